Source: an optimization exercise on an open RTL-to-GDS flow (aim: small area, a short achievable clock period and few clock cycles per item). Production flows keep margins and buffers that such runs may drop.
Where RTL was checked, it was by simulation tests only, not by an equivalence proof against the original.
Runs are listed by start time; runs that overlapped did not see each other's results, and the first one shown may already differ from the original design.
Some runs may be left out. An edit can pass the tests and still lose a function that they never use.
For runs 12, 13 and 37, only the layout was checked, not whether the RTL still works.
The clock port is modelled as an ideal driver; clocking choices that lean on that would not hold on a real chip.
Power is estimated from default activity; no workload was simulated.

==> design.v <==
`default_nettype none
package dma_pkg;
  typedef logic [32-1:0] dma_addr_t;
  typedef logic [31:0] dma_len_t;
  typedef logic [4-1:0] dma_ce_t;
  typedef struct packed {
    dma_addr_t src;
    dma_addr_t dst;
    dma_len_t  len;
  } dma_cfg_t;
  typedef enum logic [2:0] {
    SEQ_IDLE,
    SEQ_RD_CHECK,
    SEQ_RD_WAIT,
    SEQ_WR_CHECK,
    SEQ_WR_WAIT
  } seq_state_t;
endpackage
`default_nettype wire
`default_nettype none
package mst_pkg;
  typedef logic [32-1:0] mst_data_t;
  typedef enum logic [1:0] {
    CMD_IDLE,
    CMD_RUN,
    CMD_WAIT,
    CMD_DONE
  } cmd_state_t;
endpackage
`default_nettype wire
`timescale 1ns/1ps
`default_nettype none
module dma_regs
(
  input  wire logic      Bus2IP_Clk,
  input  wire logic      rst,
  input  mst_pkg::mst_data_t      bus2ip_data,
  input  dma_pkg::dma_ce_t        bus2ip_wrce,
  input  dma_pkg::dma_ce_t        bus2ip_rdce,
  input  wire logic      busy,
  output mst_pkg::mst_data_t      ip2bus_data,
  output logic           ip2bus_wrack,
  output logic           ip2bus_rdack,
  output dma_pkg::dma_cfg_t       cfg,
  output logic           start
);
  localparam dma_pkg::dma_ce_t ce_src = dma_pkg::dma_ce_t'(1) << (4 - 1);
  localparam dma_pkg::dma_ce_t ce_dst = dma_pkg::dma_ce_t'(1) << (4 - 2);
  localparam dma_pkg::dma_ce_t ce_len = dma_pkg::dma_ce_t'(1) << (4 - 3);
  localparam dma_pkg::dma_ce_t ce_go  = dma_pkg::dma_ce_t'(1) << (4 - 4);
  always_ff @(posedge Bus2IP_Clk)
  begin
    if (rst)
    begin
      cfg   <= '0;
      start <= 1'b0;
    end
    else
    begin
      start <= (bus2ip_wrce == ce_go) && (bus2ip_data == mst_pkg::mst_data_t'(32'h0000_00CC));
      case (bus2ip_wrce)
        ce_src: cfg.src <= dma_pkg::dma_addr_t'(bus2ip_data);
        ce_dst: cfg.dst <= dma_pkg::dma_addr_t'(bus2ip_data);
        ce_len: cfg.len <= dma_pkg::dma_len_t'(bus2ip_data);
        default: ;
      endcase
    end
  end
  always_comb
  begin
    case (bus2ip_rdce)
      ce_src: ip2bus_data = mst_pkg::mst_data_t'(cfg.src);
      ce_dst: ip2bus_data = mst_pkg::mst_data_t'(cfg.dst);
      ce_len: ip2bus_data = mst_pkg::mst_data_t'(cfg.len);
      ce_go:  ip2bus_data = {{(32-1){1'b0}}, busy};
      default: ip2bus_data = '0;
    endcase
  end
  assign ip2bus_wrack = |bus2ip_wrce;
  assign ip2bus_rdack = |bus2ip_rdce;
endmodule
`default_nettype wire
`timescale 1ns/1ps
`default_nettype none
module data_fifo
#(
  parameter int depth = 16
)
(
  input  wire logic      Bus2IP_Clk,
  input  wire logic      rst,
  input  wire logic      push,
  input  mst_pkg::mst_data_t      din,
  input  wire logic      pop,
  output mst_pkg::mst_data_t      dout,
  output logic           full,
  output logic           empty
);
  localparam int ptr_w = $clog2(depth);
  mst_pkg::mst_data_t        mem [depth];
  logic [ptr_w-1:0] wr_ptr_q;
  logic [ptr_w-1:0] rd_ptr_q;
  logic [ptr_w:0]   count_q;
  always_ff @(posedge Bus2IP_Clk)
  begin
    if (push)
      mem[wr_ptr_q] <= din;
  end
  always_ff @(posedge Bus2IP_Clk)
  begin
    if (rst)
    begin
      wr_ptr_q <= '0;
      rd_ptr_q <= '0;
      count_q  <= '0;
    end
    else
    begin
      if (push)
        wr_ptr_q <= wr_ptr_q + 1'b1;
      if (pop)
        rd_ptr_q <= rd_ptr_q + 1'b1;
      if (push && !pop)
        count_q <= count_q + 1'b1;
      else if (pop && !push)
        count_q <= count_q - 1'b1;
    end
  end
  assign dout  = mem[rd_ptr_q];
  assign full  = (count_q == (ptr_w+1)'(depth));
  assign empty = (count_q == '0);
endmodule
`default_nettype wire
`timescale 1ns/1ps
`default_nettype none
module dma_sequencer
(
  input  wire logic  Bus2IP_Clk,
  input  wire logic  rst,
  input  wire logic  start,
  input  wire logic  fifo_full,
  input  wire logic  fifo_empty,
  input  wire logic  len_zero,
  output logic       busy,
  output logic       cmd_go,
  output logic       cmd_rd,
  input  wire logic  cmd_ready,
  input  wire logic  cmd_done
);
  dma_pkg::seq_state_t state_q;
  logic       go_q;
  logic       rd_q;
  always_ff @(posedge Bus2IP_Clk)
  begin
    if (rst)
    begin
      state_q <= dma_pkg::SEQ_IDLE;
      go_q    <= 1'b0;
      rd_q    <= 1'b0;
    end
    else
    begin
      go_q <= 1'b0;
      case (state_q)
        dma_pkg::SEQ_IDLE:
          if (start)
            state_q <= dma_pkg::SEQ_RD_CHECK;
        dma_pkg::SEQ_RD_CHECK:
          if (fifo_full || len_zero)
            state_q <= dma_pkg::SEQ_WR_CHECK;
          else if (cmd_ready)
          begin
            go_q    <= 1'b1;
            rd_q    <= 1'b1;
            state_q <= dma_pkg::SEQ_RD_WAIT;
          end
        dma_pkg::SEQ_RD_WAIT:
          if (cmd_done)
            state_q <= dma_pkg::SEQ_RD_CHECK;
        dma_pkg::SEQ_WR_CHECK:
          if (fifo_empty)
          begin
            if (len_zero)
              state_q <= dma_pkg::SEQ_IDLE;
            else
              state_q <= dma_pkg::SEQ_RD_CHECK;
          end
          else if (cmd_ready)
          begin
            go_q    <= 1'b1;
            rd_q    <= 1'b0;
            state_q <= dma_pkg::SEQ_WR_WAIT;
          end
        dma_pkg::SEQ_WR_WAIT:
          if (cmd_done)
            state_q <= dma_pkg::SEQ_WR_CHECK;
        default:
          state_q <= dma_pkg::SEQ_IDLE;
      endcase
    end
  end
  assign cmd_go  = go_q;
  assign cmd_rd  = rd_q;
  assign busy    = (state_q != dma_pkg::SEQ_IDLE);
endmodule
`default_nettype wire
`timescale 1ns/1ps
`default_nettype none
module dma_xfer_counter
(
  input  wire logic     Bus2IP_Clk,
  input  wire logic     rst,
  input  wire logic     start,
  input  dma_pkg::dma_cfg_t      cfg,
  output logic          len_zero,
  input  wire logic     cmd_rd,
  input  wire logic     cmd_done,
  output dma_pkg::dma_addr_t     cmd_addr
);
  dma_pkg::dma_addr_t src_q;
  dma_pkg::dma_addr_t dst_q;
  dma_pkg::dma_len_t  remain_q;
  always_ff @(posedge Bus2IP_Clk)
  begin
    if (rst)
    begin
      src_q    <= '0;
      dst_q    <= '0;
      remain_q <= '0;
    end
    else if (start)
    begin
      src_q    <= cfg.src;
      dst_q    <= cfg.dst;
      remain_q <= cfg.len;
    end
    else if (cmd_done)
    begin
      if (cmd_rd)
      begin
        src_q <= src_q + dma_pkg::dma_addr_t'(4);
        if (remain_q > dma_pkg::dma_len_t'(4))
          remain_q <= remain_q - dma_pkg::dma_len_t'(4);
        else
          remain_q <= '0;
      end
      else
      begin
        dst_q <= dst_q + dma_pkg::dma_addr_t'(4);
      end
    end
  end
  assign cmd_addr = cmd_rd ? src_q : dst_q;
  assign len_zero = (remain_q == '0);
endmodule
`default_nettype wire
`timescale 1ns/1ps
`default_nettype none
module mst_cmd_fsm
(
  input  wire logic Bus2IP_Clk,
  input  wire logic rst,
  input  wire logic cmd_go,
  input  wire logic cmd_rd,
  input  dma_pkg::dma_addr_t      cmd_addr,
  output logic      cmd_ready,
  output logic      cmd_done,
  input  wire logic bus2ip_mst_cmdack,
  input  wire logic bus2ip_mst_cmplt,
  output logic      mstrd_req,
  output logic      mstwr_req,
  output dma_pkg::dma_addr_t mst_addr
);
  mst_pkg::cmd_state_t state_q;
  always_ff @(posedge Bus2IP_Clk)
  begin
    if (rst)
    begin
      state_q   <= mst_pkg::CMD_IDLE;
      mstrd_req <= 1'b0;
      mstwr_req <= 1'b0;
    end
    else
    begin
      case (state_q)
        mst_pkg::CMD_IDLE:
          if (cmd_go)
          begin
            state_q   <= mst_pkg::CMD_RUN;
            mstrd_req <= cmd_rd;
            mstwr_req <= !cmd_rd;
          end
        mst_pkg::CMD_RUN:
          if (bus2ip_mst_cmplt)
          begin
            state_q   <= mst_pkg::CMD_DONE;
            mstrd_req <= 1'b0;
            mstwr_req <= 1'b0;
          end
          else if (bus2ip_mst_cmdack)
          begin
            state_q   <= mst_pkg::CMD_WAIT;
            mstrd_req <= 1'b0;
            mstwr_req <= 1'b0;
          end
        mst_pkg::CMD_WAIT:
          if (bus2ip_mst_cmplt)
            state_q <= mst_pkg::CMD_DONE;
        mst_pkg::CMD_DONE:
          state_q <= mst_pkg::CMD_IDLE;
        default:
          state_q <= mst_pkg::CMD_IDLE;
      endcase
    end
  end
  always_ff @(posedge Bus2IP_Clk)
  begin
    if (state_q == mst_pkg::CMD_IDLE && cmd_go)
      mst_addr <= cmd_addr;
  end
  assign cmd_ready = (state_q == mst_pkg::CMD_IDLE);
  assign cmd_done  = (state_q == mst_pkg::CMD_DONE);
endmodule
`default_nettype wire
`timescale 1ns/1ps
`default_nettype none
module simple_dma
(
  input  wire logic      Bus2IP_Clk,
  input  wire logic      rst,
  input  mst_pkg::mst_data_t      bus2ip_data,
  input  dma_pkg::dma_ce_t        bus2ip_wrce,
  input  dma_pkg::dma_ce_t        bus2ip_rdce,
  output mst_pkg::mst_data_t      ip2bus_data,
  output logic           ip2bus_wrack,
  output logic           ip2bus_rdack,
  input  wire logic      bus2ip_mst_cmdack,
  input  wire logic      bus2ip_mst_cmplt,
  input  mst_pkg::mst_data_t      bus2ip_mstrd_d,
  input  wire logic      bus2ip_mstrd_src_rdy_n,
  input  wire logic      bus2ip_mstwr_dst_rdy_n,
  output logic           ip2bus_mstrd_req,
  output logic           ip2bus_mstwr_req,
  output dma_pkg::dma_addr_t      ip2bus_mst_addr,
  output mst_pkg::mst_data_t      ip2bus_mstwr_d
);
  dma_pkg::dma_cfg_t cfg;
  logic     start;
  logic     busy;
  logic     xfer_load;
  logic     len_zero;
  logic     fifo_full;
  logic     fifo_empty;
  logic     fifo_push;
  logic     fifo_pop;
  logic      cmd_go;
  logic      cmd_rd;
  logic      cmd_ready;
  logic      cmd_done;
  dma_pkg::dma_addr_t cmd_addr;
  assign xfer_load = start && !busy;
  assign fifo_push = !bus2ip_mstrd_src_rdy_n;
  assign fifo_pop  = !bus2ip_mstwr_dst_rdy_n;
  dma_regs u_regs (
    .Bus2IP_Clk(Bus2IP_Clk), .rst(rst),
    .bus2ip_data(bus2ip_data), .bus2ip_wrce(bus2ip_wrce), .bus2ip_rdce(bus2ip_rdce),
    .busy(busy), .ip2bus_data(ip2bus_data),
    .ip2bus_wrack(ip2bus_wrack), .ip2bus_rdack(ip2bus_rdack),
    .cfg(cfg), .start(start)
  );
  dma_sequencer u_seq (
    .Bus2IP_Clk(Bus2IP_Clk), .rst(rst), .start(start),
    .fifo_full(fifo_full), .fifo_empty(fifo_empty), .len_zero(len_zero),
    .busy(busy), .cmd_go(cmd_go), .cmd_rd(cmd_rd),
    .cmd_ready(cmd_ready), .cmd_done(cmd_done)
  );
  dma_xfer_counter u_ctr (
    .Bus2IP_Clk(Bus2IP_Clk), .rst(rst), .start(xfer_load), .cfg(cfg),
    .len_zero(len_zero), .cmd_rd(cmd_rd), .cmd_done(cmd_done),
    .cmd_addr(cmd_addr)
  );
  mst_cmd_fsm u_cmd (
    .Bus2IP_Clk(Bus2IP_Clk), .rst(rst), .cmd_go(cmd_go), .cmd_rd(cmd_rd),
    .cmd_addr(cmd_addr), .cmd_ready(cmd_ready), .cmd_done(cmd_done),
    .bus2ip_mst_cmdack(bus2ip_mst_cmdack), .bus2ip_mst_cmplt(bus2ip_mst_cmplt),
    .mstrd_req(ip2bus_mstrd_req), .mstwr_req(ip2bus_mstwr_req),
    .mst_addr(ip2bus_mst_addr)
  );
  data_fifo u_fifo (
    .Bus2IP_Clk(Bus2IP_Clk), .rst(rst),
    .push(fifo_push), .din(bus2ip_mstrd_d),
    .pop(fifo_pop), .dout(ip2bus_mstwr_d),
    .full(fifo_full), .empty(fifo_empty)
  );
endmodule
`default_nettype wire
==> run.sh <==
#!/bin/bash
# synth_recipe.tcl (not shown) runs the flow's synth.tcl, then flattens the netlist and writes it again
# the make line also repeats each setting of config.mk as NAME=value (left out here)
make -C /OpenROAD-flow-scripts/flow DESIGN_CONFIG=/design/flow/config.mk WORK_HOME=/design/flow/orfs CLKGATE_MAP_FILE= SYNTH_SCRIPT=/design/flow/synth_recipe.tcl finish
==> config.mk <==
export PLATFORM = sky130hd
export DESIGN_NAME = simple_dma
export DESIGN_NICKNAME = simple_dma
export VERILOG_FILES = /design/flow/design.v
export SDC_FILE = /design/flow/constraint.sdc
export NUM_CORES = 4
export LEC_CHECK = 0
export CAP_MARGIN = 20
export CORE_MARGIN = 2
export CORE_UTILIZATION = 40
export SLEW_MARGIN = 20
==> constraint.sdc <==
create_clock -name core_clock -period 5.0 [get_ports {Bus2IP_Clk}]
set_input_delay 1.0000 -clock core_clock [delete_from_list [all_inputs] [get_ports {Bus2IP_Clk}]]
set_output_delay 1.0000 -clock core_clock [all_outputs]
set_load 0.01 [all_outputs]
==> summary.txt, run 1 <==
- The number of max-capacitance violations reported is 0.
- The total iterations of the first detailed-routing run is 9.
- The run finished with no timing, DRC or antenna violations.
- Hold repair after CTS inserted 0 buffers.
- The most common cell after layout, fill and taps aside is sky130_fd_sc_hd__edfxtp_1.
- The clock transition at the registers of the reported paths is 0.06 ns.
- OpenSTA, run right after detailed placement, puts the worst setup slack at ~0.97 ns.
- The die covers between 70000 and 80000 sq um.
- The count of endpoints failing hold in the final timing report is 0.
- The endpoint required time on the critical path is about 4.0 ns.
- The initial antenna violation count is 3.
- Adding up every negative setup slack in the final design gives 0 ns.
- The analysis attributes to cell leakage a power of around 12 nW.
- At the end of the flow the core is filled with cells to roughly 48%.
- The max-slew violation total from the final report is 0.
- After clock tree synthesis, the setup repair step added 0 buffers.
- The time the final worst path needs with I/O delays and setup is approximately 4.3 ns.
- Global routing consumed, over all layers together, 19.7% of the routing resources.
- The critical path startpoint category is a register.
- Of the available clock period, the critical path in the final layout requires 87.0%.
- Entering global routing, the biggest net connects 130 pins.
- At the pin with the least slew margin, the transition time is roughly 1.1 ns.
- For this run, asynchronously set or reset flops after synthesis account for 0%.
- Detailed routing inserted a total of 19000 vias.
- The routability congestion estimate is ~0.9.
- The maximum achievable frequency is 230 MHz.
- In this run the mean area of a mapped cell was 14.7 sq um.
- Cell internal power was estimated by the tool at about 11 mW.
- TritonCTS created 83 clock buffers.
- The top cell types in the final layout, fill and taps aside, are sky130_fd_sc_hd__edfxtp_1 (544), sky130_fd_sc_hd__nand2_1 (265), sky130_fd_sc_hd__dfxtp_1 (214).
- The setup skew after layout is approximately 0.026 ns.
- In this run the vertical extent of the chip is between 200 and 300 um.
- Setup repair after global routing left no endpoint under its margin.
- The clock latency of the later-clocked register in the worst-skew pair is ~0.64 ns.
- The worst hold path belongs to the class register to register.
- The clock drives 763 sinks.
- The fraction of final layout cells with drive strength greater than 1 is between 10% and 20%.
- Setup violations remaining at the end of the flow were counted as 0.
- Of the total power, the clock network draws ~44%.
- The core region is approximately 77000 sq um.
- The clock tree from TritonCTS is done.
- The number of nets in the layout is ~2400.
- The clock tree buffer depth is 3.
- The sequential-to-total area share from yosys stat is 66.8%.
- The count of buffers added on input and output ports is ~180.
- The area growth from synthesis to layout is 19.0%.
- The routed design has between 70 and 80 mm of wire.
- The initialized floorplan defines just over 100 standard-cell rows.
- The register bit total from synthesis is between 700 and 800.
- After detailed routing, the average wire length per cell comes to between 20 and 25 um.
- The worst setup path is captured at a primary output.
- approximately 180 I/O pins were placed.
- The worst slew margin relative to its limit is 27.3%.
- The post-synth design cell area is a little over 30000 sq um.
- The switching power total is around 3.1 mW.
- The power density over cell area is about 380 nW/um^2.
- The filler cells instantiated in the layout total 6622.
- The number of enable-type register cells in the synthesized netlist is 544.
- The switching part of the total is around 22%.
- The leftover overflow at the end of global routing is 0.
- STA puts the critical path data arrival time at about 3.4 ns.
- The initial DRC count is 2021.
- The maximum ir drop on the vdd rail is around 0.00032 V.
- The most used flip-flop cell after synthesis is sky130_fd_sc_hd__edfxtp_1.
- The synthesized net count is approximately 2200.
- From left edge to right edge, the die measures roughly 280 um.
- After detailed routing, the number of vias per cell comes to between 5 and 6.
- The global-route wire length before repair is 118 mm.
- The kind of critical path is register to primary output.
- Along the worst path, the maximum fanout reaches 39.
- Counting every instance in the synthesized netlist gives approximately 2100.
- The number of global-route vias before repair is roughly 19000.
- The count of instances resized after the clock tree is built is 0.
- In this run, flip-flops and latches consume roughly 50% of the power.
- The multi-input logic area is ~9700 sq um.
- The count of different cell masters after synthesis is between 50 and 60.
- In the final layout, flip-flops and latches occupy ~21000 sq um.
- After detailed routing, the number of remaining DRC violations is 0.
- Combinational logic burns ~6.5% of the power.
- In this run the clock root is driven by a sky130_fd_sc_hd__clkbuf_16.
- The count of H-tree levels built during CTS is 3.
- After legalization and detailed placement, the total HPWL measured between 40 and 50 mm.
- The warning count from the yosys run is 5.
- The final worst setup slack is approximately 0.65 ns.
- The initial core utilization is 40.2%.
- The final antenna-violating net count is 0.
layout make-up:
class / count / area share, %
flip-flops and latches: 763 / 56.2
diodes: 1 / 0.00678
clock buffers: 105 / 6.02
clock inverters: 47 / 1.38
repair buffers: 229 / 6.07
multi-input cells: 1169 / 26.3
inverters: 52 / 0.529
well taps: 1040 / 3.53
state kept, by name (all words and copies together), names as in the netlist, 4 cells and up, named ones only:
| name | flops |
|---|---|
| u_ctr.remain_q | 32 |
| u_regs.cfg | 96 |
| u_fifo.count_q | 5 |
| u_fifo.mem | 512 |
| u_fifo.wr_ptr_q | 4 |
| u_cmd.mst_addr | 32 |
| u_ctr.dst_q | 32 |
| u_fifo.rd_ptr_q | 4 |
| u_ctr.src_q | 32 |
metal layers:
layer	vias up	part of all wire, %	global-route usage (%)
met4	6	2.8	6.80
met2	693	50	32.8
met5	-	0.046	0
met1	9722	41	25.9
met3	133	6.8	3.53
li1	8458	-	-
final timing paths:
kind | slack (ns) | depth (start not counted) | to | from
min reg2reg | 0.45 | 2 | u_ctr.dst_q[0]$_SDFFE_PP0P_ | u_ctr.dst_q[0]$_SDFFE_PP0P_
max reg2reg | 2.01 | 7 | u_ctr.src_q[31]$_SDFFE_PP0P_ | u_cmd.state_q[1]$_SDFFE_PP0P_
max | 0.65 | 4 | ip2bus_mstwr_d[24] | register
min | 0.45 | 2 | u_ctr.dst_q[0]$_SDFFE_PP0P_ | u_ctr.dst_q[0]$_SDFFE_PP0P_
synthesized netlist by cell type (19+ instances only):
master | n | area share [%]
sky130_fd_sc_hd__a211oi_1 | 53 | 1.3
sky130_fd_sc_hd__a21oi_1 | 120 | 1.9
sky130_fd_sc_hd__a222oi_1 | 31 | 1.0
sky130_fd_sc_hd__clkbuf_1 | 94 | 1.1
sky130_fd_sc_hd__dfxtp_1 | 219 | 14
sky130_fd_sc_hd__edfxtp_1 | 544 | 53
sky130_fd_sc_hd__inv_1 | 52 | 0.63
sky130_fd_sc_hd__mux2_2 | 28 | 1.0
sky130_fd_sc_hd__mux4_2 | 160 | 12
sky130_fd_sc_hd__nand2_1 | 266 | 3.2
sky130_fd_sc_hd__nand3_1 | 37 | 0.60
sky130_fd_sc_hd__nor2_1 | 131 | 1.6
sky130_fd_sc_hd__nor3_1 | 23 | 0.37
sky130_fd_sc_hd__nor4_1 | 19 | 0.38
sky130_fd_sc_hd__xnor2_1 | 48 | 1.4
sky130_fd_sc_hd__xor2_1 | 45 | 1.3
per-stage QoR:
stage	cell area (sq um)	total power, mW	hold slack, ns	instances
floorplan	31000	7.57	0.433	2106
global placement	34100	7.96	0.441	3253
detailed placement	34100	7.98	0.449	3253
CTS	36900	14.1	0.458	3405
global route	36900	14.4	0.480	3405
finish	36900	13.9	0.453	3406
worst max-delay path: stages (launching register included):
cell and delay [ns]:
sky130_fd_sc_hd__dfxtp_4 0.69, sky130_fd_sc_hd__buf_12 0.37, sky130_fd_sc_hd__mux4_2 0.55, sky130_fd_sc_hd__mux4_2 0.48, sky130_fd_sc_hd__clkdlybuf4s50_1 0.59
kinds of logic after synthesis:
| kind of cell | count (synthesis) | synth area share (%) |
|---|---|---|
| AOI/OAI and AO/OA | 267 | 5.64 |
| xor gates and xnor gates | 93 | 2.63 |
| adders and majority gates | 18 | 0.751 |
| buffers and inverters | 174 | 2.18 |
| DFF | 763 | 66.8 |
| muxes | 197 | 12.9 |
| and+or+nand+nor | 594 | 9.01 |
power groups by stage:
| stage | sequential, mW | clock [mW] | combinational, mW |
|---|---|---|---|
| after floorplan | 7.02 | 0 | 0.549 |
| after global placement | 7.06 | 0 | 0.898 |
| after detailed placement | 7.07 | 0 | 0.917 |
| after CTS | 6.93 | 6.20 | 0.921 |
| after global routing | 6.94 | 6.44 | 0.984 |
| final | 6.93 | 6.07 | 0.909 |
Testbench counts, summed over its fixed seeds: cycles 100,362, words 6,547.
==> run 2, diff against run 1 <==
==> design.v (replaced) <==
`default_nettype none
package dma_pkg;
  typedef logic [32-1:0] dma_addr_t;
  typedef logic [31:0] dma_len_t;
  typedef logic [4-1:0] dma_ce_t;
  typedef struct packed {
    dma_addr_t src;
    dma_addr_t dst;
    dma_len_t  len;
  } dma_cfg_t;
  typedef enum logic [2:0] {
    SEQ_IDLE,
    SEQ_RD_CHECK,
    SEQ_RD_WAIT,
    SEQ_WR_CHECK,
    SEQ_WR_WAIT
  } seq_state_t;
endpackage
`default_nettype wire
`default_nettype none
package mst_pkg;
  typedef logic [32-1:0] mst_data_t;
  typedef enum logic [1:0] {
    CMD_IDLE,
    CMD_RUN,
    CMD_WAIT,
    CMD_DONE
  } cmd_state_t;
endpackage
`default_nettype wire
`timescale 1ns/1ps
`default_nettype none
module dma_regs
(
  input  wire logic      Bus2IP_Clk,
  input  wire logic      rst,
  input  mst_pkg::mst_data_t      bus2ip_data,
  input  dma_pkg::dma_ce_t        bus2ip_wrce,
  input  dma_pkg::dma_ce_t        bus2ip_rdce,
  input  wire logic      busy,
  output mst_pkg::mst_data_t      ip2bus_data,
  output logic           ip2bus_wrack,
  output logic           ip2bus_rdack,
  output dma_pkg::dma_cfg_t       cfg,
  output logic           key
);
  always_ff @(posedge Bus2IP_Clk)
  begin
    if (rst)
      cfg <= '0;
    else
    begin
      if (bus2ip_wrce[3])
        cfg.src <= dma_pkg::dma_addr_t'(bus2ip_data);
      if (bus2ip_wrce[2])
        cfg.dst <= dma_pkg::dma_addr_t'(bus2ip_data);
      if (bus2ip_wrce[1])
        cfg.len <= dma_pkg::dma_len_t'(bus2ip_data);
    end
  end
  assign key = bus2ip_wrce[0] && (bus2ip_data == mst_pkg::mst_data_t'(32'h0000_00CC));
  assign ip2bus_data = ({32{bus2ip_rdce[3]}} & mst_pkg::mst_data_t'(cfg.src))
                     | ({32{bus2ip_rdce[2]}} & mst_pkg::mst_data_t'(cfg.dst))
                     | ({32{bus2ip_rdce[1]}} & mst_pkg::mst_data_t'(cfg.len))
                     | {{(32-1){1'b0}}, bus2ip_rdce[0] & busy};
  assign ip2bus_wrack = |bus2ip_wrce;
  assign ip2bus_rdack = |bus2ip_rdce;
endmodule
`default_nettype wire
`timescale 1ns/1ps
`default_nettype none
module simple_dma
(
  input  wire logic      Bus2IP_Clk,
  input  wire logic      rst,
  input  mst_pkg::mst_data_t      bus2ip_data,
  input  dma_pkg::dma_ce_t        bus2ip_wrce,
  input  dma_pkg::dma_ce_t        bus2ip_rdce,
  output mst_pkg::mst_data_t      ip2bus_data,
  output logic           ip2bus_wrack,
  output logic           ip2bus_rdack,
  input  wire logic      bus2ip_mst_cmdack,
  input  wire logic      bus2ip_mst_cmplt,
  input  mst_pkg::mst_data_t      bus2ip_mstrd_d,
  input  wire logic      bus2ip_mstrd_src_rdy_n,
  input  wire logic      bus2ip_mstwr_dst_rdy_n,
  output logic           ip2bus_mstrd_req,
  output logic           ip2bus_mstwr_req,
  output dma_pkg::dma_addr_t      ip2bus_mst_addr,
  output mst_pkg::mst_data_t      ip2bus_mstwr_d
);
  dma_pkg::dma_cfg_t cfg;
  logic     key;
  logic     busy_q;
  logic     rdreq_q;
  logic     wrreq_q;
  dma_pkg::dma_addr_t addr_q;
  dma_pkg::dma_addr_t next_q;
  logic [32-3:0] words_q;
  logic     part_q;
  mst_pkg::mst_data_t data_q;
  logic     start;
  logic     rd_cmplt;
  logic     wr_cmplt;
  logic     accept;
  logic     none_left;
  dma_regs u_regs (
    .Bus2IP_Clk(Bus2IP_Clk), .rst(rst),
    .bus2ip_data(bus2ip_data), .bus2ip_wrce(bus2ip_wrce), .bus2ip_rdce(bus2ip_rdce),
    .busy(busy_q), .ip2bus_data(ip2bus_data),
    .ip2bus_wrack(ip2bus_wrack), .ip2bus_rdack(ip2bus_rdack),
    .cfg(cfg), .key(key)
  );
  assign start     = key && !busy_q && (cfg.len != '0);
  assign rd_cmplt  = !bus2ip_mstrd_src_rdy_n;
  assign wr_cmplt  = !bus2ip_mstwr_dst_rdy_n;
  assign accept    = bus2ip_mst_cmdack || bus2ip_mst_cmplt;
  assign none_left = (words_q == '0) && !part_q;
  always_ff @(posedge Bus2IP_Clk)
  begin
    if (rst)
    begin
      busy_q  <= 1'b0;
      rdreq_q <= 1'b0;
      wrreq_q <= 1'b0;
    end
    else
    begin
      busy_q  <= start || (busy_q && !(wr_cmplt && none_left));
      rdreq_q <= start || (rdreq_q && !accept) || (busy_q && wr_cmplt && !none_left);
      wrreq_q <= (wrreq_q && !accept) || (busy_q && rd_cmplt);
    end
  end
  always_ff @(posedge Bus2IP_Clk)
  begin
    if (!busy_q)
    begin
      addr_q  <= cfg.src;
      next_q  <= cfg.dst;
      words_q <= cfg.len[32-1:2];
      part_q  <= |cfg.len[1:0];
    end
    else
    begin
      if (bus2ip_mst_cmplt)
      begin
        addr_q <= next_q;
        next_q <= addr_q + dma_pkg::dma_addr_t'(4);
      end
      if (rd_cmplt)
      begin
        if (words_q != '0)
          words_q <= words_q - 1'b1;
        else
          part_q  <= 1'b0;
      end
    end
  end
  always_ff @(posedge Bus2IP_Clk)
  begin
    if (rd_cmplt)
      data_q <= bus2ip_mstrd_d;
  end
  assign ip2bus_mstrd_req = rdreq_q;
  assign ip2bus_mstwr_req = wrreq_q;
  assign ip2bus_mst_addr  = addr_q;
  assign ip2bus_mstwr_d   = data_q;
endmodule
`default_nettype wire
==> run 2 against run 1 <==
Against the previous run: cell count fell by 58%; non-clock buffer count fell by 39; synthesized cell count fell by 57%; highest routed layer is now met4; cell area fell by 65%; combinational power fell by 42%; worst setup slack improved by 0.23 ns; utilization rose by 4.3 points; global-route usage rose by 0.74 points; clock skew fell by 0.017 ns; via count fell by 59%; still clean on timing, DRC and antenna; clock power fell by about 70%.
==> summary.txt, run 2 <==
- The run finished with no timing, DRC or antenna violations.
- The count of boundary I/O pins is 178 (unchanged).
- The sequential-to-total area share from yosys stat is 56.8% (-10 points).
- In the layout the commonest cells are sky130_fd_sc_hd__clkdlybuf4s50_1 (173), sky130_fd_sc_hd__nor2_1 (168), sky130_fd_sc_hd__edfxtp_1 (127).
- The floorplan die height is 164 um (-42%).
- STA classifies the critical path endpoint as a primary output.
- The setup skew after layout is 0.00817 ns (-0.0174 ns).
- The count of mapped cells out of synthesis is 916 (-57%).
- The fraction of registers with async set or reset after synthesis is 0% (unchanged).
- The TritonCTS buffer count is 26 (-69%).
- The number of max-capacitance violations reported is 0 (unchanged).
- The largest fanout on the critical path came to 18 (-54%).
- The clock transition at the registers of the reported paths is 0.05 ns (about the same).
- The number of enable-type register cells in the synthesized netlist is 127 (-77%).
- The count of instances resized after the clock tree is built came to 0 (unchanged).
- The final routed DRC violation total is 0 (unchanged).
- The initial DRC count is 708 (-65%).
- The static leakage is 5.17 nW (-57%).
- The total instance count after detailed placement is 1376 (-58%).
- The all-layer global routing usage is 20.4% (+0.74 points).
- The total of buffers placed on input and output ports is 177 (unchanged).
- Ranked by flip-flop count, first place goes to u_regs.cfg.
- The clock latency of the later-clocked register in the worst-skew pair came to 0.53 ns (-0.11 ns).
- The measured slew at the worst slew-check pin is 0.798 ns (-0.286 ns).
- The type of the most critical hold path is register to register.
- The most common cell after layout, fill and taps aside is sky130_fd_sc_hd__clkdlybuf4s50_1.
- The clock tree buffer depth is 3 (unchanged).
- The leftover overflow at the end of global routing is 0 (unchanged).
- The maximum achievable frequency is 243 MHz (+5.7%).
- The number of global-route vias before repair came to 7313 (-62%).
- The worst hold path begins at wrreq_q$_SDFF_PP0_.
- The final clock period utilization by the worst path was 82.3% (-4.7 points).
- The global-route wire length before repair was 42.5 mm (-64%).
- The time the final worst path needs with I/O delays and setup came to 4.12 ns (-0.233 ns).
- Setup repair after global routing left no endpoint under its margin.
- The data arrival at the endpoint of the critical path came to 3.12 ns (-0.23 ns).
- The max-slew violation total from the final report came to 0 (unchanged).
- The endpoint required time on the critical path was 4.00 ns (about the same).
- The post-DP HPWL is 19.1 mm (-61%).
- The routability congestion estimate is 0.781 (-16%).
- The cell sitting at the root of the clock tree is a sky130_fd_sc_hd__clkbuf_16.
- The total wire length after detailed routing is 28.0 mm (-64%).
- The total clock sinks is 226 (-70%).
- The warning count from the yosys run is 2 (-3).
- The kind of critical path is input port to primary output.
- The wire length per cell after detailed routing came to 19.7 um (-15%).
- The core outline area was 25100 sq um (-67%).
- The number of vias per cell was 5.52 (-1.1%).
- The total iterations of the first detailed-routing run came to 7 (-2).
- The biggest area consumer among synthesized cells is sky130_fd_sc_hd__edfxtp_1.
- The top-area cell type share of the netlist area is 37.4% (-15 points).
- The count of different cell masters after synthesis is 47 (-20%).
- The clock tree from TritonCTS is done.
- The initial antenna violation count is 1 (-2).
- The count of endpoints failing hold in the final timing report is 0 (unchanged).
- The count of standard-cell rows is 58 (-43%).
- The setup total negative slack is 0 ns (unchanged).
- The worst slew margin relative to its limit is 46.3% (+19 points).
- The synthesized area divided by synthesized cell count is 11.1 sq um (-24%).
- The worst hold slack across all endpoints is 0.507 ns (+0.0549 ns).
- The count of endpoints failing setup in the final report is 0 (unchanged).
- Tracing the worst setup path back leads to its startpoint at bus2ip_rdce[2].
- The instance area after placement is 12200 sq um (-64%).
- The register bit total from synthesis is 226 (-70%).
- The final antenna-violating net count is 0 (unchanged).
- The post-synth design cell area was 10200 sq um (-67%).
- The most used flip-flop cell after synthesis is sky130_fd_sc_hd__edfxtp_1.
- Sorting the synthesized cells by area gives the leading types as sky130_fd_sc_hd__edfxtp_1 (37%), sky130_fd_sc_hd__dfxtp_1 (19%), sky130_fd_sc_hd__mux2i_1 (9.4%).
- The fraction of final layout cells with drive strength greater than 1 is 9.87% (-7.3 points).
- The most frequently used cell type in the post-synthesis netlist is sky130_fd_sc_hd__nor2_1.
- The critical path startpoint category is an input port.
- The area growth from synthesis to layout is 28.3%.
- The commonest cells after synthesis are sky130_fd_sc_hd__nor2_1 (168), sky130_fd_sc_hd__edfxtp_1 (127), sky130_fd_sc_hd__dfxtp_1 (99), sky130_fd_sc_hd__mux2i_1 (96), sky130_fd_sc_hd__clkbuf_1 (43).
- The count of H-tree levels built during CTS is 1 (-2).
- The die width is 164 um (-42%).
- The power density over cell area is 349 nW/um^2 (-7.6%).
- The flip-flop count of the largest register after layout is 96 (-81%).
- The post-layout instance count excluding filler cells is 1425 (-58%).
- The number of nets in the layout came to 1154 (-52%).
- The area of the die was 26800 sq um (-66%).
- The synthesized net count is 996 (-55%).
- The largest net degree at the start of global routing is 67 (-48%).
- The maximum ir drop on the vdd rail was 0.000209 V (-34%).
- The cell area after layout is 13100 sq um (-65%).
- The hold-fix buffer count after cts is 0 (unchanged).
- The reg-to-reg startpoint is words_q[0]$_DFFE_PP_.
- The number of vias in the routed layout is 7865 (-59%).
- The initial core utilization came to 40.6% (+0.40 points).
- The setup fix buffers added after clock tree synthesis is 0 (unchanged).
run 2: stage by stage:
step / util (%) / worst slack [ns] / total power, mW
global placement: 48.7 / 0.971 / 2.74
finish: 52.1 / 0.884 / 4.56
global route: 52.1 / 0.769 / 4.73
floorplan: - / 1.31 / 2.46
CTS: 52.1 / 0.912 / 4.60
detailed placement: 48.7 / 0.917 / 2.75
run 2: kinds of logic (layout without fill, tap and decap cells):
| group | after synthesis | count (layout) | synth area share, % |
|---|---|---|---|
| simple gates | 305 | 305 | 14.9 |
| flops | 226 | 226 | 56.8 |
| mux | 131 | 131 | 13.3 |
| compound gates | 127 | 127 | 8.71 |
| buf+inv | 99 | 277 | 3.74 |
| xor+xnor | 26 | 26 | 2.23 |
| fa+ha+maj | 2 | 2 | 0.245 |
| other cells | 0 | 1 | 0 |
run 2: per-layer routing:
layer  track usage [%]  up-vias  share of wire, %
li1                  -     3749                 -
met1              28.3     3776                44
met2              33.3      300                47
met3              3.48       40               7.0
met4              5.06        0               1.9
met5                 0        -                 0
run 2: worst max-delay path: stages:
cell	delay, ns
sky130_fd_sc_hd__clkdlybuf4s50_1	0.80
sky130_fd_sc_hd__buf_4	0.41
sky130_fd_sc_hd__a222oi_1	0.34
sky130_fd_sc_hd__inv_1	0.07
sky130_fd_sc_hd__clkdlybuf4s50_1	0.48
run 2: report_power, final:
| part | internal [mW] | leakage (nW) | switching [mW] |
|---|---|---|---|
| clock network | 1.10 | 0.423 | 0.748 |
| logic | 0.282 | 2.49 | 0.246 |
| registers | 2.08 | 2.26 | 0.103 |
run 2: path summary, 6_finish.rpt:
kind | endpoint | slack [ns] | depth (start not counted)
hold reg to reg | wrreq_q$_SDFF_PP0_ | 0.51 | 2
hold / removal | wrreq_q$_SDFF_PP0_ | 0.51 | 2
setup / recovery | ip2bus_data[7] | 0.88 | 5
setup reg to reg | words_q[16]$_DFFE_PP_ | 2.02 | 7
run 2: layout make-up:
class	count	area, sq um
multi-input combinational	591	4030
fill	2282	12000
clock inverter	10	91.3
tap	330	413
timing repair buffer	190	1850
clock buffer	38	757
inverter	39	146
sequential	226	5800
antenna	1	2.50
Testbench counts for the RTL of run 2, summed over its fixed seeds: cycles 59,953, words 6,547.
==> run 3, diff against run 2 <==
--- a/config.mk
+++ b/config.mk
@@ -6,6 +6,8 @@
 export NUM_CORES = 4
 export LEC_CHECK = 0
+export ABC_CLOCK_PERIOD_IN_PS = 2000
 export CAP_MARGIN = 20
 export CORE_MARGIN = 2
 export CORE_UTILIZATION = 40
+export SETUP_SLACK_MARGIN = 2.5
 export SLEW_MARGIN = 20
==> run 3 against run 2 <==
Against the previous run: non-clock buffer count grew 51; critical path depth is the same; utilization grew 2.4 points; cell area grew 4.6%; clock skew grew 0.0055 ns; synthesized area is the same; clock power shrank 3%; wire length grew 8.3%.
==> summary.txt, run 3 <==
- The run finished with no timing, DRC or antenna violations.
- The filler cell count in the final layout is 2265 (-0.74%).
- Setup repair after global routing could not meet its margin everywhere.
- The critical path capture point is ip2bus_data[23].
- The number of vias per cell is 5.57 (+0.92%).
- The maximum ir drop on the vdd rail was 0.000212 V (+1.7%).
- The flip-flop count of the largest register after layout is 96 (unchanged).
- The initial DRC count is 664 (-6.2%).
- The part of the total power dissipated in the clock network is 39.5% (-1.1 points).
- The area of the die is 26800 sq um (unchanged).
- The max-slew violation total from the final report was 0 (unchanged).
- The number of global-route vias before repair is 7740 (+5.8%).
- The total wire length after detailed routing is 30.4 mm (+8.3%).
- The core outline area was 25100 sq um (unchanged).
- The power density over cell area came to 334 nW/um^2 (-4.2%).
- The cell sitting at the root of the clock tree is a sky130_fd_sc_hd__clkbuf_16.
- The internal power is 3.45 mW (-0.30%).
- The delay contributed by the slowest stage of the critical path came to 0.37 ns (-0.43 ns).
- The count of mapped cells out of synthesis is 916 (unchanged).
- The switching part of the total was 24.4% (+0.36 points).
- The TritonCTS buffer count is 25 (-3.8%).
- The post-synth design cell area is 10200 sq um (unchanged).
- The worst slew margin relative to its limit was 43.4% (-2.9 points).
- The area added between synthesis and finish is 34.2%.
- The clock latency of the later-clocked register in the worst-skew pair is 0.52 ns (about the same).
- The clock tree from TritonCTS is done.
- The most frequently used cell type in the post-synthesis netlist is sky130_fd_sc_hd__nor2_1.
- The maximum achievable frequency was 349 MHz (+44%).
- The count of standard-cell rows came to 58 (unchanged).
- The post-DP HPWL was 19.2 mm (+0.36%).
- The count of boundary I/O pins is 178 (unchanged).
- The switching power total was 1.12 mW (+1.7%).
- Walking the worst path, the cells encountered are buf_16, buf_12, a222oi_1, inv_1, buf_2.
- The top-area cell type share of the netlist area came to 37.4% (unchanged).
- The final clock period utilization by the worst path came to 57.3% (-25 points).
- The kind of end point of the critical path is a primary output.
- The all-layer global routing usage is 22.2% (+1.8 points).
- In the layout the commonest cells are sky130_fd_sc_hd__nor2_1 (168), sky130_fd_sc_hd__edfxtp_1 (127), sky130_fd_sc_hd__clkdlybuf4s50_1 (120).
- The count of H-tree levels built during CTS is 1 (unchanged).
- The worst register-to-register path ends at next_q[18]$_DFFE_PP_.
- By startpoint and endpoint, the worst setup path is classified as input port to primary output.
- The total iterations of the first detailed-routing run came to 7 (unchanged).
- The most used flip-flop cell after synthesis is sky130_fd_sc_hd__edfxtp_1.
- The static leakage is 5.73 nW (+11%).
- The final antenna-violating net count is 0 (unchanged).
- The die width is 164 um (unchanged).
- The number of vias in the routed layout came to 8210 (+4.4%).
- The largest net degree at the start of global routing was 79 (+18%).
- The fraction of final layout cells with drive strength greater than 1 came to 18.0% (+8.1 points).
- The clock transition at the registers of the reported paths is 0.06 ns (about the same).
- The wire length per cell after detailed routing came to 20.6 um (+4.7%).
- The number of nets in the layout is 1205 (+4.4%).
- The share of power burned in combinational logic is 12.9% (+1.3 points).
- The floorplan die height is 164 um (unchanged).
- The final routed DRC violation total is 0 (unchanged).
- The slack of the worst reg-to-reg path was 2.61 ns (+0.59 ns).
- The path depth of the worst reg2reg path is 6 (-1).
- The clock tree buffer depth is 3 (unchanged).
- The most common cell after layout, fill and taps aside is sky130_fd_sc_hd__nor2_1.
- The worst hold path belongs to the class register to register.
- The critical path startpoint category is an input port.
- The critical path starts at bus2ip_rdce[3].
- The synthesized area divided by synthesized cell count is 11.1 sq um (unchanged).
- The routability congestion estimate came to 0.830 (+6.4%).
- Counting instances in the post-synthesis netlist gives the leading cell types as sky130_fd_sc_hd__nor2_1 (168), sky130_fd_sc_hd__edfxtp_1 (127), sky130_fd_sc_hd__dfxtp_1 (99), sky130_fd_sc_hd__mux2i_1 (96), sky130_fd_sc_hd__clkbuf_1 (43).
- The synthesized net count is 996 (unchanged).
- The sequential-to-total area share from yosys stat is 56.8% (unchanged).
- The setup total negative slack is 0 ns (unchanged).
- The count of different cell masters after synthesis is 47 (unchanged).
- The data arrival at the endpoint of the critical path was 1.87 ns (-1.25 ns).
- The total of buffers placed on input and output ports is 177 (unchanged).
- The leftover overflow at the end of global routing is 0 (unchanged).
- The number of diodes was 0 (-1).
- The initial core utilization is 40.6% (unchanged).
- The count of endpoints failing setup in the final report is 0 (unchanged).
- The fraction of registers with async set or reset after synthesis was 0% (unchanged).
- The biggest area consumer among synthesized cells is sky130_fd_sc_hd__edfxtp_1.
- The count of endpoints failing hold in the final timing report is 0 (unchanged).
- The reg-to-reg startpoint is addr_q[3]$_DFFE_PP_.
- The number of max-capacitance violations reported came to 0 (unchanged).
- The total clock sinks is 226 (unchanged).
- Sorting the synthesized cells by area gives the leading types as sky130_fd_sc_hd__edfxtp_1 (37%), sky130_fd_sc_hd__dfxtp_1 (19%), sky130_fd_sc_hd__mux2i_1 (9.4%).
- The time the final worst path needs with I/O delays and setup came to 2.87 ns (-1.25 ns).
- The sequential group share of total power was 47.6% (-0.2 points).
- For this design, the slowest cell found on the critical path is sky130_fd_sc_hd__a222oi_1.
- The measured slew at the worst slew-check pin is 0.848 ns (+0.0504 ns).
- The initial antenna violation count is 1 (unchanged).
- The global-route wire length before repair is 45.9 mm (+7.8%).
- The register bit total from synthesis came to 226 (unchanged).
- The worst hold slack across all endpoints is 0.503 ns (-0.00479 ns).
- The warning count from the yosys run came to 2 (unchanged).
- The hold-fix buffer count after cts is 0 (unchanged).
- The largest fanout on the critical path was 5 (-13).
- The setup skew after layout is 0.0137 ns (+0.00550 ns).
- The top register by number of flip-flops is u_regs.cfg.
- The endpoint required time on the critical path is 4.00 ns (about the same).
- The number of enable-type register cells in the synthesized netlist was 127 (unchanged).
## run 3: cell counts after synthesis
Identical to the previous run, type by type.
## run 3: area by class of cell
| cell class | count | area [sq um] | area share (%) |
|---|---|---|---|
| clock inverter | 14 | 120 | 0.878 |
| multi-input combinational | 592 | 4130 | 30.2 |
| inverter | 39 | 146 | 1.07 |
| sequential | 226 | 5800 | 42.4 |
| clock buffer | 32 | 682 | 4.98 |
| timing repair buffer | 241 | 2400 | 17.5 |
| tap | 330 | 413 | 3.02 |
## run 3: cells by family after synthesis
group           share of synthesized area [%]
fa+ha+maj                               0.245
xor+xnor                                 2.23
mux                                      13.3
simple gates                             14.9
buf+inv                                  3.74
flops                                    56.8
compound gates                           8.71
## run 3: metal layers
layer | GRT usage, % | share of wire [%]
met1 | 30.8 | 44
met2 | 36.2 | 46
met3 | 3.94 | 7.9
met4 | 5.54 | 2.2
met5 | 0 | 0.033
## run 3: timing repair
| action | 4_1_cts | 5_1_grt |
|---|---|---|
| setup endpoints to repair | 110 | 125 |
| setup buffers | 34 | 7 |
| resized for setup | 211 | 15 |
| gates cloned | 11 | 0 |
| pin swaps | 35 | 20 |
## run 3: power groups by stage
stage | registers (mW) | logic, mW | clock network [mW]
3_3_place_gp | 2.22 | 0.518 | 0
3_5_place_dp | 2.22 | 0.527 | 0
5_1_grt | 2.19 | 0.639 | 1.91
4_1_cts | 2.17 | 0.582 | 1.83
6_report | 2.17 | 0.591 | 1.80
2_1_floorplan | 2.20 | 0.271 | 0
## run 3: through the flow
| stage | setup slack [ns] | power (mW) | area, sq um | util (%) | std cells |
|---|---|---|---|---|---|
| after CTS | 2.13 | 4.59 | 13600 | 54.0 | 1467 |
| after floorplan | 2.34 | 2.47 | 10300 | - | 916 |
| after detailed placement | 0.983 | 2.75 | 12300 | 48.8 | 1376 |
| after global placement | 1.03 | 2.74 | 12300 | 48.8 | 1376 |
| after global routing | 2.06 | 4.74 | 13700 | 54.5 | 1474 |
| final | 2.13 | 4.57 | 13700 | 54.5 | 1474 |
## run 3: worst min-delay path by stage
stage | end | from | depth (start not counted) | slack [ns]
after floorplan | rdreq_q$_SDFF_PP0_ | part_q$_SDFFCE_PP0P_ | 2 | 0.48
after global placement | wrreq_q$_SDFF_PP0_ | wrreq_q$_SDFF_PP0_ | 2 | 0.50
after detailed placement | wrreq_q$_SDFF_PP0_ | wrreq_q$_SDFF_PP0_ | 2 | 0.49
after CTS | wrreq_q$_SDFF_PP0_ | wrreq_q$_SDFF_PP0_ | 2 | 0.51
after global routing | u_regs.cfg[77]$_SDFFE_PP0P_ | u_regs.cfg[77]$_SDFFE_PP0P_ | 2 | 0.55
final | wrreq_q$_SDFF_PP0_ | wrreq_q$_SDFF_PP0_ | 2 | 0.50
## run 3: critical path: cells and delay by family
kind | cells | cell delay [ns]
buf+inv | 4 | 0.49
compound gates | 1 | 0.37
==> run 4, diff against run 3 <==
==> flow/run.sh (new file) <==
#!/bin/bash
# Standard layout, but the port buffers are plain buffers instead of delay cells.
set -euo pipefail
export BUFFER_PORTS_ARGS="-buffer_cell sky130_fd_sc_hd__buf_2"
bash standard.sh synth > synth.log 2>&1
bash standard.sh finish > layout.log 2>&1
==> standard.sh (new file) <==
#!/bin/bash
# synth_recipe.tcl (not shown) runs the flow's synth.tcl, then flattens the netlist and writes it again
# the make line also repeats each setting of config.mk as NAME=value (left out here)
make -C /OpenROAD-flow-scripts/flow DESIGN_CONFIG=/design/flow/config.mk WORK_HOME=/design/flow/orfs CLKGATE_MAP_FILE= SYNTH_SCRIPT=/design/flow/synth_recipe.tcl "${@:-finish}"
removed: run.sh
==> run 4 against run 3 <==
Against the previous run: still clean; utilization decreased by 4.0 points; first-iteration DRC count increased by 19%; clock power increased by 7%; non-clock buffer count decreased by 39; wire length decreased by 4.0%; hold slack improved by 0.0043 ns; clock skew increased by 0.010 ns; synthesized cell count unchanged; critical path depth unchanged; sequential share of layout area increased by 3.3 points; largest cell class unchanged.
==> summary.txt, run 4 <==
- The initial DRC count is 792 (+19%).
- The hold-fix buffer count after cts is 0 (unchanged).
- The static leakage is 5.44 nW (-5.1%).
- Ranked by instance count, the synthesized netlist is headed by sky130_fd_sc_hd__nor2_1 (168), sky130_fd_sc_hd__edfxtp_1 (127), sky130_fd_sc_hd__dfxtp_1 (99), sky130_fd_sc_hd__mux2i_1 (96), sky130_fd_sc_hd__clkbuf_1 (43).
- For this design, the slowest cell found on the critical path is sky130_fd_sc_hd__a222oi_1.
- The count of mapped cells out of synthesis came to 916 (unchanged).
- The most used flip-flop cell after synthesis is sky130_fd_sc_hd__edfxtp_1.
- The total wire length after detailed routing came to 29.2 mm (-4.0%).
- The synthesized net count was 996 (unchanged).
- The largest net degree at the start of global routing came to 73 (-7.6%).
- The setup total negative slack is 0 ns (unchanged).
- The count of endpoints failing hold in the final timing report was 0 (unchanged).
- The clock tree buffer depth was 3 (unchanged).
- The sequential-to-total area share from yosys stat is 56.8% (unchanged).
- The type of the most critical hold path is register to register.
- The count of different cell masters after synthesis is 47 (unchanged).
- The register with the most flip-flops in the final layout is u_regs.cfg.
- Leaving out fill and tap cells, the most frequent cells in the layout are sky130_fd_sc_hd__buf_2 (169), sky130_fd_sc_hd__nor2_1 (168), sky130_fd_sc_hd__edfxtp_1 (127).
- The endpoint required time on the critical path came to 4.00 ns (about the same).
- The number of diodes was 0 (unchanged).
- The maximum ir drop on the vdd rail is 0.000213 V (+0.49%).
- The biggest area consumer among synthesized cells is sky130_fd_sc_hd__edfxtp_1.
- From synthesis to final layout, the design area changed by 24.4%.
- The final antenna-violating net count is 0 (unchanged).
- The TritonCTS buffer count is 25 (unchanged).
- The total clock sinks is 226 (unchanged).
- The number of vias in the routed layout came to 8079 (-1.6%).
- The measured slew at the worst slew-check pin is 0.828 ns (-0.0207 ns).
- The number of max-capacitance violations reported is 0 (unchanged).
- Clock tree synthesis selected as its root buffer the cell sky130_fd_sc_hd__clkbuf_16.
- The setup skew after layout was 0.0239 ns (+0.0102 ns).
- The slack of the worst reg-to-reg path is 2.56 ns (-0.05 ns).
- Setup repair after global routing could not meet its margin everywhere.
- The flip-flop count of the largest register after layout is 96 (unchanged).
- The max-slew violation total from the final report came to 0 (unchanged).
- The count of boundary I/O pins is 178 (unchanged).
- The core outline area is 25100 sq um (unchanged).
- The clock latency of the later-clocked register in the worst-skew pair came to 0.54 ns (+0.02 ns).
- In the post-synthesis netlist, the biggest area contributors are sky130_fd_sc_hd__edfxtp_1 (37%), sky130_fd_sc_hd__dfxtp_1 (19%), sky130_fd_sc_hd__mux2i_1 (9.4%).
- The top-area cell type share of the netlist area is 37.4% (unchanged).
- The total of buffers placed on input and output ports is 177 (unchanged).
- The flow ran to the end and the layout has no timing, DRC or antenna violations.
- The warning count from the yosys run is 2 (unchanged).
- The worst slew margin relative to its limit is 44.3% (+0.87 points).
- The time the final worst path needs with I/O delays and setup is 2.85 ns (-0.0195 ns).
- The number of vias per cell was 5.63 (+1.1%).
- The post-DP HPWL was 18.1 mm (-5.5%).
- The delay contributed by the slowest stage of the critical path is 0.37 ns (about the same).
- The wire length per cell after detailed routing came to 20.3 um (-1.3%).
- The routability congestion estimate was 0.804 (-3.2%).
- TritonCTS built the clock tree.
- The global-route wire length before repair came to 43.7 mm (-4.8%).
- The number of nets in the layout is 1166 (-3.2%).
- The total power is 4.60 mW (+0.77%).
- The count of standard-cell rows is 58 (unchanged).
- The floorplan die height is 164 um (unchanged).
- The data arrival at the endpoint of the critical path is 1.85 ns (-0.02 ns).
- The power density over cell area came to 363 nW/um^2 (+8.7%).
- The clock transition at the registers of the reported paths is 0.06 ns (about the same).
- The leftover overflow at the end of global routing is 0 (unchanged).
- The post-synth design cell area is 10200 sq um (unchanged).
- The count of H-tree levels built during CTS is 1 (unchanged).
- The fraction of final layout cells with drive strength greater than 1 was 27.6% (+9.6 points).
- The initial core utilization was 40.6% (unchanged).
- The final clock period utilization by the worst path came to 56.9% (-0.39 points).
- The synthesized area divided by synthesized cell count is 11.1 sq um (unchanged).
- The register bit total from synthesis is 226 (unchanged).
- The number of global-route vias before repair came to 7355 (-5.0%).
- The number of enable-type register cells in the synthesized netlist is 127 (unchanged).
- The all-layer global routing usage is 21.2% (-1.0 points).
- The initial antenna violation count was 1 (unchanged).
- The total iterations of the first detailed-routing run is 7 (unchanged).
- The worst setup path is captured at a primary output.
- Traced cell by cell, the critical path runs through buf_16, buf_12, a222oi_1, inv_1, buf_2.
- The largest fanout on the critical path was 8 (+3).
- The count of endpoints failing setup in the final report is 0 (unchanged).
- The die width came to 164 um (unchanged).
- The library cell used most frequently in the layout, excluding fill and tap cells, is sky130_fd_sc_hd__buf_2.
- The maximum achievable frequency is 351 MHz (+0.68%).
- sky130_fd_sc_hd__nor2_1 is the most common cell in the netlist.
- The final routed DRC violation total was 0 (unchanged).
- The critical path startpoint category is an input port.
- The area of the die came to 26800 sq um (unchanged).
- The fraction of registers with async set or reset after synthesis is 0% (unchanged).
- The worst setup path is of the input port to primary output kind.
-- run 4: cell types whose count changed in the layout (fill, tap and decap cells not counted), sizes merged, moves of 2 or more --
cell           change
buf               +95
clkdlybuf4s50    -120
dlymetal6s2s       -7
dlygate4sd2        -7
clkinv             -3
bufinv             +2
-- run 4: worst paths after layout --
| path | startpoint | to | cells past startpoint |
|---|---|---|---|
| worst max-delay path | bus2ip_rdce[2] | ip2bus_data[4] | 5 |
| worst max register to register | words_q[15]$_DFFE_PP_ | words_q[29]$_DFFE_PP_ | 6 |
| worst min-delay path | wrreq_q$_SDFF_PP0_ | wrreq_q$_SDFF_PP0_ | 2 |
| worst min register to register | wrreq_q$_SDFF_PP0_ | wrreq_q$_SDFF_PP0_ | 2 |
-- run 4: metal layers --
layer / share of wire (%) / track usage [%]
met3: 8.1 / 3.63
met5: 0.045 / 0
met2: 46 / 33.7
met4: 2.0 / 5.62
met1: 43 / 30.1
-- run 4: final cells by class --
class	count	area, sq um
Inverter	39	146
Sequential cell	226	5800
Timing Repair Buffer	202	1310
Tap cell	330	413
Fill cell	2312	12400
Multi-Input combinational cell	592	4160
Clock inverter	14	178
Clock buffer	32	683
-- run 4: metrics by stage --
step / setup WS, ns / std cells / utilization, % / hold slack, ns / cell area, sq um
floorplan: 2.34 / 916 / - / 0.477 / 10300
global placement: 1.83 / 1372 / 45.3 / 0.480 / 11400
detailed placement: 1.80 / 1372 / 45.3 / 0.490 / 11400
CTS: 2.18 / 1430 / 50.1 / 0.506 / 12600
global route: 2.12 / 1435 / 50.5 / 0.548 / 12700
finish: 2.15 / 1435 / 50.5 / 0.507 / 12700
-- run 4: repair_timing --
action | 4_1_cts | 5_1_grt
resized for setup | 31 | 11
gates cloned | 7 | 0
pin swaps | 28 | 7
setup buffers | 5 | 5
endpoints found under the setup margin | 87 | 77
-- run 4: cells by family after synthesis --
group / count (synthesis) / share of synthesized area (%)
adder cells (fa/ha/maj): 2 / 0.245
flip-flops: 226 / 56.8
buffers and inverters: 99 / 3.74
multiplexers: 131 / 13.3
AO/OA/AOI/OAI: 127 / 8.71
XOR/XNOR: 26 / 2.23
AND/OR/NAND/NOR: 305 / 14.9
-- run 4: power breakdown --
group,internal (mW),total [mW],switching [mW]
logic,0.228,0.493,0.264
clock network,1.17,1.93,0.760
registers,2.08,2.18,0.0996
-- run 4: worst max-delay path, delay by kind of cell --
| family | cells | cell delay [ns] |
|---|---|---|
| AO/OA/AOI/OAI | 1 | 0.37 |
| buffers and inverters | 4 | 0.48 |
==> run 5, diff against run 4 <==
==> flow/run.sh (replaced) <==
#!/bin/bash
# Standard synthesis and layout; the port buffers use the cell named below.
set -euo pipefail
export BUFFER_PORTS_ARGS=-buffer_cell\ sky130_fd_sc_hd__buf_2
bash standard.sh synth > synth.log 2>&1
bash standard.sh finish > layout.log 2>&1
--- a/config.mk
+++ b/config.mk
@@ -6,4 +6,5 @@
 export NUM_CORES = 4
 export LEC_CHECK = 0
+export ABC_AREA = 1
 export ABC_CLOCK_PERIOD_IN_PS = 2000
 export CAP_MARGIN = 20
==> run 5 against run 4 <==
Against the previous run: critical path type unchanged; hold slack lost 0.029 ns; die area grew 4.1%; largest power group unchanged; clock skew shrank 0.011 ns; synthesized cell count grew 38%; worst setup slack gained 0.086 ns; utilization grew 0.14 points; cell count grew 25%; via count grew 17%; cell area grew 4.1%; still clean; fmax grew 3.1%.
==> summary.txt, run 5 <==
- The complex-gate fraction of the synthesized area came to 15.5% (+6.8 points).
- The path depth of the worst reg2reg path is 8 (+2).
- The global-route wire length before repair is 52.8 mm (+21%).
- The delay contributed by the slowest stage of the critical path came to 0.23 ns (-0.14 ns).
- The setup skew after layout is 0.0127 ns (-0.0111 ns).
- The area share of fa/ha/maj cells after synthesis was 0.235% (-0.0099 points).
- The all-layer global routing usage came to 24.2% (+3.0 points).
- The hold-fix buffer count after cts came to 0 (unchanged).
- The register bit total from synthesis came to 226 (unchanged).
- The floorplan die height is 167 um (+2.0%).
- The post-layout instance count excluding filler cells was 1790 (+25%).
- The biggest area consumer among synthesized cells is sky130_fd_sc_hd__edfxtp_1.
- The path with the worst hold slack has its endpoint at wrreq_q$_SDFF_PP0_.
- The number of diodes is 0 (unchanged).
- The largest net degree at the start of global routing was 99 (+36%).
- The simple-gate area share of the yosys netlist was 20.7% (+5.7 points).
- The maximum ir drop on the vdd rail is 0.000239 V (+12%).
- The data arrival at the endpoint of the critical path was 1.76 ns (-0.09 ns).
- The clock latency of the later-clocked register in the worst-skew pair is 0.54 ns (about the same).
- The maximum achievable frequency is 362 MHz (+3.1%).
- In this run the most critical hold path is launched from wrreq_q$_SDFF_PP0_.
- The kind of critical path is input port to primary output.
- The slack of the worst reg-to-reg path was 2.79 ns (+0.23 ns).
- The count of standard-cell rows is 59 (+1.7%).
- The final worst setup slack is 2.24 ns (+0.0865 ns).
- The total of buffers placed on input and output ports came to 177 (unchanged).
- The setup total negative slack is 0 ns (unchanged).
- Sorting the synthesized cells by area gives the leading types as sky130_fd_sc_hd__edfxtp_1 (36%), sky130_fd_sc_hd__dfxtp_1 (19%), sky130_fd_sc_hd__nand2_1 (9.4%).
- The number of vias in the routed layout is 9483 (+17%).
- The post-synth design cell area is 10600 sq um (+4.2%).
- The worst-case setup slack after placement is 1.44 ns (-0.367 ns).
- The sequential-to-total area share from yosys stat came to 54.5% (-2.3 points).
- The final antenna-violating net count is 0 (unchanged).
- The synthesized net count is 1345 (+35%).
- The number of cells traversed by the worst hold path is 2 (unchanged).
- The synthesized area divided by synthesized cell count was 8.40 sq um (-25%).
- The count of boundary I/O pins is 178 (unchanged).
- The count of H-tree levels built during CTS is 1 (unchanged).
- Counting instances in the post-synthesis netlist gives the leading cell types as sky130_fd_sc_hd__nand2_1 (266), sky130_fd_sc_hd__nor2_1 (168), sky130_fd_sc_hd__o21ai_0 (152), sky130_fd_sc_hd__edfxtp_1 (127), sky130_fd_sc_hd__inv_1 (123).
- The signal on the critical path passes through buf_6, clkinv_16, o221ai_4, buf_2.
- The leftover overflow at the end of global routing came to 0 (unchanged).
- The worst slew margin relative to its limit is 33.7% (-11 points).
- Leaving out fill and tap cells, the most frequent cell in the layout is sky130_fd_sc_hd__nand2_1.
- The power density over cell area is 351 nW/um^2 (-3.2%).
- The reg-to-reg startpoint is busy_q$_SDFF_PP0_.
- The warning count from the yosys run is 2 (unchanged).
- The measured slew at the worst slew-check pin is 0.993 ns (+0.165 ns).
- The multi-input logic area is 4370 sq um (+5.1%).
- The worst hold slack across all endpoints is 0.478 ns (-0.0286 ns).
- The area share of xor/xnor cells in the synthesized design is 2.23% (-0.0078 points).
- Yosys instantiated no cell more often than sky130_fd_sc_hd__nand2_1.
- The area of the die is 27900 sq um (+4.1%).
- The cell with the biggest individual delay on the critical path is sky130_fd_sc_hd__o221ai_4.
- The flip-flop count of the largest register after layout came to 96 (unchanged).
- The area added between synthesis and finish is 24.2%.
- The initial core utilization is 40.8% (+0.17 points).
- The mux cell area share after synthesis is 0% (-13 points).
- The most used flip-flop cell after synthesis is sky130_fd_sc_hd__edfxtp_1.
- The number of max-capacitance violations reported came to 0 (unchanged).
- The count of mapped cells out of synthesis is 1265 (+38%).
- The combined flip-flop and latch cell area is 5800 sq um (unchanged).
- The total clock sinks is 226 (unchanged).
- The total instance count after detailed placement was 1727 (+26%).
- The filler cell count in the final layout is 2452 (+6.1%).
- The max-slew violation total from the final report is 0 (unchanged).
- The fraction of final layout cells with drive strength greater than 1 came to 22.4% (-5.2 points).
- The initial antenna violation count is 0 (-1).
- The worst setup path is launched from an input port.
- The core outline area is 26100 sq um (+3.8%).
- In the layout the commonest cells are sky130_fd_sc_hd__nand2_1 (261), sky130_fd_sc_hd__buf_2 (169), sky130_fd_sc_hd__nor2_1 (167).
- The total wire length after detailed routing came to 34.5 mm (+18%).
- The TritonCTS buffer count is 26 (+4.0%).
- The wire length per cell after detailed routing is 19.3 um (-5.2%).
- The number of nets in the layout is 1515 (+30%).
- Setup repair after global routing could not meet its margin everywhere.
- The largest fanout on the critical path came to 14 (+6).
- STA classifies the critical path endpoint as a primary output.
- The clock tree from TritonCTS is done.
- In this run the critical register-to-register path is captured at rdreq_q$_SDFF_PP0_.
- The flow ran to the end and the layout has no timing, DRC or antenna violations.
- The top-area cell type share of the netlist area is 35.9% (-1.5 points).
- The count of endpoints failing setup in the final report was 0 (unchanged).
- The clock transition at the registers of the reported paths is 0.06 ns (about the same).
- The root buffer cell chosen for the clock tree is sky130_fd_sc_hd__clkbuf_16.
- The initial DRC count came to 739 (-6.7%).
- The count of different cell masters after synthesis is 39 (-17%).
- The number of global-route vias before repair is 8895 (+21%).
- The number of vias per cell is 5.30 (-5.9%).
- The final routed DRC violation total is 0 (unchanged).
- Counting flops per register, the top entry is u_regs.cfg.
- The clock tree buffer depth came to 3 (unchanged).
- The die width is 167 um (+2.0%).
- The count of endpoints failing hold in the final timing report was 0 (unchanged).
- The static leakage was 5.40 nW (-0.74%).
- The total iterations of the first detailed-routing run is 5 (-2).
- The post-DP HPWL is 22.9 mm (+26%).
- The fraction of registers with async set or reset after synthesis came to 0% (unchanged).
- The type of the most critical hold path is register to register.
- The number of enable-type register cells in the synthesized netlist is 127 (unchanged).
- The combinational family with the most area after synthesis is simple AND/OR/NAND/NOR gates.
- The endpoint required time on the critical path is 4.00 ns (about the same).
- The final clock period utilization by the worst path is 55.2% (-1.7 points).
- The time the final worst path needs with I/O delays and setup is 2.76 ns (-0.0865 ns).
- The routability congestion estimate was 0.916 (+14%).
==> run 5: cell families after synthesis <==
family	Yosys count
AO/OA/AOI/OAI	301
AND/OR/NAND/NOR	519
flip-flops	226
XOR/XNOR	27
buffers and inverters	190
adder cells (fa/ha/maj)	2
==> run 5: worst max-delay path by stage <==
stage / slack [ns] / depth (start not counted) / to / from
2_1_floorplan: 2.50 / 5 / ip2bus_wrack / bus2ip_wrce[3]
3_3_place_gp: 1.51 / 6 / ip2bus_data[0] / bus2ip_rdce[1]
3_5_place_dp: 1.44 / 6 / ip2bus_data[0] / bus2ip_rdce[1]
4_1_cts: 2.27 / 7 / ip2bus_data[0] / bus2ip_rdce[1]
5_1_grt: 2.23 / 5 / ip2bus_data[30] / bus2ip_rdce[1]
6_report: 2.24 / 4 / ip2bus_data[13] / bus2ip_rdce[3]
==> run 5: metrics by stage <==
stage	util, %	total power, mW	cell area (sq um)
CTS	50.0	4.63	13000
floorplan	-	2.50	10700
detailed placement	45.3	2.72	11800
finish	50.7	4.64	13200
global route	50.7	4.80	13200
global placement	45.3	2.71	11800
==> run 5: power breakdown <==
part	switching [mW]	total (mW)	internal (mW)
clock network	0.779	1.89	1.11
logic	0.350	0.559	0.209
registers	0.0915	2.19	2.10
total	1.22	4.64	3.42
==> run 5: what timing repair did <==
item,4_1_cts,5_1_grt
setup buffers,11,0
gates resized for setup,58,27
endpoints found under the setup margin,34,34
pin swaps,2,2
cloned,3,1
==> run 5: area by class of cell <==
cell class / instances / share of cell area, %
flip-flops and latches: 226 / 43.9
multi-input cells: 849 / 33.1
repair buffers: 196 / 8.90
clock buffers: 37 / 5.78
inverters: 132 / 4.13
well taps: 335 / 3.18
clock inverters: 11 / 0.626
repair inverters: 4 / 0.341
==> run 5: layer usage <==
| metal | share of wire [%] | track usage (%) | routed length, um |
|---|---|---|---|
| met3 | 8.2 | 4.40 | 2840 |
| met5 | 0 | 0 | 0 |
| met1 | 44 | 33.5 | 15200 |
| met2 | 44 | 37.9 | 15200 |
| met4 | 3.7 | 9.03 | 1260 |
==> run 5: worst max-delay path, delay by kind of cell <==
family	cells	cell delay, ns
AO/OA/AOI/OAI	1	0.23
buffers and inverters	3	0.51
==> run 6, diff against run 5 <==
==> flow/run.sh (replaced) <==
#!/bin/bash
# Standard synthesis and layout; the port buffers use the cell named below.
set -euo pipefail
export BUFFER_PORTS_ARGS=-buffer_cell\ sky130_fd_sc_hd__buf_1
bash standard.sh synth > synth.log 2>&1
bash standard.sh finish > layout.log 2>&1
--- a/config.mk
+++ b/config.mk
@@ -6,9 +6,10 @@
 export NUM_CORES = 4
 export LEC_CHECK = 0
-export ABC_AREA = 1
 export ABC_CLOCK_PERIOD_IN_PS = 2000
 export CAP_MARGIN = 20
 export CORE_MARGIN = 2
-export CORE_UTILIZATION = 40
+export CORE_UTILIZATION = 65
+export CTS_CLUSTER_DIAMETER = 100
+export CTS_CLUSTER_SIZE = 30
 export SETUP_SLACK_MARGIN = 2.5
 export SLEW_MARGIN = 20
==> run 6 against run 5 <==
Against the previous run: power decreased by 20%; global-route usage is 8.8 points higher; first-iteration DRC count increased by 49%; highest routed layer unchanged; sequential share of layout area rose by 4.2 points; largest power group unchanged.
==> summary.txt, run 6 <==
- The maximum ir drop on the vdd rail is 0.000258 V (+7.9%).
- The clock tree buffer depth came to 3 (unchanged).
- The count of H-tree levels built during CTS is 1 (unchanged).
- The post-layout instance count excluding filler cells is 1303 (-27%).
- The global routing stage identified its most utilized layer as met2.
- The largest net degree at the start of global routing is 86 (-13%).
- The worst slew margin relative to its limit is 22.6% (-11 points).
- The floorplan die height was 129 um (-23%).
- The met1 global-route usage was 47.1% (+14 points).
- The total power is 3.69 mW (-20%).
- After synthesis, the cell types taking the most area are sky130_fd_sc_hd__edfxtp_1 (37%), sky130_fd_sc_hd__dfxtp_1 (19%), sky130_fd_sc_hd__mux2i_1 (9.4%).
- sky130_fd_sc_hd__edfxtp_1 takes more of the synthesized area than any other cell.
- The worst hold slack across all endpoints is 0.517 ns (+0.0384 ns).
- The count of endpoints failing hold in the final timing report is 0 (unchanged).
- The instance area after placement is 11000 sq um (-6.6%).
- The number of max-capacitance violations reported was 0 (unchanged).
- The total clock sinks is 226 (unchanged).
- The critical path starts at bus2ip_rdce[3].
- The maximum achievable frequency is 340 MHz (-6.3%).
- The initial core utilization was 66.8% (+26 points).
- The critical path goes through buf_12, buf_16, a222oi_1, inv_1, buf_6.
- The initial DRC count is 1104 (+49%).
- The synthesized net count is 996 (-26%).
- The final clock period utilization by the worst path is 58.9% (+3.7 points).
- The warning count from the yosys run is 2 (unchanged).
- The number of vias per cell is 6.44 (+21%).
- The cell with the biggest individual delay on the critical path is sky130_fd_sc_hd__a222oi_1.
- The count of standard-cell rows came to 45 (-24%).
- The setup skew after layout is 0.0234 ns (+0.0107 ns).
- The kind of end point of the critical path is a primary output.
- The hold-fix buffer count after cts was 0 (unchanged).
- The number of vias in the routed layout is 8387 (-12%).
- The total iterations of the first detailed-routing run was 9 (+4).
- The initial antenna violation count is 0 (unchanged).
- The fraction of final layout cells with drive strength greater than 1 is 12.8% (-9.6 points).
- The measured slew at the worst slew-check pin is 1.16 ns (+0.169 ns).
- The setup total negative slack was 0 ns (unchanged).
- The wire length per cell after detailed routing is 22.3 um (+15%).
- The core outline area is 15300 sq um (-41%).
- The total wire length after detailed routing is 29.0 mm (-16%).
- The flow ran to the end and the layout has no timing, DRC or antenna violations.
- The kind of critical path is input port to primary output.
- In this run the critical register-to-register path is launched from words_q[15]$_DFFE_PP_.
- The total buffers and inverters traversed by the critical path is 4 (+1).
- The register bit total from synthesis is 226 (unchanged).
- The sequential-to-total area share from yosys stat was 56.8% (+2.3 points).
- The count of mapped cells out of synthesis is 916 (-28%).
- The all-layer global routing usage is 33.0% (+8.8 points).
- The area added between synthesis and finish is 18.3%.
- The combined flip-flop and latch cell area is 5800 sq um (unchanged).
- Among all flip-flop cells after synthesis, the most frequent one is sky130_fd_sc_hd__edfxtp_1.
- The number of diodes is 0 (unchanged).
- The met2 routing resource usage after global routing was 53.2% (+15 points).
- The library cell used most frequently in the layout, excluding fill and tap cells, is sky130_fd_sc_hd__nor2_1.
- The endpoint required time on the critical path is 4.00 ns (about the same).
- The type of the most critical hold path is register to register.
- The filler cell count in the final layout came to 1043 (-57%).
- The die width is 129 um (-23%).
- The cell area after layout was 12100 sq um (-8.6%).
- Setup repair after global routing could not meet its margin everywhere.
- The number of nets in the layout was 1168 (-23%).
- The area of the die was 16700 sq um (-40%).
- The clock latency of the later-clocked register in the worst-skew pair is 0.47 ns (-0.07 ns).
- The most frequently used cell type in the post-synthesis netlist is sky130_fd_sc_hd__nor2_1.
- The count of different cell masters after synthesis is 47 (+21%).
- The final antenna-violating net count is 0 (unchanged).
- The delay contributed by the slowest stage of the critical path is 0.36 ns (+0.13 ns).
- u_regs.cfg holds more flip-flops than any other register.
- The time the final worst path needs with I/O delays and setup is 2.95 ns (+0.185 ns).
- Counting instances in the post-synthesis netlist gives the leading cell types as sky130_fd_sc_hd__nor2_1 (168), sky130_fd_sc_hd__edfxtp_1 (127), sky130_fd_sc_hd__dfxtp_1 (99), sky130_fd_sc_hd__mux2i_1 (96), sky130_fd_sc_hd__clkbuf_1 (43).
- The library cells used most frequently in the layout, excluding fill and tap cells, are sky130_fd_sc_hd__nor2_1 (168), sky130_fd_sc_hd__buf_1 (156), sky130_fd_sc_hd__edfxtp_1 (127).
- The power density over cell area came to 306 nW/um^2 (-13%).
- The count of boundary I/O pins is 178 (unchanged).
- The synthesized area divided by synthesized cell count is 11.1 sq um (+33%).
- The total of buffers placed on input and output ports is 177 (unchanged).
- The total instance count after detailed placement is 1255 (-27%).
- The largest fanout on the critical path was 4 (-10).
- The global-route wire length before repair is 42.8 mm (-19%).
- The number of global-route vias before repair is 7645 (-14%).
- The clock transition at the registers of the reported paths came to 0.12 ns (+0.06 ns).
- The final routed DRC violation total is 0 (unchanged).
- The data arrival at the endpoint of the critical path came to 1.95 ns (+0.19 ns).
- The worst hold path begins at wrreq_q$_SDFF_PP0_.
- TritonCTS built the clock tree.
- The multi-input logic area was 4150 sq um (-5.1%).
- Broken down by cell family, the worst path's largest delay share belongs to buffers and inverters.
- The max-slew violation total from the final report is 0 (unchanged).
- The number of enable-type register cells in the synthesized netlist is 127 (unchanged).
- The post-synth design cell area is 10200 sq um (-4.0%).
- STA classifies the critical path startpoint as an input port.
- The global routing usage on met3 was 3.88% (-0.52 points).
- The routability congestion estimate was 0.826 (-9.8%).
- The fraction of registers with async set or reset after synthesis is 0% (unchanged).
- The static leakage came to 4.82 nW (-11%).
- The post-DP HPWL was 16.9 mm (-26%).
- The flip-flop count of the largest register after layout is 96 (unchanged).
- Clock tree synthesis selected as its root buffer the cell sky130_fd_sc_hd__clkbuf_16.
- The TritonCTS buffer count is 11 (-58%).
- The leftover overflow at the end of global routing is 0 (unchanged).
- The top-area cell type share of the netlist area came to 37.4% (+1.5 points).
- The count of endpoints failing setup in the final report was 0 (unchanged).
-- run 6: cell count changes after synthesis, sizes merged, moves of 23 or more --
cell    before  now
a222oi       0   31
mux2         0   35
o21ai      176   15
or4          0   23
a21oi       78   29
nand2      273   14
o221ai      27    0
mux2i        0   96
inv        130   39
-- run 6: worst paths after layout --
path | slack [ns] | end | cells past startpoint
worst max-delay path | 2.05 | ip2bus_data[30] | 5
worst min-delay path | 0.52 | wrreq_q$_SDFF_PP0_ | 2
worst max register to register | 2.55 | words_q[29]$_DFFE_PP_ | 5
worst min register to register | 0.52 | wrreq_q$_SDFF_PP0_ | 2
-- run 6: cells by family (layout without fill, tap and decap cells) --
| group | count (synthesis) | count (layout) | share of synthesized area, % |
|---|---|---|---|
| compound gates | 127 | 128 | 8.71 |
| xor+xnor | 26 | 26 | 2.23 |
| fa+ha+maj | 2 | 2 | 0.245 |
| buf+inv | 99 | 274 | 3.74 |
| flops | 226 | 226 | 56.8 |
| mux | 131 | 131 | 13.3 |
| simple gates | 305 | 305 | 14.9 |
-- run 6: power breakdown --
part | switching [mW] | total [mW] | internal, mW
sequential | 0.103 | 2.18 | 2.08
clock | 0.579 | 1.00 | 0.425
combinational | 0.279 | 0.505 | 0.226
-- run 6: per-stage QoR --
step	utilization, %	worst slack, ns
2_1_floorplan	-	2.34
3_3_place_gp	72.2	1.90
3_5_place_dp	72.2	1.89
4_1_cts	77.1	2.08
5_1_grt	79.0	2.05
6_report	79.0	2.05
-- run 6: layer usage --
layer  vias up  wire length (um)
met5         -                 0
li1       3756                 -
met4         0               946
met3        72              2850
met2       526             13600
met1      4033             11600
-- run 6: worst reg2reg max path: stages, from the launching register on --
cell	delay [ns]
sky130_fd_sc_hd__edfxtp_1	0.51
sky130_fd_sc_hd__nor4_2	0.41
sky130_fd_sc_hd__nand4b_1	0.26
sky130_fd_sc_hd__buf_4	0.26
sky130_fd_sc_hd__or4b_2	0.64
sky130_fd_sc_hd__a31oi_1	0.21
-- run 6: timing repair --
action / CTS / global route
resized for setup: 53 / 29
gates cloned: 9 / 4
pin swaps: 35 / 9
setup buffers: 6 / 12
setup endpoints to repair: 82 / 75
-- run 6: area by class of cell --
class                   count  area share, %
well taps                 211           2.19
flip-flops and latches    226           48.1
inverters                  39           1.21
clock inverters             1          0.135
repair buffers            218           11.5
clock buffers              16           2.44
multi-input cells         592           34.4
==> run 7, diff against run 6 <==
--- a/flow/run.sh
+++ b/flow/run.sh
@@ -3,4 +3,5 @@
 set -euo pipefail
 export BUFFER_PORTS_ARGS=-buffer_cell\ sky130_fd_sc_hd__buf_1
+export DONT_USE_CELLS=sky130_fd_sc_hd__a222oi_1\ sky130_fd_sc_hd__or4_1\ sky130_fd_sc_hd__or4_2\ sky130_fd_sc_hd__or4_4\ sky130_fd_sc_hd__nor4_1\ sky130_fd_sc_hd__nor4_2\ sky130_fd_sc_hd__nor4_4
 bash standard.sh synth > synth.log 2>&1
 bash standard.sh finish > layout.log 2>&1
==> run 7 against run 6 <==
Against the previous run: non-clock buffer count unchanged; sequential cell count unchanged; utilization unchanged; critical endpoint unchanged; critical path depth unchanged; wire length unchanged; combinational power about the same; synthesized area unchanged.
==> summary.txt, run 7 <==
- The flow ran to the end and the layout has no timing, DRC or antenna violations.
- The synthesized area divided by synthesized cell count is 11.1 sq um (unchanged).
- The count of endpoints failing setup in the final report came to 0 (unchanged).
- The delay contributed by the slowest stage of the critical path came to 0.36 ns (about the same).
- The count of standard-cell rows is 45 (unchanged).
- The cell with the biggest individual delay on the critical path is sky130_fd_sc_hd__a222oi_1.
- The cell family contributing the most delay on the critical path is buffers and inverters.
- The die width was 129 um (unchanged).
- The internal power is 2.73 mW (unchanged).
- The initial antenna violation count is 0 (unchanged).
- The area added between synthesis and finish was 18.3% (unchanged).
- The flip-flop count of the largest register after layout came to 96 (unchanged).
- The switching part of the total came to 26.1% (unchanged).
- The post-layout instance count excluding filler cells was 1303 (unchanged).
- The share of power burned in combinational logic is 13.7% (about the same).
- The final clock period utilization by the worst path is 58.9% (unchanged).
- The kind of end point of the critical path is a primary output.
- The fraction of final layout cells with drive strength greater than 1 is 12.8% (unchanged).
- The number of vias per cell is 6.44 (unchanged).
- The worst setup path is of the input port to primary output kind.
- The worst slew margin relative to its limit was 22.6% (unchanged).
- The path class of the tightest hold or removal check is register to register.
- The clock transition at the registers of the reported paths is 0.12 ns (about the same).
- The number of max-capacitance violations reported is 0 (unchanged).
- The initial core utilization is 66.8% (unchanged).
- The area of the die came to 16700 sq um (unchanged).
- The register bit total from synthesis is 226 (unchanged).
- The final antenna-violating net count is 0 (unchanged).
- The total iterations of the first detailed-routing run was 9 (unchanged).
- The largest net degree at the start of global routing is 86 (unchanged).
- The data arrival at the endpoint of the critical path is 1.95 ns (about the same).
- The count of different cell masters after synthesis was 47 (unchanged).
- The final core utilization is 79.0% (unchanged).
- The post-DP HPWL is 16.9 mm (unchanged).
- The count of H-tree levels built during CTS is 1 (unchanged).
- In this run the clock root is driven by a sky130_fd_sc_hd__clkbuf_16.
- The part of the total power dissipated in the clock network is 27.2% (about the same).
- The all-layer global routing usage is 33.0% (unchanged).
- The count of mapped cells out of synthesis is 916 (unchanged).
- The maximum ir drop on the vdd rail is 0.000258 V (unchanged).
- The endpoint required time on the critical path is 4.00 ns (about the same).
- The TritonCTS buffer count is 11 (unchanged).
- The filler cell count in the final layout was 1043 (unchanged).
- Setup repair after global routing could not meet its margin everywhere.
- The floorplan die height is 129 um (unchanged).
- Among all flip-flop cells after synthesis, the most frequent one is sky130_fd_sc_hd__edfxtp_1.
- The count of boundary I/O pins is 178 (unchanged).
- The routability congestion estimate was 0.826 (unchanged).
- The setup total negative slack is 0 ns (unchanged).
- The total of buffers placed on input and output ports is 177 (unchanged).
- Among all cell types in the netlist, the one instantiated most often is sky130_fd_sc_hd__nor2_1.
- The leftover overflow at the end of global routing is 0 (unchanged).
- The final routed DRC violation total is 0 (unchanged).
- The wire length per cell after detailed routing is 22.3 um (unchanged).
- The sequential-to-total area share from yosys stat is 56.8% (unchanged).
- The post-synth design cell area came to 10200 sq um (unchanged).
- The core outline area is 15300 sq um (unchanged).
- The warning count from the yosys run is 2 (unchanged).
- Counting instances in the post-synthesis netlist gives the leading cell types as sky130_fd_sc_hd__nor2_1 (168), sky130_fd_sc_hd__edfxtp_1 (127), sky130_fd_sc_hd__dfxtp_1 (99), sky130_fd_sc_hd__mux2i_1 (96), sky130_fd_sc_hd__clkbuf_1 (43).
- The initial DRC count is 1104 (unchanged).
- The critical path goes through buf_12, buf_16, a222oi_1, inv_1, buf_6.
- The count of endpoints failing hold in the final timing report was 0 (unchanged).
- The number of nets in the layout is 1168 (unchanged).
- sky130_fd_sc_hd__edfxtp_1 takes more of the synthesized area than any other cell.
- The number of diodes is 0 (unchanged).
- The number of vias in the routed layout is 8387 (unchanged).
- The sequential group share of total power came to 59.1% (about the same).
- The instance area after placement came to 11000 sq um (unchanged).
- The clock tree buffer depth is 3 (unchanged).
- The global-route wire length before repair is 42.8 mm (unchanged).
- The maximum achievable frequency was 340 MHz (unchanged).
- The power density over cell area is 306 nW/um^2 (unchanged).
- The library cell used most frequently in the layout, excluding fill and tap cells, is sky130_fd_sc_hd__nor2_1.
- The measured slew at the worst slew-check pin is 1.16 ns (unchanged).
- The total wire length after detailed routing is 29.0 mm (unchanged).
- The fraction of registers with async set or reset after synthesis is 0% (unchanged).
- In the post-synthesis netlist, the biggest area contributors are sky130_fd_sc_hd__edfxtp_1 (37%), sky130_fd_sc_hd__dfxtp_1 (19%), sky130_fd_sc_hd__mux2i_1 (9.4%).
- The switching power total is 0.961 mW (unchanged).
- The critical path startpoint category is an input port.
- The static leakage came to 4.82 nW (unchanged).
- The top register by number of flip-flops is u_regs.cfg.
- The total instance count after detailed placement is 1255 (unchanged).
- TritonCTS built the clock tree.
- The setup skew after layout was 0.0234 ns (unchanged).
- The max-slew violation total from the final report is 0 (unchanged).
- The total buffers and inverters traversed by the critical path is 4 (unchanged).
- The largest fanout on the critical path came to 4 (unchanged).
- The top-area cell type share of the netlist area was 37.4% (unchanged).
- The cell area after layout was 12100 sq um (unchanged).
- The number of enable-type register cells in the synthesized netlist was 127 (unchanged).
- The total clock sinks came to 226 (unchanged).
- The clock latency of the later-clocked register in the worst-skew pair is 0.47 ns (about the same).
- The time the final worst path needs with I/O delays and setup is 2.95 ns (unchanged).
- The synthesized net count is 996 (unchanged).
- In the layout the commonest cells are sky130_fd_sc_hd__nor2_1 (168), sky130_fd_sc_hd__buf_1 (156), sky130_fd_sc_hd__edfxtp_1 (127).
- The number of global-route vias before repair came to 7645 (unchanged).
run 7: cell counts in the layout (fill, tap and decap cells not counted):
Identical to the previous run, type by type.
run 7: cell families after synthesis:
| logic type | Yosys count | share of synthesized area (%) |
|---|---|---|
| buffers and inverters | 99 | 3.74 |
| adders and majority gates | 2 | 0.245 |
| DFF | 226 | 56.8 |
| xor gates and xnor gates | 26 | 2.23 |
| and+or+nand+nor | 305 | 14.9 |
| AOI/OAI and AO/OA | 127 | 8.71 |
| muxes | 131 | 13.3 |
run 7: routing by layer:
metal | track usage (%) | vias up | part of all wire [%]
met5 | 0 | - | 0
met4 | 10.6 | 0 | 3.3
met3 | 3.88 | 72 | 9.8
met2 | 53.2 | 526 | 47
met1 | 47.1 | 4033 | 40
li1 | - | 3756 | -
run 7: area by class of cell:
type	count	area, sq um	share of cell area (%)
Sequential cell	226	5800	48.1
Multi-Input combinational cell	592	4150	34.4
Timing Repair Buffer	218	1390	11.5
Clock buffer	16	294	2.44
Tap cell	211	264	2.19
Inverter	39	146	1.21
Clock inverter	1	16.3	0.135
run 7: path summary, 6_finish.rpt:
kind	startpoint	to	slack [ns]	cells past startpoint
worst min-delay path	wrreq_q$_SDFF_PP0_	wrreq_q$_SDFF_PP0_	0.52	2
worst max-delay path	bus2ip_rdce[3]	ip2bus_data[30]	2.05	5
worst max register to register	words_q[15]$_DFFE_PP_	words_q[29]$_DFFE_PP_	2.55	5
worst min register to register	wrreq_q$_SDFF_PP0_	wrreq_q$_SDFF_PP0_	0.52	2
run 7: power groups by stage:
| stage | clock (mW) | combinational, mW | sequential [mW] |
|---|---|---|---|
| after global placement | 0 | 0.407 | 2.21 |
| after global routing | 1.07 | 0.546 | 2.19 |
| after CTS | 1.00 | 0.467 | 2.17 |
| final | 1.00 | 0.505 | 2.18 |
| after floorplan | 0 | 0.271 | 2.20 |
| after detailed placement | 0 | 0.415 | 2.21 |
run 7: stage by stage:
step	hold WS [ns]	setup WS [ns]	power (mW)
global route	0.548	2.05	3.81
floorplan	0.477	2.34	2.47
global placement	0.478	1.90	2.62
detailed placement	0.488	1.89	2.63
finish	0.517	2.05	3.69
CTS	0.516	2.08	3.64
run 7: tightest hold or removal path, cell delays in order (launching register included):
cell                      delay, ns
sky130_fd_sc_hd__dfxtp_1       0.35
sky130_fd_sc_hd__a22oi_1       0.06
sky130_fd_sc_hd__nor2_1        0.08
run 7: what timing repair did:
item                                    in CTS  in global routing
pin swaps                                   35                  9
hold buffers                                 0                  0
setup buffers                                6                 12
cloned                                       9                  4
endpoints found under the setup margin      82                 75
gates resized for setup                     53                 29
==> run 8, diff against run 7 <==
--- a/config.mk
+++ b/config.mk
@@ -12,4 +12,4 @@
 export CTS_CLUSTER_DIAMETER = 100
 export CTS_CLUSTER_SIZE = 30
-export SETUP_SLACK_MARGIN = 2.5
+export SETUP_SLACK_MARGIN = 2.2
 export SLEW_MARGIN = 20
==> run 8 against run 7 <==
Against the previous run: register-to-register slack worse by 0.19 ns; sequential power hardly changed; fmax shrank 1.0%; sequential share of layout area grew 0.60 points; cell area down 1.2%; largest cell class unchanged; largest power group unchanged.
==> summary.txt, run 8 <==
- The hold-fix buffer count after cts is 0 (unchanged).
- The count of endpoints failing hold in the final timing report came to 0 (unchanged).
- The clock root buffer master is sky130_fd_sc_hd__clkbuf_16.
- The warning count from the yosys run is 2 (unchanged).
- The maximum ir drop on the vdd rail is 0.000254 V (-1.6%).
- The fraction of registers with async set or reset after synthesis is 0% (unchanged).
- The count of endpoints failing setup in the final report came to 0 (unchanged).
- The count of standard-cell rows is 45 (unchanged).
- The count of different cell masters after synthesis is 47 (unchanged).
- The power density over cell area is 307 nW/um^2 (+0.53%).
- The critical path startpoint category is an input port.
- The flip-flop count of the largest register after layout is 96 (unchanged).
- The sequential-to-total area share from yosys stat is 56.8% (unchanged).
- The final antenna-violating net count was 0 (unchanged).
- The mux cell area share after synthesis is 13.3% (unchanged).
- The largest net degree at the start of global routing is 57 (-34%).
- TritonCTS built the clock tree.
- The core outline area is 15300 sq um (unchanged).
- The simple-gate area share of the yosys netlist came to 14.9% (unchanged).
- The worst setup path is captured at a primary output.
- The final core utilization is 78.1% (-0.97 points).
- The register bit total from synthesis is 226 (unchanged).
- The number of global-route vias before repair is 7444 (-2.6%).
- The worst slew margin relative to its limit is 47.3% (+25 points).
- The area of the die came to 16700 sq um (unchanged).
- The complex-gate fraction of the synthesized area is 8.71% (unchanged).
- The synthesized net count is 996 (unchanged).
- The area share of xor/xnor cells in the synthesized design came to 2.23% (unchanged).
- The biggest area consumer among synthesized cells is sky130_fd_sc_hd__edfxtp_1.
- The total iterations of the first detailed-routing run is 7 (-2).
- The post-synth design cell area is 10200 sq um (unchanged).
- The synthesized area divided by synthesized cell count is 11.1 sq um (unchanged).
- The static leakage is 4.76 nW (-1.4%).
- The total of buffers placed on input and output ports is 177 (unchanged).
- The wire length per cell after detailed routing is 21.6 um (-3.0%).
- The post-layout instance count excluding filler cells is 1294 (-0.69%).
- sky130_fd_sc_hd__nor2_1 is the most common cell in the netlist.
- Leaving out fill and tap cells, the most frequent cells in the layout are sky130_fd_sc_hd__nor2_1 (168), sky130_fd_sc_hd__buf_1 (158), sky130_fd_sc_hd__edfxtp_1 (127).
- The data arrival at the endpoint of the critical path is 1.98 ns (+0.03 ns).
- After synthesis, the largest family of logic cells by area is simple AND/OR/NAND/NOR gates.
- The final routed DRC violation total is 0 (unchanged).
- The run finished with no timing, DRC or antenna violations.
- The number of vias per cell is 6.31 (-1.9%).
- The total instance count after detailed placement is 1256 (+0.080%).
- The clock tree buffer depth was 3 (unchanged).
- Relative to the synthesized area, the layout overhead comes to 16.8%.
- The total wire length after detailed routing was 27.9 mm (-3.6%).
- The setup skew after layout is 0.0220 ns (-0.00144 ns).
- By startpoint and endpoint, the worst setup path is classified as input port to primary output.
- Ranked by total cell area, the synthesized netlist is headed by sky130_fd_sc_hd__edfxtp_1 (37%), sky130_fd_sc_hd__dfxtp_1 (19%), sky130_fd_sc_hd__mux2i_1 (9.4%).
- The total clock sinks was 226 (unchanged).
- The setup total negative slack was 0 ns (unchanged).
- The most used flip-flop cell after synthesis is sky130_fd_sc_hd__edfxtp_1.
- The max-slew violation total from the final report was 0 (unchanged).
- The clock latency of the later-clocked register in the worst-skew pair is 0.47 ns (about the same).
- The commonest cells after synthesis are sky130_fd_sc_hd__nor2_1 (168), sky130_fd_sc_hd__edfxtp_1 (127), sky130_fd_sc_hd__dfxtp_1 (99), sky130_fd_sc_hd__mux2i_1 (96), sky130_fd_sc_hd__clkbuf_1 (43).
- The cell area after layout is 11900 sq um (-1.2%).
- The routability congestion estimate is 0.820 (-0.74%).
- The time the final worst path needs with I/O delays and setup is 2.98 ns (+0.0312 ns).
- The count of mapped cells out of synthesis was 916 (unchanged).
- The largest fanout on the critical path is 5 (+1).
- The leftover overflow at the end of global routing was 0 (unchanged).
- The min-delay analysis places its worst path in the category register to register.
- The floorplan die height is 129 um (unchanged).
- The final clock period utilization by the worst path came to 59.5% (+0.62 points).
- The post-DP HPWL is 16.8 mm (-0.68%).
- The top register by number of flip-flops is u_regs.cfg.
- The area share of fa/ha/maj cells after synthesis came to 0.245% (unchanged).
- The endpoint required time on the critical path came to 4.00 ns (about the same).
- The initial core utilization was 66.8% (unchanged).
- The fraction of final layout cells with drive strength greater than 1 is 10.9% (-1.9 points).
- The global-route wire length before repair is 41.0 mm (-4.1%).
- The TritonCTS buffer count is 11 (unchanged).
- The initial antenna violation count is 1 (+1).
- The number of vias in the routed layout is 8167 (-2.6%).
- The number of enable-type register cells in the synthesized netlist is 127 (unchanged).
- The number of nets in the layout is 1158 (-0.86%).
- The instance area after placement was 11000 sq um (-0.13%).
- The clock transition at the registers of the reported paths is 0.12 ns (about the same).
- The initial DRC count was 871 (-21%).
- The all-layer global routing usage came to 31.8% (-1.2 points).
- The number of max-capacitance violations reported is 0 (unchanged).
- The maximum achievable frequency came to 336 MHz (-1.0%).
- The library cell used most frequently in the layout, excluding fill and tap cells, is sky130_fd_sc_hd__nor2_1.
- The count of H-tree levels built during CTS was 1 (unchanged).
- The count of boundary I/O pins is 178 (unchanged).
- The top-area cell type share of the netlist area is 37.4% (unchanged).
- Setup repair after global routing could not meet its margin everywhere.
- The die width is 129 um (unchanged).
- The measured slew at the worst slew-check pin came to 0.783 ns (-0.378 ns).
==> run 8: metrics by stage <==
| stage | worst slack (ns) | power, mW | hold WS, ns |
|---|---|---|---|
| global placement | 1.88 | 2.61 | 0.475 |
| CTS | 2.06 | 3.64 | 0.512 |
| global route | 2.02 | 3.78 | 0.527 |
| detailed placement | 1.88 | 2.62 | 0.483 |
| floorplan | 2.28 | 2.46 | 0.477 |
| finish | 2.02 | 3.66 | 0.507 |
==> run 8: power by group <==
| part | total, mW | leakage [nW] | internal, mW | switching [mW] |
|---|---|---|---|---|
| Sequential | 2.17 | 2.26 | 2.08 | 0.0973 |
| Clock | 0.997 | 0.149 | 0.424 | 0.573 |
| Combinational | 0.492 | 2.35 | 0.218 | 0.274 |
| Total | 3.66 | 4.76 | 2.72 | 0.944 |
==> run 8: worst paths after layout <==
| path | to | slack (ns) | startpoint | cells after the start |
|---|---|---|---|---|
| setup / recovery | ip2bus_data[31] | 2.02 | bus2ip_rdce[3] | 5 |
| hold / removal | wrreq_q$_SDFF_PP0_ | 0.51 | wrreq_q$_SDFF_PP0_ | 2 |
| setup reg to reg | next_q[22]$_DFFE_PP_ | 2.36 | addr_q[2]$_DFFE_PP_ | 5 |
| hold reg to reg | wrreq_q$_SDFF_PP0_ | 0.51 | wrreq_q$_SDFF_PP0_ | 2 |
==> run 8: what timing repair did <==
item | in CTS | in global routing
setup buffers | 5 | 3
gates cloned | 9 | 3
setup endpoints to repair | 60 | 60
resized for setup | 44 | 27
pin swaps | 32 | 6
==> run 8: per-layer routing <==
layer,GRT usage (%),up-vias,routed length [um]
met2,51.8,452,13100
li1,-,3739,-
met5,0,-,0
met3,5.82,64,2640
met1,43.0,3912,11200
met4,11.6,0,952
==> run 8: logic make-up (layout without fill, tap and decap cells) <==
kind of cell	count (synthesis)	after routing
compound gates	127	127
fa+ha+maj	2	2
buf+inv	99	265
xor+xnor	26	26
simple gates	305	305
flops	226	226
mux	131	131
other cells	0	1
==> run 8: critical path, cell delays in order <==
cell,delay [ns]
sky130_fd_sc_hd__buf_12,0.13
sky130_fd_sc_hd__buf_12,0.15
sky130_fd_sc_hd__a222oi_1,0.47
sky130_fd_sc_hd__inv_1,0.08
sky130_fd_sc_hd__buf_1,0.14
==> run 8: final cells by class <==
| class | count | area [sq um] |
|---|---|---|
| flip-flops and latches | 226 | 5800 |
| multi-input cells | 591 | 4060 |
| fillers | 1028 | 3340 |
| repair buffers | 209 | 1340 |
| clock buffers | 16 | 294 |
| well taps | 211 | 264 |
| inverters | 39 | 146 |
| clock inverters | 1 | 16.3 |
| diodes | 1 | 2.50 |
==> run 9, diff against run 8 <==
--- a/design.v
+++ b/design.v
@@ -45,17 +45,14 @@
   output logic           key
 );
+  mst_pkg::mst_data_t wdata;
+  assign wdata = rst ? '0 : bus2ip_data;
   always_ff @(posedge Bus2IP_Clk)
   begin
-    if (rst)
-      cfg <= '0;
-    else
-    begin
-      if (bus2ip_wrce[3])
-        cfg.src <= dma_pkg::dma_addr_t'(bus2ip_data);
-      if (bus2ip_wrce[2])
-        cfg.dst <= dma_pkg::dma_addr_t'(bus2ip_data);
-      if (bus2ip_wrce[1])
-        cfg.len <= dma_pkg::dma_len_t'(bus2ip_data);
-    end
+    if (rst || bus2ip_wrce[3])
+      cfg.src <= dma_pkg::dma_addr_t'(wdata);
+    if (rst || bus2ip_wrce[2])
+      cfg.dst <= dma_pkg::dma_addr_t'(wdata);
+    if (rst || bus2ip_wrce[1])
+      cfg.len <= dma_pkg::dma_len_t'(wdata);
   end
   assign key = bus2ip_wrce[0] && (bus2ip_data == mst_pkg::mst_data_t'(32'h0000_00CC));
==> flow/run.sh (replaced) <==
#!/bin/bash
# The standard flow (standard.sh) with two changes:
#  - the port buffers are sky130_fd_sc_hd__buf_1 cells (the standard flow picks delay cells);
#  - a few slow combinational cells are added to the platform's don't-use list,
#    for synthesis and layout alike. Registers are mapped exactly as in the
#    standard synthesis; only combinational gate choice changes.
set -euo pipefail
export BUFFER_PORTS_ARGS="-buffer_cell sky130_fd_sc_hd__buf_1"
DU="sky130_fd_sc_hd__probe_p_8 sky130_fd_sc_hd__probec_p_8 sky130_fd_sc_hd__lpflow_bleeder_1 sky130_fd_sc_hd__lpflow_clkbufkapwr_1 sky130_fd_sc_hd__lpflow_clkbufkapwr_16 sky130_fd_sc_hd__lpflow_clkbufkapwr_2 sky130_fd_sc_hd__lpflow_clkbufkapwr_4 sky130_fd_sc_hd__lpflow_clkbufkapwr_8 sky130_fd_sc_hd__lpflow_clkinvkapwr_1 sky130_fd_sc_hd__lpflow_clkinvkapwr_16 sky130_fd_sc_hd__lpflow_clkinvkapwr_2 sky130_fd_sc_hd__lpflow_clkinvkapwr_4 sky130_fd_sc_hd__lpflow_clkinvkapwr_8 sky130_fd_sc_hd__lpflow_decapkapwr_12 sky130_fd_sc_hd__lpflow_decapkapwr_3 sky130_fd_sc_hd__lpflow_decapkapwr_4 sky130_fd_sc_hd__lpflow_decapkapwr_6 sky130_fd_sc_hd__lpflow_decapkapwr_8 sky130_fd_sc_hd__lpflow_inputiso0n_1 sky130_fd_sc_hd__lpflow_inputiso0p_1 sky130_fd_sc_hd__lpflow_inputiso1n_1 sky130_fd_sc_hd__lpflow_inputiso1p_1 sky130_fd_sc_hd__lpflow_inputisolatch_1 sky130_fd_sc_hd__lpflow_isobufsrc_1 sky130_fd_sc_hd__lpflow_isobufsrc_16 sky130_fd_sc_hd__lpflow_isobufsrc_2 sky130_fd_sc_hd__lpflow_isobufsrc_4 sky130_fd_sc_hd__lpflow_isobufsrc_8 sky130_fd_sc_hd__lpflow_isobufsrckapwr_16 sky130_fd_sc_hd__lpflow_lsbuf_lh_hl_isowell_tap_1 sky130_fd_sc_hd__lpflow_lsbuf_lh_hl_isowell_tap_2 sky130_fd_sc_hd__lpflow_lsbuf_lh_hl_isowell_tap_4 sky130_fd_sc_hd__lpflow_lsbuf_lh_isowell_4 sky130_fd_sc_hd__lpflow_lsbuf_lh_isowell_tap_1 sky130_fd_sc_hd__lpflow_lsbuf_lh_isowell_tap_2 sky130_fd_sc_hd__lpflow_lsbuf_lh_isowell_tap_4 sky130_fd_sc_hd__a222oi_1 sky130_fd_sc_hd__or4_1 sky130_fd_sc_hd__or4_2 sky130_fd_sc_hd__or4_4 sky130_fd_sc_hd__nor4_1 sky130_fd_sc_hd__nor4_2 sky130_fd_sc_hd__nor4_4"
bash standard.sh "DONT_USE_CELLS=$DU" synth > synth.log 2>&1
bash standard.sh "DONT_USE_CELLS=$DU" finish > layout.log 2>&1
--- a/config.mk
+++ b/config.mk
@@ -12,4 +12,4 @@
 export CTS_CLUSTER_DIAMETER = 100
 export CTS_CLUSTER_SIZE = 30
-export SETUP_SLACK_MARGIN = 2.2
+export SETUP_SLACK_MARGIN = 2.5
 export SLEW_MARGIN = 20
==> run 9 against run 8 <==
Against the previous run: sequential share of layout area grew 8.8 points; count of clock-buffer cells in the layout shrank 5; critical path type unchanged; largest power group unchanged; sequential cell count is the same; clock power shrank 3.2%; still clean on timing, DRC and antenna; cell count shrank 13%.
==> summary.txt, run 9 <==
- The share of power burned in combinational logic is 12.3% (-1.1 points).
- The total wire length after detailed routing came to 25.3 mm (-9.5%).
- The kind of end point of the critical path is a primary output.
- The top-area cell type share of the netlist area is 67.1% (+30 points).
- The worst slew margin relative to its limit was 33.9% (-13 points).
- The maximum ir drop on the vdd rail is 0.000343 V (+35%).
- The fraction of registers with async set or reset after synthesis is 0% (unchanged).
- Leaving out fill and tap cells, the most frequent cell in the layout is sky130_fd_sc_hd__edfxtp_1.
- The initial core utilization is 66.1% (-0.69 points).
- The maximum achievable frequency is 373 MHz (+11%).
- The floorplan die height was 128 um (-1.0%).
- The instance area after placement is 10800 sq um (-1.7%).
- The area of the die came to 16400 sq um (-2.1%).
- The reg-to-reg critical path endpoint is words_q[10]$_DFFE_PP_.
- In the synthesized netlist the dominant register cell turns out to be sky130_fd_sc_hd__edfxtp_1.
- The number of enable-type register cells in the synthesized netlist is 223 (+76%).
- The flip-flop count of the largest register after layout came to 96 (unchanged).
- The final routed DRC violation total is 0 (unchanged).
- The setup total negative slack was 0 ns (unchanged).
- The final core utilization is 78.0% (-0.11 points).
- The count of mapped cells out of synthesis is 771 (-16%).
- The clock latency of the later-clocked register in the worst-skew pair is 0.48 ns (about the same).
- The count of different cell masters after synthesis is 46 (-2.1%).
- The worst setup path startpoint is bus2ip_rdce[3].
- The internal power was 2.89 mW (+6.2%).
- The measured slew at the worst slew-check pin is 0.991 ns (+0.208 ns).
- The switching power total came to 0.950 mW (+0.61%).
- The critical path capture point is ip2bus_data[26].
- The final clock period utilization by the worst path is 53.7% (-5.8 points).
- The initial antenna violation count is 0 (-1).
- The number of global-route vias before repair is 6829 (-8.3%).
- The biggest area consumer among synthesized cells is sky130_fd_sc_hd__edfxtp_1.
- The largest net degree at the start of global routing is 73 (+28%).
- The count of H-tree levels built during CTS was 1 (unchanged).
- The routability congestion estimate was 0.844 (+3.0%).
- The clock root buffer master is sky130_fd_sc_hd__clkbuf_16.
- The top layer used by detailed routing is met4.
- The die width is 128 um (-1.0%).
- The final antenna-violating net count came to 0 (unchanged).
- The core outline area is 15100 sq um (-1.1%).
- The all-layer global routing usage is 30.4% (-1.3 points).
- The clock tree buffer depth was 3 (unchanged).
- The synthesized net count is 851 (-15%).
- The filler cell count in the final layout came to 962 (-6.4%).
- The time the final worst path needs with I/O delays and setup was 2.68 ns (-0.292 ns).
- The area added between synthesis and finish is 17.9%.
- The path depth of the worst reg2reg path is 8 (+3).
- The total iterations of the first detailed-routing run is 5 (-2).
- The count of endpoints failing hold in the final timing report is 0 (unchanged).
- The power density over cell area is 326 nW/um^2 (+6.1%).
- The total power came to 3.84 mW (+4.8%).
- The largest fanout on the critical path is 8 (+3).
- The number of vias per cell is 6.18 (-2.1%).
- The static leakage is 4.20 nW (-12%).
- The register bit total from synthesis is 226 (unchanged).
- The data arrival at the endpoint of the critical path came to 1.68 ns (-0.30 ns).
- The count of standard-cell rows came to 45 (unchanged).
- The clock transition at the registers of the reported paths came to 0.11 ns (about the same).
- The critical path startpoint category is an input port.
- The fraction of final layout cells with drive strength greater than 1 is 17.4% (+6.5 points).
- The number of max-capacitance violations reported is 0 (unchanged).
- The combined flip-flop and latch cell area is 6760 sq um (+17%).
- The total instance count after detailed placement is 1105 (-12%).
- The warning count from the yosys run came to 2 (unchanged).
- The top register by number of flip-flops is u_regs.cfg.
- The number of diodes came to 0 (-1).
- In this run the worst hold path is classified as register to register.
- The endpoint required time on the critical path is 4.00 ns (about the same).
- Among all cell types in the netlist, the one instantiated most often is sky130_fd_sc_hd__edfxtp_1.
- The total clock sinks is 226 (unchanged).
- The max-slew violation total from the final report was 0 (unchanged).
- The post-DP HPWL came to 15.4 mm (-7.9%).
- The worst setup path is of the input port to primary output kind.
- The cell area after layout was 11800 sq um (-1.2%).
- The count of endpoints failing setup in the final report was 0 (unchanged).
- After synthesis, the most frequently instantiated cells are sky130_fd_sc_hd__edfxtp_1 (223), sky130_fd_sc_hd__nor2_1 (103), sky130_fd_sc_hd__nand2_1 (79), sky130_fd_sc_hd__a21oi_1 (52), sky130_fd_sc_hd__xor2_1 (38).
- The setup skew after layout is 0.0255 ns (+0.00353 ns).
- The met3 layer wire length in the routed design is 2.18 mm (-18%).
- The post-layout instance count excluding filler cells was 1131 (-13%).
- The leftover overflow at the end of global routing was 0 (unchanged).
- The TritonCTS buffer count came to 11 (unchanged).
- The startpoint identified for the worst register-to-register timing path is words_q[0]$_DFFE_PP_.
- The initial DRC count is 667 (-23%).
- The sum of met2 wire segment lengths after detailed routing is 12.4 mm (-5.7%).
- The top cell types in the final layout, fill and taps aside, are sky130_fd_sc_hd__edfxtp_1 (223), sky130_fd_sc_hd__buf_1 (141), sky130_fd_sc_hd__nor2_1 (101).
- Setup repair after global routing could not meet its margin everywhere.
- The part of the total power dissipated in the clock network is 25.2% (-2.0 points).
- The synthesized area divided by synthesized cell count is 12.9 sq um (+16%).
- The switching part of the total is 24.7% (-1.0 points).
- The sequential-to-total area share from yosys stat is 67.7% (+11 points).
- The post-synth design cell area came to 9980 sq um (-2.1%).
- The hold-fix buffer count after cts came to 0 (unchanged).
- Yosys attributes the largest share of cell area to sky130_fd_sc_hd__edfxtp_1 (67%), sky130_fd_sc_hd__mux2_2 (4.1%), sky130_fd_sc_hd__nor2_1 (3.9%).
- The routed length on met1 is 9.95 mm (-11%).
- The count of boundary I/O pins is 178 (unchanged).
- The wire length per cell after detailed routing is 22.4 um (+3.6%).
- The number of vias in the routed layout is 6989 (-14%).
- The clock tree from TritonCTS is done.
- The flow ran to the end and the layout has no timing, DRC or antenna violations.
- The multi-input logic area is 3260 sq um (-20%).
- The slack of the worst reg-to-reg path is 2.61 ns (+0.25 ns).
- The sequential group share of total power is 62.6% (+3.3 points).
- The total of buffers placed on input and output ports is 177 (unchanged).
- The global-route wire length before repair is 37.4 mm (-8.8%).
- The number of nets in the layout was 1023 (-12%).
-- run 9: layer usage --
layer	up-vias	GRT usage (%)
li1	3175	-
met1	3398	42.3
met2	355	51.1
met3	61	4.30
met4	0	8.79
met5	-	0
-- run 9: worst min-delay path by stage --
stage / start / to / slack, ns / depth (start not counted)
2_1_floorplan: next_q[29]$_DFFE_PP_ / addr_q[29]$_DFFE_PP_ / 0.52 / 1
3_3_place_gp: wrreq_q$_SDFF_PP0_ / wrreq_q$_SDFF_PP0_ / 0.52 / 2
3_5_place_dp: rdreq_q$_SDFF_PP0_ / rdreq_q$_SDFF_PP0_ / 0.51 / 2
4_1_cts: rdreq_q$_SDFF_PP0_ / rdreq_q$_SDFF_PP0_ / 0.54 / 2
5_1_grt: wrreq_q$_SDFF_PP0_ / wrreq_q$_SDFF_PP0_ / 0.57 / 2
6_report: rdreq_q$_SDFF_PP0_ / rdreq_q$_SDFF_PP0_ / 0.54 / 2
-- run 9: cell type report --
| type | instances | share of cell area, % |
|---|---|---|
| Clock buffer | 11 | 2.34 |
| Clock inverter | 2 | 0.181 |
| Inverter | 4 | 0.128 |
| Multi-Input combinational cell | 502 | 27.7 |
| Sequential cell | 226 | 57.5 |
| Tap cell | 188 | 2.00 |
| Timing Repair Buffer | 198 | 10.2 |
-- run 9: metrics by stage --
| step | setup slack, ns | hold WS (ns) |
|---|---|---|
| 2_1_floorplan | 2.45 | 0.523 |
| 3_3_place_gp | 2.07 | 0.517 |
| 3_5_place_dp | 2.05 | 0.507 |
| 4_1_cts | 2.32 | 0.542 |
| 5_1_grt | 2.29 | 0.569 |
| 6_report | 2.32 | 0.539 |
-- run 9: cells by family after synthesis --
logic type,after synthesis,share of synthesized area [%]
compound gates,102,6.21
fa+ha+maj,2,0.251
flops,226,67.7
mux,36,4.06
simple gates,312,15.6
xor+xnor,50,4.39
buf+inv,43,1.79
-- run 9: critical path, stage by stage --
cell,delay [ns]
sky130_fd_sc_hd__buf_12,0.13
sky130_fd_sc_hd__buf_16,0.16
sky130_fd_sc_hd__a22oi_2,0.18
sky130_fd_sc_hd__nand2_1,0.08
sky130_fd_sc_hd__buf_2,0.14
-- run 9: timing repair --
| action | in CTS | in global routing |
|---|---|---|
| cloned | 10 | 2 |
| gates resized for setup | 90 | 20 |
| setup endpoints to repair | 64 | 53 |
| pin swaps | 24 | 26 |
| setup buffers | 1 | 0 |
-- run 9: power by group through the flow --
stage	combinational [mW]	sequential (mW)	clock, mW
after floorplan	0.235	2.42	0
after global placement	0.380	2.42	0
after detailed placement	0.391	2.43	0
after CTS	0.457	2.40	0.973
after global routing	0.510	2.42	1.02
final	0.471	2.40	0.965
Testbench counts for the RTL of run 9, summed over its fixed seeds: cycles 59,953, words 6,547.
==> run 10, diff against run 9 <==
--- a/config.mk
+++ b/config.mk
@@ -12,4 +12,4 @@
 export CTS_CLUSTER_DIAMETER = 100
 export CTS_CLUSTER_SIZE = 30
-export SETUP_SLACK_MARGIN = 2.5
+export SETUP_SLACK_MARGIN = 2.2
 export SLEW_MARGIN = 20
==> run 10 against run 9 <==
Against the previous run: cell area is 5.3% lower; worst setup slack worse by 0.11 ns; clock power is 1% higher; synthesized cell count stayed put; count of clock-buffer cells in the layout is 2 higher; die area stayed put; combinational power is 15% lower; highest routed layer unchanged.
==> summary.txt, run 10 <==
- The flow ran to the end and the layout has no timing, DRC or antenna violations.
- The worst register-to-register path ends at words_q[12]$_DFFE_PP_.
- The endpoint required time on the critical path came to 4.00 ns (about the same).
- Yosys attributes the largest share of cell area to sky130_fd_sc_hd__edfxtp_1 (67%), sky130_fd_sc_hd__mux2_2 (4.1%), sky130_fd_sc_hd__nor2_1 (3.9%).
- Walking the worst path, the cells encountered are buf_1, buf_12, a22oi_1, nand2_1, buf_1.
- The total clock sinks is 226 (unchanged).
- The path depth of the worst reg2reg path came to 6 (-2).
- The commonest cells after synthesis are sky130_fd_sc_hd__edfxtp_1 (223), sky130_fd_sc_hd__nor2_1 (103), sky130_fd_sc_hd__nand2_1 (79), sky130_fd_sc_hd__a21oi_1 (52), sky130_fd_sc_hd__xor2_1 (38).
- The number of nets in the layout is 1011 (-1.2%).
- The filler cell count in the final layout was 1034 (+7.5%).
- The simple-gate area share of the yosys netlist came to 15.6% (unchanged).
- The total wire length after detailed routing came to 23.1 mm (-8.7%).
- The count of endpoints failing hold in the final timing report is 0 (unchanged).
- The final antenna-violating net count is 0 (unchanged).
- The setup fix buffers added after clock tree synthesis came to 0 (-1).
- The measured slew at the worst slew-check pin is 0.975 ns (-0.0164 ns).
- The setup skew after layout is 0.0237 ns (-0.00179 ns).
- The synthesized area divided by synthesized cell count is 12.9 sq um (unchanged).
- The initial DRC count is 733 (+9.9%).
- The tightest min-delay check is of the register to register type.
- The total iterations of the first detailed-routing run is 7 (+2).
- The time the final worst path needs with I/O delays and setup is 2.80 ns (+0.113 ns).
- The power density over cell area was 338 nW/um^2 (+3.6%).
- The number of global-route vias before repair was 6687 (-2.1%).
- The most used flip-flop cell after synthesis is sky130_fd_sc_hd__edfxtp_1.
- The maximum achievable frequency is 357 MHz (-4.0%).
- The kind of critical path is input port to primary output.
- The count of different cell masters after synthesis is 46 (unchanged).
- The number of max-capacitance violations reported is 0 (unchanged).
- The sequential-to-total area share from yosys stat is 67.7% (unchanged).
- The number of enable-type register cells in the synthesized netlist is 223 (unchanged).
- The post-synth design cell area came to 9980 sq um (unchanged).
- The hold-fix buffer count after cts is 0 (unchanged).
- The register bit total from synthesis is 226 (unchanged).
- The clock transition at the registers of the reported paths is 0.11 ns (about the same).
- The cell with the biggest individual delay on the critical path is sky130_fd_sc_hd__buf_12.
- The final clock period utilization by the worst path came to 55.9% (+2.3 points).
- The delay contributed by the slowest stage of the critical path is 0.24 ns (+0.06 ns).
- The complex-gate fraction of the synthesized area came to 6.21% (unchanged).
- TritonCTS built the clock tree.
- The fraction of registers with async set or reset after synthesis is 0% (unchanged).
- The clock latency of the later-clocked register in the worst-skew pair is 0.48 ns (about the same).
- The warning count from the yosys run was 2 (unchanged).
- The count of mapped cells out of synthesis came to 771 (unchanged).
- The reg-to-reg startpoint is words_q[8]$_DFFE_PP_.
- The flip-flop count of the largest register after layout is 96 (unchanged).
- The max-slew violation total from the final report is 0 (unchanged).
- The clock tree buffer depth is 3 (unchanged).
- The end point of the most critical hold path is wrreq_q$_SDFF_PP0_.
- The post-DP HPWL came to 15.4 mm (about the same).
- STA classifies the critical path endpoint as a primary output.
- The slack of the worst reg-to-reg path is 2.40 ns (-0.21 ns).
- The static leakage came to 3.91 nW (-6.9%).
- The setup total negative slack is 0 ns (unchanged).
- The leftover overflow at the end of global routing is 0 (unchanged).
- The initial core utilization was 66.1% (unchanged).
- By instance count, the leading cell after synthesis is sky130_fd_sc_hd__edfxtp_1.
- The count of boundary I/O pins is 178 (unchanged).
- The largest fanout on the critical path was 33 (+25).
- The synthesized net count is 851 (unchanged).
- The die width was 128 um (unchanged).
- The number of cells traversed by the worst hold path came to 2 (unchanged).
- The TritonCTS buffer count was 11 (unchanged).
- The top cell types in the final layout, fill and taps aside, are sky130_fd_sc_hd__edfxtp_1 (223), sky130_fd_sc_hd__buf_1 (176), sky130_fd_sc_hd__nor2_1 (103).
- The biggest area contributor in the post-synthesis netlist is sky130_fd_sc_hd__edfxtp_1.
- The worst hold slack across all endpoints was 0.542 ns (+0.00306 ns).
- The area share of fa/ha/maj cells after synthesis is 0.251% (unchanged).
- The number of vias per cell was 6.16 (-0.25%).
- The floorplan die height came to 128 um (unchanged).
- The most numerous cell type found on the critical path is sky130_fd_sc_hd__buf_1.
- The mux cell area share after synthesis is 4.06% (unchanged).
- The worst setup path is launched from an input port.
- The number of vias in the routed layout is 6904 (-1.2%).
- The final core utilization was 73.8% (-4.1 points).
- The count of H-tree levels built during CTS is 1 (unchanged).
- The top-area cell type share of the netlist area was 67.1% (unchanged).
- Setup repair after global routing could not meet its margin everywhere.
- The core outline area is 15100 sq um (unchanged).
- Leaving out fill and tap cells, the most frequent cell in the layout is sky130_fd_sc_hd__edfxtp_1.
- The count of endpoints failing setup in the final report was 0 (unchanged).
- The number of diodes is 0 (unchanged).
- The initial antenna violation count was 0 (unchanged).
- After synthesis, the largest family of logic cells by area is simple AND/OR/NAND/NOR gates.
- The wire length per cell after detailed routing is 20.6 um (-7.8%).
- More flip-flops sit in one register than any other, and that register is u_regs.cfg.
- The worst slew margin relative to its limit is 35.0% (+1.1 points).
- The all-layer global routing usage was 27.9% (-2.5 points).
- The count of standard-cell rows came to 45 (unchanged).
- The total buffers and inverters traversed by the critical path is 3 (unchanged).
- The area of the die came to 16400 sq um (unchanged).
- The data arrival at the endpoint of the critical path is 1.80 ns (+0.12 ns).
- The global-route wire length before repair is 35.3 mm (-5.8%).
- The routability congestion estimate is 0.830 (-1.7%).
- The total power is 3.76 mW (-1.9%).
- The final routed DRC violation total is 0 (unchanged).
- The fraction of final layout cells with drive strength greater than 1 is 8.37% (-9.0 points).
- The area added between synthesis and finish is 11.6%.
- The maximum ir drop on the vdd rail is 0.000363 V (+5.8%).
- The tree is rooted in a sky130_fd_sc_hd__clkbuf_16.
- The area share of xor/xnor cells in the synthesized design was 4.39% (unchanged).
- The kind of cell with the highest combined delay along the critical path is buffers and inverters.
- The hold path startpoint is wrreq_q$_SDFF_PP0_.
- The largest net degree at the start of global routing is 75 (+2.7%).
- The total of buffers placed on input and output ports is 177 (unchanged).
[run 10: timing repair]
action | in CTS | in global routing
resized for setup | 13 | 4
endpoints found under the setup margin | 63 | 47
gates cloned | 0 | 0
pin swaps | 0 | 1
hold endpoints to repair | 0 | 0
[run 10: worst register-to-register path: cells and delay by family (launching register included)]
kind,cells,cell delay (ns)
buffers and inverters,1,0.28
flip-flops,1,0.45
AO/OA/AOI/OAI,1,0.07
AND/OR/NAND/NOR,4,1.51
[run 10: per-layer routing]
metal	share of wire [%]	global-route usage, %
met5	0	0
met2	49	45.5
met4	1.8	6.66
met3	8.6	4.80
met1	41	40.0
[run 10: worst max path at each step]
stage,slack (ns),startpoint,end,cells past startpoint
2_1_floorplan,2.31,bus2ip_rdce[3],ip2bus_data[23],4
3_3_place_gp,1.68,bus2ip_rdce[2],ip2bus_rdack,5
3_5_place_dp,1.64,bus2ip_rdce[2],ip2bus_data[8],5
4_1_cts,2.21,bus2ip_rdce[3],ip2bus_data[21],5
5_1_grt,2.17,bus2ip_rdce[3],ip2bus_data[23],5
6_report,2.20,bus2ip_rdce[3],ip2bus_data[21],5
[run 10: power breakdown]
group          total [mW]  switching, mW  internal [mW]
Clock               0.978          0.563          0.415
Combinational       0.398          0.240          0.158
Sequential           2.39          0.119           2.27
Total                3.76          0.922           2.84
[run 10: cell type report]
| type | instances | area [sq um] | share of cell area [%] |
|---|---|---|---|
| sequential | 226 | 6760 | 60.7 |
| multi-input combinational | 502 | 3060 | 27.4 |
| timing repair buffer | 186 | 773 | 6.94 |
| clock buffer | 13 | 283 | 2.54 |
| tap | 188 | 235 | 2.11 |
| clock inverter | 1 | 16.3 | 0.146 |
| inverter | 4 | 15.0 | 0.135 |
[run 10: logic make-up (layout without fill, tap and decap cells)]
logic type / count (synthesis) / after routing
simple gates: 312 / 312
buf+inv: 43 / 204
fa+ha+maj: 2 / 2
mux: 36 / 36
xor+xnor: 50 / 50
compound gates: 102 / 102
flops: 226 / 226
[run 10: through the flow]
stage / cell area, sq um / std cells / setup WS (ns)
2_1_floorplan: 9990 / 771 / 2.31
3_3_place_gp: 10800 / 1106 / 1.68
3_5_place_dp: 10800 / 1106 / 1.64
4_1_cts: 11100 / 1120 / 2.21
5_1_grt: 11100 / 1120 / 2.17
6_report: 11100 / 1120 / 2.20
==> run 11, diff against run 10 <==
--- a/config.mk
+++ b/config.mk
@@ -9,7 +9,7 @@
 export CAP_MARGIN = 20
 export CORE_MARGIN = 2
-export CORE_UTILIZATION = 65
-export CTS_CLUSTER_DIAMETER = 100
-export CTS_CLUSTER_SIZE = 30
-export SETUP_SLACK_MARGIN = 2.2
+export CORE_UTILIZATION = 80
+export CTS_CLUSTER_DIAMETER = 80
+export CTS_CLUSTER_SIZE = 20
+export SETUP_SLACK_MARGIN = 2.3
 export SLEW_MARGIN = 20
==> run 11 against run 10 <==
Against the previous run: the flow now stops in global routing; synthesized cell count did not move; synthesized area did not move.
==> summary.txt, run 11 <==
- The routability congestion estimate is 0.888 (+7.0%).
- By instance count, the leading cell after synthesis is sky130_fd_sc_hd__edfxtp_1.
- The number of enable-type register cells in the synthesized netlist is 223 (unchanged).
- The total clock sinks came to 226 (unchanged).
- The worst-path endpoint category is a top-level output.
- The register bit total from synthesis came to 226 (unchanged).
- The fraction of registers with async set or reset after synthesis came to 0% (unchanged).
- The floorplan die height is 116 um (-9.6%).
- The count of H-tree levels built during CTS is 1 (unchanged).
- In the synthesized netlist the dominant register cell turns out to be sky130_fd_sc_hd__edfxtp_1.
- The die width is 116 um (-9.6%).
- The initial antenna violation count is 3.
- Ranked by instance count, the synthesized netlist is headed by sky130_fd_sc_hd__edfxtp_1 (223), sky130_fd_sc_hd__nor2_1 (103), sky130_fd_sc_hd__nand2_1 (79), sky130_fd_sc_hd__a21oi_1 (52), sky130_fd_sc_hd__xor2_1 (38).
- Summed over all instances, the cell type with the most area after synthesis is sky130_fd_sc_hd__edfxtp_1.
- The instance area after placement came to 10800 sq um (-0.30%).
- The hold-fix buffer count after cts is 0 (unchanged).
- The top-area cell type share of the netlist area is 67.1% (unchanged).
- The count of standard-cell rows is 40 (-11%).
- The synthesized area divided by synthesized cell count is 12.9 sq um (unchanged).
- The synthesized net count is 851 (unchanged).
- In the post-synthesis netlist, the biggest area contributors are sky130_fd_sc_hd__edfxtp_1 (67%), sky130_fd_sc_hd__mux2_2 (4.1%), sky130_fd_sc_hd__nor2_1 (3.9%).
- The sequential-to-total area share from yosys stat came to 67.7% (unchanged).
- The total of buffers placed on input and output ports is 177 (unchanged).
- When the global-route repair_timing finished, the worst setup path ended at ip2bus_data[21].
- The count of boundary I/O pins is 178 (unchanged).
- The tool reported: "[ERROR DPL-0033] detailed placement checks failed during check placement".
- The stage where the run ended is global routing.
- The flow did not finish.
- The count of mapped cells out of synthesis is 771 (unchanged).
- The count of different cell masters after synthesis was 46 (unchanged).
- Clock tree synthesis selected as its root buffer the cell sky130_fd_sc_hd__clkbuf_16.
- The initial core utilization came to 82.4% (+16 points).
- Entering global routing, the biggest net connects between 70 and 80 pins.
- The warning count from the yosys run came to 2 (unchanged).
- The post-DP HPWL is 16.8 mm (+8.9%).
- The post-synth design cell area is 9980 sq um (unchanged).
- The TritonCTS buffer count is 15 (+4).
- The total instance count after detailed placement was 1085 (-1.9%).
- The clock tree buffer depth is 3 (unchanged).
## run 11: metrics by stage
step / hold WS (ns) / setup slack [ns]
floorplan: 0.523 / 2.31
detailed placement: 0.499 / 1.52
CTS: 0.518 / 2.24
global placement: 0.479 / 1.52
## run 11: how the worst max path moves through the flow
stage / start / end / slack, ns
after floorplan: bus2ip_rdce[3] / ip2bus_data[23] / 2.31
after global placement: bus2ip_rdce[2] / ip2bus_data[30] / 1.52
after detailed placement: bus2ip_rdce[2] / ip2bus_data[30] / 1.52
after CTS: bus2ip_rdce[3] / ip2bus_data[23] / 2.24
## run 11: cells by family after synthesis
logic type | synth area share (%)
buf+inv | 1.79
mux | 4.06
simple gates | 15.6
fa+ha+maj | 0.251
flops | 67.7
xor+xnor | 4.39
compound gates | 6.21
## run 11: power by group through the flow
| stage | Clock, mW | Sequential (mW) | Combinational [mW] |
|---|---|---|---|
| CTS | 1.17 | 2.40 | 0.458 |
| detailed placement | 0 | 2.43 | 0.397 |
| global placement | 0 | 2.42 | 0.374 |
| floorplan | 0 | 2.41 | 0.226 |
## run 11: what timing repair did
action | in CTS
cloned | 7
resized for setup | 77
endpoints found under the setup margin | 55
pin swaps | 13
setup buffers | 1
==> run 12, diff against run 11 <==
--- a/design.v
+++ b/design.v
@@ -147,8 +147,8 @@
       if (rd_cmplt)
       begin
-        if (words_q != '0)
+        if (part_q)
+          part_q  <= 1'b0;
+        else
           words_q <= words_q - 1'b1;
-        else
-          part_q  <= 1'b0;
       end
     end
--- a/config.mk
+++ b/config.mk
@@ -9,7 +9,7 @@
 export CAP_MARGIN = 20
 export CORE_MARGIN = 2
-export CORE_UTILIZATION = 80
-export CTS_CLUSTER_DIAMETER = 80
-export CTS_CLUSTER_SIZE = 20
-export SETUP_SLACK_MARGIN = 2.3
+export CORE_UTILIZATION = 65
+export CTS_CLUSTER_DIAMETER = 100
+export CTS_CLUSTER_SIZE = 30
+export SETUP_SLACK_MARGIN = 2.4
 export SLEW_MARGIN = 20
==> run 12 against run 11 <==
Against the previous run: now clean on timing, DRC and antenna; synthesized cell count up 0.26%; synthesized area up 0.21%.
==> summary.txt, run 12 <==
- The run finished with no timing, DRC or antenna violations.
- On the critical path, the stage with the largest delay is an instance of sky130_fd_sc_hd__buf_12.
- The worst setup path startpoint is bus2ip_rdce[3].
- The critical path ends at ip2bus_data[29].
- The commonest cells after synthesis are sky130_fd_sc_hd__edfxtp_1 (223), sky130_fd_sc_hd__nor2_1 (101), sky130_fd_sc_hd__nand2_1 (80), sky130_fd_sc_hd__a21oi_1 (54).
- The flip-flop count of the largest register after layout is 96.
- The setup skew after layout is around 0.025 ns.
- The instance area after placement came to 10800 sq um (+0.51%).
- The delay contributed by the slowest stage of the critical path is 0.15 ns.
- The largest fanout on the critical path is 5.
- In this run the tightest slew margin relative to its limit is 33.7%.
- After layout, the worst setup slack is roughly 2.3 ns.
- The endpoint required time on the critical path is approximately 4 ns.
- The critical path startpoint category is an input port.
- The static leakage is ~4.2 nW.
- Entering global routing, the biggest net connects ~90 pins.
- Setup repair after global routing could not meet its margin everywhere.
- The count of mapped cells out of synthesis is 773 (+0.26%).
- The post-synth design cell area is 10000 sq um (+0.21%).
- The final routed DRC violation total is 0.
- After global routing the overflow that remains totals 0.
- The largest total area in the synthesized netlist belongs to sky130_fd_sc_hd__edfxtp_1.
- The startpoint identified for the worst register-to-register timing path is addr_q[2]$_DFFE_PP_.
- After clock tree synthesis, the clock-pin slew on the worst setup and hold paths is about 0.11 ns.
- Among all flip-flop cells after synthesis, the most frequent one is sky130_fd_sc_hd__edfxtp_1.
- STA classifies the critical path endpoint as a primary output.
- The count of H-tree levels built during CTS is 1 (unchanged).
- The detail route stage leaves a number of antenna-violating nets equal to 0.
- By instance count, the cell type seen most on the critical path is sky130_fd_sc_hd__buf_12.
- The reg-to-reg critical path endpoint is next_q[10]$_DFFE_PP_.
- The path class of the tightest hold or removal check is register to register.
- Excluding fillers, the count of instances in the completed layout stands at about 1100.
- The total wire length after detailed routing is approximately 27 mm.
- Traced cell by cell, the critical path runs through buf_12, buf_12, a22oi_2, nand2_1, buf_2.
- The total iterations of the first detailed-routing run is 5.
- The met3 layer wire length in the routed design is 2.69 mm.
- After detailed routing, the wire length on met1 is 10.8 mm.
- The setup total negative slack is 0 ns.
- The path depth of the worst reg2reg path is 5.
- The count of standard-cell rows is 45 (+13%).
- The total of buffers placed on input and output ports was 177 (unchanged).
- The floorplan step defined a core boundary enclosing between 15000 and 20000 sq um.
- The clock tree from TritonCTS is done.
- The measured slew at the worst slew-check pin is 0.995 ns.
- The number of vias in the routed layout is 7242.
- Static timing analysis puts the maximum clock frequency at ~370 MHz.
- After detailed routing, the average wire length per cell comes to around 24 um.
- The floorplan die height is 128 um (+11%).
- The synthesized area divided by synthesized cell count was 12.9 sq um (about the same).
- The synthesized net count came to 853 (+0.24%).
- The total buffers and inverters traversed by the critical path is 3.
- The count of different cell masters after synthesis came to 42 (-8.7%).
- In the layout the commonest cells are sky130_fd_sc_hd__edfxtp_1 (223), sky130_fd_sc_hd__buf_1 (140), sky130_fd_sc_hd__nor2_1 (99).
- The routability congestion estimate is 0.859 (-3.2%).
- The register bit total from synthesis is 226 (unchanged).
- The number of max-capacitance violations reported is 0.
- After routing the design area is 11800 sq um.
- The design draws ~3.9 mW.
- The cell family contributing the most delay on the critical path is buffers and inverters.
- The later pin in the worst-skew pair is clocked with a latency of about 0.48 ns.
- The sequential-to-total area share from yosys stat is 67.6% (-0.14 points).
- The fraction of final layout cells with drive strength greater than 1 is ~16%.
- The initial antenna violation count is 0.
- The total instance count after detailed placement came to 1106 (+1.9%).
- Global routing used 33.0% of the available tracks.
- The final core utilization is 77.7%.
- The clock root buffer master is sky130_fd_sc_hd__clkbuf_16.
- The initial core utilization is 66.0% (-16 points).
- The worst-case setup slack after placement is 2.09 ns (+0.569 ns).
- The final clock period utilization by the worst path is a little over half.
- Relative to the synthesized area, the layout overhead comes to 17.7%.
- sky130_fd_sc_hd__edfxtp_1 is the most common cell in the netlist.
- The top layer used by detailed routing is met4.
- The total clock sinks came to 226 (unchanged).
- The count of endpoints failing setup in the final report is 0.
- The sum of met2 wire segment lengths after detailed routing is 12.6 mm.
- The number of nets in the layout is 1025.
- Yosys attributes the largest share of cell area to sky130_fd_sc_hd__edfxtp_1 (67%), sky130_fd_sc_hd__mux2_2 (3.9%), sky130_fd_sc_hd__nor2_1 (3.8%).
- The kind of critical path is input port to primary output.
- In this run, the number of DRC markers left after iteration 0 of detailed routing was slightly below 900.
- Dividing total power by cell area gives a power density of about 330 nW/um^2.
- The most common cell after layout, fill and taps aside is sky130_fd_sc_hd__edfxtp_1.
- The number of global-route vias before repair is about 7000.
- The warning count from the yosys run is 2 (unchanged).
- The fraction of registers with async set or reset after synthesis came to 0% (unchanged).
- The hold-fix buffer count after cts came to 0 (unchanged).
- 0 antenna diodes ended up in the layout.
- The post-DP HPWL is 16.5 mm (-1.7%).
- The global-route wire length before repair is 40.2 mm.
- The top register by number of flip-flops is u_regs.cfg.
- The maximum ir drop on the vdd rail is 0.000306 V.
- The worst hold slack across all endpoints is ~0.52 ns.
- The TritonCTS buffer count is 11 (-4).
- The slack of the worst reg-to-reg path is between 2 and 3 ns.
- The count of endpoints failing hold in the final timing report came to 0.
- The number of enable-type register cells in the synthesized netlist was 223 (unchanged).
- The data arrival at the endpoint of the critical path is 1.70 ns.
- Counting buffers and inverters, the worst setup path is 5 cells deep.
- The max-slew violation total from the final report is 0.
- The count of boundary I/O pins is 178 (unchanged).
- The die width is 128 um (+11%).
- The top-area cell type share of the netlist area came to 67.0% (-0.14 points).
- The clock tree buffer depth was 3 (unchanged).
- The area of the die is 16400 sq um.
- For the finished layout, the period the worst path requires is about 2.7 ns.
- The number of vias per cell is 6.38.
==> run 12: cell count changes after synthesis, moves of 4 or more <==
| cell | delta |
|---|---|
| sky130_fd_sc_hd__xnor2_1 | +9 |
| sky130_fd_sc_hd__xor2_1 | -9 |
| sky130_fd_sc_hd__and4_1 | +7 |
| sky130_fd_sc_hd__nand4_1 | -6 |
| sky130_fd_sc_hd__or3_1 | -4 |
==> run 12: worst min-delay path by stage <==
stage / cells after the start / end / start
after floorplan: 2 / rdreq_q$_SDFF_PP0_ / rdreq_q$_SDFF_PP0_
after global placement: 2 / wrreq_q$_SDFF_PP0_ / wrreq_q$_SDFF_PP0_
after detailed placement: 2 / wrreq_q$_SDFF_PP0_ / wrreq_q$_SDFF_PP0_
after CTS: 2 / rdreq_q$_SDFF_PP0_ / rdreq_q$_SDFF_PP0_
after global routing: 2 / wrreq_q$_SDFF_PP0_ / wrreq_q$_SDFF_PP0_
final: 2 / wrreq_q$_SDFF_PP0_ / wrreq_q$_SDFF_PP0_
==> run 12: per-layer routing <==
metal | vias to the layer above | track usage [%]
met2 | 433 | 52.6
li1 | 3186 | -
met3 | 54 | 6.39
met5 | - | 0
met1 | 3569 | 46.0
met4 | 0 | 12.2
==> run 12: kinds of logic after synthesis <==
| family | synth area share [%] |
|---|---|
| compound gates | 6.27 |
| xor+xnor | 4.38 |
| fa+ha+maj | 0.250 |
| buf+inv | 1.71 |
| flops | 67.6 |
| mux | 3.94 |
| simple gates | 15.9 |
==> run 12: layout make-up <==
type	count	area [sq um]
Clock buffer	14	287
Clock inverter	1	16.3
Fill cell	936	3380
Inverter	6	22.5
Multi-Input combinational cell	502	3260
Sequential cell	226	6760
Tap cell	188	235
Timing Repair Buffer	198	1190
==> run 12: worst register-to-register path, stage by stage, from the launching register on <==
cell and delay [ns]:
sky130_fd_sc_hd__edfxtp_1 0.71, sky130_fd_sc_hd__ha_1 0.54, sky130_fd_sc_hd__and2_1 0.49, sky130_fd_sc_hd__nand3_1 0.16, sky130_fd_sc_hd__xor2_1 0.15, sky130_fd_sc_hd__a21oi_1 0.08
==> run 12: where the power goes <==
group          internal [mW]  total, mW  switching [mW]
logic                  0.210      0.475           0.265
clock network          0.418      0.987           0.569
registers               2.27       2.42           0.145
total                   2.90       3.88           0.979
==> run 12: what timing repair did <==
item	in CTS	in global routing
gates resized for setup	95	11
setup buffers	1	2
pin swaps	17	7
gates cloned	11	0
endpoints found under the setup margin	33	39
==> run 13, diff against run 12 <==
--- a/config.mk
+++ b/config.mk
@@ -10,6 +10,6 @@
 export CORE_MARGIN = 2
 export CORE_UTILIZATION = 65
-export CTS_CLUSTER_DIAMETER = 100
-export CTS_CLUSTER_SIZE = 30
-export SETUP_SLACK_MARGIN = 2.4
+export CTS_CLUSTER_DIAMETER = 60
+export CTS_CLUSTER_SIZE = 20
+export SETUP_SLACK_MARGIN = 2.2
 export SLEW_MARGIN = 20
==> run 13 against run 12 <==
Against the previous run: register-to-register slack lost 0.22 ns; still clean; critical endpoint is now ip2bus_data[31]; critical path type unchanged; wire length shrank 10%; power grew 4.9%; global-route usage shrank 3.3 points; synthesized area is the same.
==> summary.txt, run 13 <==
- The total iterations of the first detailed-routing run is 6 (+1).
- The highest metal layer carrying signal wires in the routed design is met4.
- TritonCTS built the clock tree.
- The core outline area is 15100 sq um (unchanged).
- The count of standard-cell rows was 45 (unchanged).
- By area the synthesized netlist is led by sky130_fd_sc_hd__edfxtp_1 (67%), sky130_fd_sc_hd__mux2_2 (3.9%), sky130_fd_sc_hd__nor2_1 (3.8%).
- The count of different cell masters after synthesis came to 42 (unchanged).
- The largest net degree at the start of global routing is 89 (unchanged).
- The path depth of the worst reg2reg path is 7 (+2).
- The setup total negative slack is 0 ns (unchanged).
- The largest fanout on the critical path is 33 (+28).
- The count of mapped cells out of synthesis was 773 (unchanged).
- The clock transition at the registers of the reported paths is 0.08 ns (-0.03 ns).
- The final routed DRC violation total is 0 (unchanged).
- The maximum ir drop on the vdd rail is 0.000270 V (-12%).
- u_regs.cfg holds more flip-flops than any other register.
- The global-route wire length before repair came to 37.2 mm (-7.3%).
- The total of buffers placed on input and output ports is 177 (unchanged).
- The number of vias in the routed layout came to 7051 (-2.6%).
- The floorplan die height is 128 um (unchanged).
- The most numerous cell type found on the critical path is sky130_fd_sc_hd__buf_1.
- The routed length on met1 is 9.86 mm (-9.0%).
- After synthesis, the most frequently instantiated cells are sky130_fd_sc_hd__edfxtp_1 (223), sky130_fd_sc_hd__nor2_1 (101), sky130_fd_sc_hd__nand2_1 (80), sky130_fd_sc_hd__a21oi_1 (54).
- The number of global-route vias before repair is 6884 (-2.5%).
- The met3 layer wire length in the routed design is 2.21 mm (-18%).
- The post-synth design cell area was 10000 sq um (unchanged).
- The synthesized net count is 853 (unchanged).
- The total buffers and inverters traversed by the critical path is 3 (unchanged).
- The final antenna-violating net count is 0 (unchanged).
- The cell area after layout came to 11300 sq um (-3.6%).
- The maximum achievable frequency is 360 MHz (-2.9%).
- The total clock sinks is 226 (unchanged).
- The clock root buffer master is sky130_fd_sc_hd__clkbuf_16.
- The static leakage is 4.00 nW (-5.0%).
- The filler cell count in the final layout was 1028 (+9.8%).
- Setup repair after global routing could not meet its margin everywhere.
- The signal on the critical path passes through buf_1, buf_12, a22oi_1, nand2_1, buf_1.
- The die width was 128 um (unchanged).
- The sequential-to-total area share from yosys stat is 67.6% (unchanged).
- The worst hold slack across all endpoints is 0.532 ns (+0.00821 ns).
- The data arrival at the endpoint of the critical path came to 1.78 ns (+0.08 ns).
- The clock tree buffer depth is 3 (unchanged).
- The worst hold path begins at rdreq_q$_SDFF_PP0_.
- The routability congestion estimate is 0.837 (-2.6%).
- The max-slew violation total from the final report is 0 (unchanged).
- The measured slew at the worst slew-check pin is 0.934 ns (-0.0604 ns).
- The sum of met2 wire segment lengths after detailed routing was 11.9 mm (-5.7%).
- The critical path is of the input port to primary output type.
- The wire length per cell after detailed routing was 21.6 um (-9.9%).
- The endpoint required time on the critical path was 4.00 ns (about the same).
- The critical path startpoint category is an input port.
- The number of nets in the layout is 1016 (-0.88%).
- The number of cells traversed by the worst hold path came to 2 (unchanged).
- The fraction of registers with async set or reset after synthesis is 0% (unchanged).
- The final clock period utilization by the worst path was 55.5% (+1.6 points).
- The instance area after placement was 10800 sq um (about the same).
- The most common cell in the synthesized netlist is sky130_fd_sc_hd__edfxtp_1.
- The register bit total from synthesis is 226 (unchanged).
- The slack of the worst reg-to-reg path came to 2.34 ns (-0.22 ns).
- The number of diodes is 0 (unchanged).
- The synthesized area divided by synthesized cell count came to 12.9 sq um (unchanged).
- The multi-input logic area was 3080 sq um (-5.5%).
- The top-area cell type share of the netlist area is 67.0% (unchanged).
- The number of vias per cell is 6.23 (-2.4%).
- The fraction of final layout cells with drive strength greater than 1 is 8.58% (-7.9 points).
- The worst hold path belongs to the class register to register.
- The run finished with no timing, DRC or antenna violations.
- The warning count from the yosys run is 2 (unchanged).
- The top cell types in the final layout, fill and taps aside, are sky130_fd_sc_hd__edfxtp_1 (223), sky130_fd_sc_hd__buf_1 (176), sky130_fd_sc_hd__nor2_1 (101).
- The count of H-tree levels built during CTS is 1 (unchanged).
- The area of the die is 16400 sq um (unchanged).
- The flip-flop count of the largest register after layout is 96 (unchanged).
- Leaving out fill and tap cells, the most frequent cell in the layout is sky130_fd_sc_hd__edfxtp_1.
- The number of enable-type register cells in the synthesized netlist is 223 (unchanged).
- The cell family contributing the most delay on the critical path is buffers and inverters.
- The power density over cell area is 359 nW/um^2 (+8.8%).
- The initial DRC count came to 695 (-22%).
- The number of max-capacitance violations reported is 0 (unchanged).
- The reg-to-reg startpoint is words_q[0]$_DFFE_PP_.
- The setup skew after layout is 0.0117 ns (-0.0129 ns).
- The TritonCTS buffer count is 16 (+5).
- The post-DP HPWL is 16.0 mm (-2.9%).
- The initial core utilization came to 66.0% (unchanged).
- The cell with the biggest individual delay on the critical path is sky130_fd_sc_hd__buf_12.
- The clock latency of the later-clocked register in the worst-skew pair is 0.48 ns (about the same).
- The total wire length after detailed routing was 24.4 mm (-10%).
- The count of boundary I/O pins is 178 (unchanged).
- The all-layer global routing usage is 29.7% (-3.3 points).
- Among all flip-flop cells after synthesis, the most frequent one is sky130_fd_sc_hd__edfxtp_1.
- STA classifies the critical path endpoint as a primary output.
- The count of endpoints failing setup in the final report came to 0 (unchanged).
- The endpoint identified for the worst register-to-register timing path is words_q[24]$_DFFE_PP_.
- The delay contributed by the slowest stage of the critical path came to 0.23 ns (+0.08 ns).
- The leftover overflow at the end of global routing came to 0 (unchanged).
- The combined flip-flop and latch cell area is 6760 sq um (unchanged).
- The biggest area consumer among synthesized cells is sky130_fd_sc_hd__edfxtp_1.
- From synthesis to final layout, the design area changed by 13.4%.
- The initial antenna violation count came to 0 (unchanged).
- The end point of the most critical hold path is rdreq_q$_SDFF_PP0_.
- The count of endpoints failing hold in the final timing report came to 0 (unchanged).
- The worst slew margin relative to its limit is 37.7% (+4.0 points).
- The time the final worst path needs with I/O delays and setup is 2.78 ns (+0.0797 ns).
==> run 13: report_power, final <==
part	total [mW]	internal [mW]	switching (mW)
combinational	0.403	0.161	0.242
clock	1.26	0.631	0.631
sequential	2.40	2.27	0.132
total	4.07	3.06	1.01
==> run 13: metrics by stage <==
step,instances,power (mW),util (%),setup WS [ns]
floorplan,773,2.65,-,2.20
global placement,1105,2.82,71.4,2.05
detailed placement,1105,2.84,71.4,2.04
CTS,1131,4.07,74.7,2.20
global route,1132,4.19,74.9,2.19
finish,1132,4.07,74.9,2.22
==> run 13: final cells by class <==
type | count | share of cell area [%]
sequential | 226 | 59.6
multi-input combinational | 502 | 27.1
timing repair buffer | 184 | 6.77
clock buffer | 20 | 3.85
tap | 188 | 2.07
clock inverter | 6 | 0.386
inverter | 6 | 0.198
==> run 13: worst reg2reg max path, delay by kind of cell (launching register included) <==
family / cells / cell delay [ns]
AOI/OAI and AO/OA: 1 / 0.08
buffers and inverters: 1 / 0.09
DFF: 1 / 0.45
xor gates and xnor gates: 1 / 0.16
adders and majority gates: 1 / 0.18
and+or+nand+nor: 3 / 1.41
==> run 13: worst max-delay path by stage <==
stage | slack (ns) | cells after the start | from | to
floorplan | 2.20 | 1 | bus2ip_mstrd_src_rdy_n | words_q[0]$_DFFE_PP_
global placement | 2.05 | 5 | bus2ip_rdce[3] | ip2bus_data[31]
detailed placement | 2.04 | 5 | bus2ip_rdce[3] | ip2bus_data[31]
CTS | 2.20 | 5 | bus2ip_rdce[1] | ip2bus_data[31]
global route | 2.19 | 5 | bus2ip_rdce[3] | ip2bus_data[31]
finish | 2.22 | 5 | bus2ip_rdce[3] | ip2bus_data[31]
==> run 13: cells by family (layout without fill, tap and decap cells) <==
family,Yosys count,after routing,synth area share [%]
XOR/XNOR,50,50,4.38
flip-flops,226,226,67.6
buffers and inverters,45,216,1.71
AO/OA/AOI/OAI,102,102,6.27
AND/OR/NAND/NOR,313,313,15.9
multiplexers,35,35,3.94
adder cells (fa/ha/maj),2,2,0.250
==> run 13: per-layer routing <==
metal	vias to the layer above	track usage [%]
li1	3164	-
met4	0	7.50
met5	-	0
met3	34	3.55
met1	3468	43.4
met2	385	48.4
==> run 13: what timing repair did <==
action,4_1_cts,5_1_grt
resized for setup,7,2
setup buffers,0,1
setup endpoints to repair,32,43
hold buffers,0,0
==> run 14, diff against run 13 <==
--- a/design.v
+++ b/design.v
@@ -133,6 +133,4 @@
     if (!busy_q)
     begin
-      addr_q  <= cfg.src;
-      next_q  <= cfg.dst;
       words_q <= cfg.len[32-1:2];
       part_q  <= |cfg.len[1:0];
@@ -140,9 +138,4 @@
     else
     begin
-      if (bus2ip_mst_cmplt)
-      begin
-        addr_q <= next_q;
-        next_q <= addr_q + dma_pkg::dma_addr_t'(4);
-      end
       if (rd_cmplt)
       begin
@@ -153,4 +146,19 @@
       end
     end
+  end
+  logic     addr_load;
+  logic     addr_step;
+  logic     addr_hold;
+  assign addr_load = !busy_q;
+  assign addr_step = busy_q && bus2ip_mst_cmplt;
+  assign addr_hold = busy_q && !bus2ip_mst_cmplt;
+  always_ff @(posedge Bus2IP_Clk)
+  begin
+    addr_q <= ({32{addr_load}} & cfg.src)
+            | ({32{addr_step}} & next_q)
+            | ({32{addr_hold}} & addr_q);
+    next_q <= ({32{addr_load}} & cfg.dst)
+            | ({32{addr_step}} & (addr_q + dma_pkg::dma_addr_t'(4)))
+            | ({32{addr_hold}} & next_q);
   end
   always_ff @(posedge Bus2IP_Clk)
--- a/config.mk
+++ b/config.mk
@@ -12,4 +12,4 @@
 export CTS_CLUSTER_DIAMETER = 60
 export CTS_CLUSTER_SIZE = 20
-export SETUP_SLACK_MARGIN = 2.2
+export SETUP_SLACK_MARGIN = 2.0
 export SLEW_MARGIN = 20
==> run 14 against run 13 <==
Against the previous run: wire length shrank 0.79%; synthesized cell count up 14%; power decreased by 2.5%; largest power group unchanged.
==> summary.txt, run 14 <==
- The measured slew at the worst slew-check pin is 0.974 ns (+0.0394 ns).
- The count of endpoints failing hold in the final timing report was 0 (unchanged).
- The fraction of final layout cells with drive strength greater than 1 is 5.45% (-3.1 points).
- The cell family contributing the most delay on the critical path is buffers and inverters.
- The time the final worst path needs with I/O delays and setup is 2.94 ns (+0.164 ns).
- The total clock sinks is 226 (unchanged).
- The top-area cell type share of the netlist area came to 48.1% (-19 points).
- The warning count from the yosys run is 2 (unchanged).
- The number of enable-type register cells in the synthesized netlist is 159 (-29%).
- The number of diodes came to 0 (unchanged).
- The number of global-route vias before repair is 6747 (-2.0%).
- The type of the most critical hold path is register to register.
- The combined flip-flop and latch cell area is 6120 sq um (-9.5%).
- Walking the worst path, the cells encountered are buf_2, buf_6, a22oi_1, nand2_1, buf_1.
- The endpoint required time on the critical path is 4.00 ns (about the same).
- The final antenna-violating net count is 0 (unchanged).
- Counting flops per register, the top entry is u_regs.cfg.
- The area of the die is 16300 sq um (-0.72%).
- The filler cell count in the final layout is 1100 (+7.0%).
- The leftover overflow at the end of global routing is 0 (unchanged).
- The floorplan die height is 128 um (-0.36%).
- The final clock period utilization by the worst path is 58.8% (+3.3 points).
- The clock tree from TritonCTS is done.
- The switching power total is 1.01 mW (+0.15%).
- The post-DP HPWL is 16.5 mm (+2.7%).
- The sequential group share of total power is 58.5% (-0.6 points).
- The clock tree buffer depth is 3 (unchanged).
- The setup total negative slack came to 0 ns (unchanged).
- The number of nets in the layout is 1118 (+10%).
- The power density over cell area is 355 nW/um^2 (-0.92%).
- The synthesized net count is 964 (+13%).
- The total wire length after detailed routing is 24.2 mm (-0.79%).
- The count of different cell masters after synthesis is 44 (+4.8%).
- The number of max-capacitance violations reported is 0 (unchanged).
- The TritonCTS buffer count came to 15 (-1).
- Setup repair after global routing left no endpoint under its margin.
- The total of buffers placed on input and output ports is 177 (unchanged).
- The register bit total from synthesis is 226 (unchanged).
- The fraction of registers with async set or reset after synthesis is 0% (unchanged).
- The clock transition at the registers of the reported paths is 0.08 ns (about the same).
- Summed over all instances, the cell type with the most area after synthesis is sky130_fd_sc_hd__edfxtp_1.
- The count of boundary I/O pins is 178 (unchanged).
- The hold-fix buffer count after cts is 0 (unchanged).
- The post-synth design cell area is 9930 sq um (-0.74%).
- The number of vias per cell came to 5.93 (-4.7%).
- The worst-case setup slack after placement is 1.61 ns (-0.429 ns).
- The share of power burned in combinational logic is 11.3% (+1.4 points).
- The initial core utilization is 65.8% (-0.24 points).
- The data arrival at the endpoint of the critical path is 1.94 ns (+0.16 ns).
- The flip-flop count of the largest register after layout is 96 (unchanged).
- Ranked by instance count, the synthesized netlist is headed by sky130_fd_sc_hd__edfxtp_1 (159), sky130_fd_sc_hd__nor2_1 (118), sky130_fd_sc_hd__a21oi_1 (85), sky130_fd_sc_hd__nand2_1 (79), sky130_fd_sc_hd__dfxtp_1 (67).
- The worst slew margin relative to its limit is 34.8% (-2.9 points).
- The total iterations of the first detailed-routing run is 5 (-1).
- CTS placed an instance of sky130_fd_sc_hd__clkbuf_16 at the clock tree root.
- The static leakage is 4.10 nW (+2.4%).
- For this design, the slowest cell found on the critical path is sky130_fd_sc_hd__buf_2.
- The global-route wire length before repair came to 37.0 mm (-0.52%).
- The initial DRC count is 552 (-21%).
- The total buffers and inverters traversed by the critical path was 3 (unchanged).
- The delay contributed by the slowest stage of the critical path is 0.31 ns (+0.08 ns).
- The final worst setup slack came to 2.06 ns (-0.164 ns).
- The total instance count after detailed placement is 1209 (+9.4%).
- The area added between synthesis and finish is 12.5%.
- The count of endpoints failing setup in the final report was 0 (unchanged).
- The all-layer global routing usage is 29.4% (-0.23 points).
- The setup skew after layout is 0.0215 ns (+0.00987 ns).
- The initial antenna violation count is 0 (unchanged).
- The post-layout instance count excluding filler cells was 1233 (+8.9%).
- The final routed DRC violation total is 0 (unchanged).
- The count of mapped cells out of synthesis is 884 (+14%).
- The die width is 128 um (-0.36%).
- The switching part of the total is 25.4% (+0.67 points).
- The count of standard-cell rows came to 45 (unchanged).
- The most used flip-flop cell after synthesis is sky130_fd_sc_hd__edfxtp_1.
- The count of H-tree levels built during CTS was 1 (unchanged).
- The most common cell in the synthesized netlist is sky130_fd_sc_hd__edfxtp_1.
- The part of the total power dissipated in the clock network came to 30.2% (-0.8 points).
- The internal power is 2.96 mW (-3.3%).
- The critical path is of the input port to primary output type.
- The maximum achievable frequency is 340 MHz (-5.6%).
- The most common cell after layout, fill and taps aside is sky130_fd_sc_hd__buf_1.
- The max-slew violation total from the final report is 0 (unchanged).
- The synthesized area divided by synthesized cell count is 11.2 sq um (-13%).
- The maximum ir drop on the vdd rail is 0.000367 V (+36%).
- The kind of end point of the critical path is a primary output.
- The sequential-to-total area share from yosys stat came to 61.6% (-6.0 points).
- The largest fanout on the critical path is 20 (-39%).
- The largest net degree at the start of global routing is 74 (-17%).
- The clock latency of the later-clocked register in the worst-skew pair is 0.48 ns (about the same).
- The routability congestion estimate is 0.852 (+1.8%).
- The core outline area came to 15100 sq um (-0.37%).
- The number of vias in the routed layout came to 7317 (+3.8%).
- The multi-input logic area came to 3590 sq um (+17%).
- The critical path startpoint category is an input port.
- The run finished with no timing, DRC or antenna violations.
- The wire length per cell after detailed routing is 19.6 um (-8.9%).
- Sorting the synthesized cells by area gives the leading types as sky130_fd_sc_hd__edfxtp_1 (48%), sky130_fd_sc_hd__dfxtp_1 (14%), sky130_fd_sc_hd__nor2_1 (4.5%).
- Leaving out fill and tap cells, the most frequent cells in the layout are sky130_fd_sc_hd__buf_1 (174), sky130_fd_sc_hd__edfxtp_1 (159), sky130_fd_sc_hd__nor2_1 (118).
==> run 14: cell count changes in the layout (fill, tap and decap cells not counted), sizes merged, moves of 17 or more <==
cell,delta
mux2i,+35
mux2,-26
nor2b,+17
o21ai,+21
nor2,+17
a21oi,+31
dfxtp,+64
edfxtp,-64
==> run 14: stage by stage <==
stage / utilization [%] / instance area [sq um] / hold slack (ns) / power (mW)
final: 74.0 / 11200 / 0.475 / 3.97
after global routing: 74.0 / 11200 / 0.495 / 4.10
after CTS: 74.0 / 11200 / 0.476 / 3.97
after detailed placement: 71.1 / 10700 / 0.458 / 2.80
after global placement: 71.1 / 10700 / 0.448 / 2.79
after floorplan: - / 9930 / 0.437 / 2.61
==> run 14: layer usage <==
metal  track usage [%]  share of wire (%)  up-vias
met1              43.9                 43     3491
met4              6.46                1.7        0
li1                  -                  -     3493
met2              47.2                 47      302
met3              3.64                8.2       31
met5                 0                  0        -
==> run 14: worst paths after layout <==
path                   startpoint               endpoint  slack, ns  cells past startpoint
max                bus2ip_rdce[2]        ip2bus_data[30]       2.06                      5
min            next_q[12]$_DFF_P_     next_q[12]$_DFF_P_       0.48                      2
max reg2reg  words_q[0]$_DFFE_PP_  words_q[18]$_DFFE_PP_       2.54                      7
min reg2reg    next_q[12]$_DFF_P_     next_q[12]$_DFF_P_       0.48                      2
==> run 14: cell families (layout without fill, tap and decap cells) <==
kind of cell	Yosys count	after routing	synth area share (%)
buffers and inverters	58	219	2.26
DFF	226	226	61.6
and+or+nand+nor	353	353	18.3
adders and majority gates	2	2	0.252
xor gates and xnor gates	46	46	4.06
muxes	44	44	4.55
AOI/OAI and AO/OA	155	155	8.96
==> run 14: what timing repair did <==
| action | CTS | global route |
|---|---|---|
| setup buffers | 0 | 0 |
| hold endpoints to repair | 0 | 0 |
| endpoints found under the setup margin | 25 | 1 |
| cloned | 0 | 0 |
| gates resized for setup | 2 | 1 |
==> run 14: power groups by stage <==
stage	Clock (mW)	Sequential, mW	Combinational [mW]
floorplan	0	2.34	0.271
global placement	0	2.35	0.437
detailed placement	0	2.36	0.444
CTS	1.20	2.32	0.447
global route	1.26	2.34	0.499
finish	1.20	2.32	0.448
==> run 14: worst register-to-register path, stage by stage, from the launching register on <==
cell and delay (ns):
sky130_fd_sc_hd__edfxtp_1 0.45, sky130_fd_sc_hd__inv_1 0.11, sky130_fd_sc_hd__ha_1 0.21, sky130_fd_sc_hd__nor4b_1 0.27, sky130_fd_sc_hd__nor4b_4 0.59, sky130_fd_sc_hd__nand3_1 0.26
sky130_fd_sc_hd__xor2_1 0.20, sky130_fd_sc_hd__a21oi_1 0.08
==> run 14: final cells by class <==
type | instances | area share [%]
Clock inverter | 1 | 0.0784
Timing Repair Buffer | 188 | 6.79
Tap cell | 188 | 2.11
Clock buffer | 23 | 3.82
Multi-Input combinational cell | 600 | 32.2
Sequential cell | 226 | 54.8
Inverter | 7 | 0.235
Testbench counts for the RTL of run 14, summed over its fixed seeds: cycles 59,953, words 6,547.
==> run 15, diff against run 14 <==
--- a/config.mk
+++ b/config.mk
@@ -12,4 +12,4 @@
 export CTS_CLUSTER_DIAMETER = 60
 export CTS_CLUSTER_SIZE = 20
-export SETUP_SLACK_MARGIN = 2.0
+export SETUP_SLACK_MARGIN = 2.35
 export SLEW_MARGIN = 20
==> run 15 against run 14 <==
Against the previous run: via count up 5.8%; hold slack worse by 0.00073 ns; synthesized cell count unchanged; sequential power about the same; global-route usage up 2.9 points; utilization up 4.4 points; critical path depth unchanged; register-to-register slack better by 0.05 ns; fmax up 9.3%; die area unchanged; cell area up 6.0%.
==> summary.txt, run 15 <==
- The run finished with no timing, DRC or antenna violations.
- The most frequently used cell type in the post-synthesis netlist is sky130_fd_sc_hd__edfxtp_1.
- The global routing usage on met3 is 6.03% (+2.4 points).
- The setup skew after layout came to 0.0192 ns (-0.00228 ns).
- The count of mapped cells out of synthesis is 884 (unchanged).
- The initial core utilization came to 65.8% (unchanged).
- The synthesized net count was 964 (unchanged).
- The area of the die is 16300 sq um (unchanged).
- The data arrival at the endpoint of the critical path is 1.69 ns (-0.25 ns).
- The end point of the most critical hold path is next_q[24]$_DFF_P_.
- The endpoint identified for the worst register-to-register timing path is words_q[23]$_DFFE_PP_.
- The fraction of final layout cells with drive strength greater than 1 is 13.3% (+7.8 points).
- The number of cells traversed by the worst hold path is 2 (unchanged).
- The warning count from the yosys run was 2 (unchanged).
- The kind of critical path is input port to primary output.
- The initial antenna violation count came to 0 (unchanged).
- The worst hold slack across all endpoints is 0.474 ns (-0.000726 ns).
- The clock latency of the later-clocked register in the worst-skew pair is 0.49 ns (about the same).
- The final antenna-violating net count is 0 (unchanged).
- The post-DP HPWL is 16.5 mm (+0.21%).
- The clock root buffer master is sky130_fd_sc_hd__clkbuf_16.
- The synthesized area divided by synthesized cell count came to 11.2 sq um (unchanged).
- The count of H-tree levels built during CTS is 1 (unchanged).
- The clock transition at the registers of the reported paths is 0.08 ns (about the same).
- The met1 global-route usage is 45.0% (+1.1 points).
- The total clock sinks is 226 (unchanged).
- The path depth of the worst reg2reg path is 5 (-2).
- The top-area cell type share of the netlist area came to 48.1% (unchanged).
- The largest net degree at the start of global routing is 78 (+5.4%).
- The core outline area is 15100 sq um (unchanged).
- The static leakage is 4.42 nW (+7.8%).
- The area added between synthesis and finish is 19.2%.
- TritonCTS built the clock tree.
- The count of boundary I/O pins came to 178 (unchanged).
- The clock tree buffer depth came to 3 (unchanged).
- The time the final worst path needs with I/O delays and setup is 2.69 ns (-0.250 ns).
- The number of diodes is 0 (unchanged).
- The met2 routing resource usage after global routing is 51.6% (+4.4 points).
- In this run the critical register-to-register path is launched from words_q[15]$_DFFE_PP_.
- Of all cell types, the one taking the most synthesized area is sky130_fd_sc_hd__edfxtp_1.
- The die width is 128 um (unchanged).
- The count of endpoints failing hold in the final timing report is 0 (unchanged).
- The leftover overflow at the end of global routing is 0 (unchanged).
- The largest fanout on the critical path is 8 (-60%).
- By area the synthesized netlist is led by sky130_fd_sc_hd__edfxtp_1 (48%), sky130_fd_sc_hd__dfxtp_1 (14%), sky130_fd_sc_hd__nor2_1 (4.5%).
- The total iterations of the first detailed-routing run is 5 (unchanged).
- u_regs.cfg holds more flip-flops than any other register.
- The worst slew margin relative to its limit is 33.6% (-1.2 points).
- The total of buffers placed on input and output ports is 177 (unchanged).
- The most common cell after layout, fill and taps aside is sky130_fd_sc_hd__edfxtp_1.
- The count of endpoints failing setup in the final report came to 0 (unchanged).
- The final core utilization is 78.4% (+4.4 points).
- The commonest cells after synthesis are sky130_fd_sc_hd__edfxtp_1 (159), sky130_fd_sc_hd__nor2_1 (118), sky130_fd_sc_hd__a21oi_1 (85), sky130_fd_sc_hd__nand2_1 (79), sky130_fd_sc_hd__dfxtp_1 (67).
- The number of vias in the routed layout is 7739 (+5.8%).
- The post-synth design cell area is 9930 sq um (unchanged).
- The initial DRC count is 824 (+49%).
- The most congested layer reported by global routing is met2.
- The total wire length after detailed routing is 26.6 mm (+9.9%).
- The startpoint identified for the worst hold timing path is next_q[24]$_DFF_P_.
- The wire length per cell after detailed routing is 21.3 um (+8.5%).
- The number of vias per cell is 6.20 (+4.4%).
- The TritonCTS buffer count was 16 (+1).
- The setup total negative slack is 0 ns (unchanged).
- The endpoint required time on the critical path came to 4.00 ns (about the same).
- The power density over cell area was 354 nW/um^2 (-0.30%).
- The flip-flop count of the largest register after layout is 96 (unchanged).
- The hold-fix buffer count after cts is 0 (unchanged).
- The sequential-to-total area share from yosys stat came to 61.6% (unchanged).
- The worst setup path is captured at a primary output.
- The number of max-capacitance violations reported is 0 (unchanged).
- The final clock period utilization by the worst path is 53.8% (-5.0 points).
- The type of the most critical hold path is register to register.
- The slack of the worst reg-to-reg path is 2.59 ns (+0.05 ns).
- The number of nets in the layout was 1131 (+1.2%).
- The maximum ir drop on the vdd rail is 0.000334 V (-9.2%).
- The most used flip-flop cell after synthesis is sky130_fd_sc_hd__edfxtp_1.
- The global-route wire length before repair was 39.7 mm (+7.1%).
- The number of global-route vias before repair was 7023 (+4.1%).
- The routability congestion estimate is 0.911 (+6.8%).
- The floorplan die height is 128 um (unchanged).
- STA classifies the critical path startpoint as an input port.
- In the layout the commonest cells are sky130_fd_sc_hd__edfxtp_1 (159), sky130_fd_sc_hd__buf_1 (142), sky130_fd_sc_hd__nor2_1 (118).
- Setup repair after global routing could not meet its margin everywhere.
- The measured slew at the worst slew-check pin is 0.996 ns (+0.0219 ns).
- The fraction of registers with async set or reset after synthesis is 0% (unchanged).
- The register bit total from synthesis came to 226 (unchanged).
- The count of standard-cell rows is 45 (unchanged).
- The number of enable-type register cells in the synthesized netlist is 159 (unchanged).
- The maximum achievable frequency is 372 MHz (+9.3%).
- The all-layer global routing usage came to 32.3% (+2.9 points).
- The final routed DRC violation total is 0 (unchanged).
- The max-slew violation total from the final report was 0 (unchanged).
- The count of different cell masters after synthesis was 44 (unchanged).
run 15: changes by cell type in the layout (fill, tap and decap cells not counted), moves of 5 or more:
| cell | delta |
|---|---|
| sky130_fd_sc_hd__a22oi_1 | -33 |
| sky130_fd_sc_hd__a22oi_2 | +33 |
| sky130_fd_sc_hd__buf_1 | -32 |
| sky130_fd_sc_hd__buf_2 | +27 |
| sky130_fd_sc_hd__buf_16 | +10 |
| sky130_fd_sc_hd__buf_12 | +5 |
run 15: logic make-up after synthesis:
family / after synthesis / share of synthesized area, %
compound gates: 155 / 8.96
xor+xnor: 46 / 4.06
fa+ha+maj: 2 / 0.252
buf+inv: 58 / 2.26
flops: 226 / 61.6
mux: 44 / 4.55
simple gates: 353 / 18.3
run 15: critical path: stages:
cell and delay (ns):
sky130_fd_sc_hd__buf_12 0.13, sky130_fd_sc_hd__buf_16 0.16, sky130_fd_sc_hd__a22oi_2 0.16, sky130_fd_sc_hd__nand2_1 0.09, sky130_fd_sc_hd__buf_2 0.15
run 15: metrics by stage:
step	instances	instance area, sq um	setup WS, ns	power (mW)
final	1249	11800	2.31	4.19
after global routing	1249	11800	2.28	4.33
after detailed placement	1208	10700	2.09	2.80
after floorplan	884	9930	2.31	2.61
after global placement	1208	10700	2.11	2.79
after CTS	1246	11700	2.34	4.18
run 15: area by class of cell:
| cell class | count | area (sq um) |
|---|---|---|
| Clock buffer | 23 | 458 |
| Clock inverter | 5 | 65.1 |
| Fill cell | 993 | 3250 |
| Inverter | 7 | 26.3 |
| Multi-Input combinational cell | 600 | 3760 |
| Sequential cell | 226 | 6120 |
| Tap cell | 188 | 235 |
| Timing Repair Buffer | 200 | 1170 |
run 15: worst max-delay path by stage:
stage / startpoint / end / slack (ns) / cells after the start
2_1_floorplan: bus2ip_rdce[3] / ip2bus_data[23] / 2.31 / 4
3_3_place_gp: bus2ip_mst_cmplt / next_q[29]$_DFF_P_ / 2.11 / 6
3_5_place_dp: bus2ip_mst_cmplt / next_q[29]$_DFF_P_ / 2.09 / 6
4_1_cts: bus2ip_rdce[3] / ip2bus_data[8] / 2.34 / 5
5_1_grt: bus2ip_rdce[3] / ip2bus_data[7] / 2.28 / 5
6_report: bus2ip_rdce[3] / ip2bus_data[17] / 2.31 / 5
run 15: what timing repair did:
item / CTS / global route
setup buffers: 0 / 2
setup endpoints to repair: 33 / 42
hold endpoints to repair: 0 / 0
gates cloned: 10 / 1
pin swaps: 13 / 25
gates resized for setup: 80 / 18
run 15: power breakdown:
group	internal (mW)	switching, mW
clock network	0.706	0.631
logic	0.229	0.287
registers	2.18	0.154
run 15: routing by layer:
layer  vias to the layer above  wire [um]
li1                       3525          -
met1                      3671      10600
met2                       465      12400
met3                        78       2630
met4                         0       1020
met5                         -          0
==> run 16, diff against run 15 <==
--- a/config.mk
+++ b/config.mk
@@ -12,4 +12,4 @@
 export CTS_CLUSTER_DIAMETER = 60
 export CTS_CLUSTER_SIZE = 20
-export SETUP_SLACK_MARGIN = 2.35
+export SETUP_SLACK_MARGIN = 2.2
 export SLEW_MARGIN = 20
==> run 16 against run 15 <==
Against the previous run: worst setup slack got worse by 0.083 ns; sequential share of layout area rose by 2.9 points; wire length fell by 8.9%; hold slack barely moved; first-iteration DRC count fell by 21%; synthesized cell count did not move; non-clock buffer count fell by 12; critical endpoint is now ip2bus_data[21].
==> summary.txt, run 16 <==
- The final routed DRC violation total is 0 (unchanged).
- The flow ran to the end and the layout has no timing, DRC or antenna violations.
- The top register by number of flip-flops is u_regs.cfg.
- The final antenna-violating net count came to 0 (unchanged).
- In the post-synthesis netlist, the biggest area contributors are sky130_fd_sc_hd__edfxtp_1 (48%), sky130_fd_sc_hd__dfxtp_1 (14%), sky130_fd_sc_hd__nor2_1 (4.5%).
- The sequential group share of total power is 58.5% (+2.7 points).
- The static leakage is 4.11 nW (-6.9%).
- The measured slew at the worst slew-check pin is 0.962 ns (-0.0335 ns).
- The initial DRC count is 652 (-21%).
- The number of vias in the routed layout is 7345 (-5.1%).
- The core outline area was 15100 sq um (unchanged).
- The total clock sinks is 226 (unchanged).
- The switching part of the total came to 25.3% (-0.31 points).
- The sequential-to-total area share from yosys stat was 61.6% (unchanged).
- The worst setup path is captured at a primary output.
- The post-layout instance count excluding filler cells was 1233 (-1.3%).
- The maximum ir drop on the vdd rail is 0.000341 V (+2.2%).
- The fraction of final layout cells with drive strength greater than 1 is 5.65% (-7.6 points).
- The count of endpoints failing hold in the final timing report is 0 (unchanged).
- The critical path startpoint category is an input port.
- The final clock period utilization by the worst path is 55.5% (+1.7 points).
- The number of diodes came to 0 (unchanged).
- The synthesized area divided by synthesized cell count is 11.2 sq um (unchanged).
- The floorplan die height is 128 um (unchanged).
- The largest net degree at the start of global routing came to 74 (-5.1%).
- The top-area cell type share of the netlist area is 48.1% (unchanged).
- The multi-input logic area is 3600 sq um (-4.1%).
- The die width was 128 um (unchanged).
- The post-DP HPWL is 16.5 mm (-0.21%).
- Counting instances in the post-synthesis netlist gives the leading cell types as sky130_fd_sc_hd__edfxtp_1 (159), sky130_fd_sc_hd__nor2_1 (118), sky130_fd_sc_hd__a21oi_1 (85), sky130_fd_sc_hd__nand2_1 (79), sky130_fd_sc_hd__dfxtp_1 (67).
- The leftover overflow at the end of global routing is 0 (unchanged).
- The total iterations of the first detailed-routing run is 6 (+1).
- The global-route wire length before repair is 37.0 mm (-6.7%).
- The most common cell after layout, fill and taps aside is sky130_fd_sc_hd__buf_1.
- The register bit total from synthesis was 226 (unchanged).
- The combined flip-flop and latch cell area is 6120 sq um (unchanged).
- The endpoint required time on the critical path was 4.00 ns (about the same).
- The wire length per cell after detailed routing was 19.7 um (-7.7%).
- The share of power burned in combinational logic is 11.4% (-0.9 points).
- The count of different cell masters after synthesis came to 44 (unchanged).
- The clock latency of the later-clocked register in the worst-skew pair is 0.47 ns (-0.02 ns).
- The fraction of registers with async set or reset after synthesis is 0% (unchanged).
- The count of instances resized after the clock tree is built is 8 (-90%).
- The post-synth design cell area is 9930 sq um (unchanged).
- The kind of critical path is input port to primary output.
- The count of mapped cells out of synthesis is 884 (unchanged).
- The part of the total power dissipated in the clock network came to 30.1% (-1.8 points).
- The setup skew after layout is 0.0140 ns (-0.00521 ns).
- The TritonCTS buffer count is 15 (-1).
- The synthesized net count is 964 (unchanged).
- The maximum achievable frequency is 361 MHz (-3.0%).
- Setup repair after global routing could not meet its margin everywhere.
- The clock root buffer master is sky130_fd_sc_hd__clkbuf_16.
- The filler cell count in the final layout was 1091 (+9.9%).
- The top layer used by detailed routing is met4.
- The path class of the tightest hold or removal check is register to register.
- The setup fix buffers added after clock tree synthesis came to 0 (unchanged).
- The count of endpoints failing setup in the final report is 0 (unchanged).
- The warning count from the yosys run was 2 (unchanged).
- The all-layer global routing usage came to 29.4% (-2.9 points).
- The initial core utilization came to 65.8% (unchanged).
- The data arrival at the endpoint of the critical path came to 1.77 ns (+0.08 ns).
- The clock tree from TritonCTS is done.
- The largest fanout on the critical path came to 33 (+25).
- The number of nets in the layout came to 1118 (-1.1%).
- The most frequently used cell type in the post-synthesis netlist is sky130_fd_sc_hd__edfxtp_1.
- The initial antenna violation count came to 0 (unchanged).
- The area of the die is 16300 sq um (unchanged).
- In the synthesized netlist the dominant register cell turns out to be sky130_fd_sc_hd__edfxtp_1.
- The clock transition at the registers of the reported paths came to 0.08 ns (about the same).
- The internal power is 2.96 mW (-5.0%).
- The biggest area consumer among synthesized cells is sky130_fd_sc_hd__edfxtp_1.
- The count of H-tree levels built during CTS is 1 (unchanged).
- The flip-flop count of the largest register after layout is 96 (unchanged).
- The count of boundary I/O pins is 178 (unchanged).
- The total wire length after detailed routing is 24.2 mm (-8.9%).
- The count of standard-cell rows is 45 (unchanged).
- The met3 layer wire length in the routed design was 1.79 mm (-32%).
- The setup total negative slack is 0 ns (unchanged).
- The worst slew margin relative to its limit is 35.6% (+1.9 points).
- In the layout the commonest cells are sky130_fd_sc_hd__buf_1 (174), sky130_fd_sc_hd__edfxtp_1 (159), sky130_fd_sc_hd__nor2_1 (118).
- Relative to the synthesized area, the layout overhead comes to 12.9%.
- The total of buffers placed on input and output ports was 177 (unchanged).
- The max-slew violation total from the final report is 0 (unchanged).
- The number of vias per cell came to 5.96 (-3.9%).
- The number of max-capacitance violations reported came to 0 (unchanged).
- The routability congestion estimate is 0.852 (-6.4%).
- The sum of met2 wire segment lengths after detailed routing was 11.3 mm (-8.5%).
- The hold-fix buffer count after cts is 0 (unchanged).
- The total instance count after detailed placement came to 1209 (+0.083%).
- The clock tree buffer depth came to 3 (unchanged).
- The number of enable-type register cells in the synthesized netlist came to 159 (unchanged).
- The routed length on met1 is 10.7 mm (+0.78%).
- The time the final worst path needs with I/O delays and setup was 2.77 ns (+0.0832 ns).
- The switching power total was 1.00 mW (-6.5%).
- The power density over cell area is 354 nW/um^2 (-0.11%).
- The number of global-route vias before repair was 6742 (-4.0%).
run 16: per-layer routing:
metal,track usage (%),up-vias
li1,-,3503
met1,43.8,3513
met2,47.2,300
met3,3.64,29
met4,6.46,0
met5,0,-
run 16: kinds of logic (layout without fill, tap and decap cells):
group | Yosys count | in the layout | synth area share [%]
flops | 226 | 226 | 61.6
compound gates | 155 | 155 | 8.96
fa+ha+maj | 2 | 2 | 0.252
buf+inv | 58 | 219 | 2.26
mux | 44 | 44 | 4.55
simple gates | 353 | 353 | 18.3
xor+xnor | 46 | 46 | 4.06
run 16: final cells by class:
class | instances | area share [%]
Tap cell | 188 | 2.10
Multi-Input combinational cell | 600 | 32.1
Sequential cell | 226 | 54.6
Inverter | 7 | 0.234
Clock inverter | 1 | 0.0781
Clock buffer | 23 | 3.81
Timing Repair Buffer | 188 | 7.05
run 16: stage by stage:
step | hold slack, ns | setup slack (ns) | area [sq um] | util [%] | total power, mW
finish | 0.475 | 2.23 | 11200 | 74.3 | 3.97
global route | 0.495 | 2.20 | 11200 | 74.3 | 4.10
floorplan | 0.437 | 2.20 | 9930 | - | 2.61
CTS | 0.476 | 2.20 | 11200 | 74.1 | 3.97
global placement | 0.448 | 1.66 | 10700 | 71.1 | 2.79
detailed placement | 0.458 | 1.61 | 10700 | 71.1 | 2.80
run 16: final timing paths:
check                             from                    end  slack [ns]  depth (start not counted)
setup / recovery        bus2ip_rdce[3]        ip2bus_data[21]        2.23                          5
hold / removal      next_q[18]$_DFF_P_     next_q[18]$_DFF_P_        0.47                          2
setup reg to reg  words_q[0]$_DFFE_PP_  words_q[18]$_DFFE_PP_        2.52                          7
hold reg to reg     next_q[18]$_DFF_P_     next_q[18]$_DFF_P_        0.47                          2
run 16: power groups by stage:
| stage | logic [mW] | registers (mW) | clock network, mW |
|---|---|---|---|
| after floorplan | 0.271 | 2.34 | 0 |
| after global placement | 0.437 | 2.35 | 0 |
| after detailed placement | 0.444 | 2.36 | 0 |
| after CTS | 0.450 | 2.32 | 1.20 |
| after global routing | 0.504 | 2.34 | 1.26 |
| final | 0.453 | 2.32 | 1.19 |
run 16: worst max-delay path: stages:
cell and delay [ns]:
sky130_fd_sc_hd__buf_1 0.10, sky130_fd_sc_hd__buf_12 0.19, sky130_fd_sc_hd__a22oi_1 0.26, sky130_fd_sc_hd__nand2_1 0.08
sky130_fd_sc_hd__buf_1 0.13
==> run 17, diff against run 16 <==
==> flow/run.sh (replaced) <==
#!/bin/bash
# The standard flow (standard.sh) with these changes:
#  - synthesis maps combinational logic with flow/abc_map.script (see flow/synth.tcl);
#  - the port buffers are sky130_fd_sc_hd__buf_1 cells (the standard flow picks delay cells);
#  - a few slow combinational cells are added to the platform's don't-use list,
#    for synthesis and layout alike.
# Registers are mapped exactly as in the standard synthesis.
set -euo pipefail
W=$(pwd)
export BUFFER_PORTS_ARGS="-buffer_cell sky130_fd_sc_hd__buf_1"
export MY_ABC_SCRIPT=$W/flow/abc_map.script
export FLOW_SYNTH_TCL=$W/synth_recipe.tcl
DU="sky130_fd_sc_hd__probe_p_8 sky130_fd_sc_hd__probec_p_8 sky130_fd_sc_hd__lpflow_bleeder_1 sky130_fd_sc_hd__lpflow_clkbufkapwr_1 sky130_fd_sc_hd__lpflow_clkbufkapwr_16 sky130_fd_sc_hd__lpflow_clkbufkapwr_2 sky130_fd_sc_hd__lpflow_clkbufkapwr_4 sky130_fd_sc_hd__lpflow_clkbufkapwr_8 sky130_fd_sc_hd__lpflow_clkinvkapwr_1 sky130_fd_sc_hd__lpflow_clkinvkapwr_16 sky130_fd_sc_hd__lpflow_clkinvkapwr_2 sky130_fd_sc_hd__lpflow_clkinvkapwr_4 sky130_fd_sc_hd__lpflow_clkinvkapwr_8 sky130_fd_sc_hd__lpflow_decapkapwr_12 sky130_fd_sc_hd__lpflow_decapkapwr_3 sky130_fd_sc_hd__lpflow_decapkapwr_4 sky130_fd_sc_hd__lpflow_decapkapwr_6 sky130_fd_sc_hd__lpflow_decapkapwr_8 sky130_fd_sc_hd__lpflow_inputiso0n_1 sky130_fd_sc_hd__lpflow_inputiso0p_1 sky130_fd_sc_hd__lpflow_inputiso1n_1 sky130_fd_sc_hd__lpflow_inputiso1p_1 sky130_fd_sc_hd__lpflow_inputisolatch_1 sky130_fd_sc_hd__lpflow_isobufsrc_1 sky130_fd_sc_hd__lpflow_isobufsrc_16 sky130_fd_sc_hd__lpflow_isobufsrc_2 sky130_fd_sc_hd__lpflow_isobufsrc_4 sky130_fd_sc_hd__lpflow_isobufsrc_8 sky130_fd_sc_hd__lpflow_isobufsrckapwr_16 sky130_fd_sc_hd__lpflow_lsbuf_lh_hl_isowell_tap_1 sky130_fd_sc_hd__lpflow_lsbuf_lh_hl_isowell_tap_2 sky130_fd_sc_hd__lpflow_lsbuf_lh_hl_isowell_tap_4 sky130_fd_sc_hd__lpflow_lsbuf_lh_isowell_4 sky130_fd_sc_hd__lpflow_lsbuf_lh_isowell_tap_1 sky130_fd_sc_hd__lpflow_lsbuf_lh_isowell_tap_2 sky130_fd_sc_hd__lpflow_lsbuf_lh_isowell_tap_4 sky130_fd_sc_hd__a222oi_1 sky130_fd_sc_hd__or4_1 sky130_fd_sc_hd__or4_2 sky130_fd_sc_hd__or4_4 sky130_fd_sc_hd__nor4_1 sky130_fd_sc_hd__nor4_2 sky130_fd_sc_hd__nor4_4"
bash standard.sh "DONT_USE_CELLS=$DU" SYNTH_SCRIPT=$W/flow/synth.tcl synth > synth.log 2>&1
bash standard.sh "DONT_USE_CELLS=$DU" SYNTH_SCRIPT=$W/flow/synth.tcl finish > layout.log 2>&1
==> flow/abc_map.script (new file) <==
strash
&get -n
&st
&dch
&nf -a
&put
==> flow/synth.tcl (new file) <==
# The standard flow's synthesis script (synth_recipe.tcl) unchanged, except that the
# combinational mapping calls ABC with flow/abc_map.script instead of ORFS's
# abc_speed.script. Registers are mapped before ABC runs, so they come out
# exactly as in the standard synthesis.
proc abc {args} {
  set i [lsearch -exact $args -script]
  if {$i >= 0 && [string match *abc_speed* [lindex $args [expr {$i+1}]]]} {
    lset args [expr {$i+1}] $::env(MY_ABC_SCRIPT)
  }
  puts "abc wrapper: $args"
  yosys abc {*}$args
}
source $::env(FLOW_SYNTH_TCL)
==> run 17 against run 16 <==
Against the previous run: worst setup slack worse by 0.019 ns; first-iteration DRC count is 41% higher; sequential power hardly changed; sequential share of layout area is 0.87 points lower; power is 2.1% higher; sequential cell count stayed put; global-route usage is 3.1 points higher; clock skew is 0.0052 ns higher; wire length is 14% higher; count of clock-buffer cells in the layout is 1 lower; critical endpoint is now ip2bus_data[31].
==> summary.txt, run 17 <==
- The number of vias in the routed layout is 7944 (+8.2%).
- The count of H-tree levels built during CTS is 1 (unchanged).
- The time the final worst path needs with I/O delays and setup came to 2.79 ns (+0.0189 ns).
- The area growth from synthesis to layout is 18.7%.
- The data arrival at the endpoint of the critical path came to 1.79 ns (+0.02 ns).
- The initial DRC count was 919 (+41%).
- The type of the most critical hold path is register to register.
- The global-route wire length before repair is 40.1 mm (+8.3%).
- The synthesized net count is 924 (-4.1%).
- The share of power burned in combinational logic is 10.9% (-0.5 points).
- The flow ran to the end and the layout has no timing, DRC or antenna violations.
- The internal power is 3.00 mW (+1.1%).
- The kind of end point of the critical path is a primary output.
- The critical path startpoint category is an input port.
- The endpoint required time on the critical path came to 4.00 ns (about the same).
- The initial antenna violation count came to 0 (unchanged).
- The final routed DRC violation total was 0 (unchanged).
- Traced cell by cell, the critical path runs through clkbuf_4, buf_12, a22oi_1, nand2_1, clkbuf_2.
- The sequential-to-total area share from yosys stat is 63.7% (+2.1 points).
- The count of endpoints failing hold in the final timing report came to 0 (unchanged).
- The top-area cell type share of the netlist area came to 49.7% (+1.6 points).
- The floorplan die height is 126 um (-1.6%).
- The count of mapped cells out of synthesis is 844 (-4.5%).
- In this run the critical register-to-register path is captured at words_q[22]$_DFFE_PP_.
- The most frequently used cell type in the post-synthesis netlist is sky130_fd_sc_hd__edfxtp_1.
- The final core utilization is 78.7% (+4.4 points).
- The TritonCTS buffer count came to 16 (+1).
- For hold timing, the worst endpoint is next_q[15]$_DFF_P_.
- The wire length per cell after detailed routing is 22.0 um (+12%).
- The count of standard-cell rows is 44 (-2.2%).
- The met2 routing resource usage after global routing is 52.1% (+5.0 points).
- The filler cell count in the final layout came to 952 (-13%).
- The number of cells traversed by the worst hold path came to 2 (unchanged).
- The post-synth design cell area was 9600 sq um (-3.3%).
- The count of different cell masters after synthesis was 36 (-18%).
- The worst slew margin relative to its limit is 51.0% (+15 points).
- The clock root buffer master is sky130_fd_sc_hd__clkbuf_16.
- The global routing usage on met3 is 5.43% (+1.8 points).
- By area the synthesized netlist is led by sky130_fd_sc_hd__edfxtp_1 (50%), sky130_fd_sc_hd__dfxtp_1 (14%), sky130_fd_sc_hd__a22oi_1 (7.2%).
- The global routing stage identified its most utilized layer as met2.
- The largest net degree at the start of global routing is 64 (-14%).
- The most used flip-flop cell after synthesis is sky130_fd_sc_hd__edfxtp_1.
- The total clock sinks is 226 (unchanged).
- The flip-flop count of the largest register after layout is 96 (unchanged).
- The warning count from the yosys run is 2 (unchanged).
- The clock transition at the registers of the reported paths is 0.08 ns (about the same).
- The fraction of final layout cells with drive strength greater than 1 is 5.96% (+0.31 points).
- The path depth of the worst reg2reg path is 7 (unchanged).
- The die width is 126 um (-1.6%).
- The number of vias per cell is 6.31 (+6.0%).
- Leaving out fill and tap cells, the most frequent cells in the layout are sky130_fd_sc_hd__buf_1 (170), sky130_fd_sc_hd__edfxtp_1 (159), sky130_fd_sc_hd__nand2_1 (94).
- The most common cell after layout, fill and taps aside is sky130_fd_sc_hd__buf_1.
- The top register by number of flip-flops is u_regs.cfg.
- The final clock period utilization by the worst path came to 55.8% (+0.38 points).
- The area of the die was 15800 sq um (-3.2%).
- The number of global-route vias before repair was 7334 (+8.8%).
- The number of enable-type register cells in the synthesized netlist came to 159 (unchanged).
- TritonCTS built the clock tree.
- The initial core utilization is 66.3% (+0.53 points).
- The power density over cell area is 356 nW/um^2 (+0.48%).
- Setup repair after global routing could not meet its margin everywhere.
- The clock latency of the later-clocked register in the worst-skew pair is 0.49 ns (+0.02 ns).
- The switching power total is 1.05 mW (+5.2%).
- The core outline area came to 14500 sq um (-4.0%).
- The count of boundary I/O pins was 178 (unchanged).
- The measured slew at the worst slew-check pin is 0.734 ns (-0.228 ns).
- The routability congestion estimate came to 0.940 (+10%).
- The synthesized area divided by synthesized cell count is 11.4 sq um (+1.3%).
- The maximum achievable frequency was 358 MHz (-0.68%).
- The setup total negative slack was 0 ns (unchanged).
- The biggest area contributor in the post-synthesis netlist is sky130_fd_sc_hd__edfxtp_1.
- The static leakage is 3.99 nW (-2.9%).
- The part of the total power dissipated in the clock network came to 31.5% (+1.4 points).
- The all-layer global routing usage is 32.6% (+3.1 points).
- The post-DP HPWL is 17.6 mm (+6.8%).
- The cell with the biggest individual delay on the critical path is sky130_fd_sc_hd__clkbuf_4.
- The worst register-to-register path begins at words_q[0]$_DFFE_PP_.
- The fraction of registers with async set or reset after synthesis is 0% (unchanged).
- The kind of critical path is input port to primary output.
- The total buffers and inverters traversed by the critical path was 3 (unchanged).
- The max-slew violation total from the final report came to 0 (unchanged).
- The register bit total from synthesis is 226 (unchanged).
- The total wire length after detailed routing came to 27.6 mm (+14%).
- Among cell families on the critical path, the largest total delay comes from buffers and inverters.
- The delay contributed by the slowest stage of the critical path is 0.18 ns (-0.08 ns).
- The sequential group share of total power is 57.6% (-0.9 points).
- The setup skew after layout came to 0.0192 ns (+0.00518 ns).
- The hold path startpoint is next_q[15]$_DFF_P_.
- The final antenna-violating net count is 0 (unchanged).
- The total iterations of the first detailed-routing run came to 5 (-1).
- The count of endpoints failing setup in the final report is 0 (unchanged).
- The switching part of the total was 26.0% (+0.75 points).
- The number of max-capacitance violations reported came to 0 (unchanged).
- The total of buffers placed on input and output ports is 177 (unchanged).
- The clock tree buffer depth is 3 (unchanged).
- The commonest cells after synthesis are sky130_fd_sc_hd__edfxtp_1 (159), sky130_fd_sc_hd__nand2_1 (94), sky130_fd_sc_hd__nor2_1 (94), sky130_fd_sc_hd__a22oi_1 (92), sky130_fd_sc_hd__dfxtp_1 (67).
- The slack of the worst reg-to-reg path came to 2.38 ns (-0.14 ns).
- The number of nets in the layout came to 1144 (+2.3%).
- The largest fanout on the critical path came to 9 (-73%).
- The number of diodes is 0 (unchanged).
- The met1 global-route usage is 46.4% (+2.6 points).
- The maximum ir drop on the vdd rail is 0.000326 V (-4.4%).
- The leftover overflow at the end of global routing is 0 (unchanged).
==> run 17: changes by cell type after synthesis, sizes merged, moves of 9 or more <==
cell,change
buf,-13
mux2,-9
a22oi,+58
nor2b,-20
mux2i,-35
xnor2,+17
xor2,-21
clkbuf,-38
nor2,-24
nand2,+15
a21oi,-53
clkinv,+42
o21ai,+35
==> run 17: how the worst max path moves through the flow <==
stage	startpoint	endpoint	slack, ns	depth (start not counted)
5_1_grt	busy_q$_SDFF_PP0_	ip2bus_data[0]	2.15	4
3_3_place_gp	bus2ip_rdce[3]	ip2bus_data[18]	2.07	5
6_report	bus2ip_rdce[2]	ip2bus_data[31]	2.21	5
4_1_cts	busy_q$_SDFF_PP0_	ip2bus_data[0]	2.10	4
2_1_floorplan	bus2ip_mstrd_src_rdy_n	words_q[0]$_DFFE_PP_	2.20	1
3_5_place_dp	bus2ip_rdce[3]	ip2bus_data[31]	2.06	5
==> run 17: cell families (layout without fill, tap and decap cells) <==
logic type                 after synthesis  count (layout)  synth area share [%]
AOI/OAI and AO/OA                      208             208                  14.0
and+or+nand+nor                        324             325                  16.6
DFF                                    226             226                  63.7
adders and majority gates                2               2                 0.261
xor gates and xnor gates                42              42                  3.83
buffers and inverters                   42             271                  1.64
==> run 17: what timing repair did <==
action,CTS,global route
resized for setup,7,26
hold buffers,0,0
pin swaps,1,3
setup buffers,0,5
cloned,1,6
setup endpoints to repair,60,58
==> run 17: power by group through the flow <==
stage	sequential [mW]	combinational (mW)	clock [mW]
2_1_floorplan	2.34	0.221	0
3_3_place_gp	2.36	0.397	0
3_5_place_dp	2.37	0.406	0
4_1_cts	2.33	0.412	1.27
5_1_grt	2.35	0.485	1.34
6_report	2.33	0.442	1.28
==> run 17: stage by stage <==
step	area, sq um	power [mW]	hold WS [ns]	setup slack, ns	instances
finish	11400	4.05	0.490	2.21	1258
global route	11400	4.17	0.504	2.15	1258
CTS	11100	4.01	0.487	2.10	1246
detailed placement	10600	2.77	0.465	2.06	1217
global placement	10600	2.76	0.458	2.07	1217
floorplan	9610	2.56	0.443	2.20	844
==> run 17: routing by layer <==
metal	vias up	share of wire, %
li1	3611	-
met1	3754	39
met2	524	47
met3	55	11
met4	0	3.0
met5	-	0
==> run 17: cell type report <==
class | instances | area (sq um) | share of cell area, %
timing repair buffer | 201 | 1010 | 8.83
tap | 184 | 230 | 2.02
multi-input combinational | 577 | 3390 | 29.7
inverter | 42 | 159 | 1.39
clock buffer | 22 | 444 | 3.90
clock inverter | 6 | 48.8 | 0.428
sequential | 226 | 6120 | 53.7
==> run 17: tightest hold or removal path, stage by stage (launching register included) <==
cell,delay (ns)
sky130_fd_sc_hd__dfxtp_1,0.34
sky130_fd_sc_hd__a22oi_1,0.06
sky130_fd_sc_hd__nand2_1,0.06
==> run 18, diff against run 17 <==
==> flow/abc_map.script (replaced) <==
strash
dch
map -a
topo
==> run 18 against run 17 <==
Against the previous run: still clean on timing, DRC and antenna; synthesized cell count up 7.2%; utilization grew 0.93 points; die area down 0.86%; count of clock-buffer cells in the layout is 2 higher; worst setup slack improved by 0.018 ns; register-to-register slack worse by 0.06 ns; combinational power rose by 5.4%; wire length shrank 0.34%; cell count increased by 4.5%; hold slack got worse by 0.040 ns; sequential share of layout area down 0.46 points; critical path depth unchanged; highest routed layer unchanged.
==> summary.txt, run 18 <==
- The library cell used most frequently in the layout, excluding fill and tap cells, is sky130_fd_sc_hd__buf_1.
- The routed length on met1 came to 10.8 mm (+0.36%).
- The total of buffers placed on input and output ports was 177 (unchanged).
- The worst register-to-register path ends at words_q[29]$_DFFE_PP_.
- The warning count from the yosys run was 2 (unchanged).
- The routability congestion estimate came to 0.861 (-8.4%).
- The die width is 125 um (-0.43%).
- The leftover overflow at the end of global routing is 0 (unchanged).
- The area of the die came to 15600 sq um (-0.86%).
- The sequential-to-total area share from yosys stat is 64.3% (+0.57 points).
- The count of standard-cell rows is 44 (unchanged).
- The count of different cell masters after synthesis is 23 (-36%).
- The initial antenna violation count is 0 (unchanged).
- The sum of met2 wire segment lengths after detailed routing is 12.5 mm (-4.0%).
- The number of max-capacitance violations reported came to 0 (unchanged).
- The detailed router used layers up to and including met4.
- The TritonCTS buffer count is 16 (unchanged).
- In the layout the commonest cells are sky130_fd_sc_hd__buf_1 (163), sky130_fd_sc_hd__edfxtp_1 (159), sky130_fd_sc_hd__clkinv_1 (126).
- By count the netlist is led by sky130_fd_sc_hd__edfxtp_1 (159), sky130_fd_sc_hd__clkinv_1 (129), sky130_fd_sc_hd__nand2_1 (109), sky130_fd_sc_hd__nor2_1 (107), sky130_fd_sc_hd__o21ai_0 (100).
- The fraction of registers with async set or reset after synthesis is 0% (unchanged).
- The critical path is of the input port to primary output type.
- The clock root buffer master is sky130_fd_sc_hd__clkbuf_16.
- The total iterations of the first detailed-routing run is 7 (+2).
- The fraction of final layout cells with drive strength greater than 1 is 8.13% (+2.2 points).
- The count of mapped cells out of synthesis is 905 (+7.2%).
- The number of enable-type register cells in the synthesized netlist is 159 (unchanged).
- The synthesized net count is 985 (+6.6%).
- The synthesized area divided by synthesized cell count is 10.5 sq um (-7.6%).
- The final routed DRC violation total is 0 (unchanged).
- The count of endpoints failing setup in the final report is 0 (unchanged).
- The critical path startpoint category is an input port.
- The switching power total is 1.06 mW (+0.51%).
- The path depth of the worst reg2reg path was 10 (+3).
- The final clock period utilization by the worst path is 55.5% (-0.36 points).
- The end point of the most critical hold path is addr_q[3]$_DFF_P_.
- The number of vias per cell came to 6.15 (-2.6%).
- The wire length per cell after detailed routing is 20.9 um (-4.7%).
- The number of cells traversed by the worst hold path was 2 (unchanged).
- The area growth from synthesis to layout is 20.7%.
- The count of H-tree levels built during CTS is 1 (unchanged).
- The final antenna-violating net count is 0 (unchanged).
- The core outline area is 14400 sq um (-0.38%).
- The register bit total from synthesis was 226 (unchanged).
- The post-DP HPWL is 16.9 mm (-3.9%).
- The number of global-route vias before repair is 7501 (+2.3%).
- The largest fanout on the critical path came to 5 (-4).
- The maximum achievable frequency was 361 MHz (+0.65%).
- The static leakage was 4.08 nW (+2.2%).
- The maximum ir drop on the vdd rail is 0.000317 V (-2.7%).
- The number of diodes is 0 (unchanged).
- The reg-to-reg startpoint is words_q[0]$_DFFE_PP_.
- The post-synth design cell area is 9520 sq um (-0.89%).
- The measured slew at the worst slew-check pin came to 0.981 ns (+0.247 ns).
- The run finished with no timing, DRC or antenna violations.
- The met3 layer wire length in the routed design is 3.42 mm (+13%).
- The initial DRC count is 902 (-1.8%).
- The top-area cell type share of the netlist area is 50.2% (+0.44 points).
- The filler cell count in the final layout came to 971 (+2.0%).
- The sequential group share of total power is 55.7% (-1.9 points).
- The max-slew violation total from the final report was 0 (unchanged).
- The setup total negative slack is 0 ns (unchanged).
- Setup repair after global routing could not meet its margin everywhere.
- The count of boundary I/O pins came to 178 (unchanged).
- The flip-flop count of the largest register after layout was 96 (unchanged).
- The total wire length after detailed routing is 27.5 mm (-0.34%).
- The slack of the worst reg-to-reg path was 2.32 ns (-0.06 ns).
- The total clock sinks came to 226 (unchanged).
- The floorplan die height was 125 um (-0.43%).
- The kind of end point of the critical path is a primary output.
- The worst hold slack across all endpoints is 0.451 ns (-0.0396 ns).
- The clock transition at the registers of the reported paths came to 0.06 ns (-0.02 ns).
- The time the final worst path needs with I/O delays and setup came to 2.77 ns (-0.0181 ns).
- sky130_fd_sc_hd__edfxtp_1 is the most common cell in the netlist.
- The hold path startpoint is next_q[3]$_DFF_P_.
- The switching part of the total is 25.6% (-0.45 points).
- The endpoint required time on the critical path was 4.00 ns (about the same).
- The setup skew after layout was 0.0247 ns (+0.00548 ns).
- The clock tree buffer depth is 3 (unchanged).
- The worst slew margin relative to its limit is 34.6% (-16 points).
- The hold-fix buffer count after cts is 0 (unchanged).
- Sorting the synthesized cells by area gives the leading types as sky130_fd_sc_hd__edfxtp_1 (50%), sky130_fd_sc_hd__dfxtp_1 (14%), sky130_fd_sc_hd__a22oi_1 (7.5%).
- sky130_fd_sc_hd__edfxtp_1 takes more of the synthesized area than any other cell.
- The all-layer global routing usage is 33.8% (+1.2 points).
- TritonCTS built the clock tree.
- The number of vias in the routed layout is 8086 (+1.8%).
- The top register by number of flip-flops is u_regs.cfg.
- The global-route wire length before repair is 41.4 mm (+3.2%).
- The initial core utilization is 66.0% (-0.34 points).
- The clock latency of the later-clocked register in the worst-skew pair is 0.49 ns (about the same).
- The data arrival at the endpoint of the critical path is 1.77 ns (-0.02 ns).
- The largest net degree at the start of global routing is 50 (-22%).
- The number of nets in the layout was 1201 (+5.0%).
- The share of power burned in combinational logic came to 11.3% (+0.4 points).
- The power density over cell area is 361 nW/um^2 (+1.5%).
- The part of the total power dissipated in the clock network is 33.1% (+1.6 points).
- The most used flip-flop cell after synthesis is sky130_fd_sc_hd__edfxtp_1.
- The count of endpoints failing hold in the final timing report came to 0 (unchanged).
- The internal power is 3.08 mW (+2.9%).
- The min-delay analysis places its worst path in the category register to register.
run 18: cell types whose count changed in the layout (fill, tap and decap cells not counted), sizes merged, moves of 14 or more:
cell / previous run / this run
a21oi: 32 / 17
and4: 14 / 0
clkinv: 46 / 129
nand2: 94 / 109
nor2b: 32 / 0
o21ai: 59 / 100
run 18: final cells by class:
cell class / count / area (sq um) / area share, %
Tap cell: 184 / 230 / 2.00
Timing Repair Buffer: 196 / 1020 / 8.87
Clock buffer: 24 / 473 / 4.12
Clock inverter: 4 / 62.6 / 0.545
Timing Repair inverter: 2 / 20.0 / 0.174
Multi-Input combinational cell: 550 / 3060 / 26.6
Sequential cell: 226 / 6120 / 53.3
Inverter: 129 / 509 / 4.43
run 18: through the flow:
step	instances	cell area (sq um)	setup WS [ns]	util, %	power, mW
after global routing	1315	11500	2.12	79.6	4.27
final	1315	11500	2.23	79.6	4.14
after CTS	1310	11300	2.16	78.3	4.11
after floorplan	905	9540	2.20	-	2.56
after global placement	1277	10500	1.44	73.0	2.74
after detailed placement	1277	10500	1.40	73.0	2.75
run 18: power by group through the flow:
stage	logic (mW)	clock network (mW)	registers [mW]
6_report	0.466	1.37	2.31
2_1_floorplan	0.228	0	2.33
3_5_place_dp	0.415	0	2.34
5_1_grt	0.512	1.44	2.32
3_3_place_gp	0.407	0	2.33
4_1_cts	0.438	1.37	2.30
run 18: routing by layer:
| metal | vias to the layer above | track usage (%) |
|---|---|---|
| met5 | - | 0 |
| met4 | 0 | 11.0 |
| met3 | 67 | 7.53 |
| met2 | 558 | 51.9 |
| met1 | 3786 | 48.8 |
| li1 | 3675 | - |
run 18: logic make-up after synthesis:
family                     after synthesis  share of synthesized area (%)
xor gates and xnor gates                26                           2.39
AOI/OAI and AO/OA                      230                           15.0
DFF                                    226                           64.3
and+or+nand+nor                        292                           13.0
buffers and inverters                  129                           5.09
adders and majority gates                2                          0.263
run 18: worst max path at each step:
stage                            from               endpoint  slack [ns]
6_report               bus2ip_rdce[3]        ip2bus_data[28]        2.23
5_1_grt          words_q[0]$_DFFE_PP_  words_q[29]$_DFFE_PP_        2.12
4_1_cts                bus2ip_rdce[3]        ip2bus_data[15]        2.16
3_5_place_dp           bus2ip_rdce[1]        ip2bus_data[11]        1.40
3_3_place_gp           bus2ip_rdce[1]        ip2bus_data[11]        1.44
2_1_floorplan  bus2ip_mstrd_src_rdy_n   words_q[0]$_DFFE_PP_        2.20
run 18: what timing repair did:
action | CTS | global route
setup endpoints to repair | 38 | 43
pin swaps | 0 | 4
resized for setup | 41 | 41
cloned | 5 | 4
setup buffers | 0 | 1
run 18: worst max-delay path, stage by stage:
cell and delay [ns]:
sky130_fd_sc_hd__buf_6 0.13, sky130_fd_sc_hd__buf_12 0.15, sky130_fd_sc_hd__a22oi_1 0.22, sky130_fd_sc_hd__o21ai_0 0.13
sky130_fd_sc_hd__buf_1 0.14
==> run 19, diff against run 18 <==
==> flow/abc_map.script (replaced) <==
&get -n
&st
&syn2
&dch -f
&nf -R 50
&put
==> run 19 against run 18 <==
Against the previous run: synthesized area shrank 2.7%; non-clock buffer count fell by 2; combinational power fell by 14%; cell count fell by 8.3%; clock skew fell by 0.0041 ns; count of clock-buffer cells in the layout down 3; worst setup slack worse by 0.017 ns; sequential cell count is the same; utilization down 0.46 points; critical path type unchanged; largest cell class unchanged.
==> summary.txt, run 19 <==
- The total instance count after detailed placement is 1174 (-8.1%).
- The largest fanout on the critical path came to 33 (+28).
- The warning count from the yosys run is 2 (unchanged).
- The count of H-tree levels built during CTS is 1 (unchanged).
- The final clock period utilization by the worst path came to 55.8% (+0.35 points).
- The measured slew at the worst slew-check pin is 0.887 ns (-0.0940 ns).
- The final antenna-violating net count was 0 (unchanged).
- The most used flip-flop cell after synthesis is sky130_fd_sc_hd__edfxtp_1.
- The total clock sinks came to 226 (unchanged).
- Sorting the synthesized cells by how often they occur yields sky130_fd_sc_hd__edfxtp_1 (159), sky130_fd_sc_hd__nor2_1 (152), sky130_fd_sc_hd__nand2_1 (84), sky130_fd_sc_hd__dfxtp_1 (67), sky130_fd_sc_hd__a22oi_1 (49).
- The count of endpoints failing setup in the final report is 0 (unchanged).
- The simple-gate area share of the yosys netlist is 17.5% (+4.6 points).
- The floorplan die height is 123 um (-1.3%).
- The clock transition at the registers of the reported paths is 0.08 ns (+0.02 ns).
- The synthesized net count is 884 (-10%).
- The fraction of final layout cells with drive strength greater than 1 is 6.82% (-1.3 points).
- The count of boundary I/O pins is 178 (unchanged).
- The combinational family with the most area after synthesis is simple AND/OR/NAND/NOR gates.
- The count of mapped cells out of synthesis is 804 (-11%).
- The number of vias in the routed layout is 7570 (-6.4%).
- The critical path in this run is classified as input port to primary output.
- The static leakage is 3.98 nW (-2.4%).
- The post-DP HPWL came to 17.4 mm (+3.1%).
- The synthesized area divided by synthesized cell count is 11.5 sq um (+9.5%).
- The wire length per cell after detailed routing is 21.6 um (+2.9%).
- The number of vias per cell was 6.28 (+2.1%).
- TritonCTS built the clock tree.
- The initial antenna violation count was 0 (unchanged).
- The setup skew after layout is 0.0206 ns (-0.00410 ns).
- The clock latency of the later-clocked register in the worst-skew pair was 0.49 ns (about the same).
- Setup repair after global routing could not meet its margin everywhere.
- Leaving out fill and tap cells, the most frequent cell in the layout is sky130_fd_sc_hd__buf_1.
- Yosys attributes the largest share of cell area to sky130_fd_sc_hd__edfxtp_1 (52%), sky130_fd_sc_hd__dfxtp_1 (14%), sky130_fd_sc_hd__nor2_1 (6.2%).
- The worst slew margin relative to its limit was 40.9% (+6.3 points).
- The number of max-capacitance violations reported was 0 (unchanged).
- The number of global-route vias before repair is 7254 (-3.3%).
- The all-layer global routing usage is 33.5% (-0.32 points).
- The top register by number of flip-flops is u_regs.cfg.
- The multi-input logic area came to 3220 sq um (+5.3%).
- The final core utilization is 79.2% (-0.46 points).
- The area added between synthesis and finish is 18.7%.
- The root buffer cell chosen for the clock tree is sky130_fd_sc_hd__clkbuf_16.
- The number of nets in the layout is 1096 (-8.7%).
- Yosys instantiated no cell more often than sky130_fd_sc_hd__edfxtp_1.
- The largest net degree at the start of global routing is 61 (+22%).
- The top-area cell type share of the netlist area was 51.6% (+1.4 points).
- The number of enable-type register cells in the synthesized netlist is 159 (unchanged).
- The mux cell area share after synthesis was 0% (unchanged).
- The total wire length after detailed routing is 26.0 mm (-5.6%).
- The TritonCTS buffer count is 16 (unchanged).
- The complex-gate fraction of the synthesized area is 11.8% (-3.2 points).
- The leftover overflow at the end of global routing came to 0 (unchanged).
- The maximum ir drop on the vdd rail was 0.000414 V (+30%).
- The area of the die came to 15200 sq um (-2.6%).
- The area share of fa/ha/maj cells after synthesis is 0.270% (+0.0073 points).
- The clock tree buffer depth is 3 (unchanged).
- The top cell types in the final layout, fill and taps aside, are sky130_fd_sc_hd__buf_1 (175), sky130_fd_sc_hd__edfxtp_1 (159), sky130_fd_sc_hd__nor2_1 (150).
- The endpoint required time on the critical path was 4.00 ns (about the same).
- The total of buffers placed on input and output ports is 177 (unchanged).
- The count of endpoints failing hold in the final timing report was 0 (unchanged).
- The global-route wire length before repair was 38.7 mm (-6.4%).
- The flow ran to the end and the layout has no timing, DRC or antenna violations.
- The flip-flop count of the largest register after layout is 96 (unchanged).
- The post-synth design cell area is 9260 sq um (-2.7%).
- The worst setup path is launched from an input port.
- The die width is 123 um (-1.3%).
- The register bit total from synthesis came to 226 (unchanged).
- The count of standard-cell rows came to 43 (-2.3%).
- The filler cell count in the final layout is 896 (-7.7%).
- The count of different cell masters after synthesis came to 32 (+39%).
- The initial DRC count is 812 (-10%).
- The max-slew violation total from the final report came to 0 (unchanged).
- The final routed DRC violation total is 0 (unchanged).
- The maximum achievable frequency is 358 MHz (-0.62%).
- The core outline area is 13900 sq um (-3.8%).
- The post-layout instance count excluding filler cells is 1206 (-8.3%).
- The routability congestion estimate is 0.883 (+2.6%).
- The total iterations of the first detailed-routing run is 7 (unchanged).
- The power density over cell area came to 379 nW/um^2 (+5.1%).
- The largest total area in the synthesized netlist belongs to sky130_fd_sc_hd__edfxtp_1.
- The fraction of registers with async set or reset after synthesis came to 0% (unchanged).
- The number of diodes was 0 (unchanged).
- The initial core utilization is 66.7% (+0.72 points).
- The time the final worst path needs with I/O delays and setup is 2.79 ns (+0.0174 ns).
- The kind of end point of the critical path is a primary output.
- The area share of xor/xnor cells in the synthesized design came to 4.07% (+1.7 points).
- The setup total negative slack is 0 ns (unchanged).
- The data arrival at the endpoint of the critical path is 1.79 ns (+0.02 ns).
- The type of the most critical hold path is register to register.
- The combined flip-flop and latch cell area is 6120 sq um (+0.14%).
- The sequential-to-total area share from yosys stat is 66.1% (+1.8 points).
-- run 19: layout make-up --
cell class / count / area share [%]
timing repair buffer: 194 / 7.55
inverter: 6 / 0.205
clock buffer: 21 / 4.10
sequential: 226 / 55.7
tap: 180 / 2.05
clock inverter: 7 / 1.08
multi-input combinational: 572 / 29.3
-- run 19: final timing paths --
| check | end | slack (ns) | from | cells after the start |
|---|---|---|---|---|
| max | ip2bus_data[22] | 2.21 | bus2ip_rdce[2] | 5 |
| min | next_q[13]$_DFF_P_ | 0.49 | next_q[13]$_DFF_P_ | 2 |
| max reg2reg | words_q[29]$_DFFE_PP_ | 2.31 | words_q[0]$_DFFE_PP_ | 9 |
| min reg2reg | next_q[13]$_DFF_P_ | 0.49 | next_q[13]$_DFF_P_ | 2 |
-- run 19: critical path, cell delays in order --
cell and delay, ns:
sky130_fd_sc_hd__buf_1 0.13, sky130_fd_sc_hd__buf_12 0.24, sky130_fd_sc_hd__a22oi_1 0.14, sky130_fd_sc_hd__nand2_1 0.10, sky130_fd_sc_hd__buf_1 0.18
-- run 19: cell families after synthesis --
group           Yosys count
flops                   226
compound gates          170
simple gates            357
fa+ha+maj                 2
buf+inv                   6
xor+xnor                 43
-- run 19: what timing repair did --
item	in CTS	in global routing
pin swaps	1	3
resized for setup	18	21
endpoints found under the setup margin	38	49
hold buffers	0	0
hold endpoints to repair	0	0
setup buffers	1	3
-- run 19: power by group --
part           leakage (nW)  internal (mW)  switching [mW]
logic                  1.47          0.162           0.242
registers              2.24           2.18           0.138
clock network         0.271          0.800           0.638
-- run 19: stage by stage --
step / setup WS [ns] / instance area [sq um] / hold slack [ns] / power, mW
floorplan: 2.20 / 9270 / 0.444 / 2.54
global placement: 1.59 / 10300 / 0.451 / 2.72
detailed placement: 1.61 / 10300 / 0.465 / 2.74
CTS: 2.20 / 10900 / 0.484 / 4.15
global route: 2.17 / 11000 / 0.516 / 4.29
finish: 2.21 / 11000 / 0.486 / 4.16
-- run 19: routing by layer --
layer,share of wire [%],vias to the layer above,track usage [%]
li1,-,3414,-
met3,12,54,5.40
met4,2.6,0,11.9
met1,38,3605,45.8
met5,0,-,0
met2,48,497,54.8
==> run 20, diff against run 19 <==
==> flow/abc_map.script (replaced) <==
&get -n
&st
&syn2
&dch -f
&nf -R 20
&put
==> run 20 against run 19 <==
Against the previous run: hold slack worse by 0.0027 ns; global-route usage is 0.46 points lower; sequential cell count stayed put; first-iteration DRC count is 30% higher; non-clock buffer count is 6 lower; die area is 0.28% higher; count of clock-buffer cells in the layout is 1 higher; critical path depth stayed put; clock power is 7% lower; register-to-register slack hardly changed; power is 2.2% lower; largest cell class unchanged.
==> summary.txt, run 20 <==
- The setup fix buffers added after clock tree synthesis is 0 (-1).
- The number of diodes is 0 (unchanged).
- The fraction of registers with async set or reset after synthesis is 0% (unchanged).
- The critical path is of the input port to primary output type.
- The top-area cell type share of the netlist area is 51.4% (-0.15 points).
- The global-route wire length before repair was 38.2 mm (-1.3%).
- The most frequently used cell type in the post-synthesis netlist is sky130_fd_sc_hd__edfxtp_1.
- The core outline area is 13900 sq um (+0.39%).
- The largest net degree at the start of global routing is 68 (+11%).
- The post-synth design cell area was 9290 sq um (+0.30%).
- The number of vias per cell was 6.34 (+0.95%).
- The sequential-to-total area share from yosys stat came to 65.9% (-0.20 points).
- The final clock period utilization by the worst path is 56.3% (+0.44 points).
- The count of endpoints failing hold in the final timing report is 0 (unchanged).
- The initial antenna violation count came to 0 (unchanged).
- The number of nets in the layout came to 1100 (+0.36%).
- The max-slew violation total from the final report was 0 (unchanged).
- The static leakage is 3.92 nW (-1.5%).
- The clock tree buffer depth came to 3 (unchanged).
- The maximum ir drop on the vdd rail is 0.000267 V (-36%).
- More flip-flops sit in one register than any other, and that register is u_regs.cfg.
- The delay contributed by the slowest stage of the critical path is 0.29 ns (+0.05 ns).
- The endpoint required time on the critical path is 4.00 ns (about the same).
- The clock transition at the registers of the reported paths is 0.08 ns (about the same).
- The maximum achievable frequency is 355 MHz (-0.78%).
- The die width came to 124 um (+0.14%).
- The worst setup path is launched from an input port.
- The register bit total from synthesis came to 226 (unchanged).
- The worst slew margin relative to its limit is 34.3% (-6.5 points).
- The slowest stage of the critical path is the sky130_fd_sc_hd__a22oi_1 cell.
- Ranked by total cell area, the synthesized netlist is headed by sky130_fd_sc_hd__edfxtp_1 (51%), sky130_fd_sc_hd__dfxtp_1 (14%), sky130_fd_sc_hd__nor2_1 (6.4%).
- The setup skew after layout came to 0.0150 ns (-0.00556 ns).
- The worst hold slack across all endpoints is 0.483 ns (-0.00272 ns).
- The warning count from the yosys run is 2 (unchanged).
- The measured slew at the worst slew-check pin is 0.983 ns (+0.0958 ns).
- The final antenna-violating net count came to 0 (unchanged).
- The synthesized net count was 894 (+1.1%).
- The count of standard-cell rows is 43 (unchanged).
- The routability congestion estimate is 0.894 (+1.2%).
- Leaving out fill and tap cells, the most frequent cells in the layout are sky130_fd_sc_hd__buf_1 (175), sky130_fd_sc_hd__edfxtp_1 (159), sky130_fd_sc_hd__nor2_1 (155).
- The flip-flop count of the largest register after layout is 96 (unchanged).
- The total of buffers placed on input and output ports is 177 (unchanged).
- The biggest area consumer among synthesized cells is sky130_fd_sc_hd__edfxtp_1.
- The hold-fix buffer count after cts is 0 (unchanged).
- The final routed DRC violation total is 0 (unchanged).
- The clock latency of the later-clocked register in the worst-skew pair is 0.48 ns (about the same).
- The count of boundary I/O pins is 178 (unchanged).
- The synthesized area divided by synthesized cell count is 11.4 sq um (-0.93%).
- The count of H-tree levels built during CTS is 1 (unchanged).
- The count of mapped cells out of synthesis came to 814 (+1.2%).
- Leaving out fill and tap cells, the most frequent cell in the layout is sky130_fd_sc_hd__buf_1.
- The all-layer global routing usage is 33.0% (-0.46 points).
- The total wire length after detailed routing is 25.5 mm (-1.9%).
- The number of global-route vias before repair came to 7218 (-0.50%).
- The floorplan die height is 124 um (+0.14%).
- The most used flip-flop cell after synthesis is sky130_fd_sc_hd__edfxtp_1.
- The area of the die is 15300 sq um (+0.28%).
- Relative to the synthesized area, the layout overhead comes to 16.9%.
- By count the netlist is led by sky130_fd_sc_hd__edfxtp_1 (159), sky130_fd_sc_hd__nor2_1 (158), sky130_fd_sc_hd__nand2_1 (90), sky130_fd_sc_hd__dfxtp_1 (67), sky130_fd_sc_hd__a22oi_1 (50).
- The number of vias in the routed layout came to 7667 (+1.3%).
- The count of different cell masters after synthesis came to 31 (-3.1%).
- The total buffers and inverters traversed by the critical path is 3 (unchanged).
- The post-DP HPWL is 17.3 mm (-0.91%).
- The number of enable-type register cells in the synthesized netlist is 159 (unchanged).
- Setup repair after global routing could not meet its margin everywhere.
- The total clock sinks is 226 (unchanged).
- The largest fanout on the critical path came to 33 (unchanged).
- The setup total negative slack is 0 ns (unchanged).
- The worst setup path is captured at a primary output.
- The clock tree from TritonCTS is done.
- The cell family contributing the most delay on the critical path is buffers and inverters.
- The number of max-capacitance violations reported was 0 (unchanged).
- Walking the worst path, the cells encountered are buf_1, buf_12, a22oi_1, nand2_1, buf_1.
- The time the final worst path needs with I/O delays and setup is 2.81 ns (+0.0220 ns).
- The clock root buffer master is sky130_fd_sc_hd__clkbuf_16.
- The data arrival at the endpoint of the critical path is 1.81 ns (+0.02 ns).
- The run finished with no timing, DRC or antenna violations.
- The initial DRC count is 1059 (+30%).
- The initial core utilization was 66.6% (about the same).
- The fraction of final layout cells with drive strength greater than 1 came to 4.66% (-2.2 points).
- The power density over cell area is 375 nW/um^2 (-1.1%).
- The wire length per cell after detailed routing is 21.1 um (-2.2%).
- The type of the most critical hold path is register to register.
- The leftover overflow at the end of global routing is 0 (unchanged).
- The cell seen most often among critical-path stages is sky130_fd_sc_hd__buf_1.
- The count of endpoints failing setup in the final report is 0 (unchanged).
- The total iterations of the first detailed-routing run is 6 (-1).
- The TritonCTS buffer count is 16 (unchanged).
[run 20: cell count changes after synthesis, moves of 4 or more]
cell and change:
sky130_fd_sc_hd__nand3_1 +4, sky130_fd_sc_hd__nor2_1 +6, sky130_fd_sc_hd__xor2_1 +4, sky130_fd_sc_hd__nand2_1 +6
[run 20: worst paths after layout]
kind,to,cells past startpoint,slack (ns),start
setup / recovery,ip2bus_data[29],5,2.19,bus2ip_rdce[2]
hold / removal,next_q[8]$_DFF_P_,1,0.48,u_regs.cfg[40]$_DFFE_PP_
setup reg to reg,words_q[26]$_DFFE_PP_,9,2.32,words_q[0]$_DFFE_PP_
hold reg to reg,next_q[8]$_DFF_P_,1,0.48,u_regs.cfg[40]$_DFFE_PP_
[run 20: cell families (layout without fill, tap and decap cells)]
logic type | Yosys count | in the layout | share of synthesized area (%)
flops | 226 | 226 | 65.9
buf+inv | 5 | 221 | 0.202
xor+xnor | 44 | 44 | 4.15
compound gates | 170 | 170 | 11.8
fa+ha+maj | 2 | 2 | 0.269
simple gates | 367 | 367 | 17.7
[run 20: worst reg2reg max path: cells and delay by family (launching register included)]
kind / cells / cell delay, ns
adders and majority gates: 1 / 0.20
AOI/OAI and AO/OA: 1 / 0.09
DFF: 1 / 0.43
and+or+nand+nor: 5 / 1.42
buffers and inverters: 1 / 0.08
xor gates and xnor gates: 1 / 0.18
[run 20: per-stage QoR]
stage | worst slack [ns] | power, mW | area [sq um] | utilization (%) | instances
floorplan | 2.20 | 2.55 | 9290 | - | 814
global placement | 1.80 | 2.73 | 10300 | 73.7 | 1182
detailed placement | 1.76 | 2.75 | 10300 | 73.7 | 1182
CTS | 2.20 | 4.06 | 10800 | 77.8 | 1210
global route | 2.17 | 4.20 | 10900 | 77.9 | 1210
finish | 2.19 | 4.07 | 10900 | 77.9 | 1210
[run 20: power by group]
part | leakage (nW) | switching, mW | internal, mW | total [mW]
combinational | 1.43 | 0.240 | 0.159 | 0.399
clock | 0.259 | 0.630 | 0.714 | 1.34
sequential | 2.24 | 0.143 | 2.18 | 2.33
[run 20: final cells by class]
cell class | count | area (sq um)
sequential | 226 | 6120
inverter | 5 | 18.8
clock inverter | 6 | 65.1
timing repair buffer | 188 | 785
clock buffer | 22 | 464
fill | 922 | 3080
tap | 180 | 225
multi-input combinational | 583 | 3180
[run 20: timing repair]
action	4_1_cts	5_1_grt
pin swaps	0	0
gates cloned	0	0
setup endpoints to repair	36	22
gates resized for setup	10	3
[run 20: per-layer routing]
| metal | wire length, um | track usage (%) | vias up | share of wire, % |
|---|---|---|---|---|
| met5 | 0 | 0 | - | 0 |
| li1 | - | - | 3429 | - |
| met2 | 12100 | 52.7 | 548 | 47 |
| met1 | 9980 | 46.4 | 3621 | 39 |
| met4 | 729 | 11.1 | 0 | 2.9 |
| met3 | 2750 | 5.58 | 69 | 11 |
==> run 21, diff against run 20 <==
--- a/config.mk
+++ b/config.mk
@@ -12,4 +12,5 @@
 export CTS_CLUSTER_DIAMETER = 60
 export CTS_CLUSTER_SIZE = 20
+export PLACE_DENSITY = 0.8
 export SETUP_SLACK_MARGIN = 2.2
 export SLEW_MARGIN = 20
==> run 21 against run 20 <==
Against the previous run: critical endpoint unchanged; fmax grew 0.49%; first-iteration DRC count shrank 19%; highest routed layer unchanged; still clean; power shrank 4.4%.
==> summary.txt, run 21 <==
- The instance area after placement is 10300 sq um (unchanged).
- The number of enable-type register cells in the synthesized netlist is 159 (unchanged).
- The most frequently used cell type in the post-synthesis netlist is sky130_fd_sc_hd__edfxtp_1.
- In the post-synthesis netlist, the biggest area contributors are sky130_fd_sc_hd__edfxtp_1 (51%), sky130_fd_sc_hd__dfxtp_1 (14%), sky130_fd_sc_hd__nor2_1 (6.4%).
- The number of cells traversed by the worst hold path is 2 (+1).
- The total of buffers placed on input and output ports came to 177 (unchanged).
- The initial DRC count is 863 (-19%).
- The final core utilization is 77.2% (-0.67 points).
- The count of different cell masters after synthesis is 31 (unchanged).
- The leftover overflow at the end of global routing is 0 (unchanged).
- The count of cell instances traversed by the critical path is 5 (unchanged).
- The clock latency of the later-clocked register in the worst-skew pair came to 0.48 ns (about the same).
- The final routed DRC violation total was 0 (unchanged).
- The clock tree buffer depth is 3 (unchanged).
- The post-synth design cell area is 9290 sq um (unchanged).
- The library cell used most frequently in the layout, excluding fill and tap cells, is sky130_fd_sc_hd__buf_1.
- The flip-flop count of the largest register after layout is 96 (unchanged).
- The largest individual stage delay along the critical path comes from the cell sky130_fd_sc_hd__a22oi_1.
- The worst setup path is captured at a primary output.
- The all-layer global routing usage was 32.0% (-1.1 points).
- The post-DP HPWL is 16.1 mm (-7.0%).
- The synthesized area divided by synthesized cell count is 11.4 sq um (unchanged).
- The number of nets in the layout is 1099 (-0.091%).
- The largest fanout on the critical path is 33 (unchanged).
- The run finished with no timing, DRC or antenna violations.
- The endpoint required time on the critical path is 4.00 ns (about the same).
- The setup fix buffers added after clock tree synthesis came to 0 (unchanged).
- The time the final worst path needs with I/O delays and setup is 2.80 ns (-0.0138 ns).
- The max-slew violation total from the final report is 0 (unchanged).
- The area of the die is 15300 sq um (unchanged).
- Leaving out fill and tap cells, the most frequent cells in the layout are sky130_fd_sc_hd__buf_1 (175), sky130_fd_sc_hd__edfxtp_1 (159), sky130_fd_sc_hd__nor2_1 (156).
- The count of mapped cells out of synthesis is 814 (unchanged).
- The final antenna-violating net count is 0 (unchanged).
- The synthesized net count was 894 (unchanged).
- The maximum ir drop on the vdd rail came to 0.000367 V (+38%).
- The worst setup path is of the input port to primary output kind.
- The count of boundary I/O pins was 178 (unchanged).
- The commonest cells after synthesis are sky130_fd_sc_hd__edfxtp_1 (159), sky130_fd_sc_hd__nor2_1 (158), sky130_fd_sc_hd__nand2_1 (90), sky130_fd_sc_hd__dfxtp_1 (67), sky130_fd_sc_hd__a22oi_1 (50).
- The count of H-tree levels built during CTS is 1 (unchanged).
- The warning count from the yosys run is 2 (unchanged).
- The worst slew margin relative to its limit is 24.6% (-9.7 points).
- The signal on the critical path passes through buf_1, buf_12, a22oi_1, nand2_1, buf_1.
- The number of diodes is 0 (unchanged).
- The number of global-route vias before repair is 6995 (-3.1%).
- The measured slew at the worst slew-check pin is 1.13 ns (+0.143 ns).
- The top-area cell type share of the netlist area is 51.4% (unchanged).
- sky130_fd_sc_hd__edfxtp_1 takes more of the synthesized area than any other cell.
- The fraction of registers with async set or reset after synthesis is 0% (unchanged).
- TritonCTS built the clock tree.
- The clock transition at the registers of the reported paths is 0.07 ns (about the same).
- The count of endpoints failing setup in the final report is 0 (unchanged).
- The type of the most critical hold path is register to register.
- The core outline area is 13900 sq um (unchanged).
- From synthesis to final layout, the design area changed by 15.9%.
- The number of max-capacitance violations reported is 0 (unchanged).
- The register bit total from synthesis is 226 (unchanged).
- The die width was 124 um (unchanged).
- The critical path startpoint category is an input port.
- The initial core utilization is 66.6% (unchanged).
- The wire length per cell after detailed routing came to 20.2 um (-4.3%).
- The worst hold slack across all endpoints came to 0.479 ns (-0.00385 ns).
- The most used flip-flop cell after synthesis is sky130_fd_sc_hd__edfxtp_1.
- The total buffers and inverters traversed by the critical path is 3 (unchanged).
- In this design, the largest share of critical-path delay is due to buffers and inverters.
- The routability congestion estimate is 0.909 (+1.8%).
- The power density over cell area is 362 nW/um^2 (-3.5%).
- The maximum achievable frequency came to 357 MHz (+0.49%).
- The static leakage is 3.88 nW (-1.1%).
- The hold-fix buffer count after cts is 0 (unchanged).
- The data arrival at the endpoint of the critical path came to 1.80 ns (about the same).
- The sequential-to-total area share from yosys stat was 65.9% (unchanged).
- The number of vias in the routed layout was 7502 (-2.2%).
- The total wire length after detailed routing is 24.4 mm (-4.5%).
- The number of vias per cell was 6.21 (-2.0%).
- The final clock period utilization by the worst path is 56.0% (-0.28 points).
- The total clock sinks is 226 (unchanged).
- The fraction of final layout cells with drive strength greater than 1 was 3.79% (-0.87 points).
- The setup total negative slack came to 0 ns (unchanged).
- The cell sitting at the root of the clock tree is a sky130_fd_sc_hd__clkbuf_16.
- The global-route wire length before repair came to 36.9 mm (-3.3%).
- The count of standard-cell rows came to 43 (unchanged).
- The cell area after layout was 10800 sq um (-0.86%).
- The initial antenna violation count is 0 (unchanged).
- The largest net degree at the start of global routing is 60 (-12%).
- The delay contributed by the slowest stage of the critical path is 0.27 ns (-0.02 ns).
- The path depth of the worst reg2reg path is 8 (-1).
- The TritonCTS buffer count came to 15 (-1).
- The top register by number of flip-flops is u_regs.cfg.
- The count of endpoints failing hold in the final timing report is 0 (unchanged).
- Setup repair after global routing could not meet its margin everywhere.
- In this design, the critical path's most frequently occurring cell is sky130_fd_sc_hd__buf_1.
- The setup skew after layout is 0.0210 ns (+0.00599 ns).
- The floorplan die height was 124 um (unchanged).
- The total iterations of the first detailed-routing run is 6 (unchanged).
- The count of instances resized after the clock tree is built is 8 (-2).
==> run 21: cell counts after synthesis <==
Identical to the previous run, type by type.
==> run 21: power breakdown <==
part,internal [mW],switching (mW),total [mW]
Combinational,0.160,0.236,0.395
Sequential,2.18,0.139,2.32
Clock,0.572,0.603,1.18
==> run 21: area by class of cell <==
class	instances	area, sq um
Clock buffer	23	405
Clock inverter	3	23.8
Fill cell	975	3170
Inverter	5	18.8
Multi-Input combinational cell	583	3180
Sequential cell	226	6120
Tap cell	180	225
Timing Repair Buffer	188	785
==> run 21: final timing paths <==
kind	slack, ns	startpoint	endpoint
max	2.20	bus2ip_rdce[2]	ip2bus_data[29]
min	0.48	next_q[20]$_DFF_P_	next_q[20]$_DFF_P_
max reg2reg	2.31	addr_q[10]$_DFF_P_	next_q[31]$_DFF_P_
min reg2reg	0.48	next_q[20]$_DFF_P_	next_q[20]$_DFF_P_
==> run 21: worst min-delay path, cell delays in order, from the launching register on <==
cell and delay, ns:
sky130_fd_sc_hd__dfxtp_1 0.33, sky130_fd_sc_hd__a22oi_1 0.06, sky130_fd_sc_hd__o21ai_0 0.06
==> run 21: cell families (layout without fill, tap and decap cells) <==
| logic type | after synthesis | in the layout | share of synthesized area [%] |
|---|---|---|---|
| compound gates | 170 | 170 | 11.8 |
| simple gates | 367 | 367 | 17.7 |
| fa+ha+maj | 2 | 2 | 0.269 |
| xor+xnor | 44 | 44 | 4.15 |
| flops | 226 | 226 | 65.9 |
| buf+inv | 5 | 219 | 0.202 |
==> run 21: per-layer routing <==
metal | global-route usage (%) | share of wire (%) | wire, um | up-vias
li1 | - | - | - | 3416
met1 | 46.3 | 40 | 9690 | 3541
met2 | 49.6 | 46 | 11200 | 485
met3 | 4.66 | 11 | 2710 | 60
met4 | 11.6 | 3.3 | 794 | 0
met5 | 0 | 0 | 0 | -
==> run 21: metrics by stage <==
| stage | cells | setup WS, ns | total power [mW] |
|---|---|---|---|
| 6_report | 1208 | 2.20 | 3.89 |
| 5_1_grt | 1208 | 2.18 | 4.02 |
| 4_1_cts | 1208 | 2.21 | 3.88 |
| 3_5_place_dp | 1182 | 1.74 | 2.74 |
| 3_3_place_gp | 1182 | 1.76 | 2.73 |
| 2_1_floorplan | 814 | 2.20 | 2.55 |
==> run 22, diff against run 21 <==
--- a/config.mk
+++ b/config.mk
@@ -12,5 +12,5 @@
 export CTS_CLUSTER_DIAMETER = 60
 export CTS_CLUSTER_SIZE = 20
-export PLACE_DENSITY = 0.8
+export PLACE_DENSITY = 0.92
 export SETUP_SLACK_MARGIN = 2.2
 export SLEW_MARGIN = 20
==> run 22 against run 21 <==
Against the previous run: still clean on timing, DRC and antenna; sequential power about the same; cell area up 0.49%; hold slack better by 0.0074 ns; cell count up 0.17%; wire length up 1.3%; utilization up 0.38 points; first-iteration DRC count up 25%; via count up 2.8%; sequential share of layout area down 0.28 points; synthesized cell count unchanged; global-route usage down 0.30 points; critical endpoint unchanged; largest power group unchanged; highest routed layer unchanged.
==> summary.txt, run 22 <==
- The worst slew margin relative to its limit came to 37.2% (+13 points).
- The share of power burned in combinational logic is 10.4% (+0.2 points).
- The floorplan die height is 124 um (unchanged).
- The max-slew violation total from the final report is 0 (unchanged).
- The critical path startpoint category is an input port.
- The data arrival at the endpoint of the critical path came to 1.84 ns (+0.04 ns).
- Leaving out fill and tap cells, the most frequent cells in the layout are sky130_fd_sc_hd__buf_1 (175), sky130_fd_sc_hd__edfxtp_1 (159), sky130_fd_sc_hd__nor2_1 (157).
- The count of mapped cells out of synthesis is 814 (unchanged).
- The setup path with the least slack is of type input port to primary output.
- The setup skew after layout was 0.0160 ns (-0.00499 ns).
- The number of diodes was 0 (unchanged).
- The most common cell after layout, fill and taps aside is sky130_fd_sc_hd__buf_1.
- The register bit total from synthesis came to 226 (unchanged).
- The sequential group share of total power was 59.5% (-0.2 points).
- The number of vias per cell was 6.37 (+2.6%).
- The core outline area is 13900 sq um (unchanged).
- The filler cell count in the final layout was 844 (-13%).
- More flip-flops sit in one register than any other, and that register is u_regs.cfg.
- The all-layer global routing usage is 31.7% (-0.30 points).
- The count of H-tree levels built during CTS is 1 (unchanged).
- The slowest stage of the critical path belongs to the cell sky130_fd_sc_hd__a22oi_1.
- The wire length per cell after detailed routing is 20.4 um (+1.1%).
- By instance count, the leading cell after synthesis is sky130_fd_sc_hd__edfxtp_1.
- The endpoint required time on the critical path was 4.00 ns (about the same).
- The static leakage is 3.90 nW (+0.47%).
- The switching power total is 0.972 mW (-0.61%).
- The total clock sinks is 226 (unchanged).
- The final antenna-violating net count is 0 (unchanged).
- The global-route wire length before repair came to 36.5 mm (-1.1%).
- The multi-input logic area came to 3180 sq um (unchanged).
- The combined flip-flop and latch cell area is 6120 sq um (unchanged).
- In the synthesized netlist, the cells that appear most often are sky130_fd_sc_hd__edfxtp_1 (159), sky130_fd_sc_hd__nor2_1 (158), sky130_fd_sc_hd__nand2_1 (90), sky130_fd_sc_hd__dfxtp_1 (67), sky130_fd_sc_hd__a22oi_1 (50).
- The die width is 124 um (unchanged).
- The kind of end point of the critical path is a primary output.
- The number of max-capacitance violations reported is 0 (unchanged).
- The total wire length after detailed routing was 24.7 mm (+1.3%).
- The final worst setup slack is 2.16 ns (-0.0409 ns).
- The fraction of final layout cells with drive strength greater than 1 is 4.17% (+0.38 points).
- Summed over all instances, the cell type with the most area after synthesis is sky130_fd_sc_hd__edfxtp_1.
- The number of nets in the layout was 1102 (+0.27%).
- The clock root buffer master is sky130_fd_sc_hd__clkbuf_16.
- The final routed DRC violation total is 0 (unchanged).
- The number of global-route vias before repair was 7152 (+2.2%).
- The count of endpoints failing setup in the final report was 0 (unchanged).
- The setup total negative slack is 0 ns (unchanged).
- The total power is 3.90 mW (+0.15%).
- The count of standard-cell rows is 43 (unchanged).
- The leftover overflow at the end of global routing came to 0 (unchanged).
- The cell area after layout is 10800 sq um (+0.49%).
- The maximum ir drop on the vdd rail is 0.000310 V (-16%).
- The hold-fix buffer count after cts is 0 (unchanged).
- The TritonCTS buffer count is 15 (unchanged).
- The fraction of registers with async set or reset after synthesis is 0% (unchanged).
- The part of the total power dissipated in the clock network is 30.1% (about the same).
- The power density over cell area came to 360 nW/um^2 (-0.34%).
- The final clock period utilization by the worst path came to 56.8% (+0.82 points).
- TritonCTS built the clock tree.
- The total iterations of the first detailed-routing run is 7 (+1).
- Setup repair after global routing left no endpoint under its margin.
- The clock transition at the registers of the reported paths is 0.08 ns (about the same).
- The warning count from the yosys run is 2 (unchanged).
- The worst-case setup slack after placement is 1.54 ns (-0.197 ns).
- The clock tree buffer depth is 3 (unchanged).
- The area of the die is 15300 sq um (unchanged).
- The cell seen most often among critical-path stages is sky130_fd_sc_hd__buf_1.
- The delay contributed by the slowest stage of the critical path is 0.32 ns (+0.05 ns).
- The largest net degree at the start of global routing is 67 (+12%).
- The largest fanout on the critical path is 33 (unchanged).
- The flip-flop count of the largest register after layout is 96 (unchanged).
- The synthesized area divided by synthesized cell count is 11.4 sq um (unchanged).
- The post-layout instance count excluding filler cells is 1210 (+0.17%).
- The count of endpoints failing hold in the final timing report was 0 (unchanged).
- The initial DRC count is 1076 (+25%).
- The initial antenna violation count came to 0 (unchanged).
- The run finished with no timing, DRC or antenna violations.
- The total instance count after detailed placement is 1184 (+0.17%).
- The synthesized net count is 894 (unchanged).
- The maximum achievable frequency was 352 MHz (-1.4%).
- The count of different cell masters after synthesis is 31 (unchanged).
- The post-DP HPWL is 15.8 mm (-1.7%).
- The clock latency of the later-clocked register in the worst-skew pair is 0.47 ns (about the same).
- The routability congestion estimate is 0.899 (-1.1%).
- The type of the most critical hold path is register to register.
- The signal on the critical path passes through buf_1, buf_12, a22oi_1, nand2_1, buf_1.
- The instance area after placement was 10300 sq um (+0.27%).
- The post-synth design cell area is 9290 sq um (unchanged).
- The time the final worst path needs with I/O delays and setup is 2.84 ns (+0.0409 ns).
- The number of vias in the routed layout is 7713 (+2.8%).
- The count of boundary I/O pins is 178 (unchanged).
- The measured slew at the worst slew-check pin came to 0.942 ns (-0.184 ns).
- Yosys attributes the largest share of cell area to sky130_fd_sc_hd__edfxtp_1 (51%), sky130_fd_sc_hd__dfxtp_1 (14%), sky130_fd_sc_hd__nor2_1 (6.4%).
- Among all flip-flop cells after synthesis, the most frequent one is sky130_fd_sc_hd__edfxtp_1.
- The sequential-to-total area share from yosys stat is 65.9% (unchanged).
- The number of enable-type register cells in the synthesized netlist is 159 (unchanged).
- The total of buffers placed on input and output ports was 177 (unchanged).
- The area added between synthesis and finish is 16.5%.
- The top-area cell type share of the netlist area is 51.4% (unchanged).
- The initial core utilization is 66.6% (unchanged).
- The switching part of the total is 24.9% (-0.19 points).
- The internal power is 2.93 mW (+0.40%).
-- run 22: changes by cell type in the layout (fill, tap and decap cells not counted), sizes merged --
cell / delta
clkbuf: +1
inv: -1
buf: +3
clkinv: -1
-- run 22: cell families after synthesis --
group                      synth area share [%]
AOI/OAI and AO/OA                          11.8
xor gates and xnor gates                   4.15
adders and majority gates                 0.269
buffers and inverters                     0.202
DFF                                        65.9
and+or+nand+nor                            17.7
-- run 22: area by class of cell --
cell class | instances | share of cell area (%)
clock inverters | 1 | 0.104
clock buffers | 24 | 3.88
flip-flops and latches | 226 | 56.6
inverters | 5 | 0.174
repair buffers | 191 | 7.73
well taps | 180 | 2.08
multi-input cells | 583 | 29.4
-- run 22: power by group through the flow --
| stage | clock (mW) | sequential (mW) | combinational, mW |
|---|---|---|---|
| global placement | 0 | 2.34 | 0.374 |
| finish | 1.17 | 2.32 | 0.406 |
| detailed placement | 0 | 2.35 | 0.390 |
| global route | 1.25 | 2.34 | 0.444 |
| floorplan | 0 | 2.34 | 0.209 |
| CTS | 1.18 | 2.31 | 0.397 |
-- run 22: path summary, 6_finish.rpt --
path	slack (ns)	start	to	cells past startpoint
worst min-delay path	0.49	next_q[31]$_DFF_P_	next_q[31]$_DFF_P_	2
worst min register to register	0.49	next_q[31]$_DFF_P_	next_q[31]$_DFF_P_	2
worst max-delay path	2.16	bus2ip_rdce[2]	ip2bus_data[29]	5
worst max register to register	2.37	addr_q[10]$_DFF_P_	next_q[31]$_DFF_P_	8
-- run 22: per-layer routing --
layer | up-vias | GRT usage (%) | part of all wire, %
met1 | 3551 | 42.2 | 36
met4 | 0 | 13.4 | 4.2
li1 | 3434 | - | -
met2 | 621 | 50.7 | 47
met3 | 107 | 6.73 | 13
met5 | - | 0 | 0
-- run 22: repair_timing --
item / 4_1_cts / 5_1_grt
setup buffers: 0 / 1
pin swaps: 0 / 0
resized for setup: 10 / 8
endpoints found under the setup margin: 33 / 26
-- run 22: per-stage QoR --
step | hold WS, ns | util (%)
2_1_floorplan | 0.444 | -
3_3_place_gp | 0.453 | 73.8
3_5_place_dp | 0.464 | 73.9
4_1_cts | 0.485 | 77.2
5_1_grt | 0.517 | 77.6
6_report | 0.487 | 77.6
-- run 22: worst max-delay path: cells and delay by family --
| kind | cells | cell delay [ns] |
|---|---|---|
| buf+inv | 3 | 0.42 |
| compound gates | 1 | 0.32 |
| simple gates | 1 | 0.09 |
==> run 23, diff against run 22 <==
--- a/flow/run.sh
+++ b/flow/run.sh
@@ -13,3 +13,3 @@
 DU="sky130_fd_sc_hd__probe_p_8 sky130_fd_sc_hd__probec_p_8 sky130_fd_sc_hd__lpflow_bleeder_1 sky130_fd_sc_hd__lpflow_clkbufkapwr_1 sky130_fd_sc_hd__lpflow_clkbufkapwr_16 sky130_fd_sc_hd__lpflow_clkbufkapwr_2 sky130_fd_sc_hd__lpflow_clkbufkapwr_4 sky130_fd_sc_hd__lpflow_clkbufkapwr_8 sky130_fd_sc_hd__lpflow_clkinvkapwr_1 sky130_fd_sc_hd__lpflow_clkinvkapwr_16 sky130_fd_sc_hd__lpflow_clkinvkapwr_2 sky130_fd_sc_hd__lpflow_clkinvkapwr_4 sky130_fd_sc_hd__lpflow_clkinvkapwr_8 sky130_fd_sc_hd__lpflow_decapkapwr_12 sky130_fd_sc_hd__lpflow_decapkapwr_3 sky130_fd_sc_hd__lpflow_decapkapwr_4 sky130_fd_sc_hd__lpflow_decapkapwr_6 sky130_fd_sc_hd__lpflow_decapkapwr_8 sky130_fd_sc_hd__lpflow_inputiso0n_1 sky130_fd_sc_hd__lpflow_inputiso0p_1 sky130_fd_sc_hd__lpflow_inputiso1n_1 sky130_fd_sc_hd__lpflow_inputiso1p_1 sky130_fd_sc_hd__lpflow_inputisolatch_1 sky130_fd_sc_hd__lpflow_isobufsrc_1 sky130_fd_sc_hd__lpflow_isobufsrc_16 sky130_fd_sc_hd__lpflow_isobufsrc_2 sky130_fd_sc_hd__lpflow_isobufsrc_4 sky130_fd_sc_hd__lpflow_isobufsrc_8 sky130_fd_sc_hd__lpflow_isobufsrckapwr_16 sky130_fd_sc_hd__lpflow_lsbuf_lh_hl_isowell_tap_1 sky130_fd_sc_hd__lpflow_lsbuf_lh_hl_isowell_tap_2 sky130_fd_sc_hd__lpflow_lsbuf_lh_hl_isowell_tap_4 sky130_fd_sc_hd__lpflow_lsbuf_lh_isowell_4 sky130_fd_sc_hd__lpflow_lsbuf_lh_isowell_tap_1 sky130_fd_sc_hd__lpflow_lsbuf_lh_isowell_tap_2 sky130_fd_sc_hd__lpflow_lsbuf_lh_isowell_tap_4 sky130_fd_sc_hd__a222oi_1 sky130_fd_sc_hd__or4_1 sky130_fd_sc_hd__or4_2 sky130_fd_sc_hd__or4_4 sky130_fd_sc_hd__nor4_1 sky130_fd_sc_hd__nor4_2 sky130_fd_sc_hd__nor4_4"
 bash standard.sh "DONT_USE_CELLS=$DU" SYNTH_SCRIPT=$W/flow/synth.tcl synth > synth.log 2>&1
-bash standard.sh "DONT_USE_CELLS=$DU" SYNTH_SCRIPT=$W/flow/synth.tcl finish > layout.log 2>&1
+bash standard.sh "DONT_USE_CELLS=$DU" SYNTH_SCRIPT=$W/flow/synth.tcl RECOVER_POWER=100 finish > layout.log 2>&1
--- a/config.mk
+++ b/config.mk
@@ -12,5 +12,5 @@
 export CTS_CLUSTER_DIAMETER = 60
 export CTS_CLUSTER_SIZE = 20
-export PLACE_DENSITY = 0.92
+export PLACE_DENSITY = 0.8
 export SETUP_SLACK_MARGIN = 2.2
 export SLEW_MARGIN = 20
==> run 23 against run 22 <==
Against the previous run: now fails the layout checks on max-capacitance violations, max-slew violations; non-clock buffer count fell by 3; utilization fell by 0.71 points; worst setup slack got worse by 0.80 ns; sequential cell count did not move; first-iteration DRC count fell by 27%; via count fell by 2.7%; power fell by 0.28%; sequential share of layout area rose by 0.52 points; clock skew rose by 0.0075 ns; cell count fell by 0.17%; register-to-register slack got worse by 1.0 ns; critical endpoint is now u_regs.cfg[70]$_DFFE_PP_; largest cell class unchanged.
==> summary.txt, run 23 <==
- The floorplan die height is 124 um (unchanged).
- The final antenna-violating net count is 0 (unchanged).
- The count of mapped cells out of synthesis is 814 (unchanged).
- The wire length per cell after detailed routing is 20.1 um (-1.6%).
- The worst setup path startpoint is rst.
- The checks that failed were max-capacitance violations, max-slew violations.
- The number of diodes is 0 (unchanged).
- The total clock sinks is 226 (unchanged).
- In this run the critical register-to-register path is captured at words_q[23]$_DFFE_PP_.
- The kind of critical path is input port to register.
- The number of cells traversed by the worst hold path is 2 (unchanged).
- The sequential-to-total area share from yosys stat is 65.9% (unchanged).
- The count of boundary I/O pins is 178 (unchanged).
- The slack of the worst reg-to-reg path is 1.37 ns (-1.00 ns).
- The clock transition at the registers of the reported paths is 0.08 ns (about the same).
- The total instance count after detailed placement was 1182 (-0.17%).
- TritonCTS built the clock tree.
- The time the final worst path needs with I/O delays and setup is 3.64 ns (+0.800 ns).
- The total of buffers placed on input and output ports came to 177 (unchanged).
- The most used flip-flop cell after synthesis is sky130_fd_sc_hd__edfxtp_1.
- The area of the die is 15300 sq um (unchanged).
- The worst slew margin relative to its limit was -66.6% (-100 points).
- The warning count from the yosys run is 2 (unchanged).
- The fraction of final layout cells with drive strength greater than 1 is 2.82% (-1.4 points).
- The clock tree buffer depth is 3 (unchanged).
- Setup repair after global routing could not meet its margin everywhere.
- The total iterations of the first detailed-routing run is 6 (-1).
- The hold-fix buffer count after cts is 0 (unchanged).
- The number of max-capacitance violations reported was 5 (+5).
- The leftover overflow at the end of global routing is 0 (unchanged).
- The count of different cell masters after synthesis is 31 (unchanged).
- The count of H-tree levels built during CTS came to 1 (unchanged).
- The total wire length after detailed routing is 24.2 mm (-1.7%).
- The number of vias per cell was 6.21 (-2.5%).
- The max-slew violation total from the final report is 219 (+219).
- The final clock period utilization by the worst path is 72.8% (+16 points).
- The count of endpoints failing setup in the final report is 0 (unchanged).
- The synthesized area divided by synthesized cell count is 11.4 sq um (unchanged).
- The startpoint identified for the worst hold timing path is next_q[20]$_DFF_P_.
- Ranked by flip-flop count, first place goes to u_regs.cfg.
- The flip-flop count of the largest register after layout came to 96 (unchanged).
- Yosys instantiated no cell more often than sky130_fd_sc_hd__edfxtp_1.
- The number of enable-type register cells in the synthesized netlist came to 159 (unchanged).
- The all-layer global routing usage is 32.0% (+0.30 points).
- The setup skew after layout is 0.0235 ns (+0.00751 ns).
- The data arrival at the endpoint of the critical path came to 3.78 ns (+1.94 ns).
- The register bit total from synthesis is 226 (unchanged).
- The end point of the most critical hold path is next_q[20]$_DFF_P_.
- The global-route wire length before repair was 36.9 mm (+1.1%).
- The setup total negative slack is 0 ns (unchanged).
- The synthesized net count came to 894 (unchanged).
- The number of global-route vias before repair is 6995 (-2.2%).
- In this run the critical register-to-register path is launched from busy_q$_SDFF_PP0_.
- The largest total area in the synthesized netlist belongs to sky130_fd_sc_hd__edfxtp_1.
- The post-layout instance count excluding filler cells came to 1208 (-0.17%).
- The sum of met2 wire segment lengths after detailed routing is 11.2 mm (-3.3%).
- The static leakage was 3.85 nW (-1.3%).
- The post-DP HPWL is 16.1 mm (+1.7%).
- Sorting the synthesized cells by area gives the leading types as sky130_fd_sc_hd__edfxtp_1 (51%), sky130_fd_sc_hd__dfxtp_1 (14%), sky130_fd_sc_hd__nor2_1 (6.4%).
- The highest layer touched by signal routing is met4.
- The routability congestion estimate was 0.909 (+1.1%).
- Leaving out fill and tap cells, the most frequent cells in the layout are sky130_fd_sc_hd__buf_1 (174), sky130_fd_sc_hd__edfxtp_1 (159), sky130_fd_sc_hd__nor2_1 (156).
- The clock latency of the later-clocked register in the worst-skew pair came to 0.49 ns (+0.02 ns).
- The critical path startpoint category is an input port.
- The core outline area is 13900 sq um (unchanged).
- The cell with the biggest individual delay on the critical path is sky130_fd_sc_hd__clkbuf_1.
- The initial antenna violation count is 0 (unchanged).
- The final core utilization is 76.9% (-0.71 points).
- The final routed DRC violation total came to 0 (unchanged).
- The die width was 124 um (unchanged).
- The largest fanout on the critical path is 38 (+15%).
- The number of nets in the layout is 1099 (-0.27%).
- The area added between synthesis and finish is 15.4%.
- The path depth of the worst reg2reg path came to 3 (-5).
- The met3 layer wire length in the routed design is 2.74 mm (-15%).
- The count of standard-cell rows was 43 (unchanged).
- The largest net degree at the start of global routing is 60 (-10%).
- Ranked by instance count, the synthesized netlist is headed by sky130_fd_sc_hd__edfxtp_1 (159), sky130_fd_sc_hd__nor2_1 (158), sky130_fd_sc_hd__nand2_1 (90), sky130_fd_sc_hd__dfxtp_1 (67), sky130_fd_sc_hd__a22oi_1 (50).
- The initial DRC count is 784 (-27%).
- The number of vias in the routed layout was 7505 (-2.7%).
- The maximum ir drop on the vdd rail was 0.000365 V (+18%).
- The routed length on met1 is 9.51 mm (+7.2%).
- The measured slew at the worst slew-check pin is 2.50 ns (+1.56 ns).
- The post-synth design cell area came to 9290 sq um (unchanged).
- The count of endpoints failing hold in the final timing report came to 0 (unchanged).
- The kind of end point of the critical path is a register.
- The TritonCTS buffer count was 15 (unchanged).
- The delay contributed by the slowest stage of the critical path is 1.35 ns (+1.03 ns).
- The power density over cell area came to 363 nW/um^2 (+0.64%).
- Walking the worst path, the cells encountered are clkbuf_1, or2_0, buf_4.
- The library cell used most frequently in the layout, excluding fill and tap cells, is sky130_fd_sc_hd__buf_1.
- The initial core utilization came to 66.6% (unchanged).
- The top-area cell type share of the netlist area is 51.4% (unchanged).
- The clock root buffer master is sky130_fd_sc_hd__clkbuf_16.
- The maximum achievable frequency came to 275 MHz (-22%).
- The endpoint required time on the critical path is 5.14 ns (+1.14 ns).
- The flow ran to the end, but the layout failed its checks.
- The type of the most critical hold path is register to register.
- The fraction of registers with async set or reset after synthesis came to 0% (unchanged).
run 23: routing by layer:
metal  GRT usage [%]  vias up
met2            49.6      505
met5               0        -
met1            46.3     3512
met4            11.6        0
li1                -     3425
met3            4.66       63
run 23: cells by family after synthesis:
family	Yosys count	share of synthesized area, %
adder cells (fa/ha/maj)	2	0.269
flip-flops	226	65.9
XOR/XNOR	44	4.15
AO/OA/AOI/OAI	170	11.8
buffers and inverters	5	0.202
AND/OR/NAND/NOR	367	17.7
run 23: how the worst max path moves through the flow:
stage / end / slack, ns / cells after the start
detailed placement: ip2bus_data[0] / 1.74 / 5
finish: u_regs.cfg[70]$_DFFE_PP_ / 1.36 / 3
global route: u_regs.cfg[6]$_DFFE_PP_ / 1.15 / 3
floorplan: words_q[0]$_DFFE_PP_ / 2.20 / 1
CTS: ip2bus_data[27] / 2.21 / 5
global placement: ip2bus_data[0] / 1.76 / 5
run 23: cell type report:
type                    count  area (sq um)
flip-flops and latches    226          6120
fillers                   988          3220
multi-input cells         583          3160
repair buffers            188           761
clock buffers              23           405
well taps                 180           225
clock inverters             3          23.8
inverters                   5          18.8
run 23: critical path: cells and delay by family:
family | cells | cell delay, ns
buffers and inverters | 2 | 1.84
and+or+nand+nor | 1 | 0.93
run 23: metrics by stage:
stage                     hold slack (ns)  worst slack (ns)  cell area, sq um  power, mW
after detailed placement            0.459              1.74             10300       2.74
after global routing                0.504              1.15             10700       4.02
after CTS                           0.480              2.21             10700       3.88
final                               0.479              1.36             10700       3.89
after global placement              0.459              1.76             10300       2.73
after floorplan                     0.444              2.20              9290       2.55
run 23: repair_timing:
action / CTS / global route
endpoints found under the hold margin: 0 / 0
setup buffers: 0 / 0
gates resized for setup: 8 / 6
pin swaps: 0 / 0
setup endpoints to repair: 33 / 19
run 23: where the power goes:
group          internal, mW  switching (mW)  leakage, nW
registers              2.18           0.137         2.24
clock network         0.572           0.601        0.206
logic                 0.158           0.236         1.40
total                  2.91           0.973         3.85
==> run 24, diff against run 23 <==
--- a/flow/run.sh
+++ b/flow/run.sh
@@ -13,3 +13,3 @@
 DU="sky130_fd_sc_hd__probe_p_8 sky130_fd_sc_hd__probec_p_8 sky130_fd_sc_hd__lpflow_bleeder_1 sky130_fd_sc_hd__lpflow_clkbufkapwr_1 sky130_fd_sc_hd__lpflow_clkbufkapwr_16 sky130_fd_sc_hd__lpflow_clkbufkapwr_2 sky130_fd_sc_hd__lpflow_clkbufkapwr_4 sky130_fd_sc_hd__lpflow_clkbufkapwr_8 sky130_fd_sc_hd__lpflow_clkinvkapwr_1 sky130_fd_sc_hd__lpflow_clkinvkapwr_16 sky130_fd_sc_hd__lpflow_clkinvkapwr_2 sky130_fd_sc_hd__lpflow_clkinvkapwr_4 sky130_fd_sc_hd__lpflow_clkinvkapwr_8 sky130_fd_sc_hd__lpflow_decapkapwr_12 sky130_fd_sc_hd__lpflow_decapkapwr_3 sky130_fd_sc_hd__lpflow_decapkapwr_4 sky130_fd_sc_hd__lpflow_decapkapwr_6 sky130_fd_sc_hd__lpflow_decapkapwr_8 sky130_fd_sc_hd__lpflow_inputiso0n_1 sky130_fd_sc_hd__lpflow_inputiso0p_1 sky130_fd_sc_hd__lpflow_inputiso1n_1 sky130_fd_sc_hd__lpflow_inputiso1p_1 sky130_fd_sc_hd__lpflow_inputisolatch_1 sky130_fd_sc_hd__lpflow_isobufsrc_1 sky130_fd_sc_hd__lpflow_isobufsrc_16 sky130_fd_sc_hd__lpflow_isobufsrc_2 sky130_fd_sc_hd__lpflow_isobufsrc_4 sky130_fd_sc_hd__lpflow_isobufsrc_8 sky130_fd_sc_hd__lpflow_isobufsrckapwr_16 sky130_fd_sc_hd__lpflow_lsbuf_lh_hl_isowell_tap_1 sky130_fd_sc_hd__lpflow_lsbuf_lh_hl_isowell_tap_2 sky130_fd_sc_hd__lpflow_lsbuf_lh_hl_isowell_tap_4 sky130_fd_sc_hd__lpflow_lsbuf_lh_isowell_4 sky130_fd_sc_hd__lpflow_lsbuf_lh_isowell_tap_1 sky130_fd_sc_hd__lpflow_lsbuf_lh_isowell_tap_2 sky130_fd_sc_hd__lpflow_lsbuf_lh_isowell_tap_4 sky130_fd_sc_hd__a222oi_1 sky130_fd_sc_hd__or4_1 sky130_fd_sc_hd__or4_2 sky130_fd_sc_hd__or4_4 sky130_fd_sc_hd__nor4_1 sky130_fd_sc_hd__nor4_2 sky130_fd_sc_hd__nor4_4"
 bash standard.sh "DONT_USE_CELLS=$DU" SYNTH_SCRIPT=$W/flow/synth.tcl synth > synth.log 2>&1
-bash standard.sh "DONT_USE_CELLS=$DU" SYNTH_SCRIPT=$W/flow/synth.tcl RECOVER_POWER=100 finish > layout.log 2>&1
+bash standard.sh "DONT_USE_CELLS=$DU" SYNTH_SCRIPT=$W/flow/synth.tcl  finish > layout.log 2>&1
--- a/config.mk
+++ b/config.mk
@@ -10,6 +10,6 @@
 export CORE_MARGIN = 2
 export CORE_UTILIZATION = 65
-export CTS_CLUSTER_DIAMETER = 60
-export CTS_CLUSTER_SIZE = 20
+export CTS_CLUSTER_DIAMETER = 80
+export CTS_CLUSTER_SIZE = 30
 export PLACE_DENSITY = 0.8
 export SETUP_SLACK_MARGIN = 2.2
==> run 24 against run 23 <==
Against the previous run: now clean on timing, DRC and antenna; first-iteration DRC count is 8.8% higher; non-clock buffer count is the same; hold slack improved by 0.0068 ns; sequential cell count unchanged; critical path depth grew 2; via count fell by 1.1%; highest routed layer unchanged.
==> summary.txt, run 24 <==
- The number of nets in the layout came to 1095 (-0.36%).
- The TritonCTS buffer count was 11 (-4).
- The count of mapped cells out of synthesis is 814 (unchanged).
- The kind of critical path is input port to primary output.
- The number of enable-type register cells in the synthesized netlist is 159 (unchanged).
- The clock transition at the registers of the reported paths is 0.10 ns (+0.02 ns).
- The total iterations of the first detailed-routing run was 8 (+2).
- The total of buffers placed on input and output ports is 177 (unchanged).
- The total wire length after detailed routing came to 24.1 mm (-0.65%).
- The top-area cell type share of the netlist area is 51.4% (unchanged).
- The flip-flop count of the largest register after layout is 96 (unchanged).
- The library cell used most frequently in the layout, excluding fill and tap cells, is sky130_fd_sc_hd__buf_1.
- The cell with the biggest individual delay on the critical path is sky130_fd_sc_hd__a22oi_1.
- The wire length per cell after detailed routing is 20.1 um (+0.18%).
- The run finished with no timing, DRC or antenna violations.
- The final antenna-violating net count is 0 (unchanged).
- The count of standard-cell rows came to 43 (unchanged).
- The total power is 3.69 mW (-5.0%).
- The largest net degree at the start of global routing is 60 (unchanged).
- The max-slew violation total from the final report is 0 (-100%).
- The setup fix buffers added after clock tree synthesis is 0 (unchanged).
- The share of power burned in combinational logic is 10.7% (+0.6 points).
- The static leakage is 3.82 nW (-0.71%).
- The leftover overflow at the end of global routing is 0 (unchanged).
- The number of global-route vias before repair is 6910 (-1.2%).
- The switching part of the total was 25.2% (+0.19 points).
- The worst slew margin relative to its limit is 26.5% (+93 points).
- The number of vias in the routed layout was 7424 (-1.1%).
- The initial DRC count is 853 (+8.8%).
- The most frequently used cell type in the post-synthesis netlist is sky130_fd_sc_hd__edfxtp_1.
- The delay contributed by the slowest stage of the critical path is 0.26 ns (-1.09 ns).
- The register bit total from synthesis is 226 (unchanged).
- The number of vias per cell was 6.20 (-0.25%).
- In the layout the commonest cells are sky130_fd_sc_hd__buf_1 (175), sky130_fd_sc_hd__edfxtp_1 (159), sky130_fd_sc_hd__nor2_1 (156).
- The total clock sinks was 226 (unchanged).
- The internal power came to 2.76 mW (-5.2%).
- The count of different cell masters after synthesis is 31 (unchanged).
- The time the final worst path needs with I/O delays and setup came to 2.80 ns (-0.843 ns).
- The floorplan die height came to 124 um (unchanged).
- The final clock period utilization by the worst path is 56.0% (-17 points).
- The core outline area came to 13900 sq um (unchanged).
- The initial antenna violation count was 0 (unchanged).
- The endpoint required time on the critical path is 4.00 ns (-1.14 ns).
- The all-layer global routing usage is 31.5% (-0.47 points).
- The maximum achievable frequency was 357 MHz (+30%).
- The post-layout instance count excluding filler cells came to 1198 (-0.83%).
- The routability congestion estimate is 0.909 (unchanged).
- The worst hold slack across all endpoints is 0.486 ns (+0.00682 ns).
- The part of the total power dissipated in the clock network is 26.4% (-3.8 points).
- The cell seen most often among critical-path stages is sky130_fd_sc_hd__buf_1.
- In the synthesized netlist, the cells that appear most often are sky130_fd_sc_hd__edfxtp_1 (159), sky130_fd_sc_hd__nor2_1 (158), sky130_fd_sc_hd__nand2_1 (90), sky130_fd_sc_hd__dfxtp_1 (67), sky130_fd_sc_hd__a22oi_1 (50).
- The signal on the critical path passes through buf_1, buf_12, a22oi_1, nand2_1, buf_1.
- The most used flip-flop cell after synthesis is sky130_fd_sc_hd__edfxtp_1.
- The count of boundary I/O pins is 178 (unchanged).
- The final core utilization is 76.4% (-0.51 points).
- The total buffers and inverters traversed by the critical path was 3 (+1).
- The cell family contributing the most delay on the critical path is buffers and inverters.
- The global-route wire length before repair is 36.6 mm (-1.0%).
- The count of H-tree levels built during CTS is 1 (unchanged).
- Relative to the synthesized area, the layout overhead comes to 14.6%.
- The initial core utilization is 66.6% (unchanged).
- STA classifies the critical path endpoint as a primary output.
- The data arrival at the endpoint of the critical path is 1.80 ns (-1.98 ns).
- The biggest area consumer among synthesized cells is sky130_fd_sc_hd__edfxtp_1.
- The fraction of registers with async set or reset after synthesis is 0% (unchanged).
- The largest fanout on the critical path came to 33 (-13%).
- Counting flops per register, the top entry is u_regs.cfg.
- The clock latency of the later-clocked register in the worst-skew pair is 0.47 ns (-0.02 ns).
- The final routed DRC violation total is 0 (unchanged).
- The warning count from the yosys run came to 2 (unchanged).
- The clock tree from TritonCTS is done.
- The area of the die was 15300 sq um (unchanged).
- The synthesized area divided by synthesized cell count is 11.4 sq um (unchanged).
- The sequential-to-total area share from yosys stat is 65.9% (unchanged).
- The die width is 124 um (unchanged).
- Setup repair after global routing could not meet its margin everywhere.
- The post-synth design cell area is 9290 sq um (unchanged).
- The power density over cell area is 347 nW/um^2 (-4.4%).
- The sequential group share of total power is 62.8% (+3.1 points).
- The count of endpoints failing hold in the final timing report is 0 (unchanged).
- The total instance count after detailed placement came to 1182 (unchanged).
- The worst setup path is launched from an input port.
- The number of max-capacitance violations reported is 0 (-5).
- The setup total negative slack is 0 ns (unchanged).
- The clock tree buffer depth is 3 (unchanged).
- The setup skew after layout is 0.0236 ns (+0.0000681 ns).
- The type of the most critical hold path is register to register.
- The number of diodes is 0 (unchanged).
- The post-DP HPWL came to 16.1 mm (unchanged).
- The tree is rooted in a sky130_fd_sc_hd__clkbuf_16.
- The maximum ir drop on the vdd rail was 0.000370 V (+1.6%).
- After synthesis, the cell types taking the most area are sky130_fd_sc_hd__edfxtp_1 (51%), sky130_fd_sc_hd__dfxtp_1 (14%), sky130_fd_sc_hd__nor2_1 (6.4%).
- The switching power total is 0.932 mW (-4.3%).
- The measured slew at the worst slew-check pin is 1.10 ns (-1.40 ns).
- The count of endpoints failing setup in the final report came to 0 (unchanged).
- The synthesized net count is 894 (unchanged).
- The hold-fix buffer count after cts came to 0 (unchanged).
- The fraction of final layout cells with drive strength greater than 1 is 3.44% (+0.62 points).
[run 24: routing by layer]
| metal | part of all wire [%] | GRT usage (%) | up-vias |
|---|---|---|---|
| met5 | 0 | 0 | - |
| met4 | 2.1 | 8.59 | 0 |
| met3 | 12 | 5.30 | 39 |
| met2 | 46 | 49.8 | 472 |
| met1 | 40 | 45.6 | 3500 |
| li1 | - | - | 3413 |
[run 24: per-stage QoR]
stage | instance area [sq um] | worst slack [ns]
2_1_floorplan | 9290 | 2.20
3_3_place_gp | 10300 | 1.76
3_5_place_dp | 10300 | 1.74
4_1_cts | 10600 | 2.21
5_1_grt | 10600 | 2.17
6_report | 10600 | 2.20
[run 24: worst reg2reg max path, stage by stage, from the launching register on]
cell,delay [ns]
sky130_fd_sc_hd__dfxtp_1,0.51
sky130_fd_sc_hd__and4_1,0.30
sky130_fd_sc_hd__and4_1,0.31
sky130_fd_sc_hd__and4_1,0.29
sky130_fd_sc_hd__and4_1,0.27
sky130_fd_sc_hd__nand4_1,0.24
sky130_fd_sc_hd__nor3_1,0.35
sky130_fd_sc_hd__xnor2_1,0.15
sky130_fd_sc_hd__o21ai_0,0.08
[run 24: logic make-up after synthesis]
family	after synthesis	synth area share, %
AND/OR/NAND/NOR	367	17.7
buffers and inverters	5	0.202
XOR/XNOR	44	4.15
flip-flops	226	65.9
adder cells (fa/ha/maj)	2	0.269
AO/OA/AOI/OAI	170	11.8
[run 24: what timing repair did]
item | CTS | global route
hold endpoints to repair | 0 | 0
endpoints found under the setup margin | 33 | 23
pin swaps | 0 | 0
gates resized for setup | 8 | 7
[run 24: power groups by stage]
| stage | logic [mW] | clock network, mW | registers, mW |
|---|---|---|---|
| after floorplan | 0.209 | 0 | 2.34 |
| final | 0.396 | 0.977 | 2.32 |
| after global placement | 0.375 | 0 | 2.35 |
| after global routing | 0.438 | 1.03 | 2.34 |
| after CTS | 0.392 | 0.969 | 2.31 |
| after detailed placement | 0.386 | 0 | 2.36 |
[run 24: area by class of cell]
cell class | instances | area [sq um]
Sequential cell | 226 | 6120
Fill cell | 989 | 3290
Multi-Input combinational cell | 583 | 3190
Timing Repair Buffer | 188 | 785
Clock buffer | 15 | 290
Tap cell | 180 | 225
Inverter | 5 | 18.8
Clock inverter | 1 | 16.3
[run 24: worst paths after layout]
check	cells after the start	start	slack, ns	endpoint
setup reg to reg	8	addr_q[10]$_DFF_P_	2.38	next_q[31]$_DFF_P_
hold / removal	2	next_q[20]$_DFF_P_	0.49	next_q[20]$_DFF_P_
hold reg to reg	2	next_q[20]$_DFF_P_	0.49	next_q[20]$_DFF_P_
setup / recovery	5	bus2ip_rdce[2]	2.20	ip2bus_data[31]
==> run 25, diff against run 24 <==
--- a/config.mk
+++ b/config.mk
@@ -10,6 +10,6 @@
 export CORE_MARGIN = 2
 export CORE_UTILIZATION = 65
-export CTS_CLUSTER_DIAMETER = 80
-export CTS_CLUSTER_SIZE = 30
+export CTS_CLUSTER_DIAMETER = 70
+export CTS_CLUSTER_SIZE = 25
 export PLACE_DENSITY = 0.8
 export SETUP_SLACK_MARGIN = 2.2
==> run 25 against run 24 <==
Against the previous run: synthesized cell count stayed put; critical path type unchanged; sequential share of layout area is 0.42 points lower; still clean; critical endpoint is now ip2bus_data[29]; largest cell class unchanged; via count is 0.34% higher; wire length is 1.0% higher; critical path depth stayed put; combinational power hardly changed.
==> summary.txt, run 25 <==
- The count of different cell masters after synthesis is 31 (unchanged).
- In the layout the commonest cells are sky130_fd_sc_hd__buf_1 (175), sky130_fd_sc_hd__edfxtp_1 (159), sky130_fd_sc_hd__nor2_1 (157).
- The initial core utilization was 66.6% (unchanged).
- The final worst setup slack is 2.19 ns (-0.0114 ns).
- The setup total negative slack is 0 ns (unchanged).
- Setup repair after global routing could not meet its margin everywhere.
- In the post-synthesis netlist, the biggest area contributors are sky130_fd_sc_hd__edfxtp_1 (51%), sky130_fd_sc_hd__dfxtp_1 (14%), sky130_fd_sc_hd__nor2_1 (6.4%).
- The simple-gate area share of the yosys netlist came to 17.7% (unchanged).
- The met1 global-route usage was 46.4% (+0.83 points).
- The area of the die is 15300 sq um (unchanged).
- The count of H-tree levels built during CTS is 1 (unchanged).
- The time the final worst path needs with I/O delays and setup was 2.81 ns (+0.0114 ns).
- The total instance count after detailed placement came to 1182 (unchanged).
- The clock transition at the registers of the reported paths came to 0.10 ns (about the same).
- The sequential-to-total area share from yosys stat is 65.9% (unchanged).
- The post-layout instance count excluding filler cells is 1201 (+0.25%).
- The leftover overflow at the end of global routing is 0 (unchanged).
- The cell with the biggest individual delay on the critical path is sky130_fd_sc_hd__a22oi_1.
- The count of mapped cells out of synthesis came to 814 (unchanged).
- The cell that appears most often on the critical path is sky130_fd_sc_hd__buf_1.
- The post-synth design cell area is 9290 sq um (unchanged).
- The fraction of final layout cells with drive strength greater than 1 came to 3.92% (+0.48 points).
- The kind of critical path is input port to primary output.
- The type of the most critical hold path is register to register.
- The count of standard-cell rows is 43 (unchanged).
- The run finished with no timing, DRC or antenna violations.
- The most used flip-flop cell after synthesis is sky130_fd_sc_hd__edfxtp_1.
- The TritonCTS buffer count was 13 (+2).
- The total iterations of the first detailed-routing run was 5 (-3).
- The setup skew after layout is 0.0117 ns (-0.0119 ns).
- The area share of fa/ha/maj cells after synthesis is 0.269% (unchanged).
- The delay contributed by the slowest stage of the critical path is 0.27 ns (about the same).
- The signal on the critical path passes through buf_1, buf_12, a22oi_1, nand2_1, buf_1.
- The synthesized area divided by synthesized cell count was 11.4 sq um (unchanged).
- The filler cell count in the final layout is 958 (-3.1%).
- The instance area after placement is 10300 sq um (unchanged).
- The count of endpoints failing hold in the final timing report was 0 (unchanged).
- The largest net degree at the start of global routing was 60 (unchanged).
- The initial antenna violation count is 0 (unchanged).
- The slack of the worst reg-to-reg path came to 2.33 ns (-0.05 ns).
- The top-area cell type share of the netlist area came to 51.4% (unchanged).
- By instance count, the leading cell after synthesis is sky130_fd_sc_hd__edfxtp_1.
- The number of max-capacitance violations reported was 0 (unchanged).
- The setup fix buffers added after clock tree synthesis came to 0 (unchanged).
- The total clock sinks is 226 (unchanged).
- The kind of end point of the critical path is a primary output.
- The biggest area consumer among synthesized cells is sky130_fd_sc_hd__edfxtp_1.
- The cell family contributing the most delay on the critical path is buffers and inverters.
- The core outline area is 13900 sq um (unchanged).
- The number of nets in the layout is 1097 (+0.18%).
- The total wire length after detailed routing is 24.3 mm (+1.0%).
- The clock tree buffer depth is 3 (unchanged).
- The number of enable-type register cells in the synthesized netlist is 159 (unchanged).
- The largest fanout on the critical path is 33 (unchanged).
- The power density over cell area is 357 nW/um^2 (+2.8%).
- The number of diodes is 0 (unchanged).
- The static leakage is 3.86 nW (+1.1%).
- The routability congestion estimate is 0.909 (unchanged).
- The combinational family with the most area after synthesis is simple AND/OR/NAND/NOR gates.
- The count of endpoints failing setup in the final report came to 0 (unchanged).
- The fraction of registers with async set or reset after synthesis is 0% (unchanged).
- The clock tree from TritonCTS is done.
- The complex-gate fraction of the synthesized area is 11.8% (unchanged).
- The worst hold slack across all endpoints is 0.485 ns (-0.000813 ns).
- The wire length per cell after detailed routing was 20.3 um (+0.75%).
- The cell sitting at the root of the clock tree is a sky130_fd_sc_hd__clkbuf_16.
- The flip-flop count of the largest register after layout was 96 (unchanged).
- The maximum achievable frequency was 356 MHz (-0.40%).
- The top register by number of flip-flops is u_regs.cfg.
- The layer flagged by global routing as most heavily used is met2.
- The register bit total from synthesis is 226 (unchanged).
- The final clock period utilization by the worst path is 56.2% (+0.23 points).
- The synthesized net count came to 894 (unchanged).
- The cell area after layout came to 10700 sq um (+0.74%).
- The global-route wire length before repair came to 37.0 mm (+1.2%).
- The warning count from the yosys run is 2 (unchanged).
- The all-layer global routing usage is 32.0% (+0.54 points).
- The count of boundary I/O pins came to 178 (unchanged).
- The global routing usage on met3 is 4.75% (-0.55 points).
- Counting instances in the post-synthesis netlist gives the leading cell types as sky130_fd_sc_hd__edfxtp_1 (159), sky130_fd_sc_hd__nor2_1 (158), sky130_fd_sc_hd__nand2_1 (90), sky130_fd_sc_hd__dfxtp_1 (67), sky130_fd_sc_hd__a22oi_1 (50).
- The maximum ir drop on the vdd rail came to 0.000302 V (-18%).
- Compared with the post-synthesis result, the final layout area differs by 15.5%.
- The total buffers and inverters traversed by the critical path is 3 (unchanged).
- The number of vias in the routed layout is 7449 (+0.34%).
- The clock latency of the later-clocked register in the worst-skew pair is 0.47 ns (about the same).
- The critical path startpoint category is an input port.
- The total of buffers placed on input and output ports is 177 (unchanged).
- The floorplan die height is 124 um (unchanged).
- The initial DRC count is 826 (-3.2%).
- The worst slew margin relative to its limit was 22.9% (-3.6 points).
- The endpoint required time on the critical path came to 4.00 ns (about the same).
- The die width is 124 um (unchanged).
- The number of global-route vias before repair was 6974 (+0.93%).
- The number of vias per cell is 6.20 (about the same).
- The final routed DRC violation total came to 0 (unchanged).
- The met2 routing resource usage after global routing was 50.8% (+1.0 points).
- The most common cell after layout, fill and taps aside is sky130_fd_sc_hd__buf_1.
- The measured slew at the worst slew-check pin was 1.15 ns (+0.0536 ns).
- The final antenna-violating net count is 0 (unchanged).
- The post-DP HPWL is 16.1 mm (unchanged).
- The max-slew violation total from the final report is 0 (unchanged).
- The area share of xor/xnor cells in the synthesized design is 4.15% (unchanged).
- The data arrival at the endpoint of the critical path came to 1.81 ns (about the same).
- The worst-case setup slack after placement came to 1.74 ns (unchanged).
- The mux cell area share after synthesis was 0% (unchanged).
-- run 25: power by group --
part / switching [mW] / total (mW) / leakage (nW) / internal (mW)
sequential: 0.138 / 2.32 / 2.24 / 2.18
combinational: 0.237 / 0.397 / 1.44 / 0.160
clock: 0.586 / 1.11 / 0.189 / 0.519
total: 0.961 / 3.82 / 3.86 / 2.86
-- run 25: through the flow --
| step | util, % | total power, mW |
|---|---|---|
| 4_1_cts | 76.7 | 3.81 |
| 6_report | 77.0 | 3.82 |
| 3_5_place_dp | 73.7 | 2.74 |
| 5_1_grt | 77.0 | 3.95 |
| 2_1_floorplan | - | 2.55 |
| 3_3_place_gp | 73.7 | 2.73 |
-- run 25: repair_timing --
| item | CTS | global route |
|---|---|---|
| hold buffers | 0 | 0 |
| resized for setup | 8 | 7 |
| endpoints found under the setup margin | 33 | 21 |
| cloned | 0 | 0 |
-- run 25: routing by layer --
metal	wire, um	vias to the layer above
met4	652	0
met1	9830	3554
met3	2540	49
li1	-	3420
met5	0	-
met2	11300	426
-- run 25: final cells by class --
class | instances | area (sq um) | share of cell area (%)
clock buffer | 16 | 358 | 3.34
clock inverter | 3 | 25.0 | 0.233
inverter | 5 | 18.8 | 0.175
multi-input combinational | 583 | 3190 | 29.8
sequential | 226 | 6120 | 57.1
tap | 180 | 225 | 2.10
timing repair buffer | 188 | 785 | 7.32
-- run 25: kinds of logic (layout without fill, tap and decap cells) --
kind of cell | after synthesis | count (layout)
and+or+nand+nor | 367 | 367
DFF | 226 | 226
AOI/OAI and AO/OA | 170 | 170
xor gates and xnor gates | 44 | 44
buffers and inverters | 5 | 212
adders and majority gates | 2 | 2
-- run 25: path summary, 6_finish.rpt --
path,startpoint,end,depth (start not counted)
max reg2reg,addr_q[2]$_DFF_P_,next_q[26]$_DFF_P_,7
min,u_regs.cfg[42]$_DFFE_PP_,next_q[10]$_DFF_P_,1
min reg2reg,u_regs.cfg[42]$_DFFE_PP_,next_q[10]$_DFF_P_,1
max,bus2ip_rdce[2],ip2bus_data[29],5
==> run 26, diff against run 25 <==
--- a/design.v
+++ b/design.v
@@ -94,5 +94,5 @@
   dma_pkg::dma_addr_t addr_q;
   dma_pkg::dma_addr_t next_q;
-  logic [32-3:0] words_q;
+  logic [32-3:0] words_nq;
   logic     part_q;
   mst_pkg::mst_data_t data_q;
@@ -113,5 +113,5 @@
   assign wr_cmplt  = !bus2ip_mstwr_dst_rdy_n;
   assign accept    = bus2ip_mst_cmdack || bus2ip_mst_cmplt;
-  assign none_left = (words_q == '0) && !part_q;
+  assign none_left = (&words_nq) && !part_q;
   always_ff @(posedge Bus2IP_Clk)
   begin
@@ -129,21 +129,22 @@
     end
   end
+  logic                   words_dec;
+  logic [32-3:0] words_carry;
+  assign words_dec = busy_q && rd_cmplt && !part_q;
+  always_comb
+  begin
+    words_carry[0] = words_dec;
+    for (int i = 1; i < 32-2; i++)
+      words_carry[i] = words_carry[i-1] && words_nq[i-1];
+  end
   always_ff @(posedge Bus2IP_Clk)
   begin
+    for (int i = 0; i < 32-2; i++)
+      if (!busy_q || words_carry[i])
+        words_nq[i] <= busy_q ? !words_nq[i] : !cfg.len[i+2];
     if (!busy_q)
-    begin
-      words_q <= cfg.len[32-1:2];
-      part_q  <= |cfg.len[1:0];
-    end
-    else
-    begin
-      if (rd_cmplt)
-      begin
-        if (part_q)
-          part_q  <= 1'b0;
-        else
-          words_q <= words_q - 1'b1;
-      end
-    end
+      part_q <= |cfg.len[1:0];
+    else if (rd_cmplt)
+      part_q <= 1'b0;
   end
   logic     addr_load;
==> run 26 against run 25 <==
Against the previous run: highest routed layer unchanged; non-clock buffer count increased by 12; die area fell by 1.9%; hold slack better by 0.0076 ns; synthesized cell count is 7.5% lower; sequential share of layout area is 0.16 points higher.
==> summary.txt, run 26 <==
- The initial antenna violation count is 0 (unchanged).
- The post-synth design cell area is 9100 sq um (-2.0%).
- The all-layer global routing usage is 31.3% (-0.75 points).
- The power density over cell area is 356 nW/um^2 (-0.18%).
- The count of H-tree levels built during CTS was 1 (unchanged).
- The most common cell after layout, fill and taps aside is sky130_fd_sc_hd__buf_1.
- The post-DP HPWL was 15.7 mm (-2.4%).
- The floorplan die height came to 122 um (-0.95%).
- The count of endpoints failing hold in the final timing report was 0 (unchanged).
- Yosys attributes the largest share of cell area to sky130_fd_sc_hd__edfxtp_1 (52%), sky130_fd_sc_hd__dfxtp_1 (15%), sky130_fd_sc_hd__nor2_1 (4.7%).
- The maximum achievable frequency is 357 MHz (+0.36%).
- The count of different cell masters after synthesis was 33 (+6.5%).
- The largest total area in the synthesized netlist belongs to sky130_fd_sc_hd__edfxtp_1.
- The most congested layer reported by global routing is met2.
- The number of vias in the routed layout is 7073 (-5.0%).
- The count of standard-cell rows is 43 (unchanged).
- The number of cells traversed by the worst hold path is 1 (unchanged).
- The wire length per cell after detailed routing is 20.6 um (+1.8%).
- The number of enable-type register cells in the synthesized netlist is 159 (unchanged).
- Setup repair after global routing could not meet its margin everywhere.
- The multi-input logic area is 3000 sq um (-6.0%).
- In the synthesized netlist the dominant register cell turns out to be sky130_fd_sc_hd__edfxtp_1.
- The endpoint required time on the critical path is 4.00 ns (about the same).
- The worst-case setup slack after placement is 1.52 ns (-0.214 ns).
- The measured slew at the worst slew-check pin came to 0.893 ns (-0.259 ns).
- The total wire length after detailed routing came to 23.8 mm (-2.3%).
- The run finished with no timing, DRC or antenna violations.
- The total iterations of the first detailed-routing run was 5 (unchanged).
- The routability congestion estimate is 0.869 (-4.4%).
- The area added between synthesis and finish is 17.4%.
- The count of endpoints failing setup in the final report is 0 (unchanged).
- The largest fanout on the critical path is 17 (-48%).
- The type of the most critical hold path is register to register.
- The warning count from the yosys run is 2 (unchanged).
- The total of buffers placed on input and output ports is 177 (unchanged).
- The sequential-to-total area share from yosys stat is 67.2% (+1.3 points).
- The setup total negative slack is 0 ns (unchanged).
- The final routed DRC violation total is 0 (unchanged).
- The delay contributed by the slowest stage of the critical path is 0.19 ns (-0.08 ns).
- The post-layout instance count excluding filler cells came to 1153 (-4.0%).
- The met2 routing resource usage after global routing was 53.5% (+2.7 points).
- The tree is rooted in a sky130_fd_sc_hd__clkbuf_16.
- The cell family contributing the most delay on the critical path is buffers and inverters.
- The max-slew violation total from the final report is 0 (unchanged).
- The kind of end point of the critical path is a primary output.
- The final worst setup slack is 2.20 ns (+0.0101 ns).
- The total clock sinks was 226 (unchanged).
- The fraction of final layout cells with drive strength greater than 1 is 5.55% (+1.6 points).
- The synthesized area divided by synthesized cell count came to 12.1 sq um (+6.0%).
- The hold-fix buffer count after cts is 0 (unchanged).
- Walking the worst path, the cells encountered are clkbuf_2, buf_12, a22oi_2, nand2_1, buf_1.
- The static leakage is 3.80 nW (-1.6%).
- The TritonCTS buffer count is 13 (unchanged).
- The final clock period utilization by the worst path is 56.0% (-0.20 points).
- The clock tree buffer depth is 3 (unchanged).
- The clock latency of the later-clocked register in the worst-skew pair is 0.47 ns (about the same).
- The number of diodes was 0 (unchanged).
- The number of vias per cell was 6.13 (-1.1%).
- The largest net degree at the start of global routing is 51 (-15%).
- The time the final worst path needs with I/O delays and setup is 2.80 ns (-0.0101 ns).
- The die width was 122 um (-0.95%).
- The total buffers and inverters traversed by the critical path was 3 (unchanged).
- The core outline area is 13800 sq um (-1.2%).
- The setup skew after layout is 0.0194 ns (+0.00771 ns).
- The worst setup path is of the input port to primary output kind.
- More flip-flops sit in one register than any other, and that register is u_regs.cfg.
- The initial core utilization was 66.1% (-0.54 points).
- The count of mapped cells out of synthesis is 753 (-7.5%).
- The path depth of the worst reg2reg path is 8 (+1).
- The fraction of registers with async set or reset after synthesis is 0% (unchanged).
- The count of cell instances traversed by the critical path is 5 (unchanged).
- The number of nets in the layout is 1047 (-4.6%).
- The clock transition at the registers of the reported paths is 0.09 ns (about the same).
- Among all stages on the critical path, the largest delay is contributed by sky130_fd_sc_hd__buf_12.
- The global-route wire length before repair came to 35.7 mm (-3.6%).
- The critical path startpoint category is an input port.
- The synthesized net count is 832 (-6.9%).
- After synthesis, the most frequently instantiated cells are sky130_fd_sc_hd__edfxtp_1 (159), sky130_fd_sc_hd__nor2_1 (115), sky130_fd_sc_hd__nand2_1 (95), sky130_fd_sc_hd__dfxtp_1 (67), sky130_fd_sc_hd__a22oi_1 (49).
- The filler cell count in the final layout is 935 (-2.4%).
- The area of the die is 15000 sq um (-1.9%).
- The leftover overflow at the end of global routing is 0 (unchanged).
- The final antenna-violating net count is 0 (unchanged).
- The combined flip-flop and latch cell area came to 6120 sq um (unchanged).
- The global routing usage on met3 is 4.79% (+0.035 points).
- The initial DRC count is 798 (-3.4%).
- The total instance count after detailed placement came to 1126 (-4.7%).
- The number of global-route vias before repair came to 6974 (unchanged).
- Leaving out fill and tap cells, the most frequent cells in the layout are sky130_fd_sc_hd__buf_1 (173), sky130_fd_sc_hd__edfxtp_1 (159), sky130_fd_sc_hd__nor2_1 (114).
- The count of boundary I/O pins came to 178 (unchanged).
- The flip-flop count of the largest register after layout is 96 (unchanged).
- The met1 global-route usage was 39.8% (-6.7 points).
- The maximum ir drop on the vdd rail is 0.000289 V (-4.3%).
- The number of max-capacitance violations reported is 0 (unchanged).
- The register bit total from synthesis is 226 (unchanged).
- The worst slew margin relative to its limit was 40.5% (+18 points).
- The data arrival at the endpoint of the critical path is 1.80 ns (about the same).
- TritonCTS built the clock tree.
- The most frequently used cell type in the post-synthesis netlist is sky130_fd_sc_hd__edfxtp_1.
- The top-area cell type share of the netlist area was 52.4% (+1.0 points).
## run 26: cell count changes after synthesis, sizes merged, moves of 3 or more
cell   previous run  this run
nor2            158       115
and2              3         6
xor2             28        22
nor3             21         9
or3               6         0
nand2            90        95
o21ai            26        33
mux2i             0        29
o21a              0         9
xnor2            16         2
a21oi            34         9
nand3            20        17
a31oi             8         2
## run 26: layer usage
layer  routed length, um  up-vias
li1                    -     3245
met1                8760     3363
met2               12000      395
met3                2170       70
met4                 864        0
met5                   0        -
## run 26: through the flow
step / utilization [%] / power [mW] / instance area (sq um) / hold slack (ns)
finish: 77.6 / 3.81 / 10700 / 0.493
global route: 77.6 / 3.92 / 10700 / 0.505
CTS: 77.1 / 3.79 / 10600 / 0.494
detailed placement: 73.5 / 2.69 / 10100 / 0.469
global placement: 73.5 / 2.67 / 10100 / 0.458
floorplan: - / 2.51 / 9110 / 0.444
## run 26: cell families after synthesis
kind of cell               after synthesis  share of synthesized area, %
buffers and inverters                    7                         0.289
DFF                                    226                          67.2
adders and majority gates                1                         0.137
and+or+nand+nor                        312                          15.6
xor gates and xnor gates                24                          2.31
AOI/OAI and AO/OA                      154                          11.3
muxes                                   29                          3.19
## run 26: power by group
| group | switching, mW | internal (mW) |
|---|---|---|
| Clock | 0.592 | 0.543 |
| Sequential | 0.124 | 2.18 |
| Combinational | 0.218 | 0.146 |
| Total | 0.934 | 2.87 |
## run 26: cell type report
type / instances / area share, %
repair buffers: 200 / 8.64
clock buffers: 16 / 3.15
clock inverters: 4 / 0.515
flip-flops and latches: 226 / 57.2
well taps: 180 / 2.11
inverters: 7 / 0.293
multi-input cells: 520 / 28.1
## run 26: timing repair
action                                  CTS  global route
gates resized for setup                  20             8
setup buffers                             4             2
pin swaps                                 3             3
gates cloned                              0             1
endpoints found under the setup margin   39            21
## run 26: final timing paths
check / start / endpoint / slack (ns)
worst min-delay path: u_regs.cfg[42]$_DFFE_PP_ / next_q[10]$_DFF_P_ / 0.49
worst max register to register: part_q$_SDFFCE_PP0P_ / words_nq[27]$_DFFE_PP_ / 2.27
worst max-delay path: bus2ip_rdce[2] / ip2bus_data[29] / 2.20
worst min register to register: u_regs.cfg[42]$_DFFE_PP_ / next_q[10]$_DFF_P_ / 0.49
Testbench counts for the RTL of run 26, summed over its fixed seeds: cycles 59,953, words 6,547.
==> run 27, diff against run 26 <==
==> flow/abc_map.script (replaced) <==
&get -n
&st
&syn2
&dch -f
&nf -R 50
&put
==> run 27 against run 26 <==
Against the previous run: synthesized area shrank 0.23%; global-route usage is 1.1 points higher; utilization is essentially flat; first-iteration DRC count rose by 8.1%; count of clock-buffer cells in the layout rose by 1; die area down 0.23%; sequential cell count unchanged; clock skew shrank 0.0045 ns; non-clock buffer count is 4 lower; fmax is 1.5% lower; via count grew 3.7%; largest power group unchanged; highest routed layer unchanged.
==> summary.txt, run 27 <==
- The run finished with no timing, DRC or antenna violations.
- The library cell used most frequently in the layout, excluding fill and tap cells, is sky130_fd_sc_hd__buf_1.
- The final clock period utilization by the worst path was 56.9% (+0.88 points).
- The sequential-to-total area share from yosys stat is 67.3% (+0.16 points).
- The power density over cell area is 353 nW/um^2 (-0.97%).
- The number of enable-type register cells in the synthesized netlist was 159 (unchanged).
- The delay contributed by the slowest stage of the critical path is 0.25 ns (+0.06 ns).
- The count of endpoints failing hold in the final timing report is 0 (unchanged).
- The final core utilization is 77.6% (about the same).
- The worst slew margin relative to its limit came to 40.3% (-0.18 points).
- The number of cells traversed by the worst hold path is 1 (unchanged).
- The total of buffers placed on input and output ports came to 177 (unchanged).
- The clock tree buffer depth is 3 (unchanged).
- The count of boundary I/O pins is 178 (unchanged).
- The combined flip-flop and latch cell area came to 6130 sq um (+0.10%).
- The internal power was 2.83 mW (-1.6%).
- The time the final worst path needs with I/O delays and setup is 2.84 ns (+0.0439 ns).
- The measured slew at the worst slew-check pin is 0.896 ns (+0.00272 ns).
- The area of the die came to 14900 sq um (-0.23%).
- The global-route wire length before repair is 37.0 mm (+3.8%).
- The leftover overflow at the end of global routing was 0 (unchanged).
- The number of vias per cell was 6.39 (+4.2%).
- The number of max-capacitance violations reported is 0 (unchanged).
- The complex-gate fraction of the synthesized area was 11.6% (+0.34 points).
- The filler cell count in the final layout came to 893 (-4.5%).
- The part of the total power dissipated in the clock network is 28.7% (-1.1 points).
- The clock latency of the later-clocked register in the worst-skew pair is 0.47 ns (about the same).
- The cell family contributing the most delay on the critical path is buffers and inverters.
- The count of H-tree levels built during CTS came to 1 (unchanged).
- The path with the worst hold slack has its endpoint at next_q[6]$_DFF_P_.
- The initial core utilization is 66.0% (-0.15 points).
- The count of mapped cells out of synthesis is 750 (-0.40%).
- The post-synth design cell area was 9080 sq um (-0.23%).
- The TritonCTS buffer count is 13 (unchanged).
- The reg-to-reg startpoint is part_q$_SDFFCE_PP0P_.
- The count of different cell masters after synthesis is 33 (unchanged).
- The switching power total is 0.941 mW (+0.68%).
- By area, the combinational part of the netlist is dominated by simple AND/OR/NAND/NOR gates.
- The worst setup path is captured at a primary output.
- The hold-fix buffer count after cts is 0 (unchanged).
- The largest net degree at the start of global routing is 60 (+18%).
- The count of endpoints failing setup in the final report is 0 (unchanged).
- The setup total negative slack is 0 ns (unchanged).
- Sorting the synthesized cells by area gives the leading types as sky130_fd_sc_hd__edfxtp_1 (53%), sky130_fd_sc_hd__dfxtp_1 (15%), sky130_fd_sc_hd__nor2_1 (4.6%).
- The total wire length after detailed routing came to 25.2 mm (+5.8%).
- The setup skew after layout is 0.0149 ns (-0.00447 ns).
- The most used flip-flop cell after synthesis is sky130_fd_sc_hd__edfxtp_1.
- The reg-to-reg critical path endpoint is busy_q$_SDFF_PP0_.
- The die width is 122 um (-0.11%).
- The max-slew violation total from the final report was 0 (unchanged).
- By count the netlist is led by sky130_fd_sc_hd__edfxtp_1 (159), sky130_fd_sc_hd__nor2_1 (112), sky130_fd_sc_hd__nand2_1 (94), sky130_fd_sc_hd__dfxtp_1 (67), sky130_fd_sc_hd__a22oi_1 (48).
- Ranked by flip-flop count, first place goes to u_regs.cfg.
- The clock tree from TritonCTS is done.
- The flip-flop count of the largest register after layout came to 96 (unchanged).
- The path depth of the worst reg2reg path is 10 (+2).
- The fraction of final layout cells with drive strength greater than 1 is 6.20% (+0.65 points).
- The final antenna-violating net count came to 0 (unchanged).
- Relative to the synthesized area, the layout overhead comes to 17.6%.
- The number of global-route vias before repair is 7096 (+1.7%).
- The maximum ir drop on the vdd rail was 0.000303 V (+4.6%).
- The endpoint required time on the critical path is 4.00 ns (about the same).
- The mux cell area share after synthesis is 3.20% (+0.0075 points).
- The switching part of the total is 25.0% (+0.42 points).
- The maximum achievable frequency is 352 MHz (-1.5%).
- The total iterations of the first detailed-routing run was 6 (+1).
- The critical path startpoint category is an input port.
- The simple-gate area share of the yosys netlist is 15.3% (-0.32 points).
- In this run the worst hold path is classified as register to register.
- The largest fanout on the critical path came to 16 (-1).
- The all-layer global routing usage is 32.4% (+1.1 points).
- The biggest area consumer among synthesized cells is sky130_fd_sc_hd__edfxtp_1.
- The core outline area is 13800 sq um (unchanged).
- The wire length per cell after detailed routing is 21.9 um (+6.3%).
- The sequential group share of total power was 61.3% (+0.7 points).
- The total buffers and inverters traversed by the critical path is 3 (unchanged).
- The number of vias in the routed layout is 7335 (+3.7%).
- The static leakage was 3.78 nW (-0.52%).
- The synthesized area divided by synthesized cell count is 12.1 sq um (+0.17%).
- The area share of fa/ha/maj cells after synthesis came to 0.138% (+0.00032 points).
- The startpoint identified for the worst hold timing path is u_regs.cfg[38]$_DFFE_PP_.
- The top cell types in the final layout, fill and taps aside, are sky130_fd_sc_hd__buf_1 (173), sky130_fd_sc_hd__edfxtp_1 (159), sky130_fd_sc_hd__nor2_1 (108).
- Walking the worst path, the cells encountered are buf_4, clkbuf_16, a22oi_1, nand2_1, buf_1.
- The routability congestion estimate came to 0.878 (+1.1%).
- The data arrival at the endpoint of the critical path was 1.84 ns (+0.04 ns).
- The top-area cell type share of the netlist area was 52.6% (+0.12 points).
- The share of power burned in combinational logic is 9.9% (+0.3 points).
- The synthesized net count is 829 (-0.36%).
- Setup repair after global routing could not meet its margin everywhere.
- The number of nets in the layout is 1040 (-0.67%).
- The post-DP HPWL was 15.8 mm (+0.73%).
- The number of diodes is 0 (unchanged).
- The total clock sinks came to 226 (unchanged).
- The initial DRC count is 863 (+8.1%).
- The count of standard-cell rows is 43 (unchanged).
- The clock root buffer master is sky130_fd_sc_hd__clkbuf_16.
- The multi-input logic area is 3020 sq um (+0.54%).
- The worst setup path is of the input port to primary output kind.
- The register bit total from synthesis is 226 (unchanged).
- The final routed DRC violation total is 0 (unchanged).
- The cell with the biggest individual delay on the critical path is sky130_fd_sc_hd__a22oi_1.
- The warning count from the yosys run is 2 (unchanged).
- The fraction of registers with async set or reset after synthesis came to 0% (unchanged).
- The floorplan die height is 122 um (-0.11%).
- The most frequently used cell type in the post-synthesis netlist is sky130_fd_sc_hd__edfxtp_1.
- The slack of the worst reg-to-reg path is 2.35 ns (+0.08 ns).
- The initial antenna violation count was 0 (unchanged).
- The area share of xor/xnor cells in the synthesized design is 2.12% (-0.19 points).
- The clock transition at the registers of the reported paths is 0.09 ns (about the same).
run 27: layout make-up:
class,count,area share (%)
Clock buffer,17,3.18
Clock inverter,4,0.293
Inverter,7,0.293
Multi-Input combinational cell,517,28.2
Sequential cell,226,57.3
Tap cell,180,2.11
Timing Repair Buffer,196,8.56
run 27: kinds of logic after synthesis:
| logic type | Yosys count |
|---|---|
| AOI/OAI and AO/OA | 158 |
| xor gates and xnor gates | 22 |
| adders and majority gates | 1 |
| buffers and inverters | 7 |
| DFF | 226 |
| muxes | 29 |
| and+or+nand+nor | 307 |
run 27: what timing repair did:
item                                    in CTS  in global routing
resized for setup                           19                 27
endpoints found under the setup margin      44                 43
setup buffers                                0                  4
cloned                                       0                  2
pin swaps                                    0                  5
run 27: worst max-delay path by stage:
stage / start / end / slack [ns] / depth (start not counted)
after floorplan: bus2ip_mstrd_src_rdy_n / words_nq[14]$_DFFE_PP_ / 2.38 / 6
after global placement: bus2ip_rdce[3] / ip2bus_data[13] / 1.74 / 5
after detailed placement: bus2ip_rdce[3] / ip2bus_data[18] / 1.62 / 5
after CTS: bus2ip_rdce[3] / ip2bus_data[14] / 2.20 / 5
after global routing: bus2ip_rdce[2] / ip2bus_data[3] / 2.13 / 5
final: bus2ip_rdce[2] / ip2bus_data[3] / 2.16 / 5
run 27: per-layer routing:
metal | up-vias | GRT usage (%) | part of all wire (%)
met2 | 525 | 55.6 | 50
met4 | 0 | 10.5 | 2.4
met1 | 3526 | 42.7 | 37
li1 | 3237 | - | -
met3 | 47 | 4.93 | 11
met5 | - | 0 | 0
run 27: power by group through the flow:
stage | clock, mW | sequential, mW | combinational [mW]
after floorplan | 0 | 2.33 | 0.175
after global placement | 0 | 2.33 | 0.335
after detailed placement | 0 | 2.34 | 0.350
after CTS | 1.08 | 2.30 | 0.358
after global routing | 1.15 | 2.33 | 0.409
final | 1.08 | 2.31 | 0.375
run 27: through the flow:
stage	setup slack, ns	total power, mW	cells	area, sq um	hold slack (ns)
global placement	1.74	2.67	1119	10100	0.447
detailed placement	1.62	2.69	1119	10100	0.472
CTS	2.20	3.75	1140	10500	0.495
global route	2.13	3.89	1147	10700	0.506
floorplan	2.38	2.50	750	9090	0.444
finish	2.16	3.77	1147	10700	0.494
==> run 28, diff against run 27 <==
==> flow/abc_map.script (replaced) <==
&get -n
&st
&syn2
&dch -f
&nf -R 20
&put
--- a/config.mk
+++ b/config.mk
@@ -13,4 +13,4 @@
 export CTS_CLUSTER_SIZE = 25
 export PLACE_DENSITY = 0.8
-export SETUP_SLACK_MARGIN = 2.2
+export SETUP_SLACK_MARGIN = 2.3
 export SLEW_MARGIN = 20
==> run 28 against run 27 <==
Against the previous run: still clean; synthesized cell count grew 0.40%; sequential power about the same; hold slack got worse by 0.011 ns; sequential cell count did not move; clock skew increased by 0.012 ns; via count rose by 0.12%; register-to-register slack lost 0.09 ns; global-route usage decreased by 1.2 points; count of clock-buffer cells in the layout rose by 3; worst setup slack improved by 0.10 ns; critical path type is now register to register; critical endpoint is now words_nq[29]$_DFFE_PP_; largest cell class unchanged; largest power group unchanged; highest routed layer unchanged.
==> summary.txt, run 28 <==
- The clock root buffer master is sky130_fd_sc_hd__clkbuf_16.
- The largest net degree at the start of global routing is 74 (+23%).
- The top cell types in the final layout, fill and taps aside, are sky130_fd_sc_hd__buf_1 (165), sky130_fd_sc_hd__edfxtp_1 (159), sky130_fd_sc_hd__nor2_1 (114).
- The total iterations of the first detailed-routing run is 5 (-1).
- The count of endpoints failing setup in the final report is 0 (unchanged).
- The endpoint required time on the critical path is 5.19 ns (+1.19 ns).
- The total clock sinks is 226 (unchanged).
- The largest fanout on the critical path came to 4 (-12).
- The worst hold slack across all endpoints is 0.483 ns (-0.0109 ns).
- The fraction of final layout cells with drive strength greater than 1 came to 9.98% (+3.8 points).
- The count of H-tree levels built during CTS came to 1 (unchanged).
- The core outline area came to 13800 sq um (unchanged).
- The run finished with no timing, DRC or antenna violations.
- Sorting the synthesized cells by how often they occur yields sky130_fd_sc_hd__edfxtp_1 (159), sky130_fd_sc_hd__nor2_1 (115), sky130_fd_sc_hd__nand2_1 (95), sky130_fd_sc_hd__dfxtp_1 (67), sky130_fd_sc_hd__a22oi_1 (49).
- The die width is 122 um (+0.11%).
- The clock tree from TritonCTS is done.
- The area of the die is 15000 sq um (+0.23%).
- The hold-fix buffer count after cts is 0 (unchanged).
- The wire length per cell after detailed routing is 21.9 um (about the same).
- The maximum achievable frequency is 365 MHz (+3.7%).
- The all-layer global routing usage is 31.1% (-1.2 points).
- The time the final worst path needs with I/O delays and setup is 2.74 ns (-0.102 ns).
- The number of vias per cell was 6.32 (-1.2%).
- The final clock period utilization by the worst path came to 54.8% (-2.0 points).
- The most common cell after layout, fill and taps aside is sky130_fd_sc_hd__buf_1.
- The number of nets in the layout was 1055 (+1.4%).
- The count of standard-cell rows was 43 (unchanged).
- The post-DP HPWL is 15.4 mm (-2.3%).
- The flip-flop count of the largest register after layout is 96 (unchanged).
- The static leakage is 3.95 nW (+4.4%).
- The final routed DRC violation total is 0 (unchanged).
- The post-layout instance count excluding filler cells is 1162 (+1.3%).
- The initial antenna violation count is 0 (unchanged).
- The sequential-to-total area share from yosys stat is 67.2% (-0.16 points).
- The count of endpoints failing hold in the final timing report came to 0 (unchanged).
- The type of the most critical hold path is register to register.
- The synthesized net count came to 832 (+0.36%).
- The warning count from the yosys run was 2 (unchanged).
- The final antenna-violating net count is 0 (unchanged).
- The top-area cell type share of the netlist area is 52.4% (-0.12 points).
- The initial core utilization was 66.1% (+0.15 points).
- The total instance count after detailed placement is 1123 (+0.36%).
- The total wire length after detailed routing is 25.5 mm (+1.3%).
- The clock tree buffer depth was 3 (unchanged).
- The synthesized design spends more area on one cell type than any other, namely sky130_fd_sc_hd__edfxtp_1.
- The leftover overflow at the end of global routing is 0 (unchanged).
- The critical path startpoint category is a register.
- The post-synth design cell area is 9100 sq um (+0.23%).
- The number of global-route vias before repair was 7009 (-1.2%).
- The register bit total from synthesis is 226 (unchanged).
- The setup skew after layout came to 0.0272 ns (+0.0123 ns).
- By startpoint and endpoint, the worst setup path is classified as register to register.
- The synthesized area divided by synthesized cell count is 12.1 sq um (-0.17%).
- The most used flip-flop cell after synthesis is sky130_fd_sc_hd__edfxtp_1.
- The worst-case setup slack after placement is 1.48 ns (-0.135 ns).
- The number of max-capacitance violations reported is 0 (unchanged).
- Counting flops per register, the top entry is u_regs.cfg.
- The worst slew margin relative to its limit came to 39.5% (-0.75 points).
- The number of vias in the routed layout was 7344 (+0.12%).
- Setup repair after global routing could not meet its margin everywhere.
- The global-route wire length before repair is 35.5 mm (-4.1%).
- The max-slew violation total from the final report is 0 (unchanged).
- The TritonCTS buffer count came to 13 (unchanged).
- The area added between synthesis and finish is 22.1%.
- The kind of end point of the critical path is a register.
- The total of buffers placed on input and output ports is 177 (unchanged).
- The initial DRC count is 774 (-10%).
- The count of mapped cells out of synthesis is 753 (+0.40%).
- The final worst setup slack is 2.26 ns (+0.102 ns).
- The data arrival at the endpoint of the critical path is 2.93 ns (+1.09 ns).
- The floorplan die height came to 122 um (+0.11%).
- The number of enable-type register cells in the synthesized netlist was 159 (unchanged).
- The routability congestion estimate is 0.831 (-5.4%).
- The power density over cell area is 346 nW/um^2 (-1.9%).
- The setup total negative slack is 0 ns (unchanged).
- The measured slew at the worst slew-check pin is 0.904 ns (+0.00796 ns).
- The count of different cell masters after synthesis is 33 (unchanged).
- The most frequently used cell type in the post-synthesis netlist is sky130_fd_sc_hd__edfxtp_1.
- Ranked by total cell area, the synthesized netlist is headed by sky130_fd_sc_hd__edfxtp_1 (52%), sky130_fd_sc_hd__dfxtp_1 (15%), sky130_fd_sc_hd__nor2_1 (4.7%).
- The count of boundary I/O pins is 178 (unchanged).
- The clock transition at the registers of the reported paths is 0.10 ns (about the same).
- The clock latency of the later-clocked register in the worst-skew pair was 0.47 ns (about the same).
- The maximum ir drop on the vdd rail is 0.000348 V (+15%).
- The number of diodes is 0 (unchanged).
- The final core utilization is 80.7% (+3.1 points).
- The fraction of registers with async set or reset after synthesis is 0% (unchanged).
run 28: cell count changes after synthesis, moves of 2 or more:
cell and delta:
sky130_fd_sc_hd__a21o_1 -2, sky130_fd_sc_hd__a31oi_1 -2, sky130_fd_sc_hd__and4_1 +3, sky130_fd_sc_hd__nand4_1 -2, sky130_fd_sc_hd__nor2_1 +3, sky130_fd_sc_hd__xor2_1 +2
run 28: stage by stage:
stage               power (mW)  instance area, sq um
floorplan                 2.51                  9120
global placement          2.67                 10100
detailed placement        2.69                 10100
CTS                       3.79                 10700
global route              3.96                 11100
finish                    3.85                 11100
run 28: cell families after synthesis:
kind of cell	share of synthesized area, %
flops	67.2
mux	3.19
fa+ha+maj	0.137
compound gates	11.3
simple gates	15.6
buf+inv	0.289
xor+xnor	2.31
run 28: routing by layer:
layer	vias up	part of all wire [%]	GRT usage (%)
met1	3614	35	38.3
li1	3258	-	-
met5	-	0	0
met2	415	51	54.5
met3	57	10	5.95
met4	0	3.3	12.0
run 28: final timing paths:
| kind | from | to | slack (ns) | cells past startpoint |
|---|---|---|---|---|
| setup / recovery | part_q$_SDFFCE_PP0P_ | words_nq[29]$_DFFE_PP_ | 2.26 | 8 |
| hold / removal | u_regs.cfg[46]$_DFFE_PP_ | next_q[14]$_DFF_P_ | 0.48 | 1 |
| setup reg to reg | part_q$_SDFFCE_PP0P_ | words_nq[29]$_DFFE_PP_ | 2.26 | 8 |
| hold reg to reg | u_regs.cfg[46]$_DFFE_PP_ | next_q[14]$_DFF_P_ | 0.48 | 1 |
run 28: cell type report:
| class | count | area [sq um] |
|---|---|---|
| fillers | 857 | 2660 |
| multi-input cells | 520 | 3150 |
| inverters | 7 | 31.3 |
| clock buffers | 20 | 373 |
| clock inverters | 1 | 20.0 |
| well taps | 180 | 225 |
| repair buffers | 208 | 1200 |
| flip-flops and latches | 226 | 6120 |
run 28: power breakdown:
part | internal [mW] | leakage, nW | switching (mW)
clock | 0.531 | 0.189 | 0.586
combinational | 0.177 | 1.56 | 0.236
sequential | 2.18 | 2.20 | 0.132
run 28: what timing repair did:
action,4_1_cts,5_1_grt
pin swaps,6,12
cloned,2,7
resized for setup,38,49
setup buffers,3,5
setup endpoints to repair,70,38
run 28: worst max-delay path: stages (launching register included):
cell	delay (ns)
sky130_fd_sc_hd__edfxtp_1	0.41
sky130_fd_sc_hd__nand4b_1	0.29
sky130_fd_sc_hd__nor4b_4	0.30
sky130_fd_sc_hd__nand4_1	0.22
sky130_fd_sc_hd__nor2_2	0.15
sky130_fd_sc_hd__and4_4	0.25
sky130_fd_sc_hd__nand3_2	0.09
sky130_fd_sc_hd__or4b_4	0.57
sky130_fd_sc_hd__o21ai_2	0.18
==> run 29, diff against run 28 <==
--- a/config.mk
+++ b/config.mk
@@ -9,8 +9,8 @@
 export CAP_MARGIN = 20
 export CORE_MARGIN = 2
-export CORE_UTILIZATION = 65
+export CORE_UTILIZATION = 72
 export CTS_CLUSTER_DIAMETER = 70
 export CTS_CLUSTER_SIZE = 25
 export PLACE_DENSITY = 0.8
-export SETUP_SLACK_MARGIN = 2.3
+export SETUP_SLACK_MARGIN = 2.25
 export SLEW_MARGIN = 20
==> run 29 against run 28 <==
Against the previous run: first-iteration DRC count grew 8.0%; combinational power decreased by 4%; hold slack better by 0.017 ns; register-to-register slack improved by 0.08 ns.
==> summary.txt, run 29 <==
- The flow ran to the end and the layout has no timing, DRC or antenna violations.
- The synthesized net count is 832 (unchanged).
- The maximum achievable frequency was 368 MHz (+0.90%).
- The max-slew violation total from the final report is 0 (unchanged).
- The initial antenna violation count came to 0 (unchanged).
- The final clock period utilization by the worst path is 54.3% (-0.49 points).
- The share of power burned in combinational logic is 10.3% (-0.4 points).
- The static leakage was 3.86 nW (-2.2%).
- The endpoint identified for the worst register-to-register timing path is words_nq[28]$_DFFE_PP_.
- The total buffers and inverters traversed by the critical path is 3 (+3).
- The maximum ir drop on the vdd rail is 0.000434 V (+25%).
- The switching part of the total came to 24.8% (about the same).
- The part of the total power dissipated in the clock network came to 29.5% (+0.4 points).
- The kind of end point of the critical path is a primary output.
- The largest net degree at the start of global routing is 53 (-28%).
- The wire length per cell after detailed routing came to 22.4 um (+2.0%).
- TritonCTS built the clock tree.
- The cell family contributing the most delay on the critical path is buffers and inverters.
- The count of H-tree levels built during CTS came to 1 (unchanged).
- The area of the die is 13600 sq um (-9.4%).
- The top-area cell type share of the netlist area came to 52.4% (unchanged).
- The critical path startpoint category is an input port.
- The largest fanout on the critical path is 9 (+5).
- The count of standard-cell rows is 41 (-4.7%).
- The clock transition at the registers of the reported paths is 0.09 ns (about the same).
- The TritonCTS buffer count was 13 (unchanged).
- The floorplan die height is 116 um (-4.8%).
- The all-layer global routing usage is 34.4% (+3.2 points).
- The count of mapped cells out of synthesis is 753 (unchanged).
- The delay contributed by the slowest stage of the critical path is 0.21 ns (-0.36 ns).
- The synthesized area divided by synthesized cell count is 12.1 sq um (unchanged).
- The switching power total is 0.953 mW (about the same).
- The power density over cell area was 354 nW/um^2 (+2.3%).
- The die width was 116 um (-4.8%).
- The total of buffers placed on input and output ports is 177 (unchanged).
- In the post-synthesis netlist, the cell with the most instances is sky130_fd_sc_hd__edfxtp_1.
- After synthesis, the cell types taking the most area are sky130_fd_sc_hd__edfxtp_1 (52%), sky130_fd_sc_hd__dfxtp_1 (15%), sky130_fd_sc_hd__nor2_1 (4.7%).
- The post-synth design cell area is 9100 sq um (unchanged).
- The global-route wire length before repair is 35.4 mm (-0.39%).
- The number of enable-type register cells in the synthesized netlist is 159 (unchanged).
- The kind of critical path is input port to primary output.
- In this run the most critical hold path is launched from next_q[9]$_DFF_P_.
- The final worst setup slack is 2.28 ns (+0.0243 ns).
- Relative to the synthesized area, the layout overhead comes to 19.4%.
- The number of vias in the routed layout is 7394 (+0.68%).
- The cell that appears most often on the critical path is sky130_fd_sc_hd__buf_12.
- Counting flops per register, the top entry is u_regs.cfg.
- The total iterations of the first detailed-routing run was 6 (+1).
- The flip-flop count of the largest register after layout is 96 (unchanged).
- The worst slew margin relative to its limit is 33.0% (-6.6 points).
- The reg-to-reg startpoint is part_q$_SDFFCE_PP0P_.
- Setup repair after global routing could not meet its margin everywhere.
- The worst-case setup slack after placement is 1.53 ns (+0.0431 ns).
- The register bit total from synthesis was 226 (unchanged).
- The setup skew after layout was 0.0183 ns (-0.00887 ns).
- The count of different cell masters after synthesis is 33 (unchanged).
- The measured slew at the worst slew-check pin is 1.01 ns (+0.102 ns).
- The total clock sinks came to 226 (unchanged).
- The clock latency of the later-clocked register in the worst-skew pair is 0.47 ns (about the same).
- The critical path goes through buf_12, buf_12, a22oi_1, nand2_1, buf_1.
- The number of nets in the layout is 1050 (-0.47%).
- In this run the clock root is driven by a sky130_fd_sc_hd__clkbuf_16.
- The number of vias per cell was 6.44 (+1.8%).
- The core outline area is 12500 sq um (-9.5%).
- The worst hold slack across all endpoints is 0.499 ns (+0.0165 ns).
- The initial DRC count is 836 (+8.0%).
- The path depth of the worst reg2reg path is 8 (unchanged).
- The most used flip-flop cell after synthesis is sky130_fd_sc_hd__edfxtp_1.
- The commonest cells after synthesis are sky130_fd_sc_hd__edfxtp_1 (159), sky130_fd_sc_hd__nor2_1 (115), sky130_fd_sc_hd__nand2_1 (95), sky130_fd_sc_hd__dfxtp_1 (67), sky130_fd_sc_hd__a22oi_1 (49).
- The number of diodes came to 0 (unchanged).
- The total wire length after detailed routing is 25.7 mm (+0.89%).
- The count of endpoints failing setup in the final report is 0 (unchanged).
- The time the final worst path needs with I/O delays and setup is 2.72 ns (-0.0243 ns).
- The warning count from the yosys run is 2 (unchanged).
- The initial core utilization is 73.0% (+6.9 points).
- The slack of the worst reg-to-reg path is 2.34 ns (+0.08 ns).
- The post-DP HPWL is 16.0 mm (+3.9%).
- The post-layout instance count excluding filler cells was 1149 (-1.1%).
- The end point of the most critical hold path is next_q[9]$_DFF_P_.
- The number of max-capacitance violations reported is 0 (unchanged).
- The total power is 3.84 mW (about the same).
- The sequential-to-total area share from yosys stat is 67.2% (unchanged).
- The count of endpoints failing hold in the final timing report is 0 (unchanged).
- In this run the worst hold path is classified as register to register.
- The number of global-route vias before repair is 6963 (-0.66%).
- The internal power was 2.89 mW (about the same).
- The fraction of final layout cells with drive strength greater than 1 was 7.68% (-2.3 points).
- The count of boundary I/O pins was 178 (unchanged).
- The endpoint required time on the critical path is 4.00 ns (-1.19 ns).
- The biggest area consumer among synthesized cells is sky130_fd_sc_hd__edfxtp_1.
- The total instance count after detailed placement is 1118 (-0.45%).
- The clock tree buffer depth was 3 (unchanged).
- The library cell used most frequently in the layout, excluding fill and tap cells, is sky130_fd_sc_hd__buf_1.
- Leaving out fill and tap cells, the most frequent cells in the layout are sky130_fd_sc_hd__buf_1 (169), sky130_fd_sc_hd__edfxtp_1 (159), sky130_fd_sc_hd__nor2_1 (114).
- The data arrival at the endpoint of the critical path is 1.72 ns (-1.21 ns).
- The sequential group share of total power came to 60.2% (about the same).
- The fraction of registers with async set or reset after synthesis is 0% (unchanged).
- The cell with the biggest individual delay on the critical path is sky130_fd_sc_hd__a22oi_1.
- The final routed DRC violation total is 0 (unchanged).
- The leftover overflow at the end of global routing was 0 (unchanged).
- The final antenna-violating net count is 0 (unchanged).
- The routability congestion estimate is 0.864 (+4.0%).
- The hold-fix buffer count after cts is 0 (unchanged).
- The number of cells traversed by the worst hold path is 1 (unchanged).
- The setup total negative slack is 0 ns (unchanged).
[run 29: power by group through the flow]
| stage | logic [mW] | registers, mW | clock network, mW |
|---|---|---|---|
| after floorplan | 0.176 | 2.33 | 0 |
| after global placement | 0.333 | 2.33 | 0 |
| after detailed placement | 0.348 | 2.35 | 0 |
| after CTS | 0.358 | 2.30 | 1.13 |
| after global routing | 0.429 | 2.33 | 1.19 |
| final | 0.396 | 2.32 | 1.13 |
[run 29: kinds of logic after synthesis]
family / Yosys count / synth area share (%)
AOI/OAI and AO/OA: 154 / 11.3
buffers and inverters: 7 / 0.289
muxes: 29 / 3.19
xor gates and xnor gates: 24 / 2.31
and+or+nand+nor: 312 / 15.6
DFF: 226 / 67.2
adders and majority gates: 1 / 0.137
[run 29: area by class of cell]
class,count,area (sq um)
Tap cell,172,215
Sequential cell,226,6120
Fill cell,611,1600
Multi-Input combinational cell,520,3080
Timing Repair Buffer,203,1030
Clock inverter,4,55.1
Inverter,7,31.3
Clock buffer,17,340
[run 29: worst max-delay path by stage]
stage,start,end,cells after the start
floorplan,part_q$_SDFFCE_PP0P_,words_nq[28]$_DFFE_PP_,8
global placement,bus2ip_rdce[3],ip2bus_data[29],5
detailed placement,bus2ip_rdce[3],ip2bus_data[14],5
CTS,part_q$_SDFFCE_PP0P_,words_nq[27]$_DFFE_PP_,8
global route,part_q$_SDFFCE_PP0P_,words_nq[29]$_DFFE_PP_,8
finish,bus2ip_rdce[2],ip2bus_data[28],5
[run 29: routing by layer]
metal | vias to the layer above | global-route usage (%) | routed length, um
met5 | - | 0 | 0
met4 | 0 | 13.4 | 1050
met3 | 93 | 6.33 | 3000
met2 | 503 | 59.5 | 12800
met1 | 3543 | 43.4 | 8840
li1 | 3255 | - | -
[run 29: metrics by stage]
step	util [%]	area (sq um)
2_1_floorplan	-	9110
3_3_place_gp	81.1	10100
3_5_place_dp	81.1	10100
4_1_cts	84.9	10600
5_1_grt	87.2	10900
6_report	87.2	10900
[run 29: what timing repair did]
item | 4_1_cts | 5_1_grt
resized for setup | 17 | 42
gates cloned | 0 | 6
pin swaps | 2 | 9
setup endpoints to repair | 38 | 36
setup buffers | 3 | 0
==> run 30, diff against run 29 <==
--- a/config.mk
+++ b/config.mk
@@ -9,8 +9,8 @@
 export CAP_MARGIN = 20
 export CORE_MARGIN = 2
-export CORE_UTILIZATION = 72
+export CORE_UTILIZATION = 77
 export CTS_CLUSTER_DIAMETER = 70
 export CTS_CLUSTER_SIZE = 25
-export PLACE_DENSITY = 0.8
-export SETUP_SLACK_MARGIN = 2.25
+export PLACE_DENSITY = 0.85
+export SETUP_SLACK_MARGIN = 2.2
 export SLEW_MARGIN = 20
==> run 30 against run 29 <==
Against the previous run: synthesized cell count is the same; register-to-register slack lost 0.11 ns; clock skew grew 0.0056 ns; critical path depth is the same; worst setup slack lost 0.10 ns; synthesized area is the same; cell area shrank 1.6%; power shrank 0.33%; cell count shrank 2.9%; still clean on timing, DRC and antenna; wire length grew 11%.
==> summary.txt, run 30 <==
- The library cell used most frequently in the layout, excluding fill and tap cells, is sky130_fd_sc_hd__buf_1.
- The sequential-to-total area share from yosys stat is 67.2% (unchanged).
- The count of boundary I/O pins is 178 (unchanged).
- The wire length per cell after detailed routing is 25.7 um (+15%).
- The area of the die came to 12700 sq um (-6.3%).
- The tightest min-delay check is of the register to register type.
- The TritonCTS buffer count came to 13 (unchanged).
- The fraction of registers with async set or reset after synthesis is 0% (unchanged).
- The post-DP HPWL was 16.2 mm (+1.1%).
- The total buffers and inverters traversed by the critical path came to 3 (unchanged).
- The number of nets in the layout is 1046 (-0.38%).
- The multi-input logic area is 3010 sq um (-2.1%).
- The setup skew after layout is 0.0240 ns (+0.00563 ns).
- The final clock period utilization by the worst path is 56.3% (+2.0 points).
- The most frequently used cell type in the post-synthesis netlist is sky130_fd_sc_hd__edfxtp_1.
- The critical path startpoint category is an input port.
- The worst slew margin relative to its limit was 23.3% (-9.7 points).
- The slack of the worst reg-to-reg path is 2.23 ns (-0.11 ns).
- The fraction of final layout cells with drive strength greater than 1 is 5.34% (-2.3 points).
- The setup total negative slack is 0 ns (unchanged).
- The combined flip-flop and latch cell area came to 6120 sq um (unchanged).
- The number of global-route vias before repair came to 7551 (+8.4%).
- The warning count from the yosys run is 2 (unchanged).
- The final core utilization came to 93.3% (+6.1 points).
- The count of standard-cell rows is 39 (-4.9%).
- The filler cell count in the final layout is 364 (-40%).
- The total iterations of the first detailed-routing run is 7 (+1).
- The count of mapped cells out of synthesis came to 753 (unchanged).
- STA classifies the critical path endpoint as a primary output.
- The core outline area is 11500 sq um (-8.0%).
- The number of enable-type register cells in the synthesized netlist is 159 (unchanged).
- The number of max-capacitance violations reported is 0 (unchanged).
- The maximum ir drop on the vdd rail is 0.000525 V (+21%).
- The largest net degree at the start of global routing came to 61 (+15%).
- The endpoint required time on the critical path is 4.00 ns (about the same).
- The largest fanout on the critical path is 33 (+24).
- The final routed DRC violation total is 0 (unchanged).
- The initial core utilization was 79.4% (+6.4 points).
- The slowest stage of the critical path belongs to the cell sky130_fd_sc_hd__a22oi_1.
- The cell family contributing the most delay on the critical path is buffers and inverters.
- Counting instances in the post-synthesis netlist gives the leading cell types as sky130_fd_sc_hd__edfxtp_1 (159), sky130_fd_sc_hd__nor2_1 (115), sky130_fd_sc_hd__nand2_1 (95), sky130_fd_sc_hd__dfxtp_1 (67), sky130_fd_sc_hd__a22oi_1 (49).
- The area added between synthesis and finish is 17.5%.
- Clock tree synthesis selected as its root buffer the cell sky130_fd_sc_hd__clkbuf_16.
- Setup repair after global routing could not meet its margin everywhere.
- The routability congestion estimate is 0.859 (-0.59%).
- The power density over cell area came to 358 nW/um^2 (+1.3%).
- The cell area after layout came to 10700 sq um (-1.6%).
- The synthesized area divided by synthesized cell count is 12.1 sq um (unchanged).
- The static leakage was 3.81 nW (-1.4%).
- The max-slew violation total from the final report is 0 (unchanged).
- The delay contributed by the slowest stage of the critical path is 0.26 ns (+0.05 ns).
- The flow ran to the end and the layout has no timing, DRC or antenna violations.
- The synthesized net count is 832 (unchanged).
- The kind of critical path is input port to primary output.
- The biggest area consumer among synthesized cells is sky130_fd_sc_hd__edfxtp_1.
- The top-area cell type share of the netlist area is 52.4% (unchanged).
- The initial DRC count is 1462 (+75%).
- The count of H-tree levels built during CTS was 1 (unchanged).
- The count of endpoints failing setup in the final report was 0 (unchanged).
- The number of diodes came to 0 (unchanged).
- The all-layer global routing usage was 40.2% (+5.8 points).
- The register bit total from synthesis is 226 (unchanged).
- The number of vias in the routed layout is 7952 (+7.5%).
- The global-route wire length before repair came to 39.4 mm (+11%).
- The total power was 3.83 mW (-0.33%).
- The flip-flop count of the largest register after layout is 96 (unchanged).
- The total of buffers placed on input and output ports was 177 (unchanged).
- The time the final worst path needs with I/O delays and setup came to 2.82 ns (+0.100 ns).
- The count of endpoints failing hold in the final timing report is 0 (unchanged).
- The total instance count after detailed placement is 1086 (-2.9%).
- The maximum achievable frequency came to 355 MHz (-3.6%).
- The floorplan die height is 113 um (-3.2%).
- In the layout the commonest cells are sky130_fd_sc_hd__buf_1 (173), sky130_fd_sc_hd__edfxtp_1 (159), sky130_fd_sc_hd__nor2_1 (115).
- The clock tree buffer depth is 3 (unchanged).
- The count of different cell masters after synthesis is 33 (unchanged).
- The number of vias per cell is 7.13 (+11%).
- The total clock sinks was 226 (unchanged).
- The total wire length after detailed routing is 28.7 mm (+11%).
- The measured slew at the worst slew-check pin is 1.15 ns (+0.145 ns).
- The top register by number of flip-flops is u_regs.cfg.
- The post-layout instance count excluding filler cells is 1116 (-2.9%).
- The critical path goes through buf_1, buf_12, a22oi_1, nand2_1, buf_1.
- The initial antenna violation count is 0 (unchanged).
- The cell seen most often among critical-path stages is sky130_fd_sc_hd__buf_1.
- In the post-synthesis netlist, the biggest area contributors are sky130_fd_sc_hd__edfxtp_1 (52%), sky130_fd_sc_hd__dfxtp_1 (15%), sky130_fd_sc_hd__nor2_1 (4.7%).
- The post-synth design cell area came to 9100 sq um (unchanged).
- The leftover overflow at the end of global routing was 0 (unchanged).
- The clock latency of the later-clocked register in the worst-skew pair is 0.47 ns (about the same).
- The hold-fix buffer count after cts is 0 (unchanged).
- The clock transition at the registers of the reported paths came to 0.10 ns (about the same).
- The instance area after placement is 10100 sq um (-0.56%).
- TritonCTS built the clock tree.
- In the synthesized netlist the dominant register cell turns out to be sky130_fd_sc_hd__edfxtp_1.
- The die width is 113 um (-3.2%).
- The final antenna-violating net count was 0 (unchanged).
- The data arrival at the endpoint of the critical path is 1.82 ns (+0.10 ns).
run 30: per-stage QoR:
stage / setup WS (ns) / hold slack [ns]
after CTS: 2.18 / 0.493
final: 2.18 / 0.493
after global placement: 1.65 / 0.453
after global routing: 2.12 / 0.523
after floorplan: 2.26 / 0.444
after detailed placement: 1.64 / 0.464
run 30: what timing repair did:
item | CTS | global route
hold endpoints to repair | 0 | 0
resized for setup | 23 | 12
pin swaps | 4 | 3
gates cloned | 0 | 3
setup buffers | 3 | 3
setup endpoints to repair | 39 | 23
run 30: cell families after synthesis:
| family | after synthesis | synth area share, % |
|---|---|---|
| multiplexers | 29 | 3.19 |
| buffers and inverters | 7 | 0.289 |
| AO/OA/AOI/OAI | 154 | 11.3 |
| AND/OR/NAND/NOR | 312 | 15.6 |
| flip-flops | 226 | 67.2 |
| XOR/XNOR | 24 | 2.31 |
| adder cells (fa/ha/maj) | 1 | 0.137 |
run 30: path summary, 6_finish.rpt:
path / from / end / depth (start not counted)
max: bus2ip_rdce[1] / ip2bus_data[31] / 5
min: next_q[15]$_DFF_P_ / next_q[15]$_DFF_P_ / 2
max reg2reg: part_q$_SDFFCE_PP0P_ / words_nq[28]$_DFFE_PP_ / 8
min reg2reg: next_q[15]$_DFF_P_ / next_q[15]$_DFF_P_ / 2
run 30: report_power, final:
part | switching (mW) | total (mW) | internal [mW]
logic | 0.245 | 0.396 | 0.151
clock network | 0.611 | 1.11 | 0.501
registers | 0.140 | 2.32 | 2.18
run 30: cell type report:
cell class / instances / area share, %
clock buffer: 19 / 3.25
clock inverter: 2 / 0.257
inverter: 7 / 0.292
multi-input combinational: 520 / 28.1
sequential: 226 / 57.2
tap: 143 / 1.67
timing repair buffer: 199 / 9.17
run 30: worst min-delay path, cell delays in order (launching register included):
cell,delay [ns]
sky130_fd_sc_hd__dfxtp_1,0.34
sky130_fd_sc_hd__a22oi_1,0.06
sky130_fd_sc_hd__o21ai_0,0.07
run 30: routing by layer:
layer | share of wire (%) | vias up | global-route usage (%)
li1 | - | 3252 | -
met1 | 30 | 3632 | 47.5
met2 | 49 | 878 | 71.2
met3 | 14 | 190 | 7.34
met4 | 7.2 | 0 | 19.7
met5 | 0 | - | 0
==> run 31, diff against run 30 <==
--- a/config.mk
+++ b/config.mk
@@ -9,8 +9,8 @@
 export CAP_MARGIN = 20
 export CORE_MARGIN = 2
-export CORE_UTILIZATION = 77
+export CORE_UTILIZATION = 72
 export CTS_CLUSTER_DIAMETER = 70
 export CTS_CLUSTER_SIZE = 25
-export PLACE_DENSITY = 0.85
+export PLACE_DENSITY = 0.8
 export SETUP_SLACK_MARGIN = 2.2
 export SLEW_MARGIN = 20
==> run 31 against run 30 <==
Against the previous run: synthesized cell count unchanged; sequential cell count unchanged; combinational power decreased by 7.8%; wire length shrank 17%; cell area shrank 0.67%; power is 0.82% lower; critical path type unchanged; die area increased by 6.7%; clock power barely moved; largest power group unchanged; sequential power is essentially flat.
==> summary.txt, run 31 <==
- The setup skew after layout is 0.0182 ns (-0.00572 ns).
- The flip-flop count of the largest register after layout is 96 (unchanged).
- The number of diodes is 0 (unchanged).
- The count of different cell masters after synthesis is 33 (unchanged).
- The total clock sinks is 226 (unchanged).
- The clock tree buffer depth came to 3 (unchanged).
- The post-synth design cell area is 9100 sq um (unchanged).
- The wire length per cell after detailed routing is 20.9 um (-19%).
- The final antenna-violating net count is 0 (unchanged).
- The measured slew at the worst slew-check pin is 1.01 ns (-0.143 ns).
- The routability congestion estimate was 0.864 (+0.59%).
- The clock transition at the registers of the reported paths is 0.09 ns (about the same).
- The instance area after placement is 10100 sq um (+0.56%).
- The kind of end point of the critical path is a primary output.
- The synthesized area divided by synthesized cell count is 12.1 sq um (unchanged).
- The count of standard-cell rows is 41 (+5.1%).
- The number of nets in the layout is 1044 (-0.19%).
- The clock latency of the later-clocked register in the worst-skew pair came to 0.47 ns (about the same).
- The worst slew margin relative to its limit is 32.8% (+9.5 points).
- The endpoint required time on the critical path is 4.00 ns (about the same).
- The top-area cell type share of the netlist area is 52.4% (unchanged).
- The top register by number of flip-flops is u_regs.cfg.
- The all-layer global routing usage was 34.4% (-5.8 points).
- The core outline area is 12500 sq um (+8.7%).
- The number of enable-type register cells in the synthesized netlist is 159 (unchanged).
- The count of boundary I/O pins came to 178 (unchanged).
- The final worst setup slack is 2.24 ns (+0.0539 ns).
- The initial DRC count is 734 (-50%).
- The time the final worst path needs with I/O delays and setup is 2.76 ns (-0.0539 ns).
- The power density over cell area is 358 nW/um^2 (-0.16%).
- The clock tree from TritonCTS is done.
- The final routed DRC violation total is 0 (unchanged).
- The count of H-tree levels built during CTS is 1 (unchanged).
- The data arrival at the endpoint of the critical path is 1.76 ns (-0.06 ns).
- The most frequently used cell type in the post-synthesis netlist is sky130_fd_sc_hd__edfxtp_1.
- The hold-fix buffer count after cts is 0 (unchanged).
- In the layout the commonest cells are sky130_fd_sc_hd__buf_1 (175), sky130_fd_sc_hd__edfxtp_1 (159), sky130_fd_sc_hd__nor2_1 (114).
- The leftover overflow at the end of global routing is 0 (unchanged).
- The area of the die came to 13600 sq um (+6.7%).
- The fraction of registers with async set or reset after synthesis is 0% (unchanged).
- The total power is 3.80 mW (-0.82%).
- The cell area after layout is 10600 sq um (-0.67%).
- The initial core utilization is 73.0% (-6.4 points).
- The number of max-capacitance violations reported is 0 (unchanged).
- The maximum ir drop on the vdd rail is 0.000426 V (-19%).
- The post-layout instance count excluding filler cells is 1143 (+2.4%).
- The switching part of the total is 24.4% (-1.6 points).
- The sequential-to-total area share from yosys stat is 67.2% (unchanged).
- The total instance count after detailed placement is 1118 (+2.9%).
- The sequential group share of total power is 60.8% (+0.2 points).
- The most used flip-flop cell after synthesis is sky130_fd_sc_hd__edfxtp_1.
- The number of global-route vias before repair is 6968 (-7.7%).
- The warning count from the yosys run came to 2 (unchanged).
- The synthesized net count came to 832 (unchanged).
- Sorting the synthesized cells by area gives the leading types as sky130_fd_sc_hd__edfxtp_1 (52%), sky130_fd_sc_hd__dfxtp_1 (15%), sky130_fd_sc_hd__nor2_1 (4.7%).
- The count of endpoints failing setup in the final report came to 0 (unchanged).
- The floorplan die height is 116 um (+3.3%).
- The max-slew violation total from the final report was 0 (unchanged).
- The post-DP HPWL came to 16.0 mm (-1.1%).
- The biggest area consumer among synthesized cells is sky130_fd_sc_hd__edfxtp_1.
- The maximum achievable frequency is 362 MHz (+2.0%).
- The internal power was 2.87 mW (+1.3%).
- The total iterations of the first detailed-routing run was 8 (+1).
- The static leakage is 3.77 nW (-1.1%).
- The worst-case setup slack after placement came to 1.53 ns (-0.113 ns).
- Setup repair after global routing could not meet its margin everywhere.
- The die width is 116 um (+3.3%).
- The count of mapped cells out of synthesis is 753 (unchanged).
- The most common cell after layout, fill and taps aside is sky130_fd_sc_hd__buf_1.
- The switching power total is 0.927 mW (-6.8%).
- The fraction of final layout cells with drive strength greater than 1 is 4.74% (-0.61 points).
- The count of endpoints failing hold in the final timing report is 0 (unchanged).
- The final clock period utilization by the worst path is 55.3% (-1.1 points).
- The flow ran to the end and the layout has no timing, DRC or antenna violations.
- Ranked by instance count, the synthesized netlist is headed by sky130_fd_sc_hd__edfxtp_1 (159), sky130_fd_sc_hd__nor2_1 (115), sky130_fd_sc_hd__nand2_1 (95), sky130_fd_sc_hd__dfxtp_1 (67), sky130_fd_sc_hd__a22oi_1 (49).
- The number of cells traversed by the worst hold path is 2 (unchanged).
- The share of power burned in combinational logic is 9.6% (-0.7 points).
- The largest net degree at the start of global routing came to 53 (-13%).
- The setup total negative slack is 0 ns (unchanged).
- The path depth of the worst reg2reg path came to 8 (unchanged).
- The critical path in this run is classified as input port to primary output.
- The number of vias in the routed layout is 7193 (-9.5%).
- The largest fanout on the critical path is 33 (unchanged).
- The clock root buffer master is sky130_fd_sc_hd__clkbuf_16.
- The total wire length after detailed routing is 23.9 mm (-17%).
- The part of the total power dissipated in the clock network is 29.6% (+0.6 points).
- The area added between synthesis and finish is 16.7%.
- The register bit total from synthesis is 226 (unchanged).
- The number of vias per cell was 6.29 (-12%).
- The total of buffers placed on input and output ports is 177 (unchanged).
- The initial antenna violation count is 0 (unchanged).
- The global-route wire length before repair came to 35.4 mm (-10%).
- The worst setup path is launched from an input port.
- The TritonCTS buffer count is 13 (unchanged).
- The type of the most critical hold path is register to register.
run 31: cell counts after synthesis:
No cell type changed its count.
run 31: timing repair:
| item | in CTS | in global routing |
|---|---|---|
| gates resized for setup | 12 | 11 |
| pin swaps | 2 | 3 |
| setup buffers | 3 | 0 |
| endpoints found under the setup margin | 38 | 36 |
run 31: area by class of cell:
class | count | area (sq um)
multi-input cells | 520 | 2990
clock inverters | 4 | 55.1
inverters | 7 | 31.3
fillers | 680 | 1840
well taps | 172 | 215
flip-flops and latches | 226 | 6120
clock buffers | 17 | 340
repair buffers | 197 | 872
run 31: metal layers:
layer	vias up	track usage [%]	wire, um
li1	3246	-	-
met1	3450	43.4	8710
met2	436	59.4	12100
met3	61	6.38	2360
met4	0	13.5	738
met5	-	0	0
run 31: critical path: stages:
cell and delay (ns):
sky130_fd_sc_hd__buf_1 0.13, sky130_fd_sc_hd__buf_12 0.23, sky130_fd_sc_hd__a22oi_1 0.13, sky130_fd_sc_hd__nand2_1 0.10, sky130_fd_sc_hd__buf_1 0.16
run 31: final timing paths:
check	from	endpoint	slack, ns
worst min register to register	next_q[4]$_DFF_P_	next_q[4]$_DFF_P_	0.50
worst min-delay path	next_q[4]$_DFF_P_	next_q[4]$_DFF_P_	0.50
worst max-delay path	bus2ip_rdce[2]	ip2bus_data[6]	2.24
worst max register to register	part_q$_SDFFCE_PP0P_	words_nq[28]$_DFFE_PP_	2.33
run 31: cell families (layout without fill, tap and decap cells):
| family | count (synthesis) | after routing | share of synthesized area (%) |
|---|---|---|---|
| and+or+nand+nor | 312 | 312 | 15.6 |
| DFF | 226 | 226 | 67.2 |
| AOI/OAI and AO/OA | 154 | 154 | 11.3 |
| muxes | 29 | 29 | 3.19 |
| xor gates and xnor gates | 24 | 24 | 2.31 |
| buffers and inverters | 7 | 225 | 0.289 |
| adders and majority gates | 1 | 1 | 0.137 |
run 31: metrics by stage:
step                hold slack (ns)  util, %
finish                        0.501     85.2
floorplan                     0.444        -
CTS                           0.496     84.8
global route                  0.512     85.2
detailed placement            0.472     81.1
global placement              0.449     81.1
run 31: power by group through the flow:
stage	registers (mW)	clock network (mW)	logic (mW)
global placement	2.33	0	0.333
CTS	2.30	1.13	0.356
floorplan	2.33	0	0.176
global route	2.33	1.20	0.399
detailed placement	2.35	0	0.348
finish	2.31	1.13	0.365
==> run 32, diff against run 31 <==
--- a/flow/run.sh
+++ b/flow/run.sh
@@ -11,4 +11,5 @@
 export MY_ABC_SCRIPT=$W/flow/abc_map.script
 export FLOW_SYNTH_TCL=$W/synth_recipe.tcl
+if [[ -f $W/flow/pre_resize.tcl ]]; then export PRE_RESIZE_TCL=$W/flow/pre_resize.tcl; fi
 DU="sky130_fd_sc_hd__probe_p_8 sky130_fd_sc_hd__probec_p_8 sky130_fd_sc_hd__lpflow_bleeder_1 sky130_fd_sc_hd__lpflow_clkbufkapwr_1 sky130_fd_sc_hd__lpflow_clkbufkapwr_16 sky130_fd_sc_hd__lpflow_clkbufkapwr_2 sky130_fd_sc_hd__lpflow_clkbufkapwr_4 sky130_fd_sc_hd__lpflow_clkbufkapwr_8 sky130_fd_sc_hd__lpflow_clkinvkapwr_1 sky130_fd_sc_hd__lpflow_clkinvkapwr_16 sky130_fd_sc_hd__lpflow_clkinvkapwr_2 sky130_fd_sc_hd__lpflow_clkinvkapwr_4 sky130_fd_sc_hd__lpflow_clkinvkapwr_8 sky130_fd_sc_hd__lpflow_decapkapwr_12 sky130_fd_sc_hd__lpflow_decapkapwr_3 sky130_fd_sc_hd__lpflow_decapkapwr_4 sky130_fd_sc_hd__lpflow_decapkapwr_6 sky130_fd_sc_hd__lpflow_decapkapwr_8 sky130_fd_sc_hd__lpflow_inputiso0n_1 sky130_fd_sc_hd__lpflow_inputiso0p_1 sky130_fd_sc_hd__lpflow_inputiso1n_1 sky130_fd_sc_hd__lpflow_inputiso1p_1 sky130_fd_sc_hd__lpflow_inputisolatch_1 sky130_fd_sc_hd__lpflow_isobufsrc_1 sky130_fd_sc_hd__lpflow_isobufsrc_16 sky130_fd_sc_hd__lpflow_isobufsrc_2 sky130_fd_sc_hd__lpflow_isobufsrc_4 sky130_fd_sc_hd__lpflow_isobufsrc_8 sky130_fd_sc_hd__lpflow_isobufsrckapwr_16 sky130_fd_sc_hd__lpflow_lsbuf_lh_hl_isowell_tap_1 sky130_fd_sc_hd__lpflow_lsbuf_lh_hl_isowell_tap_2 sky130_fd_sc_hd__lpflow_lsbuf_lh_hl_isowell_tap_4 sky130_fd_sc_hd__lpflow_lsbuf_lh_isowell_4 sky130_fd_sc_hd__lpflow_lsbuf_lh_isowell_tap_1 sky130_fd_sc_hd__lpflow_lsbuf_lh_isowell_tap_2 sky130_fd_sc_hd__lpflow_lsbuf_lh_isowell_tap_4 sky130_fd_sc_hd__a222oi_1 sky130_fd_sc_hd__or4_1 sky130_fd_sc_hd__or4_2 sky130_fd_sc_hd__or4_4 sky130_fd_sc_hd__nor4_1 sky130_fd_sc_hd__nor4_2 sky130_fd_sc_hd__nor4_4"
 bash standard.sh "DONT_USE_CELLS=$DU" SYNTH_SCRIPT=$W/flow/synth.tcl synth > synth.log 2>&1
==> flow/pre_resize.tcl (new file) <==
# Hook run by ORFS's resize step (PRE_RESIZE_TCL), before repair_design.
# Each register-read select drives one gate per data bit, so its port buffer
# is made strong enough to drive them all; the read-data and acknowledge
# outputs get a slightly stronger port buffer than the default.
foreach port [get_ports {bus2ip_rdce[*]}] {
  set net [get_nets -of_objects $port]
  foreach pin [get_pins -of_objects $net] {
    set inst [get_cells -of_objects $pin]
    puts "size_io: [get_full_name $inst] -> sky130_fd_sc_hd__buf_16"
    replace_cell [get_full_name $inst] sky130_fd_sc_hd__buf_16
  }
}
foreach port [get_ports {ip2bus_data[*] ip2bus_wrack ip2bus_rdack}] {
  set net [get_nets -of_objects $port]
  foreach pin [get_pins -of_objects $net] {
    if {[get_property $pin direction] eq "output"} {
      set inst [get_cells -of_objects $pin]
      puts "size_io: [get_full_name $inst] -> sky130_fd_sc_hd__buf_2"
      replace_cell [get_full_name $inst] sky130_fd_sc_hd__buf_2
    }
  }
}
==> run 32 against run 31 <==
Against the previous run: the flow now stops in placement repair; synthesized cell count is the same; synthesized area is the same.
==> summary.txt, run 32 <==
- Among all cell types in the netlist, the one instantiated most often is sky130_fd_sc_hd__edfxtp_1.
- The count of standard-cell rows was 41 (unchanged).
- The flow stopped in placement repair.
- The most used flip-flop cell after synthesis is sky130_fd_sc_hd__edfxtp_1.
- The combinational family with the most area after synthesis is simple AND/OR/NAND/NOR gates.
- The complex-gate fraction of the synthesized area is 11.3% (unchanged).
- By area the synthesized netlist is led by sky130_fd_sc_hd__edfxtp_1 (52%), sky130_fd_sc_hd__dfxtp_1 (15%), sky130_fd_sc_hd__nor2_1 (4.7%).
- The simple-gate area share of the yosys netlist is 15.6% (unchanged).
- The number of enable-type register cells in the synthesized netlist is 159 (unchanged).
- The floorplan die height is 116 um (unchanged).
- The register bit total from synthesis is 226 (unchanged).
- The initial core utilization came to 73.0% (unchanged).
- The first error in the log reads "[ERROR STA-0100] unsupported object type Port".
- The warning count from the yosys run is 2 (unchanged).
- The count of mapped cells out of synthesis was 753 (unchanged).
- The sequential-to-total area share from yosys stat came to 67.2% (unchanged).
- The post-synth design cell area is 9100 sq um (unchanged).
- The top-area cell type share of the netlist area is 52.4% (unchanged).
- The synthesized area divided by synthesized cell count is 12.1 sq um (unchanged).
- The die width came to 116 um (unchanged).
- Summed over all instances, the cell type with the most area after synthesis is sky130_fd_sc_hd__edfxtp_1.
- The fraction of registers with async set or reset after synthesis is 0% (unchanged).
- The count of different cell masters after synthesis came to 33 (unchanged).
- The mux cell area share after synthesis is 3.19% (unchanged).
- The flow did not finish.
- The routability congestion estimate is 0.864 (unchanged).
- The area share of xor/xnor cells in the synthesized design was 2.31% (unchanged).
- The synthesized net count was 832 (unchanged).
- The area share of fa/ha/maj cells after synthesis is 0.137% (unchanged).
- The total of buffers placed on input and output ports is 177 (unchanged).
- Ranked by instance count, the synthesized netlist is headed by sky130_fd_sc_hd__edfxtp_1 (159), sky130_fd_sc_hd__nor2_1 (115), sky130_fd_sc_hd__nand2_1 (95), sky130_fd_sc_hd__dfxtp_1 (67), sky130_fd_sc_hd__a22oi_1 (49).
- The count of boundary I/O pins is 178 (unchanged).
-- run 32: power groups by stage --
stage	logic, mW	clock network (mW)	registers [mW]
after floorplan	0.176	0	2.33
after global placement	0.333	0	2.33
-- run 32: worst min path at each step --
stage / from / endpoint / slack (ns) / depth (start not counted)
floorplan: next_q[4]$_DFF_P_ / next_q[4]$_DFF_P_ / 0.44 / 2
global placement: u_regs.cfg[42]$_DFFE_PP_ / next_q[10]$_DFF_P_ / 0.45 / 1
-- run 32: metrics by stage --
step,cell area (sq um),power (mW)
after global placement,10100,2.66
after floorplan,9110,2.51
-- run 32: cells by family after synthesis --
kind of cell	count (synthesis)
AND/OR/NAND/NOR	312
flip-flops	226
AO/OA/AOI/OAI	154
multiplexers	29
XOR/XNOR	24
buffers and inverters	7
adder cells (fa/ha/maj)	1
==> run 33, diff against run 32 <==
==> flow/pre_resize.tcl (replaced) <==
# Hook run by ORFS's resize step (PRE_RESIZE_TCL), before repair_design.
# Each register-read select drives one gate per data bit, so its port buffer
# is made strong enough to drive them all; the read-data and acknowledge
# outputs get a slightly stronger port buffer than the default.
set block [ord::get_db_block]
foreach bt [$block getBTerms] {
  set name [$bt getName]
  set net [$bt getNet]
  if {$net eq "NULL"} { continue }
  if {[string match {bus2ip_rdce*} $name]} {
    foreach it [$net getITerms] {
      set inst [[$it getInst] getName]
      puts "size_io: $inst -> sky130_fd_sc_hd__buf_16"
      replace_cell $inst sky130_fd_sc_hd__buf_16
    }
  } elseif {[string match {ip2bus_data*} $name] || $name eq "ip2bus_wrack" || $name eq "ip2bus_rdack"} {
    foreach it [$net getITerms] {
      if {[$it isOutputSignal]} {
        set inst [[$it getInst] getName]
        puts "size_io: $inst -> sky130_fd_sc_hd__buf_2"
        replace_cell $inst sky130_fd_sc_hd__buf_2
      }
    }
  }
}
==> run 33 against run 32 <==
Against the previous run: the run now finishes clean; synthesized area unchanged; synthesized cell count stayed put.
==> summary.txt, run 33 <==
- The run finished with no timing, DRC or antenna violations.
- The most frequently used cell type in the post-synthesis netlist is sky130_fd_sc_hd__edfxtp_1.
- Clock tree synthesis inserted a total of 13 buffers.
- The die covers about 14000 sq um.
- The number of global-route vias before repair is about 7100.
- Ranked by flip-flop count, first place goes to u_regs.cfg.
- The area added between synthesis and finish is 18.2%.
- The clock tree from TritonCTS is done.
- The worst slew margin relative to its limit is a little over a third.
- The worst setup path is launched from an input port.
- CTS saw approximately 230 sinks.
- In this run, placement finished with an instance count of approximately 1100.
- The first global-routing pass estimated ~37 mm of wire.
- The first routing iteration left ~870 violations.
- The count of mapped cells out of synthesis is 753 (unchanged).
- At the pin with the least slew margin, the transition time is between 0.9 and 1 ns.
- The kind of end point of the critical path is a primary output.
- On the final layout, the worst clock skew is ~0.028 ns.
- For this design the ratio of total power to cell area is 354 nW/um^2.
- The static leakage is ~3.9 nW.
- The final routed DRC violation total is 0.
- The count of standard-cell rows is 41 (unchanged).
- The synthesized area divided by synthesized cell count was 12.1 sq um (unchanged).
- The delay contributed by the slowest stage of the critical path is 0.26 ns.
- The met1 global-route usage is about 44%.
- After the last flow step, the layout net total stands at 1046.
- The maximum achievable frequency is 358 MHz.
- The post-synth design cell area is 9100 sq um (unchanged).
- The total of buffers placed on input and output ports is 177 (unchanged).
- Setup violations remaining at the end of the flow were counted as 0.
- The clock passes through at most 3 buffers.
- The worst path in the final design needs a cycle of 2.79 ns, including I/O delays and setup.
- The routability congestion estimate is 0.864 (unchanged).
- The met2 routing resource usage after global routing is about 62%.
- The worst hold slack across all endpoints is just under 0.5 ns.
- The initial core utilization is 73.0% (unchanged).
- The top-area cell type share of the netlist area was 52.4% (unchanged).
- Counting the fill cells in the layout gives about 670.
- The register bit total from synthesis is 226 (unchanged).
- The count of H-tree levels built during CTS is 1.
- The min-delay analysis places its worst path in the category register to register.
- The total iterations of the first detailed-routing run is 6.
- The final clock period utilization by the worst path is 55.8%.
- The data arrival at the endpoint of the critical path is around 1.8 ns.
- In the global route stage, overall resource usage came out at a little over a third.
- Among all stages on the critical path, the largest delay is contributed by sky130_fd_sc_hd__a22oi_1.
- The fraction of final layout cells with drive strength greater than 1 is 8.93%.
- The fraction of registers with async set or reset after synthesis is 0% (unchanged).
- The sequential-to-total area share from yosys stat is 67.2% (unchanged).
- The die width came to 116 um (unchanged).
- The number of diodes is 0.
- The most congested layer reported by global routing is met2.
- The number of enable-type register cells in the synthesized netlist is 159 (unchanged).
- The floorplan die height is 116 um (unchanged).
- In the layout the commonest cells are sky130_fd_sc_hd__edfxtp_1 (159), sky130_fd_sc_hd__buf_1 (138), sky130_fd_sc_hd__nor2_1 (114).
- Setup repair after global routing could not meet its margin everywhere.
- In the routed layout, each cell is associated on average with a via count of roughly 6.5.
- The number of vias in the routed layout is about 7400.
- The later pin in the worst-skew pair is clocked with a latency of around 0.48 ns.
- Once layout is complete, the cells apart from fillers number around 1100.
- The setup total negative slack is 0 ns.
- The clock transition at the registers of the reported paths is approximately 0.10 ns.
- Global routing finished with a remaining overflow of 0.
- The count of endpoints failing hold in the final timing report is 0.
- Once detail routing completed, the nets flagged for antenna violations numbered 0.
- The initial antenna violation count is 0.
- The global routing usage on met3 is a little over 6%.
- The total wire length after detailed routing is 24.9 mm.
- The critical path goes through buf_16, buf_6, a22oi_1, nand2_1, buf_2.
- The max-slew violation total from the final report is 0.
- In this run the worst path has a maximum fanout of 33.
- The post-DP HPWL is roughly 16 mm.
- The synthesized net count is 832 (unchanged).
- Max-cap violations in this run came to 0.
- The hold-fix buffer count after cts is 0.
- The most used flip-flop cell after synthesis is sky130_fd_sc_hd__edfxtp_1.
- Summed over all instances, the cell type with the most area after synthesis is sky130_fd_sc_hd__edfxtp_1.
- The kind of critical path is input port to primary output.
- The count of different cell masters after synthesis is 33 (unchanged).
- The most common cell after layout, fill and taps aside is sky130_fd_sc_hd__edfxtp_1.
- The flip-flop count of the largest register after layout is 96.
- The count of boundary I/O pins is 178 (unchanged).
- The core outline area is 12500 sq um.
- The wire length per cell after detailed routing is roughly 22 um.
- In this run the clock root is driven by a sky130_fd_sc_hd__clkbuf_16.
- The largest net degree at the start of global routing is 53.
- STA puts the critical path data required time at ~4.0 ns.
- Sorting the synthesized cells by area gives the leading types as sky130_fd_sc_hd__edfxtp_1 (52%), sky130_fd_sc_hd__dfxtp_1 (15%), sky130_fd_sc_hd__nor2_1 (4.7%).
- The warning count from the yosys run is 2 (unchanged).
- The maximum ir drop on the vdd rail is ~0.00037 V.
- After synthesis, the most frequently instantiated cells are sky130_fd_sc_hd__edfxtp_1 (159), sky130_fd_sc_hd__nor2_1 (115), sky130_fd_sc_hd__nand2_1 (95), sky130_fd_sc_hd__dfxtp_1 (67), sky130_fd_sc_hd__a22oi_1 (49).
-- run 33: kinds of logic after synthesis --
group,after synthesis,share of synthesized area (%)
compound gates,154,11.3
buf+inv,7,0.289
mux,29,3.19
flops,226,67.2
fa+ha+maj,1,0.137
xor+xnor,24,2.31
simple gates,312,15.6
-- run 33: metrics by stage --
| step | power (mW) | area (sq um) | setup slack [ns] | utilization, % |
|---|---|---|---|---|
| floorplan | 2.51 | 9110 | 2.26 | - |
| global placement | 2.66 | 10100 | 1.58 | 81.1 |
| detailed placement | 2.71 | 10300 | 1.78 | 82.2 |
| CTS | 3.78 | 10700 | 2.20 | 85.8 |
| global route | 3.91 | 10800 | 2.16 | 86.3 |
| finish | 3.80 | 10800 | 2.21 | 86.3 |
-- run 33: timing repair --
action                                 in CTS  in global routing
setup buffers                               3                  2
gates resized for setup                     5                  9
endpoints found under the hold margin       0                  0
pin swaps                                   2                  2
setup endpoints to repair                  38                 14
gates cloned                                0                  0
-- run 33: layer usage --
layer	wire [um]	part of all wire (%)
met5	0	0
met4	958	3.8
met3	2440	9.8
met2	12800	51
met1	8780	35
-- run 33: path summary, 6_finish.rpt --
kind	from	endpoint	slack, ns	cells after the start
max	bus2ip_rdce[2]	ip2bus_data[15]	2.21	5
min	u_regs.cfg[42]$_DFFE_PP_	next_q[10]$_DFF_P_	0.48	1
max reg2reg	part_q$_SDFFCE_PP0P_	words_nq[28]$_DFFE_PP_	2.27	8
min reg2reg	u_regs.cfg[42]$_DFFE_PP_	next_q[10]$_DFF_P_	0.48	1
-- run 33: area by class of cell --
cell class | instances | area [sq um] | share of cell area, %
inverter | 7 | 31.3 | 0.291
clock inverter | 3 | 43.8 | 0.407
tap | 172 | 215 | 2.00
sequential | 226 | 6120 | 56.9
multi-input combinational | 520 | 3010 | 27.9
timing repair buffer | 199 | 996 | 9.26
clock buffer | 19 | 348 | 3.23
-- run 33: worst max-delay path, delay by kind of cell --
| family | cells | cell delay, ns |
|---|---|---|
| and+or+nand+nor | 1 | 0.07 |
| buffers and inverters | 3 | 0.44 |
| AOI/OAI and AO/OA | 1 | 0.26 |
-- run 33: where the power goes --
group,switching [mW],internal [mW],leakage [nW]
Clock,0.601,0.505,0.187
Combinational,0.224,0.161,1.51
Sequential,0.130,2.18,2.20
==> run 34, diff against run 33 <==
--- a/flow/run.sh
+++ b/flow/run.sh
@@ -11,5 +11,7 @@
 export MY_ABC_SCRIPT=$W/flow/abc_map.script
 export FLOW_SYNTH_TCL=$W/synth_recipe.tcl
+# optional ORFS step hooks: flow/pre_resize.tcl and flow/pre_cts.tcl
 if [[ -f $W/flow/pre_resize.tcl ]]; then export PRE_RESIZE_TCL=$W/flow/pre_resize.tcl; fi
+if [[ -f $W/flow/pre_cts.tcl ]]; then export PRE_CTS_TCL=$W/flow/pre_cts.tcl; fi
 DU="sky130_fd_sc_hd__probe_p_8 sky130_fd_sc_hd__probec_p_8 sky130_fd_sc_hd__lpflow_bleeder_1 sky130_fd_sc_hd__lpflow_clkbufkapwr_1 sky130_fd_sc_hd__lpflow_clkbufkapwr_16 sky130_fd_sc_hd__lpflow_clkbufkapwr_2 sky130_fd_sc_hd__lpflow_clkbufkapwr_4 sky130_fd_sc_hd__lpflow_clkbufkapwr_8 sky130_fd_sc_hd__lpflow_clkinvkapwr_1 sky130_fd_sc_hd__lpflow_clkinvkapwr_16 sky130_fd_sc_hd__lpflow_clkinvkapwr_2 sky130_fd_sc_hd__lpflow_clkinvkapwr_4 sky130_fd_sc_hd__lpflow_clkinvkapwr_8 sky130_fd_sc_hd__lpflow_decapkapwr_12 sky130_fd_sc_hd__lpflow_decapkapwr_3 sky130_fd_sc_hd__lpflow_decapkapwr_4 sky130_fd_sc_hd__lpflow_decapkapwr_6 sky130_fd_sc_hd__lpflow_decapkapwr_8 sky130_fd_sc_hd__lpflow_inputiso0n_1 sky130_fd_sc_hd__lpflow_inputiso0p_1 sky130_fd_sc_hd__lpflow_inputiso1n_1 sky130_fd_sc_hd__lpflow_inputiso1p_1 sky130_fd_sc_hd__lpflow_inputisolatch_1 sky130_fd_sc_hd__lpflow_isobufsrc_1 sky130_fd_sc_hd__lpflow_isobufsrc_16 sky130_fd_sc_hd__lpflow_isobufsrc_2 sky130_fd_sc_hd__lpflow_isobufsrc_4 sky130_fd_sc_hd__lpflow_isobufsrc_8 sky130_fd_sc_hd__lpflow_isobufsrckapwr_16 sky130_fd_sc_hd__lpflow_lsbuf_lh_hl_isowell_tap_1 sky130_fd_sc_hd__lpflow_lsbuf_lh_hl_isowell_tap_2 sky130_fd_sc_hd__lpflow_lsbuf_lh_hl_isowell_tap_4 sky130_fd_sc_hd__lpflow_lsbuf_lh_isowell_4 sky130_fd_sc_hd__lpflow_lsbuf_lh_isowell_tap_1 sky130_fd_sc_hd__lpflow_lsbuf_lh_isowell_tap_2 sky130_fd_sc_hd__lpflow_lsbuf_lh_isowell_tap_4 sky130_fd_sc_hd__a222oi_1 sky130_fd_sc_hd__or4_1 sky130_fd_sc_hd__or4_2 sky130_fd_sc_hd__or4_4 sky130_fd_sc_hd__nor4_1 sky130_fd_sc_hd__nor4_2 sky130_fd_sc_hd__nor4_4"
 bash standard.sh "DONT_USE_CELLS=$DU" SYNTH_SCRIPT=$W/flow/synth.tcl synth > synth.log 2>&1
==> flow/pre_cts.tcl (new file) <==
# Hook run by ORFS's CTS step (PRE_CTS_TCL), after placement.
# The port buffer of each register-read select is strong enough to drive the
# select's 32 gates itself, so the buffers placement added behind it go.
set block [ord::get_db_block]
foreach bt [$block getBTerms] {
  if {![string match {bus2ip_rdce*} [$bt getName]]} { continue }
  foreach it [[$bt getNet] getITerms] {
    set pbuf [$it getInst]
    foreach ot [$pbuf getITerms] {
      if {![$ot isOutputSignal]} { continue }
      foreach lt [[$ot getNet] getITerms] {
        set li [$lt getInst]
        if {$li eq $pbuf} { continue }
        set m [[$li getMaster] getName]
        if {[string match {sky130_fd_sc_hd__buf_*} $m] || [string match {sky130_fd_sc_hd__clkbuf_*} $m]} {
          puts "pre_cts: removing [$li getName] ($m) behind [$pbuf getName]"
          remove_buffers [$li getName]
        }
      }
    }
  }
}
==> run 34 against run 33 <==
Against the previous run: still clean on timing, DRC and antenna; register-to-register slack better by 0.02 ns; global-route usage is 0.17 points lower; synthesized cell count stayed put; cell area is 0.46% lower; cell count is 0.26% lower; worst setup slack better by 0.080 ns; first-iteration DRC count is 1.9% higher; clock skew is 0.0014 ns higher; clock power hardly changed; largest cell class unchanged.
==> summary.txt, run 34 <==
- The run finished with no timing, DRC or antenna violations.
- The number of vias per cell came to 6.42 (-0.86%).
- The data arrival at the endpoint of the critical path is 2.90 ns (+1.11 ns).
- The initial antenna violation count came to 0 (unchanged).
- The setup total negative slack is 0 ns (unchanged).
- The clock latency of the later-clocked register in the worst-skew pair is 0.48 ns (about the same).
- The synthesized area divided by synthesized cell count is 12.1 sq um (unchanged).
- The warning count from the yosys run was 2 (unchanged).
- The endpoint required time on the critical path is 5.19 ns (+1.19 ns).
- The routability congestion estimate came to 0.864 (unchanged).
- The initial core utilization is 73.0% (unchanged).
- The measured slew at the worst slew-check pin is 0.948 ns (-0.00357 ns).
- The leftover overflow at the end of global routing was 0 (unchanged).
- The TritonCTS buffer count is 13 (unchanged).
- The maximum ir drop on the vdd rail is 0.000384 V (+2.9%).
- The final core utilization is 85.9% (-0.40 points).
- The count of different cell masters after synthesis is 33 (unchanged).
- The final antenna-violating net count is 0 (unchanged).
- The final clock period utilization by the worst path is 54.2% (-1.6 points).
- The die width is 116 um (unchanged).
- The largest net degree at the start of global routing was 53 (unchanged).
- The synthesized net count is 832 (unchanged).
- The fraction of final layout cells with drive strength greater than 1 was 8.24% (-0.69 points).
- The most frequently used cell type in the post-synthesis netlist is sky130_fd_sc_hd__edfxtp_1.
- The top-area cell type share of the netlist area came to 52.4% (unchanged).
- The global-route wire length before repair was 36.5 mm (-0.30%).
- The static leakage is 3.89 nW (-0.46%).
- The library cell used most frequently in the layout, excluding fill and tap cells, is sky130_fd_sc_hd__edfxtp_1.
- The all-layer global routing usage is 35.4% (-0.17 points).
- The post-DP HPWL came to 16.3 mm (unchanged).
- The hold-fix buffer count after cts came to 0 (unchanged).
- The total power is 3.80 mW (-0.16%).
- The total of buffers placed on input and output ports was 177 (unchanged).
- The worst slew margin relative to its limit was 36.8% (+0.24 points).
- The max-slew violation total from the final report is 0 (unchanged).
- The post-synth design cell area is 9100 sq um (unchanged).
- The number of diodes is 0 (unchanged).
- Setup repair after global routing left no endpoint under its margin.
- The top register by number of flip-flops is u_regs.cfg.
- The floorplan die height is 116 um (unchanged).
- The core outline area is 12500 sq um (unchanged).
- The sequential-to-total area share from yosys stat is 67.2% (unchanged).
- The final routed DRC violation total was 0 (unchanged).
- The total wire length after detailed routing is 24.6 mm (-1.3%).
- The critical path startpoint category is a register.
- The flip-flop count of the largest register after layout is 96 (unchanged).
- The worst setup path is of the register to register kind.
- The synthesized design spends more area on one cell type than any other, namely sky130_fd_sc_hd__edfxtp_1.
- The number of nets in the layout is 1043 (-0.29%).
- STA classifies the critical path endpoint as a register.
- For this run, the leading register cell type out of synthesis is sky130_fd_sc_hd__edfxtp_1.
- The time the final worst path needs with I/O delays and setup is 2.71 ns (-0.0797 ns).
- The worst setup path startpoint is part_q$_SDFFCE_PP0P_.
- The wire length per cell after detailed routing is 21.5 um (-1.0%).
- The number of global-route vias before repair was 7074 (-0.099%).
- TritonCTS built the clock tree.
- In the layout the commonest cells are sky130_fd_sc_hd__edfxtp_1 (159), sky130_fd_sc_hd__buf_1 (138), sky130_fd_sc_hd__nor2_1 (114).
- The setup skew after layout is 0.0289 ns (+0.00143 ns).
- The clock transition at the registers of the reported paths is 0.10 ns (about the same).
- The count of boundary I/O pins is 178 (unchanged).
- The area added between synthesis and finish is 17.6%.
- In this run the worst hold path is classified as register to register.
- The power density over cell area came to 355 nW/um^2 (+0.31%).
- The number of max-capacitance violations reported is 0 (unchanged).
- The total clock sinks is 226 (unchanged).
- The count of mapped cells out of synthesis came to 753 (unchanged).
- The filler cell count in the final layout is 679 (+1.8%).
- The maximum achievable frequency came to 369 MHz (+2.9%).
- The count of endpoints failing hold in the final timing report is 0 (unchanged).
- After synthesis, the cell types taking the most area are sky130_fd_sc_hd__edfxtp_1 (52%), sky130_fd_sc_hd__dfxtp_1 (15%), sky130_fd_sc_hd__nor2_1 (4.7%).
- The initial DRC count is 889 (+1.9%).
- The register bit total from synthesis is 226 (unchanged).
- The largest fanout on the critical path is 4 (-88%).
- The area of the die is 13600 sq um (unchanged).
- Ranked by instance count, the synthesized netlist is headed by sky130_fd_sc_hd__edfxtp_1 (159), sky130_fd_sc_hd__nor2_1 (115), sky130_fd_sc_hd__nand2_1 (95), sky130_fd_sc_hd__dfxtp_1 (67), sky130_fd_sc_hd__a22oi_1 (49).
- The hold path startpoint is u_regs.cfg[42]$_DFFE_PP_.
- The count of endpoints failing setup in the final report was 0 (unchanged).
- The count of standard-cell rows was 41 (unchanged).
- The instance area after placement is 10300 sq um (unchanged).
- The number of vias in the routed layout is 7338 (-1.1%).
- In this run the critical register-to-register path is launched from part_q$_SDFFCE_PP0P_.
- The number of enable-type register cells in the synthesized netlist was 159 (unchanged).
- The total iterations of the first detailed-routing run is 6 (unchanged).
- The fraction of registers with async set or reset after synthesis was 0% (unchanged).
- The cell area after layout is 10700 sq um (-0.46%).
[run 34: final timing paths]
kind	to	slack [ns]	depth (start not counted)
min	next_q[10]$_DFF_P_	0.48	1
max reg2reg	words_nq[28]$_DFFE_PP_	2.29	8
min reg2reg	next_q[10]$_DFF_P_	0.48	1
max	words_nq[28]$_DFFE_PP_	2.29	8
[run 34: where the power goes]
group,switching (mW),leakage [nW],internal [mW]
Clock,0.602,0.187,0.505
Sequential,0.128,2.20,2.18
Combinational,0.222,1.50,0.158
Total,0.952,3.89,2.85
[run 34: what timing repair did]
action	in CTS	in global routing
resized for setup	2	6
setup endpoints to repair	6	4
pin swaps	2	2
setup buffers	3	2
cloned	0	0
[run 34: cell families after synthesis]
group                      count (synthesis)  share of synthesized area, %
adders and majority gates                  1                         0.137
AOI/OAI and AO/OA                        154                          11.3
DFF                                      226                          67.2
and+or+nand+nor                          312                          15.6
muxes                                     29                          3.19
xor gates and xnor gates                  24                          2.31
buffers and inverters                      7                         0.289
[run 34: layout make-up]
class	count	area [sq um]	area share, %
clock buffer	19	348	3.25
sequential	226	6120	57.1
tap	172	215	2.01
inverter	7	31.3	0.292
multi-input combinational	520	2990	27.9
timing repair buffer	196	966	9.02
clock inverter	3	43.8	0.409
[run 34: stage by stage]
step | worst slack [ns] | hold slack (ns) | instances
after detailed placement | 1.78 | 0.468 | 1118
after global placement | 1.58 | 0.449 | 1118
final | 2.29 | 0.484 | 1143
after floorplan | 2.26 | 0.444 | 753
after CTS | 2.24 | 0.488 | 1140
after global routing | 2.16 | 0.509 | 1143
[run 34: worst max-delay path, stage by stage, from the launching register on]
cell	delay (ns)
sky130_fd_sc_hd__edfxtp_1	0.40
sky130_fd_sc_hd__nand4b_1	0.28
sky130_fd_sc_hd__nor4b_4	0.31
sky130_fd_sc_hd__nand4_1	0.20
sky130_fd_sc_hd__nor2_2	0.19
sky130_fd_sc_hd__and4_4	0.24
sky130_fd_sc_hd__nand3_1	0.09
sky130_fd_sc_hd__or4b_4	0.55
sky130_fd_sc_hd__o21ai_1	0.17
[run 34: per-layer routing]
| layer | global-route usage [%] | share of wire (%) | vias up |
|---|---|---|---|
| met1 | 44.4 | 36 | 3522 |
| met4 | 14.4 | 3.8 | 0 |
| met3 | 5.76 | 9.3 | 92 |
| met2 | 61.9 | 51 | 483 |
| li1 | - | - | 3241 |
| met5 | 0 | 0 | - |
==> run 35, diff against run 34 <==
--- a/config.mk
+++ b/config.mk
@@ -13,4 +13,4 @@
 export CTS_CLUSTER_SIZE = 25
 export PLACE_DENSITY = 0.8
-export SETUP_SLACK_MARGIN = 2.2
+export SETUP_SLACK_MARGIN = 2.35
 export SLEW_MARGIN = 20
==> run 35 against run 34 <==
Against the previous run: still clean; first-iteration DRC count up 11%; utilization is 0.59 points higher; fmax down 0.12%; critical path type unchanged.
==> summary.txt, run 35 <==
- The TritonCTS buffer count is 13 (unchanged).
- The data arrival at the endpoint of the critical path is 2.91 ns (about the same).
- The number of enable-type register cells in the synthesized netlist is 159 (unchanged).
- The total clock sinks was 226 (unchanged).
- The core outline area was 12500 sq um (unchanged).
- The measured slew at the worst slew-check pin is 0.973 ns (+0.0253 ns).
- The die width is 116 um (unchanged).
- The total wire length after detailed routing is 24.3 mm (-1.4%).
- The path depth of the worst reg2reg path was 8 (unchanged).
- The biggest area contributor in the post-synthesis netlist is sky130_fd_sc_hd__edfxtp_1.
- The top-area cell type share of the netlist area is 52.4% (unchanged).
- The min-delay analysis places its worst path in the category register to register.
- The count of endpoints failing setup in the final report is 0 (unchanged).
- Tracing the worst setup path back leads to its startpoint at part_q$_SDFFCE_PP0P_.
- The cell area after layout is 10800 sq um (+0.69%).
- The max-slew violation total from the final report is 0 (unchanged).
- The setup skew after layout is 0.0296 ns (+0.000636 ns).
- The total of buffers placed on input and output ports was 177 (unchanged).
- The post-DP HPWL is 15.6 mm (-4.6%).
- The number of diodes was 0 (unchanged).
- The power density over cell area was 351 nW/um^2 (-1.1%).
- The register with the most flip-flops in the final layout is u_regs.cfg.
- The count of different cell masters after synthesis came to 33 (unchanged).
- The final antenna-violating net count came to 0 (unchanged).
- The area of the die is 13600 sq um (unchanged).
- In this run the critical register-to-register path is launched from part_q$_SDFFCE_PP0P_.
- The time the final worst path needs with I/O delays and setup is 2.72 ns (+0.00322 ns).
- The initial antenna violation count is 0 (unchanged).
- The run finished with no timing, DRC or antenna violations.
- The slack of the worst reg-to-reg path is 2.28 ns (about the same).
- The number of max-capacitance violations reported is 0 (unchanged).
- The maximum ir drop on the vdd rail was 0.000491 V (+28%).
- The floorplan die height is 116 um (unchanged).
- The final clock period utilization by the worst path came to 54.3% (+0.064 points).
- The final worst setup slack is 2.28 ns (-0.00322 ns).
- The sequential-to-total area share from yosys stat is 67.2% (unchanged).
- TritonCTS built the clock tree.
- The flip-flop count of the largest register after layout is 96 (unchanged).
- The count of mapped cells out of synthesis came to 753 (unchanged).
- The post-synth design cell area is 9100 sq um (unchanged).
- The clock latency of the later-clocked register in the worst-skew pair was 0.48 ns (about the same).
- The number of vias per cell is 6.42 (about the same).
- The worst hold slack across all endpoints came to 0.487 ns (+0.00311 ns).
- Among all flip-flop cells after synthesis, the most frequent one is sky130_fd_sc_hd__edfxtp_1.
- The total iterations of the first detailed-routing run is 5 (-1).
- The number of global-route vias before repair is 7001 (-1.0%).
- STA classifies the critical path startpoint as a register.
- The fraction of registers with async set or reset after synthesis was 0% (unchanged).
- The worst-case setup slack after placement came to 1.91 ns (+0.128 ns).
- The number of nets in the layout was 1045 (+0.19%).
- The worst slew margin relative to its limit is 35.1% (-1.7 points).
- The instance area after placement is 10200 sq um (about the same).
- The most critical setup path has its endpoint at words_nq[27]$_DFFE_PP_.
- The largest fanout on the critical path is 4 (unchanged).
- The clock transition at the registers of the reported paths came to 0.10 ns (about the same).
- Setup repair after global routing could not meet its margin everywhere.
- The warning count from the yosys run is 2 (unchanged).
- The count of endpoints failing hold in the final timing report is 0 (unchanged).
- The delay contributed by the slowest stage of the critical path is 0.58 ns (+0.03 ns).
- The setup total negative slack came to 0 ns (unchanged).
- The leftover overflow at the end of global routing is 0 (unchanged).
- The kind of end point of the critical path is a register.
- The count of standard-cell rows is 41 (unchanged).
- The library cells used most frequently in the layout, excluding fill and tap cells, are sky130_fd_sc_hd__edfxtp_1 (159), sky130_fd_sc_hd__buf_1 (138), sky130_fd_sc_hd__nor2_1 (114).
- The synthesized net count is 832 (unchanged).
- The filler cell count in the final layout was 643 (-5.3%).
- The static leakage was 3.90 nW (+0.38%).
- The all-layer global routing usage is 34.7% (-0.70 points).
- The endpoint required time on the critical path is 5.20 ns (about the same).
- The register bit total from synthesis came to 226 (unchanged).
- The initial DRC count was 989 (+11%).
- The global-route wire length before repair was 35.3 mm (-3.2%).
- The cell with the biggest individual delay on the critical path is sky130_fd_sc_hd__or4b_4.
- The initial core utilization is 73.0% (unchanged).
- By count the netlist is led by sky130_fd_sc_hd__edfxtp_1 (159), sky130_fd_sc_hd__nor2_1 (115), sky130_fd_sc_hd__nand2_1 (95), sky130_fd_sc_hd__dfxtp_1 (67), sky130_fd_sc_hd__a22oi_1 (49).
- The wire length per cell after detailed routing came to 21.2 um (-1.5%).
- The most frequently used cell type in the post-synthesis netlist is sky130_fd_sc_hd__edfxtp_1.
- The kind of critical path is register to register.
- The synthesized area divided by synthesized cell count is 12.1 sq um (unchanged).
- The fraction of final layout cells with drive strength greater than 1 is 9.47% (+1.2 points).
- The final routed DRC violation total is 0 (unchanged).
- From synthesis to final layout, the design area changed by 18.4%.
- The routability congestion estimate is 0.868 (+0.46%).
- The most common cell after layout, fill and taps aside is sky130_fd_sc_hd__edfxtp_1.
- The number of vias in the routed layout is 7349 (+0.15%).
- Sorting the synthesized cells by area gives the leading types as sky130_fd_sc_hd__edfxtp_1 (52%), sky130_fd_sc_hd__dfxtp_1 (15%), sky130_fd_sc_hd__nor2_1 (4.7%).
- Traced cell by cell, the critical path runs through nand4b_1, nor4b_4, nand4_1, nor2_2, and4_4, nand3_2, or4b_4, o21ai_2.
- The reg-to-reg critical path endpoint is words_nq[27]$_DFFE_PP_.
- The largest net degree at the start of global routing is 45 (-15%).
- The maximum achievable frequency is 368 MHz (-0.12%).
- The count of boundary I/O pins was 178 (unchanged).
[run 35: cells by family after synthesis]
kind of cell,after synthesis,synth area share (%)
flip-flops,226,67.2
adder cells (fa/ha/maj),1,0.137
AO/OA/AOI/OAI,154,11.3
buffers and inverters,7,0.289
AND/OR/NAND/NOR,312,15.6
multiplexers,29,3.19
XOR/XNOR,24,2.31
[run 35: metrics by stage]
| step | power (mW) | util [%] | std cells |
|---|---|---|---|
| CTS | 3.76 | 85.6 | 1139 |
| detailed placement | 2.71 | 82.2 | 1116 |
| global route | 3.89 | 86.5 | 1144 |
| floorplan | 2.51 | - | 753 |
| finish | 3.78 | 86.5 | 1144 |
| global placement | 2.66 | 81.1 | 1116 |
[run 35: timing repair]
item / 4_1_cts / 5_1_grt
hold buffers: 0 / 0
setup buffers: 5 / 4
gates resized for setup: 7 / 12
pin swaps: 4 / 8
setup endpoints to repair: 10 / 27
[run 35: how the worst min path moves through the flow]
stage	start	to	slack (ns)	cells past startpoint
4_1_cts	u_regs.cfg[40]$_DFFE_PP_	next_q[8]$_DFF_P_	0.49	1
5_1_grt	u_regs.cfg[48]$_DFFE_PP_	next_q[16]$_DFF_P_	0.51	1
3_5_place_dp	u_regs.cfg[40]$_DFFE_PP_	next_q[8]$_DFF_P_	0.46	1
3_3_place_gp	u_regs.cfg[38]$_DFFE_PP_	next_q[6]$_DFF_P_	0.45	1
6_report	u_regs.cfg[40]$_DFFE_PP_	next_q[8]$_DFF_P_	0.49	1
2_1_floorplan	next_q[4]$_DFF_P_	next_q[4]$_DFF_P_	0.44	2
[run 35: critical path: cells and delay by family (launching register included)]
family           cells  cell delay [ns]
AND/OR/NAND/NOR      7             1.86
flip-flops           1             0.41
AO/OA/AOI/OAI        1             0.17
[run 35: final cells by class]
class	count	area (sq um)	share of cell area, %
timing repair buffer	198	1000	9.28
sequential	226	6120	56.7
multi-input combinational	520	3030	28.1
tap	172	215	2.00
inverter	7	38.8	0.360
clock buffer	19	348	3.23
clock inverter	2	28.8	0.267
[run 35: metal layers]
layer	vias up	global-route usage [%]	wire [um]
met5	-	0	0
li1	3248	-	-
met4	0	16.3	833
met1	3518	42.6	8490
met2	511	61.8	12700
met3	72	4.05	2290
[run 35: power by group]
part | internal [mW] | switching (mW) | leakage, nW | total, mW
registers | 2.18 | 0.130 | 2.20 | 2.31
logic | 0.162 | 0.216 | 1.52 | 0.378
clock network | 0.502 | 0.589 | 0.181 | 1.09
==> run 36, diff against run 35 <==
==> flow/run.sh (replaced) <==
#!/bin/bash
# The standard flow (standard.sh) with these changes:
#  - synthesis maps combinational logic with flow/abc_map.script (see flow/synth.tcl);
#  - the port buffers are sky130_fd_sc_hd__buf_1 cells (the standard flow picks delay cells);
#  - a few slow combinational cells are added to the platform's don't-use list,
#    for synthesis and layout alike.
# Registers are mapped exactly as in the standard synthesis.
set -euo pipefail
W=$(pwd)
export BUFFER_PORTS_ARGS="-buffer_cell sky130_fd_sc_hd__buf_1"
export MY_ABC_SCRIPT=$W/flow/abc_map.script
export FLOW_SYNTH_TCL=$W/synth_recipe.tcl
# optional ORFS step hooks: flow/pre_resize.tcl and flow/pre_cts.tcl
if [[ -f $W/flow/pre_resize.tcl ]]; then export PRE_RESIZE_TCL=$W/flow/pre_resize.tcl; fi
if [[ -f $W/flow/pre_cts.tcl ]]; then export PRE_CTS_TCL=$W/flow/pre_cts.tcl; fi
DU="sky130_fd_sc_hd__probe_p_8 sky130_fd_sc_hd__probec_p_8 sky130_fd_sc_hd__lpflow_bleeder_1 sky130_fd_sc_hd__lpflow_clkbufkapwr_1 sky130_fd_sc_hd__lpflow_clkbufkapwr_16 sky130_fd_sc_hd__lpflow_clkbufkapwr_2 sky130_fd_sc_hd__lpflow_clkbufkapwr_4 sky130_fd_sc_hd__lpflow_clkbufkapwr_8 sky130_fd_sc_hd__lpflow_clkinvkapwr_1 sky130_fd_sc_hd__lpflow_clkinvkapwr_16 sky130_fd_sc_hd__lpflow_clkinvkapwr_2 sky130_fd_sc_hd__lpflow_clkinvkapwr_4 sky130_fd_sc_hd__lpflow_clkinvkapwr_8 sky130_fd_sc_hd__lpflow_decapkapwr_12 sky130_fd_sc_hd__lpflow_decapkapwr_3 sky130_fd_sc_hd__lpflow_decapkapwr_4 sky130_fd_sc_hd__lpflow_decapkapwr_6 sky130_fd_sc_hd__lpflow_decapkapwr_8 sky130_fd_sc_hd__lpflow_inputiso0n_1 sky130_fd_sc_hd__lpflow_inputiso0p_1 sky130_fd_sc_hd__lpflow_inputiso1n_1 sky130_fd_sc_hd__lpflow_inputiso1p_1 sky130_fd_sc_hd__lpflow_inputisolatch_1 sky130_fd_sc_hd__lpflow_isobufsrc_1 sky130_fd_sc_hd__lpflow_isobufsrc_16 sky130_fd_sc_hd__lpflow_isobufsrc_2 sky130_fd_sc_hd__lpflow_isobufsrc_4 sky130_fd_sc_hd__lpflow_isobufsrc_8 sky130_fd_sc_hd__lpflow_isobufsrckapwr_16 sky130_fd_sc_hd__lpflow_lsbuf_lh_hl_isowell_tap_1 sky130_fd_sc_hd__lpflow_lsbuf_lh_hl_isowell_tap_2 sky130_fd_sc_hd__lpflow_lsbuf_lh_hl_isowell_tap_4 sky130_fd_sc_hd__lpflow_lsbuf_lh_isowell_4 sky130_fd_sc_hd__lpflow_lsbuf_lh_isowell_tap_1 sky130_fd_sc_hd__lpflow_lsbuf_lh_isowell_tap_2 sky130_fd_sc_hd__lpflow_lsbuf_lh_isowell_tap_4 sky130_fd_sc_hd__a222oi_1 sky130_fd_sc_hd__or4_1 sky130_fd_sc_hd__or4_2 sky130_fd_sc_hd__or4_4 sky130_fd_sc_hd__nor4_1 sky130_fd_sc_hd__nor4_2 sky130_fd_sc_hd__nor4_4 sky130_fd_sc_hd__or4b_1 sky130_fd_sc_hd__or4b_2 sky130_fd_sc_hd__or4b_4 sky130_fd_sc_hd__or4bb_1 sky130_fd_sc_hd__or4bb_2 sky130_fd_sc_hd__or4bb_4 sky130_fd_sc_hd__nor4b_1 sky130_fd_sc_hd__nor4b_2 sky130_fd_sc_hd__nor4b_4 sky130_fd_sc_hd__nor4bb_1 sky130_fd_sc_hd__nor4bb_2 sky130_fd_sc_hd__nor4bb_4"
bash standard.sh "DONT_USE_CELLS=$DU" SYNTH_SCRIPT=$W/flow/synth.tcl synth > synth.log 2>&1
bash standard.sh "DONT_USE_CELLS=$DU" SYNTH_SCRIPT=$W/flow/synth.tcl  finish > layout.log 2>&1
--- a/config.mk
+++ b/config.mk
@@ -13,4 +13,4 @@
 export CTS_CLUSTER_SIZE = 25
 export PLACE_DENSITY = 0.8
-export SETUP_SLACK_MARGIN = 2.35
+export SETUP_SLACK_MARGIN = 2.4
 export SLEW_MARGIN = 20
==> run 36 against run 35 <==
Against the previous run: still clean on timing, DRC and antenna; wire length grew 4.9%; sequential cell count is the same; non-clock buffer count shrank 4; largest power group unchanged.
==> summary.txt, run 36 <==
- Setup repair after global routing could not meet its margin everywhere.
- The wire length per cell after detailed routing is 22.4 um (+5.7%).
- The sequential-to-total area share from yosys stat came to 67.3% (+0.083 points).
- The max-slew violation total from the final report came to 0 (unchanged).
- The met3 layer wire length in the routed design is 2.85 mm (+24%).
- The leftover overflow at the end of global routing is 0 (unchanged).
- The count of mapped cells out of synthesis is 748 (-0.66%).
- The number of vias per cell is 6.52 (+1.5%).
- The number of global-route vias before repair was 6938 (-0.90%).
- The worst-case setup slack after placement is 1.81 ns (-0.102 ns).
- The sum of met2 wire segment lengths after detailed routing came to 12.3 mm (-2.8%).
- The measured slew at the worst slew-check pin is 0.880 ns (-0.0936 ns).
- The register bit total from synthesis is 226 (unchanged).
- The clock latency of the later-clocked register in the worst-skew pair is 0.47 ns (about the same).
- The setup skew after layout is 0.0150 ns (-0.0146 ns).
- The all-layer global routing usage is 35.0% (+0.32 points).
- The fraction of registers with async set or reset after synthesis came to 0% (unchanged).
- The number of max-capacitance violations reported is 0 (unchanged).
- The warning count from the yosys run is 2 (unchanged).
- The most frequently used cell type in the post-synthesis netlist is sky130_fd_sc_hd__edfxtp_1.
- The run finished with no timing, DRC or antenna violations.
- The TritonCTS buffer count was 13 (unchanged).
- The data arrival at the endpoint of the critical path is 1.63 ns (-1.28 ns).
- The maximum achievable frequency came to 381 MHz (+3.3%).
- The setup total negative slack is 0 ns (unchanged).
- Counting flops per register, the top entry is u_regs.cfg.
- The post-DP HPWL was 15.6 mm (+0.20%).
- The static leakage is 3.93 nW (+0.87%).
- The total clock sinks is 226 (unchanged).
- The combined flip-flop and latch cell area is 6120 sq um (about the same).
- The count of boundary I/O pins came to 178 (unchanged).
- The delay contributed by the slowest stage of the critical path is 0.56 ns (-0.02 ns).
- The total iterations of the first detailed-routing run came to 6 (+1).
- The area share of xor/xnor cells in the synthesized design is 2.31% (+0.0029 points).
- After synthesis, the most frequently instantiated cells are sky130_fd_sc_hd__edfxtp_1 (159), sky130_fd_sc_hd__nor2_1 (115), sky130_fd_sc_hd__nand2_1 (96), sky130_fd_sc_hd__dfxtp_1 (67), sky130_fd_sc_hd__a22oi_1 (49).
- The post-synth design cell area is 9090 sq um (-0.12%).
- The core outline area came to 12500 sq um (unchanged).
- The count of endpoints failing hold in the final timing report is 0 (unchanged).
- The number of enable-type register cells in the synthesized netlist is 159 (unchanged).
- The count of standard-cell rows is 41 (unchanged).
- The clock transition at the registers of the reported paths was 0.09 ns (about the same).
- The flip-flop count of the largest register after layout is 96 (unchanged).
- Traced cell by cell, the critical path runs through buf_12, a22oi_1, nand2_1, buf_2.
- The kind of critical path is register to primary output.
- The multi-input logic area is 3080 sq um (+1.5%).
- The final worst setup slack came to 2.37 ns (+0.0872 ns).
- The total wire length after detailed routing is 25.5 mm (+4.9%).
- The floorplan die height was 116 um (about the same).
- The number of nets in the layout is 1036 (-0.86%).
- The top-area cell type share of the netlist area is 52.5% (+0.065 points).
- The die width came to 116 um (about the same).
- The count of endpoints failing setup in the final report came to 0 (unchanged).
- The biggest area consumer among synthesized cells is sky130_fd_sc_hd__edfxtp_1.
- The synthesized area divided by synthesized cell count is 12.2 sq um (+0.54%).
- STA classifies the critical path endpoint as a primary output.
- After synthesis, the cell types taking the most area are sky130_fd_sc_hd__edfxtp_1 (53%), sky130_fd_sc_hd__dfxtp_1 (15%), sky130_fd_sc_hd__nor2_1 (4.7%).
- The global-route wire length before repair is 36.3 mm (+2.8%).
- The filler cell count in the final layout came to 622 (-3.3%).
- Among all stages on the critical path, the largest delay is contributed by sky130_fd_sc_hd__dfxtp_4.
- In the layout the commonest cells are sky130_fd_sc_hd__edfxtp_1 (159), sky130_fd_sc_hd__buf_1 (138), sky130_fd_sc_hd__nor2_1 (114).
- The area of the die was 13500 sq um (-0.12%).
- The number of diodes is 0 (unchanged).
- The complex-gate fraction of the synthesized area came to 11.4% (+0.17 points).
- The mux cell area share after synthesis is 3.19% (+0.0039 points).
- The final clock period utilization by the worst path was 52.6% (-1.7 points).
- The simple-gate area share of the yosys netlist is 15.5% (-0.091 points).
- The count of different cell masters after synthesis is 32 (-3.0%).
- The time the final worst path needs with I/O delays and setup is 2.63 ns (-0.0872 ns).
- The final antenna-violating net count is 0 (unchanged).
- The initial core utilization came to 72.9% (-0.090 points).
- The final routed DRC violation total is 0 (unchanged).
- The fraction of final layout cells with drive strength greater than 1 is 10.7% (+1.2 points).
- The endpoint required time on the critical path came to 4.00 ns (-1.20 ns).
- The initial antenna violation count is 0 (unchanged).
- The routed length on met1 is 9.42 mm (+11%).
- The largest fanout on the critical path is 44 (+40).
- The total of buffers placed on input and output ports is 177 (unchanged).
- TritonCTS built the clock tree.
- The critical path startpoint category is a register.
- The worst slew margin relative to its limit is 41.4% (+6.2 points).
- The power density over cell area is 349 nW/um^2 (-0.41%).
- The routability congestion estimate came to 0.846 (-2.6%).
- The top layer used by detailed routing is met4.
- The area added between synthesis and finish is 19.5%.
- The total buffers and inverters traversed by the critical path is 2 (+2).
- In this design, the largest share of critical-path delay is due to flip-flops.
- The area share of fa/ha/maj cells after synthesis is 0.138% (+0.00017 points).
- The combinational family with the most area after synthesis is simple AND/OR/NAND/NOR gates.
- The largest net degree at the start of global routing was 59 (+31%).
- In this run the worst hold path is classified as register to register.
- Among all flip-flop cells after synthesis, the most frequent one is sky130_fd_sc_hd__edfxtp_1.
- The maximum ir drop on the vdd rail is 0.000384 V (-22%).
- The number of vias in the routed layout came to 7402 (+0.72%).
- The initial DRC count came to 952 (-3.7%).
- The synthesized net count came to 827 (-0.60%).
- Leaving out fill and tap cells, the most frequent cell in the layout is sky130_fd_sc_hd__edfxtp_1.
[run 36: cell count changes after synthesis, moves of 2 or more]
cell	before	now
sky130_fd_sc_hd__o21ai_0	33	30
sky130_fd_sc_hd__a21o_1	3	5
sky130_fd_sc_hd__and4_1	7	9
sky130_fd_sc_hd__a21oi_1	9	7
sky130_fd_sc_hd__and3_1	4	6
sky130_fd_sc_hd__clkinv_1	7	3
sky130_fd_sc_hd__nor4b_1	2	0
[run 36: final cells by class]
class                      count  area share [%]
clock buffer                  17            3.13
clock inverter                 4           0.288
inverter                       3           0.219
multi-input combinational    519            28.3
sequential                   226            56.4
tap                          172            1.98
timing repair buffer         194            9.68
[run 36: path summary, 6_finish.rpt]
kind                        start                     end  slack, ns  cells after the start
min            next_q[15]$_DFF_P_      next_q[15]$_DFF_P_       0.49                      2
min reg2reg    next_q[15]$_DFF_P_      next_q[15]$_DFF_P_       0.49                      2
max             busy_q$_SDFF_PP0_          ip2bus_data[0]       2.37                      4
max reg2reg  part_q$_SDFFCE_PP0P_  words_nq[29]$_DFFE_PP_       2.45                      8
[run 36: logic make-up after synthesis]
family | count (synthesis)
compound gates | 154
xor+xnor | 24
fa+ha+maj | 1
buf+inv | 3
flops | 226
mux | 29
simple gates | 311
[run 36: layer usage]
metal | up-vias | GRT usage (%)
met3 | 80 | 6.18
met5 | - | 0
met2 | 549 | 57.7
met1 | 3549 | 47.7
li1 | 3224 | -
met4 | 0 | 12.6
[run 36: report_power, final]
| part | total (mW) | switching [mW] | internal [mW] |
|---|---|---|---|
| Combinational | 0.396 | 0.228 | 0.169 |
| Sequential | 2.31 | 0.131 | 2.18 |
| Clock | 1.08 | 0.589 | 0.494 |
[run 36: worst reg2reg max path, stage by stage, from the launching register on]
cell	delay (ns)
sky130_fd_sc_hd__edfxtp_1	0.38
sky130_fd_sc_hd__and4b_1	0.31
sky130_fd_sc_hd__and4_1	0.29
sky130_fd_sc_hd__nand4_1	0.20
sky130_fd_sc_hd__nor2_1	0.21
sky130_fd_sc_hd__and4_1	0.27
sky130_fd_sc_hd__and3_1	0.21
sky130_fd_sc_hd__nand3_1	0.14
sky130_fd_sc_hd__o21ai_0	0.25
[run 36: metrics by stage]
step | total power, mW | area, sq um | cells | utilization, % | hold slack [ns]
after CTS | 3.75 | 10600 | 1130 | 85.2 | 0.490
after floorplan | 2.50 | 9110 | 748 | - | 0.444
after global placement | 2.66 | 10100 | 1110 | 80.9 | 0.460
final | 3.79 | 10900 | 1135 | 87.1 | 0.485
after detailed placement | 2.71 | 10200 | 1110 | 82.0 | 0.467
after global routing | 3.90 | 10900 | 1135 | 87.1 | 0.509
[run 36: what timing repair did]
action	CTS	global route
resized for setup	5	26
cloned	0	5
hold buffers	0	0
setup buffers	2	0
endpoints found under the setup margin	87	52
pin swaps	0	4
==> run 37, diff against run 36 <==
--- a/design.v
+++ b/design.v
@@ -90,4 +90,5 @@
   logic     key;
   logic     busy_q;
+  logic     status_q;
   logic     rdreq_q;
   logic     wrreq_q;
@@ -105,5 +106,5 @@
     .Bus2IP_Clk(Bus2IP_Clk), .rst(rst),
     .bus2ip_data(bus2ip_data), .bus2ip_wrce(bus2ip_wrce), .bus2ip_rdce(bus2ip_rdce),
-    .busy(busy_q), .ip2bus_data(ip2bus_data),
+    .busy(status_q), .ip2bus_data(ip2bus_data),
     .ip2bus_wrack(ip2bus_wrack), .ip2bus_rdack(ip2bus_rdack),
     .cfg(cfg), .key(key)
@@ -119,4 +120,5 @@
     begin
       busy_q  <= 1'b0;
+      status_q <= 1'b0;
       rdreq_q <= 1'b0;
       wrreq_q <= 1'b0;
@@ -125,4 +127,5 @@
     begin
       busy_q  <= start || (busy_q && !(wr_cmplt && none_left));
+      status_q <= start || (status_q && !(wr_cmplt && none_left));
       rdreq_q <= start || (rdreq_q && !accept) || (busy_q && wr_cmplt && !none_left);
       wrreq_q <= (wrreq_q && !accept) || (busy_q && rd_cmplt);
--- a/config.mk
+++ b/config.mk
@@ -13,4 +13,4 @@
 export CTS_CLUSTER_SIZE = 25
 export PLACE_DENSITY = 0.8
-export SETUP_SLACK_MARGIN = 2.4
+export SETUP_SLACK_MARGIN = 2.35
 export SLEW_MARGIN = 20
==> run 37 against run 36 <==
Against the previous run: die area is 0.61% higher; worst setup slack worse by 0.018 ns; synthesized area is 0.63% higher; via count is 0.23% lower; first-iteration DRC count is 6.0% lower; cell count is 0.70% higher; sequential cell count is 1 higher; largest cell class unchanged; combinational power is 5.3% lower; clock power hardly changed; synthesized cell count is 1.3% higher; largest power group unchanged.
==> summary.txt, run 37 <==
- In this run the worst setup path begins at part_q$_SDFFCE_PP0P_.
- The warning count from the yosys run is 2 (unchanged).
- The total clock sinks is 227 (+0.44%).
- The clock transition at the registers of the reported paths came to 0.10 ns (about the same).
- The initial DRC count came to 895 (-6.0%).
- The fraction of registers with async set or reset after synthesis is 0% (unchanged).
- By count the netlist is led by sky130_fd_sc_hd__edfxtp_1 (159), sky130_fd_sc_hd__nor2_1 (115), sky130_fd_sc_hd__nand2_1 (98), sky130_fd_sc_hd__dfxtp_1 (68), sky130_fd_sc_hd__a22oi_1 (49).
- The startpoint identified for the worst register-to-register timing path is part_q$_SDFFCE_PP0P_.
- The area share of xor/xnor cells in the synthesized design was 2.30% (-0.015 points).
- The flow ran to the end and the layout has no timing, DRC or antenna violations.
- The count of standard-cell rows was 41 (unchanged).
- The worst setup path is launched from a register.
- The number of nets in the layout is 1044 (+0.77%).
- The setup skew after layout came to 0.0156 ns (+0.000589 ns).
- sky130_fd_sc_hd__edfxtp_1 is the most common cell in the netlist.
- The post-DP HPWL is 15.5 mm (-0.55%).
- The simple-gate area share of the yosys netlist was 15.8% (+0.23 points).
- The endpoint identified for the worst register-to-register timing path is words_nq[28]$_DFFE_PP_.
- The area share of fa/ha/maj cells after synthesis came to 0.137% (-0.00087 points).
- The clock latency of the later-clocked register in the worst-skew pair is 0.47 ns (about the same).
- The synthesized area divided by synthesized cell count is 12.1 sq um (-0.69%).
- The final clock period utilization by the worst path is 52.9% (+0.37 points).
- The cell area after layout is 10700 sq um (-1.2%).
- The top register by number of flip-flops is u_regs.cfg.
- The initial antenna violation count is 0 (unchanged).
- The worst setup path is captured at a register.
- The number of vias per cell is 6.46 (-0.93%).
- In the synthesized netlist the dominant register cell turns out to be sky130_fd_sc_hd__edfxtp_1.
- The top-area cell type share of the netlist area is 52.2% (-0.33 points).
- The count of different cell masters after synthesis came to 32 (unchanged).
- The global-route wire length before repair was 36.1 mm (-0.68%).
- The number of max-capacitance violations reported is 0 (unchanged).
- The floorplan die height came to 117 um (+0.31%).
- The number of vias in the routed layout is 7385 (-0.23%).
- The mux cell area share after synthesis came to 3.17% (-0.020 points).
- Leaving out fill and tap cells, the most frequent cell in the layout is sky130_fd_sc_hd__edfxtp_1.
- The all-layer global routing usage is 34.8% (-0.19 points).
- By area, the combinational part of the netlist is dominated by simple AND/OR/NAND/NOR gates.
- The fraction of final layout cells with drive strength greater than 1 is 8.75% (-1.9 points).
- The largest net degree at the start of global routing is 51 (-14%).
- The TritonCTS buffer count came to 13 (unchanged).
- The complex-gate fraction of the synthesized area is 11.3% (-0.11 points).
- The post-synth design cell area is 9150 sq um (+0.63%).
- The worst slew margin relative to its limit came to 27.3% (-14 points).
- The total of buffers placed on input and output ports is 177 (unchanged).
- The data arrival at the endpoint of the critical path is 2.82 ns (+1.19 ns).
- The register bit total from synthesis came to 227 (+0.44%).
- The slack of the worst reg-to-reg path is 2.35 ns (-0.10 ns).
- The synthesized net count is 837 (+1.2%).
- The instance area after placement is 10300 sq um (+0.66%).
- The area added between synthesis and finish is 17.3%.
- The sequential-to-total area share from yosys stat was 67.0% (-0.20 points).
- The met1 global-route usage is 44.4% (-3.3 points).
- The number of enable-type register cells in the synthesized netlist is 159 (unchanged).
- The max-slew violation total from the final report is 0 (unchanged).
- The met2 routing resource usage after global routing is 58.9% (+1.2 points).
- The maximum ir drop on the vdd rail came to 0.000306 V (-20%).
- TritonCTS built the clock tree.
- The filler cell count in the final layout is 664 (+6.8%).
- The power density over cell area is 351 nW/um^2 (+0.58%).
- The final routed DRC violation total is 0 (unchanged).
- The final core utilization is 85.7% (-1.4 points).
- The count of boundary I/O pins is 178 (unchanged).
- The critical path capture point is words_nq[28]$_DFFE_PP_.
- The worst hold slack across all endpoints is 0.489 ns (+0.00413 ns).
- The measured slew at the worst slew-check pin is 1.09 ns (+0.210 ns).
- In the layout the commonest cells are sky130_fd_sc_hd__edfxtp_1 (159), sky130_fd_sc_hd__buf_1 (138), sky130_fd_sc_hd__nor2_1 (114).
- The leftover overflow at the end of global routing is 0 (unchanged).
- The number of diodes was 0 (unchanged).
- The die width came to 117 um (+0.31%).
- The wire length per cell after detailed routing is 21.3 um (-5.1%).
- The maximum achievable frequency is 378 MHz (-0.70%).
- The largest fanout on the critical path is 5 (-89%).
- The global routing usage on met3 is 6.18% (unchanged).
- The synthesized design spends more area on one cell type than any other, namely sky130_fd_sc_hd__edfxtp_1.
- The flip-flop count of the largest register after layout is 96 (unchanged).
- The endpoint required time on the critical path came to 5.17 ns (+1.17 ns).
- By area the synthesized netlist is led by sky130_fd_sc_hd__edfxtp_1 (52%), sky130_fd_sc_hd__dfxtp_1 (15%), sky130_fd_sc_hd__nor2_1 (4.7%).
- The total iterations of the first detailed-routing run is 5 (-1).
- By startpoint and endpoint, the worst setup path is classified as register to register.
- The path depth of the worst reg2reg path is 8 (unchanged).
- The routability congestion estimate is 0.856 (+1.3%).
- The type of the most critical hold path is register to register.
- Setup repair after global routing could not meet its margin everywhere.
- The initial core utilization is 73.1% (+0.16 points).
- The core outline area was 12500 sq um (+0.41%).
- The count of mapped cells out of synthesis is 758 (+1.3%).
- The static leakage is 3.88 nW (-1.4%).
- The final antenna-violating net count is 0 (unchanged).
- The count of endpoints failing setup in the final report is 0 (unchanged).
- The time the final worst path needs with I/O delays and setup came to 2.65 ns (+0.0184 ns).
- The count of endpoints failing hold in the final timing report is 0 (unchanged).
- met2 is the most crowded layer.
- The area of the die is 13600 sq um (+0.61%).
- The total wire length after detailed routing came to 24.3 mm (-4.4%).
- The number of global-route vias before repair is 7158 (+3.2%).
- The setup total negative slack is 0 ns (unchanged).
run 37: cell types whose count changed after synthesis, moves of 2 or more:
cell,previous run,this run
sky130_fd_sc_hd__and3_1,6,4
sky130_fd_sc_hd__clkinv_1,3,6
sky130_fd_sc_hd__nand2_1,96,98
sky130_fd_sc_hd__nand3_1,17,22
sky130_fd_sc_hd__nand4_1,13,11
sky130_fd_sc_hd__o31ai_1,3,0
sky130_fd_sc_hd__o41ai_1,0,3
run 37: worst max-delay path, cell delays in order, from the launching register on:
cell and delay (ns):
sky130_fd_sc_hd__edfxtp_1 0.39, sky130_fd_sc_hd__and4b_1 0.31, sky130_fd_sc_hd__and4_1 0.29, sky130_fd_sc_hd__nand4_1 0.19, sky130_fd_sc_hd__and4bb_2 0.39, sky130_fd_sc_hd__nand4_1 0.23
sky130_fd_sc_hd__nor2_1 0.18, sky130_fd_sc_hd__nand2_1 0.11, sky130_fd_sc_hd__o21ai_0 0.26
run 37: cell type report:
type	count	area (sq um)	share of cell area, %
inverter	6	27.5	0.257
tap	172	215	2.01
timing repair buffer	192	946	8.81
clock inverter	5	33.8	0.315
sequential	227	6140	57.2
multi-input combinational	525	3030	28.3
clock buffer	16	337	3.14
run 37: cells by family after synthesis:
| family | count (synthesis) |
|---|---|
| compound gates | 154 |
| xor+xnor | 24 |
| fa+ha+maj | 1 |
| buf+inv | 6 |
| flops | 227 |
| mux | 29 |
| simple gates | 317 |
run 37: worst min-delay path by stage:
stage               cells after the start                  end                startpoint
floorplan                               2  status_q$_SDFF_PP0_       status_q$_SDFF_PP0_
global placement                        2   next_q[30]$_DFF_P_        next_q[30]$_DFF_P_
detailed placement                      1    next_q[6]$_DFF_P_  u_regs.cfg[38]$_DFFE_PP_
CTS                                     1    next_q[6]$_DFF_P_  u_regs.cfg[38]$_DFFE_PP_
global route                            1   next_q[28]$_DFF_P_        next_q[28]$_DFF_P_
finish                                  1    next_q[6]$_DFF_P_  u_regs.cfg[38]$_DFFE_PP_
run 37: metal layers:
layer,routed length (um),up-vias
met2,12100,553
met3,2690,90
met4,840,0
met1,8750,3491
li1,-,3251
met5,0,-
run 37: timing repair:
| item | CTS | global route |
|---|---|---|
| endpoints found under the setup margin | 17 | 32 |
| gates cloned | 0 | 1 |
| gates resized for setup | 2 | 9 |
| pin swaps | 0 | 3 |
| setup buffers | 0 | 2 |
| hold buffers | 0 | 0 |
run 37: stage by stage:
step | worst slack [ns] | cells | total power, mW
after floorplan | 2.39 | 758 | 2.51
after global placement | 1.91 | 1122 | 2.67
after detailed placement | 1.84 | 1122 | 2.71
after CTS | 2.36 | 1140 | 3.75
after global routing | 2.25 | 1143 | 3.89
final | 2.35 | 1143 | 3.77
run 37: where the power goes:
group / internal, mW / leakage, nW / total [mW] / switching (mW)
clock network: 0.490 / 0.176 / 1.08 / 0.586
logic: 0.158 / 1.49 / 0.375 / 0.217
registers: 2.19 / 2.21 / 2.32 / 0.128
total: 2.84 / 3.88 / 3.77 / 0.930
==> run 38, diff against run 37 <==
--- a/design.v
+++ b/design.v
@@ -114,5 +114,5 @@
   assign wr_cmplt  = !bus2ip_mstwr_dst_rdy_n;
   assign accept    = bus2ip_mst_cmdack || bus2ip_mst_cmplt;
-  assign none_left = (&words_nq) && !part_q;
+  assign none_left = words_low_q[3] && (&words_nq[32-3:24]) && !part_q;
   always_ff @(posedge Bus2IP_Clk)
   begin
@@ -135,9 +135,21 @@
   logic [32-3:0] words_carry;
   assign words_dec = busy_q && rd_cmplt && !part_q;
+  logic [3:1] words_low_q;
+  always_ff @(posedge Bus2IP_Clk)
+  begin
+    words_low_q[1] <= &words_nq[7:0];
+    words_low_q[2] <= &words_nq[15:0];
+    words_low_q[3] <= &words_nq[23:0];
+  end
   always_comb
   begin
-    words_carry[0] = words_dec;
-    for (int i = 1; i < 32-2; i++)
-      words_carry[i] = words_carry[i-1] && words_nq[i-1];
+    for (int i = 0; i < 32-2; i++)
+    begin
+      words_carry[i] = words_dec;
+      if (i >= 8)
+        words_carry[i] = words_carry[i] && words_low_q[i/8];
+      for (int k = 8*(i/8); k < i; k++)
+        words_carry[i] = words_carry[i] && words_nq[k];
+    end
   end
   always_ff @(posedge Bus2IP_Clk)
==> run 38 against run 37 <==
Against the previous run: fmax decreased by 0.59%; power up 0.67%; sequential power about the same; register-to-register slack gained 0.11 ns; hold slack worse by 0.032 ns.
==> summary.txt, run 38 <==
- The post-synth design cell area came to 9200 sq um (+0.53%).
- The clock tree from TritonCTS is done.
- STA classifies the critical path startpoint as an input port.
- The final worst setup slack is 2.34 ns (-0.0158 ns).
- The floorplan die height is 117 um (+0.26%).
- The time the final worst path needs with I/O delays and setup was 2.66 ns (+0.0158 ns).
- The hold-fix buffer count after cts is 0 (unchanged).
- The count of mapped cells out of synthesis was 760 (+0.26%).
- The number of nets in the layout was 1043 (-0.096%).
- Setup repair after global routing could not meet its margin everywhere.
- The count of boundary I/O pins is 178 (unchanged).
- The top-area cell type share of the netlist area is 51.9% (-0.28 points).
- The synthesized net count is 839 (+0.24%).
- The wire length per cell after detailed routing is 21.1 um (-1.0%).
- The total wire length after detailed routing was 24.1 mm (-1.1%).
- The warning count from the yosys run is 2 (unchanged).
- The fraction of final layout cells with drive strength greater than 1 is 8.35% (-0.40 points).
- The measured slew at the worst slew-check pin is 0.861 ns (-0.229 ns).
- The number of max-capacitance violations reported is 0 (unchanged).
- The core outline area is 12600 sq um (+0.41%).
- The most used flip-flop cell after synthesis is sky130_fd_sc_hd__edfxtp_1.
- The fraction of registers with async set or reset after synthesis is 0% (unchanged).
- The synthesized area divided by synthesized cell count is 12.1 sq um (+0.27%).
- The total clock sinks is 230 (+1.3%).
- The number of global-route vias before repair is 7045 (-1.6%).
- The initial antenna violation count is 0 (unchanged).
- The area added between synthesis and finish is 16.9%.
- The initial core utilization came to 73.2% (+0.090 points).
- The filler cell count in the final layout is 663 (-0.15%).
- The flow ran to the end and the layout has no timing, DRC or antenna violations.
- The total iterations of the first detailed-routing run is 6 (+1).
- The die width was 117 um (+0.26%).
- The count of standard-cell rows was 41 (unchanged).
- The static leakage is 3.94 nW (+1.6%).
- The maximum achievable frequency was 376 MHz (-0.59%).
- The final routed DRC violation total came to 0 (unchanged).
- The final core utilization was 85.6% (-0.16 points).
- The most common cell after layout, fill and taps aside is sky130_fd_sc_hd__edfxtp_1.
- The post-DP HPWL is 15.7 mm (+1.5%).
- The endpoint required time on the critical path is 4.00 ns (-1.17 ns).
- The top cell types in the final layout, fill and taps aside, are sky130_fd_sc_hd__edfxtp_1 (159), sky130_fd_sc_hd__buf_1 (139), sky130_fd_sc_hd__nor2_1 (109).
- The power density over cell area was 353 nW/um^2 (+0.44%).
- The setup path with the least slack is of type input port to primary output.
- The largest net degree at the start of global routing is 79 (+55%).
- The slack of the worst reg-to-reg path was 2.46 ns (+0.11 ns).
- The clock latency of the later-clocked register in the worst-skew pair is 0.47 ns (about the same).
- The routability congestion estimate is 0.883 (+3.1%).
- The slowest stage of the critical path is the sky130_fd_sc_hd__a22oi_2 cell.
- The largest fanout on the critical path came to 33 (+28).
- The count of endpoints failing setup in the final report is 0 (unchanged).
- The leftover overflow at the end of global routing is 0 (unchanged).
- The most frequently used cell type in the post-synthesis netlist is sky130_fd_sc_hd__edfxtp_1.
- The total of buffers placed on input and output ports is 177 (unchanged).
- The maximum ir drop on the vdd rail is 0.000351 V (+15%).
- The count of different cell masters after synthesis was 31 (-3.1%).
- The global-route wire length before repair is 36.2 mm (+0.32%).
- The max-slew violation total from the final report was 0 (unchanged).
- The worst slew margin relative to its limit was 42.6% (+15 points).
- The commonest cells after synthesis are sky130_fd_sc_hd__edfxtp_1 (159), sky130_fd_sc_hd__nor2_1 (110), sky130_fd_sc_hd__nand2_1 (102), sky130_fd_sc_hd__dfxtp_1 (71), sky130_fd_sc_hd__a22oi_1 (49).
- The clock transition at the registers of the reported paths is 0.09 ns (about the same).
- The worst setup path is captured at a primary output.
- The delay contributed by the slowest stage of the critical path is 0.19 ns (-0.20 ns).
- The number of diodes is 0 (unchanged).
- The worst-case setup slack after placement is 1.87 ns (+0.0271 ns).
- The final clock period utilization by the worst path is 53.2% (+0.32 points).
- The data arrival at the endpoint of the critical path is 1.66 ns (-1.16 ns).
- The min-delay analysis places its worst path in the category register to register.
- The number of enable-type register cells in the synthesized netlist came to 159 (unchanged).
- The initial DRC count is 997 (+11%).
- The setup skew after layout is 0.0163 ns (+0.000674 ns).
- The count of endpoints failing hold in the final timing report is 0 (unchanged).
- The biggest area consumer among synthesized cells is sky130_fd_sc_hd__edfxtp_1.
- The number of vias in the routed layout is 7314 (-0.96%).
- The flip-flop count of the largest register after layout is 96 (unchanged).
- The number of vias per cell was 6.40 (-0.87%).
- The sequential-to-total area share from yosys stat is 67.3% (+0.30 points).
- The final antenna-violating net count came to 0 (unchanged).
- The all-layer global routing usage is 34.7% (-0.11 points).
- Walking the worst path, the cells encountered are buf_16, a22oi_2, nand2_1, buf_2.
- The area of the die is 13700 sq um (+0.52%).
- The top register by number of flip-flops is u_regs.cfg.
- Yosys attributes the largest share of cell area to sky130_fd_sc_hd__edfxtp_1 (52%), sky130_fd_sc_hd__dfxtp_1 (15%), sky130_fd_sc_hd__nor2_1 (4.5%).
- The register bit total from synthesis was 230 (+1.3%).
- The TritonCTS buffer count is 13 (unchanged).
- The setup total negative slack is 0 ns (unchanged).
[run 38: changes by cell type after synthesis, moves of 2 or more]
cell	previous run	this run
sky130_fd_sc_hd__dfxtp_1	68	71
sky130_fd_sc_hd__xnor2_1	2	5
sky130_fd_sc_hd__o21a_1	9	12
sky130_fd_sc_hd__a21oi_1	8	13
sky130_fd_sc_hd__xor2_1	22	15
sky130_fd_sc_hd__nand2_1	98	102
sky130_fd_sc_hd__nor2_1	115	110
sky130_fd_sc_hd__o31ai_1	0	4
sky130_fd_sc_hd__and2_0	7	5
sky130_fd_sc_hd__o41ai_1	3	0
sky130_fd_sc_hd__and3_1	4	11
sky130_fd_sc_hd__nand3_1	22	14
sky130_fd_sc_hd__nor3_1	9	11
[run 38: worst paths after layout]
kind,start,end,cells after the start
setup / recovery,bus2ip_rdce[1],ip2bus_data[27],4
hold reg to reg,wrreq_q$_SDFF_PP0_,wrreq_q$_SDFF_PP0_,2
hold / removal,wrreq_q$_SDFF_PP0_,wrreq_q$_SDFF_PP0_,2
setup reg to reg,busy_q$_SDFF_PP0_,addr_q[4]$_DFF_P_,5
[run 38: cell type report]
cell class	count	area [sq um]	share of cell area, %
Sequential cell	230	6200	57.6
Inverter	5	20.0	0.186
Clock buffer	17	350	3.26
Clock inverter	4	27.5	0.256
Multi-Input combinational cell	525	3020	28.1
Tap cell	172	215	2.00
Timing Repair Buffer	189	920	8.55
[run 38: through the flow]
stage | instance area, sq um | hold WS, ns | instances | power, mW
floorplan | 9210 | 0.446 | 760 | 2.54
global placement | 10200 | 0.448 | 1123 | 2.70
detailed placement | 10300 | 0.445 | 1123 | 2.74
CTS | 10700 | 0.457 | 1141 | 3.78
global route | 10800 | 0.476 | 1142 | 3.91
finish | 10800 | 0.457 | 1142 | 3.79
[run 38: per-layer routing]
| layer | GRT usage, % | vias to the layer above | share of wire, % | wire length [um] |
|---|---|---|---|---|
| li1 | - | 3266 | - | - |
| met1 | 46.4 | 3470 | 36 | 8710 |
| met2 | 59.1 | 531 | 50 | 12100 |
| met3 | 5.77 | 47 | 11 | 2720 |
| met4 | 11.0 | 0 | 2.1 | 507 |
| met5 | 0 | - | 0 | 0 |
[run 38: where the power goes]
part	switching (mW)	total, mW	internal, mW	leakage (nW)
clock network	0.571	1.07	0.504	0.187
logic	0.219	0.377	0.158	1.52
registers	0.128	2.34	2.21	2.24
total	0.918	3.79	2.88	3.94
[run 38: kinds of logic after synthesis]
family,after synthesis,synth area share (%)
AND/OR/NAND/NOR,311,15.3
flip-flops,230,67.3
AO/OA/AOI/OAI,163,11.8
multiplexers,30,3.26
XOR/XNOR,20,1.90
buffers and inverters,5,0.204
adder cells (fa/ha/maj),1,0.136
[run 38: critical path: cells and delay by family]
family,cells,cell delay (ns)
AO/OA/AOI/OAI,1,0.19
buffers and inverters,2,0.32
AND/OR/NAND/NOR,1,0.13
[run 38: repair_timing]
action | 4_1_cts | 5_1_grt
pin swaps | 0 | 2
cloned | 0 | 1
hold endpoints to repair | 0 | 0
endpoints found under the setup margin | 5 | 38
gates resized for setup | 4 | 7
setup buffers | 0 | 0
Testbench counts for the RTL of run 38, summed over its fixed seeds: cycles 59,953, words 6,547.
==> run 39, diff against run 38 <==
--- a/design.v
+++ b/design.v
@@ -90,5 +90,4 @@
   logic     key;
   logic     busy_q;
-  logic     status_q;
   logic     rdreq_q;
   logic     wrreq_q;
@@ -106,5 +105,5 @@
     .Bus2IP_Clk(Bus2IP_Clk), .rst(rst),
     .bus2ip_data(bus2ip_data), .bus2ip_wrce(bus2ip_wrce), .bus2ip_rdce(bus2ip_rdce),
-    .busy(status_q), .ip2bus_data(ip2bus_data),
+    .busy(busy_q), .ip2bus_data(ip2bus_data),
     .ip2bus_wrack(ip2bus_wrack), .ip2bus_rdack(ip2bus_rdack),
     .cfg(cfg), .key(key)
@@ -114,5 +113,5 @@
   assign wr_cmplt  = !bus2ip_mstwr_dst_rdy_n;
   assign accept    = bus2ip_mst_cmdack || bus2ip_mst_cmplt;
-  assign none_left = words_low_q[3] && (&words_nq[32-3:24]) && !part_q;
+  assign none_left = (&words_nq) && !part_q;
   always_ff @(posedge Bus2IP_Clk)
   begin
@@ -120,5 +119,4 @@
     begin
       busy_q  <= 1'b0;
-      status_q <= 1'b0;
       rdreq_q <= 1'b0;
       wrreq_q <= 1'b0;
@@ -127,5 +125,4 @@
     begin
       busy_q  <= start || (busy_q && !(wr_cmplt && none_left));
-      status_q <= start || (status_q && !(wr_cmplt && none_left));
       rdreq_q <= start || (rdreq_q && !accept) || (busy_q && wr_cmplt && !none_left);
       wrreq_q <= (wrreq_q && !accept) || (busy_q && rd_cmplt);
@@ -135,21 +132,9 @@
   logic [32-3:0] words_carry;
   assign words_dec = busy_q && rd_cmplt && !part_q;
-  logic [3:1] words_low_q;
-  always_ff @(posedge Bus2IP_Clk)
-  begin
-    words_low_q[1] <= &words_nq[7:0];
-    words_low_q[2] <= &words_nq[15:0];
-    words_low_q[3] <= &words_nq[23:0];
-  end
   always_comb
   begin
-    for (int i = 0; i < 32-2; i++)
-    begin
-      words_carry[i] = words_dec;
-      if (i >= 8)
-        words_carry[i] = words_carry[i] && words_low_q[i/8];
-      for (int k = 8*(i/8); k < i; k++)
-        words_carry[i] = words_carry[i] && words_nq[k];
-    end
+    words_carry[0] = words_dec;
+    for (int i = 1; i < 32-2; i++)
+      words_carry[i] = words_carry[i-1] && words_nq[i-1];
   end
   always_ff @(posedge Bus2IP_Clk)
--- a/config.mk
+++ b/config.mk
@@ -13,4 +13,4 @@
 export CTS_CLUSTER_SIZE = 25
 export PLACE_DENSITY = 0.8
-export SETUP_SLACK_MARGIN = 2.35
+export SETUP_SLACK_MARGIN = 2.3
 export SLEW_MARGIN = 20
==> run 39 against run 38 <==
Against the previous run: still clean; global-route usage is 0.48 points lower; hold slack better by 0.024 ns; critical path depth unchanged; critical endpoint is now ip2bus_data[30]; highest routed layer unchanged.
==> summary.txt, run 39 <==
- The path depth of the worst reg2reg path is 8 (+3).
- The time the final worst path needs with I/O delays and setup is 2.68 ns (+0.0155 ns).
- The clock tree from TritonCTS is done.
- The die width was 116 um (-0.56%).
- The count of standard-cell rows is 41 (unchanged).
- The worst slew margin relative to its limit is 38.9% (-3.7 points).
- The count of endpoints failing hold in the final timing report came to 0 (unchanged).
- The biggest area consumer among synthesized cells is sky130_fd_sc_hd__edfxtp_1.
- The most critical setup path has its endpoint at ip2bus_data[30].
- The count of different cell masters after synthesis is 32 (+3.2%).
- The max-slew violation total from the final report came to 0 (unchanged).
- The largest net degree at the start of global routing is 60 (-24%).
- The library cells used most frequently in the layout, excluding fill and tap cells, are sky130_fd_sc_hd__edfxtp_1 (159), sky130_fd_sc_hd__buf_1 (138), sky130_fd_sc_hd__nor2_1 (113).
- The number of diodes is 0 (unchanged).
- The count of cell instances traversed by the critical path came to 4 (unchanged).
- The number of max-capacitance violations reported is 0 (unchanged).
- The run finished with no timing, DRC or antenna violations.
- The number of cells traversed by the worst hold path is 1 (-1).
- The maximum ir drop on the vdd rail is 0.000393 V (+12%).
- The signal on the critical path passes through buf_16, a22oi_1, nand2_1, buf_2.
- The maximum achievable frequency is 373 MHz (-0.58%).
- The largest fanout on the critical path is 33 (unchanged).
- The static leakage was 3.88 nW (-1.5%).
- The number of enable-type register cells in the synthesized netlist is 159 (unchanged).
- The total of buffers placed on input and output ports is 177 (unchanged).
- The worst setup path is launched from an input port.
- Setup repair after global routing could not meet its margin everywhere.
- The floorplan die height came to 116 um (-0.56%).
- The final antenna-violating net count is 0 (unchanged).
- The share of power burned in combinational logic is 9.7% (-0.2 points).
- The area of the die is 13500 sq um (-1.1%).
- The library cell used most frequently in the layout, excluding fill and tap cells, is sky130_fd_sc_hd__edfxtp_1.
- The measured slew at the worst slew-check pin came to 0.916 ns (+0.0557 ns).
- The warning count from the yosys run is 2 (unchanged).
- The data arrival at the endpoint of the critical path was 1.68 ns (+0.02 ns).
- The final clock period utilization by the worst path was 53.6% (+0.31 points).
- The sequential-to-total area share from yosys stat is 67.3% (-0.093 points).
- The top register by number of flip-flops is u_regs.cfg.
- The register bit total from synthesis was 226 (-1.7%).
- The number of vias in the routed layout came to 7195 (-1.6%).
- On the critical path, the stage with the largest delay is an instance of sky130_fd_sc_hd__a22oi_1.
- The number of vias per cell was 6.37 (-0.49%).
- The min-delay analysis places its worst path in the category register to register.
- The synthesized net count came to 827 (-1.4%).
- The slack of the worst reg-to-reg path came to 2.39 ns (-0.07 ns).
- The switching part of the total came to 24.1% (-0.068 points).
- The delay contributed by the slowest stage of the critical path was 0.24 ns (+0.05 ns).
- The wire length per cell after detailed routing came to 20.9 um (-0.79%).
- The post-layout instance count excluding filler cells is 1129 (-1.1%).
- The final routed DRC violation total came to 0 (unchanged).
- The total wire length after detailed routing was 23.6 mm (-1.9%).
- The power density over cell area came to 356 nW/um^2 (+1.0%).
- The setup skew after layout is 0.0214 ns (+0.00518 ns).
- The core outline area was 12500 sq um (-0.82%).
- Among all cell types in the netlist, the one instantiated most often is sky130_fd_sc_hd__edfxtp_1.
- The part of the total power dissipated in the clock network is 29.6% (+1.3 points).
- The sequential group share of total power is 60.7% (-1.0 points).
- The internal power is 2.88 mW (+0.26%).
- The all-layer global routing usage was 34.2% (-0.48 points).
- The global-route wire length before repair is 35.2 mm (-2.7%).
- The clock transition at the registers of the reported paths is 0.10 ns (about the same).
- On the critical path the largest part of the delay comes from buffers and inverters.
- The setup total negative slack is 0 ns (unchanged).
- The count of endpoints failing setup in the final report came to 0 (unchanged).
- The routability congestion estimate came to 0.829 (-6.1%).
- In the synthesized netlist the dominant register cell turns out to be sky130_fd_sc_hd__edfxtp_1.
- The critical path starts at bus2ip_rdce[3].
- The post-DP HPWL was 15.3 mm (-2.8%).
- The initial antenna violation count is 0 (unchanged).
- The count of boundary I/O pins is 178 (unchanged).
- The reg-to-reg critical path endpoint is words_nq[29]$_DFFE_PP_.
- The top-area cell type share of the netlist area came to 52.5% (+0.61 points).
- The total iterations of the first detailed-routing run is 5 (-1).
- The post-synth design cell area is 9090 sq um (-1.2%).
- The initial core utilization is 72.9% (-0.25 points).
- The total buffers and inverters traversed by the critical path is 2 (unchanged).
- Compared with the post-synthesis result, the final layout area differs by 17.3%.
- The fraction of final layout cells with drive strength greater than 1 is 7.84% (-0.51 points).
- The flip-flop count of the largest register after layout came to 96 (unchanged).
- The number of global-route vias before repair is 6865 (-2.6%).
- The switching power total came to 0.917 mW (-0.11%).
- The fraction of registers with async set or reset after synthesis is 0% (unchanged).
- The critical path is of the input port to primary output type.
- The total clock sinks is 226 (-1.7%).
- The total power is 3.80 mW (+0.17%).
- The leftover overflow at the end of global routing is 0 (unchanged).
- The total instance count after detailed placement is 1109 (-1.2%).
- The initial DRC count is 892 (-11%).
- The clock latency of the later-clocked register in the worst-skew pair came to 0.47 ns (about the same).
- The count of mapped cells out of synthesis is 748 (-1.6%).
- The filler cell count in the final layout is 657 (-0.90%).
- Ranked by instance count, the synthesized netlist is headed by sky130_fd_sc_hd__edfxtp_1 (159), sky130_fd_sc_hd__nor2_1 (115), sky130_fd_sc_hd__nand2_1 (96), sky130_fd_sc_hd__dfxtp_1 (67), sky130_fd_sc_hd__a22oi_1 (49).
- The reg-to-reg startpoint is part_q$_SDFFCE_PP0P_.
- STA classifies the critical path endpoint as a primary output.
- In the post-synthesis netlist, the biggest area contributors are sky130_fd_sc_hd__edfxtp_1 (53%), sky130_fd_sc_hd__dfxtp_1 (15%), sky130_fd_sc_hd__nor2_1 (4.7%).
- The number of nets in the layout is 1030 (-1.2%).
- The synthesized area divided by synthesized cell count came to 12.2 sq um (+0.43%).
- The worst hold slack across all endpoints is 0.481 ns (+0.0240 ns).
- The TritonCTS buffer count came to 13 (unchanged).
- The endpoint required time on the critical path is 4.00 ns (about the same).
-- run 39: cell types whose count changed in the layout (fill, tap and decap cells not counted), sizes merged, moves of 2 or more --
cell,before,now
a21oi,13,7
and3,11,6
clkinv,8,3
dfxtp,71,67
nand2,102,96
nand3,14,17
nand4,10,13
nor2,110,115
nor3,11,8
o21a,12,10
xnor2,5,2
xor2,15,22
-- run 39: worst register-to-register path, delay by kind of cell (launching register included) --
family | cells | cell delay, ns
DFF | 1 | 0.38
and+or+nand+nor | 7 | 1.67
AOI/OAI and AO/OA | 1 | 0.25
-- run 39: cell type report --
type	count	area (sq um)	area share [%]
multi-input cells	519	3000	28.1
repair buffers	188	918	8.61
clock inverters	3	53.8	0.505
well taps	172	215	2.02
clock buffers	18	344	3.23
flip-flops and latches	226	6120	57.4
inverters	3	16.3	0.153
-- run 39: cell families after synthesis --
| group | count (synthesis) | share of synthesized area (%) |
|---|---|---|
| AO/OA/AOI/OAI | 154 | 11.4 |
| XOR/XNOR | 24 | 2.31 |
| adder cells (fa/ha/maj) | 1 | 0.138 |
| buffers and inverters | 3 | 0.124 |
| flip-flops | 226 | 67.3 |
| multiplexers | 29 | 3.19 |
| AND/OR/NAND/NOR | 311 | 15.5 |
-- run 39: metrics by stage --
stage / instance area [sq um] / utilization (%) / setup slack [ns]
floorplan: 9100 / - / 2.30
detailed placement: 10200 / 82.0 / 1.80
finish: 10700 / 85.5 / 2.32
CTS: 10600 / 85.3 / 2.30
global placement: 10100 / 80.8 / 1.91
global route: 10700 / 85.5 / 2.23
-- run 39: worst min-delay path by stage --
| stage | start | end |
|---|---|---|
| after global routing | u_regs.cfg[40]$_DFFE_PP_ | next_q[8]$_DFF_P_ |
| final | u_regs.cfg[38]$_DFFE_PP_ | next_q[6]$_DFF_P_ |
| after global placement | next_q[30]$_DFF_P_ | next_q[30]$_DFF_P_ |
| after floorplan | next_q[4]$_DFF_P_ | next_q[4]$_DFF_P_ |
| after CTS | u_regs.cfg[38]$_DFFE_PP_ | next_q[6]$_DFF_P_ |
| after detailed placement | u_regs.cfg[40]$_DFFE_PP_ | next_q[8]$_DFF_P_ |
-- run 39: per-layer routing --
layer	wire length (um)	vias up	global-route usage (%)
met1	8580	3372	45.3
met2	11700	525	57.1
met3	2660	78	6.43
met5	0	-	0
li1	-	3220	-
met4	676	0	13.3
-- run 39: repair_timing --
| action | in CTS | in global routing |
|---|---|---|
| pin swaps | 0 | 0 |
| gates resized for setup | 3 | 6 |
| setup buffers | 2 | 0 |
| hold buffers | 0 | 0 |
| setup endpoints to repair | 59 | 28 |
-- run 39: power groups by stage --
stage	clock network, mW	logic (mW)	registers [mW]
2_1_floorplan	0	0.175	2.33
3_3_place_gp	0	0.332	2.33
3_5_place_dp	0	0.361	2.34
4_1_cts	1.12	0.365	2.30
5_1_grt	1.18	0.406	2.32
6_report	1.12	0.370	2.31
Testbench counts for the RTL of run 39, summed over its fixed seeds: cycles 59,953, words 6,547.
==> run 40, diff against run 39 <==
--- a/design.v
+++ b/design.v
@@ -90,4 +90,5 @@
   logic     key;
   logic     busy_q;
+  logic     status_q;
   logic     rdreq_q;
   logic     wrreq_q;
@@ -105,5 +106,5 @@
     .Bus2IP_Clk(Bus2IP_Clk), .rst(rst),
     .bus2ip_data(bus2ip_data), .bus2ip_wrce(bus2ip_wrce), .bus2ip_rdce(bus2ip_rdce),
-    .busy(busy_q), .ip2bus_data(ip2bus_data),
+    .busy(status_q), .ip2bus_data(ip2bus_data),
     .ip2bus_wrack(ip2bus_wrack), .ip2bus_rdack(ip2bus_rdack),
     .cfg(cfg), .key(key)
@@ -113,5 +114,5 @@
   assign wr_cmplt  = !bus2ip_mstwr_dst_rdy_n;
   assign accept    = bus2ip_mst_cmdack || bus2ip_mst_cmplt;
-  assign none_left = (&words_nq) && !part_q;
+  assign none_left = words_low_q[3] && (&words_nq[32-3:24]) && !part_q;
   always_ff @(posedge Bus2IP_Clk)
   begin
@@ -119,4 +120,5 @@
     begin
       busy_q  <= 1'b0;
+      status_q <= 1'b0;
       rdreq_q <= 1'b0;
       wrreq_q <= 1'b0;
@@ -125,4 +127,5 @@
     begin
       busy_q  <= start || (busy_q && !(wr_cmplt && none_left));
+      status_q <= start || (status_q && !(wr_cmplt && none_left));
       rdreq_q <= start || (rdreq_q && !accept) || (busy_q && wr_cmplt && !none_left);
       wrreq_q <= (wrreq_q && !accept) || (busy_q && rd_cmplt);
@@ -132,9 +135,21 @@
   logic [32-3:0] words_carry;
   assign words_dec = busy_q && rd_cmplt && !part_q;
+  logic [3:1] words_low_q;
+  always_ff @(posedge Bus2IP_Clk)
+  begin
+    words_low_q[1] <= &words_nq[7:0];
+    words_low_q[2] <= &words_nq[15:0];
+    words_low_q[3] <= &words_nq[23:0];
+  end
   always_comb
   begin
-    words_carry[0] = words_dec;
-    for (int i = 1; i < 32-2; i++)
-      words_carry[i] = words_carry[i-1] && words_nq[i-1];
+    for (int i = 0; i < 32-2; i++)
+    begin
+      words_carry[i] = words_dec;
+      if (i >= 8)
+        words_carry[i] = words_carry[i] && words_low_q[i/8];
+      for (int k = 8*(i/8); k < i; k++)
+        words_carry[i] = words_carry[i] && words_nq[k];
+    end
   end
   always_ff @(posedge Bus2IP_Clk)
--- a/config.mk
+++ b/config.mk
@@ -13,4 +13,4 @@
 export CTS_CLUSTER_SIZE = 25
 export PLACE_DENSITY = 0.8
-export SETUP_SLACK_MARGIN = 2.3
+export SETUP_SLACK_MARGIN = 2.45
 export SLEW_MARGIN = 20
==> run 40 against run 39 <==
Against the previous run: critical path type unchanged; utilization is 2.2 points higher; critical endpoint is now ip2bus_data[28]; synthesized area is 1.2% higher; cell area is 3.4% higher; count of clock-buffer cells in the layout is 1 lower; synthesized cell count is 1.6% higher; combinational power is 11% higher; fmax is 2.8% higher; sequential cell count is 4 higher.
==> summary.txt, run 40 <==
- The switching power total is 0.959 mW (+4.6%).
- The initial DRC count was 1049 (+18%).
- The wire length per cell after detailed routing is 23.2 um (+11%).
- STA classifies the critical path startpoint as an input port.
- The worst setup path is of the input port to primary output kind.
- The number of vias per cell is 6.63 (+4.0%).
- The internal power is 2.88 mW (about the same).
- The most used flip-flop cell after synthesis is sky130_fd_sc_hd__edfxtp_1.
- The final worst setup slack is 2.40 ns (+0.0731 ns).
- The all-layer global routing usage is 35.9% (+1.7 points).
- The post-synth design cell area is 9200 sq um (+1.2%).
- The largest fanout on the critical path came to 8 (-76%).
- The switching part of the total is 25.0% (+0.83 points).
- In the layout the commonest cells are sky130_fd_sc_hd__edfxtp_1 (159), sky130_fd_sc_hd__buf_1 (138), sky130_fd_sc_hd__nor2_1 (109).
- In the synthesized netlist, the cells that appear most often are sky130_fd_sc_hd__edfxtp_1 (159), sky130_fd_sc_hd__nor2_1 (110), sky130_fd_sc_hd__nand2_1 (102), sky130_fd_sc_hd__dfxtp_1 (71), sky130_fd_sc_hd__a22oi_1 (49).
- The count of mapped cells out of synthesis is 760 (+1.6%).
- The share of power burned in combinational logic is 10.7% (+1.0 points).
- The fraction of registers with async set or reset after synthesis was 0% (unchanged).
- The synthesized area divided by synthesized cell count came to 12.1 sq um (-0.43%).
- The final antenna-violating net count came to 0 (unchanged).
- The total clock sinks is 230 (+1.8%).
- The worst hold slack across all endpoints was 0.471 ns (-0.00978 ns).
- The area of the die came to 13700 sq um (+1.1%).
- The leftover overflow at the end of global routing came to 0 (unchanged).
- The final routed DRC violation total was 0 (unchanged).
- The reg-to-reg startpoint is addr_q[10]$_DFF_P_.
- The area share of xor/xnor cells in the synthesized design came to 1.90% (-0.41 points).
- The initial antenna violation count was 0 (unchanged).
- The maximum achievable frequency is 384 MHz (+2.8%).
- The library cell used most frequently in the layout, excluding fill and tap cells, is sky130_fd_sc_hd__edfxtp_1.
- The clock latency of the later-clocked register in the worst-skew pair is 0.47 ns (about the same).
- The path depth of the worst reg2reg path came to 7 (-1).
- The biggest area consumer among synthesized cells is sky130_fd_sc_hd__edfxtp_1.
- The endpoint required time on the critical path is 4.00 ns (about the same).
- In this run the critical register-to-register path is captured at next_q[31]$_DFF_P_.
- The number of global-route vias before repair came to 7028 (+2.4%).
- Setup repair after global routing could not meet its margin everywhere.
- The time the final worst path needs with I/O delays and setup is 2.60 ns (-0.0731 ns).
- The count of endpoints failing hold in the final timing report is 0 (unchanged).
- The count of boundary I/O pins came to 178 (unchanged).
- The maximum ir drop on the vdd rail is 0.000342 V (-13%).
- The top-area cell type share of the netlist area is 51.9% (-0.61 points).
- The number of nets in the layout was 1050 (+1.9%).
- The die width is 117 um (+0.56%).
- The total wire length after detailed routing is 26.7 mm (+13%).
- The top register by number of flip-flops is u_regs.cfg.
- The mux cell area share after synthesis was 3.26% (+0.072 points).
- TritonCTS built the clock tree.
- The setup total negative slack is 0 ns (unchanged).
- The total of buffers placed on input and output ports came to 177 (unchanged).
- The sequential-to-total area share from yosys stat is 67.3% (+0.093 points).
- The count of endpoints failing setup in the final report is 0 (unchanged).
- The total iterations of the first detailed-routing run came to 6 (+1).
- The type of the most critical hold path is register to register.
- The count of different cell masters after synthesis came to 31 (-3.1%).
- The instance area after placement was 10300 sq um (+1.0%).
- The part of the total power dissipated in the clock network was 28.1% (-1.5 points).
- The synthesized net count is 839 (+1.5%).
- The fraction of final layout cells with drive strength greater than 1 is 11.1% (+3.2 points).
- By instance count, the leading cell after synthesis is sky130_fd_sc_hd__edfxtp_1.
- The initial core utilization is 73.2% (+0.25 points).
- The worst slew margin relative to its limit came to 44.9% (+5.9 points).
- The flip-flop count of the largest register after layout is 96 (unchanged).
- The max-slew violation total from the final report is 0 (unchanged).
- The number of enable-type register cells in the synthesized netlist is 159 (unchanged).
- The number of vias in the routed layout is 7615 (+5.8%).
- The number of diodes came to 0 (unchanged).
- The global-route wire length before repair is 36.7 mm (+4.2%).
- The routability congestion estimate is 0.875 (+5.6%).
- The complex-gate fraction of the synthesized area was 11.8% (+0.40 points).
- The path with the worst hold slack has its endpoint at wrreq_q$_SDFF_PP0_.
- The core outline area came to 12600 sq um (+0.82%).
- The cell area after layout came to 11000 sq um (+3.4%).
- The TritonCTS buffer count is 13 (unchanged).
- The final clock period utilization by the worst path was 52.1% (-1.5 points).
- By area, the combinational part of the netlist is dominated by simple AND/OR/NAND/NOR gates.
- The floorplan die height was 117 um (+0.56%).
- The kind of end point of the critical path is a primary output.
- The data arrival at the endpoint of the critical path is 1.60 ns (-0.08 ns).
- The number of cells traversed by the worst hold path was 2 (+1).
- The largest net degree at the start of global routing is 52 (-13%).
- The power density over cell area came to 348 nW/um^2 (-2.2%).
- The warning count from the yosys run came to 2 (unchanged).
- The worst-case setup slack after placement is 1.74 ns (-0.0619 ns).
- The measured slew at the worst slew-check pin is 0.827 ns (-0.0892 ns).
- The number of max-capacitance violations reported was 0 (unchanged).
- The clock transition at the registers of the reported paths was 0.10 ns (about the same).
- The area share of fa/ha/maj cells after synthesis is 0.136% (-0.0016 points).
- The area growth from synthesis to layout is 19.8%.
- The slack of the worst reg-to-reg path is 2.58 ns (+0.19 ns).
- The static leakage was 4.03 nW (+3.8%).
- The setup skew after layout is 0.0130 ns (-0.00846 ns).
- The flow ran to the end and the layout has no timing, DRC or antenna violations.
- The post-DP HPWL is 15.8 mm (+3.3%).
- The simple-gate area share of the yosys netlist came to 15.3% (-0.23 points).
- The sequential group share of total power came to 61.3% (+0.6 points).
- By area the synthesized netlist is led by sky130_fd_sc_hd__edfxtp_1 (52%), sky130_fd_sc_hd__dfxtp_1 (15%), sky130_fd_sc_hd__nor2_1 (4.5%).
- The register bit total from synthesis is 230 (+1.8%).
- The count of standard-cell rows is 41 (unchanged).
- The hold path startpoint is wrreq_q$_SDFF_PP0_.
[run 40: worst max path at each step]
stage | startpoint | endpoint | slack [ns] | depth (start not counted)
floorplan | busy_q$_SDFF_PP0_ | next_q[31]$_DFF_P_ | 2.55 | 4
global placement | bus2ip_rdce[3] | ip2bus_data[30] | 1.57 | 5
detailed placement | bus2ip_mst_cmplt | next_q[5]$_DFF_P_ | 1.74 | 5
CTS | bus2ip_rdce[2] | ip2bus_data[27] | 2.41 | 4
global route | bus2ip_rdce[2] | ip2bus_data[17] | 2.40 | 4
finish | bus2ip_rdce[2] | ip2bus_data[28] | 2.40 | 4
[run 40: metal layers]
| layer | GRT usage (%) | share of wire, % | routed length, um |
|---|---|---|---|
| met2 | 60.7 | 49 | 13000 |
| met1 | 47.2 | 34 | 9030 |
| met4 | 13.6 | 4.4 | 1190 |
| met3 | 6.28 | 13 | 3420 |
| met5 | 0 | 0 | 0 |
[run 40: power by group through the flow]
| stage | combinational, mW | clock, mW | sequential (mW) |
|---|---|---|---|
| after global placement | 0.334 | 0 | 2.37 |
| after CTS | 0.379 | 1.07 | 2.34 |
| after floorplan | 0.176 | 0 | 2.36 |
| after global routing | 0.441 | 1.15 | 2.37 |
| final | 0.410 | 1.08 | 2.35 |
| after detailed placement | 0.366 | 0 | 2.38 |
[run 40: kinds of logic (layout without fill, tap and decap cells)]
kind of cell / count (synthesis) / in the layout
multiplexers: 30 / 30
flip-flops: 230 / 230
AO/OA/AOI/OAI: 163 / 163
adder cells (fa/ha/maj): 1 / 1
AND/OR/NAND/NOR: 311 / 311
buffers and inverters: 5 / 222
XOR/XNOR: 20 / 20
[run 40: area by class of cell]
| cell class | instances | area [sq um] |
|---|---|---|
| clock buffer | 17 | 340 |
| fill | 597 | 1540 |
| multi-input combinational | 525 | 3130 |
| timing repair buffer | 196 | 1090 |
| clock inverter | 4 | 31.3 |
| tap | 172 | 215 |
| inverter | 5 | 20.0 |
| sequential | 230 | 6200 |
[run 40: worst max-delay path, stage by stage]
cell and delay, ns:
sky130_fd_sc_hd__clkbuf_16 0.16, sky130_fd_sc_hd__a22oi_1 0.20, sky130_fd_sc_hd__nand2_1 0.09, sky130_fd_sc_hd__buf_2 0.14
[run 40: metrics by stage]
step                util [%]  cells  power [mW]
floorplan                  -    760        2.54
global placement        81.0   1122        2.70
detailed placement      82.1   1122        2.74
CTS                     85.7   1142        3.79
global route            87.7   1149        3.96
finish                  87.7   1149        3.84
[run 40: what timing repair did]
item	CTS	global route
setup endpoints to repair	123	73
gates resized for setup	15	21
cloned	2	5
pin swaps	5	17
hold buffers	0	0
setup buffers	0	2
Testbench counts for the RTL of run 40, summed over its fixed seeds: cycles 59,953, words 6,547.
==> run 41, diff against run 40 <==
--- a/config.mk
+++ b/config.mk
@@ -13,4 +13,4 @@
 export CTS_CLUSTER_SIZE = 25
 export PLACE_DENSITY = 0.8
-export SETUP_SLACK_MARGIN = 2.45
+export SETUP_SLACK_MARGIN = 2.3
 export SLEW_MARGIN = 20
==> run 41 against run 40 <==
Against the previous run: synthesized area is the same; largest power group unchanged; critical endpoint is now ip2bus_data[27]; combinational power shrank 9.5%; wire length shrank 11%; die area is the same; global-route usage shrank 1.1 points; power shrank 1.4%; register-to-register slack lost 0.09 ns; hold slack lost 0.015 ns; cell area shrank 2.8%; sequential power is essentially flat; clock skew grew 0.0033 ns; largest cell class unchanged.
==> summary.txt, run 41 <==
- The run finished with no timing, DRC or antenna violations.
- The sequential-to-total area share from yosys stat is 67.3% (unchanged).
- The count of different cell masters after synthesis is 31 (unchanged).
- The slack of the worst reg-to-reg path came to 2.49 ns (-0.09 ns).
- The global-route wire length before repair came to 36.2 mm (-1.3%).
- The post-synth design cell area is 9200 sq um (unchanged).
- The fraction of registers with async set or reset after synthesis was 0% (unchanged).
- The number of vias per cell came to 6.40 (-3.5%).
- Leaving out fill and tap cells, the most frequent cells in the layout are sky130_fd_sc_hd__edfxtp_1 (159), sky130_fd_sc_hd__buf_1 (139), sky130_fd_sc_hd__nor2_1 (109).
- The worst slew margin relative to its limit was 44.9% (+0.080 points).
- The area of the die is 13700 sq um (unchanged).
- The TritonCTS buffer count is 13 (unchanged).
- The total iterations of the first detailed-routing run is 6 (unchanged).
- The register bit total from synthesis is 230 (unchanged).
- The floorplan die height is 117 um (unchanged).
- The initial DRC count is 961 (-8.4%).
- The count of standard-cell rows is 41 (unchanged).
- The count of mapped cells out of synthesis is 760 (unchanged).
- The clock transition at the registers of the reported paths is 0.09 ns (about the same).
- The total wire length after detailed routing is 23.8 mm (-11%).
- The synthesized area divided by synthesized cell count is 12.1 sq um (unchanged).
- The commonest cells after synthesis are sky130_fd_sc_hd__edfxtp_1 (159), sky130_fd_sc_hd__nor2_1 (110), sky130_fd_sc_hd__nand2_1 (102), sky130_fd_sc_hd__dfxtp_1 (71), sky130_fd_sc_hd__a22oi_1 (49).
- The most congested layer reported by global routing is met2.
- The power density over cell area is 354 nW/um^2 (+1.4%).
- The met1 global-route usage was 46.8% (-0.41 points).
- The clock latency of the later-clocked register in the worst-skew pair came to 0.47 ns (about the same).
- The post-DP HPWL is 15.7 mm (-0.46%).
- The number of diodes is 0 (unchanged).
- The initial core utilization was 73.2% (unchanged).
- The die width is 117 um (unchanged).
- The number of enable-type register cells in the synthesized netlist is 159 (unchanged).
- The flip-flop count of the largest register after layout is 96 (unchanged).
- The number of vias in the routed layout is 7299 (-4.1%).
- Compared with the post-synthesis result, the final layout area differs by 16.4%.
- The endpoint required time on the critical path is 4.00 ns (about the same).
- The wire length per cell after detailed routing was 20.9 um (-10%).
- The all-layer global routing usage is 34.8% (-1.1 points).
- The most critical setup path has its startpoint at bus2ip_rdce[2].
- After synthesis, the cell types taking the most area are sky130_fd_sc_hd__edfxtp_1 (52%), sky130_fd_sc_hd__dfxtp_1 (15%), sky130_fd_sc_hd__nor2_1 (4.5%).
- The fraction of final layout cells with drive strength greater than 1 was 7.84% (-3.2 points).
- The most used flip-flop cell after synthesis is sky130_fd_sc_hd__edfxtp_1.
- The final clock period utilization by the worst path is 53.4% (+1.3 points).
- The number of max-capacitance violations reported is 0 (unchanged).
- The startpoint identified for the worst hold timing path is wrreq_q$_SDFF_PP0_.
- The setup total negative slack is 0 ns (unchanged).
- The number of nets in the layout was 1042 (-0.76%).
- The final antenna-violating net count is 0 (unchanged).
- The data arrival at the endpoint of the critical path is 1.67 ns (+0.07 ns).
- The maximum ir drop on the vdd rail is 0.000351 V (+2.7%).
- The core outline area is 12600 sq um (unchanged).
- The measured slew at the worst slew-check pin is 0.826 ns (-0.00119 ns).
- The hold-fix buffer count after cts is 0 (unchanged).
- The kind of end point of the critical path is a primary output.
- TritonCTS built the clock tree.
- The met2 routing resource usage after global routing is 58.7% (-2.0 points).
- Leaving out fill and tap cells, the most frequent cell in the layout is sky130_fd_sc_hd__edfxtp_1.
- The most frequently used cell type in the post-synthesis netlist is sky130_fd_sc_hd__edfxtp_1.
- The routability congestion estimate is 0.883 (+0.89%).
- The largest total area in the synthesized netlist belongs to sky130_fd_sc_hd__edfxtp_1.
- The top-area cell type share of the netlist area is 51.9% (unchanged).
- The final routed DRC violation total came to 0 (unchanged).
- The critical path startpoint category is an input port.
- The setup skew after layout is 0.0163 ns (+0.00328 ns).
- The number of global-route vias before repair came to 7049 (+0.30%).
- The warning count from the yosys run is 2 (unchanged).
- The largest net degree at the start of global routing is 79 (+52%).
- The total of buffers placed on input and output ports came to 177 (unchanged).
- The kind of critical path is input port to primary output.
- The count of boundary I/O pins is 178 (unchanged).
- The time the final worst path needs with I/O delays and setup is 2.67 ns (+0.0671 ns).
- The top register by number of flip-flops is u_regs.cfg.
- The total clock sinks is 230 (unchanged).
- The static leakage was 3.92 nW (-2.6%).
- The reg-to-reg startpoint is busy_q$_SDFF_PP0_.
- The synthesized net count was 839 (unchanged).
- The count of endpoints failing setup in the final report is 0 (unchanged).
- The initial antenna violation count is 0 (unchanged).
- The max-slew violation total from the final report was 0 (unchanged).
- The largest fanout on the critical path is 33 (+25).
- The count of endpoints failing hold in the final timing report is 0 (unchanged).
- The maximum achievable frequency is 374 MHz (-2.5%).
- Setup repair after global routing could not meet its margin everywhere.
- The leftover overflow at the end of global routing came to 0 (unchanged).
- The path class of the tightest hold or removal check is register to register.
- The global routing usage on met3 was 5.46% (-0.82 points).
- The total power was 3.79 mW (-1.4%).
## run 41: cell counts after synthesis
No cell type changed its count.
## run 41: critical path, cell delays in order
cell,delay [ns]
sky130_fd_sc_hd__buf_16,0.16
sky130_fd_sc_hd__a22oi_2,0.20
sky130_fd_sc_hd__nand2_1,0.13
sky130_fd_sc_hd__buf_2,0.16
## run 41: cell families after synthesis
group	after synthesis	synth area share [%]
buffers and inverters	5	0.204
DFF	230	67.3
muxes	30	3.26
AOI/OAI and AO/OA	163	11.8
xor gates and xnor gates	20	1.90
and+or+nand+nor	311	15.3
adders and majority gates	1	0.136
## run 41: per-layer routing
metal / share of wire (%) / up-vias
met4: 2.4 / 0
met3: 10 / 51
li1: - / 3260
met5: 0 / -
met1: 37 / 3493
met2: 50 / 495
## run 41: cell type report
type	instances	area, sq um
flip-flops and latches	230	6200
clock inverters	4	27.5
repair buffers	188	888
well taps	172	215
clock buffers	17	350
multi-input cells	525	3010
fillers	671	1860
inverters	5	20.0
## run 41: per-stage QoR
| stage | worst slack, ns | cell area, sq um | hold WS [ns] | utilization [%] | cells |
|---|---|---|---|---|---|
| floorplan | 2.39 | 9210 | 0.446 | - | 760 |
| global placement | 1.99 | 10200 | 0.448 | 81.1 | 1123 |
| detailed placement | 1.87 | 10300 | 0.445 | 82.2 | 1123 |
| CTS | 2.33 | 10700 | 0.457 | 85.1 | 1141 |
| global route | 2.30 | 10700 | 0.476 | 85.2 | 1141 |
| finish | 2.33 | 10700 | 0.456 | 85.2 | 1141 |
## run 41: path summary, 6_finish.rpt
check / endpoint / cells past startpoint
max: ip2bus_data[27] / 4
min: wrreq_q$_SDFF_PP0_ / 2
max reg2reg: addr_q[4]$_DFF_P_ / 5
min reg2reg: wrreq_q$_SDFF_PP0_ / 2
## run 41: report_power, final
part           leakage (nW)  internal [mW]  switching (mW)
clock                 0.187          0.504           0.569
sequential             2.24           2.21           0.128
combinational          1.50          0.154           0.217
## run 41: repair_timing
| action | in CTS | in global routing |
|---|---|---|
| gates resized for setup | 1 | 5 |
| setup buffers | 0 | 0 |
| gates cloned | 0 | 0 |
| endpoints found under the setup margin | 1 | 55 |
==> run 42, diff against run 41 <==
--- a/config.mk
+++ b/config.mk
@@ -10,6 +10,7 @@
 export CORE_MARGIN = 2
 export CORE_UTILIZATION = 72
-export CTS_CLUSTER_DIAMETER = 70
-export CTS_CLUSTER_SIZE = 25
+export CTS_BUF_LIST = sky130_fd_sc_hd__clkbuf_8
+export CTS_CLUSTER_DIAMETER = 50
+export CTS_CLUSTER_SIZE = 12
 export PLACE_DENSITY = 0.8
 export SETUP_SLACK_MARGIN = 2.3
==> run 42 against run 41 <==
Against the previous run: synthesized area unchanged; worst setup slack improved by 0.0021 ns; first-iteration DRC count up 3.2%; global-route usage is 0.55 points higher; die area is the same; cell count rose by 2.0%; count of clock-buffer cells in the layout up 8; sequential share of layout area is 0.35 points lower; sequential power barely moved; register-to-register slack improved by 0.02 ns; fmax hardly changed; largest cell class unchanged; highest routed layer unchanged.
==> summary.txt, run 42 <==
- The run finished with no timing, DRC or antenna violations.
- The maximum achievable frequency is 375 MHz (about the same).
- The synthesized area divided by synthesized cell count is 12.1 sq um (unchanged).
- The biggest area consumer among synthesized cells is sky130_fd_sc_hd__edfxtp_1.
- The fraction of registers with async set or reset after synthesis came to 0% (unchanged).
- The setup fix buffers added after clock tree synthesis is 0 (unchanged).
- The data arrival at the endpoint of the critical path was 1.67 ns (about the same).
- The initial core utilization is 73.2% (unchanged).
- The global-route wire length before repair is 36.5 mm (+0.84%).
- The clock transition at the registers of the reported paths is 0.09 ns (about the same).
- The count of different cell masters after synthesis is 31 (unchanged).
- The all-layer global routing usage is 35.4% (+0.55 points).
- The post-layout instance count excluding filler cells is 1164 (+2.0%).
- The routability congestion estimate is 0.883 (unchanged).
- The worst slew margin relative to its limit came to 42.6% (-2.4 points).
- The area of the die is 13700 sq um (unchanged).
- By area the synthesized netlist is led by sky130_fd_sc_hd__edfxtp_1 (52%), sky130_fd_sc_hd__dfxtp_1 (15%), sky130_fd_sc_hd__nor2_1 (4.5%).
- The cell with the biggest individual delay on the critical path is sky130_fd_sc_hd__a22oi_1.
- The largest net degree at the start of global routing was 79 (unchanged).
- The count of standard-cell rows is 41 (unchanged).
- The final routed DRC violation total is 0 (unchanged).
- After synthesis, the most frequently instantiated cells are sky130_fd_sc_hd__edfxtp_1 (159), sky130_fd_sc_hd__nor2_1 (110), sky130_fd_sc_hd__nand2_1 (102), sky130_fd_sc_hd__dfxtp_1 (71), sky130_fd_sc_hd__a22oi_1 (49).
- The library cell used most frequently in the layout, excluding fill and tap cells, is sky130_fd_sc_hd__edfxtp_1.
- The total of buffers placed on input and output ports is 177 (unchanged).
- The clock latency of the later-clocked register in the worst-skew pair was 0.54 ns (+0.07 ns).
- On the critical path the largest part of the delay comes from buffers and inverters.
- The signal on the critical path passes through buf_16, a22oi_1, nand2_1, buf_2.
- The count of instances resized after the clock tree is built came to 0 (-1).
- The number of global-route vias before repair came to 7195 (+2.1%).
- The critical path startpoint category is an input port.
- The static leakage came to 4.02 nW (+2.4%).
- The die width was 117 um (unchanged).
- The kind of critical path is input port to primary output.
- The top-area cell type share of the netlist area was 51.9% (unchanged).
- The total clock sinks is 230 (unchanged).
- The clock tree from TritonCTS is done.
- The power density over cell area is 359 nW/um^2 (+1.5%).
- The number of diodes is 0 (unchanged).
- The count of endpoints failing setup in the final report came to 0 (unchanged).
- The time the final worst path needs with I/O delays and setup is 2.67 ns (-0.00210 ns).
- The type of the most critical hold path is register to register.
- The setup total negative slack is 0 ns (unchanged).
- The max-slew violation total from the final report is 0 (unchanged).
- The measured slew at the worst slew-check pin was 0.862 ns (+0.0356 ns).
- The TritonCTS buffer count came to 24 (+11).
- The number of nets in the layout is 1053 (+1.1%).
- The number of max-capacitance violations reported was 0 (unchanged).
- For this run, the leading register cell type out of synthesis is sky130_fd_sc_hd__edfxtp_1.
- The hold-fix buffer count after cts is 0 (unchanged).
- The top register by number of flip-flops is u_regs.cfg.
- The final antenna-violating net count is 0 (unchanged).
- The count of mapped cells out of synthesis is 760 (unchanged).
- The area growth from synthesis to layout is 17.1%.
- The initial antenna violation count is 0 (unchanged).
- The initial DRC count is 992 (+3.2%).
- The setup skew after layout is 0.0200 ns (+0.00375 ns).
- The final clock period utilization by the worst path is 53.4% (about the same).
- The total buffers and inverters traversed by the critical path is 2 (unchanged).
- The filler cell count in the final layout came to 671 (unchanged).
- The core outline area is 12600 sq um (unchanged).
- The count of endpoints failing hold in the final timing report is 0 (unchanged).
- The post-DP HPWL came to 15.7 mm (unchanged).
- The total instance count after detailed placement came to 1123 (unchanged).
- The flip-flop count of the largest register after layout was 96 (unchanged).
- The multi-input logic area is 3000 sq um (-0.33%).
- The number of enable-type register cells in the synthesized netlist is 159 (unchanged).
- The number of vias per cell was 6.35 (-0.74%).
- The total wire length after detailed routing is 24.2 mm (+1.4%).
- The routed length on met1 is 8.84 mm (-0.38%).
- The sum of met2 wire segment lengths after detailed routing is 12.0 mm (+0.48%).
- The synthesized net count is 839 (unchanged).
- The combined flip-flop and latch cell area is 6200 sq um (unchanged).
- The warning count from the yosys run is 2 (unchanged).
- The count of boundary I/O pins was 178 (unchanged).
- The floorplan die height came to 117 um (unchanged).
- The total iterations of the first detailed-routing run was 6 (unchanged).
- The maximum ir drop on the vdd rail is 0.000292 V (-17%).
- The delay contributed by the slowest stage of the critical path is 0.28 ns (+0.08 ns).
- The post-synth design cell area was 9200 sq um (unchanged).
- The largest fanout on the critical path came to 33 (unchanged).
- The number of vias in the routed layout is 7391 (+1.3%).
- Setup repair after global routing left no endpoint under its margin.
- The top cell types in the final layout, fill and taps aside, are sky130_fd_sc_hd__edfxtp_1 (159), sky130_fd_sc_hd__buf_1 (139), sky130_fd_sc_hd__nor2_1 (109).
- The met3 layer wire length in the routed design is 2.56 mm (+6.9%).
- The sequential-to-total area share from yosys stat came to 67.3% (unchanged).
- The register bit total from synthesis is 230 (unchanged).
- The wire length per cell after detailed routing is 20.8 um (-0.57%).
- The endpoint required time on the critical path came to 4.00 ns (about the same).
- The kind of end point of the critical path is a primary output.
- By instance count, the leading cell after synthesis is sky130_fd_sc_hd__edfxtp_1.
- The leftover overflow at the end of global routing was 0 (unchanged).
- After detailed routing, no signal wire sits above met4.
- The fraction of final layout cells with drive strength greater than 1 is 8.57% (+0.73 points).
run 42: worst reg2reg max path: cells and delay by family, from the launching register on:
| family | cells | cell delay, ns |
|---|---|---|
| DFF | 1 | 0.54 |
| buffers and inverters | 2 | 0.99 |
| and+or+nand+nor | 1 | 0.64 |
| AOI/OAI and AO/OA | 2 | 0.23 |
run 42: report_power, final:
group	leakage [nW]	internal [mW]	switching (mW)	total (mW)
registers	2.24	2.21	0.127	2.34
clock network	0.283	0.522	0.633	1.16
logic	1.50	0.154	0.217	0.370
run 42: area by class of cell:
class	count	share of cell area, %
Timing Repair Buffer	188	8.24
Sequential cell	230	57.5
Inverter	5	0.186
Multi-Input combinational cell	525	27.8
Clock buffer	25	3.19
Clock inverter	19	1.01
Tap cell	172	2.00
run 42: cells by family (layout without fill, tap and decap cells):
logic type,count (synthesis),count (layout),synth area share [%]
simple gates,311,311,15.3
buf+inv,5,237,0.204
mux,30,30,3.26
fa+ha+maj,1,1,0.136
xor+xnor,20,20,1.90
compound gates,163,163,11.8
flops,230,230,67.3
run 42: per-stage QoR:
stage               util, %  hold WS (ns)  setup WS, ns  area [sq um]  power [mW]
floorplan                 -         0.446          2.39          9210        2.54
global placement       81.1         0.448          1.99         10200        2.70
global route           85.7         0.476          2.30         10800        4.00
CTS                    85.6         0.457          2.30         10800        3.86
detailed placement     82.2         0.445          1.87         10300        2.74
finish                 85.7         0.456          2.33         10800        3.87
run 42: path summary, 6_finish.rpt:
path	startpoint	to	slack, ns	cells after the start
setup / recovery	bus2ip_rdce[2]	ip2bus_data[15]	2.33	4
hold / removal	wrreq_q$_SDFF_PP0_	wrreq_q$_SDFF_PP0_	0.46	2
setup reg to reg	busy_q$_SDFF_PP0_	next_q[18]$_DFF_P_	2.51	5
hold reg to reg	wrreq_q$_SDFF_PP0_	wrreq_q$_SDFF_PP0_	0.46	2
run 42: layer usage:
layer  vias up  global-route usage (%)
met4         0                    13.9
met5         -                       0
li1       3294                       -
met1      3517                    47.4
met2       507                    58.5
met3        73                    6.33
==> run 43, diff against run 42 <==
--- a/design.v
+++ b/design.v
@@ -97,4 +97,5 @@
   logic [32-3:0] words_nq;
   logic     part_q;
+  logic [3:1] words_low_q;
   mst_pkg::mst_data_t data_q;
   logic     start;
@@ -119,15 +120,15 @@
     if (rst)
     begin
-      busy_q  <= 1'b0;
+      busy_q   <= 1'b0;
       status_q <= 1'b0;
-      rdreq_q <= 1'b0;
-      wrreq_q <= 1'b0;
+      rdreq_q  <= 1'b0;
+      wrreq_q  <= 1'b0;
     end
     else
     begin
-      busy_q  <= start || (busy_q && !(wr_cmplt && none_left));
+      busy_q   <= start || (busy_q && !(wr_cmplt && none_left));
       status_q <= start || (status_q && !(wr_cmplt && none_left));
-      rdreq_q <= start || (rdreq_q && !accept) || (busy_q && wr_cmplt && !none_left);
-      wrreq_q <= (wrreq_q && !accept) || (busy_q && rd_cmplt);
+      rdreq_q  <= start || (rdreq_q && !accept) || (busy_q && wr_cmplt && !none_left);
+      wrreq_q  <= (wrreq_q && !accept) || (busy_q && rd_cmplt);
     end
   end
@@ -135,5 +136,4 @@
   logic [32-3:0] words_carry;
   assign words_dec = busy_q && rd_cmplt && !part_q;
-  logic [3:1] words_low_q;
   always_ff @(posedge Bus2IP_Clk)
   begin
--- a/config.mk
+++ b/config.mk
@@ -10,7 +10,6 @@
 export CORE_MARGIN = 2
 export CORE_UTILIZATION = 72
-export CTS_BUF_LIST = sky130_fd_sc_hd__clkbuf_8
-export CTS_CLUSTER_DIAMETER = 50
-export CTS_CLUSTER_SIZE = 12
+export CTS_CLUSTER_DIAMETER = 70
+export CTS_CLUSTER_SIZE = 25
 export PLACE_DENSITY = 0.8
 export SETUP_SLACK_MARGIN = 2.3
==> run 43 against run 42 <==
Against the previous run: synthesized cell count is the same; non-clock buffer count unchanged; cell count decreased by 2.0%.
==> summary.txt, run 43 <==
- The count of endpoints failing hold in the final timing report came to 0 (unchanged).
- The die width is 117 um (unchanged).
- The number of vias in the routed layout is 7299 (-1.2%).
- The setup fix buffers added after clock tree synthesis is 0 (unchanged).
- The critical path goes through buf_16, a22oi_2, nand2_1, buf_2.
- The static leakage came to 3.92 nW (-2.4%).
- The number of cells traversed by the worst hold path is 2 (unchanged).
- The number of global-route vias before repair is 7049 (-2.0%).
- The warning count from the yosys run is 2 (unchanged).
- The final antenna-violating net count came to 0 (unchanged).
- The wire length per cell after detailed routing was 20.9 um (+0.58%).
- The initial core utilization is 73.2% (unchanged).
- The area of the die was 13700 sq um (unchanged).
- In the layout the commonest cells are sky130_fd_sc_hd__edfxtp_1 (159), sky130_fd_sc_hd__buf_1 (139), sky130_fd_sc_hd__nor2_1 (109).
- The worst register-to-register path ends at addr_q[4]$_DFF_P_.
- The final worst setup slack is 2.33 ns (-0.00210 ns).
- The flow ran to the end and the layout has no timing, DRC or antenna violations.
- The count of instances resized after the clock tree is built is 1 (+1).
- The initial DRC count is 961 (-3.1%).
- Counting instances in the post-synthesis netlist gives the leading cell types as sky130_fd_sc_hd__edfxtp_1 (159), sky130_fd_sc_hd__nor2_1 (110), sky130_fd_sc_hd__nand2_1 (102), sky130_fd_sc_hd__dfxtp_1 (71), sky130_fd_sc_hd__a22oi_1 (49).
- The most common cell in the synthesized netlist is sky130_fd_sc_hd__edfxtp_1.
- The most used flip-flop cell after synthesis is sky130_fd_sc_hd__edfxtp_1.
- The cell with the biggest individual delay on the critical path is sky130_fd_sc_hd__a22oi_2.
- The setup total negative slack is 0 ns (unchanged).
- The floorplan die height is 117 um (unchanged).
- The worst-case setup slack after placement is 1.87 ns (unchanged).
- The final core utilization is 85.2% (-0.52 points).
- The count of boundary I/O pins is 178 (unchanged).
- The top-area cell type share of the netlist area is 51.9% (unchanged).
- The sequential-to-total area share from yosys stat was 67.3% (unchanged).
- The final routed DRC violation total came to 0 (unchanged).
- The slack of the worst reg-to-reg path was 2.49 ns (-0.02 ns).
- The area added between synthesis and finish is 16.4%.
- The synthesized area divided by synthesized cell count came to 12.1 sq um (unchanged).
- The TritonCTS buffer count came to 13 (-46%).
- The total of buffers placed on input and output ports was 177 (unchanged).
- The worst slew margin relative to its limit is 44.9% (+2.4 points).
- The count of endpoints failing setup in the final report is 0 (unchanged).
- The path depth of the worst reg2reg path was 5 (unchanged).
- The number of enable-type register cells in the synthesized netlist is 159 (unchanged).
- The end point of the most critical hold path is wrreq_q$_SDFF_PP0_.
- The cell family contributing the most delay on the critical path is buffers and inverters.
- The register bit total from synthesis came to 230 (unchanged).
- The clock tree from TritonCTS is done.
- The max-slew violation total from the final report is 0 (unchanged).
- The post-DP HPWL is 15.7 mm (unchanged).
- The fraction of registers with async set or reset after synthesis is 0% (unchanged).
- The kind of critical path is input port to primary output.
- The global-route wire length before repair was 36.2 mm (-0.83%).
- The largest fanout on the critical path is 33 (unchanged).
- The total buffers and inverters traversed by the critical path is 2 (unchanged).
- The setup skew after layout was 0.0163 ns (-0.00375 ns).
- The post-synth design cell area is 9200 sq um (unchanged).
- The fraction of final layout cells with drive strength greater than 1 is 7.84% (-0.73 points).
- The number of diodes is 0 (unchanged).
- The kind of end point of the critical path is a primary output.
- The hold-fix buffer count after cts came to 0 (unchanged).
- The type of the most critical hold path is register to register.
- Counting flops per register, the top entry is u_regs.cfg.
- The core outline area is 12600 sq um (unchanged).
- The total iterations of the first detailed-routing run is 6 (unchanged).
- The worst setup path is launched from an input port.
- The synthesized net count is 839 (unchanged).
- The final clock period utilization by the worst path is 53.4% (about the same).
- The part of the total power dissipated in the clock network came to 28.3% (-1.6 points).
- The leftover overflow at the end of global routing is 0 (unchanged).
- The worst hold path begins at wrreq_q$_SDFF_PP0_.
- The internal power is 2.87 mW (-0.64%).
- The endpoint required time on the critical path is 4.00 ns (about the same).
- Summed over all instances, the cell type with the most area after synthesis is sky130_fd_sc_hd__edfxtp_1.
- The switching part of the total came to 24.1% (-1.1 points).
- The clock transition at the registers of the reported paths was 0.09 ns (about the same).
- The count of different cell masters after synthesis is 31 (unchanged).
- The largest net degree at the start of global routing is 79 (unchanged).
- The data arrival at the endpoint of the critical path is 1.67 ns (about the same).
- The clock latency of the later-clocked register in the worst-skew pair was 0.47 ns (-0.07 ns).
- Ranked by total cell area, the synthesized netlist is headed by sky130_fd_sc_hd__edfxtp_1 (52%), sky130_fd_sc_hd__dfxtp_1 (15%), sky130_fd_sc_hd__nor2_1 (4.5%).
- The number of vias per cell was 6.40 (+0.75%).
- The number of max-capacitance violations reported is 0 (unchanged).
- The switching power total was 0.914 mW (-6.4%).
- Setup repair after global routing could not meet its margin everywhere.
- The sequential group share of total power came to 61.9% (+1.4 points).
- The initial antenna violation count is 0 (unchanged).
- The maximum ir drop on the vdd rail came to 0.000351 V (+20%).
- The share of power burned in combinational logic was 9.8% (+0.2 points).
- The maximum achievable frequency is 374 MHz (about the same).
- The count of standard-cell rows is 41 (unchanged).
- The measured slew at the worst slew-check pin is 0.826 ns (-0.0356 ns).
- The number of nets in the layout came to 1042 (-1.0%).
- The worst register-to-register path begins at busy_q$_SDFF_PP0_.
- The power density over cell area is 354 nW/um^2 (-1.5%).
- The time the final worst path needs with I/O delays and setup is 2.67 ns (+0.00210 ns).
- The most common cell after layout, fill and taps aside is sky130_fd_sc_hd__edfxtp_1.
- The total clock sinks came to 230 (unchanged).
- The all-layer global routing usage came to 34.8% (-0.55 points).
- The count of mapped cells out of synthesis is 760 (unchanged).
- The total wire length after detailed routing is 23.8 mm (-1.4%).
- The routability congestion estimate is 0.883 (unchanged).
- The flip-flop count of the largest register after layout is 96 (unchanged).
- The delay contributed by the slowest stage of the critical path is 0.20 ns (-0.08 ns).
-- run 43: cell count changes in the layout (fill, tap and decap cells not counted), sizes merged --
| cell | change |
|---|---|
| clkbuf | -8 |
| clkinv | +4 |
| bufinv | -1 |
| inv | -17 |
| clkinvlp | -1 |
-- run 43: cells by family (layout without fill, tap and decap cells) --
family / after synthesis / after routing / share of synthesized area (%)
AO/OA/AOI/OAI: 163 / 163 / 11.8
multiplexers: 30 / 30 / 3.26
AND/OR/NAND/NOR: 311 / 311 / 15.3
flip-flops: 230 / 230 / 67.3
XOR/XNOR: 20 / 20 / 1.90
adder cells (fa/ha/maj): 1 / 1 / 0.136
buffers and inverters: 5 / 214 / 0.204
-- run 43: stage by stage --
| stage | power (mW) | hold slack, ns | cells | area [sq um] |
|---|---|---|---|---|
| after floorplan | 2.54 | 0.446 | 760 | 9210 |
| after detailed placement | 2.74 | 0.445 | 1123 | 10300 |
| final | 3.79 | 0.456 | 1141 | 10700 |
| after CTS | 3.78 | 0.457 | 1141 | 10700 |
| after global routing | 3.91 | 0.476 | 1141 | 10700 |
| after global placement | 2.70 | 0.448 | 1123 | 10200 |
-- run 43: metal layers --
layer / track usage (%) / vias up / part of all wire [%] / routed length [um]
met5: 0 / - / 0 / 0
met4: 12.2 / 0 / 2.4 / 578
met3: 5.46 / 51 / 10 / 2400
met2: 58.7 / 495 / 50 / 12000
met1: 46.8 / 3493 / 37 / 8870
li1: - / 3260 / - / -
-- run 43: cell type report --
class                   instances  area (sq um)
inverters                       5          20.0
flip-flops and latches        230          6200
multi-input cells             525          3010
fillers                       671          1860
clock inverters                 4          27.5
clock buffers                  17           350
repair buffers                188           888
well taps                     172           215
-- run 43: power by group through the flow --
stage / logic, mW / registers [mW] / clock network (mW)
after floorplan: 0.176 / 2.36 / 0
after global placement: 0.334 / 2.36 / 0
after detailed placement: 0.365 / 2.38 / 0
after CTS: 0.368 / 2.34 / 1.08
after global routing: 0.408 / 2.36 / 1.14
final: 0.371 / 2.34 / 1.07
-- run 43: worst min-delay path: cells and delay by family (launching register included) --
family / cells / cell delay, ns
AOI/OAI and AO/OA: 1 / 0.05
DFF: 1 / 0.32
and+or+nand+nor: 1 / 0.05
-- run 43: worst max path at each step --
stage               cells after the start              start  slack [ns]                        to
floorplan                               1     bus2ip_wrce[1]        2.39   u_regs.cfg[0]$_DFFE_PP_
global placement                        3                rst        1.99  u_regs.cfg[50]$_DFFE_PP_
detailed placement                      3                rst        1.87  u_regs.cfg[50]$_DFFE_PP_
CTS                                     5  busy_q$_SDFF_PP0_        2.33         addr_q[4]$_DFF_P_
global route                            4     bus2ip_rdce[2]        2.30           ip2bus_data[15]
finish                                  4     bus2ip_rdce[2]        2.33           ip2bus_data[27]
Testbench counts for the RTL of run 43, summed over its fixed seeds: cycles 59,953, words 6,547.

[afterwards: timing with drivers on the ports]
How much do the figures lean on ideal ports? The routed layouts below were timed once more, with nothing changed but the port constraints.
Step 1: set_driving_cell puts a clkbuf_16 on Bus2IP_Clk and a buf_2 on each other input, an assumption about the parent block.
Step 2 moves the port delays by t, midway between the first and last clock arrival at a register: inputs arrive t later, outputs are due t later. That takes back most of the time a late clock gives input paths.
Three values: ideal ports, drivers, drivers and shift; two values: the first two.
run	shift t [ns]	setup WS [ns]	worst register clock-pin slew, ns	worst slew at a driven data input, ns
run 1	0.691	0.651 / 0.587 / 0.922	0.06 / 0.06	0.12
run 2	0.568	0.884 / 0.861 / 0.861	0.06 / 0.06	0.07
run 3	0.557	2.134 / 2.017 / 2.017	0.07 / 0.07	0.28
run 4	0.565	2.154 / 1.956 / 1.956	0.07 / 0.07	0.36
run 5	0.580	2.240 / 2.169 / 2.169	0.06 / 0.06	0.09
run 6	0.504	2.055 / 2.006 / 2.006	0.12 / 0.12	0.07
run 7	0.504	2.055 / 2.006 / 2.006	0.12 / 0.12	0.07
run 8	0.503	2.024 / 1.971 / 1.971	0.12 / 0.12	0.07
run 9	0.506	2.316 / 2.260 / 2.199	0.12 / 0.12	0.08
run 10	0.514	2.203 / 2.182 / 2.182	0.12 / 0.12	0.04
run 12	0.507	2.303 / 2.254 / 2.226	0.11 / 0.11	0.07
run 13	0.516	2.223 / 2.196 / 2.047	0.08 / 0.08	0.06
run 14	0.512	2.060 / 2.039 / 1.980	0.09 / 0.09	0.06
run 15	0.518	2.310 / 2.260 / 2.037	0.08 / 0.08	0.06
run 16	0.509	2.227 / 2.206 / 1.973	0.09 / 0.09	0.06
run 17	0.526	2.208 / 2.180 / 2.105	0.08 / 0.08	0.06
run 18	0.520	2.226 / 2.189 / 1.964	0.09 / 0.09	0.05
run 19	0.522	2.209 / 2.184 / 1.809	0.09 / 0.09	0.04
run 20	0.512	2.187 / 2.164 / 1.803	0.08 / 0.08	0.05
run 21	0.516	2.200 / 2.179 / 1.866	0.09 / 0.09	0.04
run 22	0.506	2.160 / 2.139 / 2.139	0.08 / 0.08	0.05
run 23	0.516	1.360 / 1.365 / 0.849	0.09 / 0.09	0.04
run 24	0.499	2.202 / 2.181 / 1.857	0.12 / 0.12	0.04
run 25	0.507	2.191 / 2.169 / 1.866	0.10 / 0.10	0.05
run 26	0.504	2.201 / 2.173 / 2.070	0.11 / 0.11	0.07
run 27	0.502	2.157 / 2.134 / 1.789	0.10 / 0.10	0.05
run 28	0.497	2.258 / 2.242 / 1.929	0.10 / 0.10	0.07
run 29	0.503	2.283 / 2.228 / 2.071	0.10 / 0.10	0.07
run 30	0.507	2.183 / 2.155 / 1.790	0.10 / 0.10	0.09
run 31	0.498	2.237 / 2.214 / 2.029	0.10 / 0.10	0.05
run 33	0.506	2.208 / 2.121 / 1.975	0.10 / 0.10	0.09
run 34	0.504	2.288 / 2.240 / 1.987	0.10 / 0.10	0.09
run 35	0.503	2.285 / 2.285 / 1.933	0.10 / 0.10	0.10
run 36	0.504	2.372 / 2.193 / 1.929	0.10 / 0.10	0.29
run 37	0.504	2.354 / 2.278 / 2.055	0.10 / 0.10	0.19
run 38	0.502	2.338 / 2.249 / 2.097	0.10 / 0.10	0.18
run 39	0.501	2.322 / 2.262 / 2.008	0.10 / 0.10	0.09
run 40	0.502	2.395 / 2.166 / 2.089	0.10 / 0.10	0.36
run 41	0.500	2.328 / 2.260 / 1.938	0.10 / 0.10	0.10
run 42	0.564	2.330 / 2.264 / 1.909	0.09 / 0.09	0.09
run 43	0.500	2.328 / 2.260 / 1.938	0.10 / 0.10	0.10
For run 23, which loses most, drivers alone change the setup slack by +0.005 ns; drivers and shift together by -0.511 ns.
